Source: an optimization exercise on an open RTL-to-GDS flow (aim: small area, a short achievable clock period and few clock cycles per item). Production flows keep margins and buffers that such runs may drop.
Where RTL was checked, it was by simulation tests only, not by an equivalence proof against the original.
The runs stand in the order in which they began. Some may have run side by side, so a run need not build on the results above it, and the first need not be the original design.
Some runs may be left out. An edit can pass the tests and still lose a function that they never use.
Only the layout flow was run in runs 6 to 13, 17 to 19 and 39 to 42; the RTL was not checked for function there.
Power figures rest on the tool's default switching activity, not on a simulated workload.

--- design/flow/run.sh ---
#!/bin/bash
# synth_recipe.tcl (not shown) runs the flow's synth.tcl, then flattens the netlist and writes it again
# the make line also repeats each setting of config.mk as NAME=value (left out here)
make -C /OpenROAD-flow-scripts/flow DESIGN_CONFIG=/design/flow/config.mk WORK_HOME=/design/flow/orfs CLKGATE_MAP_FILE= SYNTH_SCRIPT=/design/flow/synth_recipe.tcl finish
--- design/flow/config.mk ---
export PLATFORM = sky130hd
export DESIGN_NAME = carry_select_adder
export DESIGN_NICKNAME = carry_select_adder
export VERILOG_FILES = /design/flow/design.v
export SDC_FILE = /design/flow/constraint.sdc
export NUM_CORES = 4
export LEC_CHECK = 0
export CAP_MARGIN = 20
export CORE_MARGIN = 2
export CORE_UTILIZATION = 40
export SLEW_MARGIN = 20
--- design/flow/constraint.sdc ---
create_clock -name core_clock -period 3.5 [get_ports {clk}]
set_input_delay 0.7000 -clock core_clock [delete_from_list [all_inputs] [get_ports {clk}]]
set_output_delay 0.7000 -clock core_clock [all_outputs]
set_load 0.01 [all_outputs]
--- design/flow/design.v ---
`timescale 1ns/1ns
`default_nettype none
package adder_pkg;
    typedef logic [1:0] pgk_t;
    localparam pgk_t PGK_KILL      = 2'b00;
    localparam pgk_t PGK_PROPAGATE = 2'b10;
    localparam pgk_t PGK_GENERATE  = 2'b11;
    function automatic pgk_t pgk_merge(input pgk_t hi, input pgk_t lo);
        pgk_merge[1] = hi[0] | (hi[1] & lo[1]);
        pgk_merge[0] = hi[0] | (hi[1] & lo[0]);
    endfunction
    function automatic int adder_latency(input int width);
        adder_latency = 1 + ($clog2(width) + 1) / 2;
    endfunction
endpackage
`default_nettype wire
`timescale 1ns/1ns
`default_nettype none
module pipe_delay #(
    parameter int DEPTH = 1,
    parameter int WIDTH = 1
) (
    input  logic             clk,
    input  logic             arst_n,
    input  logic [WIDTH-1:0] d,
    output logic [WIDTH-1:0] q
);
    logic [WIDTH-1:0] taps [0:DEPTH];
    assign taps[0] = d;
    genvar i;
    for (i = 0; i < DEPTH; i++)
    begin : g_reg
        always_ff @(posedge clk or negedge arst_n)
        begin
            if (!arst_n)
            begin
                taps[i+1] <= '0;
            end
            else
            begin
                taps[i+1] <= taps[i];
            end
        end
    end
    assign q = taps[DEPTH];
endmodule
`default_nettype wire
`timescale 1ns/1ns
`default_nettype none
module pgk_encode #(
    parameter int WIDTH = 32
) (
    input  logic                        clk,
    input  logic                        arst_n,
    input  logic [WIDTH-1:0]            a,
    input  logic [WIDTH-1:0]            b,
    output adder_pkg::pgk_t [WIDTH-1:0] pgk
);
    adder_pkg::pgk_t [WIDTH-1:0] pgk_next;
    always_comb
    begin
        for (int i = 0; i < WIDTH; i++)
        begin
            case ({a[i], b[i]})
                2'b00:
                begin
                    pgk_next[i] = adder_pkg::PGK_KILL;
                end
                2'b11:
                begin
                    pgk_next[i] = adder_pkg::PGK_GENERATE;
                end
                default:
                begin
                    pgk_next[i] = adder_pkg::PGK_PROPAGATE;
                end
            endcase
        end
    end
    always_ff @(posedge clk or negedge arst_n)
    begin
        if (!arst_n)
        begin
            pgk <= '0;
        end
        else
        begin
            pgk <= pgk_next;
        end
    end
endmodule
`default_nettype wire
`timescale 1ns/1ns
`default_nettype none
module prefix_stage #(
    parameter int WIDTH  = 32,
    parameter int SPAN   = 1,
    parameter int LEVELS = 2
) (
    input  logic                        clk,
    input  logic                        arst_n,
    input  adder_pkg::pgk_t [WIDTH-1:0] pgk_in,
    output adder_pkg::pgk_t [WIDTH-1:0] pgk_out
);
    adder_pkg::pgk_t [WIDTH-1:0] lvl [0:LEVELS];
    assign lvl[0] = pgk_in;
    genvar l;
    genvar i;
    for (l = 0; l < LEVELS; l++)
    begin : g_level
        localparam int DIST = SPAN << l;
        for (i = 0; i < WIDTH; i++)
        begin : g_bit
            if (i >= DIST)
            begin : g_merge
                assign lvl[l+1][i] = adder_pkg::pgk_merge(lvl[l][i], lvl[l][i-DIST]);
            end
            else
            begin : g_pass
                assign lvl[l+1][i] = lvl[l][i];
            end
        end
    end
    pipe_delay #(
        .DEPTH (1),
        .WIDTH (2 * WIDTH)
    ) i_stage_reg (
        .clk    (clk),
        .arst_n (arst_n),
        .d      (lvl[LEVELS]),
        .q      (pgk_out)
    );
endmodule
`default_nettype wire
`timescale 1ns/1ns
`default_nettype none
module prefix_adder #(
    parameter int WIDTH = 32
) (
    input  logic             clk,
    input  logic             arst_n,
    input  logic [WIDTH-1:0] a,
    input  logic [WIDTH-1:0] b,
    output logic [WIDTH-1:0] sum_c0,
    output logic [WIDTH-1:0] sum_c1,
    output logic             cout_c0,
    output logic             cout_c1
);
    localparam int LATENCY      = adder_pkg::adder_latency(WIDTH);
    localparam int STAGES       = LATENCY - 1;
    localparam int LEVELS_TOTAL = $clog2(WIDTH);
    adder_pkg::pgk_t [WIDTH-1:0] stage_pgk [0:STAGES];
    adder_pkg::pgk_t [WIDTH-1:0] grp;
    logic [2*WIDTH-1:0] ops_d;
    logic [WIDTH-1:0]   a_d;
    logic [WIDTH-1:0]   b_d;
    logic [WIDTH-1:0]   carry_c0;
    logic [WIDTH-1:0]   carry_c1;
    pgk_encode #(
        .WIDTH (WIDTH)
    ) i_encode (
        .clk    (clk),
        .arst_n (arst_n),
        .a      (a),
        .b      (b),
        .pgk    (stage_pgk[0])
    );
    genvar s;
    for (s = 0; s < STAGES; s++)
    begin : g_stage
        localparam int SPAN   = 1 << (2 * s);
        localparam int REMAIN = LEVELS_TOTAL - 2 * s;
        prefix_stage #(
            .WIDTH  (WIDTH),
            .SPAN   (SPAN),
            .LEVELS ((REMAIN >= 2) ? 2 : 1)
        ) i_stage (
            .clk     (clk),
            .arst_n  (arst_n),
            .pgk_in  (stage_pgk[s]),
            .pgk_out (stage_pgk[s+1])
        );
    end
    assign grp = stage_pgk[STAGES];
    pipe_delay #(
        .DEPTH (LATENCY),
        .WIDTH (2 * WIDTH)
    ) i_ops_delay (
        .clk    (clk),
        .arst_n (arst_n),
        .d      ({a, b}),
        .q      (ops_d)
    );
    assign a_d = ops_d[2*WIDTH-1:WIDTH];
    assign b_d = ops_d[WIDTH-1:0];
    assign carry_c0[0] = 1'b0;
    assign carry_c1[0] = 1'b1;
    genvar i;
    for (i = 1; i < WIDTH; i++)
    begin : g_carry
        assign carry_c0[i] = grp[i-1][0];
        assign carry_c1[i] = grp[i-1][1];
    end
    assign sum_c0  = a_d ^ b_d ^ carry_c0;
    assign sum_c1  = a_d ^ b_d ^ carry_c1;
    assign cout_c0 = grp[WIDTH-1][0];
    assign cout_c1 = grp[WIDTH-1][1];
endmodule
`default_nettype wire
`timescale 1ns/1ns
`default_nettype none
module carry_select_adder #(
    parameter int WIDTH = 64
) (
    input  logic             clk,
    input  logic             arst_n,
    input  logic             in_valid,
    input  logic             cin,
    input  logic [WIDTH-1:0] a,
    input  logic [WIDTH-1:0] b,
    output logic             out_valid,
    output logic             cout,
    output logic [WIDTH-1:0] sum
);
    localparam int HALF    = WIDTH / 2;
    localparam int LATENCY = adder_pkg::adder_latency(HALF);
    logic [HALF-1:0] lo_sum_c0;
    logic [HALF-1:0] lo_sum_c1;
    logic            lo_cout_c0;
    logic            lo_cout_c1;
    logic [HALF-1:0] hi_sum_c0;
    logic [HALF-1:0] hi_sum_c1;
    logic            hi_cout_c0;
    logic            hi_cout_c1;
    logic            cin_d;
    logic            carry_mid;
    prefix_adder #(
        .WIDTH (HALF)
    ) i_lo (
        .clk     (clk),
        .arst_n  (arst_n),
        .a       (a[HALF-1:0]),
        .b       (b[HALF-1:0]),
        .sum_c0  (lo_sum_c0),
        .sum_c1  (lo_sum_c1),
        .cout_c0 (lo_cout_c0),
        .cout_c1 (lo_cout_c1)
    );
    prefix_adder #(
        .WIDTH (HALF)
    ) i_hi (
        .clk     (clk),
        .arst_n  (arst_n),
        .a       (a[WIDTH-1:HALF]),
        .b       (b[WIDTH-1:HALF]),
        .sum_c0  (hi_sum_c0),
        .sum_c1  (hi_sum_c1),
        .cout_c0 (hi_cout_c0),
        .cout_c1 (hi_cout_c1)
    );
    pipe_delay #(
        .DEPTH (LATENCY),
        .WIDTH (1)
    ) i_cin_delay (
        .clk    (clk),
        .arst_n (arst_n),
        .d      (cin),
        .q      (cin_d)
    );
    pipe_delay #(
        .DEPTH (LATENCY),
        .WIDTH (1)
    ) i_valid_delay (
        .clk    (clk),
        .arst_n (arst_n),
        .d      (in_valid),
        .q      (out_valid)
    );
    assign carry_mid        = cin_d ? lo_cout_c1 : lo_cout_c0;
    assign sum[HALF-1:0]    = cin_d ? lo_sum_c1 : lo_sum_c0;
    assign sum[WIDTH-1:HALF] = carry_mid ? hi_sum_c1 : hi_sum_c0;
    assign cout             = carry_mid ? hi_cout_c1 : hi_cout_c0;
endmodule
`default_nettype wire
==> results of run 1 <==
==> critical path, stage by stage, from the launching register on <==
cell and delay, ns:
dfrtp_2 0.39, mux2i_4 0.28, buf_6 0.25, mux2i_2 0.28
xnor2_2 0.21, clkdlybuf4s50_1 0.61
==> worst paths after layout <==
path	start	endpoint	slack, ns	cells past startpoint
max	i_cin_delay.taps[4]$_DFF_PN0_	sum[57]	0.15	5
min	arst_n	i_lo.g_stage[2].i_stage.i_stage_reg.taps[1][29]$_DFF_PN0_	0.02	1
max reg2reg	i_hi.g_stage[0].i_stage.i_stage_reg.taps[1][45]$_DFF_PN0_	i_hi.g_stage[1].i_stage.i_stage_reg.taps[1][60]$_DFF_PN0_	2.20	3
min reg2reg	i_lo.i_ops_delay.taps[3][44]$_DFF_PN0_	i_lo.i_ops_delay.taps[4][44]$_DFF_PN0_	0.31	0
max in group asynchronous	arst_n	i_hi.i_encode.pgk[26]$_DFF_PN0_	2.43	2
min in group core_clock	i_lo.i_ops_delay.taps[3][44]$_DFF_PN0_	i_lo.i_ops_delay.taps[4][44]$_DFF_PN0_	0.31	0
==> cell type report <==
class | instances | area, um2
Fill cell | 6573 | 40100
Sequential cell | 1032 | 25800
Multi-Input combinational cell | 944 | 5990
Clock buffer | 145 | 2960
Timing Repair Buffer | 223 | 2290
Tap cell | 1050 | 1310
Clock inverter | 34 | 468
Inverter | 20 | 75.1
Antenna cell | 2 | 5.00
==> repair_timing <==
item / 4_1_cts / 5_1_grt
hold endpoints to repair: 0 / 0
setup endpoints to repair: 1 / 1
setup buffers: 0 / 0
gates resized for setup: 2 / 2
==> synthesized netlist by cell type <==
library cell  number  area share (%)
mux2i_4            1           0.070
or2_2             64             1.3
a21oi_1          176             2.8
mux2i_1           62             1.9
o21ai_0          136             2.1
nand3_1           40            0.63
dfrtp_1         1032              81
inv_1             20            0.23
buf_8              3            0.14
xnor2_1           65             1.8
buf_2              3           0.047
buf_6              1           0.035
xor2_1            63             1.7
nand2_1          108             1.3
o21bai_1          40            0.94
mux2_2             1           0.035
and2_1            64             1.3
a21o_1           124             2.9
==> registers in the layout (all words and copies together) (netlist names) <==
| register | count |
|---|---|
| i_cin_delay.taps | 4 |
| i_hi.i_ops_delay.taps | 256 |
| i_lo.g_stage.i_stage.i_stage_reg.taps | 192 |
| i_lo.i_encode.pgk | 64 |
| i_valid_delay.taps | 4 |
| i_hi.i_encode.pgk | 64 |
| i_hi.g_stage.i_stage.i_stage_reg.taps | 192 |
| i_lo.i_ops_delay.taps | 256 |
==> logic make-up after synthesis <==
family | count (synthesis) | share of synthesized area [%]
compound gates | 476 | 8.74
flops | 1032 | 80.8
buf+inv | 27 | 0.458
simple gates | 276 | 4.40
mux | 64 | 2.05
xor+xnor | 128 | 3.51
==> through the flow <==
step                hold WS, ns  cell area [um2]  cells  worst slack (ns)
finish                   0.0249            38900   3450             0.148
global route             0.0525            38900   3449            0.0133
CTS                      0.0399            38900   3448            0.0273
detailed placement        0.335            35500   3269             0.557
global placement          0.331            35500   3269             0.566
floorplan                 0.331            31900   2003              1.41
==> metal layers <==
metal | wire length [um] | track usage [%] | vias to the layer above
met3 | 2660 | 3.17 | 120
met5 | 18 | 0 | -
met2 | 35800 | 30.3 | 338
met1 | 27400 | 21.2 | 8490
met4 | 2190 | 6.66 | 2
li1 | - | - | 7345
==> power by group through the flow <==
stage | Combinational, mW | Clock [mW] | Sequential [mW]
floorplan | 0.966 | 0 | 13.4
global placement | 2.04 | 0 | 13.7
detailed placement | 2.07 | 0 | 13.7
CTS | 2.10 | 11.2 | 13.5
global route | 2.27 | 11.7 | 13.6
finish | 2.05 | 10.9 | 13.5
==> results_dict.tcl, run 1 <==
set metrics [dict create \
    hold_path.class "input pin to asynchronous set/reset pin" \
    path_max_fanout 13 \
    fin_skew_ns 0.0434 \
    yosysSeqAreaShare_pct 80.8 \
    syn_to_final_growth_pct 21.9 \
    synth_cell_type_count 18 \
    vdd_drop_max_v 0.000406 \
    clkTransAtPathRegs_ns 0.06 \
    crit_required_ns 2.80 \
    power_mw 26.4 \
    vias 16295 \
    pwr-share-seq_pct 51.0 \
    fmax_mhz 298 \
    io_pins 198 \
    grt_max_degree 105 \
    startpoint_type "flip-flop" \
    crit_type "flip-flop to primary output" \
    final_util_pct 49.3 \
    std_cell_rows 103 \
    postRouteAntennaNets 0 \
    avgSynthCellArea_um2 15.9 \
    portBuffers 197 \
    outcome "no timing/DRC/antenna violations" \
    die-area_um2 82100 \
    die_y_um 287 \
    finalSetupViolCount 0 \
    p_comb_share_pct 7.7 \
    switchingPower_mw 6.23 \
    powerDensity_nw_per_um2 679 \
    core-area_um2 79000 \
    syn_inst 2003 \
    place_hpwl_um 49700 \
    wl_per_cell_um 19.8 \
    die_x_um 287 \
    worst_slew_pin_slew_ns 0.704 \
    fin_tns_setup_ns 0 \
    rsz0062_at_grt "false" \
    arrival_ns 2.65 \
    min_period_over_period_pct 95.8 \
    synthesis.nets 2135 \
    drv_cap 0 \
    cts_inserted_buffers 101 \
    period_needed_ns 3.35 \
    worstSetupEndpointType "primary output" \
    final_net_count 2454 \
    overflow 0 \
    grt_use_total_pct 17.3 \
    cts_tree "built" \
    grt_pass1_vias 17854 \
    remaining_drc_errors 0 \
    cts.sinks 1032 \
    synth-seq-cells 1032 \
    relSlewSlack_pct 53.1 \
    via_per_inst 4.72 \
    mostFrequentLayoutCells "dfrtp_1, clkdlybuf4s50_1, a21oi_1" \
    p_leak_nw 16.9 \
    drtPass1Iterations 5 \
    totalWireLength_um 68200 \
    cts-htree-levels 3 \
    drt-initial-drc-count 1033 \
    start_util_pct 40.4 \
    antenna_found_initial 6 \
    grt_pass1_wl_um 105000 \
    p_sw_share_pct 23.6 \
    yosysWarnings 18 \
    intPower_mw 20.2 \
    pwr-share-clk_pct 41.2 \
    cts_hold_buf 0 \
    gp_congestion 0.853 \
    max-clock-path-buffers 3 \
    final_common_cell "dfrtp_1" \
    slew_viol_final 0 \
    cts_root_buffer "clkbuf_16" \
    clk_latency_ns 0.66 \
    drive_gt1_share_pct 10.7 \
    syn_area_um2 31900 \
    finalHoldViolCount 0 \
]
Testbench counts, summed over its fixed seeds: cycles 16,024, items 16,000.
==> run 2: changes to the inputs <==
==> design/flow/design.v (replaced) <==
`timescale 1ns/1ns
`default_nettype none
module carry_select_adder #(
    parameter int WIDTH = 64
) (
    input  logic             clk,
    input  logic             arst_n,
    input  logic             in_valid,
    input  logic             cin,
    input  logic [WIDTH-1:0] a,
    input  logic [WIDTH-1:0] b,
    output logic             out_valid,
    output logic             cout,
    output logic [WIDTH-1:0] sum
);
    always_ff @(posedge clk or negedge arst_n)
    begin
        if (!arst_n)
        begin
            out_valid <= 1'b0;
        end
        else
        begin
            out_valid <= in_valid;
        end
    end
    always_ff @(posedge clk)
    begin
        {cout, sum} <= {1'b0, a} + {1'b0, b} + {{WIDTH{1'b0}}, cin};
    end
endmodule
`default_nettype wire
==> results_dict.tcl, run 2 <==
set metrics [dict create \
    worstSetupEndpointType "flip-flop" \
    syn_area_um2 5310 \
    netlist.area_leader.share_pct 24.5 \
    crit_required_ns 3.77 \
    grt_pass1_wl_um 28000 \
    register_area_um2 1330 \
    placed_cell_area_um2 7980 \
    cts_tree "built" \
    max-clock-path-buffers 2 \
    synthArstFlopShare_pct 1.52 \
    pre_cts_slack_ns -0.433 \
    overflow 0 \
    path_max_fanout 4 \
    stdcell_area_um2 8390 \
    synth_top_area_cell "dfxtp_1" \
    cts_root_buffer "clkbuf_16" \
    vdd_drop_max_v 0.000204 \
    die_x_um 119 \
    outcome "no timing/DRC/antenna violations" \
    synth-seq-cells 66 \
    final_common_cell "clkdlybuf4s50_1" \
    finalHoldViolCount 0 \
    num_antenna_cells 0 \
    p_leak_nw 3.65 \
    synthesis.nets 851 \
    start_util_pct 40.6 \
    drt-initial-drc-count 264 \
    synth_most_common_cell "a21oi_1" \
    die_y_um 119 \
    synth_area_leaders "dfxtp_1, ha_1, a21oi_1" \
    final_net_count 1116 \
    startpoint_type "input pin" \
    arrival_ns 3.65 \
    mostFrequentLayoutCells "clkdlybuf4s50_1, buf_4, a21oi_1" \
    grt_use_total_pct 24.2 \
    finalSetupViolCount 0 \
    grt_max_degree 11 \
    cts.sinks 66 \
    drive_gt1_share_pct 13.5 \
    synth_cell_type_count 65 \
    antenna_found_initial 0 \
    period_needed_ns 3.39 \
    grt_pass1_vias 5919 \
    worst_slew_pin_slew_ns 0.721 \
    fmax_mhz 295 \
    cts-htree-levels 3 \
    yosysWarnings 1 \
    min_period_over_period_pct 96.8 \
    multiInputGateArea_um2 3890 \
    powerDensity_nw_per_um2 414 \
    ys.flop_type "dfxtp_1" \
    place_hpwl_um 14500 \
    syn_to_final_growth_pct 58.0 \
    avgSynthCellArea_um2 8.12 \
    via_per_inst 5.28 \
    std_cell_rows 42 \
    synth_edf_count 0 \
    slew_viol_final 0 \
    crit_type "input pin to flip-flop" \
    cts_inserted_buffers 9 \
    rsz0062_at_grt "true" \
    vias 5807 \
    cp-endpoint "sum[56]$_DFF_P_" \
    setup.worst_path.start "cin" \
    syn_inst 654 \
    fin_ws_ns 0.113 \
    synth_common_cells "a21oi_1, dfxtp_1, nand2_1, ha_1, nor2_1" \
    hold_path.class "input pin to asynchronous set/reset pin" \
    io_pins 198 \
    wl_per_cell_um 15.7 \
    postRouteAntennaNets 0 \
    gp_congestion 0.900 \
    drv_cap 0 \
    portBuffers 197 \
    drtPass1Iterations 4 \
    clkTransAtPathRegs_ns 0.05 \
    die-area_um2 14200 \
    largest_register_ffs 64 \
    fill_cells 1126 \
    relSlewSlack_pct 51.3 \
    totalWireLength_um 17300 \
    remaining_drc_errors 0 \
    core-area_um2 13100 \
    yosysSeqAreaShare_pct 25.0 \
]
[run 2: timing repair]
action / in CTS / in global routing
hold buffers: 0 / 0
pin swaps: 3 / 7
endpoints found under the setup margin: 5 / 17
hold endpoints to repair: 0 / 0
setup buffers: 2 / 2
resized for setup: 3 / 8
[run 2: area by class of cell]
type                       count  area share (%)
multi-input combinational    552            46.4
timing repair buffer         279            30.8
sequential                    66            15.8
clock buffer                  14            3.50
tap                          176            2.62
inverter                      11           0.492
clock inverter                 1           0.358
[run 2: cells by family after synthesis]
logic type / count (synthesis) / share of synthesized area, %
simple gates: 204 / 18.5
fa+ha+maj: 65 / 15.6
buf+inv: 36 / 2.78
mux: 2 / 0.377
flops: 66 / 25.0
compound gates: 224 / 28.3
xor+xnor: 57 / 9.40
[run 2: how the worst min path moves through the flow]
stage,endpoint,startpoint,cells past startpoint
3_5_place_dp,out_valid$_DFF_PN0_,arst_n,1
2_1_floorplan,out_valid$_DFF_PN0_,arst_n,0
5_1_grt,out_valid$_DFF_PN0_,arst_n,1
6_report,out_valid$_DFF_PN0_,arst_n,1
3_3_place_gp,out_valid$_DFF_PN0_,arst_n,1
4_1_cts,out_valid$_DFF_PN0_,arst_n,1
[run 2: routing by layer]
metal | routed length (um) | vias to the layer above | part of all wire, % | global-route usage (%)
met3 | 965 | 25 | 5.6 | 3.88
met5 | 0 | - | 0 | 0
met4 | 311 | 0 | 1.8 | 7.89
met2 | 8190 | 187 | 47 | 42.0
met1 | 7800 | 2657 | 45 | 30.4
li1 | - | 2938 | - | -
[run 2: through the flow]
| step | hold WS, ns | utilization (%) | std cells | TNS (ns) | power [mW] |
|---|---|---|---|---|---|
| CTS | 0.503 | 63.6 | 1097 | 0 | 3.47 |
| floorplan | 0.404 | - | 654 | 0 | 1.70 |
| detailed placement | 0.854 | 61.0 | 1080 | -7.54 | 2.48 |
| finish | 0.509 | 64.1 | 1099 | 0 | 3.47 |
| global placement | 0.850 | 61.0 | 1080 | -6.39 | 2.47 |
| global route | 0.505 | 64.1 | 1099 | -0.129 | 3.64 |
[run 2: power breakdown]
group	switching (mW)	internal [mW]
sequential	0.0539	0.927
combinational	0.687	0.819
clock	0.338	0.645
total	1.08	2.39
[run 2: worst max-delay path, stage by stage]
cell	delay [ns]
clkdlybuf4s50_1	0.43
fa_2	0.42
fa_2	0.36
a21oi_2	0.14
nand4b_1	0.16
a21oi_2	0.09
o21ai_2	0.20
a211oi_4	0.11
o41ai_4	0.31
buf_4	0.19
o41ai_4	0.07
buf_4	0.18
a21oi_1	0.16
xnor2_1	0.13
Testbench counts for the RTL of run 2, summed over its fixed seeds: cycles 16,000, items 16,000.
==> run 3: changes to the inputs <==
--- a/design/flow/config.mk
+++ b/design/flow/config.mk
@@ -7,2 +7,3 @@
 export LEC_CHECK = 0
+export ABC_CLOCK_PERIOD_IN_PS = 1000
 export CAP_MARGIN = 20
==> results_dict.tcl, run 3 <==
set metrics [dict create \
    outcome "no timing/DRC/antenna violations" \
    max-clock-path-buffers 2 \
    intPower_mw 2.39 \
    finalSetupViolCount 0 \
    hold_path.class "input pin to asynchronous set/reset pin" \
    via_per_inst 5.28 \
    stdcell_area_um2 8390 \
    drv_cap 0 \
    synthArstFlopShare_pct 1.52 \
    postRouteAntennaNets 0 \
    syn_area_um2 5310 \
    fmax_mhz 295 \
    netlist.area_leader.share_pct 24.5 \
    pwr-share-seq_pct 28.3 \
    grt_use_total_pct 24.2 \
    worstSetupEndpointType "flip-flop" \
    p_leak_nw 3.65 \
    num_antenna_cells 0 \
    clkTransAtPathRegs_ns 0.05 \
    min_period_over_period_pct 96.8 \
    synth_most_common_cell "a21oi_1" \
    drtPass1Iterations 4 \
    synth_common_cells "a21oi_1, dfxtp_1, nand2_1, ha_1, nor2_1" \
    cts-htree-levels 3 \
    die_x_um 119 \
    final_net_count 1116 \
    synth_top_area_cell "dfxtp_1" \
    synth_cell_type_count 65 \
    synth_area_leaders "dfxtp_1, ha_1, a21oi_1" \
    final_cells 1099 \
    cts_tree "built" \
    start_util_pct 40.6 \
    worst_slew_pin_slew_ns 0.721 \
    p_comb_share_pct 43.4 \
    pwr-share-clk_pct 28.3 \
    switchingPower_mw 1.08 \
    cts_hold_buf 0 \
    vias 5807 \
    dp.cells 1080 \
    grt_pass1_wl_um 28000 \
    syn_inst 654 \
    path_max_fanout 4 \
    std_cell_rows 42 \
    path_cells "clkdlybuf4s50_1 -> fa_2 -> fa_2 -> a21oi_2 -> nand4b_1 -> a21oi_2 -> o21ai_2 -> a211oi_4 -> o41ai_4 -> buf_4 -> o41ai_4 -> buf_4 -> a21oi_1 -> xnor2_1" \
    cts_inserted_buffers 9 \
    crit_slowest_cell "clkdlybuf4s50_1" \
    synthesis.nets 851 \
    relSlewSlack_pct 51.3 \
    arrival_ns 3.65 \
    rsz0062_at_grt "true" \
    placed_cell_area_um2 7980 \
    powerDensity_nw_per_um2 414 \
    yosysSeqAreaShare_pct 25.0 \
    finalHoldViolCount 0 \
    vdd_drop_max_v 0.000204 \
    ys.flop_type "dfxtp_1" \
    slew_viol_final 0 \
    io_pins 198 \
    final_common_cell "clkdlybuf4s50_1" \
    cts_root_buffer "clkbuf_16" \
    startpoint_type "input pin" \
    grt_pass1_vias 5919 \
    portBuffers 197 \
    crit_type "input pin to flip-flop" \
    yosysWarnings 1 \
    synth-seq-cells 66 \
    grt_max_degree 11 \
    die-area_um2 14200 \
    die_y_um 119 \
    syn_to_final_growth_pct 58.0 \
    synth_edf_count 0 \
    p_sw_share_pct 31.1 \
    mostFrequentLayoutCells "clkdlybuf4s50_1, buf_4, a21oi_1" \
    crit_required_ns 3.77 \
    drive_gt1_share_pct 13.5 \
    place_hpwl_um 14500 \
    power_mw 3.47 \
    antenna_found_initial 0 \
    totalWireLength_um 17300 \
    drt-initial-drc-count 264 \
    max_stage_delay_ns 0.43 \
    largest_register_ffs 64 \
    gp_congestion 0.900 \
    final_util_pct 64.1 \
    wl_per_cell_um 15.7 \
    overflow 0 \
    avgSynthCellArea_um2 8.12 \
    fin_tns_setup_ns 0 \
    remaining_drc_errors 0 \
    period_needed_ns 3.39 \
    cts.sinks 66 \
    core-area_um2 13100 \
]
-- run 3: critical path: cells and delay by family --
kind	cells	cell delay [ns]
AOI/OAI and AO/OA	7	1.08
xor gates and xnor gates	1	0.13
and+or+nand+nor	1	0.16
buffers and inverters	3	0.80
adders and majority gates	2	0.78
-- run 3: kinds of logic (layout without fill, tap and decap cells) --
logic type	Yosys count	in the layout	synth area share (%)
compound gates	224	224	28.3
simple gates	204	204	18.5
flops	66	66	25.0
fa+ha+maj	65	65	15.6
xor+xnor	57	57	9.40
buf+inv	36	305	2.78
mux	2	2	0.377
-- run 3: layout make-up --
class | instances | area, um2
Fill cell | 1126 | 4690
Multi-Input combinational cell | 552 | 3890
Timing Repair Buffer | 279 | 2590
Sequential cell | 66 | 1330
Clock buffer | 14 | 294
Tap cell | 176 | 220
Inverter | 11 | 41.3
Clock inverter | 1 | 30.0
-- run 3: final timing paths --
check                      startpoint                  end  slack, ns
worst max-delay path              cin      sum[56]$_DFF_P_       0.11
worst min-delay path           arst_n  out_valid$_DFF_PN0_       0.51
max in group asynchronous      arst_n  out_valid$_DFF_PN0_       2.89
min in group core_clock      in_valid  out_valid$_DFF_PN0_       0.82
-- run 3: layer usage --
metal | share of wire [%] | global-route usage (%) | up-vias | routed length [um]
li1 | - | - | 2938 | -
met1 | 45 | 30.4 | 2657 | 7800
met2 | 47 | 42.0 | 187 | 8190
met3 | 5.6 | 3.88 | 25 | 965
met4 | 1.8 | 7.89 | 0 | 311
met5 | 0 | 0 | - | 0
-- run 3: metrics by stage --
stage / hold WS, ns / worst slack [ns]
floorplan: 0.404 / 0.285
global placement: 0.850 / -0.377
detailed placement: 0.854 / -0.433
CTS: 0.503 / 0.0192
global route: 0.505 / -0.0411
finish: 0.509 / 0.113
-- run 3: power by group through the flow --
stage	Combinational, mW	Sequential, mW	Clock (mW)
6_report	1.51	0.981	0.983
4_1_cts	1.50	0.983	0.995
3_3_place_gp	1.47	0.996	0
5_1_grt	1.62	0.994	1.02
2_1_floorplan	0.623	1.08	0
3_5_place_dp	1.48	0.998	0
-- run 3: what timing repair did --
item,4_1_cts,5_1_grt
resized for setup,3,8
pin swaps,3,7
endpoints found under the setup margin,5,17
setup buffers,2,2
==> run 4: changes to the inputs <==
--- a/design/flow/config.mk
+++ b/design/flow/config.mk
@@ -7,3 +7,2 @@
 export LEC_CHECK = 0
-export ABC_CLOCK_PERIOD_IN_PS = 1000
 export CAP_MARGIN = 20
@@ -11,2 +10,3 @@
 export CORE_UTILIZATION = 40
+export SETUP_SLACK_MARGIN = 1.5
 export SLEW_MARGIN = 20
==> results_dict.tcl, run 4 <==
set metrics [dict create \
    clkTransAtPathRegs_ns 0.06 \
    yosysSeqAreaShare_pct 25.0 \
    yosysWarnings 1 \
    min_period_over_period_pct 84.8 \
    final_common_cell "clkdlybuf4s50_1" \
    drt-initial-drc-count 426 \
    powerDensity_nw_per_um2 386 \
    arrival_ns 3.19 \
    grt_pass1_vias 6247 \
    grt_max_degree 12 \
    p_sw_share_pct 33.2 \
    totalWireLength_um 19700 \
    intPower_mw 2.48 \
    stdcell_area_um2 9640 \
    drv_cap 0 \
    p_leak_nw 4.09 \
    core-area_um2 13100 \
    via_per_inst 5.47 \
    gp_congestion 0.915 \
    synth_cell_type_count 65 \
    p_comb_share_pct 48.1 \
    hold_path.class "input pin to asynchronous set/reset pin" \
    synth_most_common_cell "a21oi_1" \
    startpoint_type "input pin" \
    start_util_pct 40.6 \
    crit_required_ns 3.72 \
    synth_fa_ha_area_share_pct 15.6 \
    synth_area_leaders "dfxtp_1, ha_1, a21oi_1" \
    worst_slew_pin_slew_ns 0.542 \
    cts_root_buffer "clkbuf_16" \
    period_needed_ns 2.97 \
    antenna_found_initial 0 \
    synth_top_area_cell "dfxtp_1" \
    final_cells 1142 \
    switchingPower_mw 1.23 \
    slew_viol_final 0 \
    final_util_pct 73.7 \
    wl_per_cell_um 17.2 \
    synth_common_cells "a21oi_1, dfxtp_1, nand2_1, ha_1, nor2_1" \
    synth_compound_area_share_pct 28.3 \
    max-clock-path-buffers 2 \
    syn_inst 654 \
    netlist.area_leader.share_pct 24.5 \
    pwr-share-clk_pct 25.4 \
    mostFrequentLayoutCells "clkdlybuf4s50_1, buf_4, dfxtp_1" \
    relSlewSlack_pct 63.6 \
    worstSetupEndpointType "flip-flop" \
    num_antenna_cells 0 \
    synth_edf_count 0 \
    remaining_drc_errors 0 \
    timing.hold.ws_ns 0.493 \
    vdd_drop_max_v 0.000307 \
    die_y_um 119 \
    die-area_um2 14200 \
    cts_inserted_buffers 9 \
    synth_simple_gate_area_share_pct 18.5 \
    finalHoldViolCount 0 \
    drtPass1Iterations 5 \
    cts.sinks 66 \
    placed_cell_area_um2 7940 \
    path_max_fanout 3 \
    std_cell_rows 42 \
    final_net_count 1158 \
    dp.cells 1064 \
    synth_comb_area_leader "compound AO/OA/AOI/OAI gates" \
    place_hpwl_um 14300 \
    syn_area_um2 5310 \
    finalSetupViolCount 0 \
    synthesis.nets 851 \
    postRouteAntennaNets 0 \
    io_pins 198 \
    vias 6250 \
    cts_tree "built" \
    grt_use_total_pct 26.3 \
    ys.flop_type "dfxtp_1" \
    syn_to_final_growth_pct 81.5 \
    power_mw 3.72 \
    portBuffers 197 \
    avgSynthCellArea_um2 8.12 \
    largest_register_ffs 64 \
    drive_gt1_share_pct 33.3 \
    synth_mux_area_share_pct 0.377 \
    synth-seq-cells 66 \
    fin_tns_setup_ns 0 \
    crit_type "input pin to flip-flop" \
    synthArstFlopShare_pct 1.52 \
    synth-xor-area-share_pct 9.40 \
    overflow 0 \
    fmax_mhz 337 \
    outcome "no timing/DRC/antenna violations" \
    pwr-share-seq_pct 26.5 \
    grt_pass1_wl_um 30200 \
    fin_ws_ns 0.534 \
    pre_cts_slack_ns -0.207 \
    cts-htree-levels 3 \
    rsz0062_at_grt "true" \
    die_x_um 119 \
]
run 4: area by class of cell:
class / instances / area [um2]
inverter: 11 / 41.3
clock inverter: 4 / 50.0
fill: 945 / 3450
timing repair buffer: 321 / 2870
multi-input combinational: 552 / 4870
sequential: 66 / 1330
clock buffer: 12 / 256
tap: 176 / 220
run 4: worst max path at each step:
| stage | start | end | cells past startpoint |
|---|---|---|---|
| finish | a[32] | sum[61]$_DFF_P_ | 11 |
| global route | a[0] | sum[60]$_DFF_P_ | 14 |
| CTS | cin | sum[60]$_DFF_P_ | 14 |
| detailed placement | a[0] | sum[60]$_DFF_P_ | 12 |
| global placement | a[0] | sum[60]$_DFF_P_ | 12 |
| floorplan | a[0] | sum[61]$_DFF_P_ | 10 |
run 4: logic make-up after synthesis:
kind of cell	after synthesis
adder cells (fa/ha/maj)	65
AO/OA/AOI/OAI	224
XOR/XNOR	57
flip-flops	66
multiplexers	2
buffers and inverters	36
AND/OR/NAND/NOR	204
run 4: repair_timing:
| action | 4_1_cts | 5_1_grt |
|---|---|---|
| gates resized for setup | 283 | 73 |
| setup buffers | 46 | 16 |
| pin swaps | 96 | 59 |
| endpoints found under the setup margin | 61 | 60 |
| hold buffers | 0 | 0 |
run 4: layer usage:
layer	wire length (um)	share of wire (%)	up-vias	GRT usage, %
li1	-	-	3014	-
met1	8010	41	2929	31.6
met2	9940	51	260	45.5
met3	1180	6.0	47	6.61
met4	528	2.7	0	9.08
met5	0	0	-	0
run 4: power by group through the flow:
stage,registers (mW),logic (mW),clock network [mW]
4_1_cts,0.984,1.69,0.955
3_3_place_gp,0.998,1.47,0
5_1_grt,0.997,1.91,0.988
6_report,0.985,1.79,0.945
3_5_place_dp,0.998,1.48,0
2_1_floorplan,1.08,0.641,0
run 4: critical path: stages:
cell	delay [ns]
clkdlybuf4s50_1	0.51
ha_4	0.23
a21oi_2	0.22
o21ai_2	0.12
a221oi_1	0.33
o21ai_2	0.11
nand2_2	0.13
a2111oi_4	0.09
or4b_4	0.53
nand4b_1	0.12
nand4b_1	0.09
==> run 5: changes to the inputs <==
==> design/flow/flow/run.sh (new file) <==
#!/bin/bash
# Standard layout, but the port buffers are plain buf cells instead of the
# delay buffer buffer_ports picks by itself.
set -euo pipefail
cd "$(dirname "$0")/.."
export BUFFER_PORTS_ARGS="-buffer_cell ${PORT_BUF:-sky130_fd_sc_hd__buf_2}"
bash standard.sh > standard_flow.log 2>&1
==> design/flow/standard.sh (new file) <==
#!/bin/bash
# synth_recipe.tcl (not shown) runs the flow's synth.tcl, then flattens the netlist and writes it again
# the make line also repeats each setting of config.mk as NAME=value (left out here)
make -C /OpenROAD-flow-scripts/flow DESIGN_CONFIG=/design/flow/config.mk WORK_HOME=/design/flow/orfs CLKGATE_MAP_FILE= SYNTH_SCRIPT=/design/flow/synth_recipe.tcl "${@:-finish}"
--- a/design/flow/config.mk
+++ b/design/flow/config.mk
@@ -10,3 +10,2 @@
 export CORE_UTILIZATION = 40
-export SETUP_SLACK_MARGIN = 1.5
 export SLEW_MARGIN = 20
removed: design/flow/run.sh
==> results_dict.tcl, run 5 <==
set metrics [dict create \
    period_needed_ns 3.23 \
    synth_cell_type_count 65 \
    yosysSeqAreaShare_pct 25.0 \
    cts-htree-levels 3 \
    final_util_pct 52.2 \
    power_mw 3.05 \
    rsz0062_at_grt "false" \
    finalHoldViolCount 0 \
    synth_edf_count 0 \
    crit_required_ns 3.77 \
    pwr-share-seq_pct 32.0 \
    worstSetupEndpointType "flip-flop" \
    synth_comb_area_leader "compound AO/OA/AOI/OAI gates" \
    slew_viol_final 0 \
    wl_per_cell_um 15.7 \
    placed_cell_area_um2 6540 \
    final_net_count 1051 \
    synth_common_cells "a21oi_1, dfxtp_1, nand2_1, ha_1, nor2_1" \
    fmax_mhz 310 \
    path_cells "buf_2 -> fa_1 -> fa_1 -> a21oi_1 -> nand4b_1 -> a21oi_1 -> o21ai_1 -> a211oi_2 -> o41ai_4 -> buf_4 -> o41ai_4 -> a21oi_2 -> xnor2_1" \
    largest_register_ffs 64 \
    drt-initial-drc-count 314 \
    pwr-share-clk_pct 30.2 \
    cts_root_buffer "clkbuf_16" \
    min_period_over_period_pct 92.2 \
    final_common_cell "buf_2" \
    ctsResizeCount 0 \
    syn_area_um2 5310 \
    p_leak_nw 3.31 \
    finalSetupViolCount 0 \
    drtPass1Iterations 5 \
    powerDensity_nw_per_um2 447 \
    postRouteAntennaNets 0 \
    synthArstFlopShare_pct 1.52 \
    intPower_mw 1.97 \
    start_util_pct 40.6 \
    vdd_drop_max_v 0.000233 \
    avgSynthCellArea_um2 8.12 \
    arrival_ns 3.50 \
    ys.flop_type "dfxtp_1" \
    synthesis.nets 851 \
    max-clock-path-buffers 2 \
    die-area_um2 14200 \
    synth_top_area_cell "dfxtp_1" \
    fill_cells 1270 \
    path_max_fanout 4 \
    num_antenna_cells 0 \
    cts_tree "built" \
    synth_compound_area_share_pct 28.3 \
    std_cell_rows 42 \
    max_stage_delay_ns 0.45 \
    synth_area_leaders "dfxtp_1, ha_1, a21oi_1" \
    remaining_drc_errors 0 \
    crit_slowest_cell "fa_1" \
    cts.sinks 66 \
    die_x_um 119 \
    yosysWarnings 1 \
    grt_max_degree 13 \
    core-area_um2 13100 \
    outcome "no timing/DRC/antenna violations" \
    via_per_inst 5.41 \
    vias 5596 \
    synth_fa_ha_area_share_pct 15.6 \
    fin_ws_ns 0.273 \
    portBuffers 197 \
    netlist.area_leader.share_pct 24.5 \
    hold_path.class "input pin to asynchronous set/reset pin" \
    relSlewSlack_pct 60.2 \
    pre_cts_slack_ns -0.0687 \
    cts_hold_buf 0 \
    drv_cap 0 \
    worst_slew_pin_slew_ns 0.592 \
    mostFrequentLayoutCells "buf_2, a21oi_1, dfxtp_1" \
    fin_tns_setup_ns 0 \
    io_pins 198 \
    synth-seq-cells 66 \
    clkTransAtPathRegs_ns 0.06 \
    startpoint_type "input pin" \
    syn_to_final_growth_pct 28.7 \
    antenna_found_initial 0 \
    syn_inst 654 \
    overflow 0 \
    drive_gt1_share_pct 29.1 \
    p_sw_share_pct 35.4 \
    synth_simple_gate_area_share_pct 18.5 \
    post_cts_buffers 0 \
    totalWireLength_um 16200 \
    cts_inserted_buffers 9 \
    synth_mux_area_share_pct 0.377 \
    die_y_um 119 \
    stdcell_area_um2 6830 \
    grt_pass1_vias 5504 \
    crit_type "input pin to flip-flop" \
    switchingPower_mw 1.08 \
    synth-xor-area-share_pct 9.40 \
    grt_use_total_pct 22.8 \
    grt_pass1_wl_um 26400 \
    gp_congestion 0.899 \
    synth_most_common_cell "a21oi_1" \
    place_hpwl_um 13300 \
    p_comb_share_pct 37.8 \
]
[run 5: cell counts after synthesis]
No cell type changed its count.
[run 5: area by class of cell]
| type | instances | area (um2) | share of cell area, % |
|---|---|---|---|
| clock buffers | 9 | 225 | 3.30 |
| clock inverters | 7 | 70.1 | 1.03 |
| inverters | 11 | 41.3 | 0.604 |
| multi-input cells | 552 | 3830 | 56.1 |
| flip-flops and latches | 66 | 1330 | 19.4 |
| well taps | 176 | 220 | 3.22 |
| repair buffers | 214 | 1110 | 16.3 |
[run 5: layer usage]
metal / global-route usage, % / up-vias / share of wire [%]
met3: 4.31 / 22 / 5.7
met5: 0 / - / 0
met2: 37.6 / 194 / 46
met4: 6.03 / 0 / 1.4
met1: 30.6 / 2571 / 47
li1: - / 2809 / -
[run 5: power by group through the flow]
| stage | Combinational, mW | Clock [mW] | Sequential, mW |
|---|---|---|---|
| 2_1_floorplan | 0.623 | 0 | 1.08 |
| 4_1_cts | 1.15 | 0.933 | 0.978 |
| 5_1_grt | 1.27 | 0.966 | 0.991 |
| 3_5_place_dp | 1.14 | 0 | 0.992 |
| 3_3_place_gp | 1.13 | 0 | 0.995 |
| 6_report | 1.15 | 0.921 | 0.977 |
[run 5: cells by family (layout without fill, tap and decap cells)]
| logic type | after synthesis | after routing |
|---|---|---|
| and+or+nand+nor | 204 | 204 |
| DFF | 66 | 66 |
| buffers and inverters | 36 | 241 |
| AOI/OAI and AO/OA | 224 | 224 |
| xor gates and xnor gates | 57 | 57 |
| adders and majority gates | 65 | 65 |
| muxes | 2 | 2 |
[run 5: critical path, delay by kind of cell]
kind,cells,cell delay [ns]
compound gates,7,1.33
xor+xnor,1,0.14
fa+ha+maj,2,0.85
buf+inv,2,0.31
simple gates,1,0.16
[run 5: worst paths after layout]
kind                           from  depth (start not counted)  slack [ns]             endpoint
max                            a[0]                         13        0.27      sum[60]$_DFF_P_
min                          arst_n                          1        0.12  out_valid$_DFF_PN0_
max in group asynchronous    arst_n                          1        3.30  out_valid$_DFF_PN0_
min in group core_clock    in_valid                          1        0.47  out_valid$_DFF_PN0_
[run 5: per-stage QoR]
stage / hold slack (ns) / std cells
3_5_place_dp: 0.476 / 1019
3_3_place_gp: 0.475 / 1019
5_1_grt: 0.113 / 1035
2_1_floorplan: 0.404 / 654
4_1_cts: 0.112 / 1035
6_report: 0.122 / 1035
==> run 6: changes to the inputs <==
==> design/flow/design.v (replaced) <==
`timescale 1ns/1ns
`default_nettype none
module carry_select_adder #(
    parameter int WIDTH = 64
) (
    input  logic             clk,
    input  logic             arst_n,
    input  logic             in_valid,
    input  logic             cin,
    input  logic [WIDTH-1:0] a,
    input  logic [WIDTH-1:0] b,
    output logic             out_valid,
    output logic             cout,
    output logic [WIDTH-1:0] sum
);
    logic [63:0] p;
    logic [63:0] g0;
    logic [63:0] p0;
    logic [64:0] c;
    logic [63:0] s;
    assign p = a ^ b;
    assign g0 = {a[63:1] & b[63:1], (a[0] & b[0]) | (p[0] & cin)};
    assign p0 = {p[63:1], 1'b0};
    wire g_1_1 = g0[1] | (p0[1] & g0[0]);
    wire p_1_1 = p0[1] & p0[0];
    wire g_1_2 = g0[2] | (p0[2] & g0[1]);
    wire p_1_2 = p0[2] & p0[1];
    wire g_1_3 = g0[3] | (p0[3] & g0[2]);
    wire p_1_3 = p0[3] & p0[2];
    wire g_1_4 = g0[4] | (p0[4] & g0[3]);
    wire p_1_4 = p0[4] & p0[3];
    wire g_1_5 = g0[5] | (p0[5] & g0[4]);
    wire p_1_5 = p0[5] & p0[4];
    wire g_1_6 = g0[6] | (p0[6] & g0[5]);
    wire p_1_6 = p0[6] & p0[5];
    wire g_1_7 = g0[7] | (p0[7] & g0[6]);
    wire p_1_7 = p0[7] & p0[6];
    wire g_1_8 = g0[8] | (p0[8] & g0[7]);
    wire p_1_8 = p0[8] & p0[7];
    wire g_1_9 = g0[9] | (p0[9] & g0[8]);
    wire p_1_9 = p0[9] & p0[8];
    wire g_1_10 = g0[10] | (p0[10] & g0[9]);
    wire p_1_10 = p0[10] & p0[9];
    wire g_1_11 = g0[11] | (p0[11] & g0[10]);
    wire p_1_11 = p0[11] & p0[10];
    wire g_1_12 = g0[12] | (p0[12] & g0[11]);
    wire p_1_12 = p0[12] & p0[11];
    wire g_1_13 = g0[13] | (p0[13] & g0[12]);
    wire p_1_13 = p0[13] & p0[12];
    wire g_1_14 = g0[14] | (p0[14] & g0[13]);
    wire p_1_14 = p0[14] & p0[13];
    wire g_1_15 = g0[15] | (p0[15] & g0[14]);
    wire p_1_15 = p0[15] & p0[14];
    wire g_1_16 = g0[16] | (p0[16] & g0[15]);
    wire p_1_16 = p0[16] & p0[15];
    wire g_1_17 = g0[17] | (p0[17] & g0[16]);
    wire p_1_17 = p0[17] & p0[16];
    wire g_1_18 = g0[18] | (p0[18] & g0[17]);
    wire p_1_18 = p0[18] & p0[17];
    wire g_1_19 = g0[19] | (p0[19] & g0[18]);
    wire p_1_19 = p0[19] & p0[18];
    wire g_1_20 = g0[20] | (p0[20] & g0[19]);
    wire p_1_20 = p0[20] & p0[19];
    wire g_1_21 = g0[21] | (p0[21] & g0[20]);
    wire p_1_21 = p0[21] & p0[20];
    wire g_1_22 = g0[22] | (p0[22] & g0[21]);
    wire p_1_22 = p0[22] & p0[21];
    wire g_1_23 = g0[23] | (p0[23] & g0[22]);
    wire p_1_23 = p0[23] & p0[22];
    wire g_1_24 = g0[24] | (p0[24] & g0[23]);
    wire p_1_24 = p0[24] & p0[23];
    wire g_1_25 = g0[25] | (p0[25] & g0[24]);
    wire p_1_25 = p0[25] & p0[24];
    wire g_1_26 = g0[26] | (p0[26] & g0[25]);
    wire p_1_26 = p0[26] & p0[25];
    wire g_1_27 = g0[27] | (p0[27] & g0[26]);
    wire p_1_27 = p0[27] & p0[26];
    wire g_1_28 = g0[28] | (p0[28] & g0[27]);
    wire p_1_28 = p0[28] & p0[27];
    wire g_1_29 = g0[29] | (p0[29] & g0[28]);
    wire p_1_29 = p0[29] & p0[28];
    wire g_1_30 = g0[30] | (p0[30] & g0[29]);
    wire p_1_30 = p0[30] & p0[29];
    wire g_1_31 = g0[31] | (p0[31] & g0[30]);
    wire p_1_31 = p0[31] & p0[30];
    wire g_1_32 = g0[32] | (p0[32] & g0[31]);
    wire p_1_32 = p0[32] & p0[31];
    wire g_1_33 = g0[33] | (p0[33] & g0[32]);
    wire p_1_33 = p0[33] & p0[32];
    wire g_1_34 = g0[34] | (p0[34] & g0[33]);
    wire p_1_34 = p0[34] & p0[33];
    wire g_1_35 = g0[35] | (p0[35] & g0[34]);
    wire p_1_35 = p0[35] & p0[34];
    wire g_1_36 = g0[36] | (p0[36] & g0[35]);
    wire p_1_36 = p0[36] & p0[35];
    wire g_1_37 = g0[37] | (p0[37] & g0[36]);
    wire p_1_37 = p0[37] & p0[36];
    wire g_1_38 = g0[38] | (p0[38] & g0[37]);
    wire p_1_38 = p0[38] & p0[37];
    wire g_1_39 = g0[39] | (p0[39] & g0[38]);
    wire p_1_39 = p0[39] & p0[38];
    wire g_1_40 = g0[40] | (p0[40] & g0[39]);
    wire p_1_40 = p0[40] & p0[39];
    wire g_1_41 = g0[41] | (p0[41] & g0[40]);
    wire p_1_41 = p0[41] & p0[40];
    wire g_1_42 = g0[42] | (p0[42] & g0[41]);
    wire p_1_42 = p0[42] & p0[41];
    wire g_1_43 = g0[43] | (p0[43] & g0[42]);
    wire p_1_43 = p0[43] & p0[42];
    wire g_1_44 = g0[44] | (p0[44] & g0[43]);
    wire p_1_44 = p0[44] & p0[43];
    wire g_1_45 = g0[45] | (p0[45] & g0[44]);
    wire p_1_45 = p0[45] & p0[44];
    wire g_1_46 = g0[46] | (p0[46] & g0[45]);
    wire p_1_46 = p0[46] & p0[45];
    wire g_1_47 = g0[47] | (p0[47] & g0[46]);
    wire p_1_47 = p0[47] & p0[46];
    wire g_1_48 = g0[48] | (p0[48] & g0[47]);
    wire p_1_48 = p0[48] & p0[47];
    wire g_1_49 = g0[49] | (p0[49] & g0[48]);
    wire p_1_49 = p0[49] & p0[48];
    wire g_1_50 = g0[50] | (p0[50] & g0[49]);
    wire p_1_50 = p0[50] & p0[49];
    wire g_1_51 = g0[51] | (p0[51] & g0[50]);
    wire p_1_51 = p0[51] & p0[50];
    wire g_1_52 = g0[52] | (p0[52] & g0[51]);
    wire p_1_52 = p0[52] & p0[51];
    wire g_1_53 = g0[53] | (p0[53] & g0[52]);
    wire p_1_53 = p0[53] & p0[52];
    wire g_1_54 = g0[54] | (p0[54] & g0[53]);
    wire p_1_54 = p0[54] & p0[53];
    wire g_1_55 = g0[55] | (p0[55] & g0[54]);
    wire p_1_55 = p0[55] & p0[54];
    wire g_1_56 = g0[56] | (p0[56] & g0[55]);
    wire p_1_56 = p0[56] & p0[55];
    wire g_1_57 = g0[57] | (p0[57] & g0[56]);
    wire p_1_57 = p0[57] & p0[56];
    wire g_1_58 = g0[58] | (p0[58] & g0[57]);
    wire p_1_58 = p0[58] & p0[57];
    wire g_1_59 = g0[59] | (p0[59] & g0[58]);
    wire p_1_59 = p0[59] & p0[58];
    wire g_1_60 = g0[60] | (p0[60] & g0[59]);
    wire p_1_60 = p0[60] & p0[59];
    wire g_1_61 = g0[61] | (p0[61] & g0[60]);
    wire p_1_61 = p0[61] & p0[60];
    wire g_1_62 = g0[62] | (p0[62] & g0[61]);
    wire p_1_62 = p0[62] & p0[61];
    wire g_1_63 = g0[63] | (p0[63] & g0[62]);
    wire p_1_63 = p0[63] & p0[62];
    wire g_2_2 = g_1_2 | (p_1_2 & g0[0]);
    wire p_2_2 = p_1_2 & p0[0];
    wire g_2_3 = g_1_3 | (p_1_3 & g_1_1);
    wire p_2_3 = p_1_3 & p_1_1;
    wire g_2_4 = g_1_4 | (p_1_4 & g_1_2);
    wire p_2_4 = p_1_4 & p_1_2;
    wire g_2_5 = g_1_5 | (p_1_5 & g_1_3);
    wire p_2_5 = p_1_5 & p_1_3;
    wire g_2_6 = g_1_6 | (p_1_6 & g_1_4);
    wire p_2_6 = p_1_6 & p_1_4;
    wire g_2_7 = g_1_7 | (p_1_7 & g_1_5);
    wire p_2_7 = p_1_7 & p_1_5;
    wire g_2_8 = g_1_8 | (p_1_8 & g_1_6);
    wire p_2_8 = p_1_8 & p_1_6;
    wire g_2_9 = g_1_9 | (p_1_9 & g_1_7);
    wire p_2_9 = p_1_9 & p_1_7;
    wire g_2_10 = g_1_10 | (p_1_10 & g_1_8);
    wire p_2_10 = p_1_10 & p_1_8;
    wire g_2_11 = g_1_11 | (p_1_11 & g_1_9);
    wire p_2_11 = p_1_11 & p_1_9;
    wire g_2_12 = g_1_12 | (p_1_12 & g_1_10);
    wire p_2_12 = p_1_12 & p_1_10;
    wire g_2_13 = g_1_13 | (p_1_13 & g_1_11);
    wire p_2_13 = p_1_13 & p_1_11;
    wire g_2_14 = g_1_14 | (p_1_14 & g_1_12);
    wire p_2_14 = p_1_14 & p_1_12;
    wire g_2_15 = g_1_15 | (p_1_15 & g_1_13);
    wire p_2_15 = p_1_15 & p_1_13;
    wire g_2_16 = g_1_16 | (p_1_16 & g_1_14);
    wire p_2_16 = p_1_16 & p_1_14;
    wire g_2_17 = g_1_17 | (p_1_17 & g_1_15);
    wire p_2_17 = p_1_17 & p_1_15;
    wire g_2_18 = g_1_18 | (p_1_18 & g_1_16);
    wire p_2_18 = p_1_18 & p_1_16;
    wire g_2_19 = g_1_19 | (p_1_19 & g_1_17);
    wire p_2_19 = p_1_19 & p_1_17;
    wire g_2_20 = g_1_20 | (p_1_20 & g_1_18);
    wire p_2_20 = p_1_20 & p_1_18;
    wire g_2_21 = g_1_21 | (p_1_21 & g_1_19);
    wire p_2_21 = p_1_21 & p_1_19;
    wire g_2_22 = g_1_22 | (p_1_22 & g_1_20);
    wire p_2_22 = p_1_22 & p_1_20;
    wire g_2_23 = g_1_23 | (p_1_23 & g_1_21);
    wire p_2_23 = p_1_23 & p_1_21;
    wire g_2_24 = g_1_24 | (p_1_24 & g_1_22);
    wire p_2_24 = p_1_24 & p_1_22;
    wire g_2_25 = g_1_25 | (p_1_25 & g_1_23);
    wire p_2_25 = p_1_25 & p_1_23;
    wire g_2_26 = g_1_26 | (p_1_26 & g_1_24);
    wire p_2_26 = p_1_26 & p_1_24;
    wire g_2_27 = g_1_27 | (p_1_27 & g_1_25);
    wire p_2_27 = p_1_27 & p_1_25;
    wire g_2_28 = g_1_28 | (p_1_28 & g_1_26);
    wire p_2_28 = p_1_28 & p_1_26;
    wire g_2_29 = g_1_29 | (p_1_29 & g_1_27);
    wire p_2_29 = p_1_29 & p_1_27;
    wire g_2_30 = g_1_30 | (p_1_30 & g_1_28);
    wire p_2_30 = p_1_30 & p_1_28;
    wire g_2_31 = g_1_31 | (p_1_31 & g_1_29);
    wire p_2_31 = p_1_31 & p_1_29;
    wire g_2_32 = g_1_32 | (p_1_32 & g_1_30);
    wire p_2_32 = p_1_32 & p_1_30;
    wire g_2_33 = g_1_33 | (p_1_33 & g_1_31);
    wire p_2_33 = p_1_33 & p_1_31;
    wire g_2_34 = g_1_34 | (p_1_34 & g_1_32);
    wire p_2_34 = p_1_34 & p_1_32;
    wire g_2_35 = g_1_35 | (p_1_35 & g_1_33);
    wire p_2_35 = p_1_35 & p_1_33;
    wire g_2_36 = g_1_36 | (p_1_36 & g_1_34);
    wire p_2_36 = p_1_36 & p_1_34;
    wire g_2_37 = g_1_37 | (p_1_37 & g_1_35);
    wire p_2_37 = p_1_37 & p_1_35;
    wire g_2_38 = g_1_38 | (p_1_38 & g_1_36);
    wire p_2_38 = p_1_38 & p_1_36;
    wire g_2_39 = g_1_39 | (p_1_39 & g_1_37);
    wire p_2_39 = p_1_39 & p_1_37;
    wire g_2_40 = g_1_40 | (p_1_40 & g_1_38);
    wire p_2_40 = p_1_40 & p_1_38;
    wire g_2_41 = g_1_41 | (p_1_41 & g_1_39);
    wire p_2_41 = p_1_41 & p_1_39;
    wire g_2_42 = g_1_42 | (p_1_42 & g_1_40);
    wire p_2_42 = p_1_42 & p_1_40;
    wire g_2_43 = g_1_43 | (p_1_43 & g_1_41);
    wire p_2_43 = p_1_43 & p_1_41;
    wire g_2_44 = g_1_44 | (p_1_44 & g_1_42);
    wire p_2_44 = p_1_44 & p_1_42;
    wire g_2_45 = g_1_45 | (p_1_45 & g_1_43);
    wire p_2_45 = p_1_45 & p_1_43;
    wire g_2_46 = g_1_46 | (p_1_46 & g_1_44);
    wire p_2_46 = p_1_46 & p_1_44;
    wire g_2_47 = g_1_47 | (p_1_47 & g_1_45);
    wire p_2_47 = p_1_47 & p_1_45;
    wire g_2_48 = g_1_48 | (p_1_48 & g_1_46);
    wire p_2_48 = p_1_48 & p_1_46;
    wire g_2_49 = g_1_49 | (p_1_49 & g_1_47);
    wire p_2_49 = p_1_49 & p_1_47;
    wire g_2_50 = g_1_50 | (p_1_50 & g_1_48);
    wire p_2_50 = p_1_50 & p_1_48;
    wire g_2_51 = g_1_51 | (p_1_51 & g_1_49);
    wire p_2_51 = p_1_51 & p_1_49;
    wire g_2_52 = g_1_52 | (p_1_52 & g_1_50);
    wire p_2_52 = p_1_52 & p_1_50;
    wire g_2_53 = g_1_53 | (p_1_53 & g_1_51);
    wire p_2_53 = p_1_53 & p_1_51;
    wire g_2_54 = g_1_54 | (p_1_54 & g_1_52);
    wire p_2_54 = p_1_54 & p_1_52;
    wire g_2_55 = g_1_55 | (p_1_55 & g_1_53);
    wire p_2_55 = p_1_55 & p_1_53;
    wire g_2_56 = g_1_56 | (p_1_56 & g_1_54);
    wire p_2_56 = p_1_56 & p_1_54;
    wire g_2_57 = g_1_57 | (p_1_57 & g_1_55);
    wire p_2_57 = p_1_57 & p_1_55;
    wire g_2_58 = g_1_58 | (p_1_58 & g_1_56);
    wire p_2_58 = p_1_58 & p_1_56;
    wire g_2_59 = g_1_59 | (p_1_59 & g_1_57);
    wire p_2_59 = p_1_59 & p_1_57;
    wire g_2_60 = g_1_60 | (p_1_60 & g_1_58);
    wire p_2_60 = p_1_60 & p_1_58;
    wire g_2_61 = g_1_61 | (p_1_61 & g_1_59);
    wire p_2_61 = p_1_61 & p_1_59;
    wire g_2_62 = g_1_62 | (p_1_62 & g_1_60);
    wire p_2_62 = p_1_62 & p_1_60;
    wire g_2_63 = g_1_63 | (p_1_63 & g_1_61);
    wire p_2_63 = p_1_63 & p_1_61;
    wire g_3_4 = g_2_4 | (p_2_4 & g0[0]);
    wire p_3_4 = p_2_4 & p0[0];
    wire g_3_5 = g_2_5 | (p_2_5 & g_1_1);
    wire p_3_5 = p_2_5 & p_1_1;
    wire g_3_6 = g_2_6 | (p_2_6 & g_2_2);
    wire p_3_6 = p_2_6 & p_2_2;
    wire g_3_7 = g_2_7 | (p_2_7 & g_2_3);
    wire p_3_7 = p_2_7 & p_2_3;
    wire g_3_8 = g_2_8 | (p_2_8 & g_2_4);
    wire p_3_8 = p_2_8 & p_2_4;
    wire g_3_9 = g_2_9 | (p_2_9 & g_2_5);
    wire p_3_9 = p_2_9 & p_2_5;
    wire g_3_10 = g_2_10 | (p_2_10 & g_2_6);
    wire p_3_10 = p_2_10 & p_2_6;
    wire g_3_11 = g_2_11 | (p_2_11 & g_2_7);
    wire p_3_11 = p_2_11 & p_2_7;
    wire g_3_12 = g_2_12 | (p_2_12 & g_2_8);
    wire p_3_12 = p_2_12 & p_2_8;
    wire g_3_13 = g_2_13 | (p_2_13 & g_2_9);
    wire p_3_13 = p_2_13 & p_2_9;
    wire g_3_14 = g_2_14 | (p_2_14 & g_2_10);
    wire p_3_14 = p_2_14 & p_2_10;
    wire g_3_15 = g_2_15 | (p_2_15 & g_2_11);
    wire p_3_15 = p_2_15 & p_2_11;
    wire g_3_16 = g_2_16 | (p_2_16 & g_2_12);
    wire p_3_16 = p_2_16 & p_2_12;
    wire g_3_17 = g_2_17 | (p_2_17 & g_2_13);
    wire p_3_17 = p_2_17 & p_2_13;
    wire g_3_18 = g_2_18 | (p_2_18 & g_2_14);
    wire p_3_18 = p_2_18 & p_2_14;
    wire g_3_19 = g_2_19 | (p_2_19 & g_2_15);
    wire p_3_19 = p_2_19 & p_2_15;
    wire g_3_20 = g_2_20 | (p_2_20 & g_2_16);
    wire p_3_20 = p_2_20 & p_2_16;
    wire g_3_21 = g_2_21 | (p_2_21 & g_2_17);
    wire p_3_21 = p_2_21 & p_2_17;
    wire g_3_22 = g_2_22 | (p_2_22 & g_2_18);
    wire p_3_22 = p_2_22 & p_2_18;
    wire g_3_23 = g_2_23 | (p_2_23 & g_2_19);
    wire p_3_23 = p_2_23 & p_2_19;
    wire g_3_24 = g_2_24 | (p_2_24 & g_2_20);
    wire p_3_24 = p_2_24 & p_2_20;
    wire g_3_25 = g_2_25 | (p_2_25 & g_2_21);
    wire p_3_25 = p_2_25 & p_2_21;
    wire g_3_26 = g_2_26 | (p_2_26 & g_2_22);
    wire p_3_26 = p_2_26 & p_2_22;
    wire g_3_27 = g_2_27 | (p_2_27 & g_2_23);
    wire p_3_27 = p_2_27 & p_2_23;
    wire g_3_28 = g_2_28 | (p_2_28 & g_2_24);
    wire p_3_28 = p_2_28 & p_2_24;
    wire g_3_29 = g_2_29 | (p_2_29 & g_2_25);
    wire p_3_29 = p_2_29 & p_2_25;
    wire g_3_30 = g_2_30 | (p_2_30 & g_2_26);
    wire p_3_30 = p_2_30 & p_2_26;
    wire g_3_31 = g_2_31 | (p_2_31 & g_2_27);
    wire p_3_31 = p_2_31 & p_2_27;
    wire g_3_32 = g_2_32 | (p_2_32 & g_2_28);
    wire p_3_32 = p_2_32 & p_2_28;
    wire g_3_33 = g_2_33 | (p_2_33 & g_2_29);
    wire p_3_33 = p_2_33 & p_2_29;
    wire g_3_34 = g_2_34 | (p_2_34 & g_2_30);
    wire p_3_34 = p_2_34 & p_2_30;
    wire g_3_35 = g_2_35 | (p_2_35 & g_2_31);
    wire p_3_35 = p_2_35 & p_2_31;
    wire g_3_36 = g_2_36 | (p_2_36 & g_2_32);
    wire p_3_36 = p_2_36 & p_2_32;
    wire g_3_37 = g_2_37 | (p_2_37 & g_2_33);
    wire p_3_37 = p_2_37 & p_2_33;
    wire g_3_38 = g_2_38 | (p_2_38 & g_2_34);
    wire p_3_38 = p_2_38 & p_2_34;
    wire g_3_39 = g_2_39 | (p_2_39 & g_2_35);
    wire p_3_39 = p_2_39 & p_2_35;
    wire g_3_40 = g_2_40 | (p_2_40 & g_2_36);
    wire p_3_40 = p_2_40 & p_2_36;
    wire g_3_41 = g_2_41 | (p_2_41 & g_2_37);
    wire p_3_41 = p_2_41 & p_2_37;
    wire g_3_42 = g_2_42 | (p_2_42 & g_2_38);
    wire p_3_42 = p_2_42 & p_2_38;
    wire g_3_43 = g_2_43 | (p_2_43 & g_2_39);
    wire p_3_43 = p_2_43 & p_2_39;
    wire g_3_44 = g_2_44 | (p_2_44 & g_2_40);
    wire p_3_44 = p_2_44 & p_2_40;
    wire g_3_45 = g_2_45 | (p_2_45 & g_2_41);
    wire p_3_45 = p_2_45 & p_2_41;
    wire g_3_46 = g_2_46 | (p_2_46 & g_2_42);
    wire p_3_46 = p_2_46 & p_2_42;
    wire g_3_47 = g_2_47 | (p_2_47 & g_2_43);
    wire p_3_47 = p_2_47 & p_2_43;
    wire g_3_48 = g_2_48 | (p_2_48 & g_2_44);
    wire p_3_48 = p_2_48 & p_2_44;
    wire g_3_49 = g_2_49 | (p_2_49 & g_2_45);
    wire p_3_49 = p_2_49 & p_2_45;
    wire g_3_50 = g_2_50 | (p_2_50 & g_2_46);
    wire p_3_50 = p_2_50 & p_2_46;
    wire g_3_51 = g_2_51 | (p_2_51 & g_2_47);
    wire p_3_51 = p_2_51 & p_2_47;
    wire g_3_52 = g_2_52 | (p_2_52 & g_2_48);
    wire p_3_52 = p_2_52 & p_2_48;
    wire g_3_53 = g_2_53 | (p_2_53 & g_2_49);
    wire p_3_53 = p_2_53 & p_2_49;
    wire g_3_54 = g_2_54 | (p_2_54 & g_2_50);
    wire p_3_54 = p_2_54 & p_2_50;
    wire g_3_55 = g_2_55 | (p_2_55 & g_2_51);
    wire p_3_55 = p_2_55 & p_2_51;
    wire g_3_56 = g_2_56 | (p_2_56 & g_2_52);
    wire p_3_56 = p_2_56 & p_2_52;
    wire g_3_57 = g_2_57 | (p_2_57 & g_2_53);
    wire p_3_57 = p_2_57 & p_2_53;
    wire g_3_58 = g_2_58 | (p_2_58 & g_2_54);
    wire p_3_58 = p_2_58 & p_2_54;
    wire g_3_59 = g_2_59 | (p_2_59 & g_2_55);
    wire p_3_59 = p_2_59 & p_2_55;
    wire g_3_60 = g_2_60 | (p_2_60 & g_2_56);
    wire p_3_60 = p_2_60 & p_2_56;
    wire g_3_61 = g_2_61 | (p_2_61 & g_2_57);
    wire p_3_61 = p_2_61 & p_2_57;
    wire g_3_62 = g_2_62 | (p_2_62 & g_2_58);
    wire p_3_62 = p_2_62 & p_2_58;
    wire g_3_63 = g_2_63 | (p_2_63 & g_2_59);
    wire p_3_63 = p_2_63 & p_2_59;
    wire g_4_8 = g_3_8 | (p_3_8 & g0[0]);
    wire p_4_8 = p_3_8 & p0[0];
    wire g_4_9 = g_3_9 | (p_3_9 & g_1_1);
    wire p_4_9 = p_3_9 & p_1_1;
    wire g_4_10 = g_3_10 | (p_3_10 & g_2_2);
    wire p_4_10 = p_3_10 & p_2_2;
    wire g_4_11 = g_3_11 | (p_3_11 & g_2_3);
    wire p_4_11 = p_3_11 & p_2_3;
    wire g_4_12 = g_3_12 | (p_3_12 & g_3_4);
    wire p_4_12 = p_3_12 & p_3_4;
    wire g_4_13 = g_3_13 | (p_3_13 & g_3_5);
    wire p_4_13 = p_3_13 & p_3_5;
    wire g_4_14 = g_3_14 | (p_3_14 & g_3_6);
    wire p_4_14 = p_3_14 & p_3_6;
    wire g_4_15 = g_3_15 | (p_3_15 & g_3_7);
    wire p_4_15 = p_3_15 & p_3_7;
    wire g_4_16 = g_3_16 | (p_3_16 & g_3_8);
    wire p_4_16 = p_3_16 & p_3_8;
    wire g_4_17 = g_3_17 | (p_3_17 & g_3_9);
    wire p_4_17 = p_3_17 & p_3_9;
    wire g_4_18 = g_3_18 | (p_3_18 & g_3_10);
    wire p_4_18 = p_3_18 & p_3_10;
    wire g_4_19 = g_3_19 | (p_3_19 & g_3_11);
    wire p_4_19 = p_3_19 & p_3_11;
    wire g_4_20 = g_3_20 | (p_3_20 & g_3_12);
    wire p_4_20 = p_3_20 & p_3_12;
    wire g_4_21 = g_3_21 | (p_3_21 & g_3_13);
    wire p_4_21 = p_3_21 & p_3_13;
    wire g_4_22 = g_3_22 | (p_3_22 & g_3_14);
    wire p_4_22 = p_3_22 & p_3_14;
    wire g_4_23 = g_3_23 | (p_3_23 & g_3_15);
    wire p_4_23 = p_3_23 & p_3_15;
    wire g_4_24 = g_3_24 | (p_3_24 & g_3_16);
    wire p_4_24 = p_3_24 & p_3_16;
    wire g_4_25 = g_3_25 | (p_3_25 & g_3_17);
    wire p_4_25 = p_3_25 & p_3_17;
    wire g_4_26 = g_3_26 | (p_3_26 & g_3_18);
    wire p_4_26 = p_3_26 & p_3_18;
    wire g_4_27 = g_3_27 | (p_3_27 & g_3_19);
    wire p_4_27 = p_3_27 & p_3_19;
    wire g_4_28 = g_3_28 | (p_3_28 & g_3_20);
    wire p_4_28 = p_3_28 & p_3_20;
    wire g_4_29 = g_3_29 | (p_3_29 & g_3_21);
    wire p_4_29 = p_3_29 & p_3_21;
    wire g_4_30 = g_3_30 | (p_3_30 & g_3_22);
    wire p_4_30 = p_3_30 & p_3_22;
    wire g_4_31 = g_3_31 | (p_3_31 & g_3_23);
    wire p_4_31 = p_3_31 & p_3_23;
    wire g_4_32 = g_3_32 | (p_3_32 & g_3_24);
    wire p_4_32 = p_3_32 & p_3_24;
    wire g_4_33 = g_3_33 | (p_3_33 & g_3_25);
    wire p_4_33 = p_3_33 & p_3_25;
    wire g_4_34 = g_3_34 | (p_3_34 & g_3_26);
    wire p_4_34 = p_3_34 & p_3_26;
    wire g_4_35 = g_3_35 | (p_3_35 & g_3_27);
    wire p_4_35 = p_3_35 & p_3_27;
    wire g_4_36 = g_3_36 | (p_3_36 & g_3_28);
    wire p_4_36 = p_3_36 & p_3_28;
    wire g_4_37 = g_3_37 | (p_3_37 & g_3_29);
    wire p_4_37 = p_3_37 & p_3_29;
    wire g_4_38 = g_3_38 | (p_3_38 & g_3_30);
    wire p_4_38 = p_3_38 & p_3_30;
    wire g_4_39 = g_3_39 | (p_3_39 & g_3_31);
    wire p_4_39 = p_3_39 & p_3_31;
    wire g_4_40 = g_3_40 | (p_3_40 & g_3_32);
    wire p_4_40 = p_3_40 & p_3_32;
    wire g_4_41 = g_3_41 | (p_3_41 & g_3_33);
    wire p_4_41 = p_3_41 & p_3_33;
    wire g_4_42 = g_3_42 | (p_3_42 & g_3_34);
    wire p_4_42 = p_3_42 & p_3_34;
    wire g_4_43 = g_3_43 | (p_3_43 & g_3_35);
    wire p_4_43 = p_3_43 & p_3_35;
    wire g_4_44 = g_3_44 | (p_3_44 & g_3_36);
    wire p_4_44 = p_3_44 & p_3_36;
    wire g_4_45 = g_3_45 | (p_3_45 & g_3_37);
    wire p_4_45 = p_3_45 & p_3_37;
    wire g_4_46 = g_3_46 | (p_3_46 & g_3_38);
    wire p_4_46 = p_3_46 & p_3_38;
    wire g_4_47 = g_3_47 | (p_3_47 & g_3_39);
    wire p_4_47 = p_3_47 & p_3_39;
    wire g_4_48 = g_3_48 | (p_3_48 & g_3_40);
    wire p_4_48 = p_3_48 & p_3_40;
    wire g_4_49 = g_3_49 | (p_3_49 & g_3_41);
    wire p_4_49 = p_3_49 & p_3_41;
    wire g_4_50 = g_3_50 | (p_3_50 & g_3_42);
    wire p_4_50 = p_3_50 & p_3_42;
    wire g_4_51 = g_3_51 | (p_3_51 & g_3_43);
    wire p_4_51 = p_3_51 & p_3_43;
    wire g_4_52 = g_3_52 | (p_3_52 & g_3_44);
    wire p_4_52 = p_3_52 & p_3_44;
    wire g_4_53 = g_3_53 | (p_3_53 & g_3_45);
    wire p_4_53 = p_3_53 & p_3_45;
    wire g_4_54 = g_3_54 | (p_3_54 & g_3_46);
    wire p_4_54 = p_3_54 & p_3_46;
    wire g_4_55 = g_3_55 | (p_3_55 & g_3_47);
    wire p_4_55 = p_3_55 & p_3_47;
    wire g_4_56 = g_3_56 | (p_3_56 & g_3_48);
    wire p_4_56 = p_3_56 & p_3_48;
    wire g_4_57 = g_3_57 | (p_3_57 & g_3_49);
    wire p_4_57 = p_3_57 & p_3_49;
    wire g_4_58 = g_3_58 | (p_3_58 & g_3_50);
    wire p_4_58 = p_3_58 & p_3_50;
    wire g_4_59 = g_3_59 | (p_3_59 & g_3_51);
    wire p_4_59 = p_3_59 & p_3_51;
    wire g_4_60 = g_3_60 | (p_3_60 & g_3_52);
    wire p_4_60 = p_3_60 & p_3_52;
    wire g_4_61 = g_3_61 | (p_3_61 & g_3_53);
    wire p_4_61 = p_3_61 & p_3_53;
    wire g_4_62 = g_3_62 | (p_3_62 & g_3_54);
    wire p_4_62 = p_3_62 & p_3_54;
    wire g_4_63 = g_3_63 | (p_3_63 & g_3_55);
    wire p_4_63 = p_3_63 & p_3_55;
    wire g_5_16 = g_4_16 | (p_4_16 & g0[0]);
    wire p_5_16 = p_4_16 & p0[0];
    wire g_5_17 = g_4_17 | (p_4_17 & g_1_1);
    wire p_5_17 = p_4_17 & p_1_1;
    wire g_5_18 = g_4_18 | (p_4_18 & g_2_2);
    wire p_5_18 = p_4_18 & p_2_2;
    wire g_5_19 = g_4_19 | (p_4_19 & g_2_3);
    wire p_5_19 = p_4_19 & p_2_3;
    wire g_5_20 = g_4_20 | (p_4_20 & g_3_4);
    wire p_5_20 = p_4_20 & p_3_4;
    wire g_5_21 = g_4_21 | (p_4_21 & g_3_5);
    wire p_5_21 = p_4_21 & p_3_5;
    wire g_5_22 = g_4_22 | (p_4_22 & g_3_6);
    wire p_5_22 = p_4_22 & p_3_6;
    wire g_5_23 = g_4_23 | (p_4_23 & g_3_7);
    wire p_5_23 = p_4_23 & p_3_7;
    wire g_5_24 = g_4_24 | (p_4_24 & g_4_8);
    wire p_5_24 = p_4_24 & p_4_8;
    wire g_5_25 = g_4_25 | (p_4_25 & g_4_9);
    wire p_5_25 = p_4_25 & p_4_9;
    wire g_5_26 = g_4_26 | (p_4_26 & g_4_10);
    wire p_5_26 = p_4_26 & p_4_10;
    wire g_5_27 = g_4_27 | (p_4_27 & g_4_11);
    wire p_5_27 = p_4_27 & p_4_11;
    wire g_5_28 = g_4_28 | (p_4_28 & g_4_12);
    wire p_5_28 = p_4_28 & p_4_12;
    wire g_5_29 = g_4_29 | (p_4_29 & g_4_13);
    wire p_5_29 = p_4_29 & p_4_13;
    wire g_5_30 = g_4_30 | (p_4_30 & g_4_14);
    wire p_5_30 = p_4_30 & p_4_14;
    wire g_5_31 = g_4_31 | (p_4_31 & g_4_15);
    wire p_5_31 = p_4_31 & p_4_15;
    wire g_5_32 = g_4_32 | (p_4_32 & g_4_16);
    wire p_5_32 = p_4_32 & p_4_16;
    wire g_5_33 = g_4_33 | (p_4_33 & g_4_17);
    wire p_5_33 = p_4_33 & p_4_17;
    wire g_5_34 = g_4_34 | (p_4_34 & g_4_18);
    wire p_5_34 = p_4_34 & p_4_18;
    wire g_5_35 = g_4_35 | (p_4_35 & g_4_19);
    wire p_5_35 = p_4_35 & p_4_19;
    wire g_5_36 = g_4_36 | (p_4_36 & g_4_20);
    wire p_5_36 = p_4_36 & p_4_20;
    wire g_5_37 = g_4_37 | (p_4_37 & g_4_21);
    wire p_5_37 = p_4_37 & p_4_21;
    wire g_5_38 = g_4_38 | (p_4_38 & g_4_22);
    wire p_5_38 = p_4_38 & p_4_22;
    wire g_5_39 = g_4_39 | (p_4_39 & g_4_23);
    wire p_5_39 = p_4_39 & p_4_23;
    wire g_5_40 = g_4_40 | (p_4_40 & g_4_24);
    wire p_5_40 = p_4_40 & p_4_24;
    wire g_5_41 = g_4_41 | (p_4_41 & g_4_25);
    wire p_5_41 = p_4_41 & p_4_25;
    wire g_5_42 = g_4_42 | (p_4_42 & g_4_26);
    wire p_5_42 = p_4_42 & p_4_26;
    wire g_5_43 = g_4_43 | (p_4_43 & g_4_27);
    wire p_5_43 = p_4_43 & p_4_27;
    wire g_5_44 = g_4_44 | (p_4_44 & g_4_28);
    wire p_5_44 = p_4_44 & p_4_28;
    wire g_5_45 = g_4_45 | (p_4_45 & g_4_29);
    wire p_5_45 = p_4_45 & p_4_29;
    wire g_5_46 = g_4_46 | (p_4_46 & g_4_30);
    wire p_5_46 = p_4_46 & p_4_30;
    wire g_5_47 = g_4_47 | (p_4_47 & g_4_31);
    wire p_5_47 = p_4_47 & p_4_31;
    wire g_5_48 = g_4_48 | (p_4_48 & g_4_32);
    wire p_5_48 = p_4_48 & p_4_32;
    wire g_5_49 = g_4_49 | (p_4_49 & g_4_33);
    wire p_5_49 = p_4_49 & p_4_33;
    wire g_5_50 = g_4_50 | (p_4_50 & g_4_34);
    wire p_5_50 = p_4_50 & p_4_34;
    wire g_5_51 = g_4_51 | (p_4_51 & g_4_35);
    wire p_5_51 = p_4_51 & p_4_35;
    wire g_5_52 = g_4_52 | (p_4_52 & g_4_36);
    wire p_5_52 = p_4_52 & p_4_36;
    wire g_5_53 = g_4_53 | (p_4_53 & g_4_37);
    wire p_5_53 = p_4_53 & p_4_37;
    wire g_5_54 = g_4_54 | (p_4_54 & g_4_38);
    wire p_5_54 = p_4_54 & p_4_38;
    wire g_5_55 = g_4_55 | (p_4_55 & g_4_39);
    wire p_5_55 = p_4_55 & p_4_39;
    wire g_5_56 = g_4_56 | (p_4_56 & g_4_40);
    wire p_5_56 = p_4_56 & p_4_40;
    wire g_5_57 = g_4_57 | (p_4_57 & g_4_41);
    wire p_5_57 = p_4_57 & p_4_41;
    wire g_5_58 = g_4_58 | (p_4_58 & g_4_42);
    wire p_5_58 = p_4_58 & p_4_42;
    wire g_5_59 = g_4_59 | (p_4_59 & g_4_43);
    wire p_5_59 = p_4_59 & p_4_43;
    wire g_5_60 = g_4_60 | (p_4_60 & g_4_44);
    wire p_5_60 = p_4_60 & p_4_44;
    wire g_5_61 = g_4_61 | (p_4_61 & g_4_45);
    wire p_5_61 = p_4_61 & p_4_45;
    wire g_5_62 = g_4_62 | (p_4_62 & g_4_46);
    wire p_5_62 = p_4_62 & p_4_46;
    wire g_5_63 = g_4_63 | (p_4_63 & g_4_47);
    wire p_5_63 = p_4_63 & p_4_47;
    wire g_6_32 = g_5_32 | (p_5_32 & g0[0]);
    wire p_6_32 = p_5_32 & p0[0];
    wire g_6_33 = g_5_33 | (p_5_33 & g_1_1);
    wire p_6_33 = p_5_33 & p_1_1;
    wire g_6_34 = g_5_34 | (p_5_34 & g_2_2);
    wire p_6_34 = p_5_34 & p_2_2;
    wire g_6_35 = g_5_35 | (p_5_35 & g_2_3);
    wire p_6_35 = p_5_35 & p_2_3;
    wire g_6_36 = g_5_36 | (p_5_36 & g_3_4);
    wire p_6_36 = p_5_36 & p_3_4;
    wire g_6_37 = g_5_37 | (p_5_37 & g_3_5);
    wire p_6_37 = p_5_37 & p_3_5;
    wire g_6_38 = g_5_38 | (p_5_38 & g_3_6);
    wire p_6_38 = p_5_38 & p_3_6;
    wire g_6_39 = g_5_39 | (p_5_39 & g_3_7);
    wire p_6_39 = p_5_39 & p_3_7;
    wire g_6_40 = g_5_40 | (p_5_40 & g_4_8);
    wire p_6_40 = p_5_40 & p_4_8;
    wire g_6_41 = g_5_41 | (p_5_41 & g_4_9);
    wire p_6_41 = p_5_41 & p_4_9;
    wire g_6_42 = g_5_42 | (p_5_42 & g_4_10);
    wire p_6_42 = p_5_42 & p_4_10;
    wire g_6_43 = g_5_43 | (p_5_43 & g_4_11);
    wire p_6_43 = p_5_43 & p_4_11;
    wire g_6_44 = g_5_44 | (p_5_44 & g_4_12);
    wire p_6_44 = p_5_44 & p_4_12;
    wire g_6_45 = g_5_45 | (p_5_45 & g_4_13);
    wire p_6_45 = p_5_45 & p_4_13;
    wire g_6_46 = g_5_46 | (p_5_46 & g_4_14);
    wire p_6_46 = p_5_46 & p_4_14;
    wire g_6_47 = g_5_47 | (p_5_47 & g_4_15);
    wire p_6_47 = p_5_47 & p_4_15;
    wire g_6_48 = g_5_48 | (p_5_48 & g_5_16);
    wire p_6_48 = p_5_48 & p_5_16;
    wire g_6_49 = g_5_49 | (p_5_49 & g_5_17);
    wire p_6_49 = p_5_49 & p_5_17;
    wire g_6_50 = g_5_50 | (p_5_50 & g_5_18);
    wire p_6_50 = p_5_50 & p_5_18;
    wire g_6_51 = g_5_51 | (p_5_51 & g_5_19);
    wire p_6_51 = p_5_51 & p_5_19;
    wire g_6_52 = g_5_52 | (p_5_52 & g_5_20);
    wire p_6_52 = p_5_52 & p_5_20;
    wire g_6_53 = g_5_53 | (p_5_53 & g_5_21);
    wire p_6_53 = p_5_53 & p_5_21;
    wire g_6_54 = g_5_54 | (p_5_54 & g_5_22);
    wire p_6_54 = p_5_54 & p_5_22;
    wire g_6_55 = g_5_55 | (p_5_55 & g_5_23);
    wire p_6_55 = p_5_55 & p_5_23;
    wire g_6_56 = g_5_56 | (p_5_56 & g_5_24);
    wire p_6_56 = p_5_56 & p_5_24;
    wire g_6_57 = g_5_57 | (p_5_57 & g_5_25);
    wire p_6_57 = p_5_57 & p_5_25;
    wire g_6_58 = g_5_58 | (p_5_58 & g_5_26);
    wire p_6_58 = p_5_58 & p_5_26;
    wire g_6_59 = g_5_59 | (p_5_59 & g_5_27);
    wire p_6_59 = p_5_59 & p_5_27;
    wire g_6_60 = g_5_60 | (p_5_60 & g_5_28);
    wire p_6_60 = p_5_60 & p_5_28;
    wire g_6_61 = g_5_61 | (p_5_61 & g_5_29);
    wire p_6_61 = p_5_61 & p_5_29;
    wire g_6_62 = g_5_62 | (p_5_62 & g_5_30);
    wire p_6_62 = p_5_62 & p_5_30;
    wire g_6_63 = g_5_63 | (p_5_63 & g_5_31);
    wire p_6_63 = p_5_63 & p_5_31;
    assign c[0] = cin;
    assign c[1] = g0[0];
    assign c[2] = g_1_1;
    assign c[3] = g_2_2;
    assign c[4] = g_2_3;
    assign c[5] = g_3_4;
    assign c[6] = g_3_5;
    assign c[7] = g_3_6;
    assign c[8] = g_3_7;
    assign c[9] = g_4_8;
    assign c[10] = g_4_9;
    assign c[11] = g_4_10;
    assign c[12] = g_4_11;
    assign c[13] = g_4_12;
    assign c[14] = g_4_13;
    assign c[15] = g_4_14;
    assign c[16] = g_4_15;
    assign c[17] = g_5_16;
    assign c[18] = g_5_17;
    assign c[19] = g_5_18;
    assign c[20] = g_5_19;
    assign c[21] = g_5_20;
    assign c[22] = g_5_21;
    assign c[23] = g_5_22;
    assign c[24] = g_5_23;
    assign c[25] = g_5_24;
    assign c[26] = g_5_25;
    assign c[27] = g_5_26;
    assign c[28] = g_5_27;
    assign c[29] = g_5_28;
    assign c[30] = g_5_29;
    assign c[31] = g_5_30;
    assign c[32] = g_5_31;
    assign c[33] = g_6_32;
    assign c[34] = g_6_33;
    assign c[35] = g_6_34;
    assign c[36] = g_6_35;
    assign c[37] = g_6_36;
    assign c[38] = g_6_37;
    assign c[39] = g_6_38;
    assign c[40] = g_6_39;
    assign c[41] = g_6_40;
    assign c[42] = g_6_41;
    assign c[43] = g_6_42;
    assign c[44] = g_6_43;
    assign c[45] = g_6_44;
    assign c[46] = g_6_45;
    assign c[47] = g_6_46;
    assign c[48] = g_6_47;
    assign c[49] = g_6_48;
    assign c[50] = g_6_49;
    assign c[51] = g_6_50;
    assign c[52] = g_6_51;
    assign c[53] = g_6_52;
    assign c[54] = g_6_53;
    assign c[55] = g_6_54;
    assign c[56] = g_6_55;
    assign c[57] = g_6_56;
    assign c[58] = g_6_57;
    assign c[59] = g_6_58;
    assign c[60] = g_6_59;
    assign c[61] = g_6_60;
    assign c[62] = g_6_61;
    assign c[63] = g_6_62;
    assign c[64] = g_6_63;
    assign s = p ^ c[63:0];
    always_ff @(posedge clk or negedge arst_n)
    begin
        if (!arst_n)
        begin
            out_valid <= 1'b0;
        end
        else
        begin
            out_valid <= in_valid;
        end
    end
    always_ff @(posedge clk)
    begin
        {cout, sum} <= {c[64], s};
    end
endmodule
`default_nettype wire
--- a/design/flow/flow/run.sh
+++ b/design/flow/flow/run.sh
@@ -6,2 +6,3 @@
 export BUFFER_PORTS_ARGS="-buffer_cell ${PORT_BUF:-sky130_fd_sc_hd__buf_2}"
+export ADDER_MAP_FILE=
 bash standard.sh > standard_flow.log 2>&1
==> results_dict.tcl, run 6 <==
set metrics [dict create \
    outcome "complete, but fails checks" \
    violatedChecks "negative setup slack" \
    p_comb_share_pct 41.5 \
    finalHoldViolCount 0 \
    max-clock-path-buffers 2 \
    remaining_drc_errors 0 \
    register_area_um2 1330 \
    crit_slowest_cell "or3_4" \
    setup.worst_path.start "a[10]" \
    wl_per_cell_um 13.8 \
    synth_fa_ha_area_share_pct 10.6 \
    die_x_um 122 \
    place_hpwl_um 14400 \
    dp.cells 1236 \
    grt_max_degree 13 \
    p_leak_nw 3.78 \
    stdcell_area_um2 8430 \
    synth_most_common_cell "xnor2_1" \
    drive_gt1_share_pct 40.0 \
    vias 6402 \
    pwr-share-clk_pct 28.7 \
    netlist.area_leader.share_pct 23.4 \
    min_period_over_period_pct 103 \
    cts.sinks 66 \
    drt-initial-drc-count 288 \
    synth_mux_area_share_pct 0 \
    clkTransAtPathRegs_ns 0.06 \
    hold_path.class "input pin to asynchronous set/reset pin" \
    multiInputGateArea_um2 4180 \
    max_stage_delay_ns 0.39 \
    syn_inst 710 \
    fmax_mhz 276 \
    die_y_um 122 \
    die-area_um2 14900 \
    p_sw_share_pct 33.3 \
    final_net_count 1202 \
    pwr-share-seq_pct 29.8 \
    avgSynthCellArea_um2 7.83 \
    pre_cts_slack_ns -0.602 \
    largest_register_ffs 64 \
    crit_top_cell "maj3_2" \
    relSlewSlack_pct 62.6 \
    switchingPower_mw 1.08 \
    cts_hold_buf 0 \
    period_needed_ns 3.62 \
    drv_cap 0 \
    path_delay_family "compound AO/OA/AOI/OAI gates" \
    worstSetupEndpointType "flip-flop" \
    path_cells "buf_6 -> and2_4 -> maj3_2 -> a31o_1 -> maj3_2 -> o31a_1 -> or3_4 -> a211o_1 -> a221o_1 -> a41o_1 -> maj3_2 -> maj3_2" \
    crit_type "input pin to flip-flop" \
    antenna_found_initial 4 \
    synth_common_cells "xnor2_1, a21oi_1, dfxtp_1, nor2_1, xor2_1" \
    grt_pass1_vias 5696 \
    startpoint_type "input pin" \
    io_pins 198 \
    synth_top_area_cell "dfxtp_1" \
    cts_root_buffer "clkbuf_16" \
    fin_tns_setup_ns -0.169 \
    mostFrequentLayoutCells "buf_2, buf_4, xnor2_1" \
    totalWireLength_um 17400 \
    start_util_pct 40.5 \
    ys.flop_type "dfxtp_1" \
    worst_slew_pin_slew_ns 0.556 \
    powerDensity_nw_per_um2 383 \
    gp_congestion 0.875 \
    synthesis.nets 842 \
    yosysWarnings 1 \
    synthArstFlopShare_pct 1.52 \
    synth-xor-area-share_pct 21.0 \
    placed_cell_area_um2 8000 \
    synth_simple_gate_area_share_pct 18.2 \
    crit_buf_inv 1 \
    via_per_inst 5.09 \
    fill_cells 1264 \
    synth_compound_area_share_pct 23.9 \
    crit_required_ns 3.73 \
    fin_ws_ns -0.119 \
    arrival_ns 3.85 \
    vdd_drop_max_v 0.000245 \
    cts-htree-levels 3 \
    core-area_um2 13700 \
    final_common_cell "buf_2" \
    synth_edf_count 0 \
    portBuffers 197 \
    synth_comb_area_leader "compound AO/OA/AOI/OAI gates" \
    syn_to_final_growth_pct 51.6 \
    final_cells 1258 \
    drtPass1Iterations 7 \
    path_max_fanout 2 \
    finalSetupViolCount 2 \
    postRouteAntennaNets 0 \
    yosysSeqAreaShare_pct 23.9 \
    grt_pass1_wl_um 27000 \
    grt_use_total_pct 22.8 \
    overflow 0 \
    std_cell_rows 43 \
    synth_cell_type_count 63 \
    cts_inserted_buffers 9 \
    synth-seq-cells 66 \
    rsz0062_at_grt "true" \
    syn_area_um2 5560 \
    slew_viol_final 0 \
    synth_area_leaders "dfxtp_1, xnor2_1, maj3_1" \
    intPower_mw 2.15 \
    cts_tree "built" \
]
run 6: final cells by class:
type	instances	share of cell area, %
Multi-Input combinational cell	606	49.6
Timing Repair Buffer	375	27.8
Sequential cell	66	15.7
Clock buffer	10	2.84
Tap cell	180	2.67
Clock inverter	6	0.787
Inverter	12	0.535
Antenna cell	3	0.0891
run 6: what timing repair did:
item / in CTS / in global routing
pin swaps: 14 / 13
setup buffers: 2 / 1
endpoints found under the setup margin: 3 / 8
gates resized for setup: 9 / 13
run 6: path summary, 6_finish.rpt:
check,slack (ns),end,cells past startpoint
max,-0.12,cout$_DFF_P_,12
min,0.12,out_valid$_DFF_PN0_,1
max in group asynchronous,3.29,out_valid$_DFF_PN0_,1
min in group core_clock,0.47,out_valid$_DFF_PN0_,1
run 6: cells by family after synthesis:
| logic type | Yosys count |
|---|---|
| AOI/OAI and AO/OA | 209 |
| buffers and inverters | 38 |
| and+or+nand+nor | 206 |
| xor gates and xnor gates | 133 |
| adders and majority gates | 58 |
| DFF | 66 |
run 6: metrics by stage:
step | power (mW) | util (%) | hold slack [ns]
final | 3.23 | 61.4 | 0.124
after global routing | 3.43 | 61.4 | 0.117
after detailed placement | 2.29 | 58.3 | 0.476
after floorplan | 1.63 | - | 0.404
after CTS | 3.24 | 60.9 | 0.113
after global placement | 2.28 | 58.3 | 0.474
run 6: layer usage:
layer	GRT usage [%]	up-vias	wire length (um)
li1	-	3308	-
met4	8.76	2	334
met5	0	-	13
met1	30.6	2880	8180
met3	3.56	24	905
met2	37.0	188	7970
run 6: power by group through the flow:
stage	sequential (mW)	clock (mW)	combinational, mW
final	0.960	0.927	1.34
after global routing	0.974	0.988	1.46
after CTS	0.962	0.951	1.33
after detailed placement	0.976	0	1.31
after global placement	0.977	0	1.31
after floorplan	1.07	0	0.565
==> run 7: changes to the inputs <==
--- a/design/flow/flow/run.sh
+++ b/design/flow/flow/run.sh
@@ -6,3 +6,2 @@
 export BUFFER_PORTS_ARGS="-buffer_cell ${PORT_BUF:-sky130_fd_sc_hd__buf_2}"
-export ADDER_MAP_FILE=
 bash standard.sh > standard_flow.log 2>&1
==> results_dict.tcl, run 7 <==
set metrics [dict create \
    synth-seq-cells 66 \
    final_util_pct 52.6 \
    cts_hold_buf 0 \
    die-area_um2 14900 \
    avgSynthCellArea_um2 8.40 \
    path_cells "buf_2 -> fa_2 -> fa_2 -> a21o_1 -> a221oi_4 -> buf_4 -> a211oi_2 -> a211oi_2 -> o221a_4 -> o211a_4 -> o31ai_4 -> a31oi_2 -> xnor2_1" \
    slew_viol_final 0 \
    synth_common_cells "a21oi_1, dfxtp_1, ha_1, nand2_1, a21o_1" \
    syn_to_final_growth_pct 29.7 \
    placed_cell_area_um2 6970 \
    synth_cell_type_count 74 \
    overflow 0 \
    path_max_fanout 4 \
    netlist.area_leader.share_pct 23.3 \
    drtPass1Iterations 4 \
    worstSetupEndpointType "flip-flop" \
    die_x_um 122 \
    switchingPower_mw 1.08 \
    grt_max_degree 13 \
    wl_per_cell_um 15.4 \
    timing.hold.ws_ns 0.128 \
    post_cts_buffers 0 \
    drt-initial-drc-count 401 \
    vias 5833 \
    synth_edf_count 0 \
    final_cells 1068 \
    worst_slew_pin_slew_ns 0.544 \
    period_needed_ns 3.25 \
    powerDensity_nw_per_um2 429 \
    p_sw_share_pct 34.7 \
    p_comb_share_pct 41.0 \
    max-clock-path-buffers 2 \
    totalWireLength_um 16400 \
    remaining_drc_errors 0 \
    start_util_pct 40.5 \
    max_stage_delay_ns 0.40 \
    cts-htree-levels 3 \
    num_antenna_cells 0 \
    yosysWarnings 1 \
    fin_ws_ns 0.248 \
    crit_required_ns 3.77 \
    pwr-share-clk_pct 27.3 \
    final_net_count 1083 \
    startpoint_type "input pin" \
    via_per_inst 5.46 \
    arrival_ns 3.52 \
    gp_congestion 0.867 \
    crit_slowest_cell "fa_2" \
    place_hpwl_um 13700 \
    path_delay_family "compound AO/OA/AOI/OAI gates" \
    cts_root_buffer "clkbuf_16" \
    vdd_drop_max_v 0.000222 \
    stdcell_area_um2 7240 \
    rsz0062_at_grt "false" \
    core-area_um2 13800 \
    relSlewSlack_pct 63.4 \
    ys.flop_type "dfxtp_1" \
    p_leak_nw 3.50 \
    hold_path.class "input pin to asynchronous set/reset pin" \
    postRouteAntennaNets 0 \
    synthArstFlopShare_pct 1.52 \
    synthesis.nets 861 \
    min_period_over_period_pct 92.9 \
    synth_most_common_cell "a21oi_1" \
    cts_tree "built" \
    outcome "no timing/DRC/antenna violations" \
    synth_area_leaders "dfxtp_1, ha_1, a21oi_1" \
    io_pins 198 \
    finalHoldViolCount 0 \
    intPower_mw 2.03 \
    cts.sinks 66 \
    drv_cap 0 \
    syn_area_um2 5580 \
    die_y_um 122 \
    finalSetupViolCount 0 \
    cts_inserted_buffers 9 \
    crit_buf_inv 2 \
    syn_inst 664 \
    clkTransAtPathRegs_ns 0.05 \
    largest_register_ffs 64 \
    yosysSeqAreaShare_pct 23.8 \
    pre_cts_slack_ns -0.0952 \
    grt_use_total_pct 21.8 \
    fmax_mhz 307 \
    std_cell_rows 43 \
    grt_pass1_vias 5491 \
    final_common_cell "buf_2" \
    mostFrequentLayoutCells "buf_2, a21oi_1, dfxtp_1" \
    crit_type "input pin to flip-flop" \
    portBuffers 197 \
    ctsResizeCount 0 \
    synth_top_area_cell "dfxtp_1" \
    grt_pass1_wl_um 25800 \
    dp.cells 1055 \
    antenna_found_initial 0 \
    drive_gt1_share_pct 32.4 \
    pwr-share-seq_pct 31.7 \
]
## run 7: cell types whose count changed after synthesis, moves of 36 or more
cell | before | now
a21o_1 | 6 | 42
a31oi_1 | 46 | 9
ha_1 | 0 | 63
maj3_1 | 53 | 0
xnor2_1 | 77 | 36
xor2_1 | 56 | 20
## run 7: kinds of logic after synthesis
group                      after synthesis  synth area share [%]
xor gates and xnor gates                56                  8.79
DFF                                     66                  23.8
adders and majority gates               65                  14.8
and+or+nand+nor                        180                  16.0
AOI/OAI and AO/OA                      244                  31.8
muxes                                    1                 0.179
buffers and inverters                   52                  4.66
## run 7: final cells by class
cell class | count | area (um2)
multi-input combinational | 546 | 4000
clock buffer | 13 | 270
inverter | 18 | 67.6
fill | 1369 | 6540
sequential | 66 | 1330
tap | 180 | 225
timing repair buffer | 245 | 1350
## run 7: power by group through the flow
stage | Sequential [mW] | Combinational [mW] | Clock, mW
floorplan | 1.08 | 0.697 | 0
global placement | 0.996 | 1.26 | 0
finish | 0.983 | 1.27 | 0.848
detailed placement | 0.997 | 1.27 | 0
CTS | 0.985 | 1.28 | 0.867
global route | 0.994 | 1.40 | 0.896
## run 7: stage by stage
step / total power, mW / setup TNS, ns
2_1_floorplan: 1.77 / 0
3_3_place_gp: 2.26 / -0.247
3_5_place_dp: 2.27 / -0.548
4_1_cts: 3.13 / 0
5_1_grt: 3.29 / 0
6_report: 3.10 / 0
## run 7: path summary, 6_finish.rpt
| check | startpoint | cells past startpoint | to | slack [ns] |
|---|---|---|---|---|
| worst max-delay path | a[0] | 13 | sum[54]$_DFF_P_ | 0.25 |
| worst min-delay path | arst_n | 1 | out_valid$_DFF_PN0_ | 0.13 |
| max in group asynchronous | arst_n | 1 | out_valid$_DFF_PN0_ | 3.29 |
| min in group core_clock | in_valid | 1 | out_valid$_DFF_PN0_ | 0.47 |
## run 7: routing by layer
metal	share of wire [%]	vias to the layer above	wire [um]	GRT usage [%]
li1	-	2920	-	-
met1	44	2694	7160	27.7
met2	48	197	7930	37.5
met3	6.3	22	1030	2.86
met4	1.8	0	295	7.83
met5	0	-	0	0
--- run 8: outline of the changes from run 7 ---
design/flow/design.v: 748 -> 490 lines; modules unchanged: 0
  carry_select_adder: edited, 745 -> 487 lines, shown in part
==> module carry_select_adder as of run 8, first 42 of 487 lines <==
module carry_select_adder #(
    parameter int WIDTH = 64
) (
    input  logic             clk,
    input  logic             arst_n,
    input  logic             in_valid,
    input  logic             cin,
    input  logic [WIDTH-1:0] a,
    input  logic [WIDTH-1:0] b,
    output logic             out_valid,
    output logic             cout,
    output logic [WIDTH-1:0] sum
);
    logic [63:0] p;
    logic [63:0] g0;
    logic [63:0] p0;
    logic [64:0] c;
    logic [63:0] s;
    assign p = a ^ b;
    assign g0 = {a[63:1] & b[63:1], (a[0] & b[0]) | (p[0] & cin)};
    assign p0 = {p[63:1], 1'b0};
    wire g_1_1 = g0[1] | (p0[1] & g0[0]);
    wire p_1_1 = p0[1] & p0[0];
    wire g_1_3 = g0[3] | (p0[3] & g0[2]);
    wire p_1_3 = p0[3] & p0[2];
    wire g_1_5 = g0[5] | (p0[5] & g0[4]);
    wire p_1_5 = p0[5] & p0[4];
    wire g_1_7 = g0[7] | (p0[7] & g0[6]);
    wire p_1_7 = p0[7] & p0[6];
    wire g_1_9 = g0[9] | (p0[9] & g0[8]);
    wire p_1_9 = p0[9] & p0[8];
    wire g_1_11 = g0[11] | (p0[11] & g0[10]);
    wire p_1_11 = p0[11] & p0[10];
    wire g_1_13 = g0[13] | (p0[13] & g0[12]);
    wire p_1_13 = p0[13] & p0[12];
    wire g_1_15 = g0[15] | (p0[15] & g0[14]);
    wire p_1_15 = p0[15] & p0[14];
    wire g_1_17 = g0[17] | (p0[17] & g0[16]);
    wire p_1_17 = p0[17] & p0[16];
    wire g_1_19 = g0[19] | (p0[19] & g0[18]);
    wire p_1_19 = p0[19] & p0[18];
    wire g_1_21 = g0[21] | (p0[21] & g0[20]);
==> results_dict.tcl, run 8 <==
set metrics [dict create \
    outcome "no timing/DRC/antenna violations" \
    pwr-share-seq_pct 38.4 \
    std_cell_rows 38 \
    final_util_pct 53.6 \
    cts_hold_buf 0 \
    yosysSeqAreaShare_pct 30.4 \
    fin_tns_setup_ns 0 \
    finalHoldViolCount 0 \
    drt-initial-drc-count 156 \
    stdcell_area_um2 5750 \
    synth_top_area_cell "dfxtp_1" \
    synth_edf_count 0 \
    relSlewSlack_pct 52.3 \
    final_common_cell "buf_2" \
    intPower_mw 1.65 \
    totalWireLength_um 11400 \
    yosysWarnings 1 \
    ys.flop_type "dfxtp_1" \
    cts_inserted_buffers 9 \
    drv_cap 0 \
    min_period_over_period_pct 90.1 \
    crit_buf_inv 3 \
    max_stage_delay_ns 0.59 \
    p_comb_share_pct 36.6 \
    synth_common_cells "dfxtp_1, ha_1, a21oi_1, nor2_1" \
    grt_use_total_pct 19.4 \
    crit_top_cell "fa_1" \
    p_sw_share_pct 33.8 \
    vias 4239 \
    grt_pass1_wl_um 18000 \
    antenna_found_initial 0 \
    setup.worst_path.start "a[0]" \
    drive_gt1_share_pct 35.3 \
    switchingPower_uw 841 \
    synth-seq-cells 66 \
    start_util_pct 40.6 \
    crit_slowest_cell "o41ai_4" \
    vdd_drop_max_v 0.000258 \
    overflow 0 \
    path_delay_family "compound AO/OA/AOI/OAI gates" \
    portBuffers 197 \
    syn_inst 475 \
    p_leak_nw 2.85 \
    cts.sinks 66 \
    period_needed_ns 3.15 \
    gp_congestion 0.804 \
    remaining_drc_errors 0 \
    max-clock-path-buffers 2 \
    die-area_um2 11800 \
    final_cells 832 \
    postRouteAntennaNets 0 \
    die_x_um 108 \
    startpoint_type "input pin" \
    crit_type "input pin to flip-flop" \
    worstSetupEndpointType "flip-flop" \
    via_per_inst 5.09 \
    final_net_count 888 \
    place_hpwl_um 9570 \
    clkTransAtPathRegs_ns 0.07 \
    grt_pass1_vias 4029 \
    mostFrequentLayoutCells "buf_2, dfxtp_1, ha_1" \
    fill_cells 1051 \
    crit_required_ns 3.74 \
    die_y_um 108 \
    finalSetupViolCount 0 \
    avgSynthCellArea_um2 9.19 \
    cp.depth 12 \
    num_antenna_cells 0 \
    fmax_mhz 317 \
    path_max_fanout 9 \
    largest_register_ffs 64 \
    worst_slew_pin_slew_ns 0.713 \
    rsz0062_at_grt "false" \
    synth_most_common_cell "dfxtp_1" \
    synthArstFlopShare_pct 1.52 \
    syn_area_um2 4360 \
    placed_cell_area_um2 5560 \
    path_cells "buf_2 -> inv_1 -> fa_1 -> inv_1 -> fa_1 -> a211oi_1 -> o21ai_2 -> a21boi_2 -> o41ai_4 -> a31oi_1 -> nand2_1 -> fa_1" \
    pwr-share-clk_pct 25.0 \
    synth_area_leaders "dfxtp_1, ha_1, xnor2_1" \
    slew_viol_final 0 \
    dp.cells 816 \
    fin_ws_ns 0.345 \
    powerDensity_nw_per_um2 432 \
    io_pins 198 \
    netlist.area_leader.share_pct 29.8 \
    wl_per_cell_um 13.7 \
    syn_to_final_growth_pct 31.9 \
    cp-endpoint "sum[32]$_DFF_P_" \
    synthesis.nets 676 \
    power_mw 2.49 \
    cts_tree "built" \
    core-area_um2 10700 \
    cts_root_buffer "clkbuf_8" \
    drtPass1Iterations 4 \
    cts-htree-levels 3 \
    grt_max_degree 12 \
    arrival_ns 3.39 \
    synth_cell_type_count 64 \
    hold_path.class "input pin to asynchronous set/reset pin" \
    pre_cts_slack_ns -0.213 \
    timing.hold.ws_ns 0.113 \
]
[run 8: cell families after synthesis]
family                   Yosys count  share of synthesized area, %
AO/OA/AOI/OAI                    133                          22.3
AND/OR/NAND/NOR                  132                          15.0
buffers and inverters             33                          2.87
flip-flops                        66                          30.4
XOR/XNOR                          42                          8.43
adder cells (fa/ha/maj)           69                          21.0
[run 8: power groups by stage]
stage | sequential, mW | clock (mW) | combinational (mW)
global placement | 0.973 | 0 | 0.906
floorplan | 1.06 | 0 | 0.464
CTS | 0.959 | 0.650 | 0.919
finish | 0.956 | 0.623 | 0.910
detailed placement | 0.975 | 0 | 0.914
global route | 0.972 | 0.684 | 1.02
[run 8: how the worst min path moves through the flow]
stage,end,start
after CTS,out_valid$_DFF_PN0_,arst_n
after global routing,out_valid$_DFF_PN0_,arst_n
after floorplan,out_valid$_DFF_PN0_,arst_n
after global placement,out_valid$_DFF_PN0_,arst_n
final,out_valid$_DFF_PN0_,arst_n
after detailed placement,out_valid$_DFF_PN0_,arst_n
[run 8: layout make-up]
| type | instances | area [um2] | area share (%) |
|---|---|---|---|
| clock buffer | 12 | 165 | 2.87 |
| sequential | 66 | 1330 | 23.0 |
| timing repair buffer | 204 | 1040 | 18.0 |
| clock inverter | 4 | 25.0 | 0.435 |
| tap | 140 | 175 | 3.04 |
| multi-input combinational | 376 | 2910 | 50.6 |
| inverter | 30 | 113 | 1.96 |
[run 8: metal layers]
metal	global-route usage, %	vias to the layer above	share of wire, %
li1	-	2174	-
met1	22.6	1899	43
met2	33.7	147	48
met3	4.88	19	7.1
met4	8.24	0	2.2
met5	0	-	0
[run 8: what timing repair did]
| item | 4_1_cts | 5_1_grt |
|---|---|---|
| resized for setup | 0 | 0 |
| setup buffers | 0 | 0 |
| endpoints found under the setup margin | 0 | 1 |
==> run 9: changes to the inputs <==
--- a/design/flow/flow/run.sh
+++ b/design/flow/flow/run.sh
@@ -6,2 +6,3 @@
 export BUFFER_PORTS_ARGS="-buffer_cell ${PORT_BUF:-sky130_fd_sc_hd__buf_2}"
+export ADDER_MAP_FILE=
 bash standard.sh > standard_flow.log 2>&1
==> results_dict.tcl, run 9 <==
set metrics [dict create \
    outcome "no timing/DRC/antenna violations" \
    largest_register_ffs 64 \
    ys.flop_type "dfxtp_1" \
    clkTransAtPathRegs_ns 0.07 \
    fmax_mhz 317 \
    synth_edf_count 0 \
    relSlewSlack_pct 63.6 \
    num_antenna_cells 0 \
    synth_area_leaders "dfxtp_1, xnor2_1, maj3_1" \
    die_x_um 110 \
    grt_use_total_pct 18.9 \
    std_cell_rows 38 \
    post_cts_buffers 0 \
    cts_hold_buf 0 \
    slew_viol_final 0 \
    hold_path.class "input pin to asynchronous set/reset pin" \
    yosysSeqAreaShare_pct 29.7 \
    cts-htree-levels 3 \
    yosysWarnings 1 \
    synthesis.nets 626 \
    gp_congestion 0.874 \
    switchingPower_uw 810 \
    max_stage_delay_ns 0.42 \
    worstSetupEndpointType "flip-flop" \
    finalHoldViolCount 0 \
    wl_per_cell_um 13.5 \
    netlist.area_leader.share_pct 29.1 \
    cts_inserted_buffers 9 \
    p_leak_nw 2.51 \
    p_comb_share_pct 37.3 \
    remaining_drc_errors 0 \
    worst_slew_pin_slew_ns 0.544 \
    p_sw_share_pct 32.7 \
    drv_cap 0 \
    startpoint_type "input pin" \
    period_needed_ns 3.16 \
    rsz0062_at_grt "false" \
    final_common_cell "buf_2" \
    max-clock-path-buffers 2 \
    grt_pass1_vias 4284 \
    crit_required_ns 3.71 \
    syn_inst 494 \
    synth_common_cells "xnor2_1, dfxtp_1, nand2_1, maj3_1, a21oi_1" \
    synth_cell_type_count 71 \
    crit_slowest_cell "or3b_1" \
    grt_pass1_wl_um 18200 \
    vdd_drop_max_v 0.000195 \
    synth_top_area_cell "dfxtp_1" \
    path_max_fanout 9 \
    drtPass1Iterations 5 \
    pwr-share-clk_pct 24.0 \
    portBuffers 197 \
    vias 4392 \
    synth_most_common_cell "xnor2_1" \
    stdcell_area_um2 5890 \
    intPower_mw 1.67 \
    grt_max_degree 11 \
    avgSynthCellArea_um2 9.04 \
    drt-initial-drc-count 200 \
    syn_to_final_growth_pct 31.8 \
    die-area_um2 12000 \
    fill_cells 1076 \
    via_per_inst 5.13 \
    min_period_over_period_pct 90.2 \
    pwr-share-seq_pct 38.7 \
    finalSetupViolCount 0 \
    arrival_ns 3.37 \
    drive_gt1_share_pct 36.5 \
    syn_area_um2 4470 \
    timing.hold.ws_ns 0.128 \
    totalWireLength_um 11500 \
    start_util_pct 41.0 \
    crit_type "input pin to flip-flop" \
    cts.sinks 66 \
    cts_tree "built" \
    cts_root_buffer "clkbuf_8" \
    final_net_count 843 \
    ctsResizeCount 0 \
    powerDensity_nw_per_um2 421 \
    core-area_um2 10900 \
    overflow 0 \
    synth-seq-cells 66 \
    postRouteAntennaNets 0 \
    die_y_um 110 \
    place_hpwl_um 9720 \
    path_cells "buf_2 -> xor2_1 -> or3b_1 -> or3b_1 -> nor3_2 -> nor3_2 -> a21o_4 -> o21ai_2 -> nand4b_1 -> a211oi_1 -> a221oi_2" \
    io_pins 198 \
    antenna_found_initial 0 \
    synthArstFlopShare_pct 1.52 \
    placed_cell_area_um2 5700 \
    mostFrequentLayoutCells "buf_2, xnor2_1, dfxtp_1" \
]
-- run 9: cell count changes after synthesis, sizes merged, moves of 6 or more --
cell   delta
maj3     +39
xnor2    +78
a21oi    -12
o21ai     -7
fa        -7
inv       -8
ha       -62
nand4     -6
nor2     -15
-- run 9: path summary, 6_finish.rpt --
check,startpoint,endpoint,slack [ns],cells after the start
max,b[24],sum[58]$_DFF_P_,0.34,11
min,arst_n,out_valid$_DFF_PN0_,0.13,1
max in group asynchronous,arst_n,out_valid$_DFF_PN0_,3.29,1
min in group core_clock,in_valid,out_valid$_DFF_PN0_,0.48,1
-- run 9: routing by layer --
layer | wire [um] | global-route usage (%) | part of all wire (%)
met2 | 5570 | 33.2 | 48
met3 | 765 | 3.97 | 6.6
met5 | 0 | 0 | 0
met4 | 236 | 7.78 | 2.0
met1 | 4970 | 22.2 | 43
-- run 9: cell type report --
| class | instances | area, um2 | share of cell area, % |
|---|---|---|---|
| Clock inverter | 2 | 10.0 | 0.170 |
| Inverter | 22 | 82.6 | 1.40 |
| Multi-Input combinational cell | 401 | 3030 | 51.4 |
| Timing Repair Buffer | 211 | 1090 | 18.5 |
| Clock buffer | 14 | 173 | 2.93 |
| Tap cell | 140 | 175 | 2.98 |
| Sequential cell | 66 | 1330 | 22.5 |
-- run 9: per-stage QoR --
| stage | instances | total power, mW | setup slack (ns) | utilization (%) | setup TNS (ns) |
|---|---|---|---|---|---|
| 6_report | 856 | 2.48 | 0.343 | 54.1 | 0 |
| 5_1_grt | 856 | 2.65 | 0.129 | 54.1 | 0 |
| 4_1_cts | 856 | 2.52 | 0.332 | 54.1 | 0 |
| 3_5_place_dp | 840 | 1.91 | -0.0269 | 52.4 | -0.0671 |
| 3_3_place_gp | 840 | 1.89 | 0.0386 | 52.4 | 0 |
| 2_1_floorplan | 494 | 1.51 | 0.334 | - | 0 |
-- run 9: power by group through the flow --
stage	sequential, mW	clock, mW	combinational [mW]
6_report	0.959	0.596	0.925
2_1_floorplan	1.06	0	0.447
3_5_place_dp	0.978	0	0.930
3_3_place_gp	0.972	0	0.918
5_1_grt	0.974	0.654	1.02
4_1_cts	0.962	0.623	0.934
-- run 9: critical path, delay by kind of cell --
family                 cells  cell delay (ns)
AND/OR/NAND/NOR            5             1.25
AO/OA/AOI/OAI              4             1.11
XOR/XNOR                   1             0.18
buffers and inverters      1             0.12
-- run 9: kinds of logic after synthesis --
logic type | synth area share, %
simple gates | 13.7
buf+inv | 2.49
fa+ha+maj | 9.11
compound gates | 21.1
flops | 29.7
xor+xnor | 23.9
==> run 10: changes to the inputs <==
==> design/flow/design.v (replaced) <==
`timescale 1ns/1ns
`default_nettype none
module carry_select_adder #(
    parameter int WIDTH = 64
) (
    input  logic             clk,
    input  logic             arst_n,
    input  logic             in_valid,
    input  logic             cin,
    input  logic [WIDTH-1:0] a,
    input  logic [WIDTH-1:0] b,
    output logic             out_valid,
    output logic             cout,
    output logic [WIDTH-1:0] sum
);
    logic [63:0] p;
    logic [63:0] g0;
    logic [63:0] p0;
    logic [64:0] c;
    logic [63:0] s;
    assign p = a ^ b;
    assign g0 = {a[63:1] & b[63:1], (a[0] & b[0]) | (p[0] & cin)};
    assign p0 = {p[63:1], 1'b0};
    wire g_1_1 = g0[1] | (p0[1] & g0[0]);
    wire p_1_1 = p0[1] & p0[0];
    wire g_1_3 = g0[3] | (p0[3] & g0[2]);
    wire p_1_3 = p0[3] & p0[2];
    wire g_1_5 = g0[5] | (p0[5] & g0[4]);
    wire p_1_5 = p0[5] & p0[4];
    wire g_1_7 = g0[7] | (p0[7] & g0[6]);
    wire p_1_7 = p0[7] & p0[6];
    wire g_1_9 = g0[9] | (p0[9] & g0[8]);
    wire p_1_9 = p0[9] & p0[8];
    wire g_1_11 = g0[11] | (p0[11] & g0[10]);
    wire p_1_11 = p0[11] & p0[10];
    wire g_1_13 = g0[13] | (p0[13] & g0[12]);
    wire p_1_13 = p0[13] & p0[12];
    wire g_1_15 = g0[15] | (p0[15] & g0[14]);
    wire p_1_15 = p0[15] & p0[14];
    wire g_1_17 = g0[17] | (p0[17] & g0[16]);
    wire p_1_17 = p0[17] & p0[16];
    wire g_1_19 = g0[19] | (p0[19] & g0[18]);
    wire p_1_19 = p0[19] & p0[18];
    wire g_1_21 = g0[21] | (p0[21] & g0[20]);
    wire p_1_21 = p0[21] & p0[20];
    wire g_1_23 = g0[23] | (p0[23] & g0[22]);
    wire p_1_23 = p0[23] & p0[22];
    wire g_1_25 = g0[25] | (p0[25] & g0[24]);
    wire p_1_25 = p0[25] & p0[24];
    wire g_1_27 = g0[27] | (p0[27] & g0[26]);
    wire p_1_27 = p0[27] & p0[26];
    wire g_1_29 = g0[29] | (p0[29] & g0[28]);
    wire p_1_29 = p0[29] & p0[28];
    wire g_1_31 = g0[31] | (p0[31] & g0[30]);
    wire p_1_31 = p0[31] & p0[30];
    wire g_1_33 = g0[33] | (p0[33] & g0[32]);
    wire p_1_33 = p0[33] & p0[32];
    wire g_1_35 = g0[35] | (p0[35] & g0[34]);
    wire p_1_35 = p0[35] & p0[34];
    wire g_1_37 = g0[37] | (p0[37] & g0[36]);
    wire p_1_37 = p0[37] & p0[36];
    wire g_1_39 = g0[39] | (p0[39] & g0[38]);
    wire p_1_39 = p0[39] & p0[38];
    wire g_1_41 = g0[41] | (p0[41] & g0[40]);
    wire p_1_41 = p0[41] & p0[40];
    wire g_1_43 = g0[43] | (p0[43] & g0[42]);
    wire p_1_43 = p0[43] & p0[42];
    wire g_1_45 = g0[45] | (p0[45] & g0[44]);
    wire p_1_45 = p0[45] & p0[44];
    wire g_1_47 = g0[47] | (p0[47] & g0[46]);
    wire p_1_47 = p0[47] & p0[46];
    wire g_1_49 = g0[49] | (p0[49] & g0[48]);
    wire p_1_49 = p0[49] & p0[48];
    wire g_1_51 = g0[51] | (p0[51] & g0[50]);
    wire p_1_51 = p0[51] & p0[50];
    wire g_1_53 = g0[53] | (p0[53] & g0[52]);
    wire p_1_53 = p0[53] & p0[52];
    wire g_1_55 = g0[55] | (p0[55] & g0[54]);
    wire p_1_55 = p0[55] & p0[54];
    wire g_1_57 = g0[57] | (p0[57] & g0[56]);
    wire p_1_57 = p0[57] & p0[56];
    wire g_1_59 = g0[59] | (p0[59] & g0[58]);
    wire p_1_59 = p0[59] & p0[58];
    wire g_1_61 = g0[61] | (p0[61] & g0[60]);
    wire p_1_61 = p0[61] & p0[60];
    wire g_1_63 = g0[63] | (p0[63] & g0[62]);
    wire p_1_63 = p0[63] & p0[62];
    wire g_2_3 = g_1_3 | (p_1_3 & g_1_1);
    wire p_2_3 = p_1_3 & p_1_1;
    wire g_2_7 = g_1_7 | (p_1_7 & g_1_5);
    wire p_2_7 = p_1_7 & p_1_5;
    wire g_2_11 = g_1_11 | (p_1_11 & g_1_9);
    wire p_2_11 = p_1_11 & p_1_9;
    wire g_2_15 = g_1_15 | (p_1_15 & g_1_13);
    wire p_2_15 = p_1_15 & p_1_13;
    wire g_2_19 = g_1_19 | (p_1_19 & g_1_17);
    wire p_2_19 = p_1_19 & p_1_17;
    wire g_2_23 = g_1_23 | (p_1_23 & g_1_21);
    wire p_2_23 = p_1_23 & p_1_21;
    wire g_2_27 = g_1_27 | (p_1_27 & g_1_25);
    wire p_2_27 = p_1_27 & p_1_25;
    wire g_2_31 = g_1_31 | (p_1_31 & g_1_29);
    wire p_2_31 = p_1_31 & p_1_29;
    wire g_2_35 = g_1_35 | (p_1_35 & g_1_33);
    wire p_2_35 = p_1_35 & p_1_33;
    wire g_2_39 = g_1_39 | (p_1_39 & g_1_37);
    wire p_2_39 = p_1_39 & p_1_37;
    wire g_2_43 = g_1_43 | (p_1_43 & g_1_41);
    wire p_2_43 = p_1_43 & p_1_41;
    wire g_2_47 = g_1_47 | (p_1_47 & g_1_45);
    wire p_2_47 = p_1_47 & p_1_45;
    wire g_2_51 = g_1_51 | (p_1_51 & g_1_49);
    wire p_2_51 = p_1_51 & p_1_49;
    wire g_2_55 = g_1_55 | (p_1_55 & g_1_53);
    wire p_2_55 = p_1_55 & p_1_53;
    wire g_2_59 = g_1_59 | (p_1_59 & g_1_57);
    wire p_2_59 = p_1_59 & p_1_57;
    wire g_2_63 = g_1_63 | (p_1_63 & g_1_61);
    wire p_2_63 = p_1_63 & p_1_61;
    wire g_3_7 = g_2_7 | (p_2_7 & g_2_3);
    wire p_3_7 = p_2_7 & p_2_3;
    wire g_3_15 = g_2_15 | (p_2_15 & g_2_11);
    wire p_3_15 = p_2_15 & p_2_11;
    wire g_3_23 = g_2_23 | (p_2_23 & g_2_19);
    wire p_3_23 = p_2_23 & p_2_19;
    wire g_3_31 = g_2_31 | (p_2_31 & g_2_27);
    wire p_3_31 = p_2_31 & p_2_27;
    wire g_3_39 = g_2_39 | (p_2_39 & g_2_35);
    wire p_3_39 = p_2_39 & p_2_35;
    wire g_3_47 = g_2_47 | (p_2_47 & g_2_43);
    wire p_3_47 = p_2_47 & p_2_43;
    wire g_3_55 = g_2_55 | (p_2_55 & g_2_51);
    wire p_3_55 = p_2_55 & p_2_51;
    wire g_3_63 = g_2_63 | (p_2_63 & g_2_59);
    wire p_3_63 = p_2_63 & p_2_59;
    wire g_4_15 = g_3_15 | (p_3_15 & g_3_7);
    wire p_4_15 = p_3_15 & p_3_7;
    wire g_4_31 = g_3_31 | (p_3_31 & g_3_23);
    wire p_4_31 = p_3_31 & p_3_23;
    wire g_4_47 = g_3_47 | (p_3_47 & g_3_39);
    wire p_4_47 = p_3_47 & p_3_39;
    wire g_4_63 = g_3_63 | (p_3_63 & g_3_55);
    wire p_4_63 = p_3_63 & p_3_55;
    wire g_5_31 = g_4_31 | (p_4_31 & g_4_15);
    wire p_5_31 = p_4_31 & p_4_15;
    wire g_5_63 = g_4_63 | (p_4_63 & g_4_47);
    wire p_5_63 = p_4_63 & p_4_47;
    wire g_6_63 = g_5_63 | (p_5_63 & g_5_31);
    wire p_6_63 = p_5_63 & p_5_31;
    wire g_7_47 = g_4_47 | (p_4_47 & g_5_31);
    wire p_7_47 = p_4_47 & p_5_31;
    wire g_8_23 = g_3_23 | (p_3_23 & g_4_15);
    wire p_8_23 = p_3_23 & p_4_15;
    wire g_8_39 = g_3_39 | (p_3_39 & g_5_31);
    wire p_8_39 = p_3_39 & p_5_31;
    wire g_8_55 = g_3_55 | (p_3_55 & g_7_47);
    wire p_8_55 = p_3_55 & p_7_47;
    wire g_9_11 = g_2_11 | (p_2_11 & g_3_7);
    wire p_9_11 = p_2_11 & p_3_7;
    wire g_9_19 = g_2_19 | (p_2_19 & g_4_15);
    wire p_9_19 = p_2_19 & p_4_15;
    wire g_9_27 = g_2_27 | (p_2_27 & g_8_23);
    wire p_9_27 = p_2_27 & p_8_23;
    wire g_9_35 = g_2_35 | (p_2_35 & g_5_31);
    wire p_9_35 = p_2_35 & p_5_31;
    wire g_9_43 = g_2_43 | (p_2_43 & g_8_39);
    wire p_9_43 = p_2_43 & p_8_39;
    wire g_9_51 = g_2_51 | (p_2_51 & g_7_47);
    wire p_9_51 = p_2_51 & p_7_47;
    wire g_9_59 = g_2_59 | (p_2_59 & g_8_55);
    wire p_9_59 = p_2_59 & p_8_55;
    wire g_10_5 = g_1_5 | (p_1_5 & g_2_3);
    wire p_10_5 = p_1_5 & p_2_3;
    wire g_10_9 = g_1_9 | (p_1_9 & g_3_7);
    wire p_10_9 = p_1_9 & p_3_7;
    wire g_10_13 = g_1_13 | (p_1_13 & g_9_11);
    wire p_10_13 = p_1_13 & p_9_11;
    wire g_10_17 = g_1_17 | (p_1_17 & g_4_15);
    wire p_10_17 = p_1_17 & p_4_15;
    wire g_10_21 = g_1_21 | (p_1_21 & g_9_19);
    wire p_10_21 = p_1_21 & p_9_19;
    wire g_10_25 = g_1_25 | (p_1_25 & g_8_23);
    wire p_10_25 = p_1_25 & p_8_23;
    wire g_10_29 = g_1_29 | (p_1_29 & g_9_27);
    wire p_10_29 = p_1_29 & p_9_27;
    wire g_10_33 = g_1_33 | (p_1_33 & g_5_31);
    wire p_10_33 = p_1_33 & p_5_31;
    wire g_10_37 = g_1_37 | (p_1_37 & g_9_35);
    wire p_10_37 = p_1_37 & p_9_35;
    wire g_10_41 = g_1_41 | (p_1_41 & g_8_39);
    wire p_10_41 = p_1_41 & p_8_39;
    wire g_10_45 = g_1_45 | (p_1_45 & g_9_43);
    wire p_10_45 = p_1_45 & p_9_43;
    wire g_10_49 = g_1_49 | (p_1_49 & g_7_47);
    wire p_10_49 = p_1_49 & p_7_47;
    wire g_10_53 = g_1_53 | (p_1_53 & g_9_51);
    wire p_10_53 = p_1_53 & p_9_51;
    wire g_10_57 = g_1_57 | (p_1_57 & g_8_55);
    wire p_10_57 = p_1_57 & p_8_55;
    wire g_10_61 = g_1_61 | (p_1_61 & g_9_59);
    wire p_10_61 = p_1_61 & p_9_59;
    wire g_11_2 = g0[2] | (p0[2] & g_1_1);
    wire p_11_2 = p0[2] & p_1_1;
    wire g_11_4 = g0[4] | (p0[4] & g_2_3);
    wire p_11_4 = p0[4] & p_2_3;
    wire g_11_6 = g0[6] | (p0[6] & g_10_5);
    wire p_11_6 = p0[6] & p_10_5;
    wire g_11_8 = g0[8] | (p0[8] & g_3_7);
    wire p_11_8 = p0[8] & p_3_7;
    wire g_11_10 = g0[10] | (p0[10] & g_10_9);
    wire p_11_10 = p0[10] & p_10_9;
    wire g_11_12 = g0[12] | (p0[12] & g_9_11);
    wire p_11_12 = p0[12] & p_9_11;
    wire g_11_14 = g0[14] | (p0[14] & g_10_13);
    wire p_11_14 = p0[14] & p_10_13;
    wire g_11_16 = g0[16] | (p0[16] & g_4_15);
    wire p_11_16 = p0[16] & p_4_15;
    wire g_11_18 = g0[18] | (p0[18] & g_10_17);
    wire p_11_18 = p0[18] & p_10_17;
    wire g_11_20 = g0[20] | (p0[20] & g_9_19);
    wire p_11_20 = p0[20] & p_9_19;
    wire g_11_22 = g0[22] | (p0[22] & g_10_21);
    wire p_11_22 = p0[22] & p_10_21;
    wire g_11_24 = g0[24] | (p0[24] & g_8_23);
    wire p_11_24 = p0[24] & p_8_23;
    wire g_11_26 = g0[26] | (p0[26] & g_10_25);
    wire p_11_26 = p0[26] & p_10_25;
    wire g_11_28 = g0[28] | (p0[28] & g_9_27);
    wire p_11_28 = p0[28] & p_9_27;
    wire g_11_30 = g0[30] | (p0[30] & g_10_29);
    wire p_11_30 = p0[30] & p_10_29;
    wire g_11_32 = g0[32] | (p0[32] & g_5_31);
    wire p_11_32 = p0[32] & p_5_31;
    wire g_11_34 = g0[34] | (p0[34] & g_10_33);
    wire p_11_34 = p0[34] & p_10_33;
    wire g_11_36 = g0[36] | (p0[36] & g_9_35);
    wire p_11_36 = p0[36] & p_9_35;
    wire g_11_38 = g0[38] | (p0[38] & g_10_37);
    wire p_11_38 = p0[38] & p_10_37;
    wire g_11_40 = g0[40] | (p0[40] & g_8_39);
    wire p_11_40 = p0[40] & p_8_39;
    wire g_11_42 = g0[42] | (p0[42] & g_10_41);
    wire p_11_42 = p0[42] & p_10_41;
    wire g_11_44 = g0[44] | (p0[44] & g_9_43);
    wire p_11_44 = p0[44] & p_9_43;
    wire g_11_46 = g0[46] | (p0[46] & g_10_45);
    wire p_11_46 = p0[46] & p_10_45;
    wire g_11_48 = g0[48] | (p0[48] & g_7_47);
    wire p_11_48 = p0[48] & p_7_47;
    wire g_11_50 = g0[50] | (p0[50] & g_10_49);
    wire p_11_50 = p0[50] & p_10_49;
    wire g_11_52 = g0[52] | (p0[52] & g_9_51);
    wire p_11_52 = p0[52] & p_9_51;
    wire g_11_54 = g0[54] | (p0[54] & g_10_53);
    wire p_11_54 = p0[54] & p_10_53;
    wire g_11_56 = g0[56] | (p0[56] & g_8_55);
    wire p_11_56 = p0[56] & p_8_55;
    wire g_11_58 = g0[58] | (p0[58] & g_10_57);
    wire p_11_58 = p0[58] & p_10_57;
    wire g_11_60 = g0[60] | (p0[60] & g_9_59);
    wire p_11_60 = p0[60] & p_9_59;
    wire g_11_62 = g0[62] | (p0[62] & g_10_61);
    wire p_11_62 = p0[62] & p_10_61;
    assign c[0] = cin;
    assign c[1] = g0[0];
    assign c[2] = g_1_1;
    assign c[3] = g_11_2;
    assign c[4] = g_2_3;
    assign c[5] = g_11_4;
    assign c[6] = g_10_5;
    assign c[7] = g_11_6;
    assign c[8] = g_3_7;
    assign c[9] = g_11_8;
    assign c[10] = g_10_9;
    assign c[11] = g_11_10;
    assign c[12] = g_9_11;
    assign c[13] = g_11_12;
    assign c[14] = g_10_13;
    assign c[15] = g_11_14;
    assign c[16] = g_4_15;
    assign c[17] = g_11_16;
    assign c[18] = g_10_17;
    assign c[19] = g_11_18;
    assign c[20] = g_9_19;
    assign c[21] = g_11_20;
    assign c[22] = g_10_21;
    assign c[23] = g_11_22;
    assign c[24] = g_8_23;
    assign c[25] = g_11_24;
    assign c[26] = g_10_25;
    assign c[27] = g_11_26;
    assign c[28] = g_9_27;
    assign c[29] = g_11_28;
    assign c[30] = g_10_29;
    assign c[31] = g_11_30;
    assign c[32] = g_5_31;
    assign c[33] = g_11_32;
    assign c[34] = g_10_33;
    assign c[35] = g_11_34;
    assign c[36] = g_9_35;
    assign c[37] = g_11_36;
    assign c[38] = g_10_37;
    assign c[39] = g_11_38;
    assign c[40] = g_8_39;
    assign c[41] = g_11_40;
    assign c[42] = g_10_41;
    assign c[43] = g_11_42;
    assign c[44] = g_9_43;
    assign c[45] = g_11_44;
    assign c[46] = g_10_45;
    assign c[47] = g_11_46;
    assign c[48] = g_7_47;
    assign c[49] = g_11_48;
    assign c[50] = g_10_49;
    assign c[51] = g_11_50;
    assign c[52] = g_9_51;
    assign c[53] = g_11_52;
    assign c[54] = g_10_53;
    assign c[55] = g_11_54;
    assign c[56] = g_8_55;
    assign c[57] = g_11_56;
    assign c[58] = g_10_57;
    assign c[59] = g_11_58;
    assign c[60] = g_9_59;
    assign c[61] = g_11_60;
    assign c[62] = g_10_61;
    assign c[63] = g_11_62;
    assign c[64] = g_6_63;
    assign s = p ^ c[63:0];
    always_ff @(posedge clk or negedge arst_n)
    begin
        if (!arst_n)
        begin
            out_valid <= 1'b0;
        end
        else
        begin
            out_valid <= in_valid;
        end
    end
    always_ff @(posedge clk)
    begin
        {cout, sum} <= {c[64], s};
    end
endmodule
`default_nettype wire
--- a/design/flow/flow/run.sh
+++ b/design/flow/flow/run.sh
@@ -6,3 +6,2 @@
 export BUFFER_PORTS_ARGS="-buffer_cell ${PORT_BUF:-sky130_fd_sc_hd__buf_2}"
-export ADDER_MAP_FILE=
 bash standard.sh > standard_flow.log 2>&1
==> results_dict.tcl, run 10 <==
set metrics [dict create \
    outcome "no timing/DRC/antenna violations" \
    slew_viol_final 0 \
    final_common_cell "buf_2" \
    synth_cell_type_count 44 \
    yosysSeqAreaShare_pct 32.7 \
    grt_use_total_pct 17.8 \
    drtPass1Iterations 4 \
    fill_cells 929 \
    pre_cts_slack_ns -0.440 \
    arrival_ns 3.66 \
    min_period_over_period_pct 98.1 \
    cts_hold_buf 0 \
    die_x_um 105 \
    yosysWarnings 1 \
    grt_pass1_wl_um 15600 \
    cts_tree "built" \
    finalSetupViolCount 0 \
    timing.hold.ws_ns 0.127 \
    mostFrequentLayoutCells "buf_2, dfxtp_1, ha_1" \
    totalWireLength_um 9440 \
    crit_type "input pin to flip-flop" \
    gp_congestion 0.815 \
    synth_common_cells "dfxtp_1, ha_1, inv_1, fa_1" \
    syn_to_final_growth_pct 40.0 \
    synthesis.nets 594 \
    power_mw 2.35 \
    vdd_drop_max_v 0.000187 \
    ys.flop_type "dfxtp_1" \
    start_util_pct 41.3 \
    synth_top_area_cell "dfxtp_1" \
    clkTransAtPathRegs_ns 0.07 \
    cts_inserted_buffers 9 \
    postRouteAntennaNets 0 \
    drive_gt1_share_pct 44.5 \
    portBuffers 197 \
    synth_edf_count 0 \
    grt_pass1_vias 3575 \
    relSlewSlack_pct 69.7 \
    worstSetupEndpointType "flip-flop" \
    cts-htree-levels 3 \
    grt_max_degree 11 \
    netlist.area_leader.share_pct 32.1 \
    worst_slew_pin_slew_ns 0.450 \
    max-clock-path-buffers 2 \
    die_y_um 105 \
    synth_most_common_cell "dfxtp_1" \
    powerDensity_nw_per_um2 413 \
    final_util_pct 57.9 \
    crit_required_ns 3.73 \
    synthArstFlopShare_pct 1.52 \
    place_hpwl_um 8170 \
    remaining_drc_errors 0 \
    antenna_found_initial 0 \
    die-area_um2 11000 \
    fmax_mhz 291 \
    drv_cap 0 \
    avgSynthCellArea_um2 11.1 \
    syn_inst 367 \
    startpoint_type "input pin" \
    io_pins 198 \
    fin_tns_setup_ns 0 \
    placed_cell_area_um2 5410 \
    drt-initial-drc-count 50 \
    hold_path.class "input pin to asynchronous set/reset pin" \
    vias 3428 \
    rsz0062_at_grt "true" \
    path_max_fanout 4 \
    num_antenna_cells 0 \
    synth-seq-cells 66 \
    syn_area_um2 4060 \
    cts_root_buffer "clkbuf_8" \
    p_leak_nw 3.01 \
    synth_area_leaders "dfxtp_1, ha_1, fa_1" \
    overflow 0 \
    dp.cells 722 \
    std_cell_rows 36 \
    period_needed_ns 3.43 \
    via_per_inst 4.63 \
    cts.sinks 66 \
    finalHoldViolCount 0 \
    final_net_count 829 \
    setup.worst_path.start "cin" \
    core-area_um2 9820 \
    final_cells 740 \
    fin_ws_ns 0.0669 \
    largest_register_ffs 64 \
    wl_per_cell_um 12.8 \
    stdcell_area_um2 5680 \
]
[run 10: changes by cell type after synthesis, moves of 8 or more]
cell     delta
xnor2_1    -99
ha_1       +62
fa_1       +33
maj3_1     -26
inv_1      +19
a21o_1     +16
nor2_1     -15
maj3_2     -13
nand2_1    -13
nor3_1     -11
a31oi_1     -9
xor2_1      +8
[run 10: worst paths after layout]
kind                                        to  slack, ns  depth (start not counted)
worst min-delay path       out_valid$_DFF_PN0_       0.13                          1
worst max-delay path           sum[55]$_DFF_P_       0.07                         16
min in group core_clock    out_valid$_DFF_PN0_       0.48                          1
max in group asynchronous  out_valid$_DFF_PN0_       3.29                          1
[run 10: cell type report]
| cell class | instances | area [um2] | share of cell area (%) |
|---|---|---|---|
| Timing Repair Buffer | 224 | 1210 | 21.3 |
| Clock buffer | 13 | 149 | 2.62 |
| Multi-Input combinational cell | 260 | 2660 | 46.8 |
| Tap cell | 133 | 166 | 2.93 |
| Sequential cell | 66 | 1330 | 23.3 |
| Inverter | 41 | 159 | 2.80 |
| Clock inverter | 3 | 15.0 | 0.264 |
[run 10: timing repair]
item | 4_1_cts | 5_1_grt
resized for setup | 1 | 27
pin swaps | 3 | 20
gates cloned | 0 | 0
endpoints found under the hold margin | 0 | 0
endpoints found under the setup margin | 3 | 19
setup buffers | 1 | 1
[run 10: kinds of logic (layout without fill, tap and decap cells)]
group,after synthesis,in the layout,synth area share [%]
buffers and inverters,41,281,3.79
flip-flops,66,66,32.7
AO/OA/AOI/OAI,84,84,14.6
adder cells (fa/ha/maj),95,95,35.4
XOR/XNOR,31,31,6.69
AND/OR/NAND/NOR,50,50,6.85
[run 10: power by group]
part           leakage, nW  internal, mW  switching (mW)
Sequential           0.560         0.919          0.0388
Combinational         2.37         0.404           0.423
Clock               0.0872         0.274           0.287
[run 10: metal layers]
metal	wire length, um	share of wire, %	GRT usage, %	vias to the layer above
met3	586	6.2	4.37	12
met5	0	0	0	-
met2	4770	51	31.7	109
li1	-	-	-	1746
met1	3910	41	20.2	1561
met4	170	1.8	7.71	0
[run 10: critical path, cell delays in order]
cell       delay [ns]
buf_6            0.10
inv_4            0.04
fa_2             0.19
inv_2            0.04
fa_2             0.36
a211oi_4         0.28
o211ai_2         0.13
nand4b_1         0.17
a311oi_2         0.14
o211ai_2         0.33
a2bb2oi_4        0.25
and2_4           0.19
o21bai_1         0.06
a21o_1           0.17
fa_2             0.34
xor2_1           0.16
==> run 11: changes to the inputs <==
--- a/design/flow/flow/run.sh
+++ b/design/flow/flow/run.sh
@@ -6,2 +6,3 @@
 export BUFFER_PORTS_ARGS="-buffer_cell ${PORT_BUF:-sky130_fd_sc_hd__buf_2}"
+export ADDER_MAP_FILE=
 bash standard.sh > standard_flow.log 2>&1
==> results_dict.tcl, run 11 <==
set metrics [dict create \
    multiInputGateArea_um2 2850 \
    cts.sinks 66 \
    pre_cts_slack_ns -0.551 \
    cts_root_buffer "clkbuf_8" \
    synth-seq-cells 66 \
    synth_top_area_cell "dfxtp_1" \
    mostFrequentLayoutCells "buf_2, buf_4, xnor2_1" \
    drive_gt1_share_pct 54.7 \
    via_per_inst 4.82 \
    gp_congestion 0.867 \
    avgSynthCellArea_um2 9.76 \
    synth_common_cells "xnor2_1, dfxtp_1, maj3_1, nor2_1, xor2_1" \
    overflow 0 \
    finalHoldViolCount 0 \
    num_antenna_cells 0 \
    p_leak_nw 3.03 \
    placed_cell_area_um2 6370 \
    syn_inst 408 \
    core-area_um2 9730 \
    ys.flop_type "dfxtp_1" \
    fmax_mhz 271 \
    cts_inserted_buffers 9 \
    violatedChecks "negative setup slack" \
    antenna_found_initial 0 \
    drv_cap 0 \
    cts_hold_buf 0 \
    crit_type "input pin to flip-flop" \
    grt_use_total_pct 21.0 \
    largest_register_ffs 64 \
    grt_max_degree 11 \
    wl_per_cell_um 12.6 \
    grt_pass1_vias 4557 \
    vias 4385 \
    drt-initial-drc-count 97 \
    hold_path.class "input pin to asynchronous set/reset pin" \
    final_util_pct 69.3 \
    worst_slew_pin_slew_ns 0.512 \
    fill_cells 796 \
    fin_tns_setup_ns -0.269 \
    totalWireLength_um 11400 \
    synthesis.nets 540 \
    syn_area_um2 3980 \
    outcome "complete, but fails checks" \
    max-clock-path-buffers 2 \
    final_net_count 904 \
    clkTransAtPathRegs_ns 0.07 \
    finalSetupViolCount 4 \
    min_period_over_period_pct 106 \
    dp.cells 891 \
    arrival_ns 3.93 \
    portBuffers 197 \
    grt_pass1_wl_um 18800 \
    relSlewSlack_pct 65.5 \
    syn_to_final_growth_pct 69.3 \
    setup.worst_path.start "a[4]" \
    path_max_fanout 3 \
    synth_cell_type_count 45 \
    fin_ws_ns -0.197 \
    synth_area_leaders "dfxtp_1, xnor2_1, maj3_1" \
    synthArstFlopShare_pct 1.52 \
    worstSetupEndpointType "flip-flop" \
    die-area_um2 10800 \
    start_util_pct 40.9 \
    remaining_drc_errors 0 \
    place_hpwl_um 9690 \
    final_cells 910 \
    io_pins 198 \
    drtPass1Iterations 4 \
    vdd_drop_max_v 0.000183 \
    cts-htree-levels 3 \
    cts_tree "built" \
    powerDensity_nw_per_um2 397 \
    crit_required_ns 3.73 \
    register_area_um2 1330 \
    rsz0062_at_grt "true" \
    synth_most_common_cell "xnor2_1" \
    period_needed_ns 3.70 \
    postRouteAntennaNets 0 \
    yosysWarnings 1 \
    yosysSeqAreaShare_pct 33.3 \
    startpoint_type "input pin" \
    stdcell_area_um2 6750 \
    final_common_cell "buf_2" \
    die_x_um 104 \
    slew_viol_final 0 \
    synth_edf_count 0 \
    std_cell_rows 36 \
    netlist.area_leader.share_pct 32.7 \
    die_y_um 104 \
]
## run 11: what timing repair did
item / 4_1_cts / 5_1_grt
endpoints found under the setup margin: 5 / 16
setup buffers: 0 / 3
resized for setup: 2 / 26
hold endpoints to repair: 0 / 0
pin swaps: 7 / 13
## run 11: cell families (layout without fill, tap and decap cells)
| logic type | count (synthesis) | count (layout) | share of synthesized area (%) |
|---|---|---|---|
| XOR/XNOR | 128 | 128 | 28.1 |
| buffers and inverters | 6 | 375 | 0.565 |
| adder cells (fa/ha/maj) | 59 | 59 | 15.2 |
| AO/OA/AOI/OAI | 73 | 73 | 12.9 |
| AND/OR/NAND/NOR | 76 | 76 | 9.92 |
| flip-flops | 66 | 66 | 33.3 |
## run 11: worst paths after layout
check / slack (ns) / end
max in group asynchronous: 3.30 / out_valid$_DFF_PN0_
worst min-delay path: 0.12 / out_valid$_DFF_PN0_
worst max-delay path: -0.20 / sum[15]$_DFF_P_
min in group core_clock: 0.46 / out_valid$_DFF_PN0_
## run 11: metrics by stage
stage | power, mW | hold WS, ns
2_1_floorplan | 1.45 | 0.404
3_3_place_gp | 1.99 | 0.475
3_5_place_dp | 2.02 | 0.476
4_1_cts | 2.68 | 0.100
5_1_grt | 2.83 | 0.103
6_report | 2.68 | 0.118
## run 11: critical path, cell delays in order
cell and delay, ns:
buf_6 0.10, a21o_4 0.22, a2111oi_4 0.31, nor4_2 0.10
a21o_1 0.19, maj3_2 0.31, maj3_2 0.31, maj3_2 0.31
maj3_2 0.32, maj3_2 0.32, maj3_2 0.31, maj3_2 0.30
xnor2_1 0.12
## run 11: layer usage
layer  vias up  track usage [%]  part of all wire, %
li1       2199                -                    -
met1      2040             21.4                   38
met2       125             40.4                   53
met3        21             4.97                  5.8
met4         0             9.56                  2.7
met5         -                0                    0
## run 11: final cells by class
class | instances | share of cell area (%)
flip-flops and latches | 66 | 19.7
multi-input cells | 336 | 42.2
well taps | 133 | 2.47
clock inverters | 2 | 0.519
clock buffers | 14 | 2.41
repair buffers | 354 | 32.5
inverters | 5 | 0.278
## run 11: report_power, final
group	internal [mW]	total [mW]	switching, mW
sequential	0.914	0.952	0.0382
clock	0.368	0.658	0.290
combinational	0.583	1.07	0.487
--- run 12: outline of the changes from run 11 ---
design/flow/design.v: 346 -> 490 lines; modules unchanged: 0
  carry_select_adder: edited, 343 -> 487 lines, not shown
--- a/design/flow/flow/run.sh
+++ b/design/flow/flow/run.sh
@@ -6,3 +6,2 @@
 export BUFFER_PORTS_ARGS="-buffer_cell ${PORT_BUF:-sky130_fd_sc_hd__buf_2}"
-export ADDER_MAP_FILE=
 bash standard.sh > standard_flow.log 2>&1
==> results_dict.tcl, run 12 <==
set metrics [dict create \
    remaining_drc_errors 0 \
    synth_common_cells "dfxtp_1, inv_1, ha_1, a21oi_1, fa_1" \
    gp_congestion 0.796 \
    portBuffers 197 \
    fmax_mhz 293 \
    cts_hold_buf 0 \
    synth_area_leaders "dfxtp_1, ha_1, fa_1" \
    finalHoldViolCount 0 \
    fin_ws_ns 0.0908 \
    grt_use_total_pct 18.8 \
    worst_slew_pin_slew_ns 0.495 \
    totalWireLength_um 10700 \
    cts.sinks 66 \
    crit_type "input pin to flip-flop" \
    syn_area_um2 4340 \
    slew_viol_final 0 \
    synthesis.nets 657 \
    synthArstFlopShare_pct 1.52 \
    drv_cap 0 \
    hold_path.class "input pin to asynchronous set/reset pin" \
    mostFrequentLayoutCells "buf_2, dfxtp_1, ha_1" \
    synth_cell_type_count 48 \
    finalSetupViolCount 0 \
    min_period_over_period_pct 97.4 \
    max-clock-path-buffers 2 \
    stdcell_area_um2 6030 \
    final_cells 820 \
    grt_pass1_wl_um 17400 \
    largest_register_ffs 64 \
    io_pins 198 \
    postRouteAntennaNets 0 \
    pre_cts_slack_ns -0.314 \
    crit_required_ns 3.75 \
    cts_root_buffer "clkbuf_8" \
    synth_top_area_cell "dfxtp_1" \
    final_net_count 901 \
    synth-seq-cells 66 \
    overflow 0 \
    die_x_um 108 \
    wl_per_cell_um 13.0 \
    dp.cells 802 \
    placed_cell_area_um2 5800 \
    yosysWarnings 1 \
    std_cell_rows 38 \
    via_per_inst 4.75 \
    clkTransAtPathRegs_ns 0.07 \
    rsz0062_at_grt "false" \
    ys.flop_type "dfxtp_1" \
    outcome "no timing/DRC/antenna violations" \
    grt_max_degree 12 \
    syn_to_final_growth_pct 38.8 \
    netlist.area_leader.share_pct 30.0 \
    period_needed_ns 3.41 \
    drive_gt1_share_pct 39.9 \
    cts_inserted_buffers 9 \
    die_y_um 108 \
    yosysSeqAreaShare_pct 30.5 \
    crit_slowest_cell "fa_2" \
    path_max_fanout 3 \
    synth_most_common_cell "dfxtp_1" \
    core-area_um2 10700 \
    grt_pass1_vias 4106 \
    cts_tree "built" \
    crit_top_cell "fa_2" \
    fill_cells 1001 \
    cts-htree-levels 3 \
    place_hpwl_um 9320 \
    antenna_found_initial 2 \
    syn_inst 430 \
    drt-initial-drc-count 44 \
    worstSetupEndpointType "flip-flop" \
    die-area_um2 11700 \
    power_mw 2.49 \
    max_stage_delay_ns 0.52 \
    avgSynthCellArea_um2 10.1 \
    relSlewSlack_pct 66.6 \
    vias 3898 \
    startpoint_type "input pin" \
    p_leak_nw 3.14 \
    synth_edf_count 0 \
    path_cells "buf_2 -> inv_8 -> fa_2 -> fa_2 -> nand2b_4 -> a21o_1 -> a31o_1 -> o21ai_2 -> a31oi_4 -> nor4_4 -> nor2_2 -> o41a_1 -> fa_2 -> inv_1" \
    drtPass1Iterations 4 \
    start_util_pct 40.6 \
    vdd_drop_max_v 0.000190 \
    powerDensity_nw_per_um2 412 \
    final_common_cell "buf_2" \
    arrival_ns 3.66 \
]
run 12: worst max-delay path, delay by kind of cell:
| kind | cells | cell delay [ns] |
|---|---|---|
| AOI/OAI and AO/OA | 5 | 1.08 |
| and+or+nand+nor | 3 | 0.43 |
| adders and majority gates | 3 | 1.24 |
| buffers and inverters | 3 | 0.20 |
run 12: cell type report:
| cell class | instances | area, um2 | area share, % |
|---|---|---|---|
| clock inverters | 4 | 25.0 | 0.415 |
| clock buffers | 12 | 165 | 2.74 |
| well taps | 140 | 175 | 2.91 |
| inverters | 64 | 248 | 4.11 |
| flip-flops and latches | 66 | 1330 | 22.0 |
| repair buffers | 233 | 1260 | 20.8 |
| multi-input cells | 300 | 2830 | 47.0 |
| diodes | 1 | 2.50 | 0.0415 |
run 12: worst max-delay path by stage:
| stage | startpoint | to | slack, ns | depth (start not counted) |
|---|---|---|---|---|
| after CTS | a[0] | sum[32]$_DFF_P_ | 0.06 | 13 |
| after floorplan | a[0] | sum[54]$_DFF_P_ | -0.04 | 13 |
| final | a[0] | sum[54]$_DFF_P_ | 0.09 | 14 |
| after global placement | a[0] | sum[32]$_DFF_P_ | -0.23 | 13 |
| after global routing | a[0] | sum[54]$_DFF_P_ | 0.002 | 14 |
| after detailed placement | a[0] | sum[32]$_DFF_P_ | -0.31 | 13 |
run 12: power breakdown:
group | leakage (nW) | internal [mW] | switching, mW
Combinational | 2.48 | 0.425 | 0.481
Clock | 0.0944 | 0.313 | 0.307
Sequential | 0.560 | 0.921 | 0.0386
run 12: per-layer routing:
layer,GRT usage [%],up-vias,share of wire (%)
met2,32.3,134,47
met3,6.45,19,10
li1,-,1967,-
met1,21.2,1776,41
met4,7.97,2,2.2
met5,0,-,0.10
run 12: through the flow:
stage	hold slack [ns]	utilization [%]	setup TNS (ns)
3_5_place_dp	0.480	54.2	-3.18
5_1_grt	0.0985	56.4	0
4_1_cts	0.0999	56.0	0
3_3_place_gp	0.475	54.2	-1.94
6_report	0.117	56.4	0
2_1_floorplan	0.404	-	-0.0420
run 12: timing repair:
item,in CTS,in global routing
endpoints found under the setup margin,0,4
gates resized for setup,0,6
setup buffers,0,1
run 12: kinds of logic after synthesis:
group | after synthesis | share of synthesized area, %
AO/OA/AOI/OAI | 105 | 17.0
XOR/XNOR | 31 | 6.25
adder cells (fa/ha/maj) | 95 | 33.1
buffers and inverters | 64 | 5.53
flip-flops | 66 | 30.5
AND/OR/NAND/NOR | 69 | 7.66
==> run 13: changes to the inputs <==
--- a/design/flow/flow/run.sh
+++ b/design/flow/flow/run.sh
@@ -6,2 +6,3 @@
 export BUFFER_PORTS_ARGS="-buffer_cell ${PORT_BUF:-sky130_fd_sc_hd__buf_2}"
+export ADDER_MAP_FILE=
 bash standard.sh > standard_flow.log 2>&1
==> results_dict.tcl, run 13 <==
set metrics [dict create \
    outcome "no timing/DRC/antenna violations" \
    finalSetupViolCount 0 \
    mostFrequentLayoutCells "buf_2, xnor2_1, dfxtp_1" \
    max_stage_delay_ns 0.49 \
    relSlewSlack_pct 66.1 \
    path_cells "buf_2 -> xnor2_1 -> nor4_1 -> o311ai_0 -> o211ai_1 -> a21o_1 -> o21a_4 -> a21o_1 -> a311o_1 -> maj3_2 -> xnor2_1" \
    via_per_inst 5.11 \
    grt_pass1_wl_um 19100 \
    crit_slowest_cell "o311ai_0" \
    min_period_over_period_pct 87.3 \
    max-clock-path-buffers 2 \
    clkTransAtPathRegs_ns 0.07 \
    drt-initial-drc-count 151 \
    std_cell_rows 38 \
    crit_type "input pin to flip-flop" \
    p_leak_nw 2.43 \
    syn_to_final_growth_pct 33.8 \
    vdd_drop_max_v 0.000210 \
    core-area_um2 10800 \
    die_x_um 109 \
    worst_slew_pin_slew_ns 0.503 \
    arrival_ns 3.30 \
    cts_inserted_buffers 9 \
    netlist.area_leader.share_pct 29.6 \
    syn_inst 503 \
    ys.flop_type "dfxtp_1" \
    remaining_drc_errors 0 \
    dp.cells 854 \
    cts_hold_buf 0 \
    start_util_pct 40.8 \
    avgSynthCellArea_um2 8.75 \
    rsz0062_at_grt "false" \
    final_net_count 857 \
    final_cells 870 \
    synth_area_leaders "dfxtp_1, xnor2_1, maj3_1" \
    path_delay_family "compound AO/OA/AOI/OAI gates" \
    crit_required_ns 3.74 \
    worstSetupEndpointType "flip-flop" \
    cts-htree-levels 3 \
    fin_ws_ns 0.446 \
    grt_max_degree 11 \
    drv_cap 0 \
    cts.sinks 66 \
    yosysWarnings 1 \
    startpoint_type "input pin" \
    synth-seq-cells 66 \
    drtPass1Iterations 4 \
    totalWireLength_um 11900 \
    final_util_pct 54.6 \
    synthArstFlopShare_pct 1.52 \
    die-area_um2 11900 \
    final_common_cell "buf_2" \
    vias 4447 \
    hold_path.class "input pin to asynchronous set/reset pin" \
    period_needed_ns 3.05 \
    postRouteAntennaNets 0 \
    path_max_fanout 5 \
    synth_cell_type_count 55 \
    grt_use_total_pct 20.4 \
    antenna_found_initial 0 \
    wl_per_cell_um 13.7 \
    synth_edf_count 0 \
    fin_tns_setup_ns 0 \
    cts_tree "built" \
    num_antenna_cells 0 \
    io_pins 198 \
    powerDensity_nw_per_um2 447 \
    overflow 0 \
    die_y_um 109 \
    synth_common_cells "xnor2_1, dfxtp_1, maj3_1, nor2_1, a21oi_1" \
    grt_pass1_vias 4246 \
    largest_register_ffs 64 \
    drive_gt1_share_pct 32.5 \
    fill_cells 1037 \
    fmax_mhz 327 \
    yosysSeqAreaShare_pct 30.1 \
    gp_congestion 0.850 \
    slew_viol_final 0 \
    pre_cts_slack_ns 0.0719 \
    crit_buf_inv 1 \
    finalHoldViolCount 0 \
    post_cts_buffers 0 \
    place_hpwl_um 9920 \
    ctsResizeCount 0 \
    synth_most_common_cell "xnor2_1" \
    portBuffers 197 \
    synth_top_area_cell "dfxtp_1" \
    cts_root_buffer "clkbuf_8" \
    syn_area_um2 4400 \
    synthesis.nets 635 \
    setup.worst_path.start "a[17]" \
]
-- run 13: power by group --
| part | leakage [nW] | switching (mW) | internal (mW) | total, mW |
|---|---|---|---|---|
| Clock | 0.110 | 0.314 | 0.408 | 0.722 |
| Sequential | 0.560 | 0.0413 | 0.919 | 0.961 |
| Combinational | 1.76 | 0.508 | 0.439 | 0.947 |
-- run 13: cells by family (layout without fill, tap and decap cells) --
group | count (synthesis) | count (layout) | share of synthesized area, %
compound gates | 120 | 120 | 17.8
fa+ha+maj | 52 | 52 | 11.9
xor+xnor | 127 | 127 | 25.3
flops | 66 | 66 | 30.1
buf+inv | 10 | 237 | 0.853
simple gates | 128 | 128 | 14.1
-- run 13: metal layers --
metal	vias up	share of wire, %	GRT usage (%)
li1	2270	-	-
met1	2011	44	25.3
met2	147	47	33.9
met3	19	6.9	4.42
met4	0	2.5	9.25
met5	-	0	0
-- run 13: worst max-delay path by stage --
stage / to / slack (ns) / cells past startpoint
after floorplan: sum[59]$_DFF_P_ / 0.39 / 10
after global placement: sum[59]$_DFF_P_ / 0.13 / 11
after detailed placement: cout$_DFF_P_ / 0.07 / 11
after CTS: cout$_DFF_P_ / 0.46 / 11
after global routing: cout$_DFF_P_ / 0.23 / 11
final: sum[59]$_DFF_P_ / 0.45 / 11
-- run 13: metrics by stage --
| step | total power, mW | hold WS, ns | cell area (um2) |
|---|---|---|---|
| after floorplan | 1.52 | 0.404 | 4400 |
| after global placement | 1.91 | 0.474 | 5670 |
| after detailed placement | 1.93 | 0.478 | 5670 |
| after CTS | 2.66 | 0.0849 | 5890 |
| after global routing | 2.80 | 0.0885 | 5890 |
| final | 2.63 | 0.107 | 5890 |
-- run 13: final cells by class --
type	instances	area, um2	share of cell area, %
clock buffers	15	186	3.17
flip-flops and latches	66	1330	22.5
inverters	9	33.8	0.574
well taps	140	175	2.97
multi-input cells	427	3040	51.6
clock inverters	1	30.0	0.510
repair buffers	212	1100	18.7
==> run 14: changes to the inputs <==
==> design/flow/design.v (replaced) <==
`timescale 1ns/1ns
`default_nettype none
module carry_select_adder #(
    parameter int WIDTH = 64
) (
    input  logic             clk,
    input  logic             arst_n,
    input  logic             in_valid,
    input  logic             cin,
    input  logic [WIDTH-1:0] a,
    input  logic [WIDTH-1:0] b,
    output logic             out_valid,
    output logic             cout,
    output logic [WIDTH-1:0] sum
);
    logic [63:0] p;
    logic [63:0] g0;
    logic [63:0] p0;
    logic [64:0] c;
    logic [63:0] s;
    assign p = a ^ b;
    assign g0 = {a[63:1] & b[63:1], (a[0] & b[0]) | (p[0] & cin)};
    assign p0 = {p[63:1], 1'b0};
    wire g_1_1 = g0[1] | (p0[1] & g0[0]);
    wire p_1_1 = p0[1] & p0[0];
    wire g_1_3 = g0[3] | (p0[3] & g0[2]);
    wire p_1_3 = p0[3] & p0[2];
    wire g_1_5 = g0[5] | (p0[5] & g0[4]);
    wire p_1_5 = p0[5] & p0[4];
    wire g_1_7 = g0[7] | (p0[7] & g0[6]);
    wire p_1_7 = p0[7] & p0[6];
    wire g_1_9 = g0[9] | (p0[9] & g0[8]);
    wire p_1_9 = p0[9] & p0[8];
    wire g_1_11 = g0[11] | (p0[11] & g0[10]);
    wire p_1_11 = p0[11] & p0[10];
    wire g_1_13 = g0[13] | (p0[13] & g0[12]);
    wire p_1_13 = p0[13] & p0[12];
    wire g_1_15 = g0[15] | (p0[15] & g0[14]);
    wire p_1_15 = p0[15] & p0[14];
    wire g_1_17 = g0[17] | (p0[17] & g0[16]);
    wire p_1_17 = p0[17] & p0[16];
    wire g_1_19 = g0[19] | (p0[19] & g0[18]);
    wire p_1_19 = p0[19] & p0[18];
    wire g_1_21 = g0[21] | (p0[21] & g0[20]);
    wire p_1_21 = p0[21] & p0[20];
    wire g_1_23 = g0[23] | (p0[23] & g0[22]);
    wire p_1_23 = p0[23] & p0[22];
    wire g_1_25 = g0[25] | (p0[25] & g0[24]);
    wire p_1_25 = p0[25] & p0[24];
    wire g_1_27 = g0[27] | (p0[27] & g0[26]);
    wire p_1_27 = p0[27] & p0[26];
    wire g_1_29 = g0[29] | (p0[29] & g0[28]);
    wire p_1_29 = p0[29] & p0[28];
    wire g_1_31 = g0[31] | (p0[31] & g0[30]);
    wire p_1_31 = p0[31] & p0[30];
    wire g_1_33 = g0[33] | (p0[33] & g0[32]);
    wire p_1_33 = p0[33] & p0[32];
    wire g_1_35 = g0[35] | (p0[35] & g0[34]);
    wire p_1_35 = p0[35] & p0[34];
    wire g_1_37 = g0[37] | (p0[37] & g0[36]);
    wire p_1_37 = p0[37] & p0[36];
    wire g_1_39 = g0[39] | (p0[39] & g0[38]);
    wire p_1_39 = p0[39] & p0[38];
    wire g_1_41 = g0[41] | (p0[41] & g0[40]);
    wire p_1_41 = p0[41] & p0[40];
    wire g_1_43 = g0[43] | (p0[43] & g0[42]);
    wire p_1_43 = p0[43] & p0[42];
    wire g_1_45 = g0[45] | (p0[45] & g0[44]);
    wire p_1_45 = p0[45] & p0[44];
    wire g_1_47 = g0[47] | (p0[47] & g0[46]);
    wire p_1_47 = p0[47] & p0[46];
    wire g_1_49 = g0[49] | (p0[49] & g0[48]);
    wire p_1_49 = p0[49] & p0[48];
    wire g_1_51 = g0[51] | (p0[51] & g0[50]);
    wire p_1_51 = p0[51] & p0[50];
    wire g_1_53 = g0[53] | (p0[53] & g0[52]);
    wire p_1_53 = p0[53] & p0[52];
    wire g_1_55 = g0[55] | (p0[55] & g0[54]);
    wire p_1_55 = p0[55] & p0[54];
    wire g_1_57 = g0[57] | (p0[57] & g0[56]);
    wire p_1_57 = p0[57] & p0[56];
    wire g_1_59 = g0[59] | (p0[59] & g0[58]);
    wire p_1_59 = p0[59] & p0[58];
    wire g_1_61 = g0[61] | (p0[61] & g0[60]);
    wire p_1_61 = p0[61] & p0[60];
    wire g_1_63 = g0[63] | (p0[63] & g0[62]);
    wire p_1_63 = p0[63] & p0[62];
    wire g_2_3 = g_1_3 | (p_1_3 & g_1_1);
    wire p_2_3 = p_1_3 & p_1_1;
    wire g_2_7 = g_1_7 | (p_1_7 & g_1_5);
    wire p_2_7 = p_1_7 & p_1_5;
    wire g_2_11 = g_1_11 | (p_1_11 & g_1_9);
    wire p_2_11 = p_1_11 & p_1_9;
    wire g_2_15 = g_1_15 | (p_1_15 & g_1_13);
    wire p_2_15 = p_1_15 & p_1_13;
    wire g_2_19 = g_1_19 | (p_1_19 & g_1_17);
    wire p_2_19 = p_1_19 & p_1_17;
    wire g_2_23 = g_1_23 | (p_1_23 & g_1_21);
    wire p_2_23 = p_1_23 & p_1_21;
    wire g_2_27 = g_1_27 | (p_1_27 & g_1_25);
    wire p_2_27 = p_1_27 & p_1_25;
    wire g_2_31 = g_1_31 | (p_1_31 & g_1_29);
    wire p_2_31 = p_1_31 & p_1_29;
    wire g_2_35 = g_1_35 | (p_1_35 & g_1_33);
    wire p_2_35 = p_1_35 & p_1_33;
    wire g_2_39 = g_1_39 | (p_1_39 & g_1_37);
    wire p_2_39 = p_1_39 & p_1_37;
    wire g_2_43 = g_1_43 | (p_1_43 & g_1_41);
    wire p_2_43 = p_1_43 & p_1_41;
    wire g_2_47 = g_1_47 | (p_1_47 & g_1_45);
    wire p_2_47 = p_1_47 & p_1_45;
    wire g_2_51 = g_1_51 | (p_1_51 & g_1_49);
    wire p_2_51 = p_1_51 & p_1_49;
    wire g_2_55 = g_1_55 | (p_1_55 & g_1_53);
    wire p_2_55 = p_1_55 & p_1_53;
    wire g_2_59 = g_1_59 | (p_1_59 & g_1_57);
    wire p_2_59 = p_1_59 & p_1_57;
    wire g_2_63 = g_1_63 | (p_1_63 & g_1_61);
    wire p_2_63 = p_1_63 & p_1_61;
    wire g_3_5 = g_1_5 | (p_1_5 & g_2_3);
    wire p_3_5 = p_1_5 & p_2_3;
    wire g_3_7 = g_2_7 | (p_2_7 & g_2_3);
    wire p_3_7 = p_2_7 & p_2_3;
    wire g_3_13 = g_1_13 | (p_1_13 & g_2_11);
    wire p_3_13 = p_1_13 & p_2_11;
    wire g_3_15 = g_2_15 | (p_2_15 & g_2_11);
    wire p_3_15 = p_2_15 & p_2_11;
    wire g_3_21 = g_1_21 | (p_1_21 & g_2_19);
    wire p_3_21 = p_1_21 & p_2_19;
    wire g_3_23 = g_2_23 | (p_2_23 & g_2_19);
    wire p_3_23 = p_2_23 & p_2_19;
    wire g_3_29 = g_1_29 | (p_1_29 & g_2_27);
    wire p_3_29 = p_1_29 & p_2_27;
    wire g_3_31 = g_2_31 | (p_2_31 & g_2_27);
    wire p_3_31 = p_2_31 & p_2_27;
    wire g_3_37 = g_1_37 | (p_1_37 & g_2_35);
    wire p_3_37 = p_1_37 & p_2_35;
    wire g_3_39 = g_2_39 | (p_2_39 & g_2_35);
    wire p_3_39 = p_2_39 & p_2_35;
    wire g_3_45 = g_1_45 | (p_1_45 & g_2_43);
    wire p_3_45 = p_1_45 & p_2_43;
    wire g_3_47 = g_2_47 | (p_2_47 & g_2_43);
    wire p_3_47 = p_2_47 & p_2_43;
    wire g_3_53 = g_1_53 | (p_1_53 & g_2_51);
    wire p_3_53 = p_1_53 & p_2_51;
    wire g_3_55 = g_2_55 | (p_2_55 & g_2_51);
    wire p_3_55 = p_2_55 & p_2_51;
    wire g_3_61 = g_1_61 | (p_1_61 & g_2_59);
    wire p_3_61 = p_1_61 & p_2_59;
    wire g_3_63 = g_2_63 | (p_2_63 & g_2_59);
    wire p_3_63 = p_2_63 & p_2_59;
    wire g_4_9 = g_1_9 | (p_1_9 & g_3_7);
    wire p_4_9 = p_1_9 & p_3_7;
    wire g_4_11 = g_2_11 | (p_2_11 & g_3_7);
    wire p_4_11 = p_2_11 & p_3_7;
    wire g_4_13 = g_3_13 | (p_3_13 & g_3_7);
    wire p_4_13 = p_3_13 & p_3_7;
    wire g_4_15 = g_3_15 | (p_3_15 & g_3_7);
    wire p_4_15 = p_3_15 & p_3_7;
    wire g_4_25 = g_1_25 | (p_1_25 & g_3_23);
    wire p_4_25 = p_1_25 & p_3_23;
    wire g_4_27 = g_2_27 | (p_2_27 & g_3_23);
    wire p_4_27 = p_2_27 & p_3_23;
    wire g_4_29 = g_3_29 | (p_3_29 & g_3_23);
    wire p_4_29 = p_3_29 & p_3_23;
    wire g_4_31 = g_3_31 | (p_3_31 & g_3_23);
    wire p_4_31 = p_3_31 & p_3_23;
    wire g_4_41 = g_1_41 | (p_1_41 & g_3_39);
    wire p_4_41 = p_1_41 & p_3_39;
    wire g_4_43 = g_2_43 | (p_2_43 & g_3_39);
    wire p_4_43 = p_2_43 & p_3_39;
    wire g_4_45 = g_3_45 | (p_3_45 & g_3_39);
    wire p_4_45 = p_3_45 & p_3_39;
    wire g_4_47 = g_3_47 | (p_3_47 & g_3_39);
    wire p_4_47 = p_3_47 & p_3_39;
    wire g_4_57 = g_1_57 | (p_1_57 & g_3_55);
    wire p_4_57 = p_1_57 & p_3_55;
    wire g_4_59 = g_2_59 | (p_2_59 & g_3_55);
    wire p_4_59 = p_2_59 & p_3_55;
    wire g_4_61 = g_3_61 | (p_3_61 & g_3_55);
    wire p_4_61 = p_3_61 & p_3_55;
    wire g_4_63 = g_3_63 | (p_3_63 & g_3_55);
    wire p_4_63 = p_3_63 & p_3_55;
    wire g_5_17 = g_1_17 | (p_1_17 & g_4_15);
    wire p_5_17 = p_1_17 & p_4_15;
    wire g_5_19 = g_2_19 | (p_2_19 & g_4_15);
    wire p_5_19 = p_2_19 & p_4_15;
    wire g_5_21 = g_3_21 | (p_3_21 & g_4_15);
    wire p_5_21 = p_3_21 & p_4_15;
    wire g_5_23 = g_3_23 | (p_3_23 & g_4_15);
    wire p_5_23 = p_3_23 & p_4_15;
    wire g_5_25 = g_4_25 | (p_4_25 & g_4_15);
    wire p_5_25 = p_4_25 & p_4_15;
    wire g_5_27 = g_4_27 | (p_4_27 & g_4_15);
    wire p_5_27 = p_4_27 & p_4_15;
    wire g_5_29 = g_4_29 | (p_4_29 & g_4_15);
    wire p_5_29 = p_4_29 & p_4_15;
    wire g_5_31 = g_4_31 | (p_4_31 & g_4_15);
    wire p_5_31 = p_4_31 & p_4_15;
    wire g_5_49 = g_1_49 | (p_1_49 & g_4_47);
    wire p_5_49 = p_1_49 & p_4_47;
    wire g_5_51 = g_2_51 | (p_2_51 & g_4_47);
    wire p_5_51 = p_2_51 & p_4_47;
    wire g_5_53 = g_3_53 | (p_3_53 & g_4_47);
    wire p_5_53 = p_3_53 & p_4_47;
    wire g_5_55 = g_3_55 | (p_3_55 & g_4_47);
    wire p_5_55 = p_3_55 & p_4_47;
    wire g_5_57 = g_4_57 | (p_4_57 & g_4_47);
    wire p_5_57 = p_4_57 & p_4_47;
    wire g_5_59 = g_4_59 | (p_4_59 & g_4_47);
    wire p_5_59 = p_4_59 & p_4_47;
    wire g_5_61 = g_4_61 | (p_4_61 & g_4_47);
    wire p_5_61 = p_4_61 & p_4_47;
    wire g_5_63 = g_4_63 | (p_4_63 & g_4_47);
    wire p_5_63 = p_4_63 & p_4_47;
    wire g_6_33 = g_1_33 | (p_1_33 & g_5_31);
    wire p_6_33 = p_1_33 & p_5_31;
    wire g_6_35 = g_2_35 | (p_2_35 & g_5_31);
    wire p_6_35 = p_2_35 & p_5_31;
    wire g_6_37 = g_3_37 | (p_3_37 & g_5_31);
    wire p_6_37 = p_3_37 & p_5_31;
    wire g_6_39 = g_3_39 | (p_3_39 & g_5_31);
    wire p_6_39 = p_3_39 & p_5_31;
    wire g_6_41 = g_4_41 | (p_4_41 & g_5_31);
    wire p_6_41 = p_4_41 & p_5_31;
    wire g_6_43 = g_4_43 | (p_4_43 & g_5_31);
    wire p_6_43 = p_4_43 & p_5_31;
    wire g_6_45 = g_4_45 | (p_4_45 & g_5_31);
    wire p_6_45 = p_4_45 & p_5_31;
    wire g_6_47 = g_4_47 | (p_4_47 & g_5_31);
    wire p_6_47 = p_4_47 & p_5_31;
    wire g_6_49 = g_5_49 | (p_5_49 & g_5_31);
    wire p_6_49 = p_5_49 & p_5_31;
    wire g_6_51 = g_5_51 | (p_5_51 & g_5_31);
    wire p_6_51 = p_5_51 & p_5_31;
    wire g_6_53 = g_5_53 | (p_5_53 & g_5_31);
    wire p_6_53 = p_5_53 & p_5_31;
    wire g_6_55 = g_5_55 | (p_5_55 & g_5_31);
    wire p_6_55 = p_5_55 & p_5_31;
    wire g_6_57 = g_5_57 | (p_5_57 & g_5_31);
    wire p_6_57 = p_5_57 & p_5_31;
    wire g_6_59 = g_5_59 | (p_5_59 & g_5_31);
    wire p_6_59 = p_5_59 & p_5_31;
    wire g_6_61 = g_5_61 | (p_5_61 & g_5_31);
    wire p_6_61 = p_5_61 & p_5_31;
    wire g_6_63 = g_5_63 | (p_5_63 & g_5_31);
    wire p_6_63 = p_5_63 & p_5_31;
    wire g_7_2 = g0[2] | (p0[2] & g_1_1);
    wire p_7_2 = p0[2] & p_1_1;
    wire g_7_4 = g0[4] | (p0[4] & g_2_3);
    wire p_7_4 = p0[4] & p_2_3;
    wire g_7_6 = g0[6] | (p0[6] & g_3_5);
    wire p_7_6 = p0[6] & p_3_5;
    wire g_7_8 = g0[8] | (p0[8] & g_3_7);
    wire p_7_8 = p0[8] & p_3_7;
    wire g_7_10 = g0[10] | (p0[10] & g_4_9);
    wire p_7_10 = p0[10] & p_4_9;
    wire g_7_12 = g0[12] | (p0[12] & g_4_11);
    wire p_7_12 = p0[12] & p_4_11;
    wire g_7_14 = g0[14] | (p0[14] & g_4_13);
    wire p_7_14 = p0[14] & p_4_13;
    wire g_7_16 = g0[16] | (p0[16] & g_4_15);
    wire p_7_16 = p0[16] & p_4_15;
    wire g_7_18 = g0[18] | (p0[18] & g_5_17);
    wire p_7_18 = p0[18] & p_5_17;
    wire g_7_20 = g0[20] | (p0[20] & g_5_19);
    wire p_7_20 = p0[20] & p_5_19;
    wire g_7_22 = g0[22] | (p0[22] & g_5_21);
    wire p_7_22 = p0[22] & p_5_21;
    wire g_7_24 = g0[24] | (p0[24] & g_5_23);
    wire p_7_24 = p0[24] & p_5_23;
    wire g_7_26 = g0[26] | (p0[26] & g_5_25);
    wire p_7_26 = p0[26] & p_5_25;
    wire g_7_28 = g0[28] | (p0[28] & g_5_27);
    wire p_7_28 = p0[28] & p_5_27;
    wire g_7_30 = g0[30] | (p0[30] & g_5_29);
    wire p_7_30 = p0[30] & p_5_29;
    wire g_7_32 = g0[32] | (p0[32] & g_5_31);
    wire p_7_32 = p0[32] & p_5_31;
    wire g_7_34 = g0[34] | (p0[34] & g_6_33);
    wire p_7_34 = p0[34] & p_6_33;
    wire g_7_36 = g0[36] | (p0[36] & g_6_35);
    wire p_7_36 = p0[36] & p_6_35;
    wire g_7_38 = g0[38] | (p0[38] & g_6_37);
    wire p_7_38 = p0[38] & p_6_37;
    wire g_7_40 = g0[40] | (p0[40] & g_6_39);
    wire p_7_40 = p0[40] & p_6_39;
    wire g_7_42 = g0[42] | (p0[42] & g_6_41);
    wire p_7_42 = p0[42] & p_6_41;
    wire g_7_44 = g0[44] | (p0[44] & g_6_43);
    wire p_7_44 = p0[44] & p_6_43;
    wire g_7_46 = g0[46] | (p0[46] & g_6_45);
    wire p_7_46 = p0[46] & p_6_45;
    wire g_7_48 = g0[48] | (p0[48] & g_6_47);
    wire p_7_48 = p0[48] & p_6_47;
    wire g_7_50 = g0[50] | (p0[50] & g_6_49);
    wire p_7_50 = p0[50] & p_6_49;
    wire g_7_52 = g0[52] | (p0[52] & g_6_51);
    wire p_7_52 = p0[52] & p_6_51;
    wire g_7_54 = g0[54] | (p0[54] & g_6_53);
    wire p_7_54 = p0[54] & p_6_53;
    wire g_7_56 = g0[56] | (p0[56] & g_6_55);
    wire p_7_56 = p0[56] & p_6_55;
    wire g_7_58 = g0[58] | (p0[58] & g_6_57);
    wire p_7_58 = p0[58] & p_6_57;
    wire g_7_60 = g0[60] | (p0[60] & g_6_59);
    wire p_7_60 = p0[60] & p_6_59;
    wire g_7_62 = g0[62] | (p0[62] & g_6_61);
    wire p_7_62 = p0[62] & p_6_61;
    assign c[0] = cin;
    assign c[1] = g0[0];
    assign c[2] = g_1_1;
    assign c[3] = g_7_2;
    assign c[4] = g_2_3;
    assign c[5] = g_7_4;
    assign c[6] = g_3_5;
    assign c[7] = g_7_6;
    assign c[8] = g_3_7;
    assign c[9] = g_7_8;
    assign c[10] = g_4_9;
    assign c[11] = g_7_10;
    assign c[12] = g_4_11;
    assign c[13] = g_7_12;
    assign c[14] = g_4_13;
    assign c[15] = g_7_14;
    assign c[16] = g_4_15;
    assign c[17] = g_7_16;
    assign c[18] = g_5_17;
    assign c[19] = g_7_18;
    assign c[20] = g_5_19;
    assign c[21] = g_7_20;
    assign c[22] = g_5_21;
    assign c[23] = g_7_22;
    assign c[24] = g_5_23;
    assign c[25] = g_7_24;
    assign c[26] = g_5_25;
    assign c[27] = g_7_26;
    assign c[28] = g_5_27;
    assign c[29] = g_7_28;
    assign c[30] = g_5_29;
    assign c[31] = g_7_30;
    assign c[32] = g_5_31;
    assign c[33] = g_7_32;
    assign c[34] = g_6_33;
    assign c[35] = g_7_34;
    assign c[36] = g_6_35;
    assign c[37] = g_7_36;
    assign c[38] = g_6_37;
    assign c[39] = g_7_38;
    assign c[40] = g_6_39;
    assign c[41] = g_7_40;
    assign c[42] = g_6_41;
    assign c[43] = g_7_42;
    assign c[44] = g_6_43;
    assign c[45] = g_7_44;
    assign c[46] = g_6_45;
    assign c[47] = g_7_46;
    assign c[48] = g_6_47;
    assign c[49] = g_7_48;
    assign c[50] = g_6_49;
    assign c[51] = g_7_50;
    assign c[52] = g_6_51;
    assign c[53] = g_7_52;
    assign c[54] = g_6_53;
    assign c[55] = g_7_54;
    assign c[56] = g_6_55;
    assign c[57] = g_7_56;
    assign c[58] = g_6_57;
    assign c[59] = g_7_58;
    assign c[60] = g_6_59;
    assign c[61] = g_7_60;
    assign c[62] = g_6_61;
    assign c[63] = g_7_62;
    assign c[64] = g_6_63;
    assign s = p ^ c[63:0];
    always_ff @(posedge clk or negedge arst_n)
    begin
        if (!arst_n)
        begin
            out_valid <= 1'b0;
        end
        else
        begin
            out_valid <= in_valid;
        end
    end
    always_ff @(posedge clk)
    begin
        {cout, sum} <= {c[64], s};
    end
endmodule
`default_nettype wire
--- a/design/flow/flow/run.sh
+++ b/design/flow/flow/run.sh
@@ -6,3 +6,2 @@
 export BUFFER_PORTS_ARGS="-buffer_cell ${PORT_BUF:-sky130_fd_sc_hd__buf_2}"
-export ADDER_MAP_FILE=
 bash standard.sh > standard_flow.log 2>&1
==> results_dict.tcl, run 14 <==
set metrics [dict create \
    wl_per_cell_um 13.3 \
    crit_type "input pin to flip-flop" \
    grt_max_degree 12 \
    final_common_cell "buf_2" \
    fin_tns_setup_ns 0 \
    yosysSeqAreaShare_pct 31.7 \
    ys.flop_type "dfxtp_1" \
    pre_cts_slack_ns -0.171 \
    synthArstFlopShare_pct 1.52 \
    fmax_mhz 309 \
    arrival_ns 3.46 \
    drive_gt1_share_pct 39.5 \
    worst_slew_pin_slew_ns 0.416 \
    finalHoldViolCount 0 \
    portBuffers 197 \
    max_stage_delay_ns 0.41 \
    grt_use_total_pct 18.3 \
    finalSetupViolCount 0 \
    cts_inserted_buffers 9 \
    min_period_over_period_pct 92.4 \
    io_pins 198 \
    path_max_fanout 4 \
    switchingPower_uw 766 \
    remaining_drc_errors 0 \
    hold_path.class "input pin to asynchronous set/reset pin" \
    cts_hold_buf 0 \
    clkTransAtPathRegs_ns 0.07 \
    die_y_um 106 \
    intPower_mw 1.63 \
    syn_area_um2 4190 \
    overflow 0 \
    core-area_um2 10200 \
    synth-seq-cells 66 \
    path_delay_family "compound AO/OA/AOI/OAI gates" \
    synth_top_area_cell "dfxtp_1" \
    vias 3565 \
    place_hpwl_um 8800 \
    antenna_found_initial 1 \
    synth_area_leaders "dfxtp_1, ha_1, fa_1" \
    synth_cell_type_count 48 \
    drtPass1Iterations 4 \
    yosysWarnings 1 \
    path_cells "buf_2 -> inv_1 -> fa_1 -> inv_1 -> fa_1 -> a21oi_1 -> nor2_1 -> o31ai_1 -> buf_4 -> nand2_2 -> a21o_2 -> a21oi_2 -> o311ai_0 -> fa_1 -> xor2_1" \
    die_x_um 106 \
    synth_common_cells "dfxtp_1, ha_1, inv_1, fa_1, a21oi_1" \
    startpoint_type "input pin" \
    cts-htree-levels 3 \
    die-area_um2 11300 \
    p_comb_share_pct 34.2 \
    powerDensity_nw_per_um2 425 \
    slew_viol_final 0 \
    syn_inst 396 \
    final_net_count 844 \
    pwr-share-clk_pct 25.7 \
    vdd_drop_max_v 0.000201 \
    grt_pass1_wl_um 16200 \
    postRouteAntennaNets 0 \
    gp_congestion 0.818 \
    grt_pass1_vias 3693 \
    netlist.area_leader.share_pct 31.1 \
    outcome "no timing/DRC/antenna violations" \
    cts_root_buffer "clkbuf_8" \
    start_util_pct 40.9 \
    mostFrequentLayoutCells "buf_2, dfxtp_1, ha_1" \
    crit_required_ns 3.73 \
    std_cell_rows 37 \
    p_sw_share_pct 32.0 \
    max-clock-path-buffers 2 \
    totalWireLength_um 10100 \
    drt-initial-drc-count 84 \
    crit_slowest_cell "fa_1" \
    cts_tree "built" \
    relSlewSlack_pct 71.9 \
    crit_top_cell "fa_1" \
    worstSetupEndpointType "flip-flop" \
    rsz0062_at_grt "false" \
    syn_to_final_growth_pct 34.3 \
    synth_most_common_cell "dfxtp_1" \
    period_needed_ns 3.23 \
    num_antenna_cells 0 \
    final_cells 757 \
    fin_ws_ns 0.265 \
    synth_edf_count 0 \
    avgSynthCellArea_um2 10.6 \
    dp.cells 742 \
    synthesis.nets 623 \
    crit_buf_inv 4 \
    via_per_inst 4.71 \
    pwr-share-seq_pct 40.1 \
    cts.sinks 66 \
    drv_cap 0 \
    largest_register_ffs 64 \
    p_leak_nw 2.98 \
    timing.hold.ws_ns 0.117 \
]
==> run 14: cell type report <==
cell class | count | area [um2]
Timing Repair Buffer | 210 | 1080
Clock buffer | 12 | 135
Tap cell | 136 | 170
Clock inverter | 3 | 42.5
Multi-Input combinational cell | 272 | 2650
Inverter | 58 | 218
Fill cell | 972 | 4600
Sequential cell | 66 | 1330
==> run 14: cells by family after synthesis <==
group | share of synthesized area [%]
AND/OR/NAND/NOR | 8.18
buffers and inverters | 5.20
flip-flops | 31.7
adder cells (fa/ha/maj) | 34.3
AO/OA/AOI/OAI | 14.2
XOR/XNOR | 6.48
==> run 14: path summary, 6_finish.rpt <==
check | start | end | slack, ns | cells after the start
worst max-delay path | b[0] | sum[31]$_DFF_P_ | 0.27 | 15
worst min-delay path | arst_n | out_valid$_DFF_PN0_ | 0.12 | 1
max in group asynchronous | arst_n | out_valid$_DFF_PN0_ | 3.30 | 1
min in group core_clock | in_valid | out_valid$_DFF_PN0_ | 0.46 | 1
==> run 14: what timing repair did <==
action                                  4_1_cts  5_1_grt
resized for setup                             0        1
endpoints found under the setup margin        0        2
setup buffers                                 0        0
==> run 14: power by group through the flow <==
stage | clock (mW) | sequential, mW | combinational (mW)
final | 0.614 | 0.959 | 0.818
after floorplan | 0 | 1.07 | 0.354
after detailed placement | 0 | 0.977 | 0.824
after global routing | 0.667 | 0.975 | 0.920
after CTS | 0.642 | 0.962 | 0.828
after global placement | 0 | 0.978 | 0.805
==> run 14: per-stage QoR <==
step | power, mW | area (um2) | utilization, %
finish | 2.39 | 5630 | 55.0
global route | 2.56 | 5630 | 55.0
CTS | 2.43 | 5620 | 54.9
detailed placement | 1.80 | 5440 | 53.2
global placement | 1.78 | 5440 | 53.2
floorplan | 1.42 | 4190 | -
==> run 14: layer usage <==
layer	track usage, %	share of wire (%)
met3	5.58	9.1
met4	8.83	3.1
met2	31.3	47
met5	0	0.069
met1	20.8	40
Testbench counts for the RTL of run 14, summed over its fixed seeds: cycles 16,000, items 16,000.
==> run 15: changes to the inputs <==
--- a/design/flow/flow/run.sh
+++ b/design/flow/flow/run.sh
@@ -6,2 +6,3 @@
 export BUFFER_PORTS_ARGS="-buffer_cell ${PORT_BUF:-sky130_fd_sc_hd__buf_2}"
+export ADDER_MAP_FILE=
 bash standard.sh > standard_flow.log 2>&1
==> results_dict.tcl, run 15 <==
set metrics [dict create \
    synth-seq-cells 66 \
    finalHoldViolCount 0 \
    path_delay_family "compound AO/OA/AOI/OAI gates" \
    synth_most_common_cell "xnor2_1" \
    largest_register_ffs 64 \
    num_antenna_cells 0 \
    cts-htree-levels 3 \
    postRouteAntennaNets 0 \
    cts_root_buffer "clkbuf_8" \
    ys.flop_type "dfxtp_1" \
    path_cells "buf_2 -> xnor2_1 -> nor4_1 -> nand3_1 -> o21ai_2 -> o2111ai_2 -> buf_4 -> a32oi_1 -> o31ai_1 -> a31oi_2 -> buf_4 -> a22oi_1 -> nor3_1" \
    cts_inserted_buffers 9 \
    synth_area_leaders "dfxtp_1, xnor2_1, maj3_1" \
    antenna_found_initial 2 \
    synth-xor-area-share_pct 24.1 \
    totalWireLength_um 12500 \
    crit_top_cell "buf_4" \
    drive_gt1_share_pct 37.5 \
    final_net_count 897 \
    synth_comb_area_leader "XOR/XNOR gates" \
    die-area_um2 12100 \
    pre_cts_slack_ns -0.0875 \
    io_pins 198 \
    start_util_pct 41.3 \
    grt_pass1_vias 4404 \
    synth_mux_area_share_pct 0 \
    core-area_um2 10900 \
    fmax_mhz 309 \
    grt_pass1_wl_um 19400 \
    finalSetupViolCount 0 \
    outcome "no timing/DRC/antenna violations" \
    crit_required_ns 3.76 \
    dp.cells 894 \
    grt_max_degree 13 \
    grt_use_total_pct 20.4 \
    yosysSeqAreaShare_pct 29.5 \
    fill_cells 1049 \
    drv_cap 0 \
    syn_inst 510 \
    synth_cell_type_count 63 \
    drtPass1Iterations 4 \
    mostFrequentLayoutCells "buf_2, xnor2_1, dfxtp_1" \
    die_y_um 110 \
    final_common_cell "buf_2" \
    synth_edf_count 0 \
    synth_top_area_cell "dfxtp_1" \
    rsz0062_at_grt "false" \
    remaining_drc_errors 0 \
    post_cts_buffers 0 \
    portBuffers 197 \
    synthesis.nets 642 \
    clkTransAtPathRegs_ns 0.08 \
    synth_common_cells "xnor2_1, dfxtp_1, nand2_1, maj3_1" \
    relSlewSlack_pct 60.7 \
    cts_hold_buf 0 \
    synth_fa_ha_area_share_pct 7.98 \
    path_max_fanout 5 \
    ctsResizeCount 0 \
    wl_per_cell_um 13.7 \
    via_per_inst 5.18 \
    max_stage_delay_ns 0.55 \
    crit_type "input pin to flip-flop" \
    startpoint_type "input pin" \
    max-clock-path-buffers 2 \
    vias 4714 \
    die_x_um 110 \
    std_cell_rows 38 \
    fin_ws_ns 0.262 \
    overflow 0 \
    synth_compound_area_share_pct 22.0 \
    synth_simple_gate_area_share_pct 14.5 \
    hold_path.class "input pin to asynchronous set/reset pin" \
    avgSynthCellArea_um2 8.82 \
    worstSetupEndpointType "flip-flop" \
    timing.hold.ws_ns 0.102 \
    min_period_over_period_pct 92.5 \
    drt-initial-drc-count 225 \
    final_cells 910 \
    period_needed_ns 3.24 \
    slew_viol_final 0 \
    powerDensity_nw_per_um2 418 \
    syn_to_final_growth_pct 38.4 \
    place_hpwl_um 10600 \
    crit_slowest_cell "nor4_1" \
    synthArstFlopShare_pct 1.52 \
    arrival_ns 3.50 \
    crit_buf_inv 3 \
    p_leak_nw 2.71 \
    gp_congestion 0.855 \
    cts.sinks 66 \
    vdd_drop_max_v 0.000207 \
    cts_tree "built" \
    yosysWarnings 1 \
    netlist.area_leader.share_pct 28.9 \
    syn_area_um2 4500 \
    worst_slew_pin_slew_ns 0.574 \
]
-- run 15: power breakdown --
group / total [mW] / switching (mW) / internal (mW)
Combinational: 0.978 / 0.507 / 0.472
Clock: 0.666 / 0.317 / 0.349
Sequential: 0.957 / 0.0395 / 0.917
Total: 2.60 / 0.863 / 1.74
-- run 15: metrics by stage --
step                      setup TNS, ns  util [%]  instance area [um2]  total power [mW]
final                                 0      57.2                 6230              2.60
after floorplan                       0         -                 4500              1.50
after global routing                  0      57.2                 6230              2.77
after detailed placement         -0.476      55.3                 6030              1.96
after CTS                             0      57.2                 6230              2.63
after global placement           -0.190      55.3                 6030              1.94
-- run 15: cells by family after synthesis --
group	count (synthesis)
xor+xnor	124
simple gates	126
buf+inv	23
flops	66
fa+ha+maj	35
compound gates	136
-- run 15: cell type report --
| cell class | instances | area (um2) | area share, % |
|---|---|---|---|
| clock inverter | 6 | 65.1 | 1.04 |
| tap | 140 | 175 | 2.81 |
| inverter | 20 | 75.1 | 1.21 |
| multi-input combinational | 421 | 3090 | 49.6 |
| clock buffer | 10 | 138 | 2.21 |
| sequential | 66 | 1330 | 21.3 |
| timing repair buffer | 247 | 1360 | 21.9 |
-- run 15: per-layer routing --
| layer | part of all wire [%] | track usage, % | wire length (um) |
|---|---|---|---|
| met5 | 0.19 | 0 | 24 |
| met4 | 2.0 | 8.95 | 251 |
| met3 | 6.1 | 4.06 | 759 |
| met2 | 50 | 36.5 | 6240 |
| met1 | 42 | 23.3 | 5190 |
-- run 15: how the worst max path moves through the flow --
| stage | startpoint | endpoint | slack [ns] | depth (start not counted) |
|---|---|---|---|---|
| after CTS | b[0] | cout$_DFF_P_ | 0.28 | 11 |
| after detailed placement | a[26] | cout$_DFF_P_ | -0.09 | 11 |
| after global placement | a[26] | cout$_DFF_P_ | -0.06 | 11 |
| after floorplan | cin | sum[50]$_DFF_P_ | 0.19 | 10 |
| final | a[10] | sum[45]$_DFF_P_ | 0.26 | 13 |
| after global routing | a[10] | sum[45]$_DFF_P_ | 0.03 | 13 |
==> run 16: changes to the inputs <==
--- a/design/flow/config.mk
+++ b/design/flow/config.mk
@@ -7,2 +7,3 @@
 export LEC_CHECK = 0
+export ABC_AREA = 1
 export CAP_MARGIN = 20
==> results_dict.tcl, run 16 <==
set metrics [dict create \
    outcome "no timing/DRC/antenna violations" \
    largest_register_ffs 64 \
    io_pins 198 \
    synth-seq-cells 66 \
    crit_type "input pin to flip-flop" \
    ctsResizeCount 0 \
    synthesis.nets 862 \
    avgSynthCellArea_um2 6.07 \
    die-area_um2 11900 \
    syn_to_final_growth_pct 29.9 \
    wl_per_cell_um 9.95 \
    fmax_mhz 441 \
    via_per_inst 4.41 \
    synthArstFlopShare_pct 1.52 \
    p_leak_nw 3.53 \
    stdcell_area_um2 5750 \
    final_net_count 1069 \
    final_util_pct 53.1 \
    slew_viol_final 0 \
    drtPass1Iterations 5 \
    num_antenna_cells 0 \
    vias 4771 \
    clkTransAtPathRegs_ns 0.07 \
    arrival_ns 2.56 \
    drive_gt1_share_pct 27.5 \
    relSlewSlack_pct 76.3 \
    crit_top_cell "nand2_1" \
    min_period_over_period_pct 64.7 \
    synth_cell_type_count 31 \
    cts_hold_buf 0 \
    worstSetupEndpointType "flip-flop" \
    core-area_um2 10800 \
    startpoint_type "input pin" \
    drv_cap 0 \
    vdd_drop_max_v 0.000187 \
    fin_tns_setup_ns 0 \
    rsz0062_at_grt "false" \
    synth_edf_count 0 \
    cts.sinks 66 \
    finalHoldViolCount 0 \
    max-clock-path-buffers 2 \
    postRouteAntennaNets 0 \
    hold_path.class "input pin to asynchronous set/reset pin" \
    synth_most_common_cell "nand2_1" \
    gp_congestion 0.816 \
    yosysWarnings 1 \
    synth_top_area_cell "dfxtp_1" \
    overflow 0 \
    placed_cell_area_um2 5570 \
    grt_pass1_vias 4385 \
    max_stage_delay_ns 0.20 \
    grt_pass1_wl_um 17600 \
    ys.flop_type "dfxtp_1" \
    syn_area_um2 4430 \
    syn_inst 730 \
    place_hpwl_um 9080 \
    path_max_fanout 3 \
    portBuffers 197 \
    yosysSeqAreaShare_pct 30.0 \
    path_cells "buf_2 -> nand2_2 -> inv_1 -> nor2_1 -> nand2_1 -> clkinv_1 -> nand2_1 -> nor2_1 -> nand2_1 -> nor2_1 -> nand4_1 -> nor2_1 -> nand2_1 -> nand2_1 -> nand2_1 -> nand2_1 -> nand2_1 -> nand2_1" \
    worst_slew_pin_slew_ns 0.354 \
    post_cts_buffers 0 \
    antenna_found_initial 0 \
    std_cell_rows 38 \
    synth_common_cells "nand2_1, nor2_1, inv_1, dfxtp_1, xor2_1" \
    die_y_um 109 \
    cts-htree-levels 3 \
    die_x_um 109 \
    synth_area_leaders "dfxtp_1, nand2_1, nor2_1" \
    finalSetupViolCount 0 \
    totalWireLength_um 10800 \
    drt-initial-drc-count 121 \
    crit_required_ns 3.80 \
    grt_max_degree 18 \
    netlist.area_leader.share_pct 29.4 \
    powerDensity_nw_per_um2 406 \
    final_common_cell "nand2_1" \
    cts_root_buffer "clkbuf_8" \
    remaining_drc_errors 0 \
    cts_inserted_buffers 9 \
    crit_slowest_cell "nand4_1" \
    start_util_pct 40.8 \
    grt_use_total_pct 18.6 \
    period_needed_ns 2.27 \
    cts_tree "built" \
    mostFrequentLayoutCells "nand2_1, buf_2, nor2_1" \
]
run 16: cell count changes after synthesis, moves of 27 or more:
| cell | change |
|---|---|
| maj3_1 | -28 |
| nand2_1 | +213 |
| nand2_2 | +27 |
| inv_1 | +88 |
| xnor2_1 | -87 |
| nor2_1 | +86 |
run 16: metrics by stage:
step                      hold slack [ns]  cells  setup WS [ns]  total power, mW
after global placement              0.475   1066          0.915             1.73
final                               0.109   1082           1.23             2.33
after CTS                          0.0923   1082           1.26             2.36
after detailed placement            0.475   1066          0.902             1.74
after floorplan                     0.404    730           1.32             1.43
after global routing               0.0940   1082          0.937             2.51
run 16: layout make-up:
class | count | area, um2
repair buffers | 197 | 986
inverters | 109 | 409
multi-input cells | 554 | 2670
clock inverters | 2 | 10.0
clock buffers | 14 | 173
fillers | 1139 | 5090
well taps | 140 | 175
flip-flops and latches | 66 | 1330
run 16: cells by family (layout without fill, tap and decap cells):
family / count (synthesis) / in the layout / synth area share (%)
flip-flops: 66 / 66 / 30.0
AND/OR/NAND/NOR: 431 / 431 / 40.8
AO/OA/AOI/OAI: 65 / 65 / 7.94
buffers and inverters: 110 / 322 / 9.69
XOR/XNOR: 58 / 58 / 11.6
run 16: layer usage:
metal  share of wire, %  vias to the layer above  track usage [%]  routed length [um]
met5                  0                        -                0                   0
met4                3.0                        0             9.49                 323
met3                8.0                       23             4.42                 866
met2                 45                      132             31.7                4830
met1                 44                     2001             21.6                4750
li1                   -                     2615                -                   -
run 16: worst max-delay path: cells and delay by family:
kind / cells / cell delay, ns
buffers and inverters: 3 / 0.24
AND/OR/NAND/NOR: 15 / 1.62
run 16: power breakdown:
group / switching (mW) / total (mW) / leakage, nW / internal (mW)
Combinational: 0.468 / 0.787 / 2.87 / 0.319
Clock: 0.301 / 0.615 / 0.0965 / 0.314
Sequential: 0.0355 / 0.931 / 0.560 / 0.895
Total: 0.805 / 2.33 / 3.53 / 1.53
run 16: how the worst max path moves through the flow:
stage           from               to  slack [ns]  depth (start not counted)
2_1_floorplan   b[2]  sum[53]$_DFF_P_        1.32                         18
6_report       a[34]     cout$_DFF_P_        1.23                         18
3_3_place_gp   a[34]  sum[63]$_DFF_P_        0.92                         17
3_5_place_dp   a[34]     cout$_DFF_P_        0.90                         18
4_1_cts        a[34]     cout$_DFF_P_        1.26                         18
5_1_grt        a[34]  sum[63]$_DFF_P_        0.94                         16
==> run 17: changes to the inputs <==
==> design/flow/design.v: back to that of run 10 <==
==> results_dict.tcl, run 17 <==
set metrics [dict create \
    synth_area_leaders "dfxtp_1, nand2_1, nor2_1" \
    vdd_drop_max_v 0.000194 \
    crit_type "input pin to flip-flop" \
    hold_path.class "input pin to asynchronous set/reset pin" \
    netlist.area_leader.share_pct 32.7 \
    largest_register_ffs 64 \
    path_max_fanout 6 \
    worstSetupEndpointType "flip-flop" \
    drt-initial-drc-count 173 \
    synth_simple_gate_area_share_pct 34.0 \
    relSlewSlack_pct 74.7 \
    period_needed_ns 2.38 \
    gp_congestion 0.795 \
    antenna_found_initial 0 \
    drive_gt1_share_pct 30.2 \
    fin_tns_setup_ns 0 \
    portBuffers 197 \
    grt_max_degree 12 \
    final_common_cell "buf_2" \
    synth_most_common_cell "nand2_1" \
    synth_top_area_cell "dfxtp_1" \
    cts_inserted_buffers 9 \
    syn_area_um2 3980 \
    synthArstFlopShare_pct 1.52 \
    grt_pass1_wl_um 16500 \
    die-area_um2 10800 \
    arrival_ns 2.62 \
    synth_common_cells "nand2_1, nor2_1, inv_1, dfxtp_1, a21oi_1" \
    max-clock-path-buffers 2 \
    ctsResizeCount 0 \
    cts-htree-levels 3 \
    core-area_um2 9730 \
    die_y_um 104 \
    cts_hold_buf 0 \
    outcome "no timing/DRC/antenna violations" \
    via_per_inst 4.40 \
    syn_inst 608 \
    synth_edf_count 0 \
    synth-xor-area-share_pct 14.3 \
    grt_use_total_pct 18.5 \
    yosysSeqAreaShare_pct 33.4 \
    min_period_over_period_pct 67.9 \
    slew_viol_final 0 \
    crit_required_ns 3.75 \
    synth_mux_area_share_pct 0 \
    synth_comb_area_leader "simple AND/OR/NAND/NOR gates" \
    start_util_pct 40.9 \
    fmax_mhz 421 \
    drv_cap 0 \
    totalWireLength_um 9590 \
    syn_to_final_growth_pct 34.2 \
    synth_compound_area_share_pct 10.8 \
    die_x_um 104 \
    clkTransAtPathRegs_ns 0.07 \
    finalHoldViolCount 0 \
    post_cts_buffers 0 \
    synthesis.nets 740 \
    finalSetupViolCount 0 \
    overflow 0 \
    synth_fa_ha_area_share_pct 0 \
    place_hpwl_um 8220 \
    wl_per_cell_um 10.0 \
    synth_cell_type_count 29 \
    vias 4196 \
    avgSynthCellArea_um2 6.54 \
    final_net_count 948 \
    cts_root_buffer "clkbuf_8" \
    synth-seq-cells 66 \
    num_antenna_cells 0 \
    yosysWarnings 1 \
    grt_pass1_vias 4046 \
    postRouteAntennaNets 0 \
    cts.sinks 66 \
    mostFrequentLayoutCells "buf_2, nand2_1, nor2_1" \
    worst_slew_pin_slew_ns 0.377 \
    final_util_pct 54.8 \
    std_cell_rows 36 \
    cts_tree "built" \
    powerDensity_nw_per_um2 442 \
    rsz0062_at_grt "false" \
    remaining_drc_errors 0 \
    startpoint_type "input pin" \
    drtPass1Iterations 4 \
    p_leak_nw 3.10 \
    ys.flop_type "dfxtp_1" \
    io_pins 198 \
]
[run 17: cell count changes after synthesis, moves of 7 or more]
cell     previous run  this run
a21oi_1            35        49
inv_1             107        71
inv_2               1         9
nand2_1           245       138
nand2_2            27        11
nand3_1            25        18
nor2_1            113       134
o21ai_0            17         7
xnor2_1            10        23
[run 17: worst max-delay path by stage]
| stage | from | end | slack (ns) | depth (start not counted) |
|---|---|---|---|---|
| 5_1_grt | a[17] | sum[63]$_DFF_P_ | 0.78 | 22 |
| 6_report | a[17] | sum[63]$_DFF_P_ | 1.12 | 21 |
| 2_1_floorplan | a[3] | sum[63]$_DFF_P_ | 1.06 | 23 |
| 3_5_place_dp | a[17] | sum[63]$_DFF_P_ | 0.74 | 21 |
| 4_1_cts | a[17] | sum[63]$_DFF_P_ | 1.11 | 21 |
| 3_3_place_gp | a[17] | sum[63]$_DFF_P_ | 0.77 | 21 |
[run 17: power breakdown]
group / internal, mW / switching (mW)
Combinational: 0.319 / 0.428
Sequential: 0.901 / 0.0334
Clock: 0.387 / 0.287
[run 17: logic make-up after synthesis]
kind of cell | count (synthesis)
DFF | 66
buffers and inverters | 80
AOI/OAI and AO/OA | 77
xor gates and xnor gates | 65
and+or+nand+nor | 320
[run 17: layout make-up]
cell class | instances | area, um2
Fill cell | 1027 | 4390
Multi-Input combinational cell | 462 | 2350
Sequential cell | 66 | 1330
Timing Repair Buffer | 197 | 986
Inverter | 80 | 300
Clock buffer | 14 | 173
Tap cell | 133 | 166
Clock inverter | 2 | 35.0
[run 17: per-layer routing]
layer	track usage, %	vias to the layer above	routed length, um
met2	33.4	122	4700
met4	7.92	0	180
met3	5.54	14	749
li1	-	2287	-
met5	0	-	0
met1	20.1	1773	3960
[run 17: worst max-delay path: stages]
cell and delay (ns):
buf_2 0.11, nand2_1 0.06, inv_1 0.04, nor2_1 0.22, a21oi_1 0.14, o21ai_1 0.18, nand2_1 0.09, a21oi_1 0.13
nor2_1 0.08, nand2_4 0.11, nand2_2 0.07, nand2_4 0.08, nand2_2 0.06, nand2_4 0.08, nand2_2 0.06, nand2_4 0.08
nand2_2 0.05, nand2_2 0.09, nand2_2 0.06, nand3_1 0.07, nand2_1 0.05
[run 17: through the flow]
stage               setup slack [ns]  total power [mW]  hold WS [ns]  instances  cell area, um2
detailed placement             0.736              1.71         0.479        938            5130
finish                          1.12              2.36         0.116        954            5340
global placement               0.769              1.70         0.474        938            5130
CTS                             1.11              2.39        0.0954        954            5340
floorplan                       1.06              1.40         0.404        608            3980
global route                   0.780              2.53        0.0979        954            5340
==> run 18: changes to the inputs <==
==> design/flow/design.v: back to that of run 8 <==
==> results_dict.tcl, run 18 <==
set metrics [dict create \
    synth_area_leaders "dfxtp_1, nand2_1, inv_1" \
    max-clock-path-buffers 2 \
    synthArstFlopShare_pct 1.52 \
    pwr-share-clk_pct 36.2 \
    overflow 0 \
    place_hpwl_um 10900 \
    placed_cell_area_um2 6330 \
    pwr-share-seq_pct 32.8 \
    mostFrequentLayoutCells "nand2_1, buf_2, inv_1" \
    io_pins 198 \
    wl_per_cell_um 10.2 \
    slew_viol_final 0 \
    antenna_found_initial 1 \
    fmax_mhz 440 \
    stdcell_area_um2 6660 \
    grt_pass1_wl_um 23000 \
    intPower_mw 1.86 \
    postRouteAntennaNets 0 \
    drt-initial-drc-count 247 \
    yosysSeqAreaShare_pct 25.6 \
    path_max_fanout 17 \
    drv_cap 0 \
    cp-endpoint "sum[49]$_DFF_P_" \
    syn_area_um2 5180 \
    yosysWarnings 1 \
    switchingPower_uw 910 \
    syn_to_final_growth_pct 28.6 \
    vdd_drop_max_v 0.000195 \
    largest_register_ffs 64 \
    synth_cell_type_count 34 \
    finalSetupViolCount 0 \
    rsz0062_at_grt "false" \
    p_sw_share_pct 32.9 \
    synth-seq-cells 66 \
    synthesis.nets 1058 \
    finalHoldViolCount 0 \
    fin_tns_setup_ns 0 \
    cts-htree-levels 3 \
    grt_pass1_vias 5389 \
    cts_root_buffer "clkbuf_16" \
    die_y_um 118 \
    die_x_um 118 \
    gp_congestion 0.862 \
    core-area_um2 12600 \
    clkTransAtPathRegs_ns 0.06 \
    via_per_inst 4.44 \
    portBuffers 197 \
    p_leak_nw 4.08 \
    min_period_over_period_pct 64.9 \
    cts_inserted_buffers 9 \
    crit_required_ns 3.73 \
    post_cts_buffers 0 \
    grt_use_total_pct 20.1 \
    avgSynthCellArea_um2 5.59 \
    start_util_pct 41.0 \
    totalWireLength_um 13300 \
    powerDensity_nw_per_um2 415 \
    drive_gt1_share_pct 24.9 \
    synth_top_area_cell "dfxtp_1" \
    ys.flop_type "dfxtp_1" \
    worstSetupEndpointType "flip-flop" \
    netlist.area_leader.share_pct 25.1 \
    hold_path.class "input pin to asynchronous set/reset pin" \
    drtPass1Iterations 4 \
    syn_inst 926 \
    synth_most_common_cell "nand2_1" \
    remaining_drc_errors 0 \
    cts_hold_buf 0 \
    outcome "no timing/DRC/antenna violations" \
    startpoint_type "input pin" \
    cts_tree "built" \
    worst_slew_pin_slew_ns 0.467 \
    cts.sinks 66 \
    die-area_um2 13900 \
    crit_type "input pin to flip-flop" \
    final_common_cell "nand2_1" \
    synth_edf_count 0 \
    final_net_count 1263 \
    power_mw 2.77 \
    vias 5817 \
    arrival_ns 2.50 \
    period_needed_ns 2.27 \
    setup.worst_path.start "a[41]" \
    std_cell_rows 41 \
    relSlewSlack_pct 68.6 \
    ctsResizeCount 0 \
    grt_max_degree 34 \
    p_comb_share_pct 31.0 \
    synth_common_cells "nand2_1, inv_1, nor2_1, dfxtp_1, nand3_1" \
]
## run 18: cell count changes after synthesis, sizes merged, moves of 11 or more
cell and change:
xnor2 -14, xor2 -27, inv +80, nor2 +20
o21ai +11, nand3 +40, nand2 +183
## run 18: critical path, cell delays in order
cell and delay (ns):
buf_2 0.10, nand2_1 0.06, inv_1 0.05, nor2_1 0.22
a21oi_1 0.15, o21ai_0 0.41, a21oi_1 0.20, nand2_4 0.27
a21boi_0 0.16, nand3_1 0.11, nand2_1 0.06
## run 18: worst min path at each step
stage                           to  slack [ns]
2_1_floorplan  out_valid$_DFF_PN0_        0.40
3_3_place_gp   out_valid$_DFF_PN0_        0.48
3_5_place_dp   out_valid$_DFF_PN0_        0.48
4_1_cts        out_valid$_DFF_PN0_        0.11
5_1_grt        out_valid$_DFF_PN0_        0.12
6_report       out_valid$_DFF_PN0_        0.12
## run 18: per-stage QoR
step	std cells	setup slack (ns)	hold slack, ns	utilization [%]
final	1309	1.23	0.124	52.8
after global routing	1309	0.926	0.118	52.8
after CTS	1308	1.24	0.107	52.8
after detailed placement	1292	0.901	0.475	50.2
after global placement	1292	0.898	0.476	50.2
after floorplan	926	1.40	0.404	-
## run 18: cell families after synthesis
group	count (synthesis)	synth area share (%)
flip-flops	66	25.6
buffers and inverters	164	12.7
AND/OR/NAND/NOR	578	47.0
AO/OA/AOI/OAI	94	10.5
XOR/XNOR	24	4.20
## run 18: area by class of cell
| class | count | area [um2] |
|---|---|---|
| Fill cell | 1381 | 5960 |
| Multi-Input combinational cell | 696 | 3200 |
| Sequential cell | 66 | 1330 |
| Timing Repair Buffer | 198 | 993 |
| Inverter | 160 | 601 |
| Clock buffer | 10 | 239 |
| Tap cell | 172 | 215 |
| Clock inverter | 6 | 90.1 |
| Antenna cell | 1 | 2.50 |
## run 18: power groups by stage
stage | Clock [mW] | Combinational, mW | Sequential [mW]
3_5_place_dp | 0 | 0.861 | 0.925
2_1_floorplan | 0 | 0.490 | 0.996
6_report | 1.00 | 0.857 | 0.908
3_3_place_gp | 0 | 0.856 | 0.923
5_1_grt | 1.06 | 0.982 | 0.919
4_1_cts | 1.03 | 0.864 | 0.910
## run 18: layer usage
layer | routed length, um | GRT usage [%] | part of all wire (%)
met5 | 0 | 0 | 0
met4 | 435 | 10.3 | 3.3
met3 | 735 | 4.46 | 5.5
met2 | 6040 | 33.5 | 45
met1 | 6130 | 24.1 | 46
==> run 19: changes to the inputs <==
==> design/flow/design.v: back to that of run 12 <==
==> results_dict.tcl, run 19 <==
set metrics [dict create \
    ys.flop_type "dfxtp_1" \
    drv_cap 0 \
    num_antenna_cells 0 \
    vdd_drop_max_v 0.000249 \
    powerDensity_nw_per_um2 385 \
    antenna_found_initial 0 \
    final_net_count 1389 \
    path_max_fanout 4 \
    start_util_pct 40.8 \
    largest_register_ffs 64 \
    hold_path.class "input pin to asynchronous set/reset pin" \
    synth-xor-area-share_pct 8.41 \
    ctsResizeCount 0 \
    final_cells 1445 \
    max-clock-path-buffers 2 \
    syn_area_um2 5910 \
    synth_most_common_cell "nand2_1" \
    synth_edf_count 0 \
    cts-htree-levels 3 \
    post_cts_buffers 0 \
    cts.sinks 66 \
    outcome "no timing/DRC/antenna violations" \
    synthesis.nets 1181 \
    rsz0062_at_grt "false" \
    io_pins 198 \
    drt-initial-drc-count 257 \
    synth_top_area_cell "nand2_1" \
    crit_required_ns 3.73 \
    core-area_um2 14500 \
    cts_tree "built" \
    wl_met2_um 6420 \
    grt_pass1_wl_um 25300 \
    arrival_ns 2.35 \
    final_common_cell "nand2_1" \
    synth_area_leaders "nand2_1, dfxtp_1, inv_1" \
    synth_mux_area_share_pct 0 \
    die-area_um2 15800 \
    synth_cell_type_count 24 \
    overflow 0 \
    relSlewSlack_pct 74.6 \
    stdcell_area_um2 7430 \
    vias 6115 \
    syn_to_final_growth_pct 25.8 \
    multiInputGateArea_um2 3670 \
    p_leak_nw 4.81 \
    dp.cells 1430 \
    crit_type "input pin to flip-flop" \
    period_needed_ns 2.11 \
    die_y_um 126 \
    startpoint_type "input pin" \
    cts_inserted_buffers 9 \
    gp_congestion 0.895 \
    avgSynthCellArea_um2 5.63 \
    placed_cell_area_um2 7120 \
    finalHoldViolCount 0 \
    register_area_um2 1330 \
    via_per_inst 4.23 \
    synth_comb_area_leader "simple AND/OR/NAND/NOR gates" \
    mostFrequentLayoutCells "nand2_1, inv_1, buf_2" \
    drive_gt1_share_pct 28.8 \
    place_hpwl_um 13200 \
    fill_cells 1594 \
    min_period_over_period_pct 60.4 \
    yosysSeqAreaShare_pct 22.4 \
    die_x_um 126 \
    synth-seq-cells 66 \
    fin_tns_setup_ns 0 \
    cts_hold_buf 0 \
    remaining_drc_errors 0 \
    syn_inst 1049 \
    fmax_mhz 473 \
    grt_max_degree 11 \
    synth_common_cells "nand2_1, inv_1, nor2_1, dfxtp_1, nand2_2" \
    clkTransAtPathRegs_ns 0.05 \
    finalSetupViolCount 0 \
    synth_fa_ha_area_share_pct 0 \
    wl_per_cell_um 10.4 \
    slew_viol_final 0 \
    met3_length_um 970 \
    grt_pass1_vias 5762 \
    yosysWarnings 1 \
    totalWireLength_um 15000 \
    netlist.area_leader.share_pct 26.9 \
    wl_met1_um 7310 \
    synth_simple_gate_area_share_pct 49.6 \
    dr.max_layer_used "met4" \
    cts_root_buffer "clkbuf_16" \
    drtPass1Iterations 4 \
    grt_use_total_pct 19.7 \
    worstSetupEndpointType "flip-flop" \
    worst_slew_pin_slew_ns 0.379 \
    std_cell_rows 44 \
    synth_compound_area_share_pct 4.07 \
    synthArstFlopShare_pct 1.52 \
    portBuffers 197 \
    postRouteAntennaNets 0 \
]
## run 19: cell count changes after synthesis, sizes merged, moves of 24 or more
| cell | before | now |
|---|---|---|
| inv | 160 | 243 |
| nand2 | 341 | 494 |
| nand3 | 58 | 25 |
| nor2 | 158 | 113 |
| o21ai | 25 | 1 |
| xor2 | 15 | 40 |
## run 19: power breakdown
group / internal (mW) / leakage [nW] / switching (mW)
clock network: 0.604 / 0.152 / 0.327
registers: 0.897 / 0.560 / 0.0367
logic: 0.382 / 4.10 / 0.615
total: 1.88 / 4.81 / 0.979
## run 19: per-stage QoR
step	total power [mW]	hold WS [ns]	worst slack, ns	utilization, %
3_5_place_dp	1.95	0.476	1.07	49.2
6_report	2.86	0.127	1.39	51.3
5_1_grt	3.07	0.111	1.18	51.3
4_1_cts	2.90	0.112	1.42	51.3
3_3_place_gp	1.95	0.476	1.09	49.2
2_1_floorplan	1.59	0.404	1.56	-
## run 19: layer usage
layer	global-route usage, %	vias to the layer above
li1	-	3419
met1	26.1	2535
met2	31.9	145
met3	4.58	16
met4	5.88	0
met5	0	-
## run 19: worst max path at each step
stage / cells after the start / slack (ns) / start / end
after floorplan: 15 / 1.56 / a[20] / sum[63]$_DFF_P_
after global placement: 13 / 1.09 / a[32] / sum[59]$_DFF_P_
after detailed placement: 14 / 1.07 / b[33] / sum[59]$_DFF_P_
after CTS: 13 / 1.42 / a[32] / sum[59]$_DFF_P_
after global routing: 13 / 1.18 / b[32] / sum[59]$_DFF_P_
final: 13 / 1.39 / a[32] / sum[59]$_DFF_P_
## run 19: kinds of logic after synthesis
group | count (synthesis)
and+or+nand+nor | 640
xor gates and xnor gates | 55
DFF | 66
buffers and inverters | 243
AOI/OAI and AO/OA | 45
## run 19: area by class of cell
type | instances | share of cell area, %
Clock buffer | 13 | 3.64
Clock inverter | 2 | 0.472
Inverter | 243 | 12.3
Multi-Input combinational cell | 740 | 49.4
Sequential cell | 66 | 17.9
Tap cell | 184 | 3.10
Timing Repair Buffer | 197 | 13.3
## run 19: worst max-delay path: stages
cell	delay, ns
buf_2	0.10
nand2_1	0.12
nand2_1	0.10
nor2_1	0.27
nand2_1	0.14
nor2_1	0.28
nand2_1	0.13
nor2_1	0.12
nand2_1	0.06
nand2_1	0.13
nand2_1	0.08
nand3_1	0.07
nand2_1	0.05
==> run 20: changes to the inputs <==
==> design/flow/design.v: back to that of run 14 <==
--- a/design/flow/flow/run.sh
+++ b/design/flow/flow/run.sh
@@ -5,3 +5,3 @@
 cd "$(dirname "$0")/.."
-export BUFFER_PORTS_ARGS="-buffer_cell ${PORT_BUF:-sky130_fd_sc_hd__buf_2}"
+export BUFFER_PORTS_ARGS="-buffer_cell ${PORT_BUF:-sky130_fd_sc_hd__buf_1}"
 export ADDER_MAP_FILE=
==> results_dict.tcl, run 20 <==
set metrics [dict create \
    grt_use_met2_pct 28.7 \
    max_stage_delay_ns 0.26 \
    core-area_um2 10800 \
    cp.depth 16 \
    hold_path.class "input pin to asynchronous set/reset pin" \
    portBuffers 197 \
    grt_pass1_vias 4028 \
    die-area_um2 11900 \
    synthArstFlopShare_pct 1.52 \
    wl_per_cell_um 9.29 \
    vdd_drop_max_v 0.000194 \
    grt_max_degree 18 \
    cts-htree-levels 3 \
    overflow 0 \
    path_cells "buf_1 -> nand2_1 -> inv_1 -> nor2_1 -> nand2_1 -> o21ai_1 -> nand2_1 -> nand3_1 -> nand2_1 -> nand2_2 -> a21oi_1 -> nand2_1 -> nand2_1 -> nand2_1 -> nand2_1 -> nand2_1" \
    max-clock-path-buffers 2 \
    crit_required_ns 3.78 \
    synth_top_area_cell "dfxtp_1" \
    synth_most_common_cell "nand2_1" \
    powerDensity_nw_per_um2 434 \
    drv_cap 0 \
    remaining_drc_errors 0 \
    post_cts_buffers 0 \
    cts_tree "built" \
    startpoint_type "input pin" \
    drt-initial-drc-count 151 \
    path_max_fanout 8 \
    arrival_ns 2.54 \
    crit_slowest_cell "o21ai_1" \
    cts.sinks 66 \
    cts_hold_buf 0 \
    synth-seq-cells 66 \
    cts_inserted_buffers 9 \
    antenna_found_initial 0 \
    outcome "no timing/DRC/antenna violations" \
    die_y_um 109 \
    start_util_pct 40.8 \
    setup.worst_path.start "a[35]" \
    drtPass1Iterations 4 \
    avgSynthCellArea_um2 6.07 \
    synthesis.nets 862 \
    mostFrequentLayoutCells "nand2_1, buf_1, nor2_1" \
    p_leak_nw 3.00 \
    final_common_cell "nand2_1" \
    worst_slew_pin_slew_ns 0.347 \
    synth_area_leaders "dfxtp_1, nand2_1, nor2_1" \
    synth_common_cells "nand2_1, nor2_1, inv_1, dfxtp_1, xor2_1" \
    io_pins 198 \
    syn_to_final_growth_pct 25.5 \
    synth_cell_type_count 31 \
    clkTransAtPathRegs_ns 0.08 \
    relSlewSlack_pct 76.7 \
    std_cell_rows 38 \
    via_per_inst 4.28 \
    postRouteAntennaNets 0 \
    grt.met3_usage_pct 5.08 \
    finalHoldViolCount 0 \
    synth_edf_count 0 \
    slew_viol_final 0 \
    syn_area_um2 4430 \
    rsz0062_at_grt "false" \
    finalSetupViolCount 0 \
    worstSetupEndpointType "flip-flop" \
    place_hpwl_um 8520 \
    num_antenna_cells 0 \
    crit_buf_inv 2 \
    final_net_count 1069 \
    crit_type "input pin to flip-flop" \
    fill_cells 1134 \
    timing.hold.ws_ns 0.106 \
    netlist.area_leader.share_pct 29.4 \
    period_needed_ns 2.25 \
    ctsResizeCount 0 \
    yosysSeqAreaShare_pct 30.0 \
    top_usage_layer "met2" \
    cp-endpoint "sum[63]$_DFF_P_" \
    ys.flop_type "dfxtp_1" \
    grt_pass1_wl_um 16400 \
    cts_root_buffer "clkbuf_8" \
    min_period_over_period_pct 64.3 \
    totalWireLength_um 10100 \
    fmax_mhz 444 \
    final_util_pct 51.3 \
    largest_register_ffs 64 \
    gp_congestion 0.797 \
    crit_top_cell "nand2_1" \
    drive_gt1_share_pct 6.79 \
    syn_inst 730 \
    die_x_um 109 \
    path_delay_family "simple AND/OR/NAND/NOR gates" \
    vias 4629 \
    grt_use_total_pct 17.2 \
    yosysWarnings 1 \
    use_met1_pct 20.7 \
    fin_tns_setup_ns 0 \
]
run 20: cell types whose count changed after synthesis, sizes merged, moves of 4 or more:
cell / previous run / this run
inv: 243 / 108
or2: 0 / 6
nor2: 113 / 117
o21ai: 1 / 20
nand2: 494 / 278
o21bai: 5 / 1
a31oi: 0 / 4
xnor2: 15 / 10
xor2: 40 / 48
run 20: logic make-up (layout without fill, tap and decap cells):
logic type,count (synthesis),after routing,share of synthesized area [%]
and+or+nand+nor,431,431,40.8
buffers and inverters,110,322,9.69
DFF,66,66,30.0
AOI/OAI and AO/OA,65,65,7.94
xor gates and xnor gates,58,58,11.6
run 20: power breakdown:
group / switching (mW) / leakage (nW) / total [mW] / internal [mW]
Combinational: 0.460 / 2.33 / 0.721 / 0.261
Clock: 0.316 / 0.116 / 0.760 / 0.444
Sequential: 0.0393 / 0.560 / 0.935 / 0.895
Total: 0.815 / 3.00 / 2.41 / 1.60
run 20: area by class of cell:
class | instances | area [um2] | share of cell area, %
clock buffer | 11 | 151 | 2.72
timing repair buffer | 197 | 739 | 13.3
tap | 140 | 175 | 3.15
sequential | 66 | 1330 | 23.9
inverter | 109 | 409 | 7.36
multi-input combinational | 554 | 2670 | 48.1
clock inverter | 5 | 85.1 | 1.53
run 20: routing by layer:
metal,part of all wire (%),vias up
met1,47,1883
met2,44,121
met4,1.5,0
met3,7.1,13
li1,-,2612
met5,0,-
run 20: worst min path at each step:
stage,cells after the start,start,end
after floorplan,0,arst_n,out_valid$_DFF_PN0_
after global placement,1,arst_n,out_valid$_DFF_PN0_
after detailed placement,1,arst_n,out_valid$_DFF_PN0_
after CTS,1,arst_n,out_valid$_DFF_PN0_
after global routing,1,arst_n,out_valid$_DFF_PN0_
final,1,arst_n,out_valid$_DFF_PN0_
run 20: stage by stage:
stage                     area [um2]  instances  setup WS, ns  power, mW
after floorplan                 4430        730          1.32       1.43
after global placement          5320       1066         0.896       1.68
after detailed placement        5320       1066         0.878       1.68
after CTS                       5560       1082          1.23       2.45
after global routing            5560       1082         0.923       2.60
final                           5560       1082          1.25       2.41
Testbench counts for the RTL of run 20, summed over its fixed seeds: cycles 16,000, items 16,000.
==> run 21: changes to the inputs <==
==> design/flow/design.v (replaced) <==
`timescale 1ns/1ns
`default_nettype none
module carry_select_adder #(
    parameter int WIDTH = 64
) (
    input  logic             clk,
    input  logic             arst_n,
    input  logic             in_valid,
    input  logic             cin,
    input  logic [WIDTH-1:0] a,
    input  logic [WIDTH-1:0] b,
    output logic             out_valid,
    output logic             cout,
    output logic [WIDTH-1:0] sum
);
    always_ff @(posedge clk or negedge arst_n)
    begin
        if (!arst_n)
        begin
            out_valid <= 1'b0;
        end
        else
        begin
            out_valid <= in_valid;
        end
    end
    always_ff @(posedge clk)
    begin
        {cout, sum} <= {1'b0, a} + {1'b0, b} + {{WIDTH{1'b0}}, cin};
    end
endmodule
`default_nettype wire
==> design/flow/flow/run.sh (replaced) <==
#!/bin/bash
# Standard layout with two changes:
#  - the combinational logic of the standard synthesis is replaced by the
#    hand-mapped prefix adder netgen.py writes (same registers, same names),
#  - the port buffers are plain buf_1 cells.
set -euo pipefail
cd "$(dirname "$0")/.."
ARCH=$(cat flow/arch.txt)
export BUFFER_PORTS_ARGS="-buffer_cell sky130_fd_sc_hd__buf_1"
bash standard.sh synth > synth_flow.log 2>&1
R=orfs/results/sky130hd/carry_select_adder/base
python3 flow/netgen.py $ARCH $R/netgen.v > netgen.log 2>&1
python3 flow/swap.py $R/1_2_yosys.v $R/netgen.v > swap.log 2>&1
rm -f $R/1_synth.odb
bash standard.sh > standard_flow.log 2>&1
==> design/flow/flow/arch.txt (new file) <==
lf
==> design/flow/flow/netgen.py (new file) <==
#!/usr/bin/env python3
"""Writes a hand-mapped sky130hd gate netlist of carry_select_adder: a 64-bit
parallel-prefix adder whose result (sum, cout) and in_valid are registered
(latency 1). The registers carry the names and cell types that the standard
synthesis of rtl/carry_select_adder.sv gives them, so the layout's registers pair
with it; the logic between them is built here from inverting gates (NAND/NOR,
AOI21/OAI21 alternating by level) instead of by ABC.

usage: netgen.py ARCH OUT.v
ARCH: sk, ks, bk, lf, hc, or sparse variants (see prefix_graph).
"""
import math
import sys

W = 64
P = "sky130_fd_sc_hd__"


def prefix_graph(arch, n):
    """Levels of (i, j) ops: node i := node i o node j, j < i."""
    L = math.ceil(math.log2(n))
    levels = []
    if arch == "ks":
        for l in range(L):
            d = 1 << l
            levels.append([(i, i - d) for i in range(d, n)])
    elif arch == "sk":
        for l in range(L):
            lv = []
            for i in range(n):
                if (i >> l) & 1:
                    lv.append((i, ((i >> l) << l) - 1))
            levels.append(lv)
    elif arch == "bk":
        for l in range(L):
            d = 1 << l
            lv = [(i, i - d) for i in range(2 * d - 1, n, 2 * d)]
            if lv:
                levels.append(lv)
        for l in range(L - 2, -1, -1):
            d = 1 << l
            lv = [(i, i - d) for i in range(3 * d - 1, n, 2 * d)]
            if lv:
                levels.append(lv)
    elif arch in ("lf", "lf2"):
        # Sklansky on every 2nd (lf) or 4th (lf2, Brent-Kung pre/post) node
        k = 1 if arch == "lf" else 2
        step = 1 << k
        for l in range(k):
            d = 1 << l
            levels.append([(i, i - d) for i in range(2 * d - 1, n, 2 * d)])
        m = n // step
        for l in range(int(math.log2(m))):
            lv = []
            for q in range(m):
                if (q >> l) & 1:
                    jq = ((q >> l) << l) - 1
                    lv.append((step * q + step - 1, step * jq + step - 1))
            levels.append(lv)
        for l in range(k - 1, -1, -1):
            d = 1 << l
            lv = [(i, i - d) for i in range(3 * d - 1, n, 2 * d)]
            levels.append(lv)
    elif arch == "hc":
        levels.append([(i, i - 1) for i in range(1, n, 2)])
        for l in range(1, L):
            d = 1 << l
            levels.append([(i, i - d) for i in range(1, n, 2) if i - d >= 1])
        levels.append([(i, i - 1) for i in range(2, n, 2)])
    else:
        raise SystemExit("unknown arch " + arch)
    return levels


class Net:
    def __init__(self):
        self.cells = []  # (type, name, {pin: net})
        self.n = 0
        self.inv_cache = {}

    def new(self, base="n"):
        self.n += 1
        return "%s_%d" % (base, self.n)

    def cell(self, typ, pins, out_pin, base="n"):
        o = self.new(base)
        d = dict(pins)
        d[out_pin] = o
        self.cells.append((typ, "u_%d" % len(self.cells), d))
        return o

    def inv(self, s):
        if s not in self.inv_cache:
            o = self.cell(P + "inv_1", {"A": s}, "Y")
            self.inv_cache[s] = o
            self.inv_cache[o] = s
        return self.inv_cache[s]


def build(arch):
    net = Net()
    a = ["a[%d]" % i for i in range(W)]
    b = ["b[%d]" % i for i in range(W)]
    # node: dict(g=(sig, pol), t=(sig, pol) or None, lo=int); pol True = positive
    nodes = []
    for i in range(W):
        if i == 0:
            # G0 = maj(a0, b0, cin), inverted
            g = net.cell(P + "a222oi_1", {"A1": a[0], "A2": b[0], "B1": a[0], "B2": "cin",
                                         "C1": b[0], "C2": "cin"}, "Y")
            nodes.append({"g": (g, False), "t": None, "lo": 0})
        else:
            g = net.cell(P + "nand2_1", {"A": a[i], "B": b[i]}, "Y")
            t = net.cell(P + "nor2_1", {"A": a[i], "B": b[i]}, "Y")
            nodes.append({"g": (g, False), "t": (t, False), "lo": i})
    p = [net.cell(P + "xor2_1", {"A": a[i], "B": b[i]}, "X") for i in range(W)]

    def as_pol(sp, pol):
        s, sp_pol = sp
        return s if sp_pol == pol else net.inv(s)

    for lv in prefix_graph(arch, W):
        new = {}
        for (i, j) in lv:
            ni, nj = nodes[i], nodes[j]
            pol = ni["g"][1]
            gi = ni["g"][0]
            ti = as_pol(ni["t"], pol)
            gj = as_pol(nj["g"], pol)
            if pol:
                g = net.cell(P + "a21oi_1", {"A1": ti, "A2": gj, "B1": gi}, "Y")
            else:
                g = net.cell(P + "o21ai_0", {"A1": ti, "A2": gj, "B1": gi}, "Y")
            t = None
            if nj["lo"] > 0:
                tj = as_pol(nj["t"], pol)
                if pol:
                    t = (net.cell(P + "nand2_1", {"A": ti, "B": tj}, "Y"), not pol)
                else:
                    t = (net.cell(P + "nor2_1", {"A": ti, "B": tj}, "Y"), not pol)
            new[i] = {"g": (g, not pol), "t": t, "lo": nj["lo"]}
        for i, v in new.items():
            nodes[i] = v
    for i in range(W):
        assert nodes[i]["lo"] == 0, (arch, i)
    d = {}
    d["sum[0]"] = net.cell(P + "xor2_1", {"A": p[0], "B": "cin"}, "X")
    for i in range(1, W):
        c, pol = nodes[i - 1]["g"]
        typ = "xor2_1" if pol else "xnor2_1"
        d["sum[%d]" % i] = net.cell(P + typ, {"A": p[i], "B": c}, "X" if pol else "Y")
    c, pol = nodes[W - 1]["g"]
    d["cout"] = c if pol else net.inv(c)
    return net, d


def prune(net, keep):
    used = set(keep)
    changed = True
    cells = net.cells
    outs = {"X", "Y"}
    while changed:
        changed = False
        used = set(keep)
        for typ, name, pins in cells:
            for pn, s in pins.items():
                if pn not in outs:
                    used.add(s)
        nc = [c for c in cells if any(s in used for pn, s in c[2].items() if pn in outs)]
        if len(nc) != len(cells):
            changed = True
            cells = nc
    net.cells = cells


def esc(s):
    return "\\" + s + " " if "$" in s else s


def write(net, d, out):
    keep = list(d.values())
    prune(net, keep)
    wires = set()
    for typ, name, pins in net.cells:
        for pn, s in pins.items():
            if not ("[" in s or s in ("cin", "clk", "arst_n", "in_valid")):
                wires.add(s)
    o = []
    o.append("module carry_select_adder(clk, arst_n, in_valid, cin, a, b, out_valid, cout, sum);\n")
    o.append("  input clk;\n  input arst_n;\n  input in_valid;\n  input cin;\n")
    o.append("  input [63:0] a;\n  input [63:0] b;\n  output out_valid;\n  output cout;\n")
    o.append("  output [63:0] sum;\n")
    for w in sorted(wires):
        o.append("  wire %s;\n" % w)
    for typ, name, pins in net.cells:
        conn = ", ".join(".%s(%s)" % (pn, esc(s)) for pn, s in sorted(pins.items()))
        o.append("  %s %s (%s);\n" % (typ, name, conn))
    for k in ["cout"] + ["sum[%d]" % i for i in range(W)]:
        o.append("  %s%s (.CLK(clk), .D(%s), .Q(%s));\n"
                 % (P + "dfxtp_1 ", esc(k + "$_DFF_P_"), esc(d[k]), esc(k)))
    o.append("  %sdfrtp_1 %s (.CLK(clk), .D(in_valid), .Q(out_valid), .RESET_B(arst_n));\n"
             % (P, esc("out_valid$_DFF_PN0_")))
    o.append("endmodule\n")
    open(out, "w").write("".join(o))
    area = {}
    return net


if __name__ == "__main__":
    net, d = build(sys.argv[1])
    write(net, d, sys.argv[2])
    from collections import Counter
    cnt = Counter(c[0] for c in net.cells)
    sys.stderr.write("%s: %d cells %s\n" % (sys.argv[1], len(net.cells), dict(cnt)))
==> design/flow/flow/swap.py (new file) <==
#!/usr/bin/env python3
"""usage: swap.py STANDARD.v MINE.v
Replaces the standard synthesis netlist STANDARD.v with MINE.v after checking
that both hold the same registers: same instance names, same cell types."""
import re
import sys

FF = re.compile(r"^\s*(sky130_fd_sc_hd__(?:df|sdf|edf|dl)\w*)\s+(\\\S+|\S+)\s*\(", re.M)


def regs(path):
    return sorted((m.group(2).lstrip("\\"), m.group(1)) for m in FF.finditer(open(path).read()))


std, mine = regs(sys.argv[1]), regs(sys.argv[2])
if std != mine or not std:
    sys.stderr.write("register mismatch:\n std %s\n mine %s\n" % (std[:5], mine[:5]))
    sys.exit(1)
print("registers match: %d" % len(std))
open(sys.argv[1], "w").write(open(sys.argv[2]).read())
--- a/design/flow/config.mk
+++ b/design/flow/config.mk
@@ -7,3 +7,2 @@
 export LEC_CHECK = 0
-export ABC_AREA = 1
 export CAP_MARGIN = 20
@@ -11,2 +10,3 @@
 export CORE_UTILIZATION = 40
+export SETUP_SLACK_MARGIN = 1.5
 export SLEW_MARGIN = 20
==> results_dict.tcl, run 21 <==
set metrics [dict create \
    final_util_pct 60.7 \
    rsz0062_at_grt "true" \
    cts_tree "built" \
    worstSetupEndpointType "flip-flop" \
    drive_gt1_share_pct 15.4 \
    finalSetupViolCount 0 \
    grt_pass1_wl_um 18200 \
    crit_required_ns 3.72 \
    place_hpwl_um 8620 \
    clkTransAtPathRegs_ns 0.07 \
    final_net_count 956 \
    p_sw_share_pct 34.4 \
    hold_path.class "input pin to asynchronous set/reset pin" \
    max-clock-path-buffers 2 \
    grt_pass1_vias 4274 \
    switchingPower_uw 938 \
    intPower_mw 1.79 \
    cts_inserted_buffers 9 \
    grt_use_total_pct 20.1 \
    finalHoldViolCount 0 \
    outcome "no timing/DRC/antenna violations" \
    crit_type "input pin to flip-flop" \
    p_leak_nw 2.50 \
    syn_to_final_growth_pct 46.0 \
    vias 4562 \
    portBuffers 197 \
    powerDensity_nw_per_um2 456 \
    pwr-share-seq_pct 35.9 \
    period_needed_ns 2.46 \
    min_period_over_period_pct 70.4 \
    die_x_um 105 \
    gp_congestion 0.812 \
    postRouteAntennaNets 0 \
    overflow 0 \
    relSlewSlack_pct 70.1 \
    syn_area_um2 4100 \
    fin_tns_setup_ns 0 \
    p_comb_share_pct 36.0 \
    via_per_inst 4.74 \
    io_pins 198 \
    vdd_drop_max_v 0.000222 \
    yosysWarnings 1 \
    drv_cap 0 \
    mostFrequentLayoutCells "buf_1, xor2_1, nor2_1" \
    syn_inst 585 \
    std_cell_rows 36 \
    cts_root_buffer "clkbuf_8" \
    final_common_cell "buf_1" \
    slew_viol_final 0 \
    largest_register_ffs 64 \
    grt_max_degree 12 \
    totalWireLength_um 11500 \
    synthesis.nets 717 \
    startpoint_type "input pin" \
    remaining_drc_errors 0 \
    cts.sinks 66 \
    drtPass1Iterations 5 \
    die-area_um2 11100 \
    num_antenna_cells 0 \
    cts_hold_buf 0 \
    fmax_mhz 406 \
    die_y_um 105 \
    wl_per_cell_um 11.9 \
    avgSynthCellArea_um2 7.01 \
    worst_slew_pin_slew_ns 0.444 \
    antenna_found_initial 0 \
    cts-htree-levels 3 \
    core-area_um2 9860 \
    path_max_fanout 4 \
    arrival_ns 2.68 \
    start_util_pct 41.6 \
    pwr-share-clk_pct 28.1 \
    drt-initial-drc-count 162 \
]
[run 21: cell types whose count changed in the layout (fill, tap and decap cells not counted), moves of 11 or more]
cell,previous run,this run
xor2_1,47,112
inv_1,107,33
nand3_1,25,0
o21ai_0,17,45
nand2_2,27,3
buf_6,0,12
buf_4,0,18
o21ai_2,1,28
o21ai_1,2,13
nand2_1,245,92
[run 21: cell type report]
type                    count  area [um2]
fillers                   951        3880
multi-input cells         479        3050
flip-flops and latches     66        1330
repair buffers            226        1020
inverters                  41         173
well taps                 133         166
clock buffers              12         165
clock inverters             4        72.6
repair inverters            1        7.51
[run 21: critical path, stage by stage]
cell and delay [ns]:
buf_6 0.10, a222oi_1 0.37, buf_4 0.20, o21ai_4 0.06, a21oi_4 0.19, o21ai_4 0.09, a21oi_4 0.23, buf_6 0.15
clkinvlp_4 0.16, a21oi_2 0.22, o21ai_2 0.08, xor2_1 0.14
[run 21: final timing paths]
check | from | endpoint | depth (start not counted)
max | b[0] | sum[29]$_DFF_P_ | 12
max in group asynchronous | arst_n | out_valid$_DFF_PN0_ | 1
min in group core_clock | in_valid | out_valid$_DFF_PN0_ | 1
min | arst_n | out_valid$_DFF_PN0_ | 1
[run 21: timing repair]
item | 4_1_cts | 5_1_grt
gates cloned | 2 | 0
gates resized for setup | 100 | 38
setup endpoints to repair | 57 | 56
pin swaps | 27 | 10
setup buffers | 24 | 5
[run 21: metrics by stage]
stage	instance area (um2)	power, mW	worst slack [ns]	hold WS (ns)	std cells
floorplan	4160	1.47	0.900	0.404	585
global placement	5060	1.77	0.406	0.462	915
detailed placement	5060	1.77	0.358	0.469	915
CTS	5830	2.71	1.11	0.0882	957
global route	5990	2.89	0.927	0.0929	962
finish	5990	2.73	1.04	0.107	962
[run 21: layer usage]
layer  part of all wire (%)  vias up  global-route usage [%]  wire length (um)
li1                       -     2360                       -                 -
met1                     42     2042                    22.6              4800
met2                     50      141                    36.0              5730
met3                    6.0       19                    4.58               691
met4                    2.2        0                    9.24               256
met5                      0        -                       0                 0
[run 21: power by group through the flow]
stage               registers (mW)  clock network (mW)  logic, mW
CTS                          0.979               0.792      0.940
global placement             0.995                   0      0.771
detailed placement           0.994                   0      0.779
global route                 0.994               0.819       1.08
finish                       0.979               0.765      0.983
floorplan                     1.09                   0      0.383
Testbench counts for the RTL of run 21, summed over its fixed seeds: cycles 16,000, items 16,000.
==> run 22: changes to the inputs <==
==> design/flow/flow/arch.txt (replaced) <==
sk
==> results_dict.tcl, run 22 <==
set metrics [dict create \
    arrival_ns 2.54 \
    period_needed_ns 2.32 \
    final_util_pct 59.0 \
    die_x_um 111 \
    syn_inst 700 \
    avgSynthCellArea_um2 6.56 \
    outcome "no timing/DRC/antenna violations" \
    wl_met2_um 6700 \
    remaining_drc_errors 0 \
    drtPass1Iterations 6 \
    fmax_mhz 431 \
    max-clock-path-buffers 2 \
    grt_use_total_pct 21.5 \
    via_per_inst 4.87 \
    crit_buf_inv 3 \
    grt_max_degree 18 \
    overflow 0 \
    fill_cells 1103 \
    multiInputGateArea_um2 3510 \
    mostFrequentLayoutCells "buf_1, nor2_1, nand2_1" \
    dp.cells 1044 \
    crit_type "input pin to flip-flop" \
    finalHoldViolCount 0 \
    portBuffers 197 \
    die-area_um2 12400 \
    cts.sinks 66 \
    gp_congestion 0.900 \
    postRouteAntennaNets 0 \
    rsz0062_at_grt "true" \
    finalSetupViolCount 0 \
    wl_per_cell_um 12.9 \
    num_antenna_cells 0 \
    crit_required_ns 3.72 \
    final_common_cell "buf_1" \
    min_period_over_period_pct 66.3 \
    worstSetupEndpointType "flip-flop" \
    final_net_count 1074 \
    die_y_um 111 \
    powerDensity_nw_per_um2 449 \
    final_cells 1090 \
    wl_met1_um 6010 \
    place_hpwl_um 10600 \
    yosysWarnings 1 \
    path_max_fanout 8 \
    hold_path.class "input pin to asynchronous set/reset pin" \
    clkTransAtPathRegs_ns 0.05 \
    max_stage_delay_ns 0.44 \
    totalWireLength_um 14000 \
    drv_cap 0 \
    vias 5310 \
    io_pins 198 \
    met3_length_um 1060 \
    vdd_drop_max_v 0.000311 \
    syn_area_um2 4590 \
    cts_tree "built" \
    start_util_pct 40.6 \
    cts_hold_buf 0 \
    drt-initial-drc-count 305 \
    std_cell_rows 39 \
    path_delay_family "compound AO/OA/AOI/OAI gates" \
    dr.max_layer_used "met4" \
    antenna_found_initial 0 \
    startpoint_type "input pin" \
    synthesis.nets 832 \
    slew_viol_final 0 \
    relSlewSlack_pct 71.8 \
    crit_slowest_cell "a222oi_1" \
    cts_inserted_buffers 9 \
    cts_root_buffer "clkbuf_16" \
    core-area_um2 11300 \
    largest_register_ffs 64 \
    drive_gt1_share_pct 15.1 \
    path_cells "buf_8 -> a222oi_1 -> o21ai_2 -> a21oi_2 -> o21ai_4 -> a21oi_4 -> buf_6 -> o21ai_4 -> clkbuf_16 -> a21oi_4 -> xnor2_1" \
    fin_tns_setup_ns 0 \
    cts-htree-levels 3 \
    grt_pass1_wl_um 21700 \
    grt_pass1_vias 4864 \
    register_area_um2 1330 \
    p_leak_nw 2.78 \
    worst_slew_pin_slew_ns 0.424 \
    syn_to_final_growth_pct 45.4 \
]
[run 22: what timing repair did]
item                       in CTS  in global routing
resized for setup              60                107
setup buffers                  12                 15
cloned                          1                  2
setup endpoints to repair      55                 59
pin swaps                      16                 52
[run 22: through the flow]
stage               setup slack, ns  total power, mW  instance area (um2)  hold slack, ns
floorplan                     0.938             1.54                 4630           0.404
global placement              0.342             1.88                 5580           0.464
detailed placement            0.288             1.89                 5580           0.464
CTS                            1.14             2.89                 6160           0.102
global route                   1.07             3.19                 6680           0.113
finish                         1.18             3.00                 6680           0.123
[run 22: report_power, final]
group	total (mW)	switching (mW)	internal (mW)
registers	0.988	0.0534	0.935
clock network	0.893	0.317	0.575
logic	1.12	0.670	0.451
[run 22: layout make-up]
| cell class | instances | area share [%] |
|---|---|---|
| Timing Repair Buffer | 230 | 16.7 |
| Multi-Input combinational cell | 576 | 52.6 |
| Inverter | 58 | 3.54 |
| Clock inverter | 1 | 0.0749 |
| Tap cell | 143 | 2.68 |
| Timing Repair inverter | 1 | 0.0937 |
| Sequential cell | 66 | 19.9 |
| Clock buffer | 15 | 4.46 |
[run 22: routing by layer]
metal / vias to the layer above / global-route usage (%)
met5: - / 0
met4: 0 / 9.55
met3: 19 / 5.58
met2: 186 / 36.0
met1: 2345 / 26.1
li1: 2760 / -
[run 22: worst paths after layout]
path | start | to | depth (start not counted)
setup / recovery | a[0] | sum[47]$_DFF_P_ | 11
hold / removal | arst_n | out_valid$_DFF_PN0_ | 1
max in group asynchronous | arst_n | out_valid$_DFF_PN0_ | 1
min in group core_clock | in_valid | out_valid$_DFF_PN0_ | 1
==> run 23: changes to the inputs <==
==> design/flow/flow/arch.txt (replaced) <==
lf2
==> results_dict.tcl, run 23 <==
set metrics [dict create \
    max_stage_delay_ns 0.51 \
    cts_hold_buf 0 \
    period_needed_ns 2.55 \
    grt_max_degree 12 \
    slew_viol_final 0 \
    fin_ws_ns 0.948 \
    cts.sinks 66 \
    wl_per_cell_um 11.9 \
    largest_register_ffs 64 \
    crit_slowest_cell "a222oi_1" \
    vias 4343 \
    cts_inserted_buffers 9 \
    syn_to_final_growth_pct 52.2 \
    overflow 0 \
    drv_cap 0 \
    die-area_um2 10500 \
    syn_area_um2 3890 \
    switchingPower_uw 910 \
    outcome "no timing/DRC/antenna violations" \
    drtPass1Iterations 5 \
    antenna_found_initial 0 \
    final_common_cell "buf_1" \
    mostFrequentLayoutCells "buf_1, xor2_1, nor2_1" \
    crit_required_ns 3.73 \
    cts-htree-levels 3 \
    pre_cts_slack_ns 0.367 \
    grt_pass1_vias 3949 \
    fmax_mhz 392 \
    core-area_um2 9330 \
    cts_root_buffer "clkbuf_8" \
    finalSetupViolCount 0 \
    drive_gt1_share_pct 18.0 \
    path_cells "buf_6 -> a222oi_1 -> o21ai_2 -> a21oi_4 -> o21ai_4 -> a21oi_4 -> o21ai_4 -> buf_6 -> a21oi_4 -> inv_2 -> a21oi_2 -> o21ai_2 -> xor2_1" \
    synthesis.nets 667 \
    path_max_fanout 6 \
    via_per_inst 4.68 \
    io_pins 198 \
    gp_congestion 0.819 \
    totalWireLength_um 11100 \
    hold_path.class "input pin to asynchronous set/reset pin" \
    powerDensity_nw_per_um2 458 \
    grt_pass1_wl_um 16400 \
    start_util_pct 41.7 \
    finalHoldViolCount 0 \
    clkTransAtPathRegs_ns 0.07 \
    intPower_mw 1.80 \
    crit_type "input pin to flip-flop" \
    portBuffers 197 \
    grt_use_total_pct 19.7 \
    p_leak_nw 2.45 \
    startpoint_type "input pin" \
    min_period_over_period_pct 72.9 \
    cts_tree "built" \
    rsz0062_at_grt "true" \
    p_comb_share_pct 36.5 \
    worstSetupEndpointType "flip-flop" \
    pwr-share-seq_pct 36.0 \
    yosysWarnings 1 \
    postRouteAntennaNets 0 \
    std_cell_rows 35 \
    p_sw_share_pct 33.5 \
    arrival_ns 2.78 \
    avgSynthCellArea_um2 7.27 \
    relSlewSlack_pct 65.5 \
    die_y_um 103 \
    final_net_count 926 \
    remaining_drc_errors 0 \
    vdd_drop_max_v 0.000212 \
    max-clock-path-buffers 2 \
    place_hpwl_um 8360 \
    die_x_um 103 \
    syn_inst 535 \
    crit_top_cell "a21oi_4" \
    drt-initial-drc-count 122 \
    fin_tns_setup_ns 0 \
    num_antenna_cells 0 \
    worst_slew_pin_slew_ns 0.517 \
    pwr-share-clk_pct 27.5 \
]
## run 23: cell types whose count changed in the layout (fill, tap and decap cells not counted), sizes merged, moves of 8 or more
cell	before	now
o21ai	112	83
buf	220	247
inv	57	25
nand2	112	83
nor2	143	106
xnor2	31	23
a21oi	80	43
xor2	97	105
clkbuf	25	13
## run 23: worst max-delay path by stage
| stage | startpoint | endpoint | slack [ns] | depth (start not counted) |
|---|---|---|---|---|
| 6_report | b[0] | sum[47]$_DFF_P_ | 0.95 | 13 |
| 5_1_grt | b[0] | sum[47]$_DFF_P_ | 0.83 | 13 |
| 4_1_cts | b[0] | sum[39]$_DFF_P_ | 1.0 | 12 |
| 3_5_place_dp | a[0] | sum[43]$_DFF_P_ | 0.37 | 12 |
| 3_3_place_gp | a[0] | sum[43]$_DFF_P_ | 0.42 | 12 |
| 2_1_floorplan | a[0] | sum[43]$_DFF_P_ | 0.80 | 11 |
## run 23: timing repair
action                                  4_1_cts  5_1_grt
pin swaps                                    25       22
endpoints found under the setup margin       55       59
hold endpoints to repair                      0        0
gates resized for setup                      53       60
setup buffers                                40       11
## run 23: power by group through the flow
stage               clock network [mW]  logic (mW)  registers (mW)
global placement                     0       0.757           0.992
CTS                              0.769       0.903           0.978
global route                     0.795        1.09           0.993
detailed placement                   0       0.766           0.993
floorplan                            0       0.377            1.08
finish                           0.746       0.989           0.977
## run 23: per-stage QoR
stage,util (%),hold slack [ns],area (um2),std cells,power (mW)
2_1_floorplan,-,0.404,4000,535,1.46
3_3_place_gp,52.6,0.464,4900,861,1.75
3_5_place_dp,52.6,0.471,4900,861,1.76
4_1_cts,60.3,0.101,5630,917,2.65
5_1_grt,63.5,0.0979,5920,928,2.88
6_report,63.5,0.112,5920,928,2.71
## run 23: routing by layer
metal | up-vias | GRT usage [%] | part of all wire (%)
met5 | - | 0 | 0
met4 | 0 | 6.87 | 1.9
met3 | 15 | 6.78 | 8.7
met2 | 140 | 36.5 | 52
met1 | 1932 | 20.7 | 38
li1 | 2256 | - | -
## run 23: worst max-delay path: cells and delay by family
kind	cells	cell delay [ns]
compound gates	9	1.63
buf+inv	3	0.30
xor+xnor	1	0.14
## run 23: area by class of cell
type,instances,area [um2]
clock buffer,12,155
multi-input combinational,444,2880
timing repair buffer,248,1220
fill,851,3410
inverter,25,98.8
sequential,66,1330
clock inverter,4,73.8
tap,129,161
==> run 24: changes to the inputs <==
==> design/flow/flow/arch.txt (replaced) <==
bk
==> results_dict.tcl, run 24 <==
set metrics [dict create \
    outcome "no timing/DRC/antenna violations" \
    fmax_mhz 394 \
    start_util_pct 41.2 \
    fill_cells 856 \
    arrival_ns 2.76 \
    worst_slew_pin_slew_ns 0.499 \
    via_per_inst 4.60 \
    die_x_um 102 \
    drv_cap 0 \
    drive_gt1_share_pct 16.8 \
    antenna_found_initial 0 \
    grt_max_degree 12 \
    startpoint_type "input pin" \
    powerDensity_nw_per_um2 448 \
    cts.sinks 66 \
    cts_inserted_buffers 9 \
    num_antenna_cells 0 \
    fin_tns_setup_ns 0 \
    intPower_mw 1.66 \
    cts_hold_buf 0 \
    register_area_um2 1330 \
    mostFrequentLayoutCells "buf_1, xor2_1, nor2_1" \
    place_hpwl_um 7930 \
    final_common_cell "buf_1" \
    final_net_count 901 \
    overflow 0 \
    pwr-share-seq_pct 38.4 \
    hold_path.class "input pin to asynchronous set/reset pin" \
    die-area_um2 10300 \
    io_pins 198 \
    cts_root_buffer "clkbuf_8" \
    crit_type "input pin to flip-flop" \
    finalSetupViolCount 0 \
    max-clock-path-buffers 2 \
    rsz0062_at_grt "true" \
    cts-htree-levels 3 \
    p_leak_nw 2.32 \
    portBuffers 197 \
    syn_inst 515 \
    remaining_drc_errors 0 \
    switchingPower_uw 872 \
    totalWireLength_um 10100 \
    vdd_drop_max_v 0.000261 \
    final_cells 903 \
    slew_viol_final 0 \
    pwr-share-clk_pct 24.5 \
    grt_use_total_pct 18.8 \
    vias 4150 \
    synthesis.nets 647 \
    finalHoldViolCount 0 \
    clkTransAtPathRegs_ns 0.08 \
    wl_per_cell_um 11.2 \
    drt-initial-drc-count 109 \
    period_needed_ns 2.54 \
    grt_pass1_wl_um 15400 \
    crit_required_ns 3.73 \
    die_y_um 102 \
    yosysWarnings 1 \
    cts_tree "built" \
    min_period_over_period_pct 72.4 \
    p_sw_share_pct 34.4 \
    std_cell_rows 35 \
    grt_pass1_vias 3801 \
    multiInputGateArea_um2 2750 \
    dp.cells 841 \
    timing.hold.ws_ns 0.118 \
    drtPass1Iterations 4 \
    path_max_fanout 3 \
    syn_to_final_growth_pct 48.5 \
    worstSetupEndpointType "flip-flop" \
    syn_area_um2 3810 \
    largest_register_ffs 64 \
    p_comb_share_pct 37.1 \
    postRouteAntennaNets 0 \
    gp_congestion 0.763 \
    final_util_pct 61.2 \
    core-area_um2 9240 \
    avgSynthCellArea_um2 7.40 \
    relSlewSlack_pct 66.4 \
]
-- run 24: area by class of cell --
type / count / area share (%)
clock buffer: 10 / 2.26
multi-input combinational: 432 / 48.7
timing repair buffer: 243 / 20.5
inverter: 17 / 1.22
clock inverter: 6 / 1.02
tap: 129 / 2.85
sequential: 66 / 23.4
-- run 24: routing by layer --
| metal | track usage (%) | wire length (um) | vias up | share of wire [%] |
|---|---|---|---|---|
| met5 | 0 | 0 | - | 0 |
| li1 | - | - | 2183 | - |
| met3 | 5.52 | 777 | 7 | 7.7 |
| met1 | 20.7 | 4100 | 1834 | 41 |
| met4 | 6.34 | 81 | 0 | 0.80 |
| met2 | 34.2 | 5150 | 126 | 51 |
-- run 24: critical path: stages --
cell and delay (ns):
buf_8 0.10, a222oi_1 0.33, buf_4 0.19, o21ai_4 0.07, a21oi_4 0.16, o21ai_4 0.08, a21oi_4 0.19, buf_4 0.14
buf_6 0.08, inv_2 0.05, a21oi_4 0.17, o21ai_2 0.10, a21oi_2 0.18, o21ai_2 0.07, xor2_1 0.13
-- run 24: worst max path at each step --
stage,startpoint,endpoint,slack (ns),cells past startpoint
2_1_floorplan,a[0],sum[63]$_DFF_P_,0.60,13
3_3_place_gp,a[0],sum[63]$_DFF_P_,0.24,14
3_5_place_dp,a[0],sum[63]$_DFF_P_,0.19,14
4_1_cts,b[0],sum[63]$_DFF_P_,0.90,15
5_1_grt,a[0],sum[31]$_DFF_P_,0.85,15
6_report,a[0],sum[31]$_DFF_P_,0.96,15
-- run 24: per-stage QoR --
step	instance area, um2	total power [mW]	worst slack (ns)
floorplan	3930	1.45	0.595
global placement	4830	1.74	0.240
detailed placement	4830	1.74	0.185
CTS	5400	2.48	0.905
global route	5660	2.71	0.854
finish	5660	2.53	0.964
-- run 24: what timing repair did --
| action | CTS | global route |
|---|---|---|
| gates resized for setup | 42 | 49 |
| endpoints found under the setup margin | 52 | 56 |
| gates cloned | 0 | 0 |
| pin swaps | 31 | 29 |
| setup buffers | 33 | 13 |
-- run 24: power by group through the flow --
stage	Combinational (mW)	Clock, mW	Sequential, mW
floorplan	0.370	0	1.08
global placement	0.748	0	0.987
detailed placement	0.755	0	0.990
CTS	0.866	0.643	0.974
global route	1.04	0.679	0.989
finish	0.939	0.622	0.971
==> run 25: changes to the inputs <==
==> design/flow/flow/arch.txt (replaced) <==
hc
==> results_dict.tcl, run 25 <==
set metrics [dict create \
    drive_gt1_share_pct 23.9 \
    cts_inserted_buffers 9 \
    vias 5248 \
    powerDensity_nw_per_um2 423 \
    startpoint_type "input pin" \
    die-area_um2 12000 \
    period_needed_ns 2.20 \
    relSlewSlack_pct 76.5 \
    place_hpwl_um 11900 \
    antenna_found_initial 0 \
    grt_use_total_pct 24.5 \
    core-area_um2 10800 \
    arrival_ns 2.44 \
    final_cells 1057 \
    worstSetupEndpointType "flip-flop" \
    fin_tns_setup_ns 0 \
    syn_inst 659 \
    cts-htree-levels 3 \
    outcome "no timing/DRC/antenna violations" \
    drt-initial-drc-count 200 \
    path_max_fanout 4 \
    rsz0062_at_grt "true" \
    mostFrequentLayoutCells "buf_1, nand2_1, xor2_1" \
    crit_type "input pin to flip-flop" \
    cts_root_buffer "clkbuf_8" \
    finalHoldViolCount 0 \
    drtPass1Iterations 6 \
    die_x_um 109 \
    crit_required_ns 3.75 \
    die_y_um 109 \
    final_net_count 1044 \
    p_leak_nw 2.56 \
    vdd_drop_max_v 0.000252 \
    overflow 0 \
    io_pins 198 \
    std_cell_rows 38 \
    power_mw 2.83 \
    grt_pass1_wl_um 22700 \
    yosysWarnings 1 \
    grt_max_degree 11 \
    syn_area_um2 4440 \
    cts_tree "built" \
    synthesis.nets 791 \
    placed_cell_area_um2 5430 \
    via_per_inst 4.96 \
    wl_per_cell_um 14.3 \
    remaining_drc_errors 0 \
    fmax_mhz 455 \
    finalSetupViolCount 0 \
    grt_pass1_vias 5016 \
    drv_cap 0 \
    portBuffers 197 \
    final_common_cell "buf_1" \
    hold_path.class "input pin to asynchronous set/reset pin" \
    fill_cells 1006 \
    clkTransAtPathRegs_ns 0.07 \
    stdcell_area_um2 6690 \
    worst_slew_pin_slew_ns 0.348 \
    syn_to_final_growth_pct 50.7 \
    start_util_pct 41.0 \
    dp.cells 996 \
    min_period_over_period_pct 62.7 \
    gp_congestion 0.876 \
    largest_register_ffs 64 \
    cts_hold_buf 0 \
    totalWireLength_um 15100 \
    avgSynthCellArea_um2 6.74 \
    max-clock-path-buffers 2 \
    slew_viol_final 0 \
    postRouteAntennaNets 0 \
    cts.sinks 66 \
    num_antenna_cells 0 \
]
## run 25: final cells by class
class	count	area [um2]	share of cell area (%)
Timing Repair Buffer	242	1130	16.9
Inverter	17	66.3	0.991
Multi-Input combinational cell	576	3790	56.7
Sequential cell	66	1330	19.8
Tap cell	140	175	2.62
Clock inverter	2	35.0	0.524
Clock buffer	14	163	2.43
## run 25: worst max-delay path: stages
cell and delay, ns:
buf_6 0.10, a222oi_1 0.34, buf_4 0.19, o21ai_4 0.07, inv_1 0.15, o21ai_4 0.10
a21oi_4 0.24, o21ai_2 0.12, a21oi_2 0.20, o21ai_1 0.09, xor2_1 0.15
## run 25: power by group
group / internal (mW) / switching, mW / total, mW
Sequential: 0.933 / 0.0493 / 0.983
Combinational: 0.467 / 0.716 / 1.18
Clock: 0.368 / 0.294 / 0.662
Total: 1.77 / 1.06 / 2.83
## run 25: layer usage
metal | vias to the layer above | GRT usage [%] | routed length (um)
met4 | 0 | 9.31 | 369
met3 | 24 | 4.09 | 812
met5 | - | 0 | 0
met2 | 145 | 44.6 | 7690
li1 | 2707 | - | -
met1 | 2372 | 28.6 | 6220
## run 25: stage by stage
step,utilization [%],setup WS (ns),hold WS (ns)
3_3_place_gp,50.1,0.535,0.463
6_report,61.7,1.30,0.0914
3_5_place_dp,50.1,0.471,0.467
4_1_cts,57.2,1.35,0.0739
5_1_grt,61.7,1.22,0.0794
2_1_floorplan,-,1.04,0.404
## run 25: how the worst max path moves through the flow
stage / from / endpoint / slack (ns) / cells after the start
finish: b[0] / sum[63]$_DFF_P_ / 1.30 / 11
global route: b[0] / sum[49]$_DFF_P_ / 1.22 / 11
CTS: b[0] / sum[61]$_DFF_P_ / 1.35 / 11
detailed placement: a[0] / sum[59]$_DFF_P_ / 0.47 / 8
global placement: a[0] / sum[59]$_DFF_P_ / 0.53 / 8
floorplan: a[0] / sum[61]$_DFF_P_ / 1.04 / 9
## run 25: what timing repair did
| item | 4_1_cts | 5_1_grt |
|---|---|---|
| resized for setup | 115 | 130 |
| pin swaps | 32 | 29 |
| setup endpoints to repair | 52 | 51 |
| setup buffers | 33 | 12 |
==> run 26: changes to the inputs <==
==> design/flow/flow/arch.txt (replaced) <==
ks
==> results_dict.tcl, run 26 <==
set metrics [dict create \
    rsz0062_at_grt "true" \
    p_leak_nw 2.77 \
    arrival_ns 2.29 \
    final_common_cell "buf_1" \
    cts.sinks 66 \
    max-clock-path-buffers 2 \
    hold_path.class "input pin to asynchronous set/reset pin" \
    largest_register_ffs 64 \
    die-area_um2 14900 \
    die_x_um 122 \
    yosysWarnings 1 \
    grt_pass1_vias 6681 \
    grt_use_total_pct 32.2 \
    io_pins 198 \
    crit_type "input pin to flip-flop" \
    syn_area_um2 5570 \
    grt_max_degree 15 \
    gp_congestion 0.999 \
    avgSynthCellArea_um2 6.07 \
    cts_root_buffer "clkbuf_16" \
    final_util_pct 56.8 \
    final_cells 1333 \
    place_hpwl_um 20700 \
    min_period_over_period_pct 58.9 \
    fmax_mhz 485 \
    powerDensity_nw_per_um2 438 \
    worstSetupEndpointType "flip-flop" \
    relSlewSlack_pct 65.2 \
    cts_inserted_buffers 9 \
    drtPass1Iterations 5 \
    finalSetupViolCount 0 \
    core-area_um2 13700 \
    synthesis.nets 1049 \
    worst_slew_pin_slew_ns 0.520 \
    wl_per_cell_um 18.7 \
    period_needed_ns 2.06 \
    die_y_um 122 \
    start_util_pct 40.6 \
    timing.hold.ws_ns 0.0979 \
    std_cell_rows 43 \
    outcome "no timing/DRC/antenna violations" \
    path_max_fanout 4 \
    overflow 0 \
    crit_required_ns 3.73 \
    slew_viol_final 0 \
    dp.cells 1294 \
    grt_pass1_wl_um 35300 \
    startpoint_type "input pin" \
    syn_inst 917 \
    mostFrequentLayoutCells "buf_1, nand2_1, nor2_1" \
    drt-initial-drc-count 539 \
    drv_cap 0 \
    remaining_drc_errors 0 \
    final_net_count 1280 \
    syn_to_final_growth_pct 39.9 \
    totalWireLength_um 24900 \
    finalHoldViolCount 0 \
    via_per_inst 5.45 \
    drive_gt1_share_pct 20.6 \
    cts-htree-levels 3 \
    fin_tns_setup_ns 0 \
    portBuffers 197 \
    clkTransAtPathRegs_ns 0.06 \
    antenna_found_initial 0 \
    cts_tree "built" \
    vias 7262 \
    num_antenna_cells 0 \
    postRouteAntennaNets 0 \
    vdd_drop_max_v 0.000312 \
]
[run 26: cell count changes in the layout (fill, tap and decap cells not counted), sizes merged]
cell      before  now
a21oi         75  150
nor2         138  213
nand2        117  171
o21ai        117  171
buf          241  219
xnor2         21   42
xor2         107   86
clkbuf        15   10
inv           17   21
clkinvlp       0    2
clkinv         1    0
[run 26: critical path, stage by stage]
cell	delay [ns]
buf_6	0.10
a222oi_1	0.34
buf_4	0.21
o21ai_4	0.09
a21oi_4	0.26
o21ai_4	0.14
a21oi_4	0.18
inv_1	0.07
a21oi_2	0.13
xnor2_1	0.08
[run 26: timing repair]
action / in CTS / in global routing
hold buffers: 0 / 0
setup buffers: 17 / 6
resized for setup: 93 / 172
setup endpoints to repair: 58 / 53
pin swaps: 24 / 33
[run 26: per-layer routing]
| metal | routed length [um] | track usage (%) | vias up | part of all wire, % |
|---|---|---|---|---|
| li1 | - | - | 3557 | - |
| met1 | 11000 | 42.6 | 3347 | 44 |
| met2 | 11800 | 53.8 | 322 | 47 |
| met3 | 1670 | 5.24 | 36 | 6.7 |
| met4 | 496 | 9.48 | 0 | 2.0 |
| met5 | 0 | 0 | - | 0 |
[run 26: path summary, 6_finish.rpt]
kind | startpoint | end | cells after the start
max in group asynchronous | arst_n | out_valid$_DFF_PN0_ | 1
worst min-delay path | arst_n | out_valid$_DFF_PN0_ | 1
worst max-delay path | b[0] | sum[48]$_DFF_P_ | 10
min in group core_clock | in_valid | out_valid$_DFF_PN0_ | 1
[run 26: metrics by stage]
stage	setup slack, ns	power [mW]	area (um2)
finish	1.44	3.41	7790
global placement	0.523	2.23	6670
CTS	1.43	3.29	7330
floorplan	1.10	1.73	5700
detailed placement	0.487	2.22	6670
global route	1.36	3.57	7790
[run 26: cell type report]
type                            instances  area, um2
Inverter                               17       63.8
Clock inverter                          7       85.1
Multi-Input combinational cell        834       4930
Clock buffer                            9        225
Fill cell                            1428       5930
Sequential cell                        66       1330
Tap cell                              180        225
Timing Repair Buffer                  220        932
[run 26: power breakdown]
part	internal, mW	total, mW	switching (mW)	leakage [nW]
Clock	0.567	0.982	0.415	0.146
Combinational	0.483	1.43	0.949	2.06
Sequential	0.938	0.997	0.0589	0.560
==> run 27: changes to the inputs <==
==> design/flow/flow/arch.txt (replaced) <==
hc
--- a/design/flow/flow/netgen.py
+++ b/design/flow/flow/netgen.py
@@ -99,3 +99,3 @@
 
-def build(arch):
+def build(arch, pgen="nor2b"):
     net = Net()
@@ -103,15 +103,17 @@
     b = ["b[%d]" % i for i in range(W)]
+    # prefix node k covers bit k-1; node 0 is the carry in.
     # node: dict(g=(sig, pol), t=(sig, pol) or None, lo=int); pol True = positive
-    nodes = []
+    nodes = [{"g": ("cin", True), "t": None, "lo": 0}]
+    gn, tn = [], []
     for i in range(W):
-        if i == 0:
-            # G0 = maj(a0, b0, cin), inverted
-            g = net.cell(P + "a222oi_1", {"A1": a[0], "A2": b[0], "B1": a[0], "B2": "cin",
-                                         "C1": b[0], "C2": "cin"}, "Y")
-            nodes.append({"g": (g, False), "t": None, "lo": 0})
-        else:
-            g = net.cell(P + "nand2_1", {"A": a[i], "B": b[i]}, "Y")
-            t = net.cell(P + "nor2_1", {"A": a[i], "B": b[i]}, "Y")
-            nodes.append({"g": (g, False), "t": (t, False), "lo": i})
-    p = [net.cell(P + "xor2_1", {"A": a[i], "B": b[i]}, "X") for i in range(W)]
+        g = net.cell(P + "nand2_1", {"A": a[i], "B": b[i]}, "Y")
+        t = net.cell(P + "nor2_1", {"A": a[i], "B": b[i]}, "Y")
+        gn.append(g)
+        tn.append(t)
+        nodes.append({"g": (g, False), "t": (t, False), "lo": i + 1})
+    if pgen == "xor":
+        p = [net.cell(P + "xor2_1", {"A": a[i], "B": b[i]}, "X") for i in range(W)]
+    else:
+        # a ^ b = (a | b) & !(a & b)
+        p = [net.cell(P + "nor2b_1", {"A": tn[i], "B_N": gn[i]}, "Y") for i in range(W)]
 
@@ -121,3 +123,3 @@
 
-    for lv in prefix_graph(arch, W):
+    for lv in prefix_graph(arch, W + 1):
         new = {}
@@ -143,11 +145,10 @@
             nodes[i] = v
+    for k in range(W + 1):
+        assert nodes[k]["lo"] == 0, (arch, k)
+    d = {}
     for i in range(W):
-        assert nodes[i]["lo"] == 0, (arch, i)
-    d = {}
-    d["sum[0]"] = net.cell(P + "xor2_1", {"A": p[0], "B": "cin"}, "X")
-    for i in range(1, W):
-        c, pol = nodes[i - 1]["g"]
+        c, pol = nodes[i]["g"]
         typ = "xor2_1" if pol else "xnor2_1"
         d["sum[%d]" % i] = net.cell(P + typ, {"A": p[i], "B": c}, "X" if pol else "Y")
-    c, pol = nodes[W - 1]["g"]
+    c, pol = nodes[W]["g"]
     d["cout"] = c if pol else net.inv(c)
--- a/design/flow/config.mk
+++ b/design/flow/config.mk
@@ -10,3 +10,3 @@
 export CORE_UTILIZATION = 40
-export SETUP_SLACK_MARGIN = 1.5
+export SETUP_SLACK_MARGIN = 1.2
 export SLEW_MARGIN = 20
==> results_dict.tcl, run 27 <==
set metrics [dict create \
    cts_tree "built" \
    wl_per_cell_um 13.6 \
    die-area_um2 11500 \
    postRouteAntennaNets 0 \
    crit_top_cell "o21ai_0" \
    worst_slew_pin_slew_ns 0.381 \
    dp.cells 995 \
    path_max_fanout 3 \
    power_mw 2.61 \
    fin_ws_ns 1.25 \
    fmax_mhz 444 \
    syn_to_final_growth_pct 34.7 \
    met3_length_um 854 \
    antenna_found_initial 0 \
    start_util_pct 41.3 \
    syn_area_um2 4280 \
    worstSetupEndpointType "flip-flop" \
    max-clock-path-buffers 2 \
    die_x_um 107 \
    totalWireLength_um 13900 \
    startpoint_type "input pin" \
    clkTransAtPathRegs_ns 0.08 \
    place_hpwl_um 11700 \
    via_per_inst 5.03 \
    wl_met1_um 6730 \
    period_needed_ns 2.25 \
    drive_gt1_share_pct 9.48 \
    path_cells "buf_1 -> nor2_1 -> o21ai_0 -> a21oi_1 -> o21ai_0 -> a21oi_1 -> o21ai_0 -> a21oi_2 -> o21ai_0 -> xor2_1" \
    cts_root_buffer "clkbuf_8" \
    powerDensity_nw_per_um2 452 \
    crit_buf_inv 1 \
    final_common_cell "buf_1" \
    cts.sinks 66 \
    core-area_um2 10400 \
    max_stage_delay_ns 0.27 \
    final_net_count 1013 \
    rsz0062_at_grt "true" \
    remaining_drc_errors 0 \
    crit_slowest_cell "a21oi_1" \
    timing.hold.ws_ns 0.0994 \
    io_pins 198 \
    pre_cts_slack_ns 0.355 \
    path_delay_family "compound AO/OA/AOI/OAI gates" \
    cts_hold_buf 0 \
    grt_use_total_pct 23.8 \
    fin_tns_setup_ns 0 \
    relSlewSlack_pct 74.3 \
    cts_inserted_buffers 9 \
    final_cells 1022 \
    vias 5141 \
    grt_max_degree 13 \
    syn_inst 661 \
    portBuffers 197 \
    finalHoldViolCount 0 \
    grt_pass1_wl_um 21700 \
    num_antenna_cells 0 \
    mostFrequentLayoutCells "buf_1, nor2_1, nand2_1" \
    gp_congestion 0.946 \
    synthesis.nets 793 \
    std_cell_rows 37 \
    die_y_um 107 \
    overflow 0 \
    drtPass1Iterations 6 \
    largest_register_ffs 64 \
    min_period_over_period_pct 64.3 \
    dr.max_layer_used "met4" \
    arrival_ns 2.49 \
    cts-htree-levels 3 \
    crit_type "input pin to flip-flop" \
    crit_required_ns 3.74 \
    vdd_drop_max_v 0.000225 \
    hold_path.class "input pin to asynchronous set/reset pin" \
    finalSetupViolCount 0 \
    slew_viol_final 0 \
    drv_cap 0 \
    drt-initial-drc-count 228 \
    grt_pass1_vias 4821 \
    outcome "no timing/DRC/antenna violations" \
    yosysWarnings 1 \
    p_leak_nw 2.15 \
    avgSynthCellArea_um2 6.48 \
    wl_met2_um 6050 \
]
-- run 27: final cells by class --
type,count,area [um2]
Inverter,17,63.8
Tap cell,136,170
Clock buffer,10,138
Fill cell,1097,4600
Clock inverter,6,88.8
Timing Repair Buffer,209,830
Sequential cell,66,1330
Multi-Input combinational cell,578,3150
-- run 27: repair_timing --
item,CTS,global route
setup buffers,5,6
setup endpoints to repair,29,32
pin swaps,1,16
hold endpoints to repair,0,0
resized for setup,24,71
-- run 27: metal layers --
metal	up-vias	global-route usage (%)
li1	2623	-
met1	2332	32.3
met2	167	37.5
met3	19	4.78
met4	0	8.33
met5	-	0
-- run 27: final timing paths --
kind	startpoint	end	slack, ns	cells after the start
max in group asynchronous	arst_n	out_valid$_DFF_PN0_	3.31	1
hold / removal	arst_n	out_valid$_DFF_PN0_	0.1	1
min in group core_clock	in_valid	out_valid$_DFF_PN0_	0.46	1
setup / recovery	a[18]	sum[48]$_DFF_P_	1.25	10
-- run 27: report_power, final --
part | total, mW | switching, mW | internal (mW) | leakage [nW]
Sequential | 0.956 | 0.0427 | 0.913 | 0.560
Clock | 0.742 | 0.321 | 0.422 | 0.109
Combinational | 0.907 | 0.577 | 0.330 | 1.48
Total | 2.61 | 0.941 | 1.66 | 2.15
-- run 27: stage by stage --
| step | utilization, % | cell area (um2) |
|---|---|---|
| after global routing | 55.6 | 5770 |
| after floorplan | - | 4290 |
| after detailed placement | 50.2 | 5210 |
| after global placement | 50.2 | 5210 |
| final | 55.6 | 5770 |
| after CTS | 53.4 | 5530 |
==> run 28: changes to the inputs <==
--- a/design/flow/config.mk
+++ b/design/flow/config.mk
@@ -10,3 +10,2 @@
 export CORE_UTILIZATION = 40
-export SETUP_SLACK_MARGIN = 1.2
 export SLEW_MARGIN = 20
==> results_dict.tcl, run 28 <==
set metrics [dict create \
    yosysWarnings 1 \
    multiInputGateArea_um2 2890 \
    crit_slowest_cell "a21oi_1" \
    stdcell_area_um2 5440 \
    wl_met2_um 6080 \
    clkTransAtPathRegs_ns 0.07 \
    die-area_um2 11500 \
    register_area_um2 1330 \
    mostFrequentLayoutCells "buf_1, nor2_1, nand2_1, o21ai_0, a21oi_1" \
    powerDensity_nw_per_um2 449 \
    path_delay_family "compound AO/OA/AOI/OAI gates" \
    worst_slew_pin_slew_ns 0.660 \
    met3_length_um 1120 \
    largest_register_ffs 64 \
    cts_hold_buf 0 \
    std_cell_rows 37 \
    fin_tns_setup_ns 0 \
    min_period_over_period_pct 77.6 \
    max-clock-path-buffers 2 \
    remaining_drc_errors 0 \
    totalWireLength_um 13700 \
    die_y_um 107 \
    period_needed_ns 2.72 \
    via_per_inst 5.07 \
    p_leak_nw 2.09 \
    grt_max_degree 12 \
    cts-htree-levels 3 \
    final_net_count 1008 \
    post_cts_buffers 0 \
    grt_pass1_wl_um 21500 \
    crit_buf_inv 2 \
    relSlewSlack_pct 55.6 \
    fmax_mhz 368 \
    wl_met1_um 6240 \
    drive_gt1_share_pct 2.39 \
    crit_type "input pin to flip-flop" \
    gp_congestion 0.938 \
    slew_viol_final 0 \
    grt_pass1_vias 4907 \
    crit_required_ns 3.74 \
    rsz0062_at_grt "false" \
    max_stage_delay_ns 0.46 \
    arrival_ns 2.96 \
    vdd_drop_max_v 0.000210 \
    placed_cell_area_um2 5240 \
    power_mw 2.44 \
    final_cells 1016 \
    fin_ws_ns 0.782 \
    place_hpwl_um 11700 \
    cts_inserted_buffers 9 \
    io_pins 198 \
    cts.sinks 66 \
    cts_tree "built" \
    dp.cells 1001 \
    pre_cts_slack_ns 0.463 \
    path_cells "buf_1 -> nor2_1 -> o21ai_0 -> a21oi_1 -> o21ai_0 -> a21oi_1 -> inv_1 -> a21oi_1 -> o21ai_0 -> xor2_1" \
    drtPass1Iterations 5 \
    num_antenna_cells 0 \
    startpoint_type "input pin" \
    avgSynthCellArea_um2 6.48 \
    drv_cap 0 \
    cts_root_buffer "clkbuf_8" \
    portBuffers 197 \
    finalHoldViolCount 0 \
    die_x_um 107 \
    outcome "no timing/DRC/antenna violations" \
    final_util_pct 52.4 \
    grt_use_total_pct 23.8 \
    start_util_pct 41.3 \
    wl_per_cell_um 13.5 \
    overflow 0 \
    vias 5153 \
    timing.hold.ws_ns 0.0933 \
    synthesis.nets 793 \
    core-area_um2 10400 \
    syn_inst 661 \
    syn_to_final_growth_pct 27.0 \
    dr.max_layer_used "met4" \
    drt-initial-drc-count 346 \
    syn_area_um2 4280 \
    finalSetupViolCount 0 \
    hold_path.class "input pin to asynchronous set/reset pin" \
    worstSetupEndpointType "flip-flop" \
    antenna_found_initial 0 \
    fill_cells 1104 \
    ctsResizeCount 0 \
    postRouteAntennaNets 0 \
    final_common_cell "buf_1" \
    path_max_fanout 5 \
]
[run 28: per-layer routing]
metal,GRT usage (%),vias to the layer above
li1,-,2617
met1,31.5,2324
met2,38.2,194
met3,4.96,18
met4,8.79,0
met5,0,-
[run 28: layout make-up]
class                   instances  area share, %
multi-input cells             578           53.2
flip-flops and latches         66           24.4
repair buffers                204           14.6
well taps                     136           3.13
clock buffers                  12           2.85
inverters                      17           1.17
clock inverters                 3          0.736
[run 28: worst paths after layout]
kind | to | cells past startpoint | startpoint
setup / recovery | sum[48]$_DFF_P_ | 10 | a[2]
hold / removal | out_valid$_DFF_PN0_ | 1 | arst_n
max in group asynchronous | out_valid$_DFF_PN0_ | 1 | arst_n
min in group core_clock | out_valid$_DFF_PN0_ | 1 | in_valid
[run 28: report_power, final]
group	internal (mW)	switching, mW	leakage (nW)
Sequential	0.913	0.0448	0.560
Clock	0.362	0.302	0.102
Combinational	0.294	0.527	1.43
Total	1.57	0.874	2.09
==> run 29: changes to the inputs <==
==> design/flow/flow/arch.txt (replaced) <==
lf2
--- a/design/flow/config.mk
+++ b/design/flow/config.mk
@@ -10,2 +10,3 @@
 export CORE_UTILIZATION = 40
+export SETUP_SLACK_MARGIN = 1.2
 export SLEW_MARGIN = 20
==> results_dict.tcl, run 29 <==
set metrics [dict create \
    outcome "no timing/DRC/antenna violations" \
    cts_hold_buf 0 \
    p_sw_share_pct 33.6 \
    postRouteAntennaNets 0 \
    drive_gt1_share_pct 19.2 \
    final_common_cell "buf_1" \
    yosysWarnings 1 \
    num_antenna_cells 0 \
    die_y_um 101 \
    syn_inst 537 \
    std_cell_rows 35 \
    largest_register_ffs 64 \
    crit_slowest_cell "o21ai_4" \
    path_delay_family "compound AO/OA/AOI/OAI gates" \
    start_util_pct 40.8 \
    power_mw 2.37 \
    place_hpwl_um 7700 \
    syn_area_um2 3730 \
    die-area_um2 10100 \
    fin_ws_ns 1.24 \
    mostFrequentLayoutCells "buf_1, nand2_1, dfxtp_1" \
    period_needed_ns 2.26 \
    pwr-share-clk_pct 26.7 \
    drt-initial-drc-count 85 \
    drv_cap 0 \
    crit_buf_inv 2 \
    p_leak_nw 2.11 \
    path_cells "buf_1 -> nor2_2 -> nor2_2 -> nand2_1 -> nor2_2 -> a21oi_4 -> o21ai_4 -> clkinv_4 -> o21ai_4 -> a21oi_2 -> o21ai_1 -> xor2_1" \
    crit_required_ns 3.76 \
    placed_cell_area_um2 4830 \
    totalWireLength_um 9660 \
    worst_slew_pin_slew_ns 0.422 \
    register_area_um2 1330 \
    cts_tree "built" \
    syn_to_final_growth_pct 44.7 \
    max-clock-path-buffers 2 \
    synthesis.nets 669 \
    final_util_pct 59.0 \
    overflow 0 \
    relSlewSlack_pct 71.6 \
    vias 4108 \
    arrival_ns 2.53 \
    gp_congestion 0.849 \
    clkTransAtPathRegs_ns 0.07 \
    worstSetupEndpointType "flip-flop" \
    hold_path.class "input pin to asynchronous set/reset pin" \
    stdcell_area_um2 5400 \
    finalSetupViolCount 0 \
    switchingPower_uw 796 \
    finalHoldViolCount 0 \
    intPower_mw 1.58 \
    pwr-share-seq_pct 40.0 \
    grt_pass1_wl_um 14700 \
    cts_root_buffer "clkbuf_8" \
    antenna_found_initial 0 \
    grt_max_degree 12 \
    grt_pass1_vias 3697 \
    drtPass1Iterations 4 \
    final_net_count 891 \
    path_max_fanout 6 \
    vdd_drop_max_v 0.000201 \
    rsz0062_at_grt "true" \
    slew_viol_final 0 \
    fmax_mhz 442 \
    fill_cells 895 \
    cts-htree-levels 3 \
    startpoint_type "input pin" \
    powerDensity_nw_per_um2 439 \
    via_per_inst 4.69 \
    die_x_um 101 \
    portBuffers 197 \
    max_stage_delay_ns 0.32 \
    cts.sinks 66 \
    multiInputGateArea_um2 2720 \
    grt_use_total_pct 17.8 \
    crit_top_cell "nor2_2" \
    p_comb_share_pct 33.3 \
    cts_inserted_buffers 9 \
    avgSynthCellArea_um2 6.95 \
    core-area_um2 9150 \
    min_period_over_period_pct 64.6 \
    io_pins 198 \
    pre_cts_slack_ns 0.728 \
    wl_per_cell_um 11.0 \
    remaining_drc_errors 0 \
    crit_type "input pin to flip-flop" \
    fin_tns_setup_ns 0 \
]
-- run 29: changes by cell type in the layout (fill, tap and decap cells not counted), sizes merged --
cell | before | now
nand2 | 118 | 84
o21ai | 118 | 84
a21oi | 75 | 43
nor2 | 139 | 107
clkbuf | 12 | 28
buf | 204 | 196
inv | 17 | 24
xnor2 | 21 | 23
xor2 | 43 | 41
clkinv | 2 | 3
-- run 29: layer usage --
metal,GRT usage [%],routed length [um],vias up
met2,30.4,4800,127
met4,8.43,207,0
met3,6.45,791,16
li1,-,-,2172
met1,19.7,3860,1793
met5,0,0,-
-- run 29: path summary, 6_finish.rpt --
check                                       to      from  cells after the start  slack, ns
min in group core_clock    out_valid$_DFF_PN0_  in_valid                      1       0.46
setup / recovery               sum[62]$_DFF_P_      a[9]                     12       1.24
hold / removal             out_valid$_DFF_PN0_    arst_n                      1       0.11
max in group asynchronous  out_valid$_DFF_PN0_    arst_n                      1       3.29
-- run 29: metrics by stage --
stage                     cells  hold WS (ns)
after CTS                   862        0.0935
after global routing        875        0.0991
after global placement      845         0.465
final                       875         0.113
after floorplan             537         0.404
after detailed placement    845         0.464
-- run 29: power groups by stage --
stage / Clock, mW / Combinational (mW) / Sequential, mW
floorplan: 0 / 0.381 / 1.05
global placement: 0 / 0.709 / 0.967
detailed placement: 0 / 0.716 / 0.968
CTS: 0.659 / 0.724 / 0.952
global route: 0.680 / 0.881 / 0.965
finish: 0.634 / 0.789 / 0.950
-- run 29: final cells by class --
class | count | share of cell area [%]
clock buffer | 13 | 2.76
clock inverter | 3 | 0.741
inverter | 25 | 1.88
multi-input combinational | 446 | 50.4
sequential | 66 | 24.6
tap | 111 | 2.57
timing repair buffer | 211 | 17.1
-- run 29: what timing repair did --
| action | in CTS | in global routing |
|---|---|---|
| endpoints found under the hold margin | 0 | 0 |
| setup buffers | 1 | 13 |
| pin swaps | 2 | 42 |
| setup endpoints to repair | 11 | 22 |
| resized for setup | 4 | 114 |
==> run 30: changes to the inputs <==
--- a/design/flow/config.mk
+++ b/design/flow/config.mk
@@ -10,3 +10,2 @@
 export CORE_UTILIZATION = 40
-export SETUP_SLACK_MARGIN = 1.2
 export SLEW_MARGIN = 20
==> results_dict.tcl, run 30 <==
set metrics [dict create \
    avgSynthCellArea_um2 6.95 \
    drv_cap 0 \
    timing.hold.ws_ns 0.105 \
    finalSetupViolCount 0 \
    die_x_um 101 \
    power_mw 2.33 \
    postRouteAntennaNets 0 \
    period_needed_ns 2.91 \
    drtPass1Iterations 4 \
    crit_type "input pin to flip-flop" \
    relSlewSlack_pct 71.0 \
    cts.sinks 66 \
    portBuffers 197 \
    cts_hold_buf 0 \
    slew_viol_final 0 \
    largest_register_ffs 64 \
    placed_cell_area_um2 4650 \
    intPower_mw 1.59 \
    grt_use_total_pct 18.2 \
    drive_gt1_share_pct 2.65 \
    fmax_mhz 343 \
    crit_top_cell "o21ai_0" \
    die_y_um 101 \
    stdcell_area_um2 4870 \
    io_pins 198 \
    core-area_um2 9150 \
    min_period_over_period_pct 83.3 \
    grt_max_degree 12 \
    die-area_um2 10100 \
    switchingPower_uw 741 \
    grt.met3_usage_pct 5.89 \
    finalHoldViolCount 0 \
    crit_slowest_cell "o21ai_0" \
    via_per_inst 4.63 \
    path_max_fanout 7 \
    arrival_ns 3.18 \
    final_common_cell "buf_1" \
    grt_pass1_wl_um 15000 \
    grt_use_met2_pct 31.8 \
    worstSetupEndpointType "flip-flop" \
    grt_pass1_vias 3676 \
    final_util_pct 53.2 \
    remaining_drc_errors 0 \
    p_leak_nw 1.94 \
    p_comb_share_pct 28.6 \
    cts_tree "built" \
    pwr-share-seq_pct 40.8 \
    p_sw_share_pct 31.8 \
    std_cell_rows 35 \
    overflow 0 \
    setup.worst_path.start "a[0]" \
    pwr-share-clk_pct 30.6 \
    syn_to_final_growth_pct 30.4 \
    rsz0062_at_grt "false" \
    vdd_drop_max_v 0.000204 \
    ctsResizeCount 0 \
    yosysWarnings 1 \
    start_util_pct 40.8 \
    worst_slew_pin_slew_ns 0.431 \
    powerDensity_nw_per_um2 479 \
    outcome "no timing/DRC/antenna violations" \
    final_net_count 882 \
    cts_root_buffer "clkbuf_8" \
    antenna_found_initial 0 \
    path_cells "buf_1 -> nor2_1 -> o21ai_0 -> a21oi_1 -> o21ai_0 -> buf_4 -> a21oi_1 -> o21ai_0 -> buf_4 -> inv_1 -> o21ai_0 -> a21oi_1 -> o21ai_0 -> xor2_1" \
    max_stage_delay_ns 0.35 \
    hold_path.class "input pin to asynchronous set/reset pin" \
    cts-htree-levels 3 \
    max-clock-path-buffers 2 \
    crit_required_ns 3.77 \
    syn_area_um2 3730 \
    clkTransAtPathRegs_ns 0.08 \
    top_usage_layer "met2" \
    drt-initial-drc-count 122 \
    synthesis.nets 669 \
    startpoint_type "input pin" \
    use_met1_pct 21.2 \
    mostFrequentLayoutCells "buf_1, nor2_1, nand2_1, o21ai_0, dfxtp_1" \
    place_hpwl_um 7820 \
    syn_inst 537 \
    fin_tns_setup_ns 0 \
    totalWireLength_um 9190 \
    cts_inserted_buffers 9 \
    wl_per_cell_um 10.6 \
    num_antenna_cells 0 \
    vias 4007 \
    post_cts_buffers 0 \
    gp_congestion 0.843 \
]
[run 30: critical path: cells and delay by family]
family                    cells  cell delay [ns]
AOI/OAI and AO/OA             8             1.70
xor gates and xnor gates      1             0.15
buffers and inverters         4             0.55
and+or+nand+nor               1             0.07
[run 30: area by class of cell]
type	count	area, um2
Timing Repair Buffer	202	777
Fill cell	919	4280
Clock buffer	11	141
Inverter	25	93.8
Sequential cell	66	1330
Clock inverter	5	77.6
Tap cell	111	139
Multi-Input combinational cell	446	2310
[run 30: routing by layer]
layer	vias to the layer above	routed length, um
li1	2154	-
met1	1709	4020
met2	131	4260
met3	13	719
met4	0	187
met5	-	0
[run 30: power groups by stage]
| stage | logic, mW | registers, mW | clock network, mW |
|---|---|---|---|
| after CTS | 0.674 | 0.953 | 0.739 |
| after global routing | 0.759 | 0.966 | 0.771 |
| final | 0.667 | 0.950 | 0.713 |
| after detailed placement | 0.672 | 0.969 | 0 |
| after floorplan | 0.325 | 1.05 | 0 |
| after global placement | 0.666 | 0.967 | 0 |
[run 30: worst max-delay path by stage]
| stage | end | depth (start not counted) | slack [ns] |
|---|---|---|---|
| after global routing | sum[50]$_DFF_P_ | 14 | 0.17 |
| after CTS | sum[50]$_DFF_P_ | 14 | 0.54 |
| final | sum[50]$_DFF_P_ | 14 | 0.59 |
| after floorplan | sum[38]$_DFF_P_ | 11 | 0.26 |
| after detailed placement | sum[50]$_DFF_P_ | 14 | 0.19 |
| after global placement | sum[50]$_DFF_P_ | 14 | 0.32 |
[run 30: through the flow]
step,std cells,setup slack (ns)
5_1_grt,866,0.166
3_5_place_dp,850,0.194
6_report,866,0.585
3_3_place_gp,850,0.318
4_1_cts,866,0.539
2_1_floorplan,537,0.258
==> run 31: changes to the inputs <==
==> design/flow/flow/arch.txt (replaced) <==
lf
--- a/design/flow/config.mk
+++ b/design/flow/config.mk
@@ -10,2 +10,3 @@
 export CORE_UTILIZATION = 40
+export SETUP_SLACK_MARGIN = 1.2
 export SLEW_MARGIN = 20
==> results_dict.tcl, run 31 <==
set metrics [dict create \
    outcome "no timing/DRC/antenna violations" \
    worstSetupEndpointType "flip-flop" \
    drive_gt1_share_pct 16.2 \
    final_common_cell "buf_1" \
    cts_inserted_buffers 9 \
    period_needed_ns 2.24 \
    cts-htree-levels 3 \
    die-area_um2 10700 \
    synthesis.nets 719 \
    portBuffers 197 \
    totalWireLength_um 11500 \
    cts_root_buffer "clkbuf_8" \
    hold_path.class "input pin to asynchronous set/reset pin" \
    grt_pass1_vias 3973 \
    drtPass1Iterations 5 \
    path_cells "buf_1 -> nor2_1 -> nor2_1 -> a21oi_1 -> o21ai_0 -> a21oi_2 -> o21ai_4 -> buf_4 -> a21oi_2 -> o21ai_0 -> xor2_1" \
    vias 4507 \
    crit_type "input pin to flip-flop" \
    gp_congestion 0.835 \
    arrival_ns 2.47 \
    finalHoldViolCount 0 \
    startpoint_type "input pin" \
    crit_buf_inv 2 \
    wl_per_cell_um 12.1 \
    final_net_count 946 \
    rsz0062_at_grt "true" \
    syn_inst 587 \
    fin_ws_ns 1.26 \
    final_util_pct 57.8 \
    std_cell_rows 36 \
    dp.cells 917 \
    crit_required_ns 3.72 \
    avgSynthCellArea_um2 6.72 \
    path_max_fanout 6 \
    remaining_drc_errors 0 \
    overflow 0 \
    largest_register_ffs 64 \
    max_stage_delay_ns 0.26 \
    syn_to_final_growth_pct 41.9 \
    mostFrequentLayoutCells "buf_1, nand2_1, nor2_1" \
    max-clock-path-buffers 2 \
    via_per_inst 4.73 \
    placed_cell_area_um2 4930 \
    grt_pass1_wl_um 16500 \
    syn_area_um2 3940 \
    slew_viol_final 0 \
    yosysWarnings 1 \
    drv_cap 0 \
    postRouteAntennaNets 0 \
    p_leak_nw 2.27 \
    drt-initial-drc-count 136 \
    die_y_um 103 \
    cts.sinks 66 \
    path_delay_family "compound AO/OA/AOI/OAI gates" \
    grt_max_degree 11 \
    min_period_over_period_pct 64.0 \
    vdd_drop_max_v 0.000181 \
    fill_cells 966 \
    finalSetupViolCount 0 \
    cts_tree "built" \
    io_pins 198 \
    place_hpwl_um 8770 \
    timing.hold.ws_ns 0.100 \
    die_x_um 103 \
    start_util_pct 40.7 \
    crit_slowest_cell "a21oi_1" \
    power_mw 2.46 \
    core-area_um2 9680 \
    powerDensity_nw_per_um2 439 \
    stdcell_area_um2 5600 \
    pre_cts_slack_ns 0.658 \
    clkTransAtPathRegs_ns 0.07 \
    antenna_found_initial 0 \
    fin_tns_setup_ns 0 \
    num_antenna_cells 0 \
    relSlewSlack_pct 73.9 \
    worst_slew_pin_slew_ns 0.388 \
    grt_use_total_pct 19.7 \
    final_cells 952 \
    fmax_mhz 446 \
]
-- run 31: path summary, 6_finish.rpt --
path                           from                  end  slack, ns  cells after the start
setup / recovery              a[25]      sum[52]$_DFF_P_       1.26                     11
hold / removal               arst_n  out_valid$_DFF_PN0_        0.1                      1
max in group asynchronous    arst_n  out_valid$_DFF_PN0_       3.31                      1
min in group core_clock    in_valid  out_valid$_DFF_PN0_       0.46                      1
-- run 31: metal layers --
| metal | global-route usage [%] | vias up | share of wire [%] |
|---|---|---|---|
| met5 | 0 | - | 0 |
| met4 | 7.19 | 0 | 1.0 |
| met3 | 5.85 | 10 | 8.2 |
| met2 | 33.8 | 156 | 48 |
| met1 | 23.2 | 1999 | 42 |
| li1 | - | 2342 | - |
-- run 31: cell type report --
type,instances,area (um2),area share [%]
Clock buffer,14,163,2.91
Clock inverter,2,35.0,0.626
Inverter,41,161,2.88
Multi-Input combinational cell,481,2830,50.5
Sequential cell,66,1330,23.7
Tap cell,133,166,2.97
Timing Repair Buffer,214,911,16.3
Timing Repair inverter,1,5.00,0.0894
-- run 31: power breakdown --
part           leakage (nW)  switching (mW)  internal [mW]
registers             0.560          0.0440          0.910
clock network         0.101           0.301          0.368
logic                  1.61           0.511          0.324
-- run 31: repair_timing --
action,in CTS,in global routing
pin swaps,5,36
setup buffers,4,13
cloned,1,1
setup endpoints to repair,18,34
hold buffers,0,0
resized for setup,4,116
==> run 32: changes to the inputs <==
==> design/flow/flow/arch.txt (replaced) <==
bk
==> results_dict.tcl, run 32 <==
set metrics [dict create \
    outcome "no timing/DRC/antenna violations" \
    p_leak_nw 2.26 \
    yosysWarnings 1 \
    final_net_count 887 \
    gp_congestion 0.861 \
    crit_required_ns 3.72 \
    rsz0062_at_grt "true" \
    register_area_um2 1330 \
    num_antenna_cells 0 \
    grt_pass1_vias 3695 \
    final_common_cell "buf_1" \
    syn_to_final_growth_pct 54.3 \
    grt_max_degree 13 \
    arrival_ns 2.56 \
    stdcell_area_um2 5630 \
    start_util_pct 41.5 \
    multiInputGateArea_um2 2740 \
    timing.hold.ws_ns 0.117 \
    p_sw_share_pct 31.8 \
    vias 4080 \
    finalHoldViolCount 0 \
    max-clock-path-buffers 2 \
    crit_type "input pin to flip-flop" \
    overflow 0 \
    fin_tns_setup_ns 0 \
    finalSetupViolCount 0 \
    worstSetupEndpointType "flip-flop" \
    startpoint_type "input pin" \
    std_cell_rows 34 \
    avgSynthCellArea_um2 7.06 \
    cts.sinks 66 \
    synthesis.nets 649 \
    path_cells "buf_1 -> nor2_2 -> o21ai_1 -> a21oi_1 -> o21ai_2 -> a21oi_1 -> o21ai_2 -> inv_2 -> o21ai_4 -> a21oi_4 -> o21ai_4 -> a21oi_2 -> o21ai_1 -> xor2_1" \
    drv_cap 0 \
    portBuffers 197 \
    worst_slew_pin_slew_ns 0.465 \
    pre_cts_slack_ns 0.344 \
    via_per_inst 4.70 \
    die_x_um 99.5 \
    die_y_um 99.5 \
    drtPass1Iterations 4 \
    cts_tree "built" \
    fin_ws_ns 1.16 \
    grt_pass1_wl_um 15000 \
    fmax_mhz 427 \
    largest_register_ffs 64 \
    final_util_pct 64.0 \
    slew_viol_final 0 \
    hold_path.class "input pin to asynchronous set/reset pin" \
    cts-htree-levels 3 \
    totalWireLength_um 10200 \
    postRouteAntennaNets 0 \
    antenna_found_initial 0 \
    p_comb_share_pct 32.2 \
    switchingPower_uw 814 \
    crit_slowest_cell "a21oi_4" \
    place_hpwl_um 7840 \
    max_stage_delay_ns 0.22 \
    cts_inserted_buffers 9 \
    syn_area_um2 3650 \
    cts_hold_buf 0 \
    io_pins 198 \
    vdd_drop_max_v 0.000189 \
    powerDensity_nw_per_um2 454 \
    path_delay_family "compound AO/OA/AOI/OAI gates" \
    relSlewSlack_pct 68.7 \
    syn_inst 517 \
    pwr-share-clk_pct 30.8 \
    drive_gt1_share_pct 25.0 \
    crit_buf_inv 2 \
    period_needed_ns 2.34 \
    wl_per_cell_um 11.7 \
    min_period_over_period_pct 66.9 \
    path_max_fanout 4 \
    placed_cell_area_um2 4670 \
    die-area_um2 9910 \
    cp.depth 14 \
    drt-initial-drc-count 114 \
    grt_use_total_pct 18.6 \
    intPower_mw 1.74 \
    pwr-share-seq_pct 37.0 \
    remaining_drc_errors 0 \
    core-area_um2 8810 \
    clkTransAtPathRegs_ns 0.07 \
    fill_cells 806 \
    mostFrequentLayoutCells "buf_1, nand2_1, dfxtp_1" \
    cts_root_buffer "clkbuf_8" \
]
[run 32: changes by cell type in the layout (fill, tap and decap cells not counted), moves of 11 or more]
cell / change
nand2_1: -15
nor2_1: -22
nor2_4: +14
buf_4: +11
o21ai_0: -14
inv_1: -24
clkbuf_2: +23
buf_1: -29
[run 32: power by group through the flow]
stage               registers [mW]  logic (mW)  clock network (mW)
finish                       0.947       0.823               0.789
floorplan                     1.05       0.346                   0
global route                 0.958       0.909               0.843
CTS                          0.948       0.720               0.812
detailed placement           0.963       0.687                   0
global placement             0.964       0.678                   0
[run 32: how the worst max path moves through the flow]
stage | slack, ns | end | start
2_1_floorplan | 0.89 | sum[62]$_DFF_P_ | cin
3_3_place_gp | 0.44 | sum[62]$_DFF_P_ | cin
3_5_place_dp | 0.34 | sum[62]$_DFF_P_ | cin
4_1_cts | 1.17 | sum[54]$_DFF_P_ | a[2]
5_1_grt | 1.04 | sum[62]$_DFF_P_ | b[6]
6_report | 1.16 | sum[62]$_DFF_P_ | a[28]
[run 32: per-stage QoR]
step	cells	power, mW
floorplan	517	1.39
global placement	823	1.64
detailed placement	823	1.65
CTS	843	2.48
global route	868	2.71
finish	868	2.56
[run 32: what timing repair did]
action	4_1_cts	5_1_grt
gates resized for setup	35	150
endpoints found under the setup margin	28	20
setup buffers	4	25
endpoints found under the hold margin	0	0
pin swaps	12	50
[run 32: routing by layer]
metal  up-vias  GRT usage [%]  wire length, um
li1       2158              -                -
met1      1774           21.3             4130
met2       136           32.9             5140
met3        12           6.32              777
met4         0           5.58              146
met5         -              0                0
[run 32: layout make-up]
cell class / count / area share, %
clock buffers: 11 / 2.51
clock inverters: 5 / 1.82
inverters: 17 / 1.40
multi-input cells: 434 / 48.6
flip-flops and latches: 66 / 23.5
well taps: 108 / 2.40
repair buffers: 227 / 19.7
==> run 33: changes to the inputs <==
==> design/flow/flow/arch.txt (replaced) <==
lf2
--- a/design/flow/config.mk
+++ b/design/flow/config.mk
@@ -10,3 +10,3 @@
 export CORE_UTILIZATION = 40
-export SETUP_SLACK_MARGIN = 1.2
+export SETUP_SLACK_MARGIN = 1.6
 export SLEW_MARGIN = 20
==> results_dict.tcl, run 33 <==
set metrics [dict create \
    die-area_um2 10100 \
    clkTransAtPathRegs_ns 0.07 \
    remaining_drc_errors 0 \
    syn_to_final_growth_pct 69.3 \
    finalHoldViolCount 0 \
    io_pins 198 \
    die_x_um 101 \
    yosysWarnings 1 \
    powerDensity_nw_per_um2 399 \
    grt_pass1_vias 4012 \
    max_stage_delay_ns 0.35 \
    final_net_count 941 \
    startpoint_type "input pin" \
    die_y_um 101 \
    vias 4439 \
    path_max_fanout 6 \
    cp-endpoint "sum[62]$_DFF_P_" \
    syn_inst 537 \
    postRouteAntennaNets 0 \
    largest_register_ffs 64 \
    period_needed_ns 2.26 \
    crit_slowest_cell "o21ai_4" \
    fmax_mhz 442 \
    num_antenna_cells 0 \
    grt_pass1_wl_um 16400 \
    outcome "no timing/DRC/antenna violations" \
    hold_path.class "input pin to asynchronous set/reset pin" \
    cts_hold_buf 0 \
    path_cells "buf_12 -> inv_12 -> o21ai_4 -> a21oi_4 -> o21ai_4 -> a21oi_4 -> o21ai_4 -> clkinv_4 -> o21ai_4 -> a21oi_4 -> o21ai_2 -> xor2_1" \
    place_hpwl_um 7950 \
    antenna_found_initial 0 \
    std_cell_rows 35 \
    grt_max_degree 12 \
    cts_inserted_buffers 9 \
    relSlewSlack_pct 72.0 \
    power_mw 2.52 \
    worst_slew_pin_slew_ns 0.416 \
    multiInputGateArea_um2 3130 \
    cts_root_buffer "clkbuf_8" \
    slew_viol_final 0 \
    syn_area_um2 3730 \
    max-clock-path-buffers 2 \
    crit_top_cell "o21ai_4" \
    final_common_cell "buf_1" \
    worstSetupEndpointType "flip-flop" \
    mostFrequentLayoutCells "buf_1, nand2_1, dfxtp_1" \
    portBuffers 197 \
    core-area_um2 9150 \
    gp_congestion 0.797 \
    avgSynthCellArea_um2 6.95 \
    crit_required_ns 3.77 \
    arrival_ns 2.53 \
    fin_tns_setup_ns 0 \
    synthesis.nets 669 \
    rsz0062_at_grt "true" \
    drive_gt1_share_pct 34.7 \
    vdd_drop_max_v 0.000168 \
    setup.worst_path.start "cin" \
    drv_cap 0 \
    cts_tree "built" \
    start_util_pct 40.8 \
    fill_cells 796 \
    p_leak_nw 2.53 \
    overflow 0 \
    finalSetupViolCount 0 \
    drtPass1Iterations 4 \
    wl_per_cell_um 12.3 \
    min_period_over_period_pct 64.7 \
    cts-htree-levels 3 \
    via_per_inst 4.80 \
    crit_type "input pin to flip-flop" \
    totalWireLength_um 11300 \
    drt-initial-drc-count 59 \
    register_area_um2 1330 \
    grt_use_total_pct 20.0 \
    cts.sinks 66 \
]
-- run 33: repair_timing --
item	4_1_cts	5_1_grt
resized for setup	72	203
endpoints found under the setup margin	47	52
setup buffers	38	26
pin swaps	61	85
-- run 33: how the worst min path moves through the flow --
stage,startpoint,to,slack [ns],cells past startpoint
after floorplan,arst_n,out_valid$_DFF_PN0_,0.40,0
after global routing,arst_n,out_valid$_DFF_PN0_,0.09,1
after detailed placement,arst_n,out_valid$_DFF_PN0_,0.47,1
after CTS,arst_n,out_valid$_DFF_PN0_,0.09,1
after global placement,arst_n,out_valid$_DFF_PN0_,0.46,1
final,arst_n,out_valid$_DFF_PN0_,0.11,1
-- run 33: area by class of cell --
class / instances / area share (%)
clock buffer: 12 / 2.30
clock inverter: 3 / 0.277
inverter: 25 / 1.80
multi-input combinational: 446 / 49.5
sequential: 66 / 21.0
tap: 111 / 2.20
timing repair buffer: 261 / 22.9
-- run 33: worst max-delay path: cells and delay by family --
kind                   cells  cell delay (ns)
AO/OA/AOI/OAI              8             1.38
XOR/XNOR                   1             0.14
buffers and inverters      3             0.30
-- run 33: stage by stage --
step           hold slack, ns  instance area, um2  utilization [%]  worst slack, ns  instances
3_5_place_dp            0.466                4890             53.4            0.637        845
2_1_floorplan           0.404                4010                -             1.21        537
5_1_grt                0.0897                6320             69.0             1.15        924
4_1_cts                0.0909                5530             60.4             1.32        898
6_report                0.109                6320             69.0             1.24        924
3_3_place_gp            0.462                4890             53.4            0.704        845
-- run 33: report_power, final --
group          total (mW)  switching [mW]  internal [mW]
sequential          0.952          0.0428          0.909
combinational        1.02           0.560          0.458
clock               0.554           0.283          0.271
-- run 33: routing by layer --
| metal | track usage, % | vias up | part of all wire, % |
|---|---|---|---|
| li1 | - | 2293 | - |
| met1 | 21.1 | 1996 | 37 |
| met2 | 37.3 | 132 | 54 |
| met3 | 6.87 | 18 | 7.4 |
| met4 | 5.69 | 0 | 1.7 |
| met5 | 0 | - | 0 |
==> run 34: changes to the inputs <==
--- a/design/flow/config.mk
+++ b/design/flow/config.mk
@@ -10,3 +10,3 @@
 export CORE_UTILIZATION = 40
-export SETUP_SLACK_MARGIN = 1.6
+export SETUP_SLACK_MARGIN = 1.8
 export SLEW_MARGIN = 20
==> results_dict.tcl, run 34 <==
set metrics [dict create \
    largest_register_ffs 64 \
    yosysWarnings 1 \
    outcome "no timing/DRC/antenna violations" \
    totalWireLength_um 11100 \
    finalHoldViolCount 0 \
    remaining_drc_errors 0 \
    dp.cells 845 \
    portBuffers 197 \
    drtPass1Iterations 4 \
    period_needed_ns 2.23 \
    pwr-share-seq_pct 36.6 \
    clkTransAtPathRegs_ns 0.08 \
    vdd_drop_max_v 0.000194 \
    die_x_um 101 \
    syn_area_um2 3730 \
    power_mw 2.60 \
    crit_type "input pin to flip-flop" \
    startpoint_type "input pin" \
    place_hpwl_um 7900 \
    p_sw_share_pct 34.5 \
    start_util_pct 40.8 \
    relSlewSlack_pct 77.3 \
    register_area_um2 1330 \
    synthesis.nets 669 \
    syn_inst 537 \
    pwr-share-clk_pct 25.2 \
    die_y_um 101 \
    drive_gt1_share_pct 32.4 \
    worst_slew_pin_slew_ns 0.337 \
    slew_viol_final 0 \
    p_comb_share_pct 38.3 \
    final_common_cell "buf_1" \
    arrival_ns 2.45 \
    antenna_found_initial 0 \
    cts_inserted_buffers 9 \
    cts.sinks 66 \
    avgSynthCellArea_um2 6.95 \
    switchingPower_uw 897 \
    via_per_inst 4.75 \
    gp_congestion 0.843 \
    vias 4343 \
    fin_tns_setup_ns 0 \
    fmax_mhz 449 \
    num_antenna_cells 0 \
    p_leak_nw 2.46 \
    worstSetupEndpointType "flip-flop" \
    drt-initial-drc-count 75 \
    final_cells 914 \
    placed_cell_area_um2 4890 \
    powerDensity_nw_per_um2 417 \
    stdcell_area_um2 6230 \
    die-area_um2 10100 \
    fill_cells 800 \
    cts_tree "built" \
    wl_per_cell_um 12.1 \
    drv_cap 0 \
    min_period_over_period_pct 63.6 \
    io_pins 198 \
    final_net_count 930 \
    postRouteAntennaNets 0 \
    cts-htree-levels 3 \
    std_cell_rows 35 \
    rsz0062_at_grt "true" \
    grt_max_degree 12 \
    hold_path.class "input pin to asynchronous set/reset pin" \
    multiInputGateArea_um2 3120 \
    core-area_um2 9150 \
    finalSetupViolCount 0 \
    overflow 0 \
    max-clock-path-buffers 2 \
    crit_required_ns 3.72 \
    grt_pass1_wl_um 15800 \
    path_max_fanout 6 \
    syn_to_final_growth_pct 66.9 \
    grt_use_total_pct 19.3 \
    grt_pass1_vias 3922 \
    mostFrequentLayoutCells "buf_1, nand2_1, dfxtp_1" \
    final_util_pct 68.1 \
    intPower_mw 1.70 \
    cts_root_buffer "clkbuf_8" \
]
[run 34: cell type report]
type / instances / share of cell area [%]
clock buffer: 12 / 2.33
clock inverter: 4 / 0.823
sequential: 66 / 21.3
multi-input combinational: 446 / 50.1
inverter: 25 / 1.87
timing repair buffer: 250 / 21.3
tap: 111 / 2.23
[run 34: power by group through the flow]
stage	clock network (mW)	registers (mW)	logic (mW)
global route	0.705	0.966	1.09
floorplan	0	1.05	0.392
detailed placement	0	0.968	0.730
CTS	0.671	0.952	0.810
global placement	0	0.967	0.721
finish	0.653	0.950	0.994
[run 34: timing repair]
action,4_1_cts,5_1_grt
endpoints found under the hold margin,0,0
pin swaps,45,83
setup buffers,25,28
resized for setup,64,190
hold buffers,0,0
endpoints found under the setup margin,55,57
[run 34: metrics by stage]
stage	hold slack (ns)	setup slack, ns
CTS	0.0959	1.30
detailed placement	0.466	0.660
floorplan	0.404	1.21
finish	0.114	1.27
global placement	0.462	0.717
global route	0.0912	1.19
[run 34: worst max-delay path, cell delays in order]
cell     delay [ns]
buf_6          0.10
nor2_4         0.18
nor2_4         0.07
a21oi_4        0.19
o21ai_4        0.09
a21oi_4        0.19
o21ai_4        0.14
buf_6          0.15
a21oi_4        0.17
inv_2          0.05
a21oi_2        0.15
o21ai_1        0.09
xor2_1         0.16
[run 34: worst paths after layout]
kind | cells after the start | slack (ns) | end | from
min in group core_clock | 1 | 0.46 | out_valid$_DFF_PN0_ | in_valid
min | 1 | 0.11 | out_valid$_DFF_PN0_ | arst_n
max | 13 | 1.27 | sum[54]$_DFF_P_ | b[10]
max in group asynchronous | 1 | 3.29 | out_valid$_DFF_PN0_ | arst_n
[run 34: routing by layer]
metal | share of wire (%) | global-route usage, %
met2 | 54 | 36.3
met4 | 1.0 | 6.64
met1 | 37 | 20.2
met5 | 0 | 0
met3 | 7.3 | 5.62
==> run 35: changes to the inputs <==
==> design/flow/design.v: back to that of run 14 <==
==> design/flow/flow/run.sh (replaced) <==
#!/bin/bash
# Standard layout, but the port buffers are plain buf cells instead of the
# delay buffer buffer_ports picks by itself.
set -euo pipefail
cd "$(dirname "$0")/.."
export BUFFER_PORTS_ARGS="-buffer_cell ${PORT_BUF:-sky130_fd_sc_hd__buf_1}"
export ADDER_MAP_FILE=
bash standard.sh > standard_flow.log 2>&1
--- a/design/flow/config.mk
+++ b/design/flow/config.mk
@@ -7,2 +7,3 @@
 export LEC_CHECK = 0
+export ABC_AREA = 1
 export CAP_MARGIN = 20
@@ -10,3 +11,3 @@
 export CORE_UTILIZATION = 40
-export SETUP_SLACK_MARGIN = 1.8
+export SETUP_SLACK_MARGIN = 1.5
 export SLEW_MARGIN = 20
removed: design/flow/flow/arch.txt
removed: design/flow/flow/netgen.py
removed: design/flow/flow/swap.py
==> results_dict.tcl, run 35 <==
set metrics [dict create \
    synth-seq-cells 66 \
    synth-xor-area-share_pct 11.6 \
    multiInputGateArea_um2 3550 \
    postRouteAntennaNets 0 \
    antenna_found_initial 0 \
    relSlewSlack_pct 72.7 \
    powerDensity_nw_per_um2 372 \
    synth_edf_count 0 \
    synth_most_common_cell "nand2_1" \
    path_max_fanout 8 \
    fin_ws_ns 1.50 \
    io_pins 198 \
    cts_tree "built" \
    std_cell_rows 38 \
    synth_common_cells "nand2_1, nor2_1, inv_1, dfxtp_1, xor2_1" \
    ys.flop_type "dfxtp_1" \
    slew_viol_final 0 \
    synthArstFlopShare_pct 1.52 \
    drt-initial-drc-count 155 \
    power_mw 2.53 \
    period_needed_ns 2.00 \
    synth_mux_area_share_pct 0 \
    p_leak_nw 3.50 \
    grt_use_total_pct 18.0 \
    fmax_mhz 500 \
    start_util_pct 40.8 \
    vdd_drop_max_v 0.000229 \
    fill_cells 1027 \
    synth_cell_type_count 31 \
    syn_inst 730 \
    syn_to_final_growth_pct 53.6 \
    crit_required_ns 3.73 \
    wl_per_cell_um 10.8 \
    cts_root_buffer "clkbuf_8" \
    drtPass1Iterations 4 \
    max-clock-path-buffers 2 \
    netlist.area_leader.share_pct 29.4 \
    yosysWarnings 1 \
    finalSetupViolCount 0 \
    fin_tns_setup_ns 0 \
    largest_register_ffs 64 \
    rsz0062_at_grt "true" \
    syn_area_um2 4430 \
    grt_pass1_wl_um 17000 \
    vias 5018 \
    via_per_inst 4.47 \
    remaining_drc_errors 0 \
    final_net_count 1109 \
    worst_slew_pin_slew_ns 0.408 \
    grt_max_degree 13 \
    crit_type "input pin to flip-flop" \
    arrival_ns 2.24 \
    min_period_over_period_pct 57.2 \
    totalWireLength_um 12100 \
    drv_cap 0 \
    num_antenna_cells 0 \
    grt_pass1_vias 4169 \
    cts-htree-levels 3 \
    synthesis.nets 862 \
    avgSynthCellArea_um2 6.07 \
    cts_hold_buf 0 \
    yosysSeqAreaShare_pct 30.0 \
    cts_inserted_buffers 9 \
    core-area_um2 10800 \
    synth_comb_area_leader "simple AND/OR/NAND/NOR gates" \
    die_x_um 109 \
    startpoint_type "input pin" \
    synth_top_area_cell "dfxtp_1" \
    worstSetupEndpointType "flip-flop" \
    overflow 0 \
    pre_cts_slack_ns 0.944 \
    finalHoldViolCount 0 \
    portBuffers 197 \
    die-area_um2 11900 \
    place_hpwl_um 8470 \
    clkTransAtPathRegs_ns 0.07 \
    synth_area_leaders "dfxtp_1, nand2_1, nor2_1" \
    synth_compound_area_share_pct 7.94 \
    register_area_um2 1330 \
    final_common_cell "nand2_1" \
    die_y_um 109 \
    outcome "no timing/DRC/antenna violations" \
    cts.sinks 66 \
    drive_gt1_share_pct 32.3 \
    gp_congestion 0.773 \
    hold_path.class "input pin to asynchronous set/reset pin" \
    synth_simple_gate_area_share_pct 40.8 \
    mostFrequentLayoutCells "nand2_1, buf_1, inv_1" \
    synth_fa_ha_area_share_pct 0 \
]
==> run 35: what timing repair did <==
| item | 4_1_cts | 5_1_grt |
|---|---|---|
| gates cloned | 1 | 0 |
| setup buffers | 14 | 25 |
| endpoints found under the setup margin | 32 | 44 |
| pin swaps | 22 | 74 |
| resized for setup | 43 | 226 |
==> run 35: cell families after synthesis <==
kind of cell,count (synthesis)
and+or+nand+nor,431
buffers and inverters,110
DFF,66
AOI/OAI and AO/OA,65
xor gates and xnor gates,58
==> run 35: worst max-delay path, stage by stage <==
cell     delay [ns]
buf_4          0.12
nor2_4         0.11
nor2_4         0.06
a21oi_2        0.14
nor2_1         0.07
nor2_2         0.15
nand2_4        0.09
nand2_4        0.08
nand2_8        0.07
nand2_8        0.11
nand2_8        0.11
nand2_2        0.08
nand2_2        0.06
buf_4          0.13
xor2_1         0.13
==> run 35: cell type report <==
| class | instances | share of cell area (%) |
|---|---|---|
| multi-input cells | 555 | 52.2 |
| flip-flops and latches | 66 | 19.5 |
| repair buffers | 236 | 16.8 |
| inverters | 109 | 6.11 |
| well taps | 140 | 2.58 |
| clock buffers | 9 | 1.82 |
| clock inverters | 7 | 1.03 |
==> run 35: how the worst max path moves through the flow <==
| stage | slack (ns) | end | start |
|---|---|---|---|
| after global routing | 1.40 | cout$_DFF_P_ | b[25] |
| after global placement | 0.93 | cout$_DFF_P_ | a[36] |
| after floorplan | 1.33 | sum[53]$_DFF_P_ | a[3] |
| final | 1.50 | sum[62]$_DFF_P_ | a[5] |
| after CTS | 1.49 | cout$_DFF_P_ | a[37] |
| after detailed placement | 0.94 | cout$_DFF_P_ | a[34] |
==> run 35: metal layers <==
layer / routed length (um) / vias to the layer above / share of wire (%) / GRT usage [%]
li1: - / 2706 / - / -
met1: 5150 / 2171 / 43 / 21.4
met2: 6120 / 133 / 51 / 31.4
met3: 742 / 8 / 6.1 / 5.92
met4: 81 / 0 / 0.67 / 4.07
met5: 0 / - / 0 / 0
==> run 35: stage by stage <==
stage	area (um2)	cells	utilization (%)	hold slack [ns]
final	6800	1122	62.7	0.0947
after global routing	6800	1122	62.7	0.0689
after CTS	5910	1097	54.5	0.0781
after detailed placement	5440	1066	50.2	0.468
after global placement	5440	1066	50.2	0.465
after floorplan	4540	730	-	0.404
==> run 35: where the power goes <==
part	internal (mW)	leakage (nW)	switching (mW)
Clock	0.326	0.0873	0.325
Combinational	0.369	2.85	0.576
Sequential	0.895	0.560	0.0386
Total	1.59	3.50	0.939
Testbench counts for the RTL of run 35, summed over its fixed seeds: cycles 16,000, items 16,000.
==> run 36: changes to the inputs <==
--- a/design/flow/config.mk
+++ b/design/flow/config.mk
@@ -11,3 +11,3 @@
 export CORE_UTILIZATION = 40
-export SETUP_SLACK_MARGIN = 1.5
+export SETUP_SLACK_MARGIN = 1.3
 export SLEW_MARGIN = 20
==> results_dict.tcl, run 36 <==
set metrics [dict create \
    cts_root_buffer "clkbuf_8" \
    pre_cts_slack_ns 0.878 \
    max-clock-path-buffers 2 \
    path_max_fanout 3 \
    num_antenna_cells 0 \
    synth_edf_count 0 \
    totalWireLength_um 10700 \
    wl_per_cell_um 9.76 \
    crit_type "input pin to flip-flop" \
    drive_gt1_share_pct 12.7 \
    fin_ws_ns 1.36 \
    drv_cap 0 \
    synthArstFlopShare_pct 1.52 \
    fill_cells 1120 \
    cts_tree "built" \
    rsz0062_at_grt "true" \
    crit_slowest_cell "nand4_1" \
    startpoint_type "input pin" \
    postRouteAntennaNets 0 \
    drtPass1Iterations 4 \
    largest_register_ffs 64 \
    final_common_cell "nand2_1" \
    via_per_inst 4.33 \
    grt_pass1_wl_um 16400 \
    avgSynthCellArea_um2 6.07 \
    start_util_pct 40.8 \
    antenna_found_initial 0 \
    gp_congestion 0.797 \
    syn_area_um2 4430 \
    crit_required_ns 3.79 \
    core-area_um2 10800 \
    place_hpwl_um 8520 \
    fmax_mhz 467 \
    grt_pass1_vias 4031 \
    finalHoldViolCount 0 \
    die_x_um 109 \
    mostFrequentLayoutCells "nand2_1, buf_1, inv_1" \
    drt-initial-drc-count 138 \
    die-area_um2 11900 \
    yosysSeqAreaShare_pct 30.0 \
    remaining_drc_errors 0 \
    path_cells "buf_1 -> or2_2 -> nand2_1 -> nor2_1 -> nand2_1 -> nor2_2 -> nand2_2 -> nor2_4 -> nand4_1 -> nor2_1 -> nand2_1 -> nand2_2 -> nand2_1 -> nand2_1 -> nand2_1 -> nand2_1" \
    synthesis.nets 862 \
    p_leak_nw 3.09 \
    syn_to_final_growth_pct 32.6 \
    worstSetupEndpointType "flip-flop" \
    grt_use_total_pct 17.2 \
    synth_cell_type_count 31 \
    final_util_pct 54.1 \
    yosysWarnings 1 \
    synth_top_area_cell "dfxtp_1" \
    worst_slew_pin_slew_ns 0.326 \
    fin_tns_setup_ns 0 \
    final_net_count 1082 \
    vias 4744 \
    overflow 0 \
    cts-htree-levels 3 \
    std_cell_rows 38 \
    synth_common_cells "nand2_1, nor2_1, inv_1, dfxtp_1, xor2_1" \
    finalSetupViolCount 0 \
    vdd_drop_max_v 0.000194 \
    clkTransAtPathRegs_ns 0.08 \
    hold_path.class "input pin to asynchronous set/reset pin" \
    max_stage_delay_ns 0.17 \
    path_delay_family "simple AND/OR/NAND/NOR gates" \
    cts_hold_buf 0 \
    io_pins 198 \
    period_needed_ns 2.14 \
    min_period_over_period_pct 61.2 \
    relSlewSlack_pct 78.2 \
    synth-seq-cells 66 \
    netlist.area_leader.share_pct 29.4 \
    synth_area_leaders "dfxtp_1, nand2_1, nor2_1" \
    cts_inserted_buffers 9 \
    outcome "no timing/DRC/antenna violations" \
    portBuffers 197 \
    grt_max_degree 18 \
    crit_buf_inv 1 \
    powerDensity_nw_per_um2 422 \
    synth_most_common_cell "nand2_1" \
    crit_top_cell "nand2_1" \
    arrival_ns 2.43 \
    die_y_um 109 \
    syn_inst 730 \
    ys.flop_type "dfxtp_1" \
    slew_viol_final 0 \
    cts.sinks 66 \
]
-- run 36: per-stage QoR --
stage          cell area (um2)  instances  total power, mW  hold WS, ns
6_report                  5870       1095             2.48       0.0992
5_1_grt                   5870       1095             2.66       0.0793
4_1_cts                   5570       1082             2.45       0.0846
3_5_place_dp              5320       1066             1.68        0.464
3_3_place_gp              5320       1066             1.68        0.464
2_1_floorplan             4430        730             1.43        0.404
-- run 36: logic make-up (layout without fill, tap and decap cells) --
kind of cell	Yosys count	after routing	share of synthesized area [%]
compound gates	65	65	7.94
xor+xnor	58	58	11.6
buf+inv	110	333	9.69
flops	66	66	30.0
simple gates	431	433	40.8
-- run 36: where the power goes --
part	leakage (nW)	switching, mW	internal (mW)	total, mW
Sequential	0.560	0.0393	0.895	0.935
Clock	0.116	0.320	0.444	0.764
Combinational	2.41	0.490	0.287	0.777
-- run 36: timing repair --
action,4_1_cts,5_1_grt
endpoints found under the setup margin,3,36
pin swaps,1,16
setup buffers,0,11
gates cloned,0,2
resized for setup,3,55
endpoints found under the hold margin,0,0
-- run 36: path summary, 6_finish.rpt --
check,startpoint,end,slack (ns),cells after the start
worst max-delay path,b[33],sum[63]$_DFF_P_,1.36,16
worst min-delay path,arst_n,out_valid$_DFF_PN0_,0.1,1
max in group asynchronous,arst_n,out_valid$_DFF_PN0_,3.30,1
min in group core_clock,in_valid,out_valid$_DFF_PN0_,0.45,1
-- run 36: layout make-up --
| type | count | area [um2] | area share [%] |
|---|---|---|---|
| clock buffers | 11 | 151 | 2.58 |
| clock inverters | 5 | 85.1 | 1.45 |
| inverters | 109 | 409 | 6.97 |
| multi-input cells | 556 | 2900 | 49.4 |
| flip-flops and latches | 66 | 1330 | 22.6 |
| well taps | 140 | 175 | 2.98 |
| repair buffers | 208 | 822 | 14.0 |
-- run 36: layer usage --
metal	track usage (%)	wire [um]	vias up
met5	0	0	-
li1	-	-	2648
met1	20.7	4960	1950
met2	28.7	4790	128
met4	6.87	215	0
met3	5.08	725	18
==> run 37: changes to the inputs <==
--- a/design/flow/config.mk
+++ b/design/flow/config.mk
@@ -10,4 +10,3 @@
 export CORE_MARGIN = 2
-export CORE_UTILIZATION = 40
-export SETUP_SLACK_MARGIN = 1.3
+export CORE_UTILIZATION = 60
 export SLEW_MARGIN = 20
==> results_dict.tcl, run 37 <==
set metrics [dict create \
    synth_cell_type_count 31 \
    yosysWarnings 1 \
    startpoint_type "input pin" \
    grt_pass1_vias 4510 \
    fin_tns_setup_ns 0 \
    wl_per_cell_um 10.2 \
    drtPass1Iterations 4 \
    grt_pass1_wl_um 17800 \
    drv_cap 0 \
    pre_cts_slack_ns 0.949 \
    num_antenna_cells 0 \
    place_hpwl_um 8820 \
    via_per_inst 4.71 \
    vias 4904 \
    avgSynthCellArea_um2 6.07 \
    ys.flop_type "dfxtp_1" \
    mostFrequentLayoutCells "nand2_1, buf_1, nor2_1" \
    largest_register_ffs 64 \
    pwr-share-clk_pct 33.0 \
    path_cells "buf_1 -> nand2_2 -> inv_1 -> nor2_1 -> nand2_1 -> clkinv_1 -> nand2_1 -> nor2_1 -> nand2_1 -> nor2_1 -> nand4_1 -> nor2_1 -> nand2_1 -> nand2_1 -> nand2_1 -> nand2_1 -> nand2_1 -> nand2_1" \
    synthesis.nets 862 \
    crit_type "input pin to flip-flop" \
    cts_inserted_buffers 9 \
    powerDensity_nw_per_um2 450 \
    synth-seq-cells 66 \
    clkTransAtPathRegs_ns 0.07 \
    remaining_drc_errors 0 \
    worst_slew_pin_slew_ns 0.356 \
    synth_area_leaders "dfxtp_1, nand2_1, nor2_1" \
    relSlewSlack_pct 76.0 \
    pwr-share-seq_pct 37.7 \
    slew_viol_final 0 \
    antenna_found_initial 0 \
    max_stage_delay_ns 0.18 \
    switchingPower_uw 815 \
    worstSetupEndpointType "flip-flop" \
    core-area_um2 7210 \
    die-area_um2 8080 \
    syn_to_final_growth_pct 24.8 \
    synthArstFlopShare_pct 1.52 \
    crit_top_cell "nand2_1" \
    intPower_mw 1.67 \
    postRouteAntennaNets 0 \
    synth_most_common_cell "nand2_1" \
    min_period_over_period_pct 65.0 \
    start_util_pct 61.4 \
    p_sw_share_pct 32.8 \
    path_max_fanout 3 \
    cts-htree-levels 3 \
    cts_root_buffer "clkbuf_8" \
    overflow 0 \
    synth_edf_count 0 \
    final_net_count 1069 \
    grt_max_degree 18 \
    hold_path.class "input pin to asynchronous set/reset pin" \
    final_common_cell "nand2_1" \
    max-clock-path-buffers 2 \
    p_comb_share_pct 29.3 \
    yosysSeqAreaShare_pct 30.0 \
    die_x_um 89.9 \
    fill_cells 595 \
    period_needed_ns 2.27 \
    arrival_ns 2.56 \
    synth_top_area_cell "dfxtp_1" \
    gp_congestion 0.874 \
    syn_inst 730 \
    vdd_drop_max_v 0.000252 \
    path_delay_family "simple AND/OR/NAND/NOR gates" \
    ctsResizeCount 0 \
    std_cell_rows 31 \
    crit_slowest_cell "nor2_1" \
    portBuffers 197 \
    post_cts_buffers 0 \
    fin_ws_ns 1.23 \
    rsz0062_at_grt "false" \
    crit_buf_inv 3 \
    cts.sinks 66 \
    die_y_um 89.9 \
    io_pins 198 \
    p_leak_nw 3.01 \
    fmax_mhz 440 \
    crit_required_ns 3.79 \
    outcome "no timing/DRC/antenna violations" \
    grt_use_total_pct 26.5 \
    cts_hold_buf 0 \
    drive_gt1_share_pct 6.69 \
    finalSetupViolCount 0 \
    cts_tree "built" \
    totalWireLength_um 10600 \
    drt-initial-drc-count 157 \
    finalHoldViolCount 0 \
    synth_common_cells "nand2_1, nor2_1, inv_1, dfxtp_1, xor2_1" \
    netlist.area_leader.share_pct 29.4 \
    syn_area_um2 4430 \
]
## run 37: cell counts after synthesis
No cell type changed its count.
## run 37: through the flow
step	hold slack, ns	std cells	utilization [%]	instance area [um2]	total power, mW
floorplan	0.404	730	-	4430	1.43
global placement	0.463	1025	73.1	5270	1.65
detailed placement	0.465	1025	73.1	5270	1.68
CTS	0.0983	1041	76.6	5520	2.50
global route	0.103	1041	76.6	5520	2.63
finish	0.109	1041	76.6	5520	2.48
## run 37: cell type report
| cell class | count | area [um2] | area share (%) |
|---|---|---|---|
| Clock inverter | 4 | 97.6 | 1.77 |
| Tap cell | 99 | 124 | 2.24 |
| Inverter | 109 | 409 | 7.41 |
| Sequential cell | 66 | 1330 | 24.0 |
| Timing Repair Buffer | 197 | 739 | 13.4 |
| Clock buffer | 12 | 155 | 2.81 |
| Multi-Input combinational cell | 554 | 2670 | 48.4 |
## run 37: kinds of logic after synthesis
logic type / after synthesis / synth area share (%)
flops: 66 / 30.0
xor+xnor: 58 / 11.6
buf+inv: 110 / 9.69
simple gates: 431 / 40.8
compound gates: 65 / 7.94
## run 37: final timing paths
check | cells past startpoint | slack (ns) | start | to
max in group asynchronous | 1 | 3.29 | arst_n | out_valid$_DFF_PN0_
worst max-delay path | 18 | 1.23 | b[34] | sum[63]$_DFF_P_
min in group core_clock | 1 | 0.46 | in_valid | out_valid$_DFF_PN0_
worst min-delay path | 1 | 0.11 | arst_n | out_valid$_DFF_PN0_
## run 37: layer usage
layer | up-vias | global-route usage (%) | wire length, um
met5 | - | 0 | 0
met4 | 0 | 9.87 | 214
met3 | 18 | 5.28 | 731
met2 | 157 | 49.9 | 5210
met1 | 2105 | 29.4 | 4480
li1 | 2624 | - | -
## run 37: power by group through the flow
| stage | clock, mW | sequential (mW) | combinational, mW |
|---|---|---|---|
| 6_report | 0.819 | 0.937 | 0.728 |
| 5_1_grt | 0.862 | 0.948 | 0.818 |
| 4_1_cts | 0.832 | 0.938 | 0.729 |
| 3_5_place_dp | 0 | 0.954 | 0.724 |
| 3_3_place_gp | 0 | 0.952 | 0.703 |
| 2_1_floorplan | 0 | 1.03 | 0.406 |
==> run 38: changes to the inputs <==
==> design/flow/design.v (replaced) <==
`timescale 1ns/1ns
`default_nettype none
module carry_select_adder #(
    parameter int WIDTH = 64
) (
    input  logic             clk,
    input  logic             arst_n,
    input  logic             in_valid,
    input  logic             cin,
    input  logic [WIDTH-1:0] a,
    input  logic [WIDTH-1:0] b,
    output logic             out_valid,
    output logic             cout,
    output logic [WIDTH-1:0] sum
);
    always_ff @(posedge clk or negedge arst_n)
    begin
        if (!arst_n)
        begin
            out_valid <= 1'b0;
        end
        else
        begin
            out_valid <= in_valid;
        end
    end
    always_ff @(posedge clk)
    begin
        {cout, sum} <= {1'b0, a} + {1'b0, b} + {{WIDTH{1'b0}}, cin};
    end
endmodule
`default_nettype wire
==> design/flow/flow/run.sh (replaced) <==
#!/bin/bash
# Standard layout with two changes:
#  - the combinational logic of the standard synthesis is replaced by the
#    hand-mapped prefix adder netgen.py writes (same registers, same names),
#  - the port buffers are plain buf_1 cells.
set -euo pipefail
cd "$(dirname "$0")/.."
ARCH=$(cat flow/arch.txt)
export BUFFER_PORTS_ARGS="-buffer_cell sky130_fd_sc_hd__buf_1"
bash standard.sh synth > synth_flow.log 2>&1
R=orfs/results/sky130hd/carry_select_adder/base
python3 flow/netgen.py $ARCH $R/netgen.v > netgen.log 2>&1
python3 flow/swap.py $R/1_2_yosys.v $R/netgen.v > swap.log 2>&1
rm -f $R/1_synth.odb
bash standard.sh > standard_flow.log 2>&1
==> design/flow/flow/arch.txt (new file) <==
lf2
==> design/flow/flow/netgen.py: back to that of run 27 <==
==> design/flow/flow/swap.py (new file) <==
#!/usr/bin/env python3
"""usage: swap.py STANDARD.v MINE.v
Replaces the standard synthesis netlist STANDARD.v with MINE.v after checking
that both hold the same registers: same instance names, same cell types."""
import re
import sys

FF = re.compile(r"^\s*(sky130_fd_sc_hd__(?:df|sdf|edf|dl)\w*)\s+(\\\S+|\S+)\s*\(", re.M)


def regs(path):
    return sorted((m.group(2).lstrip("\\"), m.group(1)) for m in FF.finditer(open(path).read()))


std, mine = regs(sys.argv[1]), regs(sys.argv[2])
if std != mine or not std:
    sys.stderr.write("register mismatch:\n std %s\n mine %s\n" % (std[:5], mine[:5]))
    sys.exit(1)
print("registers match: %d" % len(std))
open(sys.argv[1], "w").write(open(sys.argv[2]).read())
--- a/design/flow/config.mk
+++ b/design/flow/config.mk
@@ -7,3 +7,2 @@
 export LEC_CHECK = 0
-export ABC_AREA = 1
 export CAP_MARGIN = 20
@@ -11,2 +10,3 @@
 export CORE_UTILIZATION = 60
+export SETUP_SLACK_MARGIN = 1.3
 export SLEW_MARGIN = 20
==> results_dict.tcl, run 38 <==
set metrics [dict create \
    outcome "no timing/DRC/antenna violations" \
    switchingPower_uw 927 \
    cts_inserted_buffers 9 \
    syn_to_final_growth_pct 48.5 \
    hold_path.class "input pin to asynchronous set/reset pin" \
    syn_area_um2 3730 \
    start_util_pct 62.7 \
    worst_slew_pin_slew_ns 0.531 \
    grt_use_total_pct 28.1 \
    mostFrequentLayoutCells "buf_1, nand2_1, dfxtp_1" \
    std_cell_rows 28 \
    drive_gt1_share_pct 22.8 \
    postRouteAntennaNets 0 \
    drv_cap 0 \
    core-area_um2 5960 \
    cts.sinks 66 \
    overflow 0 \
    path_cells "buf_1 -> nor2_2 -> o21ai_0 -> a21oi_2 -> o21ai_2 -> a21oi_2 -> o21ai_4 -> a21oi_2 -> inv_1 -> a21oi_2 -> o21ai_1 -> xor2_1" \
    p_comb_share_pct 37.2 \
    io_pins 198 \
    fin_ws_ns 1.06 \
    cts_root_buffer "clkbuf_8" \
    use_met1_pct 27.0 \
    portBuffers 197 \
    die_x_um 82.9 \
    largest_register_ffs 64 \
    drt-initial-drc-count 348 \
    period_needed_ns 2.44 \
    final_util_pct 93.1 \
    pre_cts_slack_ns 0.669 \
    vias 5093 \
    place_hpwl_um 8080 \
    final_cells 850 \
    totalWireLength_um 15700 \
    vdd_drop_max_v 0.000327 \
    num_antenna_cells 0 \
    p_leak_nw 2.17 \
    grt_max_degree 11 \
    synthesis.nets 669 \
    crit_required_ns 3.73 \
    top_usage_layer "met2" \
    fin_tns_setup_ns 0 \
    arrival_ns 2.67 \
    finalHoldViolCount 0 \
    cts-htree-levels 3 \
    gp_congestion 0.835 \
    die-area_um2 6870 \
    finalSetupViolCount 0 \
    worstSetupEndpointType "flip-flop" \
    final_net_count 903 \
    pwr-share-seq_pct 39.1 \
    fmax_mhz 409 \
    rsz0062_at_grt "true" \
    wl_per_cell_um 18.4 \
    stdcell_area_um2 5550 \
    grt.met3_usage_pct 7.46 \
    max-clock-path-buffers 2 \
    path_max_fanout 5 \
    powerDensity_nw_per_um2 446 \
    intPower_mw 1.55 \
    p_sw_share_pct 37.5 \
    remaining_drc_errors 0 \
    cts_hold_buf 0 \
    crit_type "input pin to flip-flop" \
    grt_use_met2_pct 54.5 \
    crit_top_cell "a21oi_2" \
    drtPass1Iterations 5 \
    grt_pass1_vias 4066 \
    startpoint_type "input pin" \
    clkTransAtPathRegs_ns 0.07 \
    via_per_inst 5.99 \
    cts_tree "built" \
    slew_viol_final 0 \
    yosysWarnings 1 \
    timing.hold.ws_ns 0.108 \
    dp.cells 809 \
    placed_cell_area_um2 4840 \
    final_common_cell "buf_1" \
    setup.worst_path.start "a[18]" \
    syn_inst 537 \
    power_mw 2.47 \
    grt_pass1_wl_um 16000 \
    crit_slowest_cell "a21oi_2" \
    fill_cells 227 \
    antenna_found_initial 0 \
    pwr-share-clk_pct 23.7 \
    max_stage_delay_ns 0.25 \
    relSlewSlack_pct 64.2 \
    min_period_over_period_pct 69.8 \
    avgSynthCellArea_um2 6.95 \
    die_y_um 82.9 \
]
[run 38: layout make-up]
type | count | area, um2 | area share [%]
clock inverters | 3 | 15.0 | 0.271
clock buffers | 12 | 155 | 2.80
flip-flops and latches | 66 | 1330 | 23.9
well taps | 75 | 93.8 | 1.69
multi-input cells | 446 | 2840 | 51.2
repair buffers | 223 | 1000 | 18.1
inverters | 25 | 111 | 2.01
[run 38: per-layer routing]
metal	part of all wire [%]	vias up
met2	50	435
met1	32	2290
met5	0	-
li1	-	2206
met3	9.6	162
met4	9.2	0
[run 38: worst max-delay path: cells and delay by family]
family	cells	cell delay (ns)
AO/OA/AOI/OAI	8	1.40
buffers and inverters	2	0.21
AND/OR/NAND/NOR	1	0.20
XOR/XNOR	1	0.15
[run 38: power groups by stage]
stage               Sequential (mW)  Combinational (mW)  Clock (mW)
finish                        0.967               0.920       0.586
global route                  0.974               0.975       0.620
CTS                           0.952               0.755       0.571
detailed placement            0.968               0.727           0
global placement              0.965               0.703           0
floorplan                      1.05               0.387           0
[run 38: worst paths after layout]
check | endpoint | slack [ns] | cells after the start
min in group core_clock | out_valid$_DFF_PN0_ | 0.47 | 1
max in group asynchronous | out_valid$_DFF_PN0_ | 3.29 | 1
hold / removal | out_valid$_DFF_PN0_ | 0.11 | 1
setup / recovery | sum[46]$_DFF_P_ | 1.06 | 12
[run 38: timing repair]
action | 4_1_cts | 5_1_grt
endpoints found under the setup margin | 30 | 29
gates resized for setup | 18 | 106
pin swaps | 7 | 53
setup buffers | 5 | 21
Testbench counts for the RTL of run 38, summed over its fixed seeds: cycles 16,000, items 16,000.
## Run 39: large edit since run 38, in outline
design/flow/design.v: 32 -> 308 lines; modules unchanged: 0
  carry_select_adder: edited, 29 -> 305 lines, not shown
removed: design/flow/flow/arch.txt
removed: design/flow/flow/netgen.py
removed: design/flow/flow/swap.py
==> design/flow/flow/run.sh (replaced) <==
#!/bin/bash
# Standard layout, but the port buffers are plain buf cells instead of the
# delay buffer buffer_ports picks by itself.
set -euo pipefail
cd "$(dirname "$0")/.."
export BUFFER_PORTS_ARGS="-buffer_cell ${PORT_BUF:-sky130_fd_sc_hd__buf_1}"
export ADDER_MAP_FILE=
bash standard.sh > standard_flow.log 2>&1
--- a/design/flow/config.mk
+++ b/design/flow/config.mk
@@ -7,6 +7,6 @@
 export LEC_CHECK = 0
+export ABC_AREA = 1
 export CAP_MARGIN = 20
 export CORE_MARGIN = 2
-export CORE_UTILIZATION = 60
-export SETUP_SLACK_MARGIN = 1.3
+export CORE_UTILIZATION = 40
 export SLEW_MARGIN = 20
==> results_dict.tcl, run 39 <==
set metrics [dict create \
    drtPass1Iterations 4 \
    outcome "no timing/DRC/antenna violations" \
    syn_inst 809 \
    grt_max_degree 13 \
    wl_per_cell_um 9.99 \
    path_max_fanout 5 \
    die_x_um 116 \
    place_hpwl_um 10300 \
    clkTransAtPathRegs_ns 0.06 \
    finalHoldViolCount 0 \
    arrival_ns 2.14 \
    syn_area_um2 5030 \
    die_y_um 116 \
    final_common_cell "nand2_1" \
    io_pins 198 \
    synth_most_common_cell "nand2_1" \
    synthesis.nets 941 \
    final_net_count 1149 \
    min_period_over_period_pct 81.2 \
    mostFrequentLayoutCells "nand2_1, buf_1, nor2_1" \
    timing.hold.ws_ns 0.116 \
    core-area_um2 12200 \
    synth_common_cells "nand2_1, nor2_1, inv_1, dfxtp_1, xor2_1" \
    slew_viol_final 0 \
    use_met1_pct 20.8 \
    hold_path.class "input pin to asynchronous set/reset pin" \
    path_cells "nand2_2 -> nor2_4 -> nand2_2 -> inv_2 -> nand2_4 -> nor4_1 -> nand4_1 -> nor2_1 -> xor2_1 -> buf_1" \
    crit_slowest_cell "dfxtp_1" \
    drv_cap 0 \
    grt_pass1_vias 4714 \
    synth_cell_type_count 30 \
    max_stage_delay_ns 0.41 \
    crit_required_ns 2.80 \
    ctsResizeCount 0 \
    pre_cts_slack_ns 1.01 \
    netlist.area_leader.share_pct 26.2 \
    period_needed_ns 2.84 \
    p_leak_nw 3.24 \
    antenna_found_initial 1 \
    worstSetupEndpointType "primary output" \
    crit_type "flip-flop to primary output" \
    totalWireLength_um 11900 \
    max-clock-path-buffers 2 \
    vias 5242 \
    cts_tree "built" \
    fmax_mhz 352 \
    grt_pass1_wl_um 19900 \
    synthArstFlopShare_pct 1.49 \
    startpoint_type "flip-flop" \
    overflow 0 \
    final_util_pct 52.1 \
    synth_area_leaders "dfxtp_1, nand2_1, xor2_1" \
    powerDensity_nw_per_um2 459 \
    yosysSeqAreaShare_pct 26.7 \
    postRouteAntennaNets 0 \
    cts_root_buffer "clkbuf_16" \
    post_cts_buffers 0 \
    synth_edf_count 0 \
    relSlewSlack_pct 74.2 \
    start_util_pct 41.4 \
    synth_top_area_cell "dfxtp_1" \
    crit_top_cell "nand2_2" \
    yosysWarnings 1 \
    syn_to_final_growth_pct 25.9 \
    fill_cells 1280 \
    ys.flop_type "dfxtp_1" \
    rsz0062_at_grt "false" \
    grt_use_total_pct 18.4 \
    grt_use_met2_pct 31.6 \
    avgSynthCellArea_um2 6.22 \
    fin_ws_ns 0.657 \
    portBuffers 197 \
    fin_tns_setup_ns 0 \
    remaining_drc_errors 0 \
    finalSetupViolCount 0 \
    cts.sinks 67 \
    synth-seq-cells 67 \
    cts-htree-levels 3 \
    drt-initial-drc-count 214 \
    die-area_um2 13500 \
    std_cell_rows 40 \
    vdd_drop_max_v 0.000270 \
    setup.worst_path.start "lo_cout_q$_DFF_P_" \
    worst_slew_pin_slew_ns 0.384 \
    power_mw 2.91 \
    via_per_inst 4.40 \
    grt.met3_usage_pct 8.51 \
    cts_inserted_buffers 9 \
    drive_gt1_share_pct 9.49 \
    cts_hold_buf 0 \
    gp_congestion 0.858 \
    top_usage_layer "met2" \
]
[run 39: kinds of logic after synthesis]
| group | Yosys count | share of synthesized area [%] |
|---|---|---|
| AO/OA/AOI/OAI | 66 | 6.96 |
| XOR/XNOR | 83 | 14.7 |
| buffers and inverters | 114 | 8.50 |
| flip-flops | 67 | 26.7 |
| AND/OR/NAND/NOR | 479 | 43.1 |
[run 39: path summary, 6_finish.rpt]
path                                        to  slack [ns]  depth (start not counted)
min in group core_clock    out_valid$_DFF_PN0_        0.46                          1
min                        out_valid$_DFF_PN0_        0.12                          1
max in group asynchronous  out_valid$_DFF_PN0_        3.29                          1
max                                    sum[58]        0.66                         10
[run 39: routing by layer]
metal,up-vias,routed length (um)
met5,-,0
met4,0,66
met1,2185,5170
met3,5,1130
met2,142,5540
li1,2910,-
[run 39: report_power, final]
group	total [mW]	switching (mW)	leakage, nW	internal (mW)
clock	1.06	0.341	0.161	0.715
sequential	1.00	0.0938	0.569	0.911
combinational	0.850	0.538	2.51	0.312
[run 39: critical path: cells and delay by family, from the launching register on]
family	cells	cell delay, ns
AND/OR/NAND/NOR	7	0.96
XOR/XNOR	1	0.18
flip-flops	1	0.41
buffers and inverters	2	0.27
[run 39: cell type report]
cell class	count	area, um2	share of cell area (%)
Tap cell	168	210	3.32
Clock buffer	10	239	3.77
Multi-Input combinational cell	628	3260	51.4
Antenna cell	1	2.50	0.0395
Inverter	114	428	6.75
Sequential cell	67	1350	21.2
Clock inverter	6	113	1.78
Timing Repair Buffer	197	739	11.7
[run 39: through the flow]
stage	std cells	instance area (um2)
2_1_floorplan	809	5030
3_3_place_gp	1174	5980
3_5_place_dp	1174	5980
4_1_cts	1190	6340
5_1_grt	1190	6340
6_report	1191	6340
==> run 40: too many edits to list; what changed since run 39 <==
design/flow/design.v: 308 -> 376 lines; modules unchanged: 0
  carry_select_adder: edited, 305 -> 373 lines, not shown
==> results_dict.tcl, run 40 <==
set metrics [dict create \
    startpoint_type "flip-flop" \
    vdd_drop_max_v 0.000298 \
    yosysSeqAreaShare_pct 23.9 \
    p_comb_share_pct 31.5 \
    crit_type "flip-flop to primary output" \
    portBuffers 197 \
    pwr-share-seq_pct 33.9 \
    synthesis.nets 1064 \
    antenna_found_initial 0 \
    io_pins 198 \
    finalSetupViolCount 0 \
    post_cts_buffers 0 \
    final_net_count 1270 \
    path_max_fanout 5 \
    grt_pass1_wl_um 22900 \
    outcome "no timing/DRC/antenna violations" \
    core-area_um2 13800 \
    arrival_ns 2.27 \
    dp.cells 1307 \
    syn_inst 932 \
    crit_top_cell "nand2_1" \
    totalWireLength_um 13900 \
    netlist.area_leader.share_pct 23.5 \
    mostFrequentLayoutCells "nand2_1, buf_1, nor2_1" \
    drtPass1Iterations 5 \
    yosysWarnings 1 \
    num_antenna_cells 0 \
    crit_required_ns 2.80 \
    cts_inserted_buffers 9 \
    stdcell_area_um2 6890 \
    std_cell_rows 43 \
    grt_use_total_pct 19.1 \
    die_x_um 123 \
    clkTransAtPathRegs_ns 0.06 \
    cts_root_buffer "clkbuf_16" \
    pwr-share-clk_pct 34.5 \
    relSlewSlack_pct 70.8 \
    place_hpwl_um 11600 \
    synth_common_cells "nand2_1, nor2_1, inv_1, dfxtp_1, a21oi_1" \
    max-clock-path-buffers 2 \
    final_common_cell "nand2_1" \
    final_cells 1323 \
    worstSetupEndpointType "primary output" \
    placed_cell_area_um2 6560 \
    avgSynthCellArea_um2 6.04 \
    worst_slew_pin_slew_ns 0.436 \
    cts_tree "built" \
    synthArstFlopShare_pct 1.49 \
    synth-seq-cells 67 \
    syn_to_final_growth_pct 22.4 \
    path_cells "nand2_1 -> nor2_4 -> nand2_4 -> nor2_8 -> nand2_4 -> nor2_4 -> nand2_1 -> nor3_2 -> nand2_1 -> xnor2_1 -> buf_1" \
    synth_area_leaders "dfxtp_1, nand2_1, nor2_1" \
    via_per_inst 4.50 \
    overflow 0 \
    ctsResizeCount 0 \
    vias 5953 \
    grt_pass1_vias 5333 \
    syn_area_um2 5630 \
    slew_viol_final 0 \
    cts-htree-levels 3 \
    die-area_um2 15000 \
    fmax_mhz 337 \
    drive_gt1_share_pct 9.45 \
    crit_slowest_cell "dfxtp_1" \
    gp_congestion 0.886 \
    synth_most_common_cell "nand2_1" \
    cts_hold_buf 0 \
    p_leak_nw 3.59 \
    drt-initial-drc-count 296 \
    powerDensity_nw_per_um2 425 \
    hold_path.class "input pin to asynchronous set/reset pin" \
    synth_cell_type_count 39 \
    synth_edf_count 0 \
    period_needed_ns 2.97 \
    min_period_over_period_pct 84.8 \
    wl_per_cell_um 10.5 \
    switchingPower_mw 1.03 \
    die_y_um 123 \
    fin_tns_setup_ns 0 \
    ys.flop_type "dfxtp_1" \
    p_sw_share_pct 35.4 \
    finalHoldViolCount 0 \
    fill_cells 1500 \
    start_util_pct 40.7 \
    postRouteAntennaNets 0 \
    intPower_mw 1.89 \
    grt_max_degree 17 \
    cts.sinks 67 \
    synth_top_area_cell "dfxtp_1" \
    drv_cap 0 \
    max_stage_delay_ns 0.36 \
    rsz0062_at_grt "false" \
    remaining_drc_errors 0 \
]
run 40: cell types whose count changed in the layout (fill, tap and decap cells not counted), moves of 4 or more:
cell	delta
nand2_4	+7
o21ai_0	+6
nand3b_1	+5
nand3_1	+8
xor2_1	-21
xnor2_1	+9
nand2_2	-5
nor2_1	+15
nand2_1	+54
a21oi_1	+11
a21boi_0	+4
inv_1	+16
run 40: cells by family after synthesis:
group / share of synthesized area, %
buffers and inverters: 9.45
AO/OA/AOI/OAI: 8.83
AND/OR/NAND/NOR: 47.1
XOR/XNOR: 10.7
flip-flops: 23.9
run 40: stage by stage:
step | hold WS, ns | total power [mW] | worst slack, ns | util (%)
2_1_floorplan | 0.404 | 1.64 | 1.24 | -
3_3_place_gp | 0.462 | 1.93 | 0.920 | 47.4
3_5_place_dp | 0.465 | 1.93 | 0.902 | 47.4
4_1_cts | 0.0950 | 2.97 | 0.520 | 49.8
5_1_grt | 0.103 | 3.14 | 0.347 | 49.8
6_report | 0.113 | 2.92 | 0.532 | 49.8
run 40: worst paths after layout:
path	to	slack, ns	cells after the start	from
max	sum[51]	0.53	11	lo_cout_q$_DFF_P_
min	out_valid$_DFF_PN0_	0.11	1	arst_n
max in group asynchronous	out_valid$_DFF_PN0_	3.29	1	arst_n
min in group core_clock	out_valid$_DFF_PN0_	0.46	1	in_valid
run 40: power groups by stage:
stage | registers (mW) | clock network, mW | logic [mW]
2_1_floorplan | 1.02 | 0 | 0.619
3_3_place_gp | 1.01 | 0 | 0.926
3_5_place_dp | 1.01 | 0 | 0.927
4_1_cts | 0.992 | 1.04 | 0.932
5_1_grt | 1.01 | 1.07 | 1.05
6_report | 0.993 | 1.01 | 0.922
run 40: layout make-up:
| type | count | area, um2 | area share (%) |
|---|---|---|---|
| clock buffers | 12 | 256 | 3.72 |
| multi-input cells | 731 | 3750 | 54.5 |
| clock inverters | 4 | 72.6 | 1.05 |
| inverters | 132 | 497 | 7.21 |
| flip-flops and latches | 67 | 1350 | 19.5 |
| well taps | 180 | 225 | 3.27 |
| repair buffers | 197 | 739 | 10.7 |
run 40: critical path, delay by kind of cell (launching register included):
kind	cells	cell delay [ns]
xor gates and xnor gates	1	0.27
buffers and inverters	1	0.19
and+or+nand+nor	9	1.10
DFF	1	0.36
run 40: per-layer routing:
metal / track usage [%] / vias to the layer above / share of wire [%]
li1: - / 3293 / -
met1: 23.2 / 2530 / 47
met2: 33.5 / 123 / 47
met3: 4.88 / 7 / 5.1
met4: 4.45 / 0 / 0.89
met5: 0 / - / 0
==> run 41: changes to the inputs <==
==> design/flow/design.v (replaced) <==
`timescale 1ns/1ns
`default_nettype none
module carry_select_adder #(
    parameter int WIDTH = 64
) (
    input  logic             clk,
    input  logic             arst_n,
    input  logic             in_valid,
    input  logic             cin,
    input  logic [WIDTH-1:0] a,
    input  logic [WIDTH-1:0] b,
    output logic             out_valid,
    output logic             cout,
    output logic [WIDTH-1:0] sum
);
    wire [31:0] lo_a = a[31:0];
    wire [31:0] lo_b = b[31:0];
    wire [31:0] hi_a = a[63:32];
    wire [31:0] hi_b = b[63:32];
    wire [31:0] lo_p = lo_a ^ lo_b;
    wire [31:0] lo_g0 = {lo_a[31:1] & lo_b[31:1], (lo_a[0] & lo_b[0]) | (lo_p[0] & cin)};
    wire [31:0] lo_t0 = {lo_p[31:1], 1'b0};
    wire lo_g_1_1 = lo_g0[1] | (lo_t0[1] & lo_g0[0]);
    wire lo_t_1_1 = lo_t0[1] & lo_t0[0];
    wire lo_g_1_3 = lo_g0[3] | (lo_t0[3] & lo_g0[2]);
    wire lo_t_1_3 = lo_t0[3] & lo_t0[2];
    wire lo_g_1_5 = lo_g0[5] | (lo_t0[5] & lo_g0[4]);
    wire lo_t_1_5 = lo_t0[5] & lo_t0[4];
    wire lo_g_1_7 = lo_g0[7] | (lo_t0[7] & lo_g0[6]);
    wire lo_t_1_7 = lo_t0[7] & lo_t0[6];
    wire lo_g_1_9 = lo_g0[9] | (lo_t0[9] & lo_g0[8]);
    wire lo_t_1_9 = lo_t0[9] & lo_t0[8];
    wire lo_g_1_11 = lo_g0[11] | (lo_t0[11] & lo_g0[10]);
    wire lo_t_1_11 = lo_t0[11] & lo_t0[10];
    wire lo_g_1_13 = lo_g0[13] | (lo_t0[13] & lo_g0[12]);
    wire lo_t_1_13 = lo_t0[13] & lo_t0[12];
    wire lo_g_1_15 = lo_g0[15] | (lo_t0[15] & lo_g0[14]);
    wire lo_t_1_15 = lo_t0[15] & lo_t0[14];
    wire lo_g_1_17 = lo_g0[17] | (lo_t0[17] & lo_g0[16]);
    wire lo_t_1_17 = lo_t0[17] & lo_t0[16];
    wire lo_g_1_19 = lo_g0[19] | (lo_t0[19] & lo_g0[18]);
    wire lo_t_1_19 = lo_t0[19] & lo_t0[18];
    wire lo_g_1_21 = lo_g0[21] | (lo_t0[21] & lo_g0[20]);
    wire lo_t_1_21 = lo_t0[21] & lo_t0[20];
    wire lo_g_1_23 = lo_g0[23] | (lo_t0[23] & lo_g0[22]);
    wire lo_t_1_23 = lo_t0[23] & lo_t0[22];
    wire lo_g_1_25 = lo_g0[25] | (lo_t0[25] & lo_g0[24]);
    wire lo_t_1_25 = lo_t0[25] & lo_t0[24];
    wire lo_g_1_27 = lo_g0[27] | (lo_t0[27] & lo_g0[26]);
    wire lo_t_1_27 = lo_t0[27] & lo_t0[26];
    wire lo_g_1_29 = lo_g0[29] | (lo_t0[29] & lo_g0[28]);
    wire lo_t_1_29 = lo_t0[29] & lo_t0[28];
    wire lo_g_1_31 = lo_g0[31] | (lo_t0[31] & lo_g0[30]);
    wire lo_t_1_31 = lo_t0[31] & lo_t0[30];
    wire lo_g_2_3 = lo_g_1_3 | (lo_t_1_3 & lo_g_1_1);
    wire lo_t_2_3 = lo_t_1_3 & lo_t_1_1;
    wire lo_g_2_7 = lo_g_1_7 | (lo_t_1_7 & lo_g_1_5);
    wire lo_t_2_7 = lo_t_1_7 & lo_t_1_5;
    wire lo_g_2_11 = lo_g_1_11 | (lo_t_1_11 & lo_g_1_9);
    wire lo_t_2_11 = lo_t_1_11 & lo_t_1_9;
    wire lo_g_2_15 = lo_g_1_15 | (lo_t_1_15 & lo_g_1_13);
    wire lo_t_2_15 = lo_t_1_15 & lo_t_1_13;
    wire lo_g_2_19 = lo_g_1_19 | (lo_t_1_19 & lo_g_1_17);
    wire lo_t_2_19 = lo_t_1_19 & lo_t_1_17;
    wire lo_g_2_23 = lo_g_1_23 | (lo_t_1_23 & lo_g_1_21);
    wire lo_t_2_23 = lo_t_1_23 & lo_t_1_21;
    wire lo_g_2_27 = lo_g_1_27 | (lo_t_1_27 & lo_g_1_25);
    wire lo_t_2_27 = lo_t_1_27 & lo_t_1_25;
    wire lo_g_2_31 = lo_g_1_31 | (lo_t_1_31 & lo_g_1_29);
    wire lo_t_2_31 = lo_t_1_31 & lo_t_1_29;
    wire lo_g_3_7 = lo_g_2_7 | (lo_t_2_7 & lo_g_2_3);
    wire lo_t_3_7 = lo_t_2_7 & lo_t_2_3;
    wire lo_g_3_15 = lo_g_2_15 | (lo_t_2_15 & lo_g_2_11);
    wire lo_t_3_15 = lo_t_2_15 & lo_t_2_11;
    wire lo_g_3_23 = lo_g_2_23 | (lo_t_2_23 & lo_g_2_19);
    wire lo_t_3_23 = lo_t_2_23 & lo_t_2_19;
    wire lo_g_3_31 = lo_g_2_31 | (lo_t_2_31 & lo_g_2_27);
    wire lo_t_3_31 = lo_t_2_31 & lo_t_2_27;
    wire lo_g_4_15 = lo_g_3_15 | (lo_t_3_15 & lo_g_3_7);
    wire lo_t_4_15 = lo_t_3_15 & lo_t_3_7;
    wire lo_g_4_31 = lo_g_3_31 | (lo_t_3_31 & lo_g_3_23);
    wire lo_t_4_31 = lo_t_3_31 & lo_t_3_23;
    wire lo_g_5_31 = lo_g_4_31 | (lo_t_4_31 & lo_g_4_15);
    wire lo_t_5_31 = lo_t_4_31 & lo_t_4_15;
    wire lo_g_6_23 = lo_g_3_23 | (lo_t_3_23 & lo_g_4_15);
    wire lo_t_6_23 = lo_t_3_23 & lo_t_4_15;
    wire lo_g_7_11 = lo_g_2_11 | (lo_t_2_11 & lo_g_3_7);
    wire lo_t_7_11 = lo_t_2_11 & lo_t_3_7;
    wire lo_g_7_19 = lo_g_2_19 | (lo_t_2_19 & lo_g_4_15);
    wire lo_t_7_19 = lo_t_2_19 & lo_t_4_15;
    wire lo_g_7_27 = lo_g_2_27 | (lo_t_2_27 & lo_g_6_23);
    wire lo_t_7_27 = lo_t_2_27 & lo_t_6_23;
    wire lo_g_8_5 = lo_g_1_5 | (lo_t_1_5 & lo_g_2_3);
    wire lo_t_8_5 = lo_t_1_5 & lo_t_2_3;
    wire lo_g_8_9 = lo_g_1_9 | (lo_t_1_9 & lo_g_3_7);
    wire lo_t_8_9 = lo_t_1_9 & lo_t_3_7;
    wire lo_g_8_13 = lo_g_1_13 | (lo_t_1_13 & lo_g_7_11);
    wire lo_t_8_13 = lo_t_1_13 & lo_t_7_11;
    wire lo_g_8_17 = lo_g_1_17 | (lo_t_1_17 & lo_g_4_15);
    wire lo_t_8_17 = lo_t_1_17 & lo_t_4_15;
    wire lo_g_8_21 = lo_g_1_21 | (lo_t_1_21 & lo_g_7_19);
    wire lo_t_8_21 = lo_t_1_21 & lo_t_7_19;
    wire lo_g_8_25 = lo_g_1_25 | (lo_t_1_25 & lo_g_6_23);
    wire lo_t_8_25 = lo_t_1_25 & lo_t_6_23;
    wire lo_g_8_29 = lo_g_1_29 | (lo_t_1_29 & lo_g_7_27);
    wire lo_t_8_29 = lo_t_1_29 & lo_t_7_27;
    wire lo_g_9_2 = lo_g0[2] | (lo_t0[2] & lo_g_1_1);
    wire lo_t_9_2 = lo_t0[2] & lo_t_1_1;
    wire lo_g_9_4 = lo_g0[4] | (lo_t0[4] & lo_g_2_3);
    wire lo_t_9_4 = lo_t0[4] & lo_t_2_3;
    wire lo_g_9_6 = lo_g0[6] | (lo_t0[6] & lo_g_8_5);
    wire lo_t_9_6 = lo_t0[6] & lo_t_8_5;
    wire lo_g_9_8 = lo_g0[8] | (lo_t0[8] & lo_g_3_7);
    wire lo_t_9_8 = lo_t0[8] & lo_t_3_7;
    wire lo_g_9_10 = lo_g0[10] | (lo_t0[10] & lo_g_8_9);
    wire lo_t_9_10 = lo_t0[10] & lo_t_8_9;
    wire lo_g_9_12 = lo_g0[12] | (lo_t0[12] & lo_g_7_11);
    wire lo_t_9_12 = lo_t0[12] & lo_t_7_11;
    wire lo_g_9_14 = lo_g0[14] | (lo_t0[14] & lo_g_8_13);
    wire lo_t_9_14 = lo_t0[14] & lo_t_8_13;
    wire lo_g_9_16 = lo_g0[16] | (lo_t0[16] & lo_g_4_15);
    wire lo_t_9_16 = lo_t0[16] & lo_t_4_15;
    wire lo_g_9_18 = lo_g0[18] | (lo_t0[18] & lo_g_8_17);
    wire lo_t_9_18 = lo_t0[18] & lo_t_8_17;
    wire lo_g_9_20 = lo_g0[20] | (lo_t0[20] & lo_g_7_19);
    wire lo_t_9_20 = lo_t0[20] & lo_t_7_19;
    wire lo_g_9_22 = lo_g0[22] | (lo_t0[22] & lo_g_8_21);
    wire lo_t_9_22 = lo_t0[22] & lo_t_8_21;
    wire lo_g_9_24 = lo_g0[24] | (lo_t0[24] & lo_g_6_23);
    wire lo_t_9_24 = lo_t0[24] & lo_t_6_23;
    wire lo_g_9_26 = lo_g0[26] | (lo_t0[26] & lo_g_8_25);
    wire lo_t_9_26 = lo_t0[26] & lo_t_8_25;
    wire lo_g_9_28 = lo_g0[28] | (lo_t0[28] & lo_g_7_27);
    wire lo_t_9_28 = lo_t0[28] & lo_t_7_27;
    wire lo_g_9_30 = lo_g0[30] | (lo_t0[30] & lo_g_8_29);
    wire lo_t_9_30 = lo_t0[30] & lo_t_8_29;
    wire [32:0] lo_c = {lo_g_5_31, lo_g_9_30, lo_g_8_29, lo_g_9_28, lo_g_7_27, lo_g_9_26, lo_g_8_25, lo_g_9_24, lo_g_6_23, lo_g_9_22, lo_g_8_21, lo_g_9_20, lo_g_7_19, lo_g_9_18, lo_g_8_17, lo_g_9_16, lo_g_4_15, lo_g_9_14, lo_g_8_13, lo_g_9_12, lo_g_7_11, lo_g_9_10, lo_g_8_9, lo_g_9_8, lo_g_3_7, lo_g_9_6, lo_g_8_5, lo_g_9_4, lo_g_2_3, lo_g_9_2, lo_g_1_1, lo_g0[0], cin};
    wire [31:0] lo_s = lo_p ^ lo_c[31:0];
    wire [31:0] hi_p = hi_a ^ hi_b;
    wire [31:0] hi_g0 = hi_a & hi_b;
    wire [31:0] hi_t0 = {hi_p[31:1], 1'b0};
    wire hi_g_1_1 = hi_g0[1] | (hi_t0[1] & hi_g0[0]);
    wire hi_t_1_1 = hi_t0[1] & hi_t0[0];
    wire hi_g_1_3 = hi_g0[3] | (hi_t0[3] & hi_g0[2]);
    wire hi_t_1_3 = hi_t0[3] & hi_t0[2];
    wire hi_g_1_5 = hi_g0[5] | (hi_t0[5] & hi_g0[4]);
    wire hi_t_1_5 = hi_t0[5] & hi_t0[4];
    wire hi_g_1_7 = hi_g0[7] | (hi_t0[7] & hi_g0[6]);
    wire hi_t_1_7 = hi_t0[7] & hi_t0[6];
    wire hi_g_1_9 = hi_g0[9] | (hi_t0[9] & hi_g0[8]);
    wire hi_t_1_9 = hi_t0[9] & hi_t0[8];
    wire hi_g_1_11 = hi_g0[11] | (hi_t0[11] & hi_g0[10]);
    wire hi_t_1_11 = hi_t0[11] & hi_t0[10];
    wire hi_g_1_13 = hi_g0[13] | (hi_t0[13] & hi_g0[12]);
    wire hi_t_1_13 = hi_t0[13] & hi_t0[12];
    wire hi_g_1_15 = hi_g0[15] | (hi_t0[15] & hi_g0[14]);
    wire hi_t_1_15 = hi_t0[15] & hi_t0[14];
    wire hi_g_1_17 = hi_g0[17] | (hi_t0[17] & hi_g0[16]);
    wire hi_t_1_17 = hi_t0[17] & hi_t0[16];
    wire hi_g_1_19 = hi_g0[19] | (hi_t0[19] & hi_g0[18]);
    wire hi_t_1_19 = hi_t0[19] & hi_t0[18];
    wire hi_g_1_21 = hi_g0[21] | (hi_t0[21] & hi_g0[20]);
    wire hi_t_1_21 = hi_t0[21] & hi_t0[20];
    wire hi_g_1_23 = hi_g0[23] | (hi_t0[23] & hi_g0[22]);
    wire hi_t_1_23 = hi_t0[23] & hi_t0[22];
    wire hi_g_1_25 = hi_g0[25] | (hi_t0[25] & hi_g0[24]);
    wire hi_t_1_25 = hi_t0[25] & hi_t0[24];
    wire hi_g_1_27 = hi_g0[27] | (hi_t0[27] & hi_g0[26]);
    wire hi_t_1_27 = hi_t0[27] & hi_t0[26];
    wire hi_g_1_29 = hi_g0[29] | (hi_t0[29] & hi_g0[28]);
    wire hi_t_1_29 = hi_t0[29] & hi_t0[28];
    wire hi_g_1_31 = hi_g0[31] | (hi_t0[31] & hi_g0[30]);
    wire hi_t_1_31 = hi_t0[31] & hi_t0[30];
    wire hi_g_2_3 = hi_g_1_3 | (hi_t_1_3 & hi_g_1_1);
    wire hi_t_2_3 = hi_t_1_3 & hi_t_1_1;
    wire hi_g_2_7 = hi_g_1_7 | (hi_t_1_7 & hi_g_1_5);
    wire hi_t_2_7 = hi_t_1_7 & hi_t_1_5;
    wire hi_g_2_11 = hi_g_1_11 | (hi_t_1_11 & hi_g_1_9);
    wire hi_t_2_11 = hi_t_1_11 & hi_t_1_9;
    wire hi_g_2_15 = hi_g_1_15 | (hi_t_1_15 & hi_g_1_13);
    wire hi_t_2_15 = hi_t_1_15 & hi_t_1_13;
    wire hi_g_2_19 = hi_g_1_19 | (hi_t_1_19 & hi_g_1_17);
    wire hi_t_2_19 = hi_t_1_19 & hi_t_1_17;
    wire hi_g_2_23 = hi_g_1_23 | (hi_t_1_23 & hi_g_1_21);
    wire hi_t_2_23 = hi_t_1_23 & hi_t_1_21;
    wire hi_g_2_27 = hi_g_1_27 | (hi_t_1_27 & hi_g_1_25);
    wire hi_t_2_27 = hi_t_1_27 & hi_t_1_25;
    wire hi_g_2_31 = hi_g_1_31 | (hi_t_1_31 & hi_g_1_29);
    wire hi_t_2_31 = hi_t_1_31 & hi_t_1_29;
    wire hi_g_3_7 = hi_g_2_7 | (hi_t_2_7 & hi_g_2_3);
    wire hi_t_3_7 = hi_t_2_7 & hi_t_2_3;
    wire hi_g_3_15 = hi_g_2_15 | (hi_t_2_15 & hi_g_2_11);
    wire hi_t_3_15 = hi_t_2_15 & hi_t_2_11;
    wire hi_g_3_23 = hi_g_2_23 | (hi_t_2_23 & hi_g_2_19);
    wire hi_t_3_23 = hi_t_2_23 & hi_t_2_19;
    wire hi_g_3_31 = hi_g_2_31 | (hi_t_2_31 & hi_g_2_27);
    wire hi_t_3_31 = hi_t_2_31 & hi_t_2_27;
    wire hi_g_4_15 = hi_g_3_15 | (hi_t_3_15 & hi_g_3_7);
    wire hi_t_4_15 = hi_t_3_15 & hi_t_3_7;
    wire hi_g_4_31 = hi_g_3_31 | (hi_t_3_31 & hi_g_3_23);
    wire hi_t_4_31 = hi_t_3_31 & hi_t_3_23;
    wire hi_g_5_31 = hi_g_4_31 | (hi_t_4_31 & hi_g_4_15);
    wire hi_t_5_31 = hi_t_4_31 & hi_t_4_15;
    wire hi_g_6_23 = hi_g_3_23 | (hi_t_3_23 & hi_g_4_15);
    wire hi_t_6_23 = hi_t_3_23 & hi_t_4_15;
    wire hi_g_7_11 = hi_g_2_11 | (hi_t_2_11 & hi_g_3_7);
    wire hi_t_7_11 = hi_t_2_11 & hi_t_3_7;
    wire hi_g_7_19 = hi_g_2_19 | (hi_t_2_19 & hi_g_4_15);
    wire hi_t_7_19 = hi_t_2_19 & hi_t_4_15;
    wire hi_g_7_27 = hi_g_2_27 | (hi_t_2_27 & hi_g_6_23);
    wire hi_t_7_27 = hi_t_2_27 & hi_t_6_23;
    wire hi_g_8_5 = hi_g_1_5 | (hi_t_1_5 & hi_g_2_3);
    wire hi_t_8_5 = hi_t_1_5 & hi_t_2_3;
    wire hi_g_8_9 = hi_g_1_9 | (hi_t_1_9 & hi_g_3_7);
    wire hi_t_8_9 = hi_t_1_9 & hi_t_3_7;
    wire hi_g_8_13 = hi_g_1_13 | (hi_t_1_13 & hi_g_7_11);
    wire hi_t_8_13 = hi_t_1_13 & hi_t_7_11;
    wire hi_g_8_17 = hi_g_1_17 | (hi_t_1_17 & hi_g_4_15);
    wire hi_t_8_17 = hi_t_1_17 & hi_t_4_15;
    wire hi_g_8_21 = hi_g_1_21 | (hi_t_1_21 & hi_g_7_19);
    wire hi_t_8_21 = hi_t_1_21 & hi_t_7_19;
    wire hi_g_8_25 = hi_g_1_25 | (hi_t_1_25 & hi_g_6_23);
    wire hi_t_8_25 = hi_t_1_25 & hi_t_6_23;
    wire hi_g_8_29 = hi_g_1_29 | (hi_t_1_29 & hi_g_7_27);
    wire hi_t_8_29 = hi_t_1_29 & hi_t_7_27;
    wire hi_g_9_2 = hi_g0[2] | (hi_t0[2] & hi_g_1_1);
    wire hi_t_9_2 = hi_t0[2] & hi_t_1_1;
    wire hi_g_9_4 = hi_g0[4] | (hi_t0[4] & hi_g_2_3);
    wire hi_t_9_4 = hi_t0[4] & hi_t_2_3;
    wire hi_g_9_6 = hi_g0[6] | (hi_t0[6] & hi_g_8_5);
    wire hi_t_9_6 = hi_t0[6] & hi_t_8_5;
    wire hi_g_9_8 = hi_g0[8] | (hi_t0[8] & hi_g_3_7);
    wire hi_t_9_8 = hi_t0[8] & hi_t_3_7;
    wire hi_g_9_10 = hi_g0[10] | (hi_t0[10] & hi_g_8_9);
    wire hi_t_9_10 = hi_t0[10] & hi_t_8_9;
    wire hi_g_9_12 = hi_g0[12] | (hi_t0[12] & hi_g_7_11);
    wire hi_t_9_12 = hi_t0[12] & hi_t_7_11;
    wire hi_g_9_14 = hi_g0[14] | (hi_t0[14] & hi_g_8_13);
    wire hi_t_9_14 = hi_t0[14] & hi_t_8_13;
    wire hi_g_9_16 = hi_g0[16] | (hi_t0[16] & hi_g_4_15);
    wire hi_t_9_16 = hi_t0[16] & hi_t_4_15;
    wire hi_g_9_18 = hi_g0[18] | (hi_t0[18] & hi_g_8_17);
    wire hi_t_9_18 = hi_t0[18] & hi_t_8_17;
    wire hi_g_9_20 = hi_g0[20] | (hi_t0[20] & hi_g_7_19);
    wire hi_t_9_20 = hi_t0[20] & hi_t_7_19;
    wire hi_g_9_22 = hi_g0[22] | (hi_t0[22] & hi_g_8_21);
    wire hi_t_9_22 = hi_t0[22] & hi_t_8_21;
    wire hi_g_9_24 = hi_g0[24] | (hi_t0[24] & hi_g_6_23);
    wire hi_t_9_24 = hi_t0[24] & hi_t_6_23;
    wire hi_g_9_26 = hi_g0[26] | (hi_t0[26] & hi_g_8_25);
    wire hi_t_9_26 = hi_t0[26] & hi_t_8_25;
    wire hi_g_9_28 = hi_g0[28] | (hi_t0[28] & hi_g_7_27);
    wire hi_t_9_28 = hi_t0[28] & hi_t_7_27;
    wire hi_g_9_30 = hi_g0[30] | (hi_t0[30] & hi_g_8_29);
    wire hi_t_9_30 = hi_t0[30] & hi_t_8_29;
    wire [32:0] hi_c = {hi_g_5_31, hi_g_9_30, hi_g_8_29, hi_g_9_28, hi_g_7_27, hi_g_9_26, hi_g_8_25, hi_g_9_24, hi_g_6_23, hi_g_9_22, hi_g_8_21, hi_g_9_20, hi_g_7_19, hi_g_9_18, hi_g_8_17, hi_g_9_16, hi_g_4_15, hi_g_9_14, hi_g_8_13, hi_g_9_12, hi_g_7_11, hi_g_9_10, hi_g_8_9, hi_g_9_8, hi_g_3_7, hi_g_9_6, hi_g_8_5, hi_g_9_4, hi_g_2_3, hi_g_9_2, hi_g_1_1, hi_g0[0], 1'b0};
    wire [31:0] hi_s = hi_p ^ hi_c[31:0];
    logic [31:0] lo_sum_q;
    logic        lo_cout_q;
    logic [31:0] hi_sum_q;
    logic        hi_cout_q;
    always_ff @(posedge clk or negedge arst_n)
    begin
        if (!arst_n)
        begin
            out_valid <= 1'b0;
        end
        else
        begin
            out_valid <= in_valid;
        end
    end
    always_ff @(posedge clk)
    begin
        lo_sum_q  <= lo_s;
        lo_cout_q <= lo_c[32];
        hi_sum_q  <= hi_s;
        hi_cout_q <= hi_c[32];
    end
    assign sum[31:0]  = lo_sum_q;
    assign sum[63:32] = hi_sum_q + {31'd0, lo_cout_q};
    assign cout       = hi_cout_q | (lo_cout_q & (&hi_sum_q));
endmodule
`default_nettype wire
==> results_dict.tcl, run 41 <==
set metrics [dict create \
    io_pins 198 \
    die-area_um2 11900 \
    grt_max_degree 13 \
    fmax_mhz 289 \
    grt_pass1_vias 4328 \
    final_cells 1054 \
    finalSetupViolCount 0 \
    synth-seq-cells 67 \
    drt-initial-drc-count 151 \
    cts-htree-levels 3 \
    fill_cells 1140 \
    final_common_cell "buf_1" \
    die_y_um 109 \
    start_util_pct 40.9 \
    final_net_count 1041 \
    core-area_um2 10800 \
    syn_to_final_growth_pct 30.5 \
    num_antenna_cells 0 \
    netlist.area_leader.share_pct 29.9 \
    hold_path.class "input pin to asynchronous set/reset pin" \
    synth_most_common_cell "nand2_1" \
    max-clock-path-buffers 2 \
    worst_slew_pin_slew_ns 0.437 \
    syn_area_um2 4420 \
    ys.flop_type "dfxtp_1" \
    min_period_over_period_pct 98.8 \
    final_util_pct 53.4 \
    yosysWarnings 1 \
    clkTransAtPathRegs_ns 0.07 \
    overflow 0 \
    synth_area_leaders "dfxtp_1, nand2_1, nor2_1" \
    crit_required_ns 2.80 \
    relSlewSlack_pct 70.6 \
    avgSynthCellArea_um2 6.37 \
    std_cell_rows 38 \
    cts_tree "built" \
    portBuffers 197 \
    synthesis.nets 825 \
    syn_inst 693 \
    slew_viol_final 0 \
    path_max_fanout 5 \
    period_needed_ns 3.46 \
    drv_cap 0 \
    vdd_drop_max_v 0.000197 \
    drtPass1Iterations 5 \
    vias 4746 \
    via_per_inst 4.50 \
    crit_type "flip-flop to primary output" \
    cts_inserted_buffers 9 \
    antenna_found_initial 0 \
    drive_gt1_share_pct 8.64 \
    dp.cells 1030 \
    outcome "no timing/DRC/antenna violations" \
    postRouteAntennaNets 0 \
    mostFrequentLayoutCells "buf_1, nand2_1, nor2_1" \
    startpoint_type "flip-flop" \
    synth_top_area_cell "dfxtp_1" \
    yosysSeqAreaShare_pct 30.5 \
    cts_root_buffer "clkbuf_8" \
    stdcell_area_um2 5760 \
    finalHoldViolCount 0 \
    totalWireLength_um 10900 \
    synthArstFlopShare_pct 1.49 \
    remaining_drc_errors 0 \
    gp_congestion 0.870 \
    place_hpwl_um 9080 \
    cts.sinks 67 \
    synth_edf_count 0 \
    synth_cell_type_count 31 \
    synth_common_cells "nand2_1, nor2_1, dfxtp_1, xor2_1, inv_1" \
    p_leak_nw 2.83 \
    wl_per_cell_um 10.3 \
    grt_pass1_wl_um 17500 \
    cts_hold_buf 0 \
    rsz0062_at_grt "true" \
    grt_use_total_pct 18.5 \
    die_x_um 109 \
    powerDensity_nw_per_um2 461 \
    power_mw 2.65 \
    arrival_ns 2.76 \
    worstSetupEndpointType "primary output" \
    fin_tns_setup_ns 0 \
    placed_cell_area_um2 5330 \
]
-- run 41: area by class of cell --
class | instances | area [um2] | area share [%]
flip-flops and latches | 67 | 1350 | 23.4
repair buffers | 205 | 808 | 14.0
multi-input cells | 544 | 2860 | 49.6
clock buffers | 9 | 124 | 2.15
inverters | 82 | 308 | 5.34
well taps | 140 | 175 | 3.04
clock inverters | 7 | 140 | 2.43
-- run 41: repair_timing --
item	4_1_cts	5_1_grt
resized for setup	0	34
setup buffers	0	8
endpoints found under the setup margin	0	4
-- run 41: worst max-delay path by stage --
stage	startpoint	end
floorplan	lo_cout_q$_DFF_P_	sum[63]
global placement	lo_cout_q$_DFF_P_	sum[57]
detailed placement	lo_cout_q$_DFF_P_	sum[57]
CTS	lo_cout_q$_DFF_P_	sum[57]
global route	lo_cout_q$_DFF_P_	sum[62]
finish	hi_sum_q[2]$_DFF_P_	sum[62]
-- run 41: logic make-up after synthesis --
group	Yosys count	synth area share, %
AOI/OAI and AO/OA	73	8.78
and+or+nand+nor	381	35.9
buffers and inverters	82	6.97
DFF	67	30.5
xor gates and xnor gates	90	17.9
-- run 41: critical path: stages (launching register included) --
cell,delay [ns]
dfxtp_2,0.35
nand2_2,0.07
nor3b_4,0.28
nand2_2,0.11
nor3_4,0.31
nand2_2,0.15
nor2_4,0.16
nand2_2,0.09
nor2_4,0.12
nand2_2,0.08
nor4_4,0.29
xor2_1,0.21
buf_2,0.16
-- run 41: metal layers --
layer  part of all wire [%]  wire, um  global-route usage (%)  vias up
met5                      0         0                       0        -
met4                    2.3       255                    8.06        0
met3                    9.1       986                    6.69       19
met2                     49      5310                    32.9      139
met1                     40      4330                    19.7     2003
li1                       -         -                       -     2585
-- run 41: power by group --
group          total [mW]  leakage [nW]  internal (mW)  switching (mW)
sequential           1.01         0.569          0.915          0.0971
combinational       0.781          2.14          0.300           0.480
clock               0.861         0.125          0.544           0.317
-- run 41: metrics by stage --
stage | hold WS, ns | worst slack [ns]
after CTS | 0.0709 | 0.0620
after global routing | 0.0812 | -0.180
final | 0.0942 | 0.0434
after detailed placement | 0.465 | 0.467
after floorplan | 0.404 | 0.802
after global placement | 0.462 | 0.567
==> run 42: changes to the inputs <==
==> design/flow/design.v: back to that of run 39 <==
--- a/design/flow/config.mk
+++ b/design/flow/config.mk
@@ -11,2 +11,3 @@
 export CORE_UTILIZATION = 40
+export SETUP_SLACK_MARGIN = 1.4
 export SLEW_MARGIN = 20
==> results_dict.tcl, run 42 <==
set metrics [dict create \
    outcome "no timing/DRC/antenna violations" \
    die_x_um 116 \
    max-clock-path-buffers 2 \
    overflow 0 \
    powerDensity_nw_per_um2 418 \
    gp_congestion 0.847 \
    remaining_drc_errors 0 \
    std_cell_rows 40 \
    grt_use_total_pct 18.5 \
    worst_slew_pin_slew_ns 0.397 \
    final_util_pct 55.6 \
    fmax_mhz 369 \
    yosysWarnings 1 \
    relSlewSlack_pct 73.3 \
    syn_inst 809 \
    grt_max_degree 13 \
    path_max_fanout 5 \
    cts_inserted_buffers 9 \
    portBuffers 197 \
    die_y_um 116 \
    final_net_count 1173 \
    pre_cts_slack_ns 1.03 \
    crit_type "flip-flop to primary output" \
    drv_cap 0 \
    drive_gt1_share_pct 19.9 \
    drt-initial-drc-count 160 \
    cts_tree "built" \
    grt_pass1_vias 4741 \
    io_pins 198 \
    synth_top_area_cell "dfxtp_1" \
    via_per_inst 4.43 \
    synth_cell_type_count 30 \
    synth_most_common_cell "nand2_1" \
    num_antenna_cells 0 \
    netlist.area_leader.share_pct 26.2 \
    start_util_pct 41.4 \
    finalSetupViolCount 0 \
    cp-endpoint "sum[58]" \
    finalHoldViolCount 0 \
    stdcell_area_um2 6760 \
    totalWireLength_um 12400 \
    worstSetupEndpointType "primary output" \
    wl_per_cell_um 10.2 \
    fin_ws_ns 0.789 \
    avgSynthCellArea_um2 6.22 \
    cts_root_buffer "clkbuf_16" \
    rsz0062_at_grt "true" \
    syn_area_um2 5030 \
    die-area_um2 13500 \
    postRouteAntennaNets 0 \
    vdd_drop_max_v 0.000302 \
    p_leak_nw 3.50 \
    mostFrequentLayoutCells "nand2_1, buf_1, nor2_1" \
    startpoint_type "flip-flop" \
    arrival_ns 2.01 \
    setup.worst_path.start "hi_sum_q[10]$_DFF_P_" \
    slew_viol_final 0 \
    min_period_over_period_pct 77.5 \
    cts-htree-levels 3 \
    antenna_found_initial 1 \
    grt_pass1_wl_um 19800 \
    cts_hold_buf 0 \
    synth_edf_count 0 \
    period_needed_ns 2.71 \
    synth_common_cells "nand2_1, nor2_1, inv_1, dfxtp_1, xor2_1" \
    cts.sinks 67 \
    yosysSeqAreaShare_pct 26.7 \
    ys.flop_type "dfxtp_1" \
    drtPass1Iterations 4 \
    synthArstFlopShare_pct 1.49 \
    synth_area_leaders "dfxtp_1, nand2_1, xor2_1" \
    vias 5377 \
    core-area_um2 12200 \
    hold_path.class "input pin to asynchronous set/reset pin" \
    final_common_cell "nand2_1" \
    crit_required_ns 2.80 \
    syn_to_final_growth_pct 34.2 \
    synthesis.nets 941 \
    clkTransAtPathRegs_ns 0.06 \
    fin_tns_setup_ns 0 \
    synth-seq-cells 67 \
    place_hpwl_um 10200 \
    placed_cell_area_um2 6030 \
]
[run 42: cell count changes in the layout (fill, tap and decap cells not counted), moves of 11 or more]
cell     previous run  this run
nor2_2              1        28
buf_1             193       167
buf_4               7        23
buf_2               4        27
inv_1              60       104
nand2_2             9        30
nor2_1            148       110
nand3_1            16        27
xnor2_1            27        13
nand2_1           171       220
[run 42: critical path: stages, from the launching register on]
cell	delay, ns
dfxtp_4	0.37
nand2_1	0.10
nor2_1	0.13
inv_2	0.08
nor4_4	0.25
nand4_1	0.23
nor2_2	0.15
xor2_1	0.19
buf_2	0.17
[run 42: metal layers]
metal	global-route usage, %	wire [um]	part of all wire, %	vias to the layer above
li1	-	-	-	2961
met4	5.00	147	1.2	2
met2	32.3	6030	49	129
met5	0	12	0.097	-
met3	8.61	1020	8.2	13
met1	20.4	5180	42	2272
[run 42: worst min-delay path by stage]
stage	slack [ns]	startpoint	to
5_1_grt	0.10	arst_n	out_valid$_DFF_PN0_
3_5_place_dp	0.46	arst_n	out_valid$_DFF_PN0_
2_1_floorplan	0.40	arst_n	out_valid$_DFF_PN0_
3_3_place_gp	0.48	arst_n	out_valid$_DFF_PN0_
6_report	0.11	arst_n	out_valid$_DFF_PN0_
4_1_cts	0.09	arst_n	out_valid$_DFF_PN0_
[run 42: timing repair]
item                       in CTS  in global routing
setup buffers                  18                  6
hold endpoints to repair        0                  0
setup endpoints to repair      29                 37
resized for setup              63                 36
pin swaps                      22                 25
[run 42: per-stage QoR]
step	hold WS [ns]	total power, mW	std cells
final	0.110	2.82	1214
after CTS	0.0946	2.82	1208
after floorplan	0.404	1.59	809
after detailed placement	0.464	1.89	1174
after global placement	0.477	1.88	1174
after global routing	0.104	3.03	1214
[run 42: cell type report]
cell class	count	area, um2
clock buffers	10	239
fillers	1267	5400
multi-input cells	628	3490
clock inverters	6	41.3
flip-flops and latches	67	1380
well taps	168	210
repair buffers	221	967
inverters	114	428
[run 42: report_power, final]
| group | total [mW] | internal [mW] | leakage (nW) | switching, mW |
|---|---|---|---|---|
| combinational | 0.973 | 0.383 | 2.80 | 0.589 |
| clock | 0.843 | 0.496 | 0.130 | 0.346 |
| sequential | 1.01 | 0.919 | 0.571 | 0.0897 |
| total | 2.82 | 1.80 | 3.50 | 1.03 |
[run 42: logic make-up (layout without fill, tap and decap cells)]
logic type	after synthesis	in the layout	synth area share, %
AO/OA/AOI/OAI	66	66	6.96
XOR/XNOR	83	83	14.7
buffers and inverters	114	351	8.50
flip-flops	67	67	26.7
AND/OR/NAND/NOR	479	479	43.1
==> run 43: changes to the inputs <==
==> design/flow/design.v (replaced) <==
`timescale 1ns/1ns
`default_nettype none
module carry_select_adder #(
    parameter int WIDTH = 64
) (
    input  logic             clk,
    input  logic             arst_n,
    input  logic             in_valid,
    input  logic             cin,
    input  logic [WIDTH-1:0] a,
    input  logic [WIDTH-1:0] b,
    output logic             out_valid,
    output logic             cout,
    output logic [WIDTH-1:0] sum
);
    always_ff @(posedge clk or negedge arst_n)
    begin
        if (!arst_n)
        begin
            out_valid <= 1'b0;
        end
        else
        begin
            out_valid <= in_valid;
        end
    end
    always_ff @(posedge clk)
    begin
        {cout, sum} <= {1'b0, a} + {1'b0, b} + {{WIDTH{1'b0}}, cin};
    end
endmodule
`default_nettype wire
==> design/flow/flow/run.sh (replaced) <==
#!/bin/bash
# Standard layout with two changes:
#  - the combinational logic of the standard synthesis is replaced by the
#    hand-mapped prefix adder netgen.py writes (same registers, same names),
#  - the port buffers are plain buf_1 cells.
set -euo pipefail
cd "$(dirname "$0")/.."
ARCH=$(cat flow/arch.txt)
export BUFFER_PORTS_ARGS="-buffer_cell sky130_fd_sc_hd__buf_1"
bash standard.sh synth > synth_flow.log 2>&1
R=orfs/results/sky130hd/carry_select_adder/base
python3 flow/netgen.py $ARCH $R/netgen.v > netgen.log 2>&1
python3 flow/swap.py $R/1_2_yosys.v $R/netgen.v > swap.log 2>&1
rm -f $R/1_synth.odb
bash standard.sh > standard_flow.log 2>&1
==> design/flow/flow/arch.txt (new file) <==
lf2
==> design/flow/flow/netgen.py: back to that of run 27 <==
==> design/flow/flow/swap.py (new file) <==
#!/usr/bin/env python3
"""usage: swap.py STANDARD.v MINE.v
Replaces the standard synthesis netlist STANDARD.v with MINE.v after checking
that both hold the same registers: same instance names, same cell types."""
import re
import sys

FF = re.compile(r"^\s*(sky130_fd_sc_hd__(?:df|sdf|edf|dl)\w*)\s+(\\\S+|\S+)\s*\(", re.M)


def regs(path):
    return sorted((m.group(2).lstrip("\\"), m.group(1)) for m in FF.finditer(open(path).read()))


std, mine = regs(sys.argv[1]), regs(sys.argv[2])
if std != mine or not std:
    sys.stderr.write("register mismatch:\n std %s\n mine %s\n" % (std[:5], mine[:5]))
    sys.exit(1)
print("registers match: %d" % len(std))
open(sys.argv[1], "w").write(open(sys.argv[2]).read())
--- a/design/flow/config.mk
+++ b/design/flow/config.mk
@@ -7,3 +7,2 @@
 export LEC_CHECK = 0
-export ABC_AREA = 1
 export CAP_MARGIN = 20
==> results_dict.tcl, run 43 <==
set metrics [dict create \
    crit_slowest_cell "a21oi_4" \
    cts.sinks 66 \
    min_period_over_period_pct 61.7 \
    cts_tree "built" \
    start_util_pct 40.8 \
    avgSynthCellArea_um2 6.95 \
    cts_root_buffer "clkbuf_8" \
    path_max_fanout 4 \
    drv_cap 0 \
    syn_to_final_growth_pct 52.1 \
    crit_type "input pin to flip-flop" \
    vdd_drop_max_v 0.000210 \
    overflow 0 \
    finalHoldViolCount 0 \
    antenna_found_initial 0 \
    vias 4202 \
    grt_pass1_wl_um 15400 \
    power_mw 2.45 \
    io_pins 198 \
    die_y_um 101 \
    finalSetupViolCount 0 \
    cts_hold_buf 0 \
    cts-htree-levels 3 \
    remaining_drc_errors 0 \
    final_util_pct 62.1 \
    path_cells "buf_6 -> nor2_4 -> o21ai_4 -> a21oi_4 -> o21ai_4 -> a21oi_4 -> o21ai_4 -> buf_6 -> a21oi_4 -> inv_2 -> a21oi_4 -> o21ai_2 -> xor2_1" \
    worst_slew_pin_slew_ns 0.484 \
    startpoint_type "input pin" \
    grt_pass1_vias 3840 \
    path_delay_family "compound AO/OA/AOI/OAI gates" \
    final_net_count 908 \
    synthesis.nets 669 \
    clkTransAtPathRegs_ns 0.07 \
    drt-initial-drc-count 68 \
    max_stage_delay_ns 0.22 \
    largest_register_ffs 64 \
    relSlewSlack_pct 67.4 \
    stdcell_area_um2 5680 \
    syn_inst 537 \
    num_antenna_cells 0 \
    crit_buf_inv 3 \
    rsz0062_at_grt "true" \
    crit_top_cell "a21oi_4" \
    die_x_um 101 \
    powerDensity_nw_per_um2 431 \
    final_cells 892 \
    final_common_cell "buf_1" \
    grt_max_degree 12 \
    std_cell_rows 35 \
    arrival_ns 2.38 \
    via_per_inst 4.71 \
    syn_area_um2 3730 \
    drtPass1Iterations 4 \
    cts_inserted_buffers 9 \
    wl_per_cell_um 11.3 \
    worstSetupEndpointType "flip-flop" \
    gp_congestion 0.788 \
    core-area_um2 9150 \
    postRouteAntennaNets 0 \
    yosysWarnings 1 \
    crit_required_ns 3.72 \
    portBuffers 197 \
    fin_tns_setup_ns 0 \
    slew_viol_final 0 \
    placed_cell_area_um2 4880 \
    dp.cells 845 \
    max-clock-path-buffers 2 \
    place_hpwl_um 7850 \
    outcome "no timing/DRC/antenna violations" \
    drive_gt1_share_pct 22.3 \
    totalWireLength_um 10100 \
    mostFrequentLayoutCells "buf_1, nand2_1, dfxtp_1" \
    hold_path.class "input pin to asynchronous set/reset pin" \
    period_needed_ns 2.16 \
    die-area_um2 10100 \
    fmax_mhz 463 \
    grt_use_total_pct 18.9 \
    fill_cells 877 \
    p_leak_nw 2.20 \
]
==> run 43: cell count changes in the layout (fill, tap and decap cells not counted), moves of 28 or more <==
cell / delta
a21oi_1: -29
inv_1: -85
nand2_1: -139
nor2_1: -54
nor2b_1: +64
o21ai_1: +28
==> run 43: through the flow <==
step / setup slack (ns) / hold WS, ns
floorplan: 1.21 / 0.404
global placement: 0.714 / 0.463
detailed placement: 0.639 / 0.464
CTS: 1.30 / 0.0900
global route: 1.22 / 0.0894
finish: 1.34 / 0.108
==> run 43: how the worst max path moves through the flow <==
stage / startpoint / to / slack, ns / depth (start not counted)
6_report: a[4] / sum[54]$_DFF_P_ / 1.34 / 13
5_1_grt: a[30] / sum[54]$_DFF_P_ / 1.22 / 13
4_1_cts: b[4] / sum[54]$_DFF_P_ / 1.30 / 13
3_5_place_dp: cin / sum[50]$_DFF_P_ / 0.64 / 12
3_3_place_gp: cin / sum[50]$_DFF_P_ / 0.71 / 12
2_1_floorplan: cin / sum[50]$_DFF_P_ / 1.21 / 11
==> run 43: area by class of cell <==
class | instances | area (um2) | share of cell area [%]
Clock buffer | 13 | 149 | 2.62
Multi-Input combinational cell | 446 | 2880 | 50.7
Tap cell | 111 | 139 | 2.44
Timing Repair Buffer | 228 | 1040 | 18.3
Sequential cell | 66 | 1330 | 23.3
Inverter | 25 | 109 | 1.92
Clock inverter | 3 | 40.0 | 0.705
==> run 43: power breakdown <==
| group | switching, mW | leakage [nW] | internal (mW) |
|---|---|---|---|
| combinational | 0.499 | 1.54 | 0.362 |
| clock | 0.287 | 0.0974 | 0.348 |
| sequential | 0.0425 | 0.560 | 0.909 |
==> run 43: routing by layer <==
layer	GRT usage [%]	share of wire [%]	vias up
met3	6.17	8.1	13
met4	6.85	1.5	0
li1	-	-	2218
met1	20.3	40	1842
met2	34.4	50	129
met5	0	0	-
==> run 43: what timing repair did <==
item,CTS,global route
resized for setup,39,99
pin swaps,26,42
setup buffers,23,8
setup endpoints to repair,37,37
gates cloned,0,0
Testbench counts for the RTL of run 43, summed over its fixed seeds: cycles 16,000, items 16,000.

[port drivers added, routing unchanged]
How much do the figures lean on ideal ports? The routed layouts below were timed once more, with nothing changed but the port constraints. Step 1 assumes that a clkbuf_16 drives the clock port and a buf_2 every other input. Step 2, shift: input delay + t, output delay - t, t = (earliest + latest rising clock arrival at the registers) / 2. This alone moves slack from input paths to output paths. Three values: ideal ports, drivers, drivers and shift; two values: the first two.
run	t (ns)	setup WS [ns]	worst setup path at the end	clock arrival spread, ns
run 1	0.707	0.148 / 0.083 / 0.790	register to output	0.051 / 0.052
run 2	0.375	0.113 / 0.125 / -0.250	input to register	0.014 / 0.014
run 3	0.375	0.113 / 0.125 / -0.250	input to register	0.014 / 0.014
run 4	0.384	0.534 / 0.552 / 0.168	input to register	0.008 / 0.008
run 5	0.380	0.273 / 0.292 / -0.087	input to register	0.007 / 0.007
run 6	0.381	-0.119 / -0.108 / -0.489	input to register	0.009 / 0.009
run 7	0.373	0.248 / 0.270 / -0.103	input to register	0.008 / 0.008
run 8	0.384	0.345 / 0.355 / -0.029	input to register	0.011 / 0.012
run 9	0.366	0.343 / 0.356 / -0.011	input to register	0.007 / 0.007
run 10	0.368	0.067 / 0.069 / -0.300	input to register	0.010 / 0.009
run 11	0.373	-0.197 / -0.196 / -0.569	input to register	0.011 / 0.011
run 12	0.375	0.091 / 0.093 / -0.282	input to register	0.010 / 0.010
run 13	0.393	0.446 / 0.461 / 0.068	input to register	0.010 / 0.010
run 14	0.372	0.265 / 0.276 / -0.097	input to register	0.011 / 0.011
run 15	0.382	0.262 / 0.271 / -0.111	input to register	0.014 / 0.014
run 16	0.385	1.234 / 1.239 / 0.855	input to register	0.009 / 0.009
run 17	0.371	1.122 / 1.136 / 0.765	input to register	0.012 / 0.012
run 18	0.379	1.228 / 1.252 / 0.873	input to register	0.008 / 0.008
run 19	0.377	1.386 / 1.406 / 1.029	input to register	0.008 / 0.008
run 20	0.368	1.249 / 1.234 / 0.865	input to register	0.013 / 0.013
run 21	0.372	1.037 / 1.037 / 0.665	input to register	0.016 / 0.016
run 22	0.368	1.181 / 1.179 / 0.811	input to register	0.005 / 0.005
run 23	0.367	0.948 / 0.938 / 0.570	input to register	0.011 / 0.011
run 24	0.359	0.964 / 0.955 / 0.596	input to register	0.015 / 0.015
run 25	0.388	1.304 / 1.301 / 0.913	input to register	0.008 / 0.008
run 26	0.395	1.438 / 1.450 / 1.055	input to register	0.014 / 0.014
run 27	0.383	1.249 / 1.256 / 0.873	input to register	0.012 / 0.012
run 28	0.381	0.782 / 0.793 / 0.412	input to register	0.012 / 0.012
run 29	0.360	1.238 / 1.231 / 0.871	input to register	0.017 / 0.017
run 30	0.362	0.585 / 0.591 / 0.229	input to register	0.014 / 0.015
run 31	0.376	1.258 / 1.273 / 0.898	input to register	0.009 / 0.009
run 32	0.360	1.159 / 1.168 / 0.808	input to register	0.010 / 0.010
run 33	0.364	1.235 / 1.202 / 0.838	input to register	0.013 / 0.014
run 34	0.361	1.273 / 1.258 / 0.897	input to register	0.014 / 0.014
run 35	0.385	1.499 / 1.499 / 1.114	input to register	0.009 / 0.010
run 36	0.377	1.360 / 1.371 / 0.995	input to register	0.010 / 0.011
run 37	0.374	1.227 / 1.237 / 0.863	input to register	0.014 / 0.014
run 38	0.374	1.056 / 1.029 / 0.655	input to register	0.009 / 0.009
run 39	0.368	0.657 / 0.619 / 0.987	register to output	0.005 / 0.006
run 40	0.372	0.532 / 0.494 / 0.866	register to output	0.006 / 0.006
run 41	0.384	0.043 / 0.010 / 0.394	register to output	0.013 / 0.012
run 42	0.375	0.789 / 0.751 / 1.126	register to output	0.006 / 0.006
run 43	0.367	1.341 / 1.338 / 0.971	input to register	0.014 / 0.014
With both steps, setup timing fails in 10 of these runs, where it was met with ideal ports. For run 38, which loses most, drivers alone change the setup slack by -0.027 ns; drivers and shift together by -0.401 ns.
